Background: an optimization exercise with open tools, aiming at small area. Do not read the settings as production practice. At most, simulation tests tie the RTL to the original design; equivalence was not proved. The runs stand in the order in which they began. Some may have run side by side, so a run need not build on the results above it, and the first need not be the original design. Not every run is shown, and edits may drop behaviour that the tests do not exercise. Function not checked in runs 1 to 5, 16, 18 and 21: the RTL went through the layout flow alone. No driver is modelled on the clock port, so clocking that relies on it looks cheaper here than on a real chip.

==> flow/design.v <==
package mul_pkg;
  localparam int XLEN    = 32;
  localparam int PROD_W  = 64;
  localparam int DIGITS  = 16;
  localparam int PP_W    = 34;   
  localparam int RD_W    = 5;
  localparam int LATENCY = 6;
  typedef enum logic [1:0] {
    OP_MUL   = 2'b00,
    OP_MULH  = 2'b01,
    OP_MULHU = 2'b11
  } mul_op_t;
endpackage
module mul_stage_reg #(
  parameter int W = 1
) (
  input  logic         Clk,
  input  logic         Reset,
  input  logic         valid,
  input  logic [W-1:0] data,
  output logic         out_valid,
  output logic [W-1:0] out_data
);
  always_ff @(posedge Clk or posedge Reset) begin
    if (Reset) begin
      out_valid <= 1'b0;
    end else begin
      out_valid <= valid;
    end
  end
  always_ff @(posedge Clk) begin
    out_data <= data;
  end
endmodule
module fa (
  input  logic a,
  input  logic b,
  input  logic ci,
  output logic s,
  output logic co
);
  assign s  = a ^ b ^ ci;
  assign co = (a & b) | (a & ci) | (b & ci);
endmodule
module ha (
  input  logic a,
  input  logic b,
  output logic s,
  output logic co
);
  assign s  = a ^ b;
  assign co = a & b;
endmodule
module booth_encoder (
  input  logic [mul_pkg::XLEN-1:0]   b,
  output logic [mul_pkg::DIGITS-1:0] one,
  output logic [mul_pkg::DIGITS-1:0] two,
  output logic [mul_pkg::DIGITS-1:0] neg
);
  logic [mul_pkg::XLEN:0] b_ext;
  assign b_ext = {b, 1'b0};
  for (genvar i = 0; i < mul_pkg::DIGITS; i++) begin : g_digit
    logic [2:0] trip;
    assign trip   = b_ext[2*i +: 3];
    assign neg[i] = trip[2] & ~(trip[1] & trip[0]);
    assign one[i] = trip[1] ^ trip[0];
    assign two[i] = (trip[2] & ~trip[1] & ~trip[0]) |
                    (~trip[2] & trip[1] & trip[0]);
  end
endmodule
module pp_generator (
  input  logic [mul_pkg::XLEN-1:0]        a,
  input  logic                            sa,       
  input  logic                            u,        
  input  logic [mul_pkg::DIGITS-1:0]      one,
  input  logic [mul_pkg::DIGITS-1:0]      two,
  input  logic [mul_pkg::DIGITS-1:0]      neg,
  output logic [mul_pkg::DIGITS*mul_pkg::PP_W-1:0] pp,
  output logic [mul_pkg::XLEN-1:0]        corr
);
  logic [mul_pkg::XLEN+1:0] a_x;   
  assign a_x = {{2{sa}}, a};
  for (genvar i = 0; i < mul_pkg::DIGITS; i++) begin : g_row
    for (genvar j = 0; j < mul_pkg::PP_W; j++) begin : g_bit
      logic m;
      if (j == 0) begin : g_lsb
        assign m = one[i] & a_x[0];
      end else begin : g_mid
        assign m = (one[i] & a_x[j]) | (two[i] & a_x[j-1]);
      end
      if (j == mul_pkg::PP_W - 1) begin : g_sign
        assign pp[mul_pkg::PP_W*i+j] = ~(m ^ neg[i]);
      end else begin : g_val
        assign pp[mul_pkg::PP_W*i+j] = m ^ neg[i];
      end
    end
  end
  assign corr = u ? a : '0;
endmodule
module reduction_tree (
  input  logic [16*34-1:0] pp,
  input  logic [15:0]      neg,
  input  logic [31:0]      corr,
  output logic [63:0]      sum,
  output logic [63:0]      carry
);
  logic s0, c0;
  logic s1, c1;
  logic s2, c2;
  logic s3, c3;
  logic s4, c4;
  logic s5, c5;
  logic s6, c6;
  logic s7, c7;
  logic s8, c8;
  logic s9, c9;
  logic s10, c10;
  logic s11, c11;
  logic s12, c12;
  logic s13, c13;
  logic s14, c14;
  logic s15, c15;
  logic s16, c16;
  logic s17, c17;
  logic s18, c18;
  logic s19, c19;
  logic s20, c20;
  logic s21, c21;
  logic s22, c22;
  logic s23, c23;
  logic s24, c24;
  logic s25, c25;
  logic s26, c26;
  logic s27, c27;
  logic s28, c28;
  logic s29, c29;
  logic s30, c30;
  logic s31, c31;
  logic s32, c32;
  logic s33, c33;
  logic s34, c34;
  logic s35, c35;
  logic s36, c36;
  logic s37, c37;
  logic s38, c38;
  logic s39, c39;
  logic s40, c40;
  logic s41, c41;
  logic s42, c42;
  logic s43, c43;
  logic s44, c44;
  logic s45, c45;
  logic s46, c46;
  logic s47, c47;
  logic s48, c48;
  logic s49, c49;
  logic s50, c50;
  logic s51, c51;
  logic s52, c52;
  logic s53, c53;
  logic s54, c54;
  logic s55, c55;
  logic s56, c56;
  logic s57, c57;
  logic s58, c58;
  logic s59, c59;
  logic s60, c60;
  logic s61, c61;
  logic s62, c62;
  logic s63, c63;
  logic s64, c64;
  logic s65, c65;
  logic s66, c66;
  logic s67, c67;
  logic s68, c68;
  logic s69, c69;
  logic s70, c70;
  logic s71, c71;
  logic s72, c72;
  logic s73, c73;
  logic s74, c74;
  logic s75, c75;
  logic s76, c76;
  logic s77, c77;
  logic s78, c78;
  logic s79, c79;
  logic s80, c80;
  logic s81, c81;
  logic s82, c82;
  logic s83, c83;
  logic s84, c84;
  logic s85, c85;
  logic s86, c86;
  logic s87, c87;
  logic s88, c88;
  logic s89, c89;
  logic s90, c90;
  logic s91, c91;
  logic s92, c92;
  logic s93, c93;
  logic s94, c94;
  logic s95, c95;
  logic s96, c96;
  logic s97, c97;
  logic s98, c98;
  logic s99, c99;
  logic s100, c100;
  logic s101, c101;
  logic s102, c102;
  logic s103, c103;
  logic s104, c104;
  logic s105, c105;
  logic s106, c106;
  logic s107, c107;
  logic s108, c108;
  logic s109, c109;
  logic s110, c110;
  logic s111, c111;
  logic s112, c112;
  logic s113, c113;
  logic s114, c114;
  logic s115, c115;
  logic s116, c116;
  logic s117, c117;
  logic s118, c118;
  logic s119, c119;
  logic s120, c120;
  logic s121, c121;
  logic s122, c122;
  logic s123, c123;
  logic s124, c124;
  logic s125, c125;
  logic s126, c126;
  logic s127, c127;
  logic s128, c128;
  logic s129, c129;
  logic s130, c130;
  logic s131, c131;
  logic s132, c132;
  logic s133, c133;
  logic s134, c134;
  logic s135, c135;
  logic s136, c136;
  logic s137, c137;
  logic s138, c138;
  logic s139, c139;
  logic s140, c140;
  logic s141, c141;
  logic s142, c142;
  logic s143, c143;
  logic s144, c144;
  logic s145, c145;
  logic s146, c146;
  logic s147, c147;
  logic s148, c148;
  logic s149, c149;
  logic s150, c150;
  logic s151, c151;
  logic s152, c152;
  logic s153, c153;
  logic s154, c154;
  logic s155, c155;
  logic s156, c156;
  logic s157, c157;
  logic s158, c158;
  logic s159, c159;
  logic s160, c160;
  logic s161, c161;
  logic s162, c162;
  logic s163, c163;
  logic s164, c164;
  logic s165, c165;
  logic s166, c166;
  logic s167, c167;
  logic s168, c168;
  logic s169, c169;
  logic s170, c170;
  logic s171, c171;
  logic s172, c172;
  logic s173, c173;
  logic s174, c174;
  logic s175, c175;
  logic s176, c176;
  logic s177, c177;
  logic s178, c178;
  logic s179, c179;
  logic s180, c180;
  logic s181, c181;
  logic s182, c182;
  logic s183, c183;
  logic s184, c184;
  logic s185, c185;
  logic s186, c186;
  logic s187, c187;
  logic s188, c188;
  logic s189, c189;
  logic s190, c190;
  logic s191, c191;
  logic s192, c192;
  logic s193, c193;
  logic s194, c194;
  logic s195, c195;
  logic s196, c196;
  logic s197, c197;
  logic s198, c198;
  logic s199, c199;
  logic s200, c200;
  logic s201, c201;
  logic s202, c202;
  logic s203, c203;
  logic s204, c204;
  logic s205, c205;
  logic s206, c206;
  logic s207, c207;
  logic s208, c208;
  logic s209, c209;
  logic s210, c210;
  logic s211, c211;
  logic s212, c212;
  logic s213, c213;
  logic s214, c214;
  logic s215, c215;
  logic s216, c216;
  logic s217, c217;
  logic s218, c218;
  logic s219, c219;
  logic s220, c220;
  logic s221, c221;
  logic s222, c222;
  logic s223, c223;
  logic s224, c224;
  logic s225, c225;
  logic s226, c226;
  logic s227, c227;
  logic s228, c228;
  logic s229, c229;
  logic s230, c230;
  logic s231, c231;
  logic s232, c232;
  logic s233, c233;
  logic s234, c234;
  logic s235, c235;
  logic s236, c236;
  logic s237, c237;
  logic s238, c238;
  logic s239, c239;
  logic s240, c240;
  logic s241, c241;
  logic s242, c242;
  logic s243, c243;
  logic s244, c244;
  logic s245, c245;
  logic s246, c246;
  logic s247, c247;
  logic s248, c248;
  logic s249, c249;
  logic s250, c250;
  logic s251, c251;
  logic s252, c252;
  logic s253, c253;
  logic s254, c254;
  logic s255, c255;
  logic s256, c256;
  logic s257, c257;
  logic s258, c258;
  logic s259, c259;
  logic s260, c260;
  logic s261, c261;
  logic s262, c262;
  logic s263, c263;
  logic s264, c264;
  logic s265, c265;
  logic s266, c266;
  logic s267, c267;
  logic s268, c268;
  logic s269, c269;
  logic s270, c270;
  logic s271, c271;
  logic s272, c272;
  logic s273, c273;
  logic s274, c274;
  logic s275, c275;
  logic s276, c276;
  logic s277, c277;
  logic s278, c278;
  logic s279, c279;
  logic s280, c280;
  logic s281, c281;
  logic s282, c282;
  logic s283, c283;
  logic s284, c284;
  logic s285, c285;
  logic s286, c286;
  logic s287, c287;
  logic s288, c288;
  logic s289, c289;
  logic s290, c290;
  logic s291, c291;
  logic s292, c292;
  logic s293, c293;
  logic s294, c294;
  logic s295, c295;
  logic s296, c296;
  logic s297, c297;
  logic s298, c298;
  logic s299, c299;
  logic s300, c300;
  logic s301, c301;
  logic s302, c302;
  logic s303, c303;
  logic s304, c304;
  logic s305, c305;
  logic s306, c306;
  logic s307, c307;
  logic s308, c308;
  logic s309, c309;
  logic s310, c310;
  logic s311, c311;
  logic s312, c312;
  logic s313, c313;
  logic s314, c314;
  logic s315, c315;
  logic s316, c316;
  logic s317, c317;
  logic s318, c318;
  logic s319, c319;
  logic s320, c320;
  logic s321, c321;
  logic s322, c322;
  logic s323, c323;
  logic s324, c324;
  logic s325, c325;
  logic s326, c326;
  logic s327, c327;
  logic s328, c328;
  logic s329, c329;
  logic s330, c330;
  logic s331, c331;
  logic s332, c332;
  logic s333, c333;
  logic s334, c334;
  logic s335, c335;
  logic s336, c336;
  logic s337, c337;
  logic s338, c338;
  logic s339, c339;
  logic s340, c340;
  logic s341, c341;
  logic s342, c342;
  logic s343, c343;
  logic s344, c344;
  logic s345, c345;
  logic s346, c346;
  logic s347, c347;
  logic s348, c348;
  logic s349, c349;
  logic s350, c350;
  logic s351, c351;
  logic s352, c352;
  logic s353, c353;
  logic s354, c354;
  logic s355, c355;
  logic s356, c356;
  logic s357, c357;
  logic s358, c358;
  logic s359, c359;
  logic s360, c360;
  logic s361, c361;
  logic s362, c362;
  logic s363, c363;
  logic s364, c364;
  logic s365, c365;
  logic s366, c366;
  logic s367, c367;
  logic s368, c368;
  logic s369, c369;
  logic s370, c370;
  logic s371, c371;
  logic s372, c372;
  logic s373, c373;
  logic s374, c374;
  logic s375, c375;
  logic s376, c376;
  logic s377, c377;
  logic s378, c378;
  logic s379, c379;
  logic s380, c380;
  logic s381, c381;
  logic s382, c382;
  logic s383, c383;
  logic s384, c384;
  logic s385, c385;
  logic s386, c386;
  logic s387, c387;
  logic s388, c388;
  logic s389, c389;
  logic s390, c390;
  logic s391, c391;
  logic s392, c392;
  logic s393, c393;
  logic s394, c394;
  logic s395, c395;
  logic s396, c396;
  logic s397, c397;
  logic s398, c398;
  logic s399, c399;
  logic s400, c400;
  logic s401, c401;
  logic s402, c402;
  logic s403, c403;
  logic s404, c404;
  logic s405, c405;
  logic s406, c406;
  logic s407, c407;
  logic s408, c408;
  logic s409, c409;
  logic s410, c410;
  logic s411, c411;
  logic s412, c412;
  logic s413, c413;
  logic s414, c414;
  logic s415, c415;
  logic s416, c416;
  logic s417, c417;
  logic s418, c418;
  logic s419, c419;
  logic s420, c420;
  logic s421, c421;
  logic s422, c422;
  logic s423, c423;
  logic s424, c424;
  logic s425, c425;
  logic s426, c426;
  logic s427, c427;
  logic s428, c428;
  logic s429, c429;
  logic s430, c430;
  logic s431, c431;
  logic s432, c432;
  logic s433, c433;
  logic s434, c434;
  logic s435, c435;
  logic s436, c436;
  logic s437, c437;
  logic s438, c438;
  logic s439, c439;
  logic s440, c440;
  logic s441, c441;
  logic s442, c442;
  logic s443, c443;
  logic s444, c444;
  logic s445, c445;
  logic s446, c446;
  logic s447, c447;
  logic s448, c448;
  logic s449, c449;
  logic s450, c450;
  logic s451, c451;
  logic s452, c452;
  logic s453, c453;
  logic s454, c454;
  logic s455, c455;
  logic s456, c456;
  logic s457, c457;
  logic s458, c458;
  logic s459, c459;
  logic s460, c460;
  logic s461, c461;
  logic s462, c462;
  logic s463, c463;
  logic s464, c464;
  logic s465, c465;
  logic s466, c466;
  logic s467, c467;
  logic s468, c468;
  logic s469, c469;
  logic s470, c470;
  logic s471, c471;
  logic s472, c472;
  logic s473, c473;
  logic s474, c474;
  logic s475, c475;
  logic s476, c476;
  logic s477, c477;
  logic s478, c478;
  logic s479, c479;
  logic s480, c480;
  logic s481, c481;
  logic s482, c482;
  logic s483, c483;
  logic s484, c484;
  logic s485, c485;
  logic s486, c486;
  logic s487, c487;
  logic s488, c488;
  logic s489, c489;
  logic s490, c490;
  logic s491, c491;
  logic s492, c492;
  logic s493, c493;
  logic s494, c494;
  logic s495, c495;
  logic s496, c496;
  logic s497, c497;
  logic s498, c498;
  logic s499, c499;
  logic s500, c500;
  logic s501, c501;
  logic s502, c502;
  logic s503, c503;
  logic s504, c504;
  logic s505, c505;
  logic s506, c506;
  logic s507, c507;
  logic s508, c508;
  logic s509, c509;
  logic s510, c510;
  logic s511, c511;
  logic s512, c512;
  logic s513, c513;
  logic s514, c514;
  logic s515, c515;
  logic s516, c516;
  logic s517, c517;
  logic s518, c518;
  logic s519, c519;
  logic s520, c520;
  logic s521, c521;
  logic s522, c522;
  logic s523, c523;
  logic s524, c524;
  logic s525, c525;
  ha u_ha0 (.a(pp[24]), .b(pp[56]), .s(s0), .co(c0));
  ha u_ha1 (.a(pp[25]), .b(pp[57]), .s(s1), .co(c1));
  fa u_fa2 (.a(pp[26]), .b(pp[58]), .ci(pp[90]), .s(s2), .co(c2));
  ha u_ha3 (.a(pp[122]), .b(pp[154]), .s(s3), .co(c3));
  fa u_fa4 (.a(pp[27]), .b(pp[59]), .ci(pp[91]), .s(s4), .co(c4));
  ha u_ha5 (.a(pp[123]), .b(pp[155]), .s(s5), .co(c5));
  fa u_fa6 (.a(pp[28]), .b(pp[60]), .ci(pp[92]), .s(s6), .co(c6));
  fa u_fa7 (.a(pp[124]), .b(pp[156]), .ci(pp[188]), .s(s7), .co(c7));
  ha u_ha8 (.a(pp[220]), .b(pp[252]), .s(s8), .co(c8));
  fa u_fa9 (.a(pp[29]), .b(pp[61]), .ci(pp[93]), .s(s9), .co(c9));
  fa u_fa10 (.a(pp[125]), .b(pp[157]), .ci(pp[189]), .s(s10), .co(c10));
  ha u_ha11 (.a(pp[221]), .b(pp[253]), .s(s11), .co(c11));
  fa u_fa12 (.a(pp[30]), .b(pp[62]), .ci(pp[94]), .s(s12), .co(c12));
  fa u_fa13 (.a(pp[126]), .b(pp[158]), .ci(pp[190]), .s(s13), .co(c13));
  fa u_fa14 (.a(pp[222]), .b(pp[254]), .ci(pp[286]), .s(s14), .co(c14));
  ha u_ha15 (.a(pp[318]), .b(pp[350]), .s(s15), .co(c15));
  fa u_fa16 (.a(pp[31]), .b(pp[63]), .ci(pp[95]), .s(s16), .co(c16));
  fa u_fa17 (.a(pp[127]), .b(pp[159]), .ci(pp[191]), .s(s17), .co(c17));
  fa u_fa18 (.a(pp[223]), .b(pp[255]), .ci(pp[287]), .s(s18), .co(c18));
  ha u_ha19 (.a(pp[319]), .b(pp[351]), .s(s19), .co(c19));
  fa u_fa20 (.a(pp[32]), .b(pp[64]), .ci(pp[96]), .s(s20), .co(c20));
  fa u_fa21 (.a(pp[128]), .b(pp[160]), .ci(pp[192]), .s(s21), .co(c21));
  fa u_fa22 (.a(pp[224]), .b(pp[256]), .ci(pp[288]), .s(s22), .co(c22));
  fa u_fa23 (.a(pp[320]), .b(pp[352]), .ci(pp[384]), .s(s23), .co(c23));
  fa u_fa24 (.a(1'b1), .b(pp[33]), .ci(pp[65]), .s(s24), .co(c24));
  fa u_fa25 (.a(pp[97]), .b(pp[129]), .ci(pp[161]), .s(s25), .co(c25));
  fa u_fa26 (.a(pp[193]), .b(pp[225]), .ci(pp[257]), .s(s26), .co(c26));
  fa u_fa27 (.a(pp[289]), .b(pp[321]), .ci(pp[353]), .s(s27), .co(c27));
  ha u_ha28 (.a(pp[385]), .b(pp[417]), .s(s28), .co(c28));
  fa u_fa29 (.a(1'b1), .b(pp[66]), .ci(pp[98]), .s(s29), .co(c29));
  fa u_fa30 (.a(pp[130]), .b(pp[162]), .ci(pp[194]), .s(s30), .co(c30));
  fa u_fa31 (.a(pp[226]), .b(pp[258]), .ci(pp[290]), .s(s31), .co(c31));
  fa u_fa32 (.a(pp[322]), .b(pp[354]), .ci(pp[386]), .s(s32), .co(c32));
  ha u_ha33 (.a(pp[418]), .b(pp[450]), .s(s33), .co(c33));
  fa u_fa34 (.a(pp[67]), .b(pp[99]), .ci(pp[131]), .s(s34), .co(c34));
  fa u_fa35 (.a(pp[163]), .b(pp[195]), .ci(pp[227]), .s(s35), .co(c35));
  fa u_fa36 (.a(pp[259]), .b(pp[291]), .ci(pp[323]), .s(s36), .co(c36));
  fa u_fa37 (.a(pp[355]), .b(pp[387]), .ci(pp[419]), .s(s37), .co(c37));
  fa u_fa38 (.a(1'b1), .b(pp[100]), .ci(pp[132]), .s(s38), .co(c38));
  fa u_fa39 (.a(pp[164]), .b(pp[196]), .ci(pp[228]), .s(s39), .co(c39));
  fa u_fa40 (.a(pp[260]), .b(pp[292]), .ci(pp[324]), .s(s40), .co(c40));
  ha u_ha41 (.a(pp[356]), .b(pp[388]), .s(s41), .co(c41));
  fa u_fa42 (.a(pp[101]), .b(pp[133]), .ci(pp[165]), .s(s42), .co(c42));
  fa u_fa43 (.a(pp[197]), .b(pp[229]), .ci(pp[261]), .s(s43), .co(c43));
  fa u_fa44 (.a(pp[293]), .b(pp[325]), .ci(pp[357]), .s(s44), .co(c44));
  fa u_fa45 (.a(1'b1), .b(pp[134]), .ci(pp[166]), .s(s45), .co(c45));
  fa u_fa46 (.a(pp[198]), .b(pp[230]), .ci(pp[262]), .s(s46), .co(c46));
  ha u_ha47 (.a(pp[294]), .b(pp[326]), .s(s47), .co(c47));
  fa u_fa48 (.a(pp[135]), .b(pp[167]), .ci(pp[199]), .s(s48), .co(c48));
  fa u_fa49 (.a(pp[231]), .b(pp[263]), .ci(pp[295]), .s(s49), .co(c49));
  fa u_fa50 (.a(1'b1), .b(pp[168]), .ci(pp[200]), .s(s50), .co(c50));
  ha u_ha51 (.a(pp[232]), .b(pp[264]), .s(s51), .co(c51));
  fa u_fa52 (.a(pp[169]), .b(pp[201]), .ci(pp[233]), .s(s52), .co(c52));
  ha u_ha53 (.a(1'b1), .b(pp[202]), .s(s53), .co(c53));
  ha u_ha54 (.a(pp[16]), .b(pp[48]), .s(s54), .co(c54));
  ha u_ha55 (.a(pp[17]), .b(pp[49]), .s(s55), .co(c55));
  fa u_fa56 (.a(pp[18]), .b(pp[50]), .ci(pp[82]), .s(s56), .co(c56));
  ha u_ha57 (.a(pp[114]), .b(pp[146]), .s(s57), .co(c57));
  fa u_fa58 (.a(pp[19]), .b(pp[51]), .ci(pp[83]), .s(s58), .co(c58));
  ha u_ha59 (.a(pp[115]), .b(pp[147]), .s(s59), .co(c59));
  fa u_fa60 (.a(pp[20]), .b(pp[52]), .ci(pp[84]), .s(s60), .co(c60));
  fa u_fa61 (.a(pp[116]), .b(pp[148]), .ci(pp[180]), .s(s61), .co(c61));
  ha u_ha62 (.a(pp[212]), .b(pp[244]), .s(s62), .co(c62));
  fa u_fa63 (.a(pp[21]), .b(pp[53]), .ci(pp[85]), .s(s63), .co(c63));
  fa u_fa64 (.a(pp[117]), .b(pp[149]), .ci(pp[181]), .s(s64), .co(c64));
  ha u_ha65 (.a(pp[213]), .b(pp[245]), .s(s65), .co(c65));
  fa u_fa66 (.a(pp[22]), .b(pp[54]), .ci(pp[86]), .s(s66), .co(c66));
  fa u_fa67 (.a(pp[118]), .b(pp[150]), .ci(pp[182]), .s(s67), .co(c67));
  fa u_fa68 (.a(pp[214]), .b(pp[246]), .ci(pp[278]), .s(s68), .co(c68));
  ha u_ha69 (.a(pp[310]), .b(pp[342]), .s(s69), .co(c69));
  fa u_fa70 (.a(pp[23]), .b(pp[55]), .ci(pp[87]), .s(s70), .co(c70));
  fa u_fa71 (.a(pp[119]), .b(pp[151]), .ci(pp[183]), .s(s71), .co(c71));
  fa u_fa72 (.a(pp[215]), .b(pp[247]), .ci(pp[279]), .s(s72), .co(c72));
  ha u_ha73 (.a(pp[311]), .b(pp[343]), .s(s73), .co(c73));
  fa u_fa74 (.a(pp[88]), .b(pp[120]), .ci(pp[152]), .s(s74), .co(c74));
  fa u_fa75 (.a(pp[184]), .b(pp[216]), .ci(pp[248]), .s(s75), .co(c75));
  fa u_fa76 (.a(pp[280]), .b(pp[312]), .ci(pp[344]), .s(s76), .co(c76));
  fa u_fa77 (.a(pp[376]), .b(pp[408]), .ci(neg[12]), .s(s77), .co(c77));
  fa u_fa78 (.a(pp[89]), .b(pp[121]), .ci(pp[153]), .s(s78), .co(c78));
  fa u_fa79 (.a(pp[185]), .b(pp[217]), .ci(pp[249]), .s(s79), .co(c79));
  fa u_fa80 (.a(pp[281]), .b(pp[313]), .ci(pp[345]), .s(s80), .co(c80));
  fa u_fa81 (.a(pp[377]), .b(pp[409]), .ci(c0), .s(s81), .co(c81));
  fa u_fa82 (.a(pp[186]), .b(pp[218]), .ci(pp[250]), .s(s82), .co(c82));
  fa u_fa83 (.a(pp[282]), .b(pp[314]), .ci(pp[346]), .s(s83), .co(c83));
  fa u_fa84 (.a(pp[378]), .b(pp[410]), .ci(pp[442]), .s(s84), .co(c84));
  fa u_fa85 (.a(neg[13]), .b(c1), .ci(s3), .s(s85), .co(c85));
  fa u_fa86 (.a(pp[187]), .b(pp[219]), .ci(pp[251]), .s(s86), .co(c86));
  fa u_fa87 (.a(pp[283]), .b(pp[315]), .ci(pp[347]), .s(s87), .co(c87));
  fa u_fa88 (.a(pp[379]), .b(pp[411]), .ci(pp[443]), .s(s88), .co(c88));
  fa u_fa89 (.a(c2), .b(c3), .ci(s5), .s(s89), .co(c89));
  fa u_fa90 (.a(pp[284]), .b(pp[316]), .ci(pp[348]), .s(s90), .co(c90));
  fa u_fa91 (.a(pp[380]), .b(pp[412]), .ci(pp[444]), .s(s91), .co(c91));
  fa u_fa92 (.a(pp[476]), .b(neg[14]), .ci(c4), .s(s92), .co(c92));
  fa u_fa93 (.a(c5), .b(s8), .ci(s6), .s(s93), .co(c93));
  fa u_fa94 (.a(pp[285]), .b(pp[317]), .ci(pp[349]), .s(s94), .co(c94));
  fa u_fa95 (.a(pp[381]), .b(pp[413]), .ci(pp[445]), .s(s95), .co(c95));
  fa u_fa96 (.a(pp[477]), .b(c6), .ci(c7), .s(s96), .co(c96));
  fa u_fa97 (.a(c8), .b(s11), .ci(s9), .s(s97), .co(c97));
  fa u_fa98 (.a(pp[382]), .b(pp[414]), .ci(pp[446]), .s(s98), .co(c98));
  fa u_fa99 (.a(pp[478]), .b(pp[510]), .ci(neg[15]), .s(s99), .co(c99));
  fa u_fa100 (.a(c9), .b(c10), .ci(c11), .s(s100), .co(c100));
  fa u_fa101 (.a(s15), .b(s12), .ci(s13), .s(s101), .co(c101));
  fa u_fa102 (.a(pp[383]), .b(pp[415]), .ci(pp[447]), .s(s102), .co(c102));
  fa u_fa103 (.a(pp[479]), .b(pp[511]), .ci(c12), .s(s103), .co(c103));
  fa u_fa104 (.a(c13), .b(c14), .ci(c15), .s(s104), .co(c104));
  fa u_fa105 (.a(s19), .b(s16), .ci(s17), .s(s105), .co(c105));
  fa u_fa106 (.a(pp[416]), .b(pp[448]), .ci(pp[480]), .s(s106), .co(c106));
  fa u_fa107 (.a(pp[512]), .b(corr[0]), .ci(c16), .s(s107), .co(c107));
  fa u_fa108 (.a(c17), .b(c18), .ci(c19), .s(s108), .co(c108));
  fa u_fa109 (.a(s20), .b(s21), .ci(s22), .s(s109), .co(c109));
  fa u_fa110 (.a(pp[449]), .b(pp[481]), .ci(pp[513]), .s(s110), .co(c110));
  fa u_fa111 (.a(corr[1]), .b(c20), .ci(c21), .s(s111), .co(c111));
  fa u_fa112 (.a(c22), .b(c23), .ci(s28), .s(s112), .co(c112));
  fa u_fa113 (.a(s24), .b(s25), .ci(s26), .s(s113), .co(c113));
  fa u_fa114 (.a(pp[482]), .b(pp[514]), .ci(corr[2]), .s(s114), .co(c114));
  fa u_fa115 (.a(c24), .b(c25), .ci(c26), .s(s115), .co(c115));
  fa u_fa116 (.a(c27), .b(c28), .ci(s33), .s(s116), .co(c116));
  fa u_fa117 (.a(s29), .b(s30), .ci(s31), .s(s117), .co(c117));
  fa u_fa118 (.a(pp[451]), .b(pp[483]), .ci(pp[515]), .s(s118), .co(c118));
  fa u_fa119 (.a(corr[3]), .b(c29), .ci(c30), .s(s119), .co(c119));
  fa u_fa120 (.a(c31), .b(c32), .ci(c33), .s(s120), .co(c120));
  fa u_fa121 (.a(s34), .b(s35), .ci(s36), .s(s121), .co(c121));
  fa u_fa122 (.a(pp[420]), .b(pp[452]), .ci(pp[484]), .s(s122), .co(c122));
  fa u_fa123 (.a(pp[516]), .b(corr[4]), .ci(c34), .s(s123), .co(c123));
  fa u_fa124 (.a(c35), .b(c36), .ci(c37), .s(s124), .co(c124));
  fa u_fa125 (.a(s41), .b(s38), .ci(s39), .s(s125), .co(c125));
  fa u_fa126 (.a(pp[389]), .b(pp[421]), .ci(pp[453]), .s(s126), .co(c126));
  fa u_fa127 (.a(pp[485]), .b(pp[517]), .ci(corr[5]), .s(s127), .co(c127));
  fa u_fa128 (.a(c38), .b(c39), .ci(c40), .s(s128), .co(c128));
  fa u_fa129 (.a(c41), .b(s42), .ci(s43), .s(s129), .co(c129));
  fa u_fa130 (.a(pp[358]), .b(pp[390]), .ci(pp[422]), .s(s130), .co(c130));
  fa u_fa131 (.a(pp[454]), .b(pp[486]), .ci(pp[518]), .s(s131), .co(c131));
  fa u_fa132 (.a(corr[6]), .b(c42), .ci(c43), .s(s132), .co(c132));
  fa u_fa133 (.a(c44), .b(s47), .ci(s45), .s(s133), .co(c133));
  fa u_fa134 (.a(pp[327]), .b(pp[359]), .ci(pp[391]), .s(s134), .co(c134));
  fa u_fa135 (.a(pp[423]), .b(pp[455]), .ci(pp[487]), .s(s135), .co(c135));
  fa u_fa136 (.a(pp[519]), .b(corr[7]), .ci(c45), .s(s136), .co(c136));
  fa u_fa137 (.a(c46), .b(c47), .ci(s48), .s(s137), .co(c137));
  fa u_fa138 (.a(pp[296]), .b(pp[328]), .ci(pp[360]), .s(s138), .co(c138));
  fa u_fa139 (.a(pp[392]), .b(pp[424]), .ci(pp[456]), .s(s139), .co(c139));
  fa u_fa140 (.a(pp[488]), .b(pp[520]), .ci(corr[8]), .s(s140), .co(c140));
  fa u_fa141 (.a(c48), .b(c49), .ci(s51), .s(s141), .co(c141));
  fa u_fa142 (.a(pp[265]), .b(pp[297]), .ci(pp[329]), .s(s142), .co(c142));
  fa u_fa143 (.a(pp[361]), .b(pp[393]), .ci(pp[425]), .s(s143), .co(c143));
  fa u_fa144 (.a(pp[457]), .b(pp[489]), .ci(pp[521]), .s(s144), .co(c144));
  fa u_fa145 (.a(corr[9]), .b(c50), .ci(c51), .s(s145), .co(c145));
  fa u_fa146 (.a(pp[234]), .b(pp[266]), .ci(pp[298]), .s(s146), .co(c146));
  fa u_fa147 (.a(pp[330]), .b(pp[362]), .ci(pp[394]), .s(s147), .co(c147));
  fa u_fa148 (.a(pp[426]), .b(pp[458]), .ci(pp[490]), .s(s148), .co(c148));
  fa u_fa149 (.a(pp[522]), .b(corr[10]), .ci(c52), .s(s149), .co(c149));
  fa u_fa150 (.a(pp[203]), .b(pp[235]), .ci(pp[267]), .s(s150), .co(c150));
  fa u_fa151 (.a(pp[299]), .b(pp[331]), .ci(pp[363]), .s(s151), .co(c151));
  fa u_fa152 (.a(pp[395]), .b(pp[427]), .ci(pp[459]), .s(s152), .co(c152));
  fa u_fa153 (.a(pp[491]), .b(pp[523]), .ci(corr[11]), .s(s153), .co(c153));
  fa u_fa154 (.a(1'b1), .b(pp[236]), .ci(pp[268]), .s(s154), .co(c154));
  fa u_fa155 (.a(pp[300]), .b(pp[332]), .ci(pp[364]), .s(s155), .co(c155));
  fa u_fa156 (.a(pp[396]), .b(pp[428]), .ci(pp[460]), .s(s156), .co(c156));
  ha u_ha157 (.a(pp[492]), .b(pp[524]), .s(s157), .co(c157));
  fa u_fa158 (.a(pp[237]), .b(pp[269]), .ci(pp[301]), .s(s158), .co(c158));
  fa u_fa159 (.a(pp[333]), .b(pp[365]), .ci(pp[397]), .s(s159), .co(c159));
  fa u_fa160 (.a(pp[429]), .b(pp[461]), .ci(pp[493]), .s(s160), .co(c160));
  fa u_fa161 (.a(1'b1), .b(pp[270]), .ci(pp[302]), .s(s161), .co(c161));
  fa u_fa162 (.a(pp[334]), .b(pp[366]), .ci(pp[398]), .s(s162), .co(c162));
  ha u_ha163 (.a(pp[430]), .b(pp[462]), .s(s163), .co(c163));
  fa u_fa164 (.a(pp[271]), .b(pp[303]), .ci(pp[335]), .s(s164), .co(c164));
  fa u_fa165 (.a(pp[367]), .b(pp[399]), .ci(pp[431]), .s(s165), .co(c165));
  fa u_fa166 (.a(1'b1), .b(pp[304]), .ci(pp[336]), .s(s166), .co(c166));
  ha u_ha167 (.a(pp[368]), .b(pp[400]), .s(s167), .co(c167));
  fa u_fa168 (.a(pp[305]), .b(pp[337]), .ci(pp[369]), .s(s168), .co(c168));
  ha u_ha169 (.a(1'b1), .b(pp[338]), .s(s169), .co(c169));
  ha u_ha170 (.a(pp[10]), .b(pp[42]), .s(s170), .co(c170));
  ha u_ha171 (.a(pp[11]), .b(pp[43]), .s(s171), .co(c171));
  fa u_fa172 (.a(pp[12]), .b(pp[44]), .ci(pp[76]), .s(s172), .co(c172));
  ha u_ha173 (.a(pp[108]), .b(pp[140]), .s(s173), .co(c173));
  fa u_fa174 (.a(pp[13]), .b(pp[45]), .ci(pp[77]), .s(s174), .co(c174));
  ha u_ha175 (.a(pp[109]), .b(pp[141]), .s(s175), .co(c175));
  fa u_fa176 (.a(pp[14]), .b(pp[46]), .ci(pp[78]), .s(s176), .co(c176));
  fa u_fa177 (.a(pp[110]), .b(pp[142]), .ci(pp[174]), .s(s177), .co(c177));
  ha u_ha178 (.a(pp[206]), .b(pp[238]), .s(s178), .co(c178));
  fa u_fa179 (.a(pp[15]), .b(pp[47]), .ci(pp[79]), .s(s179), .co(c179));
  fa u_fa180 (.a(pp[111]), .b(pp[143]), .ci(pp[175]), .s(s180), .co(c180));
  ha u_ha181 (.a(pp[207]), .b(pp[239]), .s(s181), .co(c181));
  fa u_fa182 (.a(pp[80]), .b(pp[112]), .ci(pp[144]), .s(s182), .co(c182));
  fa u_fa183 (.a(pp[176]), .b(pp[208]), .ci(pp[240]), .s(s183), .co(c183));
  fa u_fa184 (.a(pp[272]), .b(neg[8]), .ci(s54), .s(s184), .co(c184));
  fa u_fa185 (.a(pp[81]), .b(pp[113]), .ci(pp[145]), .s(s185), .co(c185));
  fa u_fa186 (.a(pp[177]), .b(pp[209]), .ci(pp[241]), .s(s186), .co(c186));
  fa u_fa187 (.a(pp[273]), .b(c54), .ci(s55), .s(s187), .co(c187));
  fa u_fa188 (.a(pp[178]), .b(pp[210]), .ci(pp[242]), .s(s188), .co(c188));
  fa u_fa189 (.a(pp[274]), .b(pp[306]), .ci(neg[9]), .s(s189), .co(c189));
  fa u_fa190 (.a(c55), .b(s57), .ci(s56), .s(s190), .co(c190));
  fa u_fa191 (.a(pp[179]), .b(pp[211]), .ci(pp[243]), .s(s191), .co(c191));
  fa u_fa192 (.a(pp[275]), .b(pp[307]), .ci(c56), .s(s192), .co(c192));
  fa u_fa193 (.a(c57), .b(s59), .ci(s58), .s(s193), .co(c193));
  fa u_fa194 (.a(pp[276]), .b(pp[308]), .ci(pp[340]), .s(s194), .co(c194));
  fa u_fa195 (.a(neg[10]), .b(c58), .ci(c59), .s(s195), .co(c195));
  fa u_fa196 (.a(s62), .b(s60), .ci(s61), .s(s196), .co(c196));
  fa u_fa197 (.a(pp[277]), .b(pp[309]), .ci(pp[341]), .s(s197), .co(c197));
  fa u_fa198 (.a(c60), .b(c61), .ci(c62), .s(s198), .co(c198));
  fa u_fa199 (.a(s65), .b(s63), .ci(s64), .s(s199), .co(c199));
  fa u_fa200 (.a(pp[374]), .b(neg[11]), .ci(c63), .s(s200), .co(c200));
  fa u_fa201 (.a(c64), .b(c65), .ci(s69), .s(s201), .co(c201));
  fa u_fa202 (.a(s66), .b(s67), .ci(s68), .s(s202), .co(c202));
  fa u_fa203 (.a(pp[375]), .b(c66), .ci(c67), .s(s203), .co(c203));
  fa u_fa204 (.a(c68), .b(c69), .ci(s73), .s(s204), .co(c204));
  fa u_fa205 (.a(s70), .b(s71), .ci(s72), .s(s205), .co(c205));
  fa u_fa206 (.a(c70), .b(c71), .ci(c72), .s(s206), .co(c206));
  fa u_fa207 (.a(c73), .b(s0), .ci(s74), .s(s207), .co(c207));
  fa u_fa208 (.a(s75), .b(s76), .ci(s77), .s(s208), .co(c208));
  fa u_fa209 (.a(c74), .b(c75), .ci(c76), .s(s209), .co(c209));
  fa u_fa210 (.a(c77), .b(s1), .ci(s78), .s(s210), .co(c210));
  fa u_fa211 (.a(s79), .b(s80), .ci(s81), .s(s211), .co(c211));
  fa u_fa212 (.a(c78), .b(c79), .ci(c80), .s(s212), .co(c212));
  fa u_fa213 (.a(c81), .b(s82), .ci(s83), .s(s213), .co(c213));
  fa u_fa214 (.a(s84), .b(s2), .ci(s85), .s(s214), .co(c214));
  fa u_fa215 (.a(c82), .b(c83), .ci(c84), .s(s215), .co(c215));
  fa u_fa216 (.a(c85), .b(s86), .ci(s87), .s(s216), .co(c216));
  fa u_fa217 (.a(s88), .b(s4), .ci(s89), .s(s217), .co(c217));
  fa u_fa218 (.a(c86), .b(c87), .ci(c88), .s(s218), .co(c218));
  fa u_fa219 (.a(c89), .b(s90), .ci(s91), .s(s219), .co(c219));
  fa u_fa220 (.a(s7), .b(s92), .ci(s93), .s(s220), .co(c220));
  fa u_fa221 (.a(c90), .b(c91), .ci(c92), .s(s221), .co(c221));
  fa u_fa222 (.a(s94), .b(s95), .ci(s10), .s(s222), .co(c222));
  fa u_fa223 (.a(c93), .b(s96), .ci(s97), .s(s223), .co(c223));
  fa u_fa224 (.a(c94), .b(c95), .ci(c96), .s(s224), .co(c224));
  fa u_fa225 (.a(s98), .b(s14), .ci(s99), .s(s225), .co(c225));
  fa u_fa226 (.a(c97), .b(s100), .ci(s101), .s(s226), .co(c226));
  fa u_fa227 (.a(c98), .b(c99), .ci(c100), .s(s227), .co(c227));
  fa u_fa228 (.a(s102), .b(s18), .ci(s103), .s(s228), .co(c228));
  fa u_fa229 (.a(c101), .b(s104), .ci(s105), .s(s229), .co(c229));
  fa u_fa230 (.a(c102), .b(c103), .ci(c104), .s(s230), .co(c230));
  fa u_fa231 (.a(s106), .b(s23), .ci(s107), .s(s231), .co(c231));
  fa u_fa232 (.a(c105), .b(s108), .ci(s109), .s(s232), .co(c232));
  fa u_fa233 (.a(c106), .b(c107), .ci(c108), .s(s233), .co(c233));
  fa u_fa234 (.a(s110), .b(s27), .ci(c109), .s(s234), .co(c234));
  fa u_fa235 (.a(s111), .b(s112), .ci(s113), .s(s235), .co(c235));
  fa u_fa236 (.a(c110), .b(c111), .ci(c112), .s(s236), .co(c236));
  fa u_fa237 (.a(s114), .b(s32), .ci(c113), .s(s237), .co(c237));
  fa u_fa238 (.a(s115), .b(s116), .ci(s117), .s(s238), .co(c238));
  fa u_fa239 (.a(c114), .b(c115), .ci(c116), .s(s239), .co(c239));
  fa u_fa240 (.a(s118), .b(s37), .ci(c117), .s(s240), .co(c240));
  fa u_fa241 (.a(s119), .b(s120), .ci(s121), .s(s241), .co(c241));
  fa u_fa242 (.a(c118), .b(c119), .ci(c120), .s(s242), .co(c242));
  fa u_fa243 (.a(s122), .b(s40), .ci(s123), .s(s243), .co(c243));
  fa u_fa244 (.a(c121), .b(s124), .ci(s125), .s(s244), .co(c244));
  fa u_fa245 (.a(c122), .b(c123), .ci(c124), .s(s245), .co(c245));
  fa u_fa246 (.a(s126), .b(s127), .ci(s44), .s(s246), .co(c246));
  fa u_fa247 (.a(c125), .b(s128), .ci(s129), .s(s247), .co(c247));
  fa u_fa248 (.a(c126), .b(c127), .ci(c128), .s(s248), .co(c248));
  fa u_fa249 (.a(s130), .b(s131), .ci(s46), .s(s249), .co(c249));
  fa u_fa250 (.a(c129), .b(s132), .ci(s133), .s(s250), .co(c250));
  fa u_fa251 (.a(c130), .b(c131), .ci(c132), .s(s251), .co(c251));
  fa u_fa252 (.a(s134), .b(s135), .ci(s49), .s(s252), .co(c252));
  fa u_fa253 (.a(s136), .b(c133), .ci(s137), .s(s253), .co(c253));
  fa u_fa254 (.a(c134), .b(c135), .ci(c136), .s(s254), .co(c254));
  fa u_fa255 (.a(s138), .b(s139), .ci(s140), .s(s255), .co(c255));
  fa u_fa256 (.a(s50), .b(c137), .ci(s141), .s(s256), .co(c256));
  fa u_fa257 (.a(c138), .b(c139), .ci(c140), .s(s257), .co(c257));
  fa u_fa258 (.a(c141), .b(s142), .ci(s143), .s(s258), .co(c258));
  fa u_fa259 (.a(s144), .b(s52), .ci(s145), .s(s259), .co(c259));
  fa u_fa260 (.a(c142), .b(c143), .ci(c144), .s(s260), .co(c260));
  fa u_fa261 (.a(c145), .b(s53), .ci(s146), .s(s261), .co(c261));
  fa u_fa262 (.a(s147), .b(s148), .ci(s149), .s(s262), .co(c262));
  fa u_fa263 (.a(c146), .b(c147), .ci(c148), .s(s263), .co(c263));
  fa u_fa264 (.a(c53), .b(c149), .ci(s150), .s(s264), .co(c264));
  fa u_fa265 (.a(s151), .b(s152), .ci(s153), .s(s265), .co(c265));
  fa u_fa266 (.a(corr[12]), .b(c150), .ci(c151), .s(s266), .co(c266));
  fa u_fa267 (.a(c152), .b(c153), .ci(s157), .s(s267), .co(c267));
  fa u_fa268 (.a(s154), .b(s155), .ci(s156), .s(s268), .co(c268));
  fa u_fa269 (.a(pp[525]), .b(corr[13]), .ci(c154), .s(s269), .co(c269));
  fa u_fa270 (.a(c155), .b(c156), .ci(c157), .s(s270), .co(c270));
  fa u_fa271 (.a(s158), .b(s159), .ci(s160), .s(s271), .co(c271));
  fa u_fa272 (.a(pp[494]), .b(pp[526]), .ci(corr[14]), .s(s272), .co(c272));
  fa u_fa273 (.a(c158), .b(c159), .ci(c160), .s(s273), .co(c273));
  fa u_fa274 (.a(s163), .b(s161), .ci(s162), .s(s274), .co(c274));
  fa u_fa275 (.a(pp[463]), .b(pp[495]), .ci(pp[527]), .s(s275), .co(c275));
  fa u_fa276 (.a(corr[15]), .b(c161), .ci(c162), .s(s276), .co(c276));
  fa u_fa277 (.a(c163), .b(s164), .ci(s165), .s(s277), .co(c277));
  fa u_fa278 (.a(pp[432]), .b(pp[464]), .ci(pp[496]), .s(s278), .co(c278));
  fa u_fa279 (.a(pp[528]), .b(corr[16]), .ci(c164), .s(s279), .co(c279));
  fa u_fa280 (.a(c165), .b(s167), .ci(s166), .s(s280), .co(c280));
  fa u_fa281 (.a(pp[401]), .b(pp[433]), .ci(pp[465]), .s(s281), .co(c281));
  fa u_fa282 (.a(pp[497]), .b(pp[529]), .ci(corr[17]), .s(s282), .co(c282));
  fa u_fa283 (.a(c166), .b(c167), .ci(s168), .s(s283), .co(c283));
  fa u_fa284 (.a(pp[370]), .b(pp[402]), .ci(pp[434]), .s(s284), .co(c284));
  fa u_fa285 (.a(pp[466]), .b(pp[498]), .ci(pp[530]), .s(s285), .co(c285));
  fa u_fa286 (.a(corr[18]), .b(c168), .ci(s169), .s(s286), .co(c286));
  fa u_fa287 (.a(pp[339]), .b(pp[371]), .ci(pp[403]), .s(s287), .co(c287));
  fa u_fa288 (.a(pp[435]), .b(pp[467]), .ci(pp[499]), .s(s288), .co(c288));
  fa u_fa289 (.a(pp[531]), .b(corr[19]), .ci(c169), .s(s289), .co(c289));
  fa u_fa290 (.a(1'b1), .b(pp[372]), .ci(pp[404]), .s(s290), .co(c290));
  fa u_fa291 (.a(pp[436]), .b(pp[468]), .ci(pp[500]), .s(s291), .co(c291));
  ha u_ha292 (.a(pp[532]), .b(corr[20]), .s(s292), .co(c292));
  fa u_fa293 (.a(pp[373]), .b(pp[405]), .ci(pp[437]), .s(s293), .co(c293));
  fa u_fa294 (.a(pp[469]), .b(pp[501]), .ci(pp[533]), .s(s294), .co(c294));
  fa u_fa295 (.a(1'b1), .b(pp[406]), .ci(pp[438]), .s(s295), .co(c295));
  ha u_ha296 (.a(pp[470]), .b(pp[502]), .s(s296), .co(c296));
  fa u_fa297 (.a(pp[407]), .b(pp[439]), .ci(pp[471]), .s(s297), .co(c297));
  ha u_ha298 (.a(1'b1), .b(pp[440]), .s(s298), .co(c298));
  ha u_ha299 (.a(pp[6]), .b(pp[38]), .s(s299), .co(c299));
  ha u_ha300 (.a(pp[7]), .b(pp[39]), .s(s300), .co(c300));
  fa u_fa301 (.a(pp[8]), .b(pp[40]), .ci(pp[72]), .s(s301), .co(c301));
  ha u_ha302 (.a(pp[104]), .b(pp[136]), .s(s302), .co(c302));
  fa u_fa303 (.a(pp[9]), .b(pp[41]), .ci(pp[73]), .s(s303), .co(c303));
  ha u_ha304 (.a(pp[105]), .b(pp[137]), .s(s304), .co(c304));
  fa u_fa305 (.a(pp[74]), .b(pp[106]), .ci(pp[138]), .s(s305), .co(c305));
  fa u_fa306 (.a(pp[170]), .b(neg[5]), .ci(s170), .s(s306), .co(c306));
  fa u_fa307 (.a(pp[75]), .b(pp[107]), .ci(pp[139]), .s(s307), .co(c307));
  fa u_fa308 (.a(pp[171]), .b(c170), .ci(s171), .s(s308), .co(c308));
  fa u_fa309 (.a(pp[172]), .b(pp[204]), .ci(neg[6]), .s(s309), .co(c309));
  fa u_fa310 (.a(c171), .b(s173), .ci(s172), .s(s310), .co(c310));
  fa u_fa311 (.a(pp[173]), .b(pp[205]), .ci(c172), .s(s311), .co(c311));
  fa u_fa312 (.a(c173), .b(s175), .ci(s174), .s(s312), .co(c312));
  fa u_fa313 (.a(neg[7]), .b(c174), .ci(c175), .s(s313), .co(c313));
  fa u_fa314 (.a(s178), .b(s176), .ci(s177), .s(s314), .co(c314));
  fa u_fa315 (.a(c176), .b(c177), .ci(c178), .s(s315), .co(c315));
  fa u_fa316 (.a(s181), .b(s179), .ci(s180), .s(s316), .co(c316));
  fa u_fa317 (.a(c179), .b(c180), .ci(c181), .s(s317), .co(c317));
  fa u_fa318 (.a(s182), .b(s183), .ci(s184), .s(s318), .co(c318));
  fa u_fa319 (.a(c182), .b(c183), .ci(c184), .s(s319), .co(c319));
  fa u_fa320 (.a(s185), .b(s186), .ci(s187), .s(s320), .co(c320));
  fa u_fa321 (.a(c185), .b(c186), .ci(c187), .s(s321), .co(c321));
  fa u_fa322 (.a(s188), .b(s189), .ci(s190), .s(s322), .co(c322));
  fa u_fa323 (.a(c188), .b(c189), .ci(s191), .s(s323), .co(c323));
  fa u_fa324 (.a(s192), .b(c190), .ci(s193), .s(s324), .co(c324));
  fa u_fa325 (.a(c191), .b(c192), .ci(s194), .s(s325), .co(c325));
  fa u_fa326 (.a(c193), .b(s195), .ci(s196), .s(s326), .co(c326));
  fa u_fa327 (.a(c194), .b(c195), .ci(s197), .s(s327), .co(c327));
  fa u_fa328 (.a(c196), .b(s198), .ci(s199), .s(s328), .co(c328));
  fa u_fa329 (.a(c197), .b(c198), .ci(s200), .s(s329), .co(c329));
  fa u_fa330 (.a(c199), .b(s201), .ci(s202), .s(s330), .co(c330));
  fa u_fa331 (.a(c200), .b(c201), .ci(c202), .s(s331), .co(c331));
  fa u_fa332 (.a(s203), .b(s204), .ci(s205), .s(s332), .co(c332));
  fa u_fa333 (.a(c203), .b(c204), .ci(c205), .s(s333), .co(c333));
  fa u_fa334 (.a(s206), .b(s207), .ci(s208), .s(s334), .co(c334));
  fa u_fa335 (.a(c206), .b(c207), .ci(s209), .s(s335), .co(c335));
  fa u_fa336 (.a(c208), .b(s210), .ci(s211), .s(s336), .co(c336));
  fa u_fa337 (.a(c209), .b(c210), .ci(s212), .s(s337), .co(c337));
  fa u_fa338 (.a(c211), .b(s213), .ci(s214), .s(s338), .co(c338));
  fa u_fa339 (.a(c212), .b(c213), .ci(s215), .s(s339), .co(c339));
  fa u_fa340 (.a(c214), .b(s216), .ci(s217), .s(s340), .co(c340));
  fa u_fa341 (.a(c215), .b(c216), .ci(s218), .s(s341), .co(c341));
  fa u_fa342 (.a(c217), .b(s219), .ci(s220), .s(s342), .co(c342));
  fa u_fa343 (.a(c218), .b(c219), .ci(s221), .s(s343), .co(c343));
  fa u_fa344 (.a(s222), .b(c220), .ci(s223), .s(s344), .co(c344));
  fa u_fa345 (.a(c221), .b(c222), .ci(s224), .s(s345), .co(c345));
  fa u_fa346 (.a(s225), .b(c223), .ci(s226), .s(s346), .co(c346));
  fa u_fa347 (.a(c224), .b(c225), .ci(s227), .s(s347), .co(c347));
  fa u_fa348 (.a(s228), .b(c226), .ci(s229), .s(s348), .co(c348));
  fa u_fa349 (.a(c227), .b(c228), .ci(s230), .s(s349), .co(c349));
  fa u_fa350 (.a(s231), .b(c229), .ci(s232), .s(s350), .co(c350));
  fa u_fa351 (.a(c230), .b(c231), .ci(s233), .s(s351), .co(c351));
  fa u_fa352 (.a(s234), .b(c232), .ci(s235), .s(s352), .co(c352));
  fa u_fa353 (.a(c233), .b(c234), .ci(s236), .s(s353), .co(c353));
  fa u_fa354 (.a(s237), .b(c235), .ci(s238), .s(s354), .co(c354));
  fa u_fa355 (.a(c236), .b(c237), .ci(s239), .s(s355), .co(c355));
  fa u_fa356 (.a(s240), .b(c238), .ci(s241), .s(s356), .co(c356));
  fa u_fa357 (.a(c239), .b(c240), .ci(s242), .s(s357), .co(c357));
  fa u_fa358 (.a(s243), .b(c241), .ci(s244), .s(s358), .co(c358));
  fa u_fa359 (.a(c242), .b(c243), .ci(s245), .s(s359), .co(c359));
  fa u_fa360 (.a(s246), .b(c244), .ci(s247), .s(s360), .co(c360));
  fa u_fa361 (.a(c245), .b(c246), .ci(s248), .s(s361), .co(c361));
  fa u_fa362 (.a(s249), .b(c247), .ci(s250), .s(s362), .co(c362));
  fa u_fa363 (.a(c248), .b(c249), .ci(s251), .s(s363), .co(c363));
  fa u_fa364 (.a(s252), .b(c250), .ci(s253), .s(s364), .co(c364));
  fa u_fa365 (.a(c251), .b(c252), .ci(s254), .s(s365), .co(c365));
  fa u_fa366 (.a(s255), .b(c253), .ci(s256), .s(s366), .co(c366));
  fa u_fa367 (.a(c254), .b(c255), .ci(s257), .s(s367), .co(c367));
  fa u_fa368 (.a(c256), .b(s258), .ci(s259), .s(s368), .co(c368));
  fa u_fa369 (.a(c257), .b(c258), .ci(s260), .s(s369), .co(c369));
  fa u_fa370 (.a(c259), .b(s261), .ci(s262), .s(s370), .co(c370));
  fa u_fa371 (.a(c260), .b(c261), .ci(s263), .s(s371), .co(c371));
  fa u_fa372 (.a(c262), .b(s264), .ci(s265), .s(s372), .co(c372));
  fa u_fa373 (.a(c263), .b(c264), .ci(c265), .s(s373), .co(c373));
  fa u_fa374 (.a(s266), .b(s267), .ci(s268), .s(s374), .co(c374));
  fa u_fa375 (.a(c266), .b(c267), .ci(s269), .s(s375), .co(c375));
  fa u_fa376 (.a(c268), .b(s270), .ci(s271), .s(s376), .co(c376));
  fa u_fa377 (.a(c269), .b(c270), .ci(s272), .s(s377), .co(c377));
  fa u_fa378 (.a(c271), .b(s273), .ci(s274), .s(s378), .co(c378));
  fa u_fa379 (.a(c272), .b(c273), .ci(s275), .s(s379), .co(c379));
  fa u_fa380 (.a(c274), .b(s276), .ci(s277), .s(s380), .co(c380));
  fa u_fa381 (.a(c275), .b(c276), .ci(s278), .s(s381), .co(c381));
  fa u_fa382 (.a(s279), .b(c277), .ci(s280), .s(s382), .co(c382));
  fa u_fa383 (.a(c278), .b(c279), .ci(s281), .s(s383), .co(c383));
  fa u_fa384 (.a(s282), .b(c280), .ci(s283), .s(s384), .co(c384));
  fa u_fa385 (.a(c281), .b(c282), .ci(s284), .s(s385), .co(c385));
  fa u_fa386 (.a(s285), .b(c283), .ci(s286), .s(s386), .co(c386));
  fa u_fa387 (.a(c284), .b(c285), .ci(c286), .s(s387), .co(c387));
  fa u_fa388 (.a(s287), .b(s288), .ci(s289), .s(s388), .co(c388));
  fa u_fa389 (.a(c287), .b(c288), .ci(c289), .s(s389), .co(c389));
  fa u_fa390 (.a(s292), .b(s290), .ci(s291), .s(s390), .co(c390));
  fa u_fa391 (.a(corr[21]), .b(c290), .ci(c291), .s(s391), .co(c391));
  fa u_fa392 (.a(c292), .b(s293), .ci(s294), .s(s392), .co(c392));
  fa u_fa393 (.a(pp[534]), .b(corr[22]), .ci(c293), .s(s393), .co(c393));
  fa u_fa394 (.a(c294), .b(s296), .ci(s295), .s(s394), .co(c394));
  fa u_fa395 (.a(pp[503]), .b(pp[535]), .ci(corr[23]), .s(s395), .co(c395));
  fa u_fa396 (.a(c295), .b(c296), .ci(s297), .s(s396), .co(c396));
  fa u_fa397 (.a(pp[472]), .b(pp[504]), .ci(pp[536]), .s(s397), .co(c397));
  fa u_fa398 (.a(corr[24]), .b(c297), .ci(s298), .s(s398), .co(c398));
  fa u_fa399 (.a(pp[441]), .b(pp[473]), .ci(pp[505]), .s(s399), .co(c399));
  fa u_fa400 (.a(pp[537]), .b(corr[25]), .ci(c298), .s(s400), .co(c400));
  fa u_fa401 (.a(1'b1), .b(pp[474]), .ci(pp[506]), .s(s401), .co(c401));
  ha u_ha402 (.a(pp[538]), .b(corr[26]), .s(s402), .co(c402));
  fa u_fa403 (.a(pp[475]), .b(pp[507]), .ci(pp[539]), .s(s403), .co(c403));
  ha u_ha404 (.a(1'b1), .b(pp[508]), .s(s404), .co(c404));
  ha u_ha405 (.a(pp[4]), .b(pp[36]), .s(s405), .co(c405));
  ha u_ha406 (.a(pp[5]), .b(pp[37]), .s(s406), .co(c406));
  fa u_fa407 (.a(pp[70]), .b(pp[102]), .ci(neg[3]), .s(s407), .co(c407));
  fa u_fa408 (.a(pp[71]), .b(pp[103]), .ci(c299), .s(s408), .co(c408));
  fa u_fa409 (.a(neg[4]), .b(c300), .ci(s302), .s(s409), .co(c409));
  fa u_fa410 (.a(c301), .b(c302), .ci(s304), .s(s410), .co(c410));
  fa u_fa411 (.a(c303), .b(c304), .ci(s305), .s(s411), .co(c411));
  fa u_fa412 (.a(c305), .b(c306), .ci(s307), .s(s412), .co(c412));
  fa u_fa413 (.a(c307), .b(c308), .ci(s309), .s(s413), .co(c413));
  fa u_fa414 (.a(c309), .b(s311), .ci(c310), .s(s414), .co(c414));
  fa u_fa415 (.a(c311), .b(c312), .ci(s313), .s(s415), .co(c415));
  fa u_fa416 (.a(c313), .b(c314), .ci(s315), .s(s416), .co(c416));
  fa u_fa417 (.a(c315), .b(c316), .ci(s317), .s(s417), .co(c417));
  fa u_fa418 (.a(c317), .b(s319), .ci(c318), .s(s418), .co(c418));
  fa u_fa419 (.a(c319), .b(s321), .ci(c320), .s(s419), .co(c419));
  fa u_fa420 (.a(c321), .b(s323), .ci(c322), .s(s420), .co(c420));
  fa u_fa421 (.a(c323), .b(s325), .ci(c324), .s(s421), .co(c421));
  fa u_fa422 (.a(c325), .b(s327), .ci(c326), .s(s422), .co(c422));
  fa u_fa423 (.a(c327), .b(s329), .ci(c328), .s(s423), .co(c423));
  fa u_fa424 (.a(c329), .b(s331), .ci(c330), .s(s424), .co(c424));
  fa u_fa425 (.a(c331), .b(s333), .ci(c332), .s(s425), .co(c425));
  fa u_fa426 (.a(c333), .b(s335), .ci(c334), .s(s426), .co(c426));
  fa u_fa427 (.a(c335), .b(s337), .ci(c336), .s(s427), .co(c427));
  fa u_fa428 (.a(c337), .b(s339), .ci(c338), .s(s428), .co(c428));
  fa u_fa429 (.a(c339), .b(s341), .ci(c340), .s(s429), .co(c429));
  fa u_fa430 (.a(c341), .b(s343), .ci(c342), .s(s430), .co(c430));
  fa u_fa431 (.a(c343), .b(s345), .ci(c344), .s(s431), .co(c431));
  fa u_fa432 (.a(c345), .b(s347), .ci(c346), .s(s432), .co(c432));
  fa u_fa433 (.a(c347), .b(s349), .ci(c348), .s(s433), .co(c433));
  fa u_fa434 (.a(c349), .b(s351), .ci(c350), .s(s434), .co(c434));
  fa u_fa435 (.a(c351), .b(s353), .ci(c352), .s(s435), .co(c435));
  fa u_fa436 (.a(c353), .b(s355), .ci(c354), .s(s436), .co(c436));
  fa u_fa437 (.a(c355), .b(s357), .ci(c356), .s(s437), .co(c437));
  fa u_fa438 (.a(c357), .b(s359), .ci(c358), .s(s438), .co(c438));
  fa u_fa439 (.a(c359), .b(s361), .ci(c360), .s(s439), .co(c439));
  fa u_fa440 (.a(c361), .b(s363), .ci(c362), .s(s440), .co(c440));
  fa u_fa441 (.a(c363), .b(s365), .ci(c364), .s(s441), .co(c441));
  fa u_fa442 (.a(c365), .b(s367), .ci(c366), .s(s442), .co(c442));
  fa u_fa443 (.a(c367), .b(s369), .ci(c368), .s(s443), .co(c443));
  fa u_fa444 (.a(c369), .b(s371), .ci(c370), .s(s444), .co(c444));
  fa u_fa445 (.a(c371), .b(c372), .ci(s373), .s(s445), .co(c445));
  fa u_fa446 (.a(c373), .b(s375), .ci(c374), .s(s446), .co(c446));
  fa u_fa447 (.a(c375), .b(s377), .ci(c376), .s(s447), .co(c447));
  fa u_fa448 (.a(c377), .b(s379), .ci(c378), .s(s448), .co(c448));
  fa u_fa449 (.a(c379), .b(s381), .ci(c380), .s(s449), .co(c449));
  fa u_fa450 (.a(c381), .b(s383), .ci(c382), .s(s450), .co(c450));
  fa u_fa451 (.a(c383), .b(s385), .ci(c384), .s(s451), .co(c451));
  fa u_fa452 (.a(c385), .b(s387), .ci(c386), .s(s452), .co(c452));
  fa u_fa453 (.a(c387), .b(c388), .ci(s389), .s(s453), .co(c453));
  fa u_fa454 (.a(c389), .b(c390), .ci(s391), .s(s454), .co(c454));
  fa u_fa455 (.a(c391), .b(s393), .ci(c392), .s(s455), .co(c455));
  fa u_fa456 (.a(c393), .b(s395), .ci(c394), .s(s456), .co(c456));
  fa u_fa457 (.a(c395), .b(s397), .ci(c396), .s(s457), .co(c457));
  fa u_fa458 (.a(c397), .b(c398), .ci(s399), .s(s458), .co(c458));
  fa u_fa459 (.a(c399), .b(c400), .ci(s402), .s(s459), .co(c459));
  fa u_fa460 (.a(corr[27]), .b(c401), .ci(c402), .s(s460), .co(c460));
  fa u_fa461 (.a(pp[540]), .b(corr[28]), .ci(c403), .s(s461), .co(c461));
  fa u_fa462 (.a(pp[509]), .b(pp[541]), .ci(corr[29]), .s(s462), .co(c462));
  ha u_ha463 (.a(1'b1), .b(pp[542]), .s(s463), .co(c463));
  ha u_ha464 (.a(pp[2]), .b(pp[34]), .s(s464), .co(c464));
  ha u_ha465 (.a(pp[3]), .b(pp[35]), .s(s465), .co(c465));
  fa u_fa466 (.a(pp[68]), .b(neg[2]), .ci(s405), .s(s466), .co(c466));
  fa u_fa467 (.a(pp[69]), .b(c405), .ci(s406), .s(s467), .co(c467));
  fa u_fa468 (.a(c406), .b(s299), .ci(s407), .s(s468), .co(c468));
  fa u_fa469 (.a(c407), .b(s300), .ci(s408), .s(s469), .co(c469));
  fa u_fa470 (.a(c408), .b(s301), .ci(s409), .s(s470), .co(c470));
  fa u_fa471 (.a(c409), .b(s303), .ci(s410), .s(s471), .co(c471));
  fa u_fa472 (.a(c410), .b(s306), .ci(s411), .s(s472), .co(c472));
  fa u_fa473 (.a(c411), .b(s308), .ci(s412), .s(s473), .co(c473));
  fa u_fa474 (.a(c412), .b(s310), .ci(s413), .s(s474), .co(c474));
  fa u_fa475 (.a(c413), .b(s312), .ci(s414), .s(s475), .co(c475));
  fa u_fa476 (.a(c414), .b(s314), .ci(s415), .s(s476), .co(c476));
  fa u_fa477 (.a(c415), .b(s316), .ci(s416), .s(s477), .co(c477));
  fa u_fa478 (.a(c416), .b(s417), .ci(s318), .s(s478), .co(c478));
  fa u_fa479 (.a(c417), .b(s320), .ci(s418), .s(s479), .co(c479));
  fa u_fa480 (.a(c418), .b(s322), .ci(s419), .s(s480), .co(c480));
  fa u_fa481 (.a(c419), .b(s324), .ci(s420), .s(s481), .co(c481));
  fa u_fa482 (.a(c420), .b(s326), .ci(s421), .s(s482), .co(c482));
  fa u_fa483 (.a(c421), .b(s328), .ci(s422), .s(s483), .co(c483));
  fa u_fa484 (.a(c422), .b(s330), .ci(s423), .s(s484), .co(c484));
  fa u_fa485 (.a(c423), .b(s332), .ci(s424), .s(s485), .co(c485));
  fa u_fa486 (.a(c424), .b(s334), .ci(s425), .s(s486), .co(c486));
  fa u_fa487 (.a(c425), .b(s336), .ci(s426), .s(s487), .co(c487));
  fa u_fa488 (.a(c426), .b(s427), .ci(s338), .s(s488), .co(c488));
  fa u_fa489 (.a(c427), .b(s340), .ci(s428), .s(s489), .co(c489));
  fa u_fa490 (.a(c428), .b(s429), .ci(s342), .s(s490), .co(c490));
  fa u_fa491 (.a(c429), .b(s344), .ci(s430), .s(s491), .co(c491));
  fa u_fa492 (.a(c430), .b(s346), .ci(s431), .s(s492), .co(c492));
  fa u_fa493 (.a(c431), .b(s348), .ci(s432), .s(s493), .co(c493));
  fa u_fa494 (.a(c432), .b(s350), .ci(s433), .s(s494), .co(c494));
  fa u_fa495 (.a(c433), .b(s352), .ci(s434), .s(s495), .co(c495));
  fa u_fa496 (.a(c434), .b(s354), .ci(s435), .s(s496), .co(c496));
  fa u_fa497 (.a(c435), .b(s356), .ci(s436), .s(s497), .co(c497));
  fa u_fa498 (.a(c436), .b(s358), .ci(s437), .s(s498), .co(c498));
  fa u_fa499 (.a(c437), .b(s360), .ci(s438), .s(s499), .co(c499));
  fa u_fa500 (.a(c438), .b(s362), .ci(s439), .s(s500), .co(c500));
  fa u_fa501 (.a(c439), .b(s364), .ci(s440), .s(s501), .co(c501));
  fa u_fa502 (.a(s366), .b(c440), .ci(s441), .s(s502), .co(c502));
  fa u_fa503 (.a(s368), .b(c441), .ci(s442), .s(s503), .co(c503));
  fa u_fa504 (.a(s370), .b(c442), .ci(s443), .s(s504), .co(c504));
  fa u_fa505 (.a(c443), .b(s372), .ci(s444), .s(s505), .co(c505));
  fa u_fa506 (.a(c444), .b(s374), .ci(s445), .s(s506), .co(c506));
  fa u_fa507 (.a(c445), .b(s376), .ci(s446), .s(s507), .co(c507));
  fa u_fa508 (.a(c446), .b(s378), .ci(s447), .s(s508), .co(c508));
  fa u_fa509 (.a(c447), .b(s380), .ci(s448), .s(s509), .co(c509));
  fa u_fa510 (.a(c448), .b(s382), .ci(s449), .s(s510), .co(c510));
  fa u_fa511 (.a(c449), .b(s384), .ci(s450), .s(s511), .co(c511));
  fa u_fa512 (.a(s386), .b(c450), .ci(s451), .s(s512), .co(c512));
  fa u_fa513 (.a(s388), .b(c451), .ci(s452), .s(s513), .co(c513));
  fa u_fa514 (.a(s390), .b(c452), .ci(s453), .s(s514), .co(c514));
  fa u_fa515 (.a(c453), .b(s392), .ci(s454), .s(s515), .co(c515));
  fa u_fa516 (.a(c454), .b(s394), .ci(s455), .s(s516), .co(c516));
  fa u_fa517 (.a(c455), .b(s396), .ci(s456), .s(s517), .co(c517));
  fa u_fa518 (.a(s398), .b(c456), .ci(s457), .s(s518), .co(c518));
  fa u_fa519 (.a(s400), .b(c457), .ci(s458), .s(s519), .co(c519));
  fa u_fa520 (.a(s401), .b(c458), .ci(s459), .s(s520), .co(c520));
  fa u_fa521 (.a(c459), .b(s403), .ci(s460), .s(s521), .co(c521));
  fa u_fa522 (.a(c460), .b(s404), .ci(s461), .s(s522), .co(c522));
  fa u_fa523 (.a(c404), .b(c461), .ci(s462), .s(s523), .co(c523));
  fa u_fa524 (.a(corr[30]), .b(c462), .ci(s463), .s(s524), .co(c524));
  fa u_fa525 (.a(pp[543]), .b(corr[31]), .ci(c463), .s(s525), .co(c525));
  assign sum[0] = pp[0];
  assign carry[0] = neg[0];
  assign sum[1] = pp[1];
  assign carry[1] = 1'b0;
  assign sum[2] = s464;
  assign carry[2] = neg[1];
  assign sum[3] = c464;
  assign carry[3] = s465;
  assign sum[4] = c465;
  assign carry[4] = s466;
  assign sum[5] = c466;
  assign carry[5] = s467;
  assign sum[6] = c467;
  assign carry[6] = s468;
  assign sum[7] = c468;
  assign carry[7] = s469;
  assign sum[8] = c469;
  assign carry[8] = s470;
  assign sum[9] = c470;
  assign carry[9] = s471;
  assign sum[10] = c471;
  assign carry[10] = s472;
  assign sum[11] = c472;
  assign carry[11] = s473;
  assign sum[12] = c473;
  assign carry[12] = s474;
  assign sum[13] = c474;
  assign carry[13] = s475;
  assign sum[14] = c475;
  assign carry[14] = s476;
  assign sum[15] = c476;
  assign carry[15] = s477;
  assign sum[16] = c477;
  assign carry[16] = s478;
  assign sum[17] = c478;
  assign carry[17] = s479;
  assign sum[18] = c479;
  assign carry[18] = s480;
  assign sum[19] = c480;
  assign carry[19] = s481;
  assign sum[20] = c481;
  assign carry[20] = s482;
  assign sum[21] = c482;
  assign carry[21] = s483;
  assign sum[22] = c483;
  assign carry[22] = s484;
  assign sum[23] = c484;
  assign carry[23] = s485;
  assign sum[24] = c485;
  assign carry[24] = s486;
  assign sum[25] = c486;
  assign carry[25] = s487;
  assign sum[26] = c487;
  assign carry[26] = s488;
  assign sum[27] = c488;
  assign carry[27] = s489;
  assign sum[28] = c489;
  assign carry[28] = s490;
  assign sum[29] = c490;
  assign carry[29] = s491;
  assign sum[30] = c491;
  assign carry[30] = s492;
  assign sum[31] = c492;
  assign carry[31] = s493;
  assign sum[32] = c493;
  assign carry[32] = s494;
  assign sum[33] = c494;
  assign carry[33] = s495;
  assign sum[34] = c495;
  assign carry[34] = s496;
  assign sum[35] = c496;
  assign carry[35] = s497;
  assign sum[36] = c497;
  assign carry[36] = s498;
  assign sum[37] = c498;
  assign carry[37] = s499;
  assign sum[38] = c499;
  assign carry[38] = s500;
  assign sum[39] = c500;
  assign carry[39] = s501;
  assign sum[40] = c501;
  assign carry[40] = s502;
  assign sum[41] = c502;
  assign carry[41] = s503;
  assign sum[42] = c503;
  assign carry[42] = s504;
  assign sum[43] = c504;
  assign carry[43] = s505;
  assign sum[44] = c505;
  assign carry[44] = s506;
  assign sum[45] = c506;
  assign carry[45] = s507;
  assign sum[46] = c507;
  assign carry[46] = s508;
  assign sum[47] = c508;
  assign carry[47] = s509;
  assign sum[48] = c509;
  assign carry[48] = s510;
  assign sum[49] = c510;
  assign carry[49] = s511;
  assign sum[50] = c511;
  assign carry[50] = s512;
  assign sum[51] = c512;
  assign carry[51] = s513;
  assign sum[52] = c513;
  assign carry[52] = s514;
  assign sum[53] = c514;
  assign carry[53] = s515;
  assign sum[54] = c515;
  assign carry[54] = s516;
  assign sum[55] = c516;
  assign carry[55] = s517;
  assign sum[56] = c517;
  assign carry[56] = s518;
  assign sum[57] = c518;
  assign carry[57] = s519;
  assign sum[58] = c519;
  assign carry[58] = s520;
  assign sum[59] = c520;
  assign carry[59] = s521;
  assign sum[60] = c521;
  assign carry[60] = s522;
  assign sum[61] = c522;
  assign carry[61] = s523;
  assign sum[62] = c523;
  assign carry[62] = s524;
  assign sum[63] = c524;
  assign carry[63] = s525;
endmodule
module half_select (
  input  logic                       hi,
  input  logic [mul_pkg::PROD_W-1:0] sum,
  input  logic [mul_pkg::PROD_W-1:0] carry,
  output logic [mul_pkg::XLEN-1:0]   x,
  output logic [mul_pkg::XLEN-1:0]   y,
  output logic [7:0]                 grp_g,
  output logic [7:0]                 grp_p
);
  logic [mul_pkg::XLEN-1:0] g;
  logic [mul_pkg::XLEN-1:0] p;
  assign x = hi ? sum[mul_pkg::PROD_W-1:mul_pkg::XLEN]   : sum[mul_pkg::XLEN-1:0];
  assign y = hi ? carry[mul_pkg::PROD_W-1:mul_pkg::XLEN] : carry[mul_pkg::XLEN-1:0];
  assign g = sum[mul_pkg::XLEN-1:0] & carry[mul_pkg::XLEN-1:0];
  assign p = sum[mul_pkg::XLEN-1:0] | carry[mul_pkg::XLEN-1:0];
  for (genvar k = 0; k < 8; k++) begin : g_grp
    assign grp_g[k] = g[4*k+3] | (p[4*k+3] & g[4*k+2]) |
                      (p[4*k+3] & p[4*k+2] & g[4*k+1]) |
                      (p[4*k+3] & p[4*k+2] & p[4*k+1] & g[4*k]);
    assign grp_p[k] = &p[4*k +: 4];
  end
endmodule
module final_adder (
  input  logic                     hi,
  input  logic [mul_pkg::XLEN-1:0] x,
  input  logic [mul_pkg::XLEN-1:0] y,
  input  logic [7:0]               grp_g,
  input  logic [7:0]               grp_p,
  output logic [mul_pkg::XLEN-1:0] result
);
  logic c32;
  always_comb begin
    c32 = 1'b0;
    for (int k = 0; k < 8; k++) begin
      c32 = grp_g[k] | (grp_p[k] & c32);
    end
  end
  assign result = x + y + {{(mul_pkg::XLEN-1){1'b0}}, hi & c32};
endmodule
module booth_mul (
  input  logic                     Clk,
  input  logic                     Reset,
  input  logic                     start,
  input  logic [1:0]               op,
  input  logic [mul_pkg::XLEN-1:0] a,
  input  logic [mul_pkg::XLEN-1:0] b,
  input  logic [mul_pkg::RD_W-1:0] rd,
  output logic                     done,
  output logic [mul_pkg::RD_W-1:0] rd_out,
  output logic [mul_pkg::XLEN-1:0] result
);
  localparam int XLEN = mul_pkg::XLEN;
  localparam int RD_W = mul_pkg::RD_W;
  logic [mul_pkg::DIGITS-1:0] one_in;
  logic [mul_pkg::DIGITS-1:0] two_in;
  logic [mul_pkg::DIGITS-1:0] neg_in;
  booth_encoder u_enc (.b (b), .one (one_in), .two (two_in), .neg (neg_in));
  logic                       v0;
  logic                       hi0;    
  logic                       sa0;    
  logic                       u0;     
  logic [RD_W-1:0]            rd0;
  logic [XLEN-1:0]            a0;
  logic [mul_pkg::DIGITS-1:0] one;
  logic [mul_pkg::DIGITS-1:0] two;
  logic [mul_pkg::DIGITS-1:0] neg;
  mul_stage_reg #(.W(3 + RD_W + XLEN + 3 * mul_pkg::DIGITS)) u_s0 (
    .Clk (Clk), .Reset (Reset),
    .valid (start),
    .data ({op[0], ~op[1] & a[XLEN-1], op[1] & b[XLEN-1], rd, a, one_in, two_in, neg_in}),
    .out_valid (v0), .out_data ({hi0, sa0, u0, rd0, a0, one, two, neg})
  );
  logic [mul_pkg::DIGITS*mul_pkg::PP_W-1:0] pp;
  logic [XLEN-1:0]                         corr;
  logic [mul_pkg::PROD_W-1:0]              cs_sum;
  logic [mul_pkg::PROD_W-1:0]              cs_carry;
  logic [XLEN-1:0]                         x0;
  logic [XLEN-1:0]                         y0;
  logic [7:0]                              gg0;
  logic [7:0]                              gp0;
  pp_generator u_pp (
    .a (a0), .sa (sa0), .u (u0),
    .one (one), .two (two), .neg (neg),
    .pp (pp), .corr (corr)
  );
  reduction_tree u_tree (
    .pp (pp), .neg (neg), .corr (corr), .sum (cs_sum), .carry (cs_carry)
  );
  half_select u_sel (
    .hi (hi0), .sum (cs_sum), .carry (cs_carry), .x (x0), .y (y0),
    .grp_g (gg0), .grp_p (gp0)
  );
  logic            v1;
  logic [RD_W-1:0] rd1;
  logic [XLEN-1:0] x1;
  logic [XLEN-1:0] y1;
  logic            hi1;
  logic [7:0]      gg1;
  logic [7:0]      gp1;
  mul_stage_reg #(.W(1 + RD_W + 2 * XLEN + 16)) u_s1 (
    .Clk (Clk), .Reset (Reset),
    .valid (v0), .data ({hi0, rd0, x0, y0, gg0, gp0}),
    .out_valid (v1), .out_data ({hi1, rd1, x1, y1, gg1, gp1})
  );
  logic [XLEN-1:0] r1;
  final_adder u_add (
    .hi (hi1), .x (x1), .y (y1), .grp_g (gg1), .grp_p (gp1), .result (r1)
  );
  logic [2:0]             vd;
  logic [RD_W+XLEN-1:0]   dd [3];
  mul_stage_reg #(.W(RD_W + XLEN)) u_s2 (
    .Clk (Clk), .Reset (Reset),
    .valid (v1), .data ({rd1, r1}),
    .out_valid (vd[0]), .out_data (dd[0])
  );
  for (genvar k = 1; k < 3; k++) begin : g_delay
    mul_stage_reg #(.W(RD_W + XLEN)) u_sd (
      .Clk (Clk), .Reset (Reset),
      .valid (vd[k-1]), .data (dd[k-1]),
      .out_valid (vd[k]), .out_data (dd[k])
    );
  end
  always_ff @(posedge Clk or posedge Reset) begin
    if (Reset) begin
      done   <= 1'b0;
      rd_out <= '0;
      result <= '0;
    end else begin
      done <= vd[2];
      if (vd[2]) begin
        {rd_out, result} <= dd[2];
      end
    end
  end
endmodule
==> flow/run.sh <==
#!/bin/bash
# synth_recipe.tcl (not shown) runs the flow's synth.tcl, then flattens the netlist and writes it again
# the make line also repeats each setting of config.mk as NAME=value (left out here)
make -C /OpenROAD-flow-scripts/flow DESIGN_CONFIG=/design/flow/config.mk WORK_HOME=/design/flow/orfs CLKGATE_MAP_FILE= SYNTH_SCRIPT=/design/flow/synth_recipe.tcl finish
==> flow/config.mk <==
export PLATFORM = sky130hd
export DESIGN_NAME = booth_mul
export DESIGN_NICKNAME = booth_mul
export VERILOG_FILES = /design/flow/design.v
export SDC_FILE = /design/flow/constraint.sdc
export NUM_CORES = 4
export LEC_CHECK = 0
export ABC_AREA = 1
export CAP_MARGIN = 0
export CORE_MARGIN = 2
export CORE_UTILIZATION = 55
export SLEW_MARGIN = 0
==> flow/constraint.sdc <==
create_clock -name core_clock -period 4.5 [get_ports {Clk}]
set_input_delay 0.9000 -clock core_clock [delete_from_list [all_inputs] [get_ports {Clk}]]
set_output_delay 0.9000 -clock core_clock [all_outputs]
set_load 0.01 [all_outputs]
==> results of run 1 <==
## worst max-delay path: cells and delay by family, from the launching register on
family          cells  cell delay (ps)
compound gates      4              670
fa+ha+maj           6             2910
buf+inv             5              350
xor+xnor            1              120
flops               1              330
## per-layer routing
| metal | track usage, % | up-vias |
|---|---|---|
| met1 | 52.4 | 13500 |
| met2 | 68.5 | 1938 |
| met5 | 0 | - |
| met4 | 29.8 | 4 |
| li1 | - | 11600 |
| met3 | 12.4 | 550 |
## timing repair
action                                 4_1_cts  5_1_grt
gates resized for setup                     47      198
endpoints found under the hold margin        0        0
setup buffers                               10       12
pin swaps                                   16       63
setup endpoints to repair                   25       37
gates cloned                                 0        2
## per-stage QoR
step	setup TNS [ps]	hold WS, ps	worst slack, ps
floorplan	0	310	59.4
global placement	-739	310	-177
detailed placement	-1100	312	-204
CTS	-26.2	319	-14.2
global route	-646	328	-106
finish	-81.1	314	-38.6
## cell usage after synthesis (2+ instances only)
cell type	n	share of area, %
inv_1	575	6.8
nand2_1	284	3.3
a21oi_2	3	0.082
buf_2	59	0.93
xor2_1	557	15
nand2_2	12	0.24
clkbuf_1	198	2.3
o21ai_1	5	0.078
nor3_1	8	0.13
mux2_2	40	1.4
fa_1	459	29
dfxtp_1	284	18
o22ai_1	513	10
inv_2	15	0.18
o21ai_0	97	1.5
a21o_1	9	0.21
buf_1	7	0.082
o31ai_1	5	0.12
a221oi_1	2	0.055
nand3_1	36	0.56
a21boi_0	2	0.047
clkinv_1	4	0.047
o311ai_0	2	0.055
nand4_1	8	0.16
buf_4	2	0.047
ha_1	98	3.8
xnor2_1	8	0.22
a21oi_1	47	0.74
o21bai_1	3	0.071
nor2_1	77	0.91
a31oi_1	5	0.098
nand2_4	3	0.11
o21a_1	2	0.047
dfrtp_1	43	3.4
## flip-flops by register name, summed over array words and instances, names as in the netlist
signal	cells
g_delay.u_sd.out_valid	2
u_s0.out_data	88
u_s1.out_valid	1
rd_out	5
u_s2.out_data	37
g_delay.u_sd.out_data	74
result	32
u_s0.out_valid	1
done	1
u_s1.out_data	85
u_s2.out_valid	1
## kinds of logic after synthesis
family,after synthesis,share of synthesized area (%)
XOR/XNOR,565,15.5
multiplexers,41,1.44
AND/OR/NAND/NOR,432,5.54
adder cells (fa/ha/maj),558,32.7
buffers and inverters,860,10.4
flip-flops,327,21.2
AO/OA/AOI/OAI,699,13.3
## worst max path at each step
stage	startpoint	end	slack, ps	cells past startpoint
2_1_floorplan	u_s0.out_data[32]	u_s1.out_data[15]	60	17
3_3_place_gp	u_s0.out_data[67]	u_s1.out_data[6]	-180	17
3_5_place_dp	u_s0.out_data[67]	u_s1.out_data[6]	-200	17
4_1_cts	u_s0.out_data[74]	u_s1.out_data[15]	-10	16
5_1_grt	u_s0.out_data[67]	u_s1.out_data[20]	-110	16
6_report	u_s0.out_data[76]	u_s1.out_data[15]	-40	16
## final cells by class
| class | count | area share [%] |
|---|---|---|
| Clock buffer | 46 | 2.71 |
| Multi-Input combinational cell | 2295 | 58.8 |
| Timing Repair Buffer | 450 | 11.3 |
| Antenna cell | 1 | 0.00657 |
| Sequential cell | 327 | 17.8 |
| Clock inverter | 21 | 0.854 |
| Tap cell | 765 | 2.51 |
| Timing Repair inverter | 2 | 0.0328 |
| Inverter | 594 | 5.96 |
==> impl_results.md, run 1 <==
- Final Cycle Share: 101%
- Pin count of the biggest net entering global routing: 57
- Post-layout nets: 4,338
- Vias: 27,600
- Critical path peak fanout: 3
- Final Hold Fails: 0
- Reg2reg end: u_s1.out_data[15]
- IO Port Bufs: 111
- Most common flop cell mapped by yosys: dfxtp_1
- Most common cell after layout, fill and taps aside: xor2_1
- Ys Warns: 6
- Vias per inst: 6.14
- Filler Cells Inserted: 4,703
- Max-cap violations: 0
- DRT antenna net count: 0
- Clock net sink count: 327
- Max Root-Sink Buffers: 3
- Final critical-path required period: 4540 ps
- Dpl hpwl: 103 mm
- Setup crit end kind: register
- Residual DRC count: 0
- FF/Latch Area: 6790 sq um
- Core Box Area: 57,600 sq um
- Worst path cell trace: inv_1 -> o22ai_1 -> xor2_1 -> fa_1 -> inv_1 -> fa_1 -> inv_1 -> fa_1 -> fa_1 -> inv_1 -> fa_1 -> inv_1 -> fa_2 -> o211a_1 -> a21oi_2 -> o311ai_1
- Hold Buf Count CTS: 0
- Post-route cell area: 38,100 sq um
- Post-synth EDFFs: 0
- Clock root cell: clkbuf_16
- Starting DRC count in detailed routing: 2,676
- Endpoints failing setup: 3
- Placed Area: 35,700 sq um
- Met2 wire length: 58.0 mm
- WL final: 131 mm
- Crit path max-delay cell type: fa_1
- TritonCTS clock tree: built
- Slew Limit Fails: 0
- Met1 wire length: 46.0 mm
- Top Ports: 112
- Violated checks: setup timing
- Total global routing track utilization: 43.8%
- Max Used Layer: met5
- Global-route wire length before repair: 189 mm
- Data required time at the worst endpoint: 4940 ps
- Fraction of registers with async set/reset: 13.1%
- Setup slack, reg-to-reg: -40 ps
- Status: failed layout checks
- Row count: 88
- DIE AREA: 60,000 sq um
- Seq cells post-synth: 327
- CP peak stage delay: 650 ps
- Crit start category: register
- Drt pass-1 iters: 8
- GPL Wtd Cong: 1.07
- Final non-filler cell total: 4,501
- Worst Hold Launch: u_s2.out_data[15]
- Mapped Nets: 4,113
- Mapped Area: 31,900 sq um
- Min setup slack post-route: -38.6 ps
- Hold Path Class: register to register
- Antenna violations before repair: 5
- FMAX: 220 MHz
- Multi-input gate area: 22,400 sq um
- Overflow after GRT: 0
- Clock transition at path regs: 60 ps
- Clock Latency Late Sink: 620 ps
- Reg2Reg Depth: 16
- Initial Util: 55.4%
- Final Util: 66.2%
- Number of placed instances, taps included: 4,409
- Worst Max-Slew Pin Slew: 937 ps
- WP data arrival: 4980 ps
- Gate Count Post-Synth: 3,482
- Yosys cell types: 44
- Setup CP Type: register to register
- CTS buffer count: 37
- Sequential-to-total area share from yosys stat: 21.2%
- Worst r2r src: u_s0.out_data[76]
- Commonest non-fill, non-tap cells in the layout: xor2_1, inv_1, o22ai_1, fa_1, nand2_1
- Relative slew slack: 37.5%
- Vias in the first global route: 28,600
- P&R area growth vs syn: 19.4%
- Die Y: 245 um
- Die width: 245 um
- Htree depth: 2
- RSZ-0062 raised after global routing: true
- Metal3 WL: 15.2 mm
- Final setup skew: 69.5 ps
- Synth Area per Inst: 9.17 sq um
- WL per Instance: 29.1 um
- Share of layout cells above drive strength 1: 17.3%
- Hold EP: g_delay[1].u_sd.out_data[15]
- Hold Path Stages: 0
Power of run 1 is not shown: the default activity estimate is doubtful for this run.
==> run 2, diff against run 1 <==
--- a/flow/config.mk
+++ b/flow/config.mk
@@ -8,5 +8,5 @@
 export ABC_AREA = 1
-export CAP_MARGIN = 0
+export CAP_MARGIN = 20
 export CORE_MARGIN = 2
 export CORE_UTILIZATION = 55
-export SLEW_MARGIN = 0
+export SLEW_MARGIN = 20
==> impl_results.md, run 2 <==
- Largest Register: u_s0.out_data
- Worst Max-Slew Pin Slew: 937 ps (unchanged)
- Setup CP Type: register to register
- Yosys cell types: 44 (unchanged)
- Crit start category: register
- Place WS: -204 ps (unchanged)
- Row count: 88 (unchanged)
- FMAX: 220 MHz (unchanged)
- Fraction of registers with async set/reset: 13.1% (unchanged)
- Yosys top cell by area: fa_1
- Largest regs: u_s0.out_data x88, u_s1.out_data x85, g_delay.u_sd.out_data x74
- Clock Latency Late Sink: 620 ps (about the same)
- DIE AREA: 60,000 sq um (unchanged)
- Vias in the first global route: 28,600 (unchanged)
- Slew Limit Fails: 0 (unchanged)
- Data required time at the worst endpoint: 4940 ps (about the same)
- Mapped Area: 31,900 sq um (unchanged)
- Drt pass-1 iters: 8 (unchanged)
- Residual DRC count: 0 (unchanged)
- Clock root cell: clkbuf_16
- Reg2Reg Depth: 16 (unchanged)
- Final critical-path required period: 4540 ps (unchanged)
- Worst Hold Launch: u_s2.out_data[15]
- Seq cells post-synth: 327 (unchanged)
- Fin Setup TNS: -81.1 ps (unchanged)
- Die width: 245 um (unchanged)
- Max Root-Sink Buffers: 3 (unchanged)
- Placed Area: 35,700 sq um (unchanged)
- Reg2reg end: u_s1.out_data[15]
- Post-layout nets: 4,338 (unchanged)
- Endpoints failing setup: 3 (unchanged)
- WL final: 131 mm (unchanged)
- Most common cell in the netlist: inv_1
- Final setup skew: 69.5 ps (unchanged)
- Ys Warns: 6 (unchanged)
- Final Cycle Share: 101% (unchanged)
- Top Ports: 112 (unchanged)
- Top cells by count, synth: inv_1, xor2_1, o22ai_1
- Setup slack, reg-to-reg: -40 ps (about the same)
- Dpl hpwl: 103 mm (unchanged)
- Pin count of the biggest net entering global routing: 57 (unchanged)
- Share of layout cells above drive strength 1: 17.3% (unchanged)
- Commonest non-fill, non-tap cells in the layout: xor2_1, inv_1, o22ai_1, fa_1, nand2_1
- Synth top area cells: fa_1, dfxtp_1, xor2_1, o22ai_1, inv_1
- DRT antenna net count: 0 (unchanged)
- Most common flop cell mapped by yosys: dfxtp_1
- Post-synthesis compound-gate area fraction: 13.3% (unchanged)
- Post-synthesis mux area share: 1.44% (unchanged)
- Core Box Area: 57,600 sq um (unchanged)
- Starting DRC count in detailed routing: 2,676 (unchanged)
- P&R area growth vs syn: 19.4% (unchanged)
- TritonCTS clock tree: built
- Synth Area per Inst: 9.17 sq um (unchanged)
- Overflow after GRT: 0 (unchanged)
- Antenna violations before repair: 5 (unchanged)
- Clock net sink count: 327 (unchanged)
- WP data arrival: 4980 ps (about the same)
- Post-route cell area: 38,100 sq um (unchanged)
- Top cell type's share of synthesized area: 28.8% (unchanged)
- GPL Wtd Cong: 1.07 (unchanged)
- Final Util: 66.2% (unchanged)
- Vias per inst: 6.14 (unchanged)
- Hold Path Class: register to register
- Critical path peak fanout: 3 (unchanged)
- Sequential-to-total area share from yosys stat: 21.2% (unchanged)
- Die Y: 245 um (unchanged)
- Setup crit end kind: register
- IO Port Bufs: 111 (unchanged)
- Xor-xnor portion of the synthesized cell area: 15.5% (unchanged)
- Worst r2r src: u_s0.out_data[76]
- Clock transition at path regs: 60 ps (about the same)
- Most common cell after layout, fill and taps aside: xor2_1
- Vias: 27,600 (unchanged)
- Post-synth EDFFs: 0 (unchanged)
- Max-cap violations: 0 (unchanged)
- WL per Instance: 29.1 um (unchanged)
- CTS buffer count: 37 (unchanged)
- Crit path launch: u_s0.out_data[76]
- Initial Util: 55.4% (unchanged)
- Mapped Nets: 4,113 (unchanged)
- Min setup slack post-route: -38.6 ps (unchanged)
- Simple-Gate Fraction of Synth Area: 5.54% (unchanged)
- Global-route wire length before repair: 189 mm (unchanged)
- Htree depth: 2 (unchanged)
- Status: failed layout checks
- Gate Count Post-Synth: 3,482 (unchanged)
- Largest family of logic cells by synthesized area: adder cells
- Total global routing track utilization: 43.8% (unchanged)
- Critical Path Sink: u_s1.out_data[15]
- RSZ-0062 raised after global routing: true
- Violated checks: setup timing
- Relative slew slack: 37.5% (unchanged)
- Max reg flops: 88 (unchanged)
- Final Hold Fails: 0 (unchanged)
- Post-synthesis adder-cell area fraction: 32.7% (unchanged)
==> run 2: cell counts after synthesis <==
No cell type changed its count.
==> run 2: layout make-up <==
type / instances / area (sq um)
multi-input combinational: 2295 / 22400
fill: 4703 / 19500
sequential: 327 / 6790
timing repair buffer: 450 / 4300
inverter: 594 / 2270
clock buffer: 46 / 1030
tap: 765 / 957
clock inverter: 21 / 325
timing repair inverter: 2 / 12.5
antenna: 1 / 2.50
==> run 2: worst min path at each step <==
stage / to / cells after the start
after global placement: g_delay[2].u_sd.out_data[33] / 0
after global routing: g_delay[2].u_sd.out_data[21] / 0
after CTS: g_delay[1].u_sd.out_data[15] / 0
final: g_delay[1].u_sd.out_data[15] / 0
after detailed placement: g_delay[2].u_sd.out_data[25] / 0
after floorplan: g_delay[1].u_sd.out_data[0] / 0
==> run 2: layer usage <==
layer	GRT usage (%)	vias to the layer above	share of wire [%]
met5	0	-	0.018
met2	68.5	1938	44
met3	12.4	550	12
met1	52.4	13500	35
met4	29.8	4	9.0
li1	-	11600	-
==> run 2: repair_timing <==
action / 4_1_cts / 5_1_grt
hold buffers: 0 / 0
setup buffers: 10 / 12
resized for setup: 47 / 198
gates cloned: 0 / 2
pin swaps: 16 / 63
setup endpoints to repair: 25 / 37
==> run 2: critical path, stage by stage, from the launching register on <==
cell and delay (ps):
dfxtp_1 330, inv_1 60, o22ai_1 180, xor2_1 120, fa_1 650, inv_1 80, fa_1 510, inv_1 50
fa_1 470, fa_1 380, inv_1 70, fa_1 410, inv_1 90, fa_2 490, o211a_1 260, a21oi_2 110
o311ai_1 120
==> run 2: through the flow <==
step	instances	hold WS, ps
final	4501	314
after detailed placement	4409	312
after global routing	4500	328
after CTS	4486	319
after floorplan	3482	310
after global placement	4409	310
==> run 2: cell families after synthesis <==
| group | Yosys count |
|---|---|
| DFF | 327 |
| and+or+nand+nor | 432 |
| muxes | 41 |
| adders and majority gates | 558 |
| buffers and inverters | 860 |
| xor gates and xnor gates | 565 |
| AOI/OAI and AO/OA | 699 |
Power of run 2 is not shown: the default activity estimate is doubtful for this run.
==> run 3, diff against run 2 <==
--- a/flow/design.v
+++ b/flow/design.v
@@ -41,4 +41,3 @@
 );
-  assign s  = a ^ b ^ ci;
-  assign co = (a & b) | (a & ci) | (b & ci);
+  assign {co, s} = a + b + ci;
 endmodule
@@ -50,4 +49,3 @@
 );
-  assign s  = a ^ b;
-  assign co = a & b;
+  assign {co, s} = a + b;
 endmodule
@@ -656,3 +654,4 @@
   fa u_fa23 (.a(pp[320]), .b(pp[352]), .ci(pp[384]), .s(s23), .co(c23));
-  fa u_fa24 (.a(1'b1), .b(pp[33]), .ci(pp[65]), .s(s24), .co(c24));
+  assign s24 = ~(pp[33] ^ pp[65]);
+  assign c24 = pp[33] | pp[65];
   fa u_fa25 (.a(pp[97]), .b(pp[129]), .ci(pp[161]), .s(s25), .co(c25));
@@ -661,3 +660,4 @@
   ha u_ha28 (.a(pp[385]), .b(pp[417]), .s(s28), .co(c28));
-  fa u_fa29 (.a(1'b1), .b(pp[66]), .ci(pp[98]), .s(s29), .co(c29));
+  assign s29 = ~(pp[66] ^ pp[98]);
+  assign c29 = pp[66] | pp[98];
   fa u_fa30 (.a(pp[130]), .b(pp[162]), .ci(pp[194]), .s(s30), .co(c30));
@@ -670,3 +670,4 @@
   fa u_fa37 (.a(pp[355]), .b(pp[387]), .ci(pp[419]), .s(s37), .co(c37));
-  fa u_fa38 (.a(1'b1), .b(pp[100]), .ci(pp[132]), .s(s38), .co(c38));
+  assign s38 = ~(pp[100] ^ pp[132]);
+  assign c38 = pp[100] | pp[132];
   fa u_fa39 (.a(pp[164]), .b(pp[196]), .ci(pp[228]), .s(s39), .co(c39));
@@ -677,3 +678,4 @@
   fa u_fa44 (.a(pp[293]), .b(pp[325]), .ci(pp[357]), .s(s44), .co(c44));
-  fa u_fa45 (.a(1'b1), .b(pp[134]), .ci(pp[166]), .s(s45), .co(c45));
+  assign s45 = ~(pp[134] ^ pp[166]);
+  assign c45 = pp[134] | pp[166];
   fa u_fa46 (.a(pp[198]), .b(pp[230]), .ci(pp[262]), .s(s46), .co(c46));
@@ -682,6 +684,8 @@
   fa u_fa49 (.a(pp[231]), .b(pp[263]), .ci(pp[295]), .s(s49), .co(c49));
-  fa u_fa50 (.a(1'b1), .b(pp[168]), .ci(pp[200]), .s(s50), .co(c50));
+  assign s50 = ~(pp[168] ^ pp[200]);
+  assign c50 = pp[168] | pp[200];
   ha u_ha51 (.a(pp[232]), .b(pp[264]), .s(s51), .co(c51));
   fa u_fa52 (.a(pp[169]), .b(pp[201]), .ci(pp[233]), .s(s52), .co(c52));
-  ha u_ha53 (.a(1'b1), .b(pp[202]), .s(s53), .co(c53));
+  assign s53 = ~pp[202];
+  assign c53 = pp[202];
   ha u_ha54 (.a(pp[16]), .b(pp[48]), .s(s54), .co(c54));
@@ -721,51 +725,51 @@
   fa u_fa88 (.a(pp[379]), .b(pp[411]), .ci(pp[443]), .s(s88), .co(c88));
-  fa u_fa89 (.a(c2), .b(c3), .ci(s5), .s(s89), .co(c89));
+  fa u_fa89 (.a(c3), .b(s5), .ci(c2), .s(s89), .co(c89));
   fa u_fa90 (.a(pp[284]), .b(pp[316]), .ci(pp[348]), .s(s90), .co(c90));
   fa u_fa91 (.a(pp[380]), .b(pp[412]), .ci(pp[444]), .s(s91), .co(c91));
-  fa u_fa92 (.a(pp[476]), .b(neg[14]), .ci(c4), .s(s92), .co(c92));
-  fa u_fa93 (.a(c5), .b(s8), .ci(s6), .s(s93), .co(c93));
+  fa u_fa92 (.a(pp[476]), .b(neg[14]), .ci(c5), .s(s92), .co(c92));
+  fa u_fa93 (.a(s8), .b(c4), .ci(s6), .s(s93), .co(c93));
   fa u_fa94 (.a(pp[285]), .b(pp[317]), .ci(pp[349]), .s(s94), .co(c94));
   fa u_fa95 (.a(pp[381]), .b(pp[413]), .ci(pp[445]), .s(s95), .co(c95));
-  fa u_fa96 (.a(pp[477]), .b(c6), .ci(c7), .s(s96), .co(c96));
-  fa u_fa97 (.a(c8), .b(s11), .ci(s9), .s(s97), .co(c97));
+  fa u_fa96 (.a(pp[477]), .b(c8), .ci(s11), .s(s96), .co(c96));
+  fa u_fa97 (.a(c6), .b(c7), .ci(s9), .s(s97), .co(c97));
   fa u_fa98 (.a(pp[382]), .b(pp[414]), .ci(pp[446]), .s(s98), .co(c98));
   fa u_fa99 (.a(pp[478]), .b(pp[510]), .ci(neg[15]), .s(s99), .co(c99));
-  fa u_fa100 (.a(c9), .b(c10), .ci(c11), .s(s100), .co(c100));
-  fa u_fa101 (.a(s15), .b(s12), .ci(s13), .s(s101), .co(c101));
+  fa u_fa100 (.a(c11), .b(s15), .ci(c9), .s(s100), .co(c100));
+  fa u_fa101 (.a(c10), .b(s12), .ci(s13), .s(s101), .co(c101));
   fa u_fa102 (.a(pp[383]), .b(pp[415]), .ci(pp[447]), .s(s102), .co(c102));
-  fa u_fa103 (.a(pp[479]), .b(pp[511]), .ci(c12), .s(s103), .co(c103));
-  fa u_fa104 (.a(c13), .b(c14), .ci(c15), .s(s104), .co(c104));
-  fa u_fa105 (.a(s19), .b(s16), .ci(s17), .s(s105), .co(c105));
+  fa u_fa103 (.a(pp[479]), .b(pp[511]), .ci(c15), .s(s103), .co(c103));
+  fa u_fa104 (.a(s19), .b(c12), .ci(c13), .s(s104), .co(c104));
+  fa u_fa105 (.a(c14), .b(s16), .ci(s17), .s(s105), .co(c105));
   fa u_fa106 (.a(pp[416]), .b(pp[448]), .ci(pp[480]), .s(s106), .co(c106));
-  fa u_fa107 (.a(pp[512]), .b(corr[0]), .ci(c16), .s(s107), .co(c107));
-  fa u_fa108 (.a(c17), .b(c18), .ci(c19), .s(s108), .co(c108));
+  fa u_fa107 (.a(pp[512]), .b(corr[0]), .ci(c19), .s(s107), .co(c107));
+  fa u_fa108 (.a(c16), .b(c17), .ci(c18), .s(s108), .co(c108));
   fa u_fa109 (.a(s20), .b(s21), .ci(s22), .s(s109), .co(c109));
   fa u_fa110 (.a(pp[449]), .b(pp[481]), .ci(pp[513]), .s(s110), .co(c110));
-  fa u_fa111 (.a(corr[1]), .b(c20), .ci(c21), .s(s111), .co(c111));
-  fa u_fa112 (.a(c22), .b(c23), .ci(s28), .s(s112), .co(c112));
+  fa u_fa111 (.a(corr[1]), .b(s28), .ci(c20), .s(s111), .co(c111));
+  fa u_fa112 (.a(c21), .b(c22), .ci(c23), .s(s112), .co(c112));
   fa u_fa113 (.a(s24), .b(s25), .ci(s26), .s(s113), .co(c113));
   fa u_fa114 (.a(pp[482]), .b(pp[514]), .ci(corr[2]), .s(s114), .co(c114));
-  fa u_fa115 (.a(c24), .b(c25), .ci(c26), .s(s115), .co(c115));
-  fa u_fa116 (.a(c27), .b(c28), .ci(s33), .s(s116), .co(c116));
+  fa u_fa115 (.a(c28), .b(s33), .ci(c24), .s(s115), .co(c115));
+  fa u_fa116 (.a(c25), .b(c26), .ci(c27), .s(s116), .co(c116));
   fa u_fa117 (.a(s29), .b(s30), .ci(s31), .s(s117), .co(c117));
   fa u_fa118 (.a(pp[451]), .b(pp[483]), .ci(pp[515]), .s(s118), .co(c118));
-  fa u_fa119 (.a(corr[3]), .b(c29), .ci(c30), .s(s119), .co(c119));
-  fa u_fa120 (.a(c31), .b(c32), .ci(c33), .s(s120), .co(c120));
+  fa u_fa119 (.a(corr[3]), .b(c33), .ci(c29), .s(s119), .co(c119));
+  fa u_fa120 (.a(c30), .b(c31), .ci(c32), .s(s120), .co(c120));
   fa u_fa121 (.a(s34), .b(s35), .ci(s36), .s(s121), .co(c121));
   fa u_fa122 (.a(pp[420]), .b(pp[452]), .ci(pp[484]), .s(s122), .co(c122));
-  fa u_fa123 (.a(pp[516]), .b(corr[4]), .ci(c34), .s(s123), .co(c123));
-  fa u_fa124 (.a(c35), .b(c36), .ci(c37), .s(s124), .co(c124));
-  fa u_fa125 (.a(s41), .b(s38), .ci(s39), .s(s125), .co(c125));
+  fa u_fa123 (.a(pp[516]), .b(corr[4]), .ci(s41), .s(s123), .co(c123));
+  fa u_fa124 (.a(c34), .b(c35), .ci(c36), .s(s124), .co(c124));
+  fa u_fa125 (.a(c37), .b(s38), .ci(s39), .s(s125), .co(c125));
   fa u_fa126 (.a(pp[389]), .b(pp[421]), .ci(pp[453]), .s(s126), .co(c126));
   fa u_fa127 (.a(pp[485]), .b(pp[517]), .ci(corr[5]), .s(s127), .co(c127));
-  fa u_fa128 (.a(c38), .b(c39), .ci(c40), .s(s128), .co(c128));
-  fa u_fa129 (.a(c41), .b(s42), .ci(s43), .s(s129), .co(c129));
+  fa u_fa128 (.a(c41), .b(c38), .ci(c39), .s(s128), .co(c128));
+  fa u_fa129 (.a(c40), .b(s42), .ci(s43), .s(s129), .co(c129));
   fa u_fa130 (.a(pp[358]), .b(pp[390]), .ci(pp[422]), .s(s130), .co(c130));
   fa u_fa131 (.a(pp[454]), .b(pp[486]), .ci(pp[518]), .s(s131), .co(c131));
-  fa u_fa132 (.a(corr[6]), .b(c42), .ci(c43), .s(s132), .co(c132));
-  fa u_fa133 (.a(c44), .b(s47), .ci(s45), .s(s133), .co(c133));
+  fa u_fa132 (.a(corr[6]), .b(s47), .ci(c42), .s(s132), .co(c132));
+  fa u_fa133 (.a(c43), .b(c44), .ci(s45), .s(s133), .co(c133));
   fa u_fa134 (.a(pp[327]), .b(pp[359]), .ci(pp[391]), .s(s134), .co(c134));
   fa u_fa135 (.a(pp[423]), .b(pp[455]), .ci(pp[487]), .s(s135), .co(c135));
-  fa u_fa136 (.a(pp[519]), .b(corr[7]), .ci(c45), .s(s136), .co(c136));
-  fa u_fa137 (.a(c46), .b(c47), .ci(s48), .s(s137), .co(c137));
+  fa u_fa136 (.a(pp[519]), .b(corr[7]), .ci(c47), .s(s136), .co(c136));
+  fa u_fa137 (.a(c45), .b(c46), .ci(s48), .s(s137), .co(c137));
   fa u_fa138 (.a(pp[296]), .b(pp[328]), .ci(pp[360]), .s(s138), .co(c138));
@@ -773,3 +777,3 @@
   fa u_fa140 (.a(pp[488]), .b(pp[520]), .ci(corr[8]), .s(s140), .co(c140));
-  fa u_fa141 (.a(c48), .b(c49), .ci(s51), .s(s141), .co(c141));
+  fa u_fa141 (.a(s51), .b(c48), .ci(c49), .s(s141), .co(c141));
   fa u_fa142 (.a(pp[265]), .b(pp[297]), .ci(pp[329]), .s(s142), .co(c142));
@@ -777,3 +781,3 @@
   fa u_fa144 (.a(pp[457]), .b(pp[489]), .ci(pp[521]), .s(s144), .co(c144));
-  fa u_fa145 (.a(corr[9]), .b(c50), .ci(c51), .s(s145), .co(c145));
+  fa u_fa145 (.a(corr[9]), .b(c51), .ci(c50), .s(s145), .co(c145));
   fa u_fa146 (.a(pp[234]), .b(pp[266]), .ci(pp[298]), .s(s146), .co(c146));
@@ -781,3 +785,3 @@
   fa u_fa148 (.a(pp[426]), .b(pp[458]), .ci(pp[490]), .s(s148), .co(c148));
-  fa u_fa149 (.a(pp[522]), .b(corr[10]), .ci(c52), .s(s149), .co(c149));
+  fa u_fa149 (.a(pp[522]), .b(corr[10]), .ci(s53), .s(s149), .co(c149));
   fa u_fa150 (.a(pp[203]), .b(pp[235]), .ci(pp[267]), .s(s150), .co(c150));
@@ -786,3 +790,4 @@
   fa u_fa153 (.a(pp[491]), .b(pp[523]), .ci(corr[11]), .s(s153), .co(c153));
-  fa u_fa154 (.a(1'b1), .b(pp[236]), .ci(pp[268]), .s(s154), .co(c154));
+  assign s154 = ~(pp[236] ^ pp[268]);
+  assign c154 = pp[236] | pp[268];
   fa u_fa155 (.a(pp[300]), .b(pp[332]), .ci(pp[364]), .s(s155), .co(c155));
@@ -793,3 +798,4 @@
   fa u_fa160 (.a(pp[429]), .b(pp[461]), .ci(pp[493]), .s(s160), .co(c160));
-  fa u_fa161 (.a(1'b1), .b(pp[270]), .ci(pp[302]), .s(s161), .co(c161));
+  assign s161 = ~(pp[270] ^ pp[302]);
+  assign c161 = pp[270] | pp[302];
   fa u_fa162 (.a(pp[334]), .b(pp[366]), .ci(pp[398]), .s(s162), .co(c162));
@@ -798,6 +804,8 @@
   fa u_fa165 (.a(pp[367]), .b(pp[399]), .ci(pp[431]), .s(s165), .co(c165));
-  fa u_fa166 (.a(1'b1), .b(pp[304]), .ci(pp[336]), .s(s166), .co(c166));
+  assign s166 = ~(pp[304] ^ pp[336]);
+  assign c166 = pp[304] | pp[336];
   ha u_ha167 (.a(pp[368]), .b(pp[400]), .s(s167), .co(c167));
   fa u_fa168 (.a(pp[305]), .b(pp[337]), .ci(pp[369]), .s(s168), .co(c168));
-  ha u_ha169 (.a(1'b1), .b(pp[338]), .s(s169), .co(c169));
+  assign s169 = ~pp[338];
+  assign c169 = pp[338];
   ha u_ha170 (.a(pp[10]), .b(pp[42]), .s(s170), .co(c170));
@@ -824,97 +832,97 @@
   fa u_fa191 (.a(pp[179]), .b(pp[211]), .ci(pp[243]), .s(s191), .co(c191));
-  fa u_fa192 (.a(pp[275]), .b(pp[307]), .ci(c56), .s(s192), .co(c192));
-  fa u_fa193 (.a(c57), .b(s59), .ci(s58), .s(s193), .co(c193));
+  fa u_fa192 (.a(pp[275]), .b(pp[307]), .ci(c57), .s(s192), .co(c192));
+  fa u_fa193 (.a(s59), .b(c56), .ci(s58), .s(s193), .co(c193));
   fa u_fa194 (.a(pp[276]), .b(pp[308]), .ci(pp[340]), .s(s194), .co(c194));
-  fa u_fa195 (.a(neg[10]), .b(c58), .ci(c59), .s(s195), .co(c195));
-  fa u_fa196 (.a(s62), .b(s60), .ci(s61), .s(s196), .co(c196));
+  fa u_fa195 (.a(neg[10]), .b(c59), .ci(s62), .s(s195), .co(c195));
+  fa u_fa196 (.a(c58), .b(s60), .ci(s61), .s(s196), .co(c196));
   fa u_fa197 (.a(pp[277]), .b(pp[309]), .ci(pp[341]), .s(s197), .co(c197));
-  fa u_fa198 (.a(c60), .b(c61), .ci(c62), .s(s198), .co(c198));
-  fa u_fa199 (.a(s65), .b(s63), .ci(s64), .s(s199), .co(c199));
-  fa u_fa200 (.a(pp[374]), .b(neg[11]), .ci(c63), .s(s200), .co(c200));
-  fa u_fa201 (.a(c64), .b(c65), .ci(s69), .s(s201), .co(c201));
+  fa u_fa198 (.a(c62), .b(s65), .ci(c60), .s(s198), .co(c198));
+  fa u_fa199 (.a(c61), .b(s63), .ci(s64), .s(s199), .co(c199));
+  fa u_fa200 (.a(pp[374]), .b(neg[11]), .ci(c65), .s(s200), .co(c200));
+  fa u_fa201 (.a(s69), .b(c63), .ci(c64), .s(s201), .co(c201));
   fa u_fa202 (.a(s66), .b(s67), .ci(s68), .s(s202), .co(c202));
-  fa u_fa203 (.a(pp[375]), .b(c66), .ci(c67), .s(s203), .co(c203));
-  fa u_fa204 (.a(c68), .b(c69), .ci(s73), .s(s204), .co(c204));
+  fa u_fa203 (.a(pp[375]), .b(c69), .ci(s73), .s(s203), .co(c203));
+  fa u_fa204 (.a(c66), .b(c67), .ci(c68), .s(s204), .co(c204));
   fa u_fa205 (.a(s70), .b(s71), .ci(s72), .s(s205), .co(c205));
-  fa u_fa206 (.a(c70), .b(c71), .ci(c72), .s(s206), .co(c206));
-  fa u_fa207 (.a(c73), .b(s0), .ci(s74), .s(s207), .co(c207));
+  fa u_fa206 (.a(c73), .b(s0), .ci(c70), .s(s206), .co(c206));
+  fa u_fa207 (.a(c71), .b(c72), .ci(s74), .s(s207), .co(c207));
   fa u_fa208 (.a(s75), .b(s76), .ci(s77), .s(s208), .co(c208));
-  fa u_fa209 (.a(c74), .b(c75), .ci(c76), .s(s209), .co(c209));
-  fa u_fa210 (.a(c77), .b(s1), .ci(s78), .s(s210), .co(c210));
+  fa u_fa209 (.a(s1), .b(c74), .ci(c75), .s(s209), .co(c209));
+  fa u_fa210 (.a(c76), .b(c77), .ci(s78), .s(s210), .co(c210));
   fa u_fa211 (.a(s79), .b(s80), .ci(s81), .s(s211), .co(c211));
   fa u_fa212 (.a(c78), .b(c79), .ci(c80), .s(s212), .co(c212));
-  fa u_fa213 (.a(c81), .b(s82), .ci(s83), .s(s213), .co(c213));
-  fa u_fa214 (.a(s84), .b(s2), .ci(s85), .s(s214), .co(c214));
+  fa u_fa213 (.a(s82), .b(s83), .ci(s84), .s(s213), .co(c213));
+  fa u_fa214 (.a(s2), .b(c81), .ci(s85), .s(s214), .co(c214));
   fa u_fa215 (.a(c82), .b(c83), .ci(c84), .s(s215), .co(c215));
-  fa u_fa216 (.a(c85), .b(s86), .ci(s87), .s(s216), .co(c216));
-  fa u_fa217 (.a(s88), .b(s4), .ci(s89), .s(s217), .co(c217));
+  fa u_fa216 (.a(s86), .b(s87), .ci(s88), .s(s216), .co(c216));
+  fa u_fa217 (.a(s4), .b(c85), .ci(s89), .s(s217), .co(c217));
   fa u_fa218 (.a(c86), .b(c87), .ci(c88), .s(s218), .co(c218));
-  fa u_fa219 (.a(c89), .b(s90), .ci(s91), .s(s219), .co(c219));
-  fa u_fa220 (.a(s7), .b(s92), .ci(s93), .s(s220), .co(c220));
-  fa u_fa221 (.a(c90), .b(c91), .ci(c92), .s(s221), .co(c221));
-  fa u_fa222 (.a(s94), .b(s95), .ci(s10), .s(s222), .co(c222));
-  fa u_fa223 (.a(c93), .b(s96), .ci(s97), .s(s223), .co(c223));
-  fa u_fa224 (.a(c94), .b(c95), .ci(c96), .s(s224), .co(c224));
-  fa u_fa225 (.a(s98), .b(s14), .ci(s99), .s(s225), .co(c225));
+  fa u_fa219 (.a(s90), .b(s91), .ci(s7), .s(s219), .co(c219));
+  fa u_fa220 (.a(s92), .b(c89), .ci(s93), .s(s220), .co(c220));
+  fa u_fa221 (.a(c90), .b(c91), .ci(s94), .s(s221), .co(c221));
+  fa u_fa222 (.a(s95), .b(s10), .ci(c92), .s(s222), .co(c222));
+  fa u_fa223 (.a(s96), .b(c93), .ci(s97), .s(s223), .co(c223));
+  fa u_fa224 (.a(c94), .b(c95), .ci(s98), .s(s224), .co(c224));
+  fa u_fa225 (.a(s99), .b(s14), .ci(c96), .s(s225), .co(c225));
   fa u_fa226 (.a(c97), .b(s100), .ci(s101), .s(s226), .co(c226));
-  fa u_fa227 (.a(c98), .b(c99), .ci(c100), .s(s227), .co(c227));
-  fa u_fa228 (.a(s102), .b(s18), .ci(s103), .s(s228), .co(c228));
+  fa u_fa227 (.a(c98), .b(c99), .ci(s102), .s(s227), .co(c227));
+  fa u_fa228 (.a(s18), .b(s103), .ci(c100), .s(s228), .co(c228));
   fa u_fa229 (.a(c101), .b(s104), .ci(s105), .s(s229), .co(c229));
-  fa u_fa230 (.a(c102), .b(c103), .ci(c104), .s(s230), .co(c230));
-  fa u_fa231 (.a(s106), .b(s23), .ci(s107), .s(s231), .co(c231));
+  fa u_fa230 (.a(c102), .b(s106), .ci(s23), .s(s230), .co(c230));
+  fa u_fa231 (.a(c103), .b(s107), .ci(c104), .s(s231), .co(c231));
   fa u_fa232 (.a(c105), .b(s108), .ci(s109), .s(s232), .co(c232));
-  fa u_fa233 (.a(c106), .b(c107), .ci(c108), .s(s233), .co(c233));
-  fa u_fa234 (.a(s110), .b(s27), .ci(c109), .s(s234), .co(c234));
+  fa u_fa233 (.a(c106), .b(s110), .ci(s27), .s(s233), .co(c233));
+  fa u_fa234 (.a(c107), .b(c108), .ci(c109), .s(s234), .co(c234));
   fa u_fa235 (.a(s111), .b(s112), .ci(s113), .s(s235), .co(c235));
-  fa u_fa236 (.a(c110), .b(c111), .ci(c112), .s(s236), .co(c236));
-  fa u_fa237 (.a(s114), .b(s32), .ci(c113), .s(s237), .co(c237));
+  fa u_fa236 (.a(c110), .b(s114), .ci(s32), .s(s236), .co(c236));
+  fa u_fa237 (.a(c111), .b(c112), .ci(c113), .s(s237), .co(c237));
   fa u_fa238 (.a(s115), .b(s116), .ci(s117), .s(s238), .co(c238));
-  fa u_fa239 (.a(c114), .b(c115), .ci(c116), .s(s239), .co(c239));
-  fa u_fa240 (.a(s118), .b(s37), .ci(c117), .s(s240), .co(c240));
+  fa u_fa239 (.a(c114), .b(s118), .ci(s37), .s(s239), .co(c239));
+  fa u_fa240 (.a(c115), .b(c116), .ci(c117), .s(s240), .co(c240));
   fa u_fa241 (.a(s119), .b(s120), .ci(s121), .s(s241), .co(c241));
-  fa u_fa242 (.a(c118), .b(c119), .ci(c120), .s(s242), .co(c242));
-  fa u_fa243 (.a(s122), .b(s40), .ci(s123), .s(s243), .co(c243));
+  fa u_fa242 (.a(c118), .b(s122), .ci(s40), .s(s242), .co(c242));
+  fa u_fa243 (.a(c119), .b(c120), .ci(s123), .s(s243), .co(c243));
   fa u_fa244 (.a(c121), .b(s124), .ci(s125), .s(s244), .co(c244));
-  fa u_fa245 (.a(c122), .b(c123), .ci(c124), .s(s245), .co(c245));
-  fa u_fa246 (.a(s126), .b(s127), .ci(s44), .s(s246), .co(c246));
+  fa u_fa245 (.a(c122), .b(s126), .ci(s127), .s(s245), .co(c245));
+  fa u_fa246 (.a(s44), .b(c123), .ci(c124), .s(s246), .co(c246));
   fa u_fa247 (.a(c125), .b(s128), .ci(s129), .s(s247), .co(c247));
-  fa u_fa248 (.a(c126), .b(c127), .ci(c128), .s(s248), .co(c248));
-  fa u_fa249 (.a(s130), .b(s131), .ci(s46), .s(s249), .co(c249));
+  fa u_fa248 (.a(c126), .b(c127), .ci(s130), .s(s248), .co(c248));
+  fa u_fa249 (.a(s131), .b(s46), .ci(c128), .s(s249), .co(c249));
   fa u_fa250 (.a(c129), .b(s132), .ci(s133), .s(s250), .co(c250));
-  fa u_fa251 (.a(c130), .b(c131), .ci(c132), .s(s251), .co(c251));
-  fa u_fa252 (.a(s134), .b(s135), .ci(s49), .s(s252), .co(c252));
-  fa u_fa253 (.a(s136), .b(c133), .ci(s137), .s(s253), .co(c253));
-  fa u_fa254 (.a(c134), .b(c135), .ci(c136), .s(s254), .co(c254));
-  fa u_fa255 (.a(s138), .b(s139), .ci(s140), .s(s255), .co(c255));
-  fa u_fa256 (.a(s50), .b(c137), .ci(s141), .s(s256), .co(c256));
+  fa u_fa251 (.a(c130), .b(c131), .ci(s134), .s(s251), .co(c251));
+  fa u_fa252 (.a(s135), .b(s49), .ci(s136), .s(s252), .co(c252));
+  fa u_fa253 (.a(c132), .b(c133), .ci(s137), .s(s253), .co(c253));
+  fa u_fa254 (.a(c134), .b(c135), .ci(s138), .s(s254), .co(c254));
+  fa u_fa255 (.a(s139), .b(s140), .ci(s50), .s(s255), .co(c255));
+  fa u_fa256 (.a(c136), .b(c137), .ci(s141), .s(s256), .co(c256));
   fa u_fa257 (.a(c138), .b(c139), .ci(c140), .s(s257), .co(c257));
-  fa u_fa258 (.a(c141), .b(s142), .ci(s143), .s(s258), .co(c258));
-  fa u_fa259 (.a(s144), .b(s52), .ci(s145), .s(s259), .co(c259));
+  fa u_fa258 (.a(s142), .b(s143), .ci(s144), .s(s258), .co(c258));
+  fa u_fa259 (.a(s52), .b(c141), .ci(s145), .s(s259), .co(c259));
   fa u_fa260 (.a(c142), .b(c143), .ci(c144), .s(s260), .co(c260));
-  fa u_fa261 (.a(c145), .b(s53), .ci(s146), .s(s261), .co(c261));
-  fa u_fa262 (.a(s147), .b(s148), .ci(s149), .s(s262), .co(c262));
-  fa u_fa263 (.a(c146), .b(c147), .ci(c148), .s(s263), .co(c263));
-  fa u_fa264 (.a(c53), .b(c149), .ci(s150), .s(s264), .co(c264));
-  fa u_fa265 (.a(s151), .b(s152), .ci(s153), .s(s265), .co(c265));
-  fa u_fa266 (.a(corr[12]), .b(c150), .ci(c151), .s(s266), .co(c266));
-  fa u_fa267 (.a(c152), .b(c153), .ci(s157), .s(s267), .co(c267));
+  fa u_fa261 (.a(c52), .b(s146), .ci(s147), .s(s261), .co(c261));
+  fa u_fa262 (.a(s148), .b(c145), .ci(s149), .s(s262), .co(c262));
+  fa u_fa263 (.a(c53), .b(c146), .ci(c147), .s(s263), .co(c263));
+  fa u_fa264 (.a(c148), .b(s150), .ci(s151), .s(s264), .co(c264));
+  fa u_fa265 (.a(s152), .b(s153), .ci(c149), .s(s265), .co(c265));
+  fa u_fa266 (.a(corr[12]), .b(s157), .ci(c150), .s(s266), .co(c266));
+  fa u_fa267 (.a(c151), .b(c152), .ci(c153), .s(s267), .co(c267));
   fa u_fa268 (.a(s154), .b(s155), .ci(s156), .s(s268), .co(c268));
-  fa u_fa269 (.a(pp[525]), .b(corr[13]), .ci(c154), .s(s269), .co(c269));
-  fa u_fa270 (.a(c155), .b(c156), .ci(c157), .s(s270), .co(c270));
+  fa u_fa269 (.a(pp[525]), .b(corr[13]), .ci(c157), .s(s269), .co(c269));
+  fa u_fa270 (.a(c154), .b(c155), .ci(c156), .s(s270), .co(c270));
   fa u_fa271 (.a(s158), .b(s159), .ci(s160), .s(s271), .co(c271));
   fa u_fa272 (.a(pp[494]), .b(pp[526]), .ci(corr[14]), .s(s272), .co(c272));
-  fa u_fa273 (.a(c158), .b(c159), .ci(c160), .s(s273), .co(c273));
-  fa u_fa274 (.a(s163), .b(s161), .ci(s162), .s(s274), .co(c274));
+  fa u_fa273 (.a(s163), .b(c158), .ci(c159), .s(s273), .co(c273));
+  fa u_fa274 (.a(c160), .b(s161), .ci(s162), .s(s274), .co(c274));
   fa u_fa275 (.a(pp[463]), .b(pp[495]), .ci(pp[527]), .s(s275), .co(c275));
-  fa u_fa276 (.a(corr[15]), .b(c161), .ci(c162), .s(s276), .co(c276));
-  fa u_fa277 (.a(c163), .b(s164), .ci(s165), .s(s277), .co(c277));
+  fa u_fa276 (.a(corr[15]), .b(c163), .ci(c161), .s(s276), .co(c276));
+  fa u_fa277 (.a(c162), .b(s164), .ci(s165), .s(s277), .co(c277));
   fa u_fa278 (.a(pp[432]), .b(pp[464]), .ci(pp[496]), .s(s278), .co(c278));
-  fa u_fa279 (.a(pp[528]), .b(corr[16]), .ci(c164), .s(s279), .co(c279));
-  fa u_fa280 (.a(c165), .b(s167), .ci(s166), .s(s280), .co(c280));
+  fa u_fa279 (.a(pp[528]), .b(corr[16]), .ci(s167), .s(s279), .co(c279));
+  fa u_fa280 (.a(c164), .b(c165), .ci(s166), .s(s280), .co(c280));
   fa u_fa281 (.a(pp[401]), .b(pp[433]), .ci(pp[465]), .s(s281), .co(c281));
   fa u_fa282 (.a(pp[497]), .b(pp[529]), .ci(corr[17]), .s(s282), .co(c282));
-  fa u_fa283 (.a(c166), .b(c167), .ci(s168), .s(s283), .co(c283));
+  fa u_fa283 (.a(c167), .b(c166), .ci(s168), .s(s283), .co(c283));
   fa u_fa284 (.a(pp[370]), .b(pp[402]), .ci(pp[434]), .s(s284), .co(c284));
   fa u_fa285 (.a(pp[466]), .b(pp[498]), .ci(pp[530]), .s(s285), .co(c285));
-  fa u_fa286 (.a(corr[18]), .b(c168), .ci(s169), .s(s286), .co(c286));
+  fa u_fa286 (.a(corr[18]), .b(s169), .ci(c168), .s(s286), .co(c286));
   fa u_fa287 (.a(pp[339]), .b(pp[371]), .ci(pp[403]), .s(s287), .co(c287));
@@ -922,3 +930,4 @@
   fa u_fa289 (.a(pp[531]), .b(corr[19]), .ci(c169), .s(s289), .co(c289));
-  fa u_fa290 (.a(1'b1), .b(pp[372]), .ci(pp[404]), .s(s290), .co(c290));
+  assign s290 = ~(pp[372] ^ pp[404]);
+  assign c290 = pp[372] | pp[404];
   fa u_fa291 (.a(pp[436]), .b(pp[468]), .ci(pp[500]), .s(s291), .co(c291));
@@ -927,6 +936,8 @@
   fa u_fa294 (.a(pp[469]), .b(pp[501]), .ci(pp[533]), .s(s294), .co(c294));
-  fa u_fa295 (.a(1'b1), .b(pp[406]), .ci(pp[438]), .s(s295), .co(c295));
+  assign s295 = ~(pp[406] ^ pp[438]);
+  assign c295 = pp[406] | pp[438];
   ha u_ha296 (.a(pp[470]), .b(pp[502]), .s(s296), .co(c296));
   fa u_fa297 (.a(pp[407]), .b(pp[439]), .ci(pp[471]), .s(s297), .co(c297));
-  ha u_ha298 (.a(1'b1), .b(pp[440]), .s(s298), .co(c298));
+  assign s298 = ~pp[440];
+  assign c298 = pp[440];
   ha u_ha299 (.a(pp[6]), .b(pp[38]), .s(s299), .co(c299));
@@ -943,34 +954,34 @@
   fa u_fa310 (.a(c171), .b(s173), .ci(s172), .s(s310), .co(c310));
-  fa u_fa311 (.a(pp[173]), .b(pp[205]), .ci(c172), .s(s311), .co(c311));
-  fa u_fa312 (.a(c173), .b(s175), .ci(s174), .s(s312), .co(c312));
-  fa u_fa313 (.a(neg[7]), .b(c174), .ci(c175), .s(s313), .co(c313));
-  fa u_fa314 (.a(s178), .b(s176), .ci(s177), .s(s314), .co(c314));
-  fa u_fa315 (.a(c176), .b(c177), .ci(c178), .s(s315), .co(c315));
-  fa u_fa316 (.a(s181), .b(s179), .ci(s180), .s(s316), .co(c316));
-  fa u_fa317 (.a(c179), .b(c180), .ci(c181), .s(s317), .co(c317));
+  fa u_fa311 (.a(pp[173]), .b(pp[205]), .ci(c173), .s(s311), .co(c311));
+  fa u_fa312 (.a(s175), .b(c172), .ci(s174), .s(s312), .co(c312));
+  fa u_fa313 (.a(neg[7]), .b(c175), .ci(s178), .s(s313), .co(c313));
+  fa u_fa314 (.a(c174), .b(s176), .ci(s177), .s(s314), .co(c314));
+  fa u_fa315 (.a(c178), .b(s181), .ci(c176), .s(s315), .co(c315));
+  fa u_fa316 (.a(c177), .b(s179), .ci(s180), .s(s316), .co(c316));
+  fa u_fa317 (.a(c181), .b(c179), .ci(c180), .s(s317), .co(c317));
   fa u_fa318 (.a(s182), .b(s183), .ci(s184), .s(s318), .co(c318));
-  fa u_fa319 (.a(c182), .b(c183), .ci(c184), .s(s319), .co(c319));
-  fa u_fa320 (.a(s185), .b(s186), .ci(s187), .s(s320), .co(c320));
-  fa u_fa321 (.a(c185), .b(c186), .ci(c187), .s(s321), .co(c321));
-  fa u_fa322 (.a(s188), .b(s189), .ci(s190), .s(s322), .co(c322));
+  fa u_fa319 (.a(c182), .b(c183), .ci(s185), .s(s319), .co(c319));
+  fa u_fa320 (.a(s186), .b(c184), .ci(s187), .s(s320), .co(c320));
+  fa u_fa321 (.a(c185), .b(c186), .ci(s188), .s(s321), .co(c321));
+  fa u_fa322 (.a(s189), .b(c187), .ci(s190), .s(s322), .co(c322));
   fa u_fa323 (.a(c188), .b(c189), .ci(s191), .s(s323), .co(c323));
   fa u_fa324 (.a(s192), .b(c190), .ci(s193), .s(s324), .co(c324));
-  fa u_fa325 (.a(c191), .b(c192), .ci(s194), .s(s325), .co(c325));
-  fa u_fa326 (.a(c193), .b(s195), .ci(s196), .s(s326), .co(c326));
-  fa u_fa327 (.a(c194), .b(c195), .ci(s197), .s(s327), .co(c327));
+  fa u_fa325 (.a(c191), .b(s194), .ci(c192), .s(s325), .co(c325));
+  fa u_fa326 (.a(s195), .b(c193), .ci(s196), .s(s326), .co(c326));
+  fa u_fa327 (.a(c194), .b(s197), .ci(c195), .s(s327), .co(c327));
   fa u_fa328 (.a(c196), .b(s198), .ci(s199), .s(s328), .co(c328));
-  fa u_fa329 (.a(c197), .b(c198), .ci(s200), .s(s329), .co(c329));
+  fa u_fa329 (.a(c197), .b(s200), .ci(c198), .s(s329), .co(c329));
   fa u_fa330 (.a(c199), .b(s201), .ci(s202), .s(s330), .co(c330));
-  fa u_fa331 (.a(c200), .b(c201), .ci(c202), .s(s331), .co(c331));
-  fa u_fa332 (.a(s203), .b(s204), .ci(s205), .s(s332), .co(c332));
+  fa u_fa331 (.a(c200), .b(c201), .ci(s203), .s(s331), .co(c331));
+  fa u_fa332 (.a(c202), .b(s204), .ci(s205), .s(s332), .co(c332));
   fa u_fa333 (.a(c203), .b(c204), .ci(c205), .s(s333), .co(c333));
   fa u_fa334 (.a(s206), .b(s207), .ci(s208), .s(s334), .co(c334));
-  fa u_fa335 (.a(c206), .b(c207), .ci(s209), .s(s335), .co(c335));
-  fa u_fa336 (.a(c208), .b(s210), .ci(s211), .s(s336), .co(c336));
+  fa u_fa335 (.a(c206), .b(c207), .ci(c208), .s(s335), .co(c335));
+  fa u_fa336 (.a(s209), .b(s210), .ci(s211), .s(s336), .co(c336));
   fa u_fa337 (.a(c209), .b(c210), .ci(s212), .s(s337), .co(c337));
-  fa u_fa338 (.a(c211), .b(s213), .ci(s214), .s(s338), .co(c338));
+  fa u_fa338 (.a(s213), .b(c211), .ci(s214), .s(s338), .co(c338));
   fa u_fa339 (.a(c212), .b(c213), .ci(s215), .s(s339), .co(c339));
-  fa u_fa340 (.a(c214), .b(s216), .ci(s217), .s(s340), .co(c340));
+  fa u_fa340 (.a(s216), .b(c214), .ci(s217), .s(s340), .co(c340));
   fa u_fa341 (.a(c215), .b(c216), .ci(s218), .s(s341), .co(c341));
-  fa u_fa342 (.a(c217), .b(s219), .ci(s220), .s(s342), .co(c342));
+  fa u_fa342 (.a(s219), .b(c217), .ci(s220), .s(s342), .co(c342));
   fa u_fa343 (.a(c218), .b(c219), .ci(s221), .s(s343), .co(c343));
@@ -979,60 +990,62 @@
   fa u_fa346 (.a(s225), .b(c223), .ci(s226), .s(s346), .co(c346));
-  fa u_fa347 (.a(c224), .b(c225), .ci(s227), .s(s347), .co(c347));
+  fa u_fa347 (.a(c224), .b(s227), .ci(c225), .s(s347), .co(c347));
   fa u_fa348 (.a(s228), .b(c226), .ci(s229), .s(s348), .co(c348));
-  fa u_fa349 (.a(c227), .b(c228), .ci(s230), .s(s349), .co(c349));
+  fa u_fa349 (.a(c227), .b(s230), .ci(c228), .s(s349), .co(c349));
   fa u_fa350 (.a(s231), .b(c229), .ci(s232), .s(s350), .co(c350));
-  fa u_fa351 (.a(c230), .b(c231), .ci(s233), .s(s351), .co(c351));
-  fa u_fa352 (.a(s234), .b(c232), .ci(s235), .s(s352), .co(c352));
-  fa u_fa353 (.a(c233), .b(c234), .ci(s236), .s(s353), .co(c353));
-  fa u_fa354 (.a(s237), .b(c235), .ci(s238), .s(s354), .co(c354));
-  fa u_fa355 (.a(c236), .b(c237), .ci(s239), .s(s355), .co(c355));
-  fa u_fa356 (.a(s240), .b(c238), .ci(s241), .s(s356), .co(c356));
-  fa u_fa357 (.a(c239), .b(c240), .ci(s242), .s(s357), .co(c357));
+  fa u_fa351 (.a(c230), .b(s233), .ci(c231), .s(s351), .co(c351));
+  fa u_fa352 (.a(c232), .b(s234), .ci(s235), .s(s352), .co(c352));
+  fa u_fa353 (.a(c233), .b(s236), .ci(c234), .s(s353), .co(c353));
+  fa u_fa354 (.a(c235), .b(s237), .ci(s238), .s(s354), .co(c354));
+  fa u_fa355 (.a(c236), .b(s239), .ci(c237), .s(s355), .co(c355));
+  fa u_fa356 (.a(c238), .b(s240), .ci(s241), .s(s356), .co(c356));
+  fa u_fa357 (.a(c239), .b(s242), .ci(c240), .s(s357), .co(c357));
   fa u_fa358 (.a(s243), .b(c241), .ci(s244), .s(s358), .co(c358));
-  fa u_fa359 (.a(c242), .b(c243), .ci(s245), .s(s359), .co(c359));
+  fa u_fa359 (.a(c242), .b(s245), .ci(c243), .s(s359), .co(c359));
   fa u_fa360 (.a(s246), .b(c244), .ci(s247), .s(s360), .co(c360));
-  fa u_fa361 (.a(c245), .b(c246), .ci(s248), .s(s361), .co(c361));
+  fa u_fa361 (.a(c245), .b(s248), .ci(c246), .s(s361), .co(c361));
   fa u_fa362 (.a(s249), .b(c247), .ci(s250), .s(s362), .co(c362));
-  fa u_fa363 (.a(c248), .b(c249), .ci(s251), .s(s363), .co(c363));
+  fa u_fa363 (.a(c248), .b(s251), .ci(c249), .s(s363), .co(c363));
   fa u_fa364 (.a(s252), .b(c250), .ci(s253), .s(s364), .co(c364));
-  fa u_fa365 (.a(c251), .b(c252), .ci(s254), .s(s365), .co(c365));
-  fa u_fa366 (.a(s255), .b(c253), .ci(s256), .s(s366), .co(c366));
+  fa u_fa365 (.a(c251), .b(s254), .ci(s255), .s(s365), .co(c365));
+  fa u_fa366 (.a(c252), .b(c253), .ci(s256), .s(s366), .co(c366));
   fa u_fa367 (.a(c254), .b(c255), .ci(s257), .s(s367), .co(c367));
-  fa u_fa368 (.a(c256), .b(s258), .ci(s259), .s(s368), .co(c368));
+  fa u_fa368 (.a(s258), .b(c256), .ci(s259), .s(s368), .co(c368));
   fa u_fa369 (.a(c257), .b(c258), .ci(s260), .s(s369), .co(c369));
-  fa u_fa370 (.a(c259), .b(s261), .ci(s262), .s(s370), .co(c370));
+  fa u_fa370 (.a(s261), .b(c259), .ci(s262), .s(s370), .co(c370));
   fa u_fa371 (.a(c260), .b(c261), .ci(s263), .s(s371), .co(c371));
-  fa u_fa372 (.a(c262), .b(s264), .ci(s265), .s(s372), .co(c372));
-  fa u_fa373 (.a(c263), .b(c264), .ci(c265), .s(s373), .co(c373));
-  fa u_fa374 (.a(s266), .b(s267), .ci(s268), .s(s374), .co(c374));
-  fa u_fa375 (.a(c266), .b(c267), .ci(s269), .s(s375), .co(c375));
+  fa u_fa372 (.a(s264), .b(c262), .ci(s265), .s(s372), .co(c372));
+  fa u_fa373 (.a(c263), .b(c264), .ci(s266), .s(s373), .co(c373));
+  fa u_fa374 (.a(s267), .b(s268), .ci(c265), .s(s374), .co(c374));
+  fa u_fa375 (.a(s269), .b(c266), .ci(c267), .s(s375), .co(c375));
   fa u_fa376 (.a(c268), .b(s270), .ci(s271), .s(s376), .co(c376));
-  fa u_fa377 (.a(c269), .b(c270), .ci(s272), .s(s377), .co(c377));
+  fa u_fa377 (.a(s272), .b(c269), .ci(c270), .s(s377), .co(c377));
   fa u_fa378 (.a(c271), .b(s273), .ci(s274), .s(s378), .co(c378));
-  fa u_fa379 (.a(c272), .b(c273), .ci(s275), .s(s379), .co(c379));
+  fa u_fa379 (.a(c272), .b(s275), .ci(c273), .s(s379), .co(c379));
   fa u_fa380 (.a(c274), .b(s276), .ci(s277), .s(s380), .co(c380));
-  fa u_fa381 (.a(c275), .b(c276), .ci(s278), .s(s381), .co(c381));
+  fa u_fa381 (.a(c275), .b(s278), .ci(c276), .s(s381), .co(c381));
   fa u_fa382 (.a(s279), .b(c277), .ci(s280), .s(s382), .co(c382));
-  fa u_fa383 (.a(c278), .b(c279), .ci(s281), .s(s383), .co(c383));
-  fa u_fa384 (.a(s282), .b(c280), .ci(s283), .s(s384), .co(c384));
+  fa u_fa383 (.a(c278), .b(s281), .ci(s282), .s(s383), .co(c383));
+  fa u_fa384 (.a(c279), .b(c280), .ci(s283), .s(s384), .co(c384));
   fa u_fa385 (.a(c281), .b(c282), .ci(s284), .s(s385), .co(c385));
   fa u_fa386 (.a(s285), .b(c283), .ci(s286), .s(s386), .co(c386));
-  fa u_fa387 (.a(c284), .b(c285), .ci(c286), .s(s387), .co(c387));
-  fa u_fa388 (.a(s287), .b(s288), .ci(s289), .s(s388), .co(c388));
-  fa u_fa389 (.a(c287), .b(c288), .ci(c289), .s(s389), .co(c389));
-  fa u_fa390 (.a(s292), .b(s290), .ci(s291), .s(s390), .co(c390));
-  fa u_fa391 (.a(corr[21]), .b(c290), .ci(c291), .s(s391), .co(c391));
-  fa u_fa392 (.a(c292), .b(s293), .ci(s294), .s(s392), .co(c392));
-  fa u_fa393 (.a(pp[534]), .b(corr[22]), .ci(c293), .s(s393), .co(c393));
-  fa u_fa394 (.a(c294), .b(s296), .ci(s295), .s(s394), .co(c394));
+  fa u_fa387 (.a(c284), .b(c285), .ci(s287), .s(s387), .co(c387));
+  fa u_fa388 (.a(s288), .b(s289), .ci(c286), .s(s388), .co(c388));
+  fa u_fa389 (.a(s292), .b(c287), .ci(c288), .s(s389), .co(c389));
+  fa u_fa390 (.a(s290), .b(s291), .ci(c289), .s(s390), .co(c390));
+  fa u_fa391 (.a(corr[21]), .b(c292), .ci(c290), .s(s391), .co(c391));
+  fa u_fa392 (.a(c291), .b(s293), .ci(s294), .s(s392), .co(c392));
+  fa u_fa393 (.a(pp[534]), .b(corr[22]), .ci(s296), .s(s393), .co(c393));
+  fa u_fa394 (.a(c293), .b(c294), .ci(s295), .s(s394), .co(c394));
   fa u_fa395 (.a(pp[503]), .b(pp[535]), .ci(corr[23]), .s(s395), .co(c395));
-  fa u_fa396 (.a(c295), .b(c296), .ci(s297), .s(s396), .co(c396));
+  fa u_fa396 (.a(c296), .b(c295), .ci(s297), .s(s396), .co(c396));
   fa u_fa397 (.a(pp[472]), .b(pp[504]), .ci(pp[536]), .s(s397), .co(c397));
-  fa u_fa398 (.a(corr[24]), .b(c297), .ci(s298), .s(s398), .co(c398));
+  fa u_fa398 (.a(corr[24]), .b(s298), .ci(c297), .s(s398), .co(c398));
   fa u_fa399 (.a(pp[441]), .b(pp[473]), .ci(pp[505]), .s(s399), .co(c399));
   fa u_fa400 (.a(pp[537]), .b(corr[25]), .ci(c298), .s(s400), .co(c400));
-  fa u_fa401 (.a(1'b1), .b(pp[474]), .ci(pp[506]), .s(s401), .co(c401));
+  assign s401 = ~(pp[474] ^ pp[506]);
+  assign c401 = pp[474] | pp[506];
   ha u_ha402 (.a(pp[538]), .b(corr[26]), .s(s402), .co(c402));
   fa u_fa403 (.a(pp[475]), .b(pp[507]), .ci(pp[539]), .s(s403), .co(c403));
-  ha u_ha404 (.a(1'b1), .b(pp[508]), .s(s404), .co(c404));
+  assign s404 = ~pp[508];
+  assign c404 = pp[508];
   ha u_ha405 (.a(pp[4]), .b(pp[36]), .s(s405), .co(c405));
@@ -1042,8 +1055,8 @@
   fa u_fa409 (.a(neg[4]), .b(c300), .ci(s302), .s(s409), .co(c409));
-  fa u_fa410 (.a(c301), .b(c302), .ci(s304), .s(s410), .co(c410));
-  fa u_fa411 (.a(c303), .b(c304), .ci(s305), .s(s411), .co(c411));
-  fa u_fa412 (.a(c305), .b(c306), .ci(s307), .s(s412), .co(c412));
-  fa u_fa413 (.a(c307), .b(c308), .ci(s309), .s(s413), .co(c413));
+  fa u_fa410 (.a(c302), .b(s304), .ci(c301), .s(s410), .co(c410));
+  fa u_fa411 (.a(c304), .b(c303), .ci(s305), .s(s411), .co(c411));
+  fa u_fa412 (.a(c305), .b(s307), .ci(c306), .s(s412), .co(c412));
+  fa u_fa413 (.a(c307), .b(s309), .ci(c308), .s(s413), .co(c413));
   fa u_fa414 (.a(c309), .b(s311), .ci(c310), .s(s414), .co(c414));
-  fa u_fa415 (.a(c311), .b(c312), .ci(s313), .s(s415), .co(c415));
+  fa u_fa415 (.a(c311), .b(s313), .ci(c312), .s(s415), .co(c415));
   fa u_fa416 (.a(c313), .b(c314), .ci(s315), .s(s416), .co(c416));
@@ -1057,4 +1070,4 @@
   fa u_fa424 (.a(c329), .b(s331), .ci(c330), .s(s424), .co(c424));
-  fa u_fa425 (.a(c331), .b(s333), .ci(c332), .s(s425), .co(c425));
-  fa u_fa426 (.a(c333), .b(s335), .ci(c334), .s(s426), .co(c426));
+  fa u_fa425 (.a(c331), .b(c332), .ci(s333), .s(s425), .co(c425));
+  fa u_fa426 (.a(c333), .b(c334), .ci(s335), .s(s426), .co(c426));
   fa u_fa427 (.a(c335), .b(s337), .ci(c336), .s(s427), .co(c427));
@@ -1077,3 +1090,3 @@
   fa u_fa444 (.a(c369), .b(s371), .ci(c370), .s(s444), .co(c444));
-  fa u_fa445 (.a(c371), .b(c372), .ci(s373), .s(s445), .co(c445));
+  fa u_fa445 (.a(c371), .b(s373), .ci(c372), .s(s445), .co(c445));
   fa u_fa446 (.a(c373), .b(s375), .ci(c374), .s(s446), .co(c446));
@@ -1082,16 +1095,17 @@
   fa u_fa449 (.a(c379), .b(s381), .ci(c380), .s(s449), .co(c449));
-  fa u_fa450 (.a(c381), .b(s383), .ci(c382), .s(s450), .co(c450));
+  fa u_fa450 (.a(s383), .b(c381), .ci(c382), .s(s450), .co(c450));
   fa u_fa451 (.a(c383), .b(s385), .ci(c384), .s(s451), .co(c451));
   fa u_fa452 (.a(c385), .b(s387), .ci(c386), .s(s452), .co(c452));
-  fa u_fa453 (.a(c387), .b(c388), .ci(s389), .s(s453), .co(c453));
-  fa u_fa454 (.a(c389), .b(c390), .ci(s391), .s(s454), .co(c454));
+  fa u_fa453 (.a(c387), .b(s389), .ci(s390), .s(s453), .co(c453));
+  fa u_fa454 (.a(c389), .b(s391), .ci(c390), .s(s454), .co(c454));
   fa u_fa455 (.a(c391), .b(s393), .ci(c392), .s(s455), .co(c455));
-  fa u_fa456 (.a(c393), .b(s395), .ci(c394), .s(s456), .co(c456));
+  fa u_fa456 (.a(s395), .b(c393), .ci(c394), .s(s456), .co(c456));
   fa u_fa457 (.a(c395), .b(s397), .ci(c396), .s(s457), .co(c457));
-  fa u_fa458 (.a(c397), .b(c398), .ci(s399), .s(s458), .co(c458));
-  fa u_fa459 (.a(c399), .b(c400), .ci(s402), .s(s459), .co(c459));
-  fa u_fa460 (.a(corr[27]), .b(c401), .ci(c402), .s(s460), .co(c460));
-  fa u_fa461 (.a(pp[540]), .b(corr[28]), .ci(c403), .s(s461), .co(c461));
+  fa u_fa458 (.a(c397), .b(s399), .ci(s400), .s(s458), .co(c458));
+  fa u_fa459 (.a(s402), .b(c399), .ci(s401), .s(s459), .co(c459));
+  fa u_fa460 (.a(corr[27]), .b(c402), .ci(c401), .s(s460), .co(c460));
+  fa u_fa461 (.a(pp[540]), .b(corr[28]), .ci(s404), .s(s461), .co(c461));
   fa u_fa462 (.a(pp[509]), .b(pp[541]), .ci(corr[29]), .s(s462), .co(c462));
-  ha u_ha463 (.a(1'b1), .b(pp[542]), .s(s463), .co(c463));
+  assign s463 = ~pp[542];
+  assign c463 = pp[542];
   ha u_ha464 (.a(pp[2]), .b(pp[34]), .s(s464), .co(c464));
@@ -1101,35 +1115,35 @@
   fa u_fa468 (.a(c406), .b(s299), .ci(s407), .s(s468), .co(c468));
-  fa u_fa469 (.a(c407), .b(s300), .ci(s408), .s(s469), .co(c469));
-  fa u_fa470 (.a(c408), .b(s301), .ci(s409), .s(s470), .co(c470));
-  fa u_fa471 (.a(c409), .b(s303), .ci(s410), .s(s471), .co(c471));
+  fa u_fa469 (.a(s300), .b(c407), .ci(s408), .s(s469), .co(c469));
+  fa u_fa470 (.a(s301), .b(c408), .ci(s409), .s(s470), .co(c470));
+  fa u_fa471 (.a(s303), .b(c409), .ci(s410), .s(s471), .co(c471));
   fa u_fa472 (.a(c410), .b(s306), .ci(s411), .s(s472), .co(c472));
-  fa u_fa473 (.a(c411), .b(s308), .ci(s412), .s(s473), .co(c473));
-  fa u_fa474 (.a(c412), .b(s310), .ci(s413), .s(s474), .co(c474));
-  fa u_fa475 (.a(c413), .b(s312), .ci(s414), .s(s475), .co(c475));
-  fa u_fa476 (.a(c414), .b(s314), .ci(s415), .s(s476), .co(c476));
-  fa u_fa477 (.a(c415), .b(s316), .ci(s416), .s(s477), .co(c477));
-  fa u_fa478 (.a(c416), .b(s417), .ci(s318), .s(s478), .co(c478));
+  fa u_fa473 (.a(s308), .b(c411), .ci(s412), .s(s473), .co(c473));
+  fa u_fa474 (.a(s310), .b(c412), .ci(s413), .s(s474), .co(c474));
+  fa u_fa475 (.a(s312), .b(c413), .ci(s414), .s(s475), .co(c475));
+  fa u_fa476 (.a(s314), .b(c414), .ci(s415), .s(s476), .co(c476));
+  fa u_fa477 (.a(s316), .b(c415), .ci(s416), .s(s477), .co(c477));
+  fa u_fa478 (.a(c416), .b(s318), .ci(s417), .s(s478), .co(c478));
   fa u_fa479 (.a(c417), .b(s320), .ci(s418), .s(s479), .co(c479));
-  fa u_fa480 (.a(c418), .b(s322), .ci(s419), .s(s480), .co(c480));
-  fa u_fa481 (.a(c419), .b(s324), .ci(s420), .s(s481), .co(c481));
-  fa u_fa482 (.a(c420), .b(s326), .ci(s421), .s(s482), .co(c482));
-  fa u_fa483 (.a(c421), .b(s328), .ci(s422), .s(s483), .co(c483));
-  fa u_fa484 (.a(c422), .b(s330), .ci(s423), .s(s484), .co(c484));
-  fa u_fa485 (.a(c423), .b(s332), .ci(s424), .s(s485), .co(c485));
-  fa u_fa486 (.a(c424), .b(s334), .ci(s425), .s(s486), .co(c486));
-  fa u_fa487 (.a(c425), .b(s336), .ci(s426), .s(s487), .co(c487));
-  fa u_fa488 (.a(c426), .b(s427), .ci(s338), .s(s488), .co(c488));
-  fa u_fa489 (.a(c427), .b(s340), .ci(s428), .s(s489), .co(c489));
-  fa u_fa490 (.a(c428), .b(s429), .ci(s342), .s(s490), .co(c490));
-  fa u_fa491 (.a(c429), .b(s344), .ci(s430), .s(s491), .co(c491));
-  fa u_fa492 (.a(c430), .b(s346), .ci(s431), .s(s492), .co(c492));
-  fa u_fa493 (.a(c431), .b(s348), .ci(s432), .s(s493), .co(c493));
-  fa u_fa494 (.a(c432), .b(s350), .ci(s433), .s(s494), .co(c494));
-  fa u_fa495 (.a(c433), .b(s352), .ci(s434), .s(s495), .co(c495));
-  fa u_fa496 (.a(c434), .b(s354), .ci(s435), .s(s496), .co(c496));
-  fa u_fa497 (.a(c435), .b(s356), .ci(s436), .s(s497), .co(c497));
-  fa u_fa498 (.a(c436), .b(s358), .ci(s437), .s(s498), .co(c498));
-  fa u_fa499 (.a(c437), .b(s360), .ci(s438), .s(s499), .co(c499));
-  fa u_fa500 (.a(c438), .b(s362), .ci(s439), .s(s500), .co(c500));
-  fa u_fa501 (.a(c439), .b(s364), .ci(s440), .s(s501), .co(c501));
+  fa u_fa480 (.a(s322), .b(c418), .ci(s419), .s(s480), .co(c480));
+  fa u_fa481 (.a(s324), .b(c419), .ci(s420), .s(s481), .co(c481));
+  fa u_fa482 (.a(s326), .b(c420), .ci(s421), .s(s482), .co(c482));
+  fa u_fa483 (.a(s328), .b(c421), .ci(s422), .s(s483), .co(c483));
+  fa u_fa484 (.a(s330), .b(c422), .ci(s423), .s(s484), .co(c484));
+  fa u_fa485 (.a(s332), .b(c423), .ci(s424), .s(s485), .co(c485));
+  fa u_fa486 (.a(s334), .b(c424), .ci(s425), .s(s486), .co(c486));
+  fa u_fa487 (.a(s336), .b(c425), .ci(s426), .s(s487), .co(c487));
+  fa u_fa488 (.a(c426), .b(s338), .ci(s427), .s(s488), .co(c488));
+  fa u_fa489 (.a(s340), .b(c427), .ci(s428), .s(s489), .co(c489));
+  fa u_fa490 (.a(s342), .b(c428), .ci(s429), .s(s490), .co(c490));
+  fa u_fa491 (.a(s344), .b(c429), .ci(s430), .s(s491), .co(c491));
+  fa u_fa492 (.a(s346), .b(c430), .ci(s431), .s(s492), .co(c492));
+  fa u_fa493 (.a(s348), .b(c431), .ci(s432), .s(s493), .co(c493));
+  fa u_fa494 (.a(s350), .b(c432), .ci(s433), .s(s494), .co(c494));
+  fa u_fa495 (.a(s352), .b(c433), .ci(s434), .s(s495), .co(c495));
+  fa u_fa496 (.a(s354), .b(c434), .ci(s435), .s(s496), .co(c496));
+  fa u_fa497 (.a(s356), .b(c435), .ci(s436), .s(s497), .co(c497));
+  fa u_fa498 (.a(s358), .b(c436), .ci(s437), .s(s498), .co(c498));
+  fa u_fa499 (.a(s360), .b(c437), .ci(s438), .s(s499), .co(c499));
+  fa u_fa500 (.a(s362), .b(c438), .ci(s439), .s(s500), .co(c500));
+  fa u_fa501 (.a(s364), .b(c439), .ci(s440), .s(s501), .co(c501));
   fa u_fa502 (.a(s366), .b(c440), .ci(s441), .s(s502), .co(c502));
@@ -1137,22 +1151,22 @@
   fa u_fa504 (.a(s370), .b(c442), .ci(s443), .s(s504), .co(c504));
-  fa u_fa505 (.a(c443), .b(s372), .ci(s444), .s(s505), .co(c505));
-  fa u_fa506 (.a(c444), .b(s374), .ci(s445), .s(s506), .co(c506));
-  fa u_fa507 (.a(c445), .b(s376), .ci(s446), .s(s507), .co(c507));
-  fa u_fa508 (.a(c446), .b(s378), .ci(s447), .s(s508), .co(c508));
-  fa u_fa509 (.a(c447), .b(s380), .ci(s448), .s(s509), .co(c509));
-  fa u_fa510 (.a(c448), .b(s382), .ci(s449), .s(s510), .co(c510));
-  fa u_fa511 (.a(c449), .b(s384), .ci(s450), .s(s511), .co(c511));
+  fa u_fa505 (.a(s372), .b(c443), .ci(s444), .s(s505), .co(c505));
+  fa u_fa506 (.a(s374), .b(c444), .ci(s445), .s(s506), .co(c506));
+  fa u_fa507 (.a(s376), .b(s446), .ci(c445), .s(s507), .co(c507));
+  fa u_fa508 (.a(s378), .b(c446), .ci(s447), .s(s508), .co(c508));
+  fa u_fa509 (.a(s380), .b(c447), .ci(s448), .s(s509), .co(c509));
+  fa u_fa510 (.a(s382), .b(c448), .ci(s449), .s(s510), .co(c510));
+  fa u_fa511 (.a(s384), .b(c449), .ci(s450), .s(s511), .co(c511));
   fa u_fa512 (.a(s386), .b(c450), .ci(s451), .s(s512), .co(c512));
-  fa u_fa513 (.a(s388), .b(c451), .ci(s452), .s(s513), .co(c513));
-  fa u_fa514 (.a(s390), .b(c452), .ci(s453), .s(s514), .co(c514));
-  fa u_fa515 (.a(c453), .b(s392), .ci(s454), .s(s515), .co(c515));
-  fa u_fa516 (.a(c454), .b(s394), .ci(s455), .s(s516), .co(c516));
-  fa u_fa517 (.a(c455), .b(s396), .ci(s456), .s(s517), .co(c517));
+  fa u_fa513 (.a(s388), .b(s452), .ci(c451), .s(s513), .co(c513));
+  fa u_fa514 (.a(c388), .b(s453), .ci(c452), .s(s514), .co(c514));
+  fa u_fa515 (.a(s392), .b(c453), .ci(s454), .s(s515), .co(c515));
+  fa u_fa516 (.a(s394), .b(c454), .ci(s455), .s(s516), .co(c516));
+  fa u_fa517 (.a(s396), .b(c455), .ci(s456), .s(s517), .co(c517));
   fa u_fa518 (.a(s398), .b(c456), .ci(s457), .s(s518), .co(c518));
-  fa u_fa519 (.a(s400), .b(c457), .ci(s458), .s(s519), .co(c519));
-  fa u_fa520 (.a(s401), .b(c458), .ci(s459), .s(s520), .co(c520));
-  fa u_fa521 (.a(c459), .b(s403), .ci(s460), .s(s521), .co(c521));
-  fa u_fa522 (.a(c460), .b(s404), .ci(s461), .s(s522), .co(c522));
-  fa u_fa523 (.a(c404), .b(c461), .ci(s462), .s(s523), .co(c523));
-  fa u_fa524 (.a(corr[30]), .b(c462), .ci(s463), .s(s524), .co(c524));
+  fa u_fa519 (.a(c398), .b(s458), .ci(c457), .s(s519), .co(c519));
+  fa u_fa520 (.a(c400), .b(s459), .ci(c458), .s(s520), .co(c520));
+  fa u_fa521 (.a(s403), .b(c459), .ci(s460), .s(s521), .co(c521));
+  fa u_fa522 (.a(c403), .b(c460), .ci(s461), .s(s522), .co(c522));
+  fa u_fa523 (.a(c404), .b(s462), .ci(c461), .s(s523), .co(c523));
+  fa u_fa524 (.a(corr[30]), .b(s463), .ci(c462), .s(s524), .co(c524));
   fa u_fa525 (.a(pp[543]), .b(corr[31]), .ci(c463), .s(s525), .co(c525));
--- a/flow/config.mk
+++ b/flow/config.mk
@@ -10,3 +10,5 @@
 export CORE_MARGIN = 2
-export CORE_UTILIZATION = 55
+export CORE_UTILIZATION = 40
+export SETUP_SLACK_MARGIN = 0.15
 export SLEW_MARGIN = 20
+export TNS_END_PERCENT = 100
==> impl_results.md, run 3 <==
- Crit path launch: u_s0.out_data[77]
- Die width: 283 um (+16%)
- Clock Latency Late Sink: 620 ps (about the same)
- M2 GR Usage: 45.8% (-23 points)
- Mapped Area: 31,200 sq um (-2.4%)
- Clock net sink count: 327 (unchanged)
- TritonCTS clock tree: built
- Reg2Reg Depth: 13 (-3)
- Yosys cell types: 49 (+11%)
- Grt met3 use: 7.98% (-4.4 points)
- Ys Warns: 6 (unchanged)
- CTS buffer count: 40 (+8.1%)
- Synth Area per Inst: 9.60 sq um (+4.7%)
- Antenna violations before repair: 10 (+5)
- DIE AREA: 80,100 sq um (+34%)
- Clock root cell: clkbuf_16
- Largest Register: u_s0.out_data
- Most common flop cell mapped by yosys: dfxtp_1
- Final Hold Fails: 0 (unchanged)
- Clock transition at path regs: 60 ps (about the same)
- Htree depth: 2 (unchanged)
- Residual DRC count: 0 (unchanged)
- Final setup skew: 56.3 ps (-13.2 ps)
- Most common cell in the netlist: xor2_1
- Final Cycle Share: 102% (+1.5 points)
- Hold Buf Count CTS: 0 (unchanged)
- Worst Hold Launch: g_delay[1].u_sd.out_data[14]
- Violated checks: setup timing
- Starting DRC count in detailed routing: 2,740 (+2.4%)
- Critical path peak fanout: 5 (+2)
- Crit start category: register
- P&R area growth vs syn: 25.3%
- WL per Instance: 26.1 um (-10%)
- Seq cells post-synth: 327 (unchanged)
- Multi-input gate area: 22,900 sq um (+2.4%)
- Vias: 25,900 (-6.4%)
- WL final: 120 mm (-8.0%)
- Max reg flops: 88 (unchanged)
- Max-cap violations: 0 (unchanged)
- Vias per inst: 5.61 (-8.7%)
- Top cells by count, synth: xor2_1, o22ai_1, fa_1
- Max Root-Sink Buffers: 3 (unchanged)
- Overflow after GRT: 0 (unchanged)
- RSZ-0062 raised after global routing: true
- Endpoints failing setup: 8 (+5)
- Post-synth EDFFs: 0 (unchanged)
- Hold EP: g_delay[2].u_sd.out_data[14]
- Dpl hpwl: 95.2 mm (-7.1%)
- Status: failed layout checks
- Slew Limit Fails: 0 (unchanged)
- Top Ports: 112 (unchanged)
- Top cell type's share of synthesized area: 29.5% (+0.70 points)
- Relative slew slack: 30.2% (-7.4 points)
- Busiest layer in global routing: met2
- Final critical-path required period: 4600 ps (+65.9 ps)
- DRT antenna net count: 0 (unchanged)
- FMAX: 217 MHz (-1.4%)
- WP data arrival: 5080 ps (+100 ps)
- IO Port Bufs: 111 (unchanged)
- Data required time at the worst endpoint: 4980 ps (+40 ps)
- Hold Path Stages: 0 (unchanged)
- FF/Latch Area: 6810 sq um (+0.28%)
- Setup crit end kind: register
- Min setup slack post-route: -104 ps (-65.9 ps)
- Mapped Nets: 3,878 (-5.7%)
- Fin Setup TNS: -347 ps (-266 ps)
- Core Box Area: 77,300 sq um (+34%)
- Pin count of the biggest net entering global routing: 52 (-8.8%)
- Initial Util: 40.3% (-15 points)
- Drt pass-1 iters: 6 (-2)
- Die Y: 283 um (+16%)
- Vias in the first global route: 26,600 (-7.0%)
- Gate Count Post-Synth: 3,247 (-6.7%)
- Share of layout cells above drive strength 1: 24.4% (+7.1 points)
- Largest regs: u_s0.out_data x88, u_s1.out_data x85, g_delay.u_sd.out_data x74
- Commonest non-fill, non-tap cells in the layout: xor2_1, o22ai_1, fa_1, inv_1, buf_4
- Sequential-to-total area share from yosys stat: 21.7% (+0.51 points)
- Global-route wire length before repair: 175 mm (-7.1%)
- Hold Path Class: register to register
- Row count: 102 (+16%)
- Synth top area cells: fa_1, dfxtp_1, xor2_1, o22ai_1, inv_1
- Most common cell after layout, fill and taps aside: xor2_1
- Worst r2r src: u_s0.out_data[77]
- Filler Cells Inserted: 7,198 (+53%)
- Reg2reg end: u_s1.out_data[23]
- Fraction of registers with async set/reset: 13.1% (unchanged)
- Yosys top cell by area: fa_1
- Total global routing track utilization: 29.6% (-14 points)
- Routing usage on met1: 38.2% (-14 points)
- GPL Wtd Cong: 0.991 (-7.6%)
- Setup CP Type: register to register
- Post-layout nets: 4,169 (-3.9%)
- Setup slack, reg-to-reg: -100 ps (-70 ps)
- Worst Max-Slew Pin Slew: 1050 ps (+109 ps)
## run 3: cell count changes in the layout (fill, tap and decap cells not counted), moves of 12 or more
cell,delta
buf_12,+15
buf_4,+45
dfxtp_1,-15
dfxtp_2,+15
fa_1,-62
fa_2,+62
inv_1,-218
inv_2,+12
nand2_1,-44
o21ai_0,-14
o22ai_1,-18
xor2_2,+12
## run 3: per-layer routing
metal  routed length [um]  part of all wire [%]
met1                47400                    39
met5                   70                 0.058
met2                53300                    44
met4                 7240                   6.0
met3                12400                    10
## run 3: layout make-up
type	instances	share of cell area [%]
multi-input combinational	2267	58.8
sequential	327	17.4
timing repair buffer	515	13.0
inverter	387	3.84
tap	1040	3.33
clock buffer	52	2.89
clock inverter	21	0.715
antenna	2	0.0128
## run 3: worst max path at each step
stage	to	cells past startpoint
final	u_s1.out_data[23]	13
after global routing	u_s1.out_data[7]	16
after floorplan	u_s1.out_data[15]	15
after global placement	u_s1.out_data[20]	11
after CTS	u_s1.out_data[15]	14
after detailed placement	u_s1.out_data[20]	11
## run 3: worst max-delay path, cell delays in order (launching register included)
cell and delay [ps]:
dfxtp_2 360, clkinvlp_4 240, buf_6 200, buf_6 120, buf_4 130, o22ai_2 180, xor2_1 240, fa_2 530
fa_2 460, fa_2 390, fa_2 400, fa_2 540, fa_2 620, o21ai_2 50
## run 3: kinds of logic (layout without fill, tap and decap cells)
| group | after synthesis | count (layout) | synth area share, % |
|---|---|---|---|
| AOI/OAI and AO/OA | 697 | 697 | 13.7 |
| buffers and inverters | 653 | 975 | 8.14 |
| xor gates and xnor gates | 565 | 565 | 15.9 |
| adders and majority gates | 558 | 558 | 33.5 |
| and+or+nand+nor | 395 | 395 | 5.33 |
| DFF | 327 | 327 | 21.7 |
| muxes | 52 | 52 | 1.84 |
| other | 0 | 2 | 0 |
## run 3: metrics by stage
stage | hold slack [ps] | worst slack, ps | cells | cell area (sq um) | util [%]
2_1_floorplan | 310 | 139 | 3247 | 31300 | -
3_3_place_gp | 310 | -270 | 4497 | 35900 | 46.4
3_5_place_dp | 312 | -232 | 4497 | 35900 | 46.4
4_1_cts | 319 | -30.4 | 4580 | 37900 | 49.1
5_1_grt | 326 | -122 | 4609 | 39000 | 50.5
6_report | 311 | -104 | 4611 | 39000 | 50.5
## run 3: repair_timing
action	4_1_cts	5_1_grt
pin swaps	123	139
setup buffers	8	27
gates resized for setup	196	216
setup endpoints to repair	51	55
gates cloned	2	2
Power of run 3 is not shown: the default activity estimate is doubtful for this run.
==> run 4, diff against run 3 <==
--- a/flow/design.v
+++ b/flow/design.v
@@ -13,23 +13,2 @@
 endpackage
-module mul_stage_reg #(
-  parameter int W = 1
-) (
-  input  logic         Clk,
-  input  logic         Reset,
-  input  logic         valid,
-  input  logic [W-1:0] data,
-  output logic         out_valid,
-  output logic [W-1:0] out_data
-);
-  always_ff @(posedge Clk or posedge Reset) begin
-    if (Reset) begin
-      out_valid <= 1'b0;
-    end else begin
-      out_valid <= valid;
-    end
-  end
-  always_ff @(posedge Clk) begin
-    out_data <= data;
-  end
-endmodule
 module fa (
@@ -1352,34 +1331,46 @@
 );
-  localparam int XLEN = mul_pkg::XLEN;
-  localparam int RD_W = mul_pkg::RD_W;
-  logic [mul_pkg::DIGITS-1:0] one_in;
-  logic [mul_pkg::DIGITS-1:0] two_in;
-  logic [mul_pkg::DIGITS-1:0] neg_in;
+  localparam int XLEN   = mul_pkg::XLEN;
+  localparam int RD_W   = mul_pkg::RD_W;
+  localparam int DIGITS = mul_pkg::DIGITS;
+  logic [4:0] v;
+  always_ff @(posedge Clk or posedge Reset) begin
+    if (Reset) begin
+      v <= '0;
+    end else begin
+      v <= {v[3:0], start};
+    end
+  end
+  logic [DIGITS-1:0] one_in;
+  logic [DIGITS-1:0] two_in;
+  logic [DIGITS-1:0] neg_in;
   booth_encoder u_enc (.b (b), .one (one_in), .two (two_in), .neg (neg_in));
-  logic                       v0;
-  logic                       hi0;    
-  logic                       sa0;    
-  logic                       u0;     
-  logic [RD_W-1:0]            rd0;
-  logic [XLEN-1:0]            a0;
-  logic [mul_pkg::DIGITS-1:0] one;
-  logic [mul_pkg::DIGITS-1:0] two;
-  logic [mul_pkg::DIGITS-1:0] neg;
-  mul_stage_reg #(.W(3 + RD_W + XLEN + 3 * mul_pkg::DIGITS)) u_s0 (
-    .Clk (Clk), .Reset (Reset),
-    .valid (start),
-    .data ({op[0], ~op[1] & a[XLEN-1], op[1] & b[XLEN-1], rd, a, one_in, two_in, neg_in}),
-    .out_valid (v0), .out_data ({hi0, sa0, u0, rd0, a0, one, two, neg})
-  );
-  logic [mul_pkg::DIGITS*mul_pkg::PP_W-1:0] pp;
-  logic [XLEN-1:0]                         corr;
-  logic [mul_pkg::PROD_W-1:0]              cs_sum;
-  logic [mul_pkg::PROD_W-1:0]              cs_carry;
-  logic [XLEN-1:0]                         x0;
-  logic [XLEN-1:0]                         y0;
-  logic [7:0]                              gg0;
-  logic [7:0]                              gp0;
+  logic              hi0;    
+  logic              sa0;    
+  logic              u0;     
+  logic [RD_W-1:0]   rd0;
+  logic [XLEN-1:0]   a0;
+  logic [DIGITS-1:0] one0;
+  logic [DIGITS-1:0] two0;
+  logic [DIGITS-1:0] neg0;
+  always_ff @(posedge Clk) begin
+    hi0  <= op[0];
+    sa0  <= ~op[1] & a[XLEN-1];
+    u0   <= op[1] & b[XLEN-1];
+    rd0  <= rd;
+    a0   <= a;
+    one0 <= one_in;
+    two0 <= two_in;
+    neg0 <= neg_in;
+  end
+  logic [DIGITS*mul_pkg::PP_W-1:0] pp;
+  logic [XLEN-1:0]                 corr;
+  logic [mul_pkg::PROD_W-1:0]      cs_sum;
+  logic [mul_pkg::PROD_W-1:0]      cs_carry;
+  logic [XLEN-1:0]                 x0;
+  logic [XLEN-1:0]                 y0;
+  logic [7:0]                      gg0;
+  logic [7:0]                      gp0;
   pp_generator u_pp (
     .a (a0), .sa (sa0), .u (u0),
-    .one (one), .two (two), .neg (neg),
+    .one (one0), .two (two0), .neg (neg0),
     .pp (pp), .corr (corr)
@@ -1387,3 +1378,3 @@
   reduction_tree u_tree (
-    .pp (pp), .neg (neg), .corr (corr), .sum (cs_sum), .carry (cs_carry)
+    .pp (pp), .neg (neg0), .corr (corr), .sum (cs_sum), .carry (cs_carry)
   );
@@ -1393,3 +1384,3 @@
   );
-  logic            v1;
+  logic            hi1;
   logic [RD_W-1:0] rd1;
@@ -1397,10 +1388,12 @@
   logic [XLEN-1:0] y1;
-  logic            hi1;
   logic [7:0]      gg1;
   logic [7:0]      gp1;
-  mul_stage_reg #(.W(1 + RD_W + 2 * XLEN + 16)) u_s1 (
-    .Clk (Clk), .Reset (Reset),
-    .valid (v0), .data ({hi0, rd0, x0, y0, gg0, gp0}),
-    .out_valid (v1), .out_data ({hi1, rd1, x1, y1, gg1, gp1})
-  );
+  always_ff @(posedge Clk) begin
+    hi1 <= hi0;
+    rd1 <= rd0;
+    x1  <= x0;
+    y1  <= y0;
+    gg1 <= gg0;
+    gp1 <= gp0;
+  end
   logic [XLEN-1:0] r1;
@@ -1409,15 +1402,11 @@
   );
-  logic [2:0]             vd;
-  logic [RD_W+XLEN-1:0]   dd [3];
-  mul_stage_reg #(.W(RD_W + XLEN)) u_s2 (
-    .Clk (Clk), .Reset (Reset),
-    .valid (v1), .data ({rd1, r1}),
-    .out_valid (vd[0]), .out_data (dd[0])
-  );
-  for (genvar k = 1; k < 3; k++) begin : g_delay
-    mul_stage_reg #(.W(RD_W + XLEN)) u_sd (
-      .Clk (Clk), .Reset (Reset),
-      .valid (vd[k-1]), .data (dd[k-1]),
-      .out_valid (vd[k]), .out_data (dd[k])
-    );
+  logic [RD_W-1:0] rd2, rd3, rd4;
+  logic [XLEN-1:0] r2, r3, r4;
+  always_ff @(posedge Clk) begin
+    rd2 <= rd1;
+    r2  <= r1;
+    rd3 <= rd2;
+    r3  <= r2;
+    rd4 <= rd3;
+    r4  <= r3;
   end
@@ -1429,5 +1418,6 @@
     end else begin
-      done <= vd[2];
-      if (vd[2]) begin
-        {rd_out, result} <= dd[2];
+      done <= v[4];
+      if (v[4]) begin
+        rd_out <= rd4;
+        result <= r4;
       end
==> flow/flow/run.sh (new file) <==
#!/bin/bash
# Own layout flow: the standard flow (standard.sh) with three changes.
#  1. After the standard synthesis, polfix.py removes inverters between full
#     adders by reading some adders as working on complemented values (a full
#     adder is self-dual); the logic function and the registers are unchanged.
#  2. Ports are buffered with buf_1 instead of the default buffer cell.
#  3. After clock tree synthesis, skew.tcl delays the clock of the stage-1
#     registers (x1, y1, gg1, gp1: between the multiplier tree and the final
#     adder) by one clock buffer per leaf net. Both their input and output
#     paths are register-to-register paths inside the design.
# Each tool's output goes to a log file of its own in this folder.
set -euo pipefail
W=$(pwd)
F=$W/flow
R=$W/orfs/results/${FLOW_PLATFORM}/booth_mul/base
LIB=$FLOW_HOME/platforms/$FLOW_PLATFORM/lib/sky130_fd_sc_hd__tt_025C_1v80.lib
export BUFFER_PORTS_ARGS="-buffer_cell sky130_fd_sc_hd__buf_1"

bash standard.sh synth > $W/log_1_synth.log 2>&1
cp $R/1_2_yosys.v $W/standard_synth.v
python3 $F/polfix.py $W/standard_synth.v $R/1_2_yosys.v > $W/log_2_polfix.log 2>&1
rm -f $R/1_synth.odb $R/1_synth.sdc
bash standard.sh cts > $W/log_3_floorplan_place_cts.log 2>&1
cp $R/4_cts.odb $W/cts_before_skew.odb
SKEW_DB=$W/cts_before_skew.odb SKEW_LIB=$LIB SKEW_BUF=sky130_fd_sc_hd__clkbuf_4 \
  SKEW_REGEXP='^(x1|y1|gg1|gp1)\[' SKEW_OUT=$R/4_cts.odb \
  openroad -no_init -exit $F/skew.tcl > $W/log_4_skew.log 2>&1
bash standard.sh finish > $W/log_5_route_finish.log 2>&1
==> flow/flow/polfix.py (new file) <==
#!/usr/bin/env python3
"""Inverter clean-up of a flat sky130hd netlist written by Yosys.

A full adder is self-dual: FA(~a, ~b, ~c) = ~FA(a, b, c) on both outputs.
Each fa cell may therefore be read as working on complemented values,
which moves inverters from its inputs to its outputs or back. This picks,
per fa cell, the reading that needs the fewest inverters, and rewrites the
netlist with one shared inverter per signal that still needs its
complement. xor2/xnor2 drivers whose every load wants the complement are
swapped for the other cell instead. The logic function is unchanged.

usage: polfix.py IN.v OUT.v
"""
import re
import sys
import random

INV_RE = re.compile(r"^sky130_fd_sc_hd__(inv|clkinv)_\d+$")
FA_RE = re.compile(r"^sky130_fd_sc_hd__fa_\d+$")
OUT_PINS = {"X", "Y", "Q", "Q_N", "SUM", "COUT", "HI", "LO"}
SWAP = {  # cell -> (complement cell, output pin map)
    "sky130_fd_sc_hd__xor2_1": ("sky130_fd_sc_hd__xnor2_1", {"X": "Y"}),
    "sky130_fd_sc_hd__xnor2_1": ("sky130_fd_sc_hd__xor2_1", {"Y": "X"}),
}
INV_COST = 3.7536

src = open(sys.argv[1]).read()
m = re.search(r"^module\s+(\w+)", src, re.M)
head_end = src.index(";", m.end()) + 1
body = src[head_end:src.rindex("endmodule")]

cell_re = re.compile(r"^\s*(sky130_fd_sc_hd__\w+)\s+(\S+)\s*\((.*?)\);\s*$", re.M | re.S)
pin_re = re.compile(r"\.(\w+)\(\s*([^()]*?)\s*\)")
cells = []
for mm in cell_re.finditer(body):
    typ, name, pins = mm.group(1), mm.group(2), mm.group(3)
    cells.append([typ, name, [(p, n) for p, n in pin_re.findall(pins)]])
rest = cell_re.sub("", body)

drv = {}
for ci, (typ, name, pins) in enumerate(cells):
    for p, n in pins:
        if p in OUT_PINS:
            drv[n] = (ci, p)

def is_inv(ci):
    return INV_RE.match(cells[ci][0]) is not None

def root(net):
    """(root net, parity) through inverter chains."""
    k = 0
    while net in drv and is_inv(drv[net][0]):
        ci = drv[net][0]
        net = dict(cells[ci][2])["A"]
        k ^= 1
    return net, k

fa_idx = {ci: i for i, ci in enumerate(ci for ci in range(len(cells)) if FA_RE.match(cells[ci][0]))}

# loads: every input pin of every non-inverter cell, and nets used outside cells
loads = {}  # root -> list of (cell index or -1, pin, parity)
for ci, (typ, name, pins) in enumerate(cells):
    if is_inv(ci):
        continue
    for p, n in pins:
        if p in OUT_PINS or n == "":
            continue
        r, k = root(n)
        loads.setdefault(r, []).append((ci, p, k))
# nets referenced in assigns / other text (ports etc.)
other_refs = set(re.findall(r"[\\\w\.\[\]$]+", "\n".join(l for l in rest.splitlines() if l.strip().startswith("assign"))))
inv_outs = {n for n, (ci, p) in drv.items() if is_inv(ci)}
ext = {}
for n in inv_outs:
    if n in other_refs or re.sub(r"\[.*", "", n) in other_refs:
        r, k = root(n)
        ext.setdefault(r, []).append(k)

roots = set(loads) | set(ext)
def rdrv(r):
    return drv.get(r, (None, None))

# per fa: roots it touches
touch = {i: set() for i in fa_idx.values()}
for r in roots:
    d, _ = rdrv(r)
    if d is not None and d in fa_idx:
        touch[fa_idx[d]].add(r)
    for ci, p, k in loads.get(r, []):
        if ci in fa_idx:
            touch[fa_idx[ci]].add(r)

f = [0] * len(fa_idx)

def need(r):
    """set of needed physical polarities (0 = as is, 1 = complement)."""
    d, _ = rdrv(r)
    fd = f[fa_idx[d]] if d is not None and d in fa_idx else 0
    s = set()
    for ci, p, k in loads.get(r, []):
        fc = f[fa_idx[ci]] if ci in fa_idx else 0
        s.add(fd ^ k ^ fc)
    for k in ext.get(r, []):
        s.add(fd ^ k)
    return s

def cost(r):
    s = need(r)
    if 1 not in s:
        return 0.0
    d, _ = rdrv(r)
    if s == {1} and d is not None and cells[d][0] in SWAP and r not in other_refs:
        return 0.0
    return INV_COST

before = sum(cost(r) for r in roots)
import math
random.seed(1)
n = len(f)
cur = before
best = cur
bestf = f[:]
T0, T1, sweeps = 4.0, 0.05, 400
for sw in range(sweeps):
    T = T0 * (T1 / T0) ** (sw / (sweeps - 1))
    for _ in range(n):
        i = random.randrange(n)
        c0 = sum(cost(r) for r in touch[i])
        f[i] ^= 1
        c1 = sum(cost(r) for r in touch[i])
        dlt = c1 - c0
        if dlt <= 0 or random.random() < math.exp(-dlt / T):
            cur += dlt
            if cur < best - 1e-9:
                best = cur
                bestf = f[:]
        else:
            f[i] ^= 1
f[:] = bestf
# final greedy polish
for it in range(10):
    changed = 0
    for i in range(n):
        c0 = sum(cost(r) for r in touch[i])
        f[i] ^= 1
        c1 = sum(cost(r) for r in touch[i])
        if c1 < c0 - 1e-9:
            changed += 1
        else:
            f[i] ^= 1
    if not changed:
        break
after = sum(cost(r) for r in roots)
print(f"fa cells {len(f)}, flipped {sum(f)}, inverter area {before:.1f} -> {after:.1f}", file=sys.stderr)

# rewrite
out_cells = []
newinv = {}
ninv = 0
def comp(r):
    global ninv
    if r not in newinv:
        newinv[r] = f"_polinv{ninv}_"
        ninv += 1
    return newinv[r]

swapped = set()
for r in roots:
    s = need(r)
    d, _ = rdrv(r)
    if s == {1} and d is not None and cells[d][0] in SWAP and r not in other_refs:
        swapped.add(r)

keep_inv_out = {}
for ci, (typ, name, pins) in enumerate(cells):
    if is_inv(ci):
        continue
    newpins = []
    for p, n in pins:
        if p in OUT_PINS:
            if n in swapped:
                p = SWAP[typ][1][p]
            newpins.append((p, n))
            continue
        if n == "":
            newpins.append((p, n))
            continue
        r, k = root(n)
        d, _ = rdrv(r)
        fd = f[fa_idx[d]] if d is not None and d in fa_idx else 0
        fc = f[fa_idx[ci]] if ci in fa_idx else 0
        pol = fd ^ k ^ fc
        if r in swapped:
            pol ^= 1
        newpins.append((p, comp(r) if pol else r))
    if any(n in swapped for p, n in pins if p in OUT_PINS):
        typ = SWAP[typ][0]
    out_cells.append((typ, name, newpins))

# nets used outside cells that an inverter drove: keep them driven
extra = []
for n in inv_outs:
    if n in other_refs or re.sub(r"\[.*", "", n) in other_refs:
        r, k = root(n)
        d, _ = rdrv(r)
        fd = f[fa_idx[d]] if d is not None and d in fa_idx else 0
        pol = fd ^ k
        if r in swapped:
            pol ^= 1
        if pol:
            extra.append(("sky130_fd_sc_hd__inv_1", f"_polext_{len(extra)}_", [("A", r), ("Y", n)]))
        else:
            extra.append(("sky130_fd_sc_hd__buf_1", f"_polext_{len(extra)}_", [("A", r), ("X", n)]))
for r, nm in newinv.items():
    extra.append(("sky130_fd_sc_hd__inv_1", nm.replace("_polinv", "_polinvc"), [("A", r), ("Y", nm)]))

lines = [src[:head_end]]
lines.append(rest.rstrip() + "\n")
for w in newinv.values():
    lines.append(f"  wire {w};\n")
for typ, name, pins in out_cells + extra:
    pl = ",\n".join(f"    .{p}({n})" for p, n in pins)
    lines.append(f"  {typ} {name} (\n{pl}\n  );\n")
lines.append("endmodule\n")
open(sys.argv[2], "w").write("".join(lines))
print(f"inverters: {sum(1 for c in range(len(cells)) if is_inv(c))} -> {sum(1 for e in extra if 'inv' in e[0])}, swapped {len(swapped)}", file=sys.stderr)
==> flow/flow/skew.tcl (new file) <==
# Delays the clock of the registers whose names match SKEW_REGEXP by one buffer per
# clock-tree leaf net, after clock tree synthesis.
set db_file $::env(SKEW_DB)
read_db $db_file
read_liberty $::env(SKEW_LIB)
set block [ord::get_db_block]
set master [[ord::get_db] findMaster $::env(SKEW_BUF)]
array set groups {}
foreach inst [$block getInsts] {
  set name [$inst getName]
  foreach pat [list $::env(SKEW_REGEXP)] {
    if {[regexp $pat $name]} {
      set it [$inst findITerm CLK]
      if {$it eq "NULL" || $it eq ""} { continue }
      set net [$it getNet]
      lappend groups([$net getName]) $it
      break
    }
  }
}
set i 0
foreach netname [lsort [array names groups]] {
  set net [$block findNet $netname]
  set its $groups($netname)
  set sx 0; set sy 0
  foreach it $its {
    set b [[$it getInst] getBBox]
    set sx [expr {$sx + ([$b xMin] + [$b xMax]) / 2}]
    set sy [expr {$sy + ([$b yMin] + [$b yMax]) / 2}]
  }
  set n [llength $its]
  set x [expr {$sx / $n}]
  set y [expr {$sy / $n}]
  set buf [odb::dbInst_create $block $master "skew_buf_$i"]
  set nn [odb::dbNet_create $block "skew_clk_$i"]
  $nn setSigType CLOCK
  [$buf findITerm A] connect $net
  [$buf findITerm X] connect $nn
  foreach it $its {
    $it disconnect
    $it connect $nn
  }
  $buf setLocation $x $y
  $buf setPlacementStatus PLACED
  puts "skew: $netname -> skew_clk_$i ($n registers)"
  incr i
}
global_connect
detailed_placement
check_placement -verbose
write_db $::env(SKEW_OUT)
==> flow/standard.sh (new file) <==
#!/bin/bash
# synth_recipe.tcl (not shown) runs the flow's synth.tcl, then flattens the netlist and writes it again
# the make line also repeats each setting of config.mk as NAME=value (left out here)
make -C /OpenROAD-flow-scripts/flow DESIGN_CONFIG=/design/flow/config.mk WORK_HOME=/design/flow/orfs CLKGATE_MAP_FILE= SYNTH_SCRIPT=/design/flow/synth_recipe.tcl "${@:-finish}"
--- a/flow/config.mk
+++ b/flow/config.mk
@@ -11,4 +11,2 @@
 export CORE_UTILIZATION = 40
-export SETUP_SLACK_MARGIN = 0.15
 export SLEW_MARGIN = 20
-export TNS_END_PERCENT = 100
removed: flow/run.sh
==> impl_results.md, run 4 <==
- Status: aborted with a tool error
- Fail Step: netlist read-in after synthesis (1_synth)
- Stop Error: [ERROR STA-0171] /design/flow/orfs/results/sky130hd/booth_mul/base/1_2_yosys.v line 4031, syntax error
- Ys Warns: 2 (-4)
==> run 5, diff against run 4 <==
--- a/flow/design.v
+++ b/flow/design.v
@@ -1317,3 +1317,22 @@
   end
-  assign result = x + y + {{(mul_pkg::XLEN-1){1'b0}}, hi & c32};
+  logic [mul_pkg::XLEN-1:0] p;
+  logic [mul_pkg::XLEN-1:0] gg;
+  logic [mul_pkg::XLEN-1:0] pp;
+  logic                     cin;
+  assign cin = hi & c32;
+  assign p   = x ^ y;
+  always_comb begin
+    gg = x & y;
+    gg[0] = gg[0] | (p[0] & cin);
+    pp = p;
+    for (int l = 0; l < 5; l++) begin
+      for (int i = mul_pkg::XLEN - 1; i >= 0; i--) begin
+        if (((i >> l) & 1) == 1) begin
+          gg[i] = gg[i] | (pp[i] & gg[((i >> l) << l) - 1]);
+          pp[i] = pp[i] & pp[((i >> l) << l) - 1];
+        end
+      end
+    end
+  end
+  assign result = p ^ {gg[mul_pkg::XLEN-2:0], cin};
 endmodule
@@ -1342,6 +1361,2 @@
   end
-  logic [DIGITS-1:0] one_in;
-  logic [DIGITS-1:0] two_in;
-  logic [DIGITS-1:0] neg_in;
-  booth_encoder u_enc (.b (b), .one (one_in), .two (two_in), .neg (neg_in));
   logic              hi0;    
@@ -1351,2 +1366,3 @@
   logic [XLEN-1:0]   a0;
+  logic [XLEN-1:0]   b0;
   logic [DIGITS-1:0] one0;
@@ -1360,6 +1376,5 @@
     a0   <= a;
-    one0 <= one_in;
-    two0 <= two_in;
-    neg0 <= neg_in;
+    b0   <= b;
   end
+  booth_encoder u_enc (.b (b0), .one (one0), .two (two0), .neg (neg0));
   logic [DIGITS*mul_pkg::PP_W-1:0] pp;
--- a/flow/flow/run.sh
+++ b/flow/flow/run.sh
@@ -8,3 +8,3 @@
 #     registers (x1, y1, gg1, gp1: between the multiplier tree and the final
-#     adder) by one clock buffer per leaf net. Both their input and output
+#     adder) by a chain of two clock buffers per leaf net. Both their input and output
 #     paths are register-to-register paths inside the design.
@@ -24,4 +24,4 @@
 cp $R/4_cts.odb $W/cts_before_skew.odb
-SKEW_DB=$W/cts_before_skew.odb SKEW_LIB=$LIB SKEW_BUF=sky130_fd_sc_hd__clkbuf_4 \
-  SKEW_REGEXP='^(x1|y1|gg1|gp1)\[' SKEW_OUT=$R/4_cts.odb \
+SKEW_DB=$W/cts_before_skew.odb SKEW_LIB=$LIB SKEW_BUF="sky130_fd_sc_hd__clkbuf_2 sky130_fd_sc_hd__clkbuf_4" \
+  SKEW_REGEXP='^(x1|y1|gg1|gp1)[^A-Za-z0-9_]' SKEW_OUT=$R/4_cts.odb \
   openroad -no_init -exit $F/skew.tcl > $W/log_4_skew.log 2>&1
--- a/flow/flow/polfix.py
+++ b/flow/flow/polfix.py
@@ -219,5 +219,5 @@
 for w in newinv.values():
-    lines.append(f"  wire {w};\n")
+    lines.append(f"  wire {w};\n")  # plain names
 for typ, name, pins in out_cells + extra:
-    pl = ",\n".join(f"    .{p}({n})" for p, n in pins)
+    pl = ",\n".join(f"    .{p}({n}{' ' if n.startswith(chr(92)) else ''})" for p, n in pins)
     lines.append(f"  {typ} {name} (\n{pl}\n  );\n")
--- a/flow/flow/skew.tcl
+++ b/flow/flow/skew.tcl
@@ -1,2 +1,2 @@
-# Delays the clock of the registers whose names match SKEW_REGEXP by one buffer per
+# Delays the clock of the registers whose names match SKEW_REGEXP by a chain of buffers per
 # clock-tree leaf net, after clock tree synthesis.
@@ -6,3 +6,5 @@
 set block [ord::get_db_block]
-set master [[ord::get_db] findMaster $::env(SKEW_BUF)]
+# SKEW_BUF lists the buffers of the chain, first to last
+set masters {}
+foreach b $::env(SKEW_BUF) { lappend masters [[ord::get_db] findMaster $b] }
 array set groups {}
@@ -33,7 +35,15 @@
   set y [expr {$sy / $n}]
-  set buf [odb::dbInst_create $block $master "skew_buf_$i"]
-  set nn [odb::dbNet_create $block "skew_clk_$i"]
-  $nn setSigType CLOCK
-  [$buf findITerm A] connect $net
-  [$buf findITerm X] connect $nn
+  set k 0
+  set in $net
+  foreach master $masters {
+    set buf [odb::dbInst_create $block $master "skew_buf_${i}_$k"]
+    set nn [odb::dbNet_create $block "skew_clk_${i}_$k"]
+    $nn setSigType CLOCK
+    [$buf findITerm A] connect $in
+    [$buf findITerm X] connect $nn
+    $buf setLocation $x $y
+    $buf setPlacementStatus PLACED
+    set in $nn
+    incr k
+  }
   foreach it $its {
@@ -42,5 +52,3 @@
   }
-  $buf setLocation $x $y
-  $buf setPlacementStatus PLACED
-  puts "skew: $netname -> skew_clk_$i ($n registers)"
+  puts "skew: $netname -> $n registers"
   incr i
==> impl_results.md, run 5 <==
- Status: complete, no violations
- Global-route wire length before repair: 162 mm
- Share of layout cells above drive strength 1: 24.2%
- DIE AREA: 77,100 sq um
- WL per Instance: 24.7 um
- Final critical-path required period: 4430 ps
- Buf+Inv Stages, Crit Path: 2
- Clock transition at path regs: 60 ps
- Drt pass-1 iters: 8
- GPL Wtd Cong: 0.992
- Vias in the first global route: 25,600
- Setup crit end kind: register
- Hold Path Stages: 0
- Htree depth: 2
- Mapped Nets: 3,645
- Relative slew slack: 42.6%
- Slew Limit Fails: 0
- DRT antenna net count: 0
- Max-cap violations: 0
- Final hold slack: 312 ps
- Worst r2r src: b0[14]
- Post-layout nets: 4,009
- Data required time at the worst endpoint: 5140 ps
- CP peak stage delay: 650 ps
- WL final: 108 mm
- WP data arrival: 5080 ps
- Critical path peak fanout: 5
- RSZ-0062 raised after global routing: true
- Core Box Area: 74,300 sq um
- Crit start category: register
- Final non-filler cell total: 4,375
- Clock root cell: clkbuf_16
- Gate Count Post-Synth: 3,010
- Critical path's top delay family: adder cells
- Top Ports: 112
- Synth Area per Inst: 9.96 sq um
- Endpoints failing setup: 0
- Total global routing track utilization: 28.1%
- Number of placed instances, taps included: 4,247
- Overflow after GRT: 0
- Worst Hold Launch: r2[3]
- Commonest non-fill, non-tap cells in the layout: o22ai_1, xor2_1, fa_1, buf_4, dfxtp_1
- Setup slack, reg-to-reg: 70 ps
- Final Cycle Share: 98.5%
- Mapped Area: 30,000 sq um
- Row count: 100
- Clock Latency Late Sink: 840 ps
- Clock net sink count: 311
- Starting DRC count in detailed routing: 2,598
- Hold Path Class: register to register
- Reg2reg end: y1[7]
- Crit path max-delay cell type: fa_2
- Setup CP Type: register to register
- Min setup slack post-route: 67.5 ps
- Final Hold Fails: 0
- Most common cell after layout, fill and taps aside: o22ai_1
- Initial Util: 40.3%
- Placed Area: 34,500 sq um
- Crit-path most repeated cell: fa_1
- Worst Max-Slew Pin Slew: 861 ps
- TritonCTS clock tree: built
- Residual DRC count: 0
- Reg2Reg Depth: 12
- Dpl hpwl: 84.7 mm
- Ys Warns: 2 (unchanged)
- P&R area growth vs syn: 23.7%
- Die width: 278 um
- IO Port Bufs: 111
- Antenna violations before repair: 2
- FMAX: 226 MHz
- Pin count of the biggest net entering global routing: 50
- Vias per inst: 5.63
- Worst path cell trace: ha_4 -> clkinvlp_4 -> buf_4 -> o22ai_2 -> xor2_2 -> fa_1 -> fa_1 -> fa_1 -> fa_2 -> fa_1 -> fa_2 -> o21ai_1
- Die Y: 278 um
- Vias: 24,600
- Hold EP: r3[3]
- CTS buffer count: 38
- Max Root-Sink Buffers: 3
- Place WS: -437 ps
- Post-route cell area: 37,100 sq um
- Final setup skew: 295 ps
run 5: metal layers:
| layer | GRT usage, % | routed length [um] |
|---|---|---|
| met5 | 0 | 0 |
| met4 | 13.2 | 5860 |
| met1 | 36.5 | 43200 |
| met3 | 7.34 | 11100 |
| met2 | 43.7 | 47800 |
run 5: worst reg2reg max path, delay by kind of cell (launching register included):
family,cells,cell delay (ps)
buffers and inverters,2,290
xor gates and xnor gates,1,120
DFF,1,390
AOI/OAI and AO/OA,2,310
adders and majority gates,7,3380
run 5: layout make-up:
type                       instances  area (sq um)
antenna                            2          5.00
tap                              969          1210
inverter                         232           898
multi-input combinational       2208         22500
clock buffer                      51          1050
buffer                            32           200
sequential                       311          6470
timing repair buffer             551          4530
clock inverter                    19           211
fill                            6952         37200
run 5: what timing repair did:
item | in CTS | in global routing
gates cloned | 2 | 0
hold buffers | 0 | 0
setup endpoints to repair | 59 | 5
setup buffers | 20 | 2
pin swaps | 136 | 18
gates resized for setup | 212 | 24
run 5: worst max path at each step:
stage | from | to | slack [ps] | cells after the start
CTS | b0[1] | gg1[7] | -180 | 17
finish | b0[14] | y1[7] | 70 | 12
floorplan | b0[1] | gg1[7] | -10 | 16
detailed placement | b0[9] | y1[7] | -440 | 13
global route | b0[9] | gg1[7] | -70 | 17
global placement | b0[9] | y1[7] | -390 | 13
run 5: through the flow:
| stage | TNS (ps) | utilization [%] |
|---|---|---|
| floorplan | -11.3 | - |
| global placement | -8860 | 46.4 |
| detailed placement | -10930 | 46.4 |
| CTS | -812 | 49.5 |
| global route | -65.5 | 49.9 |
| finish | 0 | 49.9 |
Power of run 5 is not shown: the default activity estimate is doubtful for this run.
==> run 6, diff against run 5 <==
--- a/flow/design.v
+++ b/flow/design.v
@@ -1361,2 +1361,6 @@
   end
+  logic [DIGITS-1:0] one_in;
+  logic [DIGITS-1:0] two_in;
+  logic [DIGITS-1:0] neg_in;
+  booth_encoder u_enc (.b (b), .one (one_in), .two (two_in), .neg (neg_in));
   logic              hi0;    
@@ -1366,3 +1370,2 @@
   logic [XLEN-1:0]   a0;
-  logic [XLEN-1:0]   b0;
   logic [DIGITS-1:0] one0;
@@ -1376,5 +1379,6 @@
     a0   <= a;
-    b0   <= b;
+    one0 <= one_in;
+    two0 <= two_in;
+    neg0 <= neg_in;
   end
-  booth_encoder u_enc (.b (b0), .one (one0), .two (two0), .neg (neg0));
   logic [DIGITS*mul_pkg::PP_W-1:0] pp;
==> impl_results.md, run 6 <==
- Status: complete, no violations
- Total global routing track utilization: 28.3% (+0.27 points)
- Reg2reg end: y1[19]
- Final Hold Fails: 0 (unchanged)
- Hold Path Stages: 0 (unchanged)
- Worst r2r src: a0[30]
- Max-cap violations: 0 (unchanged)
- Worst Hold Launch: rd0[2]
- CTS buffer count: 39 (+2.6%)
- Number of placed instances, taps included: 4,189 (-1.4%)
- WL final: 110 mm (+1.9%)
- Row count: 100 (unchanged)
- Max Root-Sink Buffers: 3 (unchanged)
- Clock net sink count: 327 (+5.1%)
- Vias in the first global route: 24,500 (-4.3%)
- Setup slack, reg-to-reg: 180 ps (+110 ps)
- Starting DRC count in detailed routing: 2,506 (-3.5%)
- Post-route cell area: 35,400 sq um (-4.5%)
- Reg2Reg Depth: 14 (+2)
- Post-layout nets: 3,922 (-2.2%)
- Crit path max-delay cell type: fa_1
- Worst Max-Slew Pin Slew: 926 ps (+65.3 ps)
- Crit start category: register
- Vias per inst: 5.69 (+0.96%)
- Hold EP: rd1[2]
- Buf+Inv Stages, Crit Path: 5 (+3)
- Relative slew slack: 38.2% (-4.4 points)
- Final setup skew: 310 ps (+15.1 ps)
- Commonest non-fill, non-tap cells in the layout: o22ai_1, fa_1, xor2_1, buf_4, dfxtp_1
- Final Cycle Share: 96.0% (-2.5 points)
- FF/Latch Area: 6760 sq um (+4.5%)
- RSZ-0062 raised after global routing: false
- FMAX: 232 MHz (+2.7%)
- Critical path peak fanout: 19 (+14)
- Setup crit end kind: register
- Global-route wire length before repair: 161 mm (-0.60%)
- Residual DRC count: 0 (unchanged)
- Die width: 279 um (+0.41%)
- Hold Path Class: register to register
- WP data arrival: 5020 ps (-60 ps)
- Gate Count Post-Synth: 3,039 (+0.96%)
- Final critical-path required period: 4320 ps (-115 ps)
- P&R area growth vs syn: 17.2%
- Htree depth: 2 (unchanged)
- Die Y: 279 um (+0.41%)
- Pin count of the biggest net entering global routing: 57 (+14%)
- Clock Latency Late Sink: 850 ps (about the same)
- Mapped Area: 30,200 sq um (+0.83%)
- Dpl hpwl: 88.9 mm (+4.9%)
- Slew Limit Fails: 0 (unchanged)
- Overflow after GRT: 0 (unchanged)
- GPL Wtd Cong: 0.972 (-1.9%)
- Hold Buf Count CTS: 0 (unchanged)
- Antenna violations before repair: 8 (+6)
- IO Port Bufs: 111 (unchanged)
- Drt pass-1 iters: 7 (-1)
- Multi-input gate area: 21,600 sq um (-4.1%)
- Clock root cell: clkbuf_16
- Synth Area per Inst: 9.95 sq um (-0.13%)
- Setup CP Type: register to register
- Share of layout cells above drive strength 1: 16.3% (-7.9 points)
- Data required time at the worst endpoint: 5200 ps (+60 ps)
- DIE AREA: 77,800 sq um (+0.82%)
- Critical path's top delay family: adder cells
- Most common cell after layout, fill and taps aside: o22ai_1
- Final non-filler cell total: 4,288 (-2.0%)
- CP peak stage delay: 810 ps (+160 ps)
- WL per Instance: 25.7 um (+3.9%)
- DRT antenna net count: 0 (unchanged)
- Initial Util: 40.5% (+0.20 points)
- WP depth: 14 (+2)
- Clock transition at path regs: 100 ps (+40 ps)
- Vias: 24,400 (-1.0%)
- TritonCTS clock tree: built
- Top Ports: 112 (unchanged)
- Filler Cells Inserted: 7,095 (+2.1%)
- Worst path cell trace: inv_1 -> buf_12 -> buf_4 -> buf_4 -> o22ai_1 -> xor2_1 -> fa_1 -> fa_1 -> fa_1 -> fa_1 -> fa_1 -> inv_1 -> nand2_1 -> nand2_1
- Placed Area: 33,800 sq um (-2.2%)
- Mapped Nets: 3,674 (+0.80%)
- Ys Warns: 2 (unchanged)
- Endpoints failing setup: 0 (unchanged)
- Crit-path most repeated cell: fa_1
- Core Box Area: 74,600 sq um (+0.34%)
run 6: worst register-to-register path: stages, from the launching register on:
cell	delay, ps
dfxtp_1	320
inv_1	120
buf_12	130
buf_4	180
buf_4	300
o22ai_1	140
xor2_1	200
fa_1	470
fa_1	530
fa_1	480
fa_1	530
fa_1	810
inv_1	80
nand2_1	80
nand2_1	50
run 6: final cells by class:
type                       count  area share, %
antenna                        3         0.0212
buffer                        24          0.424
clock buffer                  47           2.96
clock inverter                23          0.806
inverter                     243           2.59
multi-input combinational   2202           60.9
sequential                   327           19.1
tap                          969           3.42
timing repair buffer         450           9.76
run 6: routing by layer:
| metal | GRT usage [%] | vias to the layer above | routed length, um |
|---|---|---|---|
| met2 | 43.2 | 1387 | 48300 |
| met3 | 8.05 | 328 | 11900 |
| met1 | 36.4 | 12000 | 42800 |
| met5 | 0 | - | 23 |
| li1 | - | 10600 | - |
| met4 | 15.3 | 4 | 6960 |
run 6: metrics by stage:
step,TNS (ps),utilization [%],hold slack (ps),setup slack [ps]
after global placement,-838,45.3,310,-142
final,0,47.5,303,182
after floorplan,0,-,310,0.620
after detailed placement,-1060,45.3,312,-184
after global routing,0,47.5,308,25.6
after CTS,-7.55,47.3,293,-7.55
run 6: timing repair:
action | in CTS | in global routing
endpoints found under the setup margin | 18 | 0
setup buffers | 2 | 0
resized for setup | 60 | 0
run 6: worst max path at each step:
stage | startpoint | to | slack (ps)
6_report | a0[30] | y1[19] | 180
5_1_grt | one0[6] | gg1[6] | 30
4_1_cts | a0[25] | gg1[7] | -8
3_5_place_dp | a0[23] | gg1[7] | -180
3_3_place_gp | a0[23] | gg1[7] | -140
2_1_floorplan | one0[3] | gg1[6] | 0.6
Power of run 6 is not shown: the default activity estimate is doubtful for this run.
==> run 7, diff against run 6 <==
--- a/flow/design.v
+++ b/flow/design.v
@@ -1366,18 +1366,18 @@
   logic              hi0;    
-  logic              sa0;    
+  logic              sa0_n;  
   logic              u0;     
   logic [RD_W-1:0]   rd0;
-  logic [XLEN-1:0]   a0;
-  logic [DIGITS-1:0] one0;
-  logic [DIGITS-1:0] two0;
+  logic [XLEN-1:0]   a0_n;
+  logic [DIGITS-1:0] one0_n;
+  logic [DIGITS-1:0] two0_n;
   logic [DIGITS-1:0] neg0;
   always_ff @(posedge Clk) begin
-    hi0  <= op[0];
-    sa0  <= ~op[1] & a[XLEN-1];
-    u0   <= op[1] & b[XLEN-1];
-    rd0  <= rd;
-    a0   <= a;
-    one0 <= one_in;
-    two0 <= two_in;
-    neg0 <= neg_in;
+    hi0    <= op[0];
+    sa0_n  <= ~(~op[1] & a[XLEN-1]);
+    u0     <= op[1] & b[XLEN-1];
+    rd0    <= rd;
+    a0_n   <= ~a;
+    one0_n <= ~one_in;
+    two0_n <= ~two_in;
+    neg0   <= neg_in;
   end
@@ -1392,4 +1392,4 @@
   pp_generator u_pp (
-    .a (a0), .sa (sa0), .u (u0),
-    .one (one0), .two (two0), .neg (neg0),
+    .a (~a0_n), .sa (~sa0_n), .u (u0),
+    .one (~one0_n), .two (~two0_n), .neg (neg0),
     .pp (pp), .corr (corr)
--- a/flow/flow/run.sh
+++ b/flow/flow/run.sh
@@ -24,3 +24,3 @@
 cp $R/4_cts.odb $W/cts_before_skew.odb
-SKEW_DB=$W/cts_before_skew.odb SKEW_LIB=$LIB SKEW_BUF="sky130_fd_sc_hd__clkbuf_2 sky130_fd_sc_hd__clkbuf_4" \
+SKEW_DB=$W/cts_before_skew.odb SKEW_LIB=$LIB SKEW_BUF="sky130_fd_sc_hd__clkbuf_2 sky130_fd_sc_hd__clkbuf_8" \
   SKEW_REGEXP='^(x1|y1|gg1|gp1)[^A-Za-z0-9_]' SKEW_OUT=$R/4_cts.odb \
==> impl_results.md, run 7 <==
- Final Cycle Share: 96.2% (+0.22 points)
- Global-route wire length before repair: 153 mm (-4.7%)
- Met2 wire length: 45.5 mm (-6.0%)
- Max Root-Sink Buffers: 3 (unchanged)
- DRT antenna net count: 0 (unchanged)
- DIE AREA: 78,400 sq um (+0.77%)
- Crit-path most repeated cell: fa_1
- Die width: 280 um (+0.38%)
- Fin Setup TNS: 0 ps (unchanged)
- WL final: 102 mm (-7.6%)
- Share of layout cells above drive strength 1: 14.6% (-1.7 points)
- RSZ-0062 raised after global routing: true
- Vias: 23,800 (-2.3%)
- Gate Count Post-Synth: 3,072 (+1.1%)
- Die Y: 280 um (+0.38%)
- Drt pass-1 iters: 5 (-2)
- Status: complete, no violations
- Vias in the first global route: 24,200 (-1.3%)
- Hold Buf Count CTS: 0 (unchanged)
- Relative slew slack: 37.1% (-1.0 points)
- Data required time at the worst endpoint: 5170 ps (-30 ps)
- Clock transition at path regs: 80 ps (-20 ps)
- CP peak stage delay: 550 ps (-260 ps)
- Setup crit end kind: register
- Core Box Area: 75,700 sq um (+1.5%)
- Crit path max-delay cell type: fa_1
- IO Port Bufs: 111 (unchanged)
- Metal3 WL: 10.2 mm (-14%)
- Hold Path Class: register to register
- WP data arrival: 4990 ps (-30 ps)
- Final non-filler cell total: 4,190 (-2.3%)
- Final setup skew: 266 ps (-43.4 ps)
- Commonest non-fill, non-tap cells in the layout: o22ai_1, fa_1, xor2_1, dfxtp_1, inv_1
- WL per Instance: 24.3 um (-5.4%)
- Setup CP Type: register to register
- Synth Area per Inst: 9.92 sq um (-0.30%)
- Top Ports: 112 (unchanged)
- Starting DRC count in detailed routing: 2,623 (+4.7%)
- Row count: 101 (+1.0%)
- Mapped Nets: 3,707 (+0.90%)
- Most common cell after layout, fill and taps aside: o22ai_1
- Number of placed instances, taps included: 4,091 (-2.3%)
- Clock net sink count: 327 (unchanged)
- TritonCTS clock tree: built
- Initial Util: 40.2% (-0.29 points)
- Htree depth: 2 (unchanged)
- Residual DRC count: 0 (unchanged)
- Worst path cell trace: buf_4 -> buf_4 -> buf_4 -> o22ai_1 -> xor2_1 -> fa_1 -> fa_1 -> fa_1 -> fa_1 -> fa_1 -> fa_1 -> o21ai_0
- Clock Latency Late Sink: 810 ps (-40 ps)
- Max Used Layer: met5
- Final hold slack: 301 ps (-2.27 ps)
- Max-cap violations: 0 (unchanged)
- Ys Warns: 2 (unchanged)
- GPL Wtd Cong: 1.02 (+4.5%)
- Antenna violations before repair: 6 (-2)
- Endpoints failing setup: 0 (unchanged)
- Met1 wire length: 39.9 mm (-6.8%)
- Total global routing track utilization: 26.1% (-2.2 points)
- P&R area growth vs syn: 14.9%
- Worst Max-Slew Pin Slew: 943 ps (+16.7 ps)
- FMAX: 231 MHz (-0.23%)
- Pin count of the biggest net entering global routing: 45 (-21%)
- Critical path peak fanout: 20 (+1)
- CTS buffer count: 39 (unchanged)
- Crit start category: register
- Final Hold Fails: 0 (unchanged)
- Post-layout nets: 3,817 (-2.7%)
- Mapped Area: 30,500 sq um (+0.78%)
- Clock root cell: clkbuf_16
- Overflow after GRT: 0 (unchanged)
- Vias per inst: 5.68 (about the same)
- Final critical-path required period: 4330 ps (+9.93 ps)
- Dpl hpwl: 78.3 mm (-12%)
- Slew Limit Fails: 0 (unchanged)
- Filler Cells Inserted: 7,081 (-0.20%)
[run 7: final timing paths]
path,from,end,slack (ps),cells past startpoint
max in group asynchronous,Reset,result[15],3380,2
worst min-delay path,r2[27],r3[27],300,0
min in group asynchronous,Reset,result[24],510,2
worst max-delay path,a0_n[24],y1[6],170,12
worst min register to register,r2[27],r3[27],300,0
worst max register to register,a0_n[24],y1[6],170,12
[run 7: area by class of cell]
class	instances	area, sq um	area share, %
flip-flops and latches	327	6770	19.3
inverters	233	875	2.50
multi-input cells	2181	21600	61.7
plain buffers	28	263	0.751
diodes	1	2.50	0.00715
clock inverters	15	211	0.604
repair buffers	372	2920	8.34
well taps	978	1220	3.50
clock buffers	55	1130	3.22
[run 7: worst max-delay path, delay by kind of cell, from the launching register on]
kind / cells / cell delay (ps)
compound gates: 2 / 230
flops: 1 / 340
xor+xnor: 1 / 160
fa+ha+maj: 6 / 3020
buf+inv: 3 / 650
[run 7: layer usage]
| layer | up-vias | GRT usage, % |
|---|---|---|
| met5 | - | 0 |
| met2 | 1423 | 40.9 |
| met4 | 2 | 13.3 |
| li1 | 10400 | - |
| met1 | 11700 | 34.3 |
| met3 | 321 | 5.19 |
[run 7: timing repair]
action                                  4_1_cts  5_1_grt
resized for setup                            31       13
endpoints found under the setup margin       16        2
setup buffers                                 0        0
pin swaps                                    22        8
[run 7: metrics by stage]
step	cell area [sq um]	utilization (%)	setup WS [ps]
after global routing	35000	46.2	-10.0
after floorplan	30500	-	-30.5
after global placement	33200	43.9	-126
after CTS	34700	45.8	-49.0
final	35000	46.2	172
after detailed placement	33200	43.9	-141
Power of run 7 is not shown: the default activity estimate is doubtful for this run.
==> run 8, diff against run 7 <==
--- a/flow/config.mk
+++ b/flow/config.mk
@@ -10,3 +10,3 @@
 export CORE_MARGIN = 2
-export CORE_UTILIZATION = 40
+export CORE_UTILIZATION = 50
 export SLEW_MARGIN = 20
==> impl_results.md, run 8 <==
- Buf+Inv Stages, Crit Path: 4 (+1)
- Clock transition at path regs: 70 ps (about the same)
- Vias in the first global route: 25,300 (+4.5%)
- IO Port Bufs: 111 (unchanged)
- Post-route cell area: 34,800 sq um (-0.67%)
- Row count: 90 (-11%)
- Commonest non-fill, non-tap cells in the layout: o22ai_1, xor2_1, fa_1, dfxtp_1, inv_1
- Gate Count Post-Synth: 3,072 (unchanged)
- FF/Latch Area: 6770 sq um (about the same)
- Vias per inst: 6.05 (+6.4%)
- Multi-input gate area: 21,600 sq um (-0.22%)
- WL per Instance: 27.6 um (+14%)
- Hold Path Stages: 0 (unchanged)
- DIE AREA: 62,900 sq um (-20%)
- TritonCTS clock tree: built
- Setup crit end kind: register
- Htree depth: 2 (unchanged)
- Mapped Area: 30,500 sq um (unchanged)
- Antenna violations before repair: 2 (-4)
- Setup CP Type: register to register
- Endpoints failing setup: 0 (unchanged)
- Post-layout nets: 3,831 (+0.37%)
- WL final: 110 mm (+8.5%)
- Worst Hold Launch: r3[30]
- Final hold slack: 312 ps (+11.0 ps)
- Crit-path most repeated cell: fa_1
- Vias: 24,200 (+1.7%)
- WP data arrival: 5070 ps (+80 ps)
- Final critical-path required period: 4360 ps (+30.4 ps)
- Top Ports: 112 (unchanged)
- Total global routing track utilization: 35.6% (+9.5 points)
- Hold Buf Count CTS: 0 (unchanged)
- Core Box Area: 60,200 sq um (-20%)
- Crit path max-delay cell type: fa_1
- Overflow after GRT: 0 (unchanged)
- Global-route wire length before repair: 165 mm (+7.6%)
- # diodes: 0 (-1)
- Filler Cells Inserted: 5,303 (-25%)
- DRT antenna net count: 0 (unchanged)
- CTS buffer count: 37 (-5.1%)
- Synth Area per Inst: 9.92 sq um (unchanged)
- Worst Max-Slew Pin Slew: 936 ps (-6.58 ps)
- Dpl hpwl: 85.5 mm (+9.2%)
- Drt pass-1 iters: 6 (+1)
- Pin count of the biggest net entering global routing: 46 (+2.2%)
- Crit start category: register
- GPL Wtd Cong: 0.994 (-2.1%)
- Share of layout cells above drive strength 1: 14.8% (+0.19 points)
- Reg2reg end: gg1[6]
- FMAX: 229 MHz (-0.70%)
- Placed Area: 33,000 sq um (-0.73%)
- Clock net sink count: 327 (unchanged)
- Die width: 251 um (-10%)
- Max Root-Sink Buffers: 3 (unchanged)
- Critical path peak fanout: 5 (-75%)
- Worst r2r src: one0_n[1]
- Hold Path Class: register to register
- Die Y: 251 um (-10%)
- Relative slew slack: 37.5% (+0.37 points)
- CP peak stage delay: 560 ps (about the same)
- Final setup skew: 290 ps (+23.9 ps)
- Status: complete, no violations
- Critical path's top delay family: adder cells
- Most common cell after layout, fill and taps aside: o22ai_1
- Final Hold Fails: 0 (unchanged)
- Initial Util: 50.6% (+10 points)
- Clock Latency Late Sink: 830 ps (+20 ps)
- Worst path cell trace: buf_4 -> o22ai_1 -> xor2_1 -> ha_2 -> inv_1 -> fa_1 -> fa_1 -> fa_2 -> fa_1 -> fa_1 -> inv_1 -> buf_4 -> nand2_1 -> nor2_1 -> a211oi_1 -> o31ai_1
- Slew Limit Fails: 0 (unchanged)
- Residual DRC count: 0 (unchanged)
- Hold EP: r4[30]
- Final Cycle Share: 96.8% (+0.68 points)
- Clock root cell: clkbuf_16
- RSZ-0062 raised after global routing: false
- Reg2Reg Depth: 16 (+4)
- Ys Warns: 2 (unchanged)
- Data required time at the worst endpoint: 5220 ps (+50 ps)
- Mapped Nets: 3,707 (unchanged)
- Starting DRC count in detailed routing: 2,481 (-5.4%)
- P&R area growth vs syn: 14.1%
- Setup slack, reg-to-reg: 140 ps (-30 ps)
- Max-cap violations: 0 (unchanged)
[run 8: worst max path at each step]
| stage | from | to | slack (ps) | cells past startpoint |
|---|---|---|---|---|
| after floorplan | a0_n[26] | gg1[7] | -30 | 15 |
| after global placement | a0_n[24] | gg1[7] | -230 | 13 |
| after detailed placement | one0_n[0] | gg1[6] | -290 | 15 |
| after CTS | one0_n[1] | gg1[6] | -70 | 16 |
| after global routing | one0_n[4] | gg1[7] | 6 | 13 |
| final | one0_n[1] | gg1[6] | 140 | 16 |
[run 8: worst reg2reg max path: cells and delay by family, from the launching register on]
family,cells,cell delay [ps]
flip-flops,1,360
AO/OA/AOI/OAI,3,510
buffers and inverters,4,440
XOR/XNOR,1,280
AND/OR/NAND/NOR,2,90
adder cells (fa/ha/maj),6,2820
[run 8: metal layers]
metal	global-route usage [%]	up-vias	part of all wire, %
met1	47.0	12100	39
met2	55.8	1395	45
li1	-	10400	-
met5	0	-	0
met3	5.21	325	8.6
met4	21.5	0	7.2
[run 8: what timing repair did]
| action | in CTS | in global routing |
|---|---|---|
| pin swaps | 20 | 2 |
| setup endpoints to repair | 23 | 2 |
| setup buffers | 0 | 0 |
| gates resized for setup | 39 | 2 |
[run 8: final cells by class]
| cell class | count | area share, % |
|---|---|---|
| buffer | 32 | 0.864 |
| clock buffer | 52 | 3.09 |
| clock inverter | 15 | 0.770 |
| inverter | 233 | 2.52 |
| multi-input combinational | 2181 | 62.0 |
| sequential | 327 | 19.5 |
| tap | 782 | 2.81 |
| timing repair buffer | 384 | 8.45 |
[run 8: metrics by stage]
step	TNS, ps	worst slack [ps]	std cells	utilization, %
floorplan	-30.5	-30.5	3072	-
global placement	-1370	-227	3907	54.8
detailed placement	-1920	-290	3907	54.8
CTS	-65.5	-65.5	3974	57.2
global route	0	6.25	4006	57.7
finish	0	142	4006	57.7
Power of run 8 is not shown: the default activity estimate is doubtful for this run.
==> run 9, diff against run 8 <==
--- a/flow/flow/run.sh
+++ b/flow/flow/run.sh
@@ -17,2 +17,3 @@
 export BUFFER_PORTS_ARGS="-buffer_cell sky130_fd_sc_hd__buf_1"
+export CTS_ARGS="-sink_clustering_enable -repair_clock_nets -sink_clustering_size 25 -sink_clustering_max_diameter 100 -dont_use_dummy_load"
 
--- a/flow/config.mk
+++ b/flow/config.mk
@@ -10,3 +10,5 @@
 export CORE_MARGIN = 2
-export CORE_UTILIZATION = 50
+export CORE_UTILIZATION = 40
+export CTS_CLUSTER_DIAMETER = 150
+export CTS_CLUSTER_SIZE = 40
 export SLEW_MARGIN = 20
==> impl_results.md, run 9 <==
- Pin count of the biggest net entering global routing: 45 (-2.2%)
- DIE AREA: 78,400 sq um (+25%)
- FMAX: 232 MHz (+1.0%)
- WL per Instance: 24.4 um (-11%)
- Clock net sink count: 327 (unchanged)
- Mapped Nets: 3,707 (unchanged)
- Slew Limit Fails: 0 (unchanged)
- Crit start category: register
- Clock root cell: clkbuf_16
- Post-layout nets: 3,793 (-0.99%)
- Share of layout cells above drive strength 1: 13.5% (-1.2 points)
- Clock Latency Late Sink: 820 ps (about the same)
- Vias in the first global route: 23,900 (-5.6%)
- Antenna violations before repair: 6 (+4)
- Final Hold Fails: 0 (unchanged)
- RSZ-0062 raised after global routing: true
- Final hold slack: 299 ps (-12.6 ps)
- Relative slew slack: 38.1% (+0.56 points)
- Synth Area per Inst: 9.92 sq um (unchanged)
- Setup crit end kind: register
- Endpoints failing setup: 0 (unchanged)
- P&R area growth vs syn: 12.0%
- FF/Latch Area: 6770 sq um (about the same)
- Critical path peak fanout: 17 (+12)
- Post-CTS Setup Bufs: 0 (unchanged)
- DRT antenna net count: 0 (unchanged)
- Worst Max-Slew Pin Slew: 929 ps (-7.38 ps)
- Core Box Area: 75,700 sq um (+26%)
- Multi-input gate area: 21,600 sq um (+0.33%)
- Hold Path Class: register to register
- Global-route wire length before repair: 152 mm (-7.7%)
- Total global routing track utilization: 25.8% (-9.8 points)
- Final non-filler cell total: 4,135 (+3.2%)
- Die width: 280 um (+12%)
- Starting DRC count in detailed routing: 2,462 (-0.77%)
- Gate Count Post-Synth: 3,072 (unchanged)
- WP data arrival: 4990 ps (-80 ps)
- Residual DRC count: 0 (unchanged)
- Hold Buf Count CTS: 0 (unchanged)
- GPL Wtd Cong: 1.02 (+2.2%)
- Row count: 101 (+12%)
- Most common cell after layout, fill and taps aside: o22ai_1
- WL final: 101 mm (-8.6%)
- Clock transition at path regs: 90 ps (+20 ps)
- TritonCTS clock tree: built
- Max Root-Sink Buffers: 3 (unchanged)
- Number of placed instances, taps included: 4,091 (+4.7%)
- Htree depth: 1 (-1)
- Vias per inst: 5.69 (-5.8%)
- Drt pass-1 iters: 6 (unchanged)
- Initial Util: 40.2% (-10 points)
- Commonest non-fill, non-tap cells in the layout: o22ai_1, xor2_1, fa_1, dfxtp_1, inv_1
- CTS buffer count: 21 (-43%)
- Filler Cells Inserted: 7,159 (+35%)
- Dpl hpwl: 78.3 mm (-8.5%)
- Final setup skew: 302 ps (+12.0 ps)
- Status: complete, no violations
- Setup CP Type: register to register
- Data required time at the worst endpoint: 5170 ps (-50 ps)
- Vias: 23,500 (-2.8%)
- Die Y: 280 um (+12%)
- Final critical-path required period: 4310 ps (-43.9 ps)
- Final Cycle Share: 95.9% (-0.98 points)
- Final Util: 45.1% (-13 points)
- Overflow after GRT: 0 (unchanged)
- Max-cap violations: 0 (unchanged)
- Ys Warns: 2 (unchanged)
- IO Port Bufs: 111 (unchanged)
- Mapped Area: 30,500 sq um (unchanged)
- Top Ports: 112 (unchanged)
-- run 9: path summary, 6_finish.rpt --
| kind | depth (start not counted) | slack (ps) | to | start |
|---|---|---|---|---|
| max | 11 | 190 | y1[8] | a0_n[28] |
| min | 0 | 300 | r4[3] | r3[3] |
| max reg2reg | 11 | 190 | y1[8] | a0_n[28] |
| min reg2reg | 0 | 300 | r4[3] | r3[3] |
| max in group asynchronous | 2 | 3380 | result[3] | Reset |
| min in group asynchronous | 2 | 490 | result[29] | Reset |
-- run 9: per-layer routing --
metal  GRT usage (%)  part of all wire [%]  wire length (um)  vias up
li1                -                     -                 -    10300
met1            34.4                    39             39800    11500
met2            40.5                    45             45200     1410
met5               0                     0                 0        -
met3            4.46                   9.7              9750      285
met4            12.9                   6.0              6050        0
-- run 9: metrics by stage --
stage	worst slack, ps	TNS (ps)	area [sq um]
4_1_cts	1.82	0	33900
5_1_grt	-28.2	-28.2	34100
3_3_place_gp	-126	-620	33200
6_report	186	0	34100
2_1_floorplan	-30.5	-30.5	30500
3_5_place_dp	-141	-732	33200
-- run 9: timing repair --
action,in CTS,in global routing
pin swaps,26,6
setup endpoints to repair,17,2
gates resized for setup,38,9
-- run 9: worst max-delay path, cell delays in order (launching register included) --
cell     delay (ps)
dfxtp_1         390
buf_4           350
buf_4           310
o22ai_1         140
xor2_1          180
fa_1            460
fa_1            480
fa_1            530
fa_1            460
fa_1            520
fa_1            540
mux2i_1          70
-- run 9: area by class of cell --
cell class,count,share of cell area [%]
inverter,233,2.56
buffer,22,0.605
multi-input combinational,2181,63.4
sequential,327,19.8
tap,978,3.59
timing repair buffer,372,8.48
antenna,1,0.00733
clock buffer,21,1.54
Power of run 9 is not shown: the default activity estimate is doubtful for this run.
==> run 10, diff against run 9 <==
--- a/flow/flow/run.sh
+++ b/flow/flow/run.sh
@@ -17,3 +17,3 @@
 export BUFFER_PORTS_ARGS="-buffer_cell sky130_fd_sc_hd__buf_1"
-export CTS_ARGS="-sink_clustering_enable -repair_clock_nets -sink_clustering_size 25 -sink_clustering_max_diameter 100 -dont_use_dummy_load"
+export CTS_ARGS="-sink_clustering_enable -repair_clock_nets -sink_clustering_size 30 -sink_clustering_max_diameter 70 -dont_use_dummy_load"
 
==> impl_results.md, run 10 <==
- Status: complete, no violations
- Overflow after GRT: 0 (unchanged)
- Busiest layer in global routing: met2
- Final critical-path required period: 4370 ps (+56.9 ps)
- Global-route wire length before repair: 153 mm (+0.26%)
- Residual DRC count: 0 (unchanged)
- Worst path cell trace: buf_4 -> o22ai_1 -> xor2_1 -> fa_1 -> fa_1 -> fa_1 -> fa_1 -> fa_1 -> fa_1 -> o21ai_1
- Most common cell after layout, fill and taps aside: o22ai_1
- Clock root cell: clkbuf_16
- Dpl hpwl: 78.3 mm (unchanged)
- Synth Area per Inst: 9.92 sq um (unchanged)
- Crit path max-delay cell type: fa_1
- Mapped Nets: 3,707 (unchanged)
- Vias in the first global route: 24,000 (+0.47%)
- Critical path's top delay family: adder cells
- Filler Cells Inserted: 7,125 (-0.47%)
- Routing usage on met1: 34.6% (+0.20 points)
- Hold Path Class: register to register
- Setup crit end kind: register
- Final Hold Fails: 0 (unchanged)
- Total global routing track utilization: 25.9% (+0.090 points)
- CP peak stage delay: 540 ps (about the same)
- Core Box Area: 75,700 sq um (unchanged)
- Setup CP Type: register to register
- Final Cycle Share: 97.1% (+1.3 points)
- Place WS: -141 ps (unchanged)
- Crit-path most repeated cell: fa_1
- Relative slew slack: 37.4% (-0.66 points)
- Ys Warns: 2 (unchanged)
- Antenna violations before repair: 6 (unchanged)
- Clock net sink count: 327 (unchanged)
- Placed Area: 33,200 sq um (unchanged)
- RSZ-0062 raised after global routing: false
- Clock Latency Late Sink: 860 ps (+40 ps)
- Max-cap violations: 0 (unchanged)
- WL final: 101 mm (about the same)
- DRT antenna net count: 0 (unchanged)
- Top Ports: 112 (unchanged)
- Row count: 101 (unchanged)
- WL per Instance: 24.3 um (-0.27%)
- Vias per inst: 5.67 (-0.33%)
- Min setup slack post-route: 129 ps (-56.9 ps)
- Endpoints failing setup: 0 (unchanged)
- Drt pass-1 iters: 6 (unchanged)
- CTS buffer count: 30 (+43%)
- Post-route cell area: 34,400 sq um (+0.91%)
- WP data arrival: 5030 ps (+40 ps)
- Worst Max-Slew Pin Slew: 939 ps (+9.87 ps)
- FMAX: 229 MHz (-1.3%)
- Post-layout nets: 3,808 (+0.40%)
- P&R area growth vs syn: 13.1%
- Data required time at the worst endpoint: 5160 ps (about the same)
- Clock transition at path regs: 100 ps (about the same)
- Die width: 280 um (unchanged)
- Post-CTS Setup Bufs: 0 (unchanged)
- Gate Count Post-Synth: 3,072 (unchanged)
- IO Port Bufs: 111 (unchanged)
- GPL Wtd Cong: 1.02 (unchanged)
- Final setup skew: 279 ps (-22.9 ps)
- Slew Limit Fails: 0 (unchanged)
- Critical path peak fanout: 17 (unchanged)
- Final hold slack: 258 ps (-41.6 ps)
- Starting DRC count in detailed routing: 2,499 (+1.5%)
- Crit start category: register
- DIE AREA: 78,400 sq um (unchanged)
- Fin Setup TNS: 0 ps (unchanged)
- Pin count of the biggest net entering global routing: 45 (unchanged)
- Commonest non-fill, non-tap cells in the layout: o22ai_1, fa_1, xor2_1, dfxtp_1, inv_1
- TritonCTS clock tree: built
- Max Root-Sink Buffers: 3 (unchanged)
- Vias: 23,500 (+0.034%)
- Share of layout cells above drive strength 1: 14.0% (+0.47 points)
- Buf+Inv Stages, Crit Path: 1 (-1)
- Die Y: 280 um (unchanged)
- M2 GR Usage: 40.4% (-0.11 points)
- Grt met3 use: 4.48% (+0.017 points)
- Htree depth: 1 (unchanged)
- Initial Util: 40.2% (unchanged)
- Mapped Area: 30,500 sq um (unchanged)
## run 10: cell types whose count changed in the layout (fill, tap and decap cells not counted), moves of 3 or more
| cell | change |
|---|---|
| clkbuf_8 | +3 |
| buf_6 | +8 |
| buf_4 | -8 |
| dfxtp_1 | -3 |
| clkbuf_16 | +9 |
| clkbuf_2 | +3 |
| dfxtp_2 | +3 |
## run 10: worst reg2reg max path, delay by kind of cell, from the launching register on
family	cells	cell delay (ps)
fa+ha+maj	6	3080
flops	1	410
compound gates	2	420
xor+xnor	1	180
buf+inv	1	350
## run 10: worst paths after layout
kind | start | to | slack, ps | depth (start not counted)
min in group asynchronous | Reset | result[29] | 480 | 2
min | r2[2] | r3[2] | 260 | 0
min reg2reg | r2[2] | r3[2] | 260 | 0
max reg2reg | a0_n[28] | y1[3] | 130 | 10
max | a0_n[28] | y1[3] | 130 | 10
max in group asynchronous | Reset | result[10] | 3400 | 2
## run 10: final cells by class
cell class | instances | area, sq um | share of cell area, %
plain buffers | 28 | 263 | 0.763
inverters | 233 | 875 | 2.54
repair buffers | 372 | 2930 | 8.49
diodes | 1 | 2.50 | 0.00727
clock buffers | 30 | 751 | 2.18
flip-flops and latches | 327 | 6770 | 19.7
multi-input cells | 2181 | 21600 | 62.8
well taps | 978 | 1220 | 3.55
## run 10: through the flow
stage                     instances  utilization, %
after CTS                      4121            45.0
after global placement         4091            43.9
after detailed placement       4091            43.9
after global routing           4150            45.5
final                          4150            45.5
after floorplan                3072               -
## run 10: layer usage
| layer | share of wire, % | routed length (um) | up-vias |
|---|---|---|---|
| met2 | 45 | 45000 | 1397 |
| met1 | 39 | 39800 | 11500 |
| met4 | 6.3 | 6350 | 0 |
| met3 | 9.7 | 9800 | 289 |
| li1 | - | - | 10300 |
| met5 | 0 | 0 | - |
## run 10: timing repair
action                                  CTS  global route
pin swaps                                29             9
hold buffers                              0             0
gates resized for setup                  34            21
endpoints found under the setup margin   21             3
Power of run 10 is not shown: the default activity estimate is doubtful for this run.
==> run 11, diff against run 10 <==
--- a/flow/flow/run.sh
+++ b/flow/flow/run.sh
@@ -1,3 +1,3 @@
 #!/bin/bash
-# Own layout flow: the standard flow (standard.sh) with three changes.
+# Own layout flow: the standard flow (standard.sh) with four changes.
 #  1. After the standard synthesis, polfix.py removes inverters between full
@@ -6,5 +6,8 @@
 #  2. Ports are buffered with buf_1 instead of the default buffer cell.
-#  3. After clock tree synthesis, skew.tcl delays the clock of the stage-1
+#  3. Clock tree synthesis uses clusters of up to 25 registers within 100 um
+#     and no dummy loads.
+#  4. After clock tree synthesis, skew.tcl delays the clock of the stage-1
 #     registers (x1, y1, gg1, gp1: between the multiplier tree and the final
-#     adder) by a chain of two clock buffers per leaf net. Both their input and output
+#     adder) by a chain of two clock buffers per leaf net (at most
+#     12 registers per chain). Both their input and output
 #     paths are register-to-register paths inside the design.
@@ -17,3 +20,3 @@
 export BUFFER_PORTS_ARGS="-buffer_cell sky130_fd_sc_hd__buf_1"
-export CTS_ARGS="-sink_clustering_enable -repair_clock_nets -sink_clustering_size 30 -sink_clustering_max_diameter 70 -dont_use_dummy_load"
+export CTS_ARGS="-sink_clustering_enable -repair_clock_nets -sink_clustering_size 25 -sink_clustering_max_diameter 100 -dont_use_dummy_load"
 
@@ -25,3 +28,3 @@
 cp $R/4_cts.odb $W/cts_before_skew.odb
-SKEW_DB=$W/cts_before_skew.odb SKEW_LIB=$LIB SKEW_BUF="sky130_fd_sc_hd__clkbuf_2 sky130_fd_sc_hd__clkbuf_8" \
+SKEW_MAX=12 SKEW_DB=$W/cts_before_skew.odb SKEW_LIB=$LIB SKEW_BUF="sky130_fd_sc_hd__clkbuf_2 sky130_fd_sc_hd__clkbuf_8" \
   SKEW_REGEXP='^(x1|y1|gg1|gp1)[^A-Za-z0-9_]' SKEW_OUT=$R/4_cts.odb \
--- a/flow/flow/skew.tcl
+++ b/flow/flow/skew.tcl
@@ -22,6 +22,18 @@
 }
+# split a leaf's registers into chunks of at most SKEW_MAX, ordered by x
+proc inst_x {it} { set b [[$it getInst] getBBox]; return [$b xMin] }
+set chunks {}
+foreach netname [lsort [array names groups]] {
+  set its [lsort -command {apply {{p q} { expr {[inst_x $p] - [inst_x $q]} }}} $groups($netname)]
+  set n [llength $its]
+  set k [expr {($n + $::env(SKEW_MAX) - 1) / $::env(SKEW_MAX)}]
+  set per [expr {($n + $k - 1) / $k}]
+  for {set s 0} {$s < $n} {incr s $per} {
+    lappend chunks [list $netname [lrange $its $s [expr {$s + $per - 1}]]]
+  }
+}
 set i 0
-foreach netname [lsort [array names groups]] {
+foreach chunk $chunks {
+  lassign $chunk netname its
   set net [$block findNet $netname]
-  set its $groups($netname)
   set sx 0; set sy 0
--- a/flow/config.mk
+++ b/flow/config.mk
@@ -11,4 +11,2 @@
 export CORE_UTILIZATION = 40
-export CTS_CLUSTER_DIAMETER = 150
-export CTS_CLUSTER_SIZE = 40
 export SLEW_MARGIN = 20
==> impl_results.md, run 11 <==
- Endpoints failing setup: 0 (unchanged)
- Die width: 280 um (unchanged)
- DIE AREA: 78,400 sq um (unchanged)
- Commonest non-fill, non-tap cells in the layout: o22ai_1, xor2_1, fa_1, dfxtp_1, inv_1
- Post-route cell area: 34,200 sq um (-0.80%)
- Initial Util: 40.2% (unchanged)
- Filler Cells Inserted: 7,155 (+0.42%)
- Vias: 23,500 (-0.17%)
- Clock Latency Late Sink: 800 ps (-60 ps)
- Htree depth: 1 (unchanged)
- Synth Area per Inst: 9.92 sq um (unchanged)
- Placed Area: 33,200 sq um (unchanged)
- Setup slack, reg-to-reg: 170 ps (+40 ps)
- Starting DRC count in detailed routing: 2,727 (+9.1%)
- Vias per inst: 5.68 (about the same)
- FMAX: 231 MHz (+0.86%)
- WP data arrival: 5000 ps (-30 ps)
- Antenna violations before repair: 6 (unchanged)
- Row count: 101 (unchanged)
- Min setup slack post-route: 166 ps (+37.1 ps)
- Most common cell after layout, fill and taps aside: o22ai_1
- Worst Max-Slew Pin Slew: 929 ps (-9.87 ps)
- RSZ-0062 raised after global routing: true
- Max-cap violations: 0 (unchanged)
- Final setup skew: 288 ps (+9.11 ps)
- Share of layout cells above drive strength 1: 13.6% (-0.36 points)
- Place WS: -141 ps (unchanged)
- Vias in the first global route: 23,900 (-0.45%)
- Mapped Nets: 3,707 (unchanged)
- Gate Count Post-Synth: 3,072 (unchanged)
- Final critical-path required period: 4330 ps (-37.1 ps)
- Final Cycle Share: 96.3% (-0.82 points)
- P&R area growth vs syn: 12.2%
- Critical path peak fanout: 18 (+1)
- Die Y: 280 um (unchanged)
- TritonCTS clock tree: built
- Hold Path Class: register to register
- Setup CP Type: register to register
- Number of placed instances, taps included: 4,091 (unchanged)
- Crit start category: register
- Ys Warns: 2 (unchanged)
- Relative slew slack: 38.1% (+0.66 points)
- IO Port Bufs: 111 (unchanged)
- CTS buffer count: 21 (-30%)
- Dpl hpwl: 78.3 mm (unchanged)
- Status: complete, no violations
- Clock transition at path regs: 110 ps (about the same)
- Mapped Area: 30,500 sq um (unchanged)
- FF/Latch Area: 6770 sq um (about the same)
- Final non-filler cell total: 4,139 (-0.27%)
- WL per Instance: 24.3 um (about the same)
- Drt pass-1 iters: 6 (unchanged)
- WL final: 101 mm (-0.19%)
- DRT antenna net count: 0 (unchanged)
- Final Hold Fails: 0 (unchanged)
- Total global routing track utilization: 25.8% (-0.068 points)
- Global-route wire length before repair: 152 mm (-0.19%)
- Final Util: 45.1% (-0.36 points)
- Clock net sink count: 327 (unchanged)
- Data required time at the worst endpoint: 5170 ps (about the same)
- Post-layout nets: 3,797 (-0.29%)
- Residual DRC count: 0 (unchanged)
- Top Ports: 112 (unchanged)
- Multi-input gate area: 21,600 sq um (about the same)
- GPL Wtd Cong: 1.02 (unchanged)
- Overflow after GRT: 0 (unchanged)
- Setup crit end kind: register
- Clock root cell: clkbuf_16
- Slew Limit Fails: 0 (unchanged)
- Core Box Area: 75,700 sq um (unchanged)
- Max Root-Sink Buffers: 3 (unchanged)
- Pin count of the biggest net entering global routing: 45 (unchanged)
## run 11: path summary, 6_finish.rpt
path	startpoint	to	depth (start not counted)
worst min-delay path	r3[3]	r4[3]	0
max in group asynchronous	Reset	result[10]	2
worst max-delay path	a0_n[23]	y1[9]	12
worst min register to register	r3[3]	r4[3]	0
worst max register to register	a0_n[23]	y1[9]	12
min in group asynchronous	Reset	result[29]	2
## run 11: area by class of cell
class / instances / area share, %
multi-input cells: 2181 / 63.3
plain buffers: 26 / 0.714
flip-flops and latches: 327 / 19.8
diodes: 1 / 0.00732
clock buffers: 21 / 1.54
well taps: 978 / 3.58
repair buffers: 372 / 8.47
inverters: 233 / 2.56
## run 11: metrics by stage
| stage | hold slack [ps] | TNS [ps] |
|---|---|---|
| after floorplan | 310 | -30.5 |
| after global placement | 310 | -620 |
| after detailed placement | 312 | -732 |
| after CTS | 330 | 0 |
| after global routing | 306 | -28.3 |
| final | 304 | 0 |
## run 11: repair_timing
item                       4_1_cts  5_1_grt
gates cloned                     0        0
hold endpoints to repair         0        0
hold buffers                     0        0
pin swaps                       26        6
setup endpoints to repair       17        2
resized for setup               38        9
setup buffers                    0        0
## run 11: critical path, cell delays in order, from the launching register on
cell     delay (ps)
dfxtp_1         390
buf_4           180
buf_6           170
buf_8           220
o22ai_1         130
xor2_1          190
fa_1            440
fa_1            500
fa_1            520
fa_1            470
fa_1            560
fa_1            550
o21ai_0          80
## run 11: routing by layer
| metal | routed length, um | global-route usage [%] |
|---|---|---|
| met2 | 45000 | 40.6 |
| met1 | 39800 | 34.4 |
| met4 | 6080 | 12.9 |
| met5 | 0 | 0 |
| met3 | 9890 | 4.53 |
Power of run 11 is not shown: the default activity estimate is doubtful for this run.
==> run 12, diff against run 11 <==
--- a/flow/config.mk
+++ b/flow/config.mk
@@ -11,2 +11,3 @@
 export CORE_UTILIZATION = 40
+export PLACE_DENSITY = 0.75
 export SLEW_MARGIN = 20
==> impl_results.md, run 12 <==
- Place WS: -140 ps (+0.837 ps)
- Worst r2r src: one0_n[0]
- Hold EP: r4[1]
- Final Cycle Share: 97.4% (+1.1 points)
- DIE AREA: 78,400 sq um (unchanged)
- Fin Setup TNS: 0 ps (unchanged)
- DRT antenna net count: 0 (unchanged)
- Overflow after GRT: 0 (unchanged)
- Vias per inst: 5.89 (+3.7%)
- Clock transition at path regs: 90 ps (-20 ps)
- Vias in the first global route: 24,800 (+3.9%)
- Endpoints failing setup: 0 (unchanged)
- Vias: 24,200 (+3.1%)
- Gate Count Post-Synth: 3,072 (unchanged)
- Relative slew slack: 37.6% (-0.51 points)
- Initial Util: 40.2% (unchanged)
- Setup slack, reg-to-reg: 120 ps (-50 ps)
- Synth Area per Inst: 9.92 sq um (unchanged)
- Antenna violations before repair: 7 (+1)
- Drt pass-1 iters: 6 (unchanged)
- Residual DRC count: 0 (unchanged)
- Mapped Area: 30,500 sq um (unchanged)
- WP data arrival: 5080 ps (+80 ps)
- Starting DRC count in detailed routing: 3,093 (+13%)
- CTS buffer count: 21 (unchanged)
- Setup CP Type: register to register
- Hold Buf Count CTS: 0 (unchanged)
- FMAX: 228 MHz (-1.1%)
- WL per Instance: 24.6 um (+0.94%)
- Min setup slack post-route: 118 ps (-48.2 ps)
- Global-route wire length before repair: 153 mm (+0.34%)
- Max-cap violations: 0 (unchanged)
- Most common cell after layout, fill and taps aside: o22ai_1
- Final setup skew: 288 ps (-0.932 ps)
- TritonCTS clock tree: built
- Commonest non-fill, non-tap cells in the layout: o22ai_1, fa_1, xor2_1, dfxtp_1, inv_1
- Post-layout nets: 3,770 (-0.71%)
- Crit start category: register
- Clock root cell: clkbuf_16
- Pin count of the biggest net entering global routing: 44 (-2.2%)
- Hold Path Class: register to register
- Filler Cells Inserted: 7,055 (-1.4%)
- Top Ports: 112 (unchanged)
- Hold Path Stages: 0 (unchanged)
- IO Port Bufs: 111 (unchanged)
- Total global routing track utilization: 25.8% (-0.030 points)
- Clock Latency Late Sink: 810 ps (about the same)
- P&R area growth vs syn: 11.3%
- Data required time at the worst endpoint: 5200 ps (+30 ps)
- Reg2Reg Depth: 13 (+1)
- Max Root-Sink Buffers: 3 (unchanged)
- Clock net sink count: 327 (unchanged)
- Critical path peak fanout: 13 (-5)
- WL final: 101 mm (+0.28%)
- Setup crit end kind: register
- Share of layout cells above drive strength 1: 12.3% (-1.4 points)
- Final critical-path required period: 4380 ps (+48.2 ps)
- Worst Max-Slew Pin Slew: 935 ps (+6.31 ps)
- RSZ-0062 raised after global routing: false
- Worst Hold Launch: r3[1]
- Htree depth: 1 (unchanged)
- Ys Warns: 2 (unchanged)
- Mapped Nets: 3,707 (unchanged)
- GPL Wtd Cong: 1.02 (about the same)
- Dpl hpwl: 77.0 mm (-1.6%)
- Final Hold Fails: 0 (unchanged)
- Reg2reg end: gg1[4]
- Slew Limit Fails: 0 (unchanged)
- Die width: 280 um (unchanged)
- Die Y: 280 um (unchanged)
- Final hold slack: 278 ps (-26.1 ps)
- Core Box Area: 75,700 sq um (unchanged)
- Row count: 101 (unchanged)
- Status: complete, no violations
[run 12: how the worst max path moves through the flow]
stage                          from      to  slack, ps  cells past startpoint
after global placement    two0_n[4]  gg1[6]        -90                     17
after detailed placement  two0_n[4]  gg1[6]       -140                     17
final                     one0_n[0]  gg1[4]        120                     13
after CTS                   neg0[2]  gg1[5]          1                     11
after floorplan            a0_n[26]  gg1[7]        -30                     15
after global routing       a0_n[25]   y1[2]          3                     11
[run 12: repair_timing]
action	4_1_cts	5_1_grt
setup buffers	3	0
gates resized for setup	40	9
pin swaps	14	0
endpoints found under the setup margin	16	4
[run 12: per-layer routing]
| metal | up-vias | part of all wire, % | global-route usage (%) |
|---|---|---|---|
| li1 | 10300 | - | - |
| met3 | 412 | 12 | 6.01 |
| met1 | 11800 | 37 | 33.5 |
| met2 | 1782 | 43 | 39.5 |
| met4 | 2 | 7.5 | 15.0 |
| met5 | - | 0.012 | 0 |
[run 12: cell type report]
class	count	area, sq um	share of cell area, %
antenna	1	2.50	0.00738
buffer	24	225	0.665
clock buffer	21	526	1.55
inverter	233	875	2.58
multi-input combinational	2181	21600	63.6
sequential	327	6770	20.0
tap	978	1220	3.61
timing repair buffer	347	2710	7.99
[run 12: stage by stage]
step / utilization (%) / area (sq um) / instances
floorplan: - / 30500 / 3072
global placement: 43.5 / 32900 / 4063
detailed placement: 43.5 / 32900 / 4063
CTS: 44.4 / 33600 / 4087
global route: 44.8 / 33900 / 4112
finish: 44.8 / 33900 / 4112
[run 12: worst max-delay path, cell delays in order (launching register included)]
cell     delay [ps]
dfxtp_1         430
buf_4           260
buf_4           240
o22ai_1         110
xnor2_1         170
fa_1            570
fa_1            450
fa_1            460
fa_1            510
fa_1            710
o22ai_1         130
inv_1            80
o21ai_0         120
o31ai_1         250
Power of run 12 is not shown: the default activity estimate is doubtful for this run.
==> run 13, diff against run 12 <==
--- a/flow/config.mk
+++ b/flow/config.mk
@@ -11,3 +11,3 @@
 export CORE_UTILIZATION = 40
-export PLACE_DENSITY = 0.75
+export PLACE_DENSITY = 0.85
 export SLEW_MARGIN = 20
==> impl_results.md, run 13 <==
- Status: complete, no violations
- Data required time at the worst endpoint: 5160 ps (-40 ps)
- Max-cap violations: 0 (unchanged)
- Row count: 101 (unchanged)
- WP depth: 11 (-2)
- Endpoints failing setup: 0 (unchanged)
- Crit-path most repeated cell: fa_1
- Slew Limit Fails: 0 (unchanged)
- Share of layout cells above drive strength 1: 13.5% (+1.2 points)
- DRT antenna net count: 0 (unchanged)
- DIE AREA: 78,400 sq um (unchanged)
- IO Port Bufs: 111 (unchanged)
- WL final: 103 mm (+1.5%)
- Top Ports: 112 (unchanged)
- Most common cell after layout, fill and taps aside: o22ai_1
- Total global routing track utilization: 26.3% (+0.44 points)
- Post-layout nets: 3,803 (+0.88%)
- Die width: 280 um (unchanged)
- Worst Hold Launch: r2[24]
- Drt pass-1 iters: 6 (unchanged)
- P&R area growth vs syn: 12.4%
- GPL Wtd Cong: 0.996 (-1.9%)
- Commonest non-fill, non-tap cells in the layout: o22ai_1, xor2_1, fa_1, dfxtp_1, inv_1
- Relative slew slack: 32.8% (-4.7 points)
- Max Root-Sink Buffers: 3 (unchanged)
- Worst r2r src: a0_n[20]
- Multi-input gate area: 21,600 sq um (about the same)
- Final setup skew: 330 ps (+42.9 ps)
- Post-route cell area: 34,200 sq um (+1.1%)
- Critical path's top delay family: adder cells
- Htree depth: 1 (unchanged)
- WP data arrival: 5000 ps (-80 ps)
- Crit start category: register
- Initial Util: 40.2% (unchanged)
- Filler Cells Inserted: 6,947 (-1.5%)
- Final Hold Fails: 0 (unchanged)
- Reg2reg end: y1[4]
- Ys Warns: 2 (unchanged)
- Antenna violations before repair: 7 (unchanged)
- Starting DRC count in detailed routing: 2,948 (-4.7%)
- Worst Max-Slew Pin Slew: 1010 ps (+70.5 ps)
- Overflow after GRT: 0 (unchanged)
- Clock root cell: clkbuf_16
- Setup CP Type: register to register
- WL per Instance: 24.7 um (+0.62%)
- Final critical-path required period: 4340 ps (-42.2 ps)
- TritonCTS clock tree: built
- Setup slack, reg-to-reg: 160 ps (+40 ps)
- Critical path peak fanout: 11 (-2)
- Final Util: 45.2% (+0.48 points)
- Clock transition at path regs: 100 ps (about the same)
- Mapped Area: 30,500 sq um (unchanged)
- FMAX: 230 MHz (+0.97%)
- Pin count of the biggest net entering global routing: 60 (+36%)
- Vias per inst: 5.93 (+0.69%)
- Worst path cell trace: buf_12 -> buf_4 -> o22ai_1 -> xor2_1 -> fa_1 -> fa_1 -> fa_1 -> fa_1 -> fa_1 -> fa_1 -> mux2i_1
- Setup crit end kind: register
- Hold Path Class: register to register
- Dpl hpwl: 79.0 mm (+2.6%)
- Core Box Area: 75,700 sq um (unchanged)
- Post-CTS Setup Bufs: 0 (-3)
- Placed Area: 33,300 sq um (+1.0%)
- Clock net sink count: 327 (unchanged)
- Residual DRC count: 0 (unchanged)
- Vias in the first global route: 25,700 (+3.6%)
- Die Y: 280 um (unchanged)
- Global-route wire length before repair: 156 mm (+2.0%)
- Crit path max-delay cell type: fa_1
- Final Cycle Share: 96.4% (-0.94 points)
- Critical Path Sink: y1[4]
- Reg2Reg Depth: 11 (-2)
- Final hold slack: 296 ps (+18.4 ps)
- CP peak stage delay: 590 ps (-120 ps)
- Crit path launch: a0_n[20]
- FF/Latch Area: 6770 sq um (about the same)
- CTS buffer count: 23 (+9.5%)
- Vias: 24,600 (+1.5%)
- Mapped Nets: 3,707 (unchanged)
- Gate Count Post-Synth: 3,072 (unchanged)
- Synth Area per Inst: 9.92 sq um (unchanged)
- Buf+Inv Stages, Crit Path: 2 (-1)
- Clock Latency Late Sink: 840 ps (+30 ps)
run 13: worst reg2reg max path, delay by kind of cell, from the launching register on:
| family | cells | cell delay [ps] |
|---|---|---|
| adders and majority gates | 6 | 3170 |
| AOI/OAI and AO/OA | 1 | 360 |
| DFF | 1 | 350 |
| buffers and inverters | 2 | 330 |
| xor gates and xnor gates | 1 | 160 |
| muxes | 1 | 70 |
run 13: metrics by stage:
step	instances	setup WS (ps)	TNS [ps]
after global placement	4097	-256	-1250
after floorplan	3072	-30.5	-30.5
after detailed placement	4097	-260	-1810
final	4146	160	0
after CTS	4120	-16.0	-16.0
after global routing	4145	-6.74	-6.74
run 13: routing by layer:
layer	global-route usage [%]	vias to the layer above	share of wire (%)
met1	33.4	12000	37
li1	-	10300	-
met4	16.9	0	8.1
met3	6.20	453	12
met5	0	-	0
met2	40.1	1848	43
run 13: area by class of cell:
| class | count | share of cell area (%) |
|---|---|---|
| clock buffer | 23 | 1.68 |
| tap | 978 | 3.57 |
| timing repair buffer | 378 | 8.75 |
| multi-input combinational | 2181 | 63.0 |
| antenna | 2 | 0.0146 |
| inverter | 233 | 2.56 |
| sequential | 327 | 19.8 |
| buffer | 24 | 0.658 |
run 13: worst min-delay path by stage:
stage / endpoint / cells after the start / slack [ps]
final: r3[24] / 0 / 300
after floorplan: r3[0] / 0 / 310
after global routing: r3[24] / 0 / 280
after detailed placement: r4[12] / 0 / 310
after global placement: r4[0] / 0 / 310
after CTS: r4[0] / 0 / 320
run 13: timing repair:
item	in CTS	in global routing
cloned	0	0
endpoints found under the setup margin	22	3
hold buffers	0	0
resized for setup	41	14
pin swaps	21	9
Power of run 13 is not shown: the default activity estimate is doubtful for this run.
==> run 14, diff against run 13 <==
--- a/flow/config.mk
+++ b/flow/config.mk
@@ -11,3 +11,4 @@
 export CORE_UTILIZATION = 40
-export PLACE_DENSITY = 0.85
+export GPL_ROUTABILITY_DRIVEN = 0
+export PLACE_DENSITY = 0.75
 export SLEW_MARGIN = 20
==> impl_results.md, run 14 <==
- Die Y: 280 um (unchanged)
- Final critical-path required period: 4330 ps (-10.7 ps)
- RSZ-0062 raised after global routing: false
- CP peak stage delay: 630 ps (+40 ps)
- Final Hold Fails: 0 (unchanged)
- Critical path peak fanout: 15 (+4)
- Hold Path Class: register to register
- Total global routing track utilization: 25.2% (-1.1 points)
- Most common cell after layout, fill and taps aside: o22ai_1
- Worst Hold Launch: r2[1]
- IO Port Bufs: 111 (unchanged)
- Reg2Reg Depth: 10 (-1)
- Final setup skew: 313 ps (-17.9 ps)
- DRT antenna net count: 0 (unchanged)
- Share of layout cells above drive strength 1: 12.7% (-0.86 points)
- Dpl hpwl: 76.2 mm (-3.6%)
- CTS buffer count: 24 (+4.3%)
- Ys Warns: 2 (unchanged)
- Final Cycle Share: 96.2% (-0.24 points)
- Crit start category: register
- Setup crit end kind: register
- Drt pass-1 iters: 12 (+6)
- Starting DRC count in detailed routing: 3,365 (+14%)
- Endpoints failing setup: 0 (unchanged)
- Global-route wire length before repair: 151 mm (-3.3%)
- P&R area growth vs syn: 11.4%
- Mapped Area: 30,500 sq um (unchanged)
- Clock transition at path regs: 90 ps (about the same)
- DIE AREA: 78,400 sq um (unchanged)
- WL final: 99.1 mm (-3.4%)
- Crit path max-delay cell type: dfxtp_1
- Commonest non-fill, non-tap cells in the layout: o22ai_1, fa_1, xor2_1, dfxtp_1, inv_1
- Overflow after GRT: 0 (unchanged)
- Mapped Nets: 3,707 (unchanged)
- Htree depth: 1 (unchanged)
- Max Root-Sink Buffers: 3 (unchanged)
- Max-cap violations: 0 (unchanged)
- Hold Path Stages: 0 (unchanged)
- Vias: 24,600 (+0.15%)
- Clock net sink count: 327 (unchanged)
- FMAX: 231 MHz (+0.25%)
- WP data arrival: 4970 ps (-30 ps)
- Setup CP Type: register to register
- Gate Count Post-Synth: 3,072 (unchanged)
- Vias in the first global route: 25,200 (-1.9%)
- Synth Area per Inst: 9.92 sq um (unchanged)
- Antenna violations before repair: 4 (-3)
- Residual DRC count: 0 (unchanged)
- Post-CTS Setup Bufs: 0 (unchanged)
- Status: complete, no violations
- Vias per inst: 5.96 (+0.47%)
- Post-layout nets: 3,790 (-0.34%)
- Clock Latency Late Sink: 830 ps (about the same)
- Initial Util: 40.2% (unchanged)
- Pin count of the biggest net entering global routing: 44 (-27%)
- Worst Max-Slew Pin Slew: 926 ps (-79.7 ps)
- Worst r2r src: one0_n[9]
- Placed Area: 33,000 sq um (-0.70%)
- Top Ports: 112 (unchanged)
- Clock root cell: clkbuf_16
- Crit-path most repeated cell: fa_1
- Post-route cell area: 33,900 sq um (-0.94%)
- Core Box Area: 75,700 sq um (unchanged)
- Die width: 280 um (unchanged)
- Row count: 101 (unchanged)
- Filler Cells Inserted: 6,924 (-0.33%)
- Crit path launch: one0_n[9]
- Worst path cell trace: buf_4 -> o22ai_1 -> xor2_1 -> fa_1 -> fa_1 -> fa_1 -> fa_1 -> fa_1 -> fa_1 -> o21ai_0
- Slew Limit Fails: 0 (unchanged)
- TritonCTS clock tree: built
- Data required time at the worst endpoint: 5140 ps (-20 ps)
- Hold Buf Count CTS: 0 (unchanged)
- WL per Instance: 24.0 um (-3.1%)
- Relative slew slack: 38.2% (+5.3 points)
run 14: cell count changes in the layout (fill, tap and decap cells not counted), moves of 2 or more:
cell     change
buf_6        -7
dfxtp_1      +2
xor2_2       -2
buf_12      -12
fa_2         -9
buf_4        +4
o21ai_1      -2
dfxtp_2      -2
fa_1         +9
o21ai_0      +2
o22ai_1      +3
o22ai_2      -3
xor2_1       +2
run 14: repair_timing:
| item | 4_1_cts | 5_1_grt |
|---|---|---|
| pin swaps | 9 | 0 |
| endpoints found under the setup margin | 5 | 1 |
| gates resized for setup | 17 | 1 |
run 14: routing by layer:
metal / track usage [%] / routed length [um] / up-vias
met4: 15.5 / 7950 / 4
met2: 38.0 / 42000 / 1979
met5: 0 / 51 / -
met1: 31.7 / 35900 / 11800
li1: - / - / 10300
met3: 7.34 / 13200 / 483
run 14: worst max-delay path: cells and delay by family (launching register included):
family / cells / cell delay (ps)
buffers and inverters: 1 / 310
flip-flops: 1 / 630
adder cells (fa/ha/maj): 6 / 3070
AO/OA/AOI/OAI: 2 / 220
XOR/XNOR: 1 / 180
run 14: metrics by stage:
stage                     setup WS, ps  hold WS, ps  setup TNS [ps]  std cells  util [%]
after floorplan                  -30.5          310           -30.5       3072         -
after global placement           -90.8          311            -196       4081      43.6
after detailed placement         -90.8          312            -229       4081      43.6
after CTS                         4.88          325               0       4105      44.5
after global routing              2.48          281               0       4133      44.8
final                              171          275               0       4133      44.8
run 14: cell type report:
| class | instances | area (sq um) | share of cell area, % |
|---|---|---|---|
| Tap cell | 978 | 1220 | 3.61 |
| Timing Repair Buffer | 362 | 2690 | 7.93 |
| Multi-Input combinational cell | 2181 | 21500 | 63.4 |
| Antenna cell | 2 | 5.00 | 0.0148 |
| Inverter | 233 | 875 | 2.58 |
| Clock buffer | 24 | 601 | 1.77 |
| Buffer | 26 | 244 | 0.719 |
| Sequential cell | 327 | 6770 | 20.0 |
run 14: path summary, 6_finish.rpt:
| check | slack, ps | endpoint |
|---|---|---|
| hold / removal | 270 | r3[1] |
| hold reg to reg | 270 | r3[1] |
| setup / recovery | 170 | y1[6] |
| setup reg to reg | 170 | y1[6] |
| min in group asynchronous | 500 | rd_out[2] |
| max in group asynchronous | 3410 | result[23] |
Power of run 14 is not shown: the default activity estimate is doubtful for this run.
==> run 15, diff against run 14 <==
--- a/flow/config.mk
+++ b/flow/config.mk
@@ -11,4 +11,3 @@
 export CORE_UTILIZATION = 40
-export GPL_ROUTABILITY_DRIVEN = 0
-export PLACE_DENSITY = 0.75
+export GPL_TIMING_DRIVEN = 0
 export SLEW_MARGIN = 20
==> impl_results.md, run 15 <==
- Place WS: -1680 ps (-1590 ps)
- Final critical-path required period: 4590 ps (+259 ps)
- CTS buffer count: 18 (-25%)
- Setup CP Type: register to register
- Residual DRC count: 0 (unchanged)
- RSZ-0062 raised after global routing: true
- IO Port Bufs: 111 (unchanged)
- Vias per inst: 6.36 (+6.8%)
- Total global routing track utilization: 43.7% (+19 points)
- WL final: 172 mm (+74%)
- Relative slew slack: 19.7% (-19 points)
- TritonCTS clock tree: built
- WP data arrival: 5260 ps (+290 ps)
- Metal3 WL: 23.6 mm (+78%)
- Die Y: 280 um (unchanged)
- Clock root cell: clkbuf_16
- Slew Limit Fails: 0 (unchanged)
- Placed Area: 32,200 sq um (-2.4%)
- Worst Max-Slew Pin Slew: 1210 ps (+279 ps)
- Crit start category: register
- Endpoints failing setup: 2 (+2)
- Initial Util: 40.2% (unchanged)
- Synth Area per Inst: 9.92 sq um (unchanged)
- Post-layout nets: 3,863 (+1.9%)
- Clock net sink count: 327 (unchanged)
- Top Ports: 112 (unchanged)
- Antenna violations before repair: 11 (+7)
- Row count: 101 (unchanged)
- Dpl hpwl: 133 mm (+74%)
- Violated checks: setup timing
- Max-cap violations: 0 (unchanged)
- Met2 wire length: 69.3 mm (+65%)
- Mapped Nets: 3,707 (unchanged)
- Status: failed layout checks
- Data required time at the worst endpoint: 5170 ps (+30 ps)
- Clock transition at path regs: 90 ps (about the same)
- Final Hold Fails: 0 (unchanged)
- Die width: 280 um (unchanged)
- Vias: 26,800 (+8.8%)
- Most common cell after layout, fill and taps aside: o22ai_1
- FMAX: 218 MHz (-5.6%)
- Overflow after GRT: 0 (unchanged)
- DIE AREA: 78,400 sq um (unchanged)
- Ys Warns: 2 (unchanged)
- Htree depth: 1 (unchanged)
- Starting DRC count in detailed routing: 4,067 (+21%)
- Final setup skew: 309 ps (-3.52 ps)
- Vias in the first global route: 26,300 (+4.5%)
- Setup crit end kind: register
- Post-route cell area: 36,100 sq um (+6.3%)
- Critical path peak fanout: 10 (-5)
- Core Box Area: 75,700 sq um (unchanged)
- GPL Wtd Cong: 1.06
- Hold Path Class: primary input to asynchronous set/reset pin
- Global-route wire length before repair: 228 mm (+51%)
- Reg2Reg Depth: 14 (+4)
- Met1 wire length: 63.7 mm (+78%)
- Min setup slack post-route: -88.4 ps (-259 ps)
- Gate Count Post-Synth: 3,072 (unchanged)
- Drt pass-1 iters: 10 (-2)
- Clock Latency Late Sink: 830 ps (about the same)
- P&R area growth vs syn: 18.4%
- Mapped Area: 30,500 sq um (unchanged)
- Max Used Layer: met5
- Final Cycle Share: 102% (+5.8 points)
- Max Root-Sink Buffers: 3 (unchanged)
- Share of layout cells above drive strength 1: 20.5% (+7.9 points)
- Commonest non-fill, non-tap cells in the layout: o22ai_1, xor2_1, fa_1, dfxtp_1, inv_1
- WL per Instance: 40.9 um (+71%)
- Pin count of the biggest net entering global routing: 35 (-20%)
- DRT antenna net count: 0 (unchanged)
run 15: cell types whose count changed in the layout (fill, tap and decap cells not counted), sizes merged:
cell / change
inv: -8
diode: +5
buf: -105
clkinvlp: +8
clkbuf: +178
run 15: what timing repair did:
action / CTS / global route
resized for setup: 818 / 35
setup buffers: 53 / 14
hold buffers: 0 / 0
setup endpoints to repair: 76 / 3
gates cloned: 0 / 0
pin swaps: 76 / 12
run 15: final cells by class:
cell class              count  area (sq um)
inverters                 233           915
plain buffers             285          3240
multi-input cells        2181         22200
repair buffers            182          1040
fillers                  7266         39600
clock buffers              18           450
flip-flops and latches    327          6950
diodes                      7          17.5
well taps                 978          1220
run 15: metrics by stage:
stage,setup TNS (ps),hold slack [ps],utilization [%],std cells
CTS,-305,222,47.1,4172
floorplan,-30.5,310,-,3072
global placement,-93460,310,42.5,4161
finish,-99.0,224,47.6,4211
global route,-101,242,47.6,4204
detailed placement,-79740,312,42.6,4165
run 15: routing by layer:
metal	vias to the layer above	GRT usage [%]
li1	10400	-
met1	13500	54.1
met2	2217	62.2
met3	623	17.2
met4	14	29.8
met5	-	1.56
run 15: critical path: stages, from the launching register on:
cell       delay [ps]
dfxtp_4           460
clkbuf_16         240
o22ai_2           140
xor2_2            180
fa_1              610
fa_1              450
fa_1              490
fa_2              360
fa_1              480
fa_2              720
inv_4              90
o22ai_2           180
inv_2              60
a31oi_1           140
o31ai_1            90
run 15: final timing paths:
check / from / to / slack [ps]
max: a0_n[30] / gg1[7] / -90
max reg2reg: a0_n[30] / gg1[7] / -90
min: Reset / result[30] / 220
min reg2reg: rd2[2] / rd3[2] / 300
min in group core_clock: rd2[2] / rd3[2] / 300
max in group asynchronous: Reset / v[1] / 3800
Power of run 15 is not shown: default switching activity piles up to over one toggle a cycle in this logic, so the estimate is an artifact.
==> run 16, diff against run 15 <==
--- a/flow/design.v
+++ b/flow/design.v
@@ -1372,3 +1372,3 @@
   logic [DIGITS-1:0] two0_n;
-  logic [DIGITS-1:0] neg0;
+  logic [DIGITS-1:0] neg0_n;
   always_ff @(posedge Clk) begin
@@ -1381,3 +1381,3 @@
     two0_n <= ~two_in;
-    neg0   <= neg_in;
+    neg0_n <= ~neg_in;
   end
@@ -1393,3 +1393,3 @@
     .a (~a0_n), .sa (~sa0_n), .u (u0),
-    .one (~one0_n), .two (~two0_n), .neg (neg0),
+    .one (~one0_n), .two (~two0_n), .neg (~neg0_n),
     .pp (pp), .corr (corr)
@@ -1397,3 +1397,3 @@
   reduction_tree u_tree (
-    .pp (pp), .neg (neg0), .corr (corr), .sum (cs_sum), .carry (cs_carry)
+    .pp (pp), .neg (~neg0_n), .corr (corr), .sum (cs_sum), .carry (cs_carry)
   );
--- a/flow/config.mk
+++ b/flow/config.mk
@@ -11,3 +11,2 @@
 export CORE_UTILIZATION = 40
-export GPL_TIMING_DRIVEN = 0
 export SLEW_MARGIN = 20
==> impl_results.md, run 16 <==
- Status: complete, no violations
- Top Ports: 112 (unchanged)
- Core Box Area: 75,700 sq um (unchanged)
- Mapped Area: 30,500 sq um (+0.19%)
- Commonest non-fill, non-tap cells in the layout: o22ai_1, fa_1, xor2_1, dfxtp_1, inv_1
- Hold Path Class: register to register
- DIE AREA: 78,500 sq um (+0.19%)
- # diodes: 0 (-7)
- FMAX: 232 MHz (+6.5%)
- Pin count of the biggest net entering global routing: 44 (+26%)
- Row count: 101 (unchanged)
- Final Util: 45.0% (-2.6 points)
- Place WS: -90.5 ps (+1590 ps)
- Starting DRC count in detailed routing: 2,451 (-40%)
- Endpoints failing setup: 0 (-2)
- DRT antenna net count: 0 (unchanged)
- Worst Max-Slew Pin Slew: 880 ps (-325 ps)
- Max Root-Sink Buffers: 3 (unchanged)
- Residual DRC count: 0 (unchanged)
- Final Hold Fails: 0 (unchanged)
- Gate Count Post-Synth: 3,081 (+0.29%)
- Crit start category: register
- Post-CTS Setup Bufs: 0 (-100%)
- Max Used Layer: met5
- Most common cell after layout, fill and taps aside: o22ai_1
- Die width: 280 um (about the same)
- Metal3 WL: 9.94 mm (-58%)
- Met2 wire length: 44.0 mm (-36%)
- Vias: 23,500 (-12%)
- CTS buffer count: 22 (+4)
- Final setup skew: 317 ps (+7.73 ps)
- Ys Warns: 2 (unchanged)
- Clock root cell: clkbuf_16
- WL per Instance: 24.1 um (-41%)
- Final hold slack: 278 ps (+53.6 ps)
- WP data arrival: 4940 ps (-320 ps)
- Critical path peak fanout: 5 (-5)
- Share of layout cells above drive strength 1: 13.0% (-7.6 points)
- Setup crit end kind: register
- Relative slew slack: 41.3% (+22 points)
- Dpl hpwl: 78.3 mm (-41%)
- GPL Wtd Cong: 0.965 (-9.3%)
- Htree depth: 1 (unchanged)
- RSZ-0062 raised after global routing: false
- Overflow after GRT: 0 (unchanged)
- Clock Latency Late Sink: 810 ps (-20 ps)
- Initial Util: 40.3% (+0.078 points)
- Mapped Nets: 3,716 (+0.24%)
- Clock transition at path regs: 90 ps (about the same)
- Filler Cells Inserted: 7,214 (-0.72%)
- Slew Limit Fails: 0 (unchanged)
- P&R area growth vs syn: 11.6%
- Max-cap violations: 0 (unchanged)
- Clock net sink count: 327 (unchanged)
- Setup CP Type: register to register
- Vias in the first global route: 23,600 (-10%)
- Total global routing track utilization: 25.6% (-18 points)
- IO Port Bufs: 111 (unchanged)
- Final critical-path required period: 4310 ps (-278 ps)
- Synth Area per Inst: 9.91 sq um (about the same)
- Drt pass-1 iters: 5 (-5)
- Data required time at the worst endpoint: 5130 ps (-40 ps)
- Vias per inst: 5.69 (-11%)
- Post-layout nets: 3,794 (-1.8%)
- Hold Buf Count CTS: 0 (unchanged)
- Met1 wire length: 39.7 mm (-38%)
- TritonCTS clock tree: built
- Die Y: 280 um (about the same)
- Global-route wire length before repair: 151 mm (-34%)
- Min setup slack post-route: 190 ps (+278 ps)
- WL final: 99.8 mm (-42%)
- Final Cycle Share: 95.8% (-6.2 points)
- Antenna violations before repair: 7 (-4)
run 16: per-stage QoR:
stage                     std cells  setup TNS [ps]  cell area, sq um
after floorplan                3081           -19.3             30600
after global placement         4090            -189             33300
after detailed placement       4090            -266             33300
after CTS                      4112               0             33800
after global routing           4135               0             34100
final                          4135               0             34100
run 16: routing by layer:
| metal | GRT usage [%] | vias up |
|---|---|---|
| met1 | 33.8 | 11600 |
| met4 | 12.2 | 2 |
| met3 | 5.69 | 307 |
| met5 | 0 | - |
| met2 | 39.8 | 1323 |
| li1 | - | 10300 |
run 16: worst paths after layout:
kind / start / endpoint / slack [ps] / cells past startpoint
setup reg to reg: sa0_n / y1[6] / 190 / 11
min in group asynchronous: Reset / result[13] / 310 / 2
hold reg to reg: rd0[0] / rd1[0] / 280 / 0
hold / removal: rd0[0] / rd1[0] / 280 / 0
max in group asynchronous: Reset / rd_out[3] / 3700 / 3
setup / recovery: sa0_n / y1[6] / 190 / 11
run 16: area by class of cell:
class / instances / area [sq um] / area share (%)
Tap cell: 978 / 1220 / 3.59
Buffer: 22 / 206 / 0.606
Multi-Input combinational cell: 2194 / 21600 / 63.4
Sequential cell: 327 / 6770 / 19.9
Timing Repair Buffer: 364 / 2850 / 8.38
Inverter: 228 / 856 / 2.51
Clock buffer: 22 / 551 / 1.62
run 16: worst max-delay path: stages, from the launching register on:
cell and delay, ps:
dfxtp_1 330, buf_12 140, buf_4 150, a21oi_1 220
xor2_2 290, fa_1 490, fa_1 490, fa_1 530
fa_1 470, fa_1 530, fa_2 670, o21ai_0 110
run 16: what timing repair did:
action | in CTS | in global routing
endpoints found under the hold margin | 0 | 0
pin swaps | 3 | 0
endpoints found under the setup margin | 5 | 1
gates resized for setup | 8 | 1
Power of run 16 is left out for the same reason.
==> run 17, diff against run 16 <==
--- a/flow/design.v
+++ b/flow/design.v
@@ -1372,3 +1372,3 @@
   logic [DIGITS-1:0] two0_n;
-  logic [DIGITS-1:0] neg0_n;
+  logic [DIGITS-1:0] neg0;
   always_ff @(posedge Clk) begin
@@ -1381,3 +1381,3 @@
     two0_n <= ~two_in;
-    neg0_n <= ~neg_in;
+    neg0   <= neg_in;
   end
@@ -1393,3 +1393,3 @@
     .a (~a0_n), .sa (~sa0_n), .u (u0),
-    .one (~one0_n), .two (~two0_n), .neg (~neg0_n),
+    .one (~one0_n), .two (~two0_n), .neg (neg0),
     .pp (pp), .corr (corr)
@@ -1397,3 +1397,3 @@
   reduction_tree u_tree (
-    .pp (pp), .neg (~neg0_n), .corr (corr), .sum (cs_sum), .carry (cs_carry)
+    .pp (pp), .neg (neg0), .corr (corr), .sum (cs_sum), .carry (cs_carry)
   );
--- a/flow/flow/run.sh
+++ b/flow/flow/run.sh
@@ -20,2 +20,3 @@
 export BUFFER_PORTS_ARGS="-buffer_cell sky130_fd_sc_hd__buf_1"
+export GPL_KEEP_OVERFLOW=0
 export CTS_ARGS="-sink_clustering_enable -repair_clock_nets -sink_clustering_size 25 -sink_clustering_max_diameter 100 -dont_use_dummy_load"
==> impl_results.md, run 17 <==
- Worst path cell trace: buf_16 -> o22ai_1 -> xor2_1 -> ha_1 -> inv_1 -> fa_1 -> fa_1 -> fa_2 -> fa_1 -> fa_1 -> inv_1 -> o22ai_1 -> inv_1 -> a31oi_1 -> o31ai_1
- Initial Util: 40.2% (-0.078 points)
- Max-cap violations: 0 (unchanged)
- GPL Wtd Cong: 0.940 (-2.6%)
- Min setup slack post-route: 135 ps (-55.4 ps)
- Worst r2r src: two0_n[9]
- CP peak stage delay: 620 ps (-50 ps)
- Status: complete, no violations
- Htree depth: 1 (unchanged)
- Met2 wire length: 44.7 mm (+1.5%)
- Clock root cell: clkbuf_16
- Overflow after GRT: 0 (unchanged)
- FMAX: 229 MHz (-1.3%)
- Filler Cells Inserted: 7,171 (-0.60%)
- Setup CP Type: register to register
- Residual DRC count: 0 (unchanged)
- Max Used Layer: met5
- Core Box Area: 75,700 sq um (unchanged)
- Reg2reg end: gg1[7]
- Setup slack, reg-to-reg: 130 ps (-60 ps)
- Top Ports: 112 (unchanged)
- Final Hold Fails: 0 (unchanged)
- Final critical-path required period: 4370 ps (+55.4 ps)
- Place WS: -1330 ps (-1240 ps)
- RSZ-0062 raised after global routing: false
- Vias per inst: 5.87 (+3.2%)
- Hold Path Class: primary input to asynchronous set/reset pin
- WP data arrival: 5040 ps (+100 ps)
- Data required time at the worst endpoint: 5170 ps (+40 ps)
- Slew Limit Fails: 0 (unchanged)
- Pin count of the biggest net entering global routing: 55 (+25%)
- Critical path peak fanout: 22 (+17)
- Vias in the first global route: 24,100 (+2.2%)
- Die width: 280 um (about the same)
- CTS buffer count: 22 (unchanged)
- Vias: 23,400 (-0.44%)
- Dpl hpwl: 75.3 mm (-3.9%)
- Clock Latency Late Sink: 830 ps (+20 ps)
- Commonest non-fill, non-tap cells in the layout: o22ai_1, fa_1, xor2_1, inv_1, dfxtp_1
- Clock transition at path regs: 90 ps (about the same)
- Ys Warns: 2 (unchanged)
- Max Root-Sink Buffers: 3 (unchanged)
- Metal3 WL: 12.4 mm (+25%)
- Final setup skew: 311 ps (-5.56 ps)
- Worst Max-Slew Pin Slew: 905 ps (+24.4 ps)
- Crit-path most repeated cell: fa_1
- Global-route wire length before repair: 156 mm (+3.3%)
- Clock net sink count: 327 (unchanged)
- P&R area growth vs syn: 10.7%
- Buf+Inv Stages, Crit Path: 4 (+2)
- Die Y: 280 um (about the same)
- Gate Count Post-Synth: 3,072 (-0.29%)
- WL final: 103 mm (+3.6%)
- Post-layout nets: 3,647 (-3.9%)
- Starting DRC count in detailed routing: 2,566 (+4.7%)
- WL per Instance: 25.9 um (+7.4%)
- Mapped Nets: 3,707 (-0.24%)
- # diodes: 0 (unchanged)
- TritonCTS clock tree: built
- Crit path max-delay cell type: dfxtp_2
- Most common cell after layout, fill and taps aside: o22ai_1
- DRT antenna net count: 0 (unchanged)
- Crit path launch: two0_n[9]
- Drt pass-1 iters: 6 (+1)
- DIE AREA: 78,400 sq um (-0.19%)
- Setup crit end kind: register
- Endpoints failing setup: 0 (unchanged)
- Relative slew slack: 39.7% (-1.6 points)
- Share of layout cells above drive strength 1: 11.5% (-1.4 points)
- IO Port Bufs: 111 (unchanged)
- Total global routing track utilization: 26.5% (+0.97 points)
- Synth Area per Inst: 9.92 sq um (about the same)
- Antenna violations before repair: 1 (-6)
- Final Cycle Share: 97.0% (+1.2 points)
- Met1 wire length: 39.8 mm (+0.25%)
- Crit start category: register
- Final Util: 44.5% (-0.49 points)
- Mapped Area: 30,500 sq um (-0.19%)
- Row count: 101 (unchanged)
- Reg2Reg Depth: 15 (+4)
- Critical path's top delay family: adder cells
run 17: area by class of cell:
| type | count | area, sq um | area share, % |
|---|---|---|---|
| well taps | 978 | 1220 | 3.63 |
| multi-input cells | 2181 | 21500 | 63.8 |
| repair buffers | 221 | 2290 | 6.79 |
| inverters | 233 | 902 | 2.68 |
| flip-flops and latches | 327 | 6980 | 20.7 |
| repair inverters | 2 | 15.0 | 0.0445 |
| clock buffers | 22 | 551 | 1.63 |
| plain buffers | 24 | 225 | 0.668 |
run 17: through the flow:
step                cells  setup TNS [ps]  area, sq um  hold WS, ps
global placement     3830          -90600        30800          311
global route         3988               0        33700          237
CTS                  3964           -40.4        33500          201
finish               3988               0        33700          225
floorplan            3072           -30.5        30500          310
detailed placement   3890          -48900        32300          312
run 17: how the worst max path moves through the flow:
| stage | depth (start not counted) | slack (ps) | to |
|---|---|---|---|
| finish | 15 | 130 | gg1[7] |
| CTS | 14 | -40 | gg1[7] |
| floorplan | 15 | -30 | gg1[7] |
| global route | 14 | 2 | gg1[7] |
| detailed placement | 13 | -1330 | gg1[7] |
| global placement | 13 | -1620 | gg1[7] |
run 17: layer usage:
layer | up-vias | track usage (%)
met2 | 1450 | 40.3
met3 | 353 | 8.42
met5 | - | 0
met1 | 11600 | 33.7
li1 | 10000 | -
met4 | 2 | 14.2
run 17: worst register-to-register path: stages, from the launching register on:
cell and delay, ps:
dfxtp_2 620, buf_16 230, o22ai_1 120, xor2_1 160
ha_1 310, inv_1 90, fa_1 440, fa_1 520
fa_2 420, fa_1 520, fa_1 550, inv_1 70
o22ai_1 170, inv_1 70, a31oi_1 130, o31ai_1 80
run 17: timing repair:
item / CTS / global route
pin swaps: 5 / 2
endpoints found under the setup margin: 74 / 10
hold buffers: 0 / 0
cloned: 2 / 0
resized for setup: 83 / 2
setup buffers: 50 / 0
Power of run 17 is not shown: the default activity estimate is doubtful for this run.
==> run 18, diff against run 17 <==
--- a/flow/design.v
+++ b/flow/design.v
@@ -1372,3 +1372,3 @@
   logic [DIGITS-1:0] two0_n;
-  logic [DIGITS-1:0] neg0;
+  logic [DIGITS-1:0] neg0_n;
   always_ff @(posedge Clk) begin
@@ -1381,3 +1381,3 @@
     two0_n <= ~two_in;
-    neg0   <= neg_in;
+    neg0_n <= ~neg_in;
   end
@@ -1393,3 +1393,3 @@
     .a (~a0_n), .sa (~sa0_n), .u (u0),
-    .one (~one0_n), .two (~two0_n), .neg (neg0),
+    .one (~one0_n), .two (~two0_n), .neg (~neg0_n),
     .pp (pp), .corr (corr)
@@ -1397,3 +1397,3 @@
   reduction_tree u_tree (
-    .pp (pp), .neg (neg0), .corr (corr), .sum (cs_sum), .carry (cs_carry)
+    .pp (pp), .neg (~neg0_n), .corr (corr), .sum (cs_sum), .carry (cs_carry)
   );
==> impl_results.md, run 18 <==
- Clock Latency Late Sink: 830 ps (about the same)
- Starting DRC count in detailed routing: 2,678 (+4.4%)
- IO Port Bufs: 111 (unchanged)
- Share of layout cells above drive strength 1: 12.7% (+1.1 points)
- Max Root-Sink Buffers: 3 (unchanged)
- Ys Warns: 2 (unchanged)
- Setup CP Type: register to register
- DRT antenna net count: 0 (unchanged)
- Reg2reg end: gg1[6]
- Residual DRC count: 0 (unchanged)
- Final critical-path required period: 4390 ps (+25.7 ps)
- Clock root cell: clkbuf_16
- Htree depth: 1 (unchanged)
- CTS buffer count: 24 (+9.1%)
- Commonest non-fill, non-tap cells in the layout: o22ai_1, fa_1, xor2_1, inv_1, dfxtp_1
- Crit path launch: one0_n[9]
- Final setup skew: 290 ps (-21.2 ps)
- Antenna violations before repair: 3 (+2)
- Vias per inst: 5.87 (about the same)
- Worst Max-Slew Pin Slew: 937 ps (+32.0 ps)
- TritonCTS clock tree: built
- Slew Limit Fails: 0 (unchanged)
- Setup slack, reg-to-reg: 110 ps (-30 ps)
- Overflow after GRT: 0 (unchanged)
- WL per Instance: 25.5 um (-1.6%)
- Endpoints failing setup: 0 (unchanged)
- Pin count of the biggest net entering global routing: 59 (+7.3%)
- Status: complete, no violations
- Top Ports: 112 (unchanged)
- Setup crit end kind: register
- WP data arrival: 5060 ps (+20 ps)
- Gate Count Post-Synth: 3,081 (+0.29%)
- Final Util: 45.3% (+0.73 points)
- Mapped Area: 30,500 sq um (+0.19%)
- Data required time at the worst endpoint: 5170 ps (about the same)
- Vias in the first global route: 24,200 (+0.43%)
- Vias: 23,700 (+1.1%)
- Worst r2r src: one0_n[9]
- WL final: 103 mm (-0.54%)
- GPL Wtd Cong: 0.911 (-3.1%)
- Max-cap violations: 0 (unchanged)
- Total global routing track utilization: 26.4% (-0.19 points)
- Die width: 280 um (about the same)
- Die Y: 280 um (about the same)
- Hold Path Class: primary input to asynchronous set/reset pin
- Clock net sink count: 327 (unchanged)
- Hold Buf Count CTS: 0 (unchanged)
- Relative slew slack: 37.5% (-2.2 points)
- DIE AREA: 78,500 sq um (+0.19%)
- Post-layout nets: 3,691 (+1.2%)
- Dpl hpwl: 73.7 mm (-2.1%)
- Row count: 101 (unchanged)
- Final Hold Fails: 0 (unchanged)
- Final Cycle Share: 97.6% (+0.57 points)
- Clock transition at path regs: 80 ps (about the same)
- Critical path peak fanout: 19 (-14%)
- Drt pass-1 iters: 5 (-1)
- Crit start category: register
- Core Box Area: 75,700 sq um (unchanged)
- Critical Path Sink: gg1[6]
- Global-route wire length before repair: 155 mm (-0.48%)
- P&R area growth vs syn: 12.2%
- Reg2Reg Depth: 14 (-1)
- Initial Util: 40.3% (+0.078 points)
- Synth Area per Inst: 9.91 sq um (about the same)
- FMAX: 228 MHz (-0.59%)
- Most common cell after layout, fill and taps aside: o22ai_1
- Mapped Nets: 3,716 (+0.24%)
run 18: critical path, stage by stage, from the launching register on:
cell	delay [ps]
dfxtp_2	700
buf_16	240
o22ai_1	100
xnor2_1	210
fa_1	520
fa_1	530
fa_1	450
fa_1	570
fa_1	470
nor2_1	150
inv_1	50
o21ai_0	100
nor3_1	70
a211oi_1	220
o31ai_1	110
run 18: routing by layer:
metal	share of wire [%]	vias up	wire (um)	track usage (%)
li1	-	10200	-	-
met5	0.013	-	13	0
met1	38	11500	39500	34.2
met2	44	1584	45100	40.8
met4	5.9	2	6020	12.2
met3	12	397	12200	7.38
run 18: worst min path at each step:
stage / startpoint / to / slack (ps) / cells past startpoint
floorplan: r2[0] / r3[0] / 310 / 0
global placement: rd3[2] / rd4[2] / 310 / 0
detailed placement: r2[17] / r3[17] / 310 / 0
CTS: Reset / result[6] / 240 / 2
global route: Reset / result[15] / 280 / 2
finish: Reset / result[14] / 270 / 2
run 18: layout make-up:
type / count / area (sq um)
Timing Repair Buffer: 255 / 2710
Sequential cell: 327 / 6990
Inverter: 228 / 891
Buffer: 26 / 244
Fill cell: 7106 / 41400
Multi-Input combinational cell: 2194 / 21600
Clock buffer: 24 / 601
Tap cell: 978 / 1220
Antenna cell: 1 / 2.50
run 18: repair_timing:
item                       CTS  global route
pin swaps                    6             0
setup endpoints to repair   50             1
gates resized for setup     63             2
setup buffers               73             7
gates cloned                 2             0
run 18: stage by stage:
stage | hold WS (ps) | cell area [sq um] | setup WS [ps] | instances | TNS (ps)
final | 272 | 34300 | 109 | 4033 | 0
after global routing | 276 | 34300 | -2.63 | 4032 | -2.63
after CTS | 238 | 33900 | -23.2 | 3999 | -23.2
after detailed placement | 312 | 32400 | -877 | 3900 | -21610
after global placement | 311 | 30800 | -1960 | 3838 | -110540
after floorplan | 310 | 30600 | -19.3 | 3081 | -19.3
Power of run 18 is not shown: the default activity estimate is doubtful for this run.
==> run 19, diff against run 18 <==
--- a/flow/design.v
+++ b/flow/design.v
@@ -1372,3 +1372,3 @@
   logic [DIGITS-1:0] two0_n;
-  logic [DIGITS-1:0] neg0_n;
+  logic [DIGITS-1:0] neg0;
   always_ff @(posedge Clk) begin
@@ -1381,3 +1381,3 @@
     two0_n <= ~two_in;
-    neg0_n <= ~neg_in;
+    neg0   <= neg_in;
   end
@@ -1393,3 +1393,3 @@
     .a (~a0_n), .sa (~sa0_n), .u (u0),
-    .one (~one0_n), .two (~two0_n), .neg (~neg0_n),
+    .one (~one0_n), .two (~two0_n), .neg (neg0),
     .pp (pp), .corr (corr)
@@ -1397,3 +1397,3 @@
   reduction_tree u_tree (
-    .pp (pp), .neg (~neg0_n), .corr (corr), .sum (cs_sum), .carry (cs_carry)
+    .pp (pp), .neg (neg0), .corr (corr), .sum (cs_sum), .carry (cs_carry)
   );
--- a/flow/config.mk
+++ b/flow/config.mk
@@ -8,5 +8,5 @@
 export ABC_AREA = 1
-export CAP_MARGIN = 20
+export CAP_MARGIN = 0
 export CORE_MARGIN = 2
 export CORE_UTILIZATION = 40
-export SLEW_MARGIN = 20
+export SLEW_MARGIN = 0
==> impl_results.md, run 19 <==
- Status: complete, no violations
- DRT antenna net count: 0 (unchanged)
- DIE AREA: 78,400 sq um (-0.19%)
- Dpl hpwl: 69.3 mm (-6.0%)
- Mapped Area: 30,500 sq um (-0.19%)
- Clock Latency Late Sink: 830 ps (about the same)
- Synth Area per Inst: 9.92 sq um (about the same)
- Post-layout nets: 3,671 (-0.54%)
- CP peak stage delay: 580 ps (-120 ps)
- Final setup skew: 299 ps (+8.72 ps)
- FF/Latch Area: 7040 sq um (+0.82%)
- Hold Path Class: primary input to asynchronous set/reset pin
- Residual DRC count: 0 (unchanged)
- Top Ports: 112 (unchanged)
- Ys Warns: 2 (unchanged)
- Total global routing track utilization: 26.8% (+0.44 points)
- Die Y: 280 um (about the same)
- GPL Wtd Cong: 0.940 (+3.2%)
- Row count: 101 (unchanged)
- Setup CP Type: register to register
- Pin count of the biggest net entering global routing: 89 (+51%)
- Worst path cell trace: inv_4 -> xor2_1 -> fa_1 -> fa_1 -> fa_1 -> fa_1 -> fa_1 -> fa_1 -> mux2i_2
- Commonest non-fill, non-tap cells in the layout: o22ai_1, fa_1, xor2_1, inv_1, dfxtp_1
- Clock net sink count: 327 (unchanged)
- Crit path max-delay cell type: dfxtp_4
- Core Box Area: 75,700 sq um (unchanged)
- Final Hold Fails: 0 (unchanged)
- Endpoints failing setup: 0 (unchanged)
- Data required time at the worst endpoint: 5170 ps (about the same)
- Max-cap violations: 0 (unchanged)
- Mapped Nets: 3,707 (-0.24%)
- Global-route wire length before repair: 157 mm (+1.3%)
- Setup crit end kind: register
- TritonCTS clock tree: built
- Multi-input gate area: 21,600 sq um (-0.14%)
- Vias: 23,700 (+0.20%)
- Slew Limit Fails: 0 (unchanged)
- CTS buffer count: 23 (-4.2%)
- Max Root-Sink Buffers: 3 (unchanged)
- Final critical-path required period: 4400 ps (+6.12 ps)
- Crit start category: register
- Vias per inst: 5.91 (+0.70%)
- Clock root cell: clkbuf_16
- Filler Cells Inserted: 7,195 (+1.3%)
- Most common cell after layout, fill and taps aside: o22ai_1
- Critical path peak fanout: 24 (+5)
- Final hold slack: 203 ps (-68.4 ps)
- IO Port Bufs: 111 (unchanged)
- Starting DRC count in detailed routing: 2,655 (-0.86%)
- Worst Max-Slew Pin Slew: 1250 ps (+313 ps)
- Initial Util: 40.2% (-0.078 points)
- Die width: 280 um (about the same)
- Clock transition at path regs: 90 ps (about the same)
- WP data arrival: 5070 ps (about the same)
- P&R area growth vs syn: 9.83%
- Placed Area: 31,100 sq um (-4.2%)
- Final Cycle Share: 97.7% (+0.14 points)
- Htree depth: 1 (unchanged)
- Drt pass-1 iters: 5 (unchanged)
- WL final: 107 mm (+3.6%)
- Gate Count Post-Synth: 3,072 (-0.29%)
- Vias in the first global route: 23,900 (-1.6%)
- FMAX: 227 MHz (-0.14%)
- Crit-path most repeated cell: fa_1
- WL per Instance: 26.5 um (+4.1%)
- Fin Setup TNS: 0 ps (unchanged)
- Antenna violations before repair: 1 (-2)
- Overflow after GRT: 0 (unchanged)
- Relative slew slack: 16.6% (-21 points)
- RSZ-0062 raised after global routing: false
- Final Util: 44.2% (-1.1 points)
- Post-route cell area: 33,500 sq um (-2.3%)
- Share of layout cells above drive strength 1: 12.4% (-0.25 points)
-- run 19: area by class of cell --
type / instances / share of cell area [%]
diodes: 1 / 0.00748
plain buffers: 24 / 0.673
clock buffers: 23 / 1.72
inverters: 233 / 2.77
multi-input cells: 2181 / 64.5
flip-flops and latches: 327 / 21.1
well taps: 978 / 3.66
repair buffers: 241 / 5.53
repair inverters: 5 / 0.112
-- run 19: critical path, delay by kind of cell (launching register included) --
family	cells	cell delay (ps)
multiplexers	1	350
XOR/XNOR	1	260
flip-flops	1	580
buffers and inverters	1	310
adder cells (fa/ha/maj)	6	2980
-- run 19: worst paths after layout --
check / end / from / slack, ps / depth (start not counted)
min: result[24] / Reset / 200 / 2
max in group asynchronous: result[4] / Reset / 3810 / 3
min reg2reg: r4[1] / r3[1] / 270 / 0
min in group core_clock: r4[1] / r3[1] / 270 / 0
max: x1[1] / neg0[6] / 100 / 9
max reg2reg: x1[1] / neg0[6] / 100 / 9
-- run 19: per-stage QoR --
| stage | setup slack, ps | instances |
|---|---|---|
| after floorplan | -30.5 | 3072 |
| after global placement | -1620 | 3830 |
| after detailed placement | -1640 | 3841 |
| after CTS | -50.9 | 3952 |
| after global routing | 5.30 | 4012 |
| final | 103 | 4013 |
-- run 19: metal layers --
metal | routed length (um) | up-vias | GRT usage (%)
li1 | - | 10100 | -
met1 | 40800 | 11700 | 34.6
met2 | 45800 | 1505 | 40.7
met3 | 12700 | 391 | 7.57
met4 | 7250 | 2 | 14.3
met5 | 13 | - | 0
-- run 19: repair_timing --
action,in CTS,in global routing
pin swaps,2,12
gates resized for setup,129,15
setup buffers,83,36
endpoints found under the setup margin,75,13
gates cloned,5,0
hold buffers,0,0
Power of run 19 is not shown: the default activity estimate is doubtful for this run.
==> run 20, diff against run 19 <==
--- a/flow/flow/run.sh
+++ b/flow/flow/run.sh
@@ -1,3 +1,3 @@
 #!/bin/bash
-# Own layout flow: the standard flow (standard.sh) with four changes.
+# Own layout flow: the standard flow (standard.sh) with five changes.
 #  1. After the standard synthesis, polfix.py removes inverters between full
@@ -6,5 +6,7 @@
 #  2. Ports are buffered with buf_1 instead of the default buffer cell.
-#  3. Clock tree synthesis uses clusters of up to 25 registers within 100 um
+#  3. Global placement keeps no buffers from its timing-driven repair
+#     (GPL_KEEP_OVERFLOW=0); the later repair steps still run.
+#  4. Clock tree synthesis uses clusters of up to 25 registers within 100 um
 #     and no dummy loads.
-#  4. After clock tree synthesis, skew.tcl delays the clock of the stage-1
+#  5. After clock tree synthesis, skew.tcl delays the clock of the stage-1
 #     registers (x1, y1, gg1, gp1: between the multiplier tree and the final
--- a/flow/config.mk
+++ b/flow/config.mk
@@ -8,5 +8,5 @@
 export ABC_AREA = 1
-export CAP_MARGIN = 0
+export CAP_MARGIN = 20
 export CORE_MARGIN = 2
 export CORE_UTILIZATION = 40
-export SLEW_MARGIN = 0
+export SLEW_MARGIN = 20
==> impl_results.md, run 20 <==
- Status: complete, no violations
- Post-layout nets: 3,647 (-0.65%)
- TritonCTS clock tree: built
- Most common cell after layout, fill and taps aside: o22ai_1
- Place WS: -1330 ps (+307 ps)
- Setup slack, reg-to-reg: 130 ps (+30 ps)
- Drt pass-1 iters: 6 (+1)
- CP peak stage delay: 620 ps (+40 ps)
- Die width: 280 um (unchanged)
- Share of layout cells above drive strength 1: 11.5% (-0.90 points)
- RSZ-0062 raised after global routing: false
- Worst path cell trace: buf_16 -> o22ai_1 -> xor2_1 -> ha_1 -> inv_1 -> fa_1 -> fa_1 -> fa_2 -> fa_1 -> fa_1 -> inv_1 -> o22ai_1 -> inv_1 -> a31oi_1 -> o31ai_1
- Reg2Reg Depth: 15 (+6)
- Htree depth: 1 (unchanged)
- WL per Instance: 25.9 um (-2.3%)
- Slew Limit Fails: 0 (unchanged)
- Die Y: 280 um (unchanged)
- Dpl hpwl: 75.3 mm (+8.6%)
- Met2 wire length: 44.7 mm (-2.4%)
- Buf+Inv Stages, Crit Path: 4 (+3)
- P&R area growth vs syn: 10.7%
- Crit path max-delay cell type: dfxtp_2
- Row count: 101 (unchanged)
- Min setup slack post-route: 135 ps (+31.8 ps)
- Reg2reg end: gg1[7]
- Endpoints failing setup: 0 (unchanged)
- Critical path's top delay family: adder cells
- Data required time at the worst endpoint: 5170 ps (about the same)
- Gate Count Post-Synth: 3,072 (unchanged)
- Hold Buf Count CTS: 0 (unchanged)
- Pin count of the biggest net entering global routing: 55 (-38%)
- Mapped Area: 30,500 sq um (unchanged)
- DIE AREA: 78,400 sq um (unchanged)
- Crit start category: register
- Clock transition at path regs: 90 ps (about the same)
- FMAX: 229 MHz (+0.73%)
- Final non-filler cell total: 3,988 (-0.62%)
- Synth Area per Inst: 9.92 sq um (unchanged)
- Core Box Area: 75,700 sq um (unchanged)
- Max Used Layer: met5
- Multi-input gate area: 21,500 sq um (-0.24%)
- DRT antenna net count: 0 (unchanged)
- Final Cycle Share: 97.0% (-0.71 points)
- Vias in the first global route: 24,100 (+1.2%)
- Max-cap violations: 0 (unchanged)
- Antenna violations before repair: 1 (unchanged)
- Max Root-Sink Buffers: 3 (unchanged)
- Final setup skew: 311 ps (+12.4 ps)
- Worst r2r src: two0_n[9]
- FF/Latch Area: 6980 sq um (-0.91%)
- Vias per inst: 5.87 (-0.70%)
- Number of placed instances, taps included: 3,890 (+1.3%)
- Clock Latency Late Sink: 830 ps (about the same)
- Ys Warns: 2 (unchanged)
- Residual DRC count: 0 (unchanged)
- Crit path launch: two0_n[9]
- Mapped Nets: 3,707 (unchanged)
- Vias: 23,400 (-1.3%)
- IO Port Bufs: 111 (unchanged)
- Starting DRC count in detailed routing: 2,566 (-3.4%)
- # diodes: 0 (-1)
- Clock net sink count: 327 (unchanged)
- Initial Util: 40.2% (unchanged)
- Setup CP Type: register to register
- Setup crit end kind: register
- Total global routing track utilization: 26.5% (-0.25 points)
- WP data arrival: 5040 ps (-30 ps)
- Relative slew slack: 39.7% (+23 points)
- GPL Wtd Cong: 0.940 (unchanged)
- WL final: 103 mm (-3.0%)
- Clock root cell: clkbuf_16
- CTS buffer count: 22 (-4.3%)
- Met1 wire length: 39.8 mm (-2.5%)
- Crit-path most repeated cell: fa_1
- Final critical-path required period: 4370 ps (-31.8 ps)
- Final Util: 44.5% (+0.33 points)
- Top Ports: 112 (unchanged)
- Global-route wire length before repair: 156 mm (-0.84%)
- Worst Max-Slew Pin Slew: 905 ps (-345 ps)
- Commonest non-fill, non-tap cells in the layout: o22ai_1, fa_1, xor2_1, inv_1, dfxtp_1
- Final Hold Fails: 0 (unchanged)
- Overflow after GRT: 0 (unchanged)
- Critical path peak fanout: 22 (-8.3%)
- Hold Path Class: primary input to asynchronous set/reset pin
- Filler Cells Inserted: 7,171 (-0.33%)
- Metal3 WL: 12.4 mm (-2.6%)
run 20: changes by cell type in the layout (fill, tap and decap cells not counted), moves of 2 or more:
cell and change:
o22ai_2 -2, buf_16 +19, buf_8 -4, buf_6 -3
dfxtp_4 -26, dfxtp_2 +27, o22ai_1 +3, buf_4 -52
xor2_1 +2, inv_2 +4, buf_12 +20, clkinvlp_4 -6
xor2_2 -2
run 20: per-layer routing:
layer  global-route usage, %  vias up
met4                    14.2        2
met5                       0        -
li1                        -    10000
met1                    33.7    11600
met3                    8.42      353
met2                    40.3     1450
run 20: worst max path at each step:
stage          endpoint  depth (start not counted)
6_report         gg1[7]                         15
5_1_grt          gg1[7]                         14
4_1_cts          gg1[7]                         14
3_5_place_dp     gg1[7]                         13
3_3_place_gp     gg1[7]                         13
2_1_floorplan    gg1[7]                         15
run 20: repair_timing:
item                                    4_1_cts  5_1_grt
endpoints found under the setup margin       74       10
gates cloned                                  2        0
gates resized for setup                      83        2
pin swaps                                     5        2
setup buffers                                50        0
run 20: metrics by stage:
step | hold WS [ps] | TNS (ps) | cell area (sq um)
6_report | 225 | 0 | 33700
5_1_grt | 237 | 0 | 33700
4_1_cts | 201 | -40.4 | 33500
3_5_place_dp | 312 | -48900 | 32300
3_3_place_gp | 311 | -90600 | 30800
2_1_floorplan | 310 | -30.5 | 30500
run 20: cell type report:
| type | instances | share of cell area (%) |
|---|---|---|
| inverter | 233 | 2.68 |
| timing repair inverter | 2 | 0.0445 |
| buffer | 24 | 0.668 |
| multi-input combinational | 2181 | 63.8 |
| timing repair buffer | 221 | 6.79 |
| sequential | 327 | 20.7 |
| tap | 978 | 3.63 |
| clock buffer | 22 | 1.63 |
Power of run 20 is not shown: the default activity estimate is doubtful for this run.
==> run 21, diff against run 20 <==
--- a/flow/design.v
+++ b/flow/design.v
@@ -1286,4 +1286,3 @@
   output logic [mul_pkg::XLEN-1:0]   y,
-  output logic [7:0]                 grp_g,
-  output logic [7:0]                 grp_p
+  output logic                       cin
 );
@@ -1291,2 +1290,8 @@
   logic [mul_pkg::XLEN-1:0] p;
+  logic [7:0]               grp_g;
+  logic [7:0]               grp_p;
+  logic [3:0]               g2;
+  logic [3:0]               p2;
+  logic [1:0]               g4;
+  logic [1:0]               p4;
   assign x = hi ? sum[mul_pkg::PROD_W-1:mul_pkg::XLEN]   : sum[mul_pkg::XLEN-1:0];
@@ -1301,18 +1306,18 @@
   end
+  for (genvar k = 0; k < 4; k++) begin : g_grp8
+    assign g2[k] = grp_g[2*k+1] | (grp_p[2*k+1] & grp_g[2*k]);
+    assign p2[k] = grp_p[2*k+1] & grp_p[2*k];
+  end
+  for (genvar k = 0; k < 2; k++) begin : g_grp16
+    assign g4[k] = g2[2*k+1] | (p2[2*k+1] & g2[2*k]);
+    assign p4[k] = p2[2*k+1] & p2[2*k];
+  end
+  assign cin = hi & (g4[1] | (p4[1] & g4[0]));
 endmodule
 module final_adder (
-  input  logic                     hi,
   input  logic [mul_pkg::XLEN-1:0] x,
   input  logic [mul_pkg::XLEN-1:0] y,
-  input  logic [7:0]               grp_g,
-  input  logic [7:0]               grp_p,
+  input  logic                     cin,
   output logic [mul_pkg::XLEN-1:0] result
 );
-  logic c32;
-  always_comb begin
-    c32 = 1'b0;
-    for (int k = 0; k < 8; k++) begin
-      c32 = grp_g[k] | (grp_p[k] & c32);
-    end
-  end
   logic [mul_pkg::XLEN-1:0] p;
@@ -1320,4 +1325,2 @@
   logic [mul_pkg::XLEN-1:0] pp;
-  logic                     cin;
-  assign cin = hi & c32;
   assign p   = x ^ y;
@@ -1389,4 +1392,3 @@
   logic [XLEN-1:0]                 y0;
-  logic [7:0]                      gg0;
-  logic [7:0]                      gp0;
+  logic                            c0;
   pp_generator u_pp (
@@ -1401,5 +1403,4 @@
     .hi (hi0), .sum (cs_sum), .carry (cs_carry), .x (x0), .y (y0),
-    .grp_g (gg0), .grp_p (gp0)
+    .cin (c0)
   );
-  logic            hi1;
   logic [RD_W-1:0] rd1;
@@ -1407,6 +1408,4 @@
   logic [XLEN-1:0] y1;
-  logic [7:0]      gg1;
-  logic [7:0]      gp1;
+  logic            c1;
   always_ff @(posedge Clk) begin
-    hi1 <= hi0;
     rd1 <= rd0;
@@ -1414,4 +1413,3 @@
     y1  <= y0;
-    gg1 <= gg0;
-    gp1 <= gp0;
+    c1  <= c0;
   end
@@ -1419,3 +1417,3 @@
   final_adder u_add (
-    .hi (hi1), .x (x1), .y (y1), .grp_g (gg1), .grp_p (gp1), .result (r1)
+    .x (x1), .y (y1), .cin (c1), .result (r1)
   );
--- a/flow/flow/run.sh
+++ b/flow/flow/run.sh
@@ -11,4 +11,4 @@
 #  5. After clock tree synthesis, skew.tcl delays the clock of the stage-1
-#     registers (x1, y1, gg1, gp1: between the multiplier tree and the final
-#     adder) by a chain of two clock buffers per leaf net (at most
+#     registers (x1, y1, c1: between the multiplier tree and the final
+#     adder) by a chain of three clock buffers per leaf net (at most
 #     12 registers per chain). Both their input and output
@@ -31,4 +31,4 @@
 cp $R/4_cts.odb $W/cts_before_skew.odb
-SKEW_MAX=12 SKEW_DB=$W/cts_before_skew.odb SKEW_LIB=$LIB SKEW_BUF="sky130_fd_sc_hd__clkbuf_2 sky130_fd_sc_hd__clkbuf_8" \
-  SKEW_REGEXP='^(x1|y1|gg1|gp1)[^A-Za-z0-9_]' SKEW_OUT=$R/4_cts.odb \
+SKEW_MAX=12 SKEW_DB=$W/cts_before_skew.odb SKEW_LIB=$LIB SKEW_BUF="sky130_fd_sc_hd__clkbuf_2 sky130_fd_sc_hd__clkbuf_2 sky130_fd_sc_hd__clkbuf_8" \
+  SKEW_REGEXP='^(x1|y1|c1)[^A-Za-z0-9_]' SKEW_OUT=$R/4_cts.odb \
   openroad -no_init -exit $F/skew.tcl > $W/log_4_skew.log 2>&1
==> impl_results.md, run 21 <==
- Status: complete, no violations
- Final hold slack: 211 ps (-14.5 ps)
- Worst Max-Slew Pin Slew: 927 ps (+22.1 ps)
- Setup CP Type: register to register
- Worst path cell trace: buf_4 -> buf_4 -> o22ai_1 -> xnor2_1 -> fa_1 -> fa_2 -> fa_1 -> fa_2 -> fa_1 -> fa_1 -> nand2_1 -> o211ai_1 -> nor2_1 -> nand2_1 -> nand2_1 -> nand2_1 -> a21oi_1 -> a21oi_1
- Placed Area: 32,200 sq um (about the same)
- Htree depth: 1 (unchanged)
- Share of layout cells above drive strength 1: 14.6% (+3.1 points)
- Post-layout nets: 3,751 (+2.9%)
- DIE AREA: 77,800 sq um (-0.78%)
- Setup crit end kind: register
- Gate Count Post-Synth: 3,099 (+0.88%)
- Global-route wire length before repair: 161 mm (+3.6%)
- Crit start category: register
- Drt pass-1 iters: 5 (-1)
- Number of placed instances, taps included: 3,913 (+0.59%)
- P&R area growth vs syn: 13.9%
- Starting DRC count in detailed routing: 2,780 (+8.3%)
- Row count: 100 (-0.99%)
- Mapped Nets: 3,734 (+0.73%)
- Synth Area per Inst: 9.75 sq um (-1.7%)
- TritonCTS clock tree: built
- Final critical-path required period: 4370 ps (+1.73 ps)
- Mapped Area: 30,200 sq um (-0.79%)
- Clock Latency Late Sink: 900 ps (+70 ps)
- GPL Wtd Cong: 0.927 (-1.3%)
- Slew Limit Fails: 0 (unchanged)
- Post-route cell area: 34,400 sq um (+2.1%)
- Vias per inst: 5.93 (+0.97%)
- Vias: 24,200 (+3.4%)
- Overflow after GRT: 0 (unchanged)
- Clock net sink count: 312 (-4.6%)
- WL per Instance: 26.4 um (+1.9%)
- Ys Warns: 2 (unchanged)
- Max Root-Sink Buffers: 3 (unchanged)
- IO Port Bufs: 111 (unchanged)
- Fin Setup TNS: 0 ps (unchanged)
- Buf+Inv Stages, Crit Path: 2 (-2)
- WP data arrival: 5130 ps (+90 ps)
- Antenna violations before repair: 3 (+2)
- Critical path's top delay family: adder cells
- Core Box Area: 74,600 sq um (-1.5%)
- Pin count of the biggest net entering global routing: 56 (+1.8%)
- Crit path max-delay cell type: fa_1
- Commonest non-fill, non-tap cells in the layout: o22ai_1, fa_1, xor2_1, inv_1, nand2_1
- Endpoints failing setup: 0 (unchanged)
- Relative slew slack: 38.2% (-1.5 points)
- Dpl hpwl: 76.5 mm (+1.6%)
- CTS buffer count: 22 (unchanged)
- Most common cell after layout, fill and taps aside: o22ai_1
- Final Cycle Share: 97.0% (about the same)
- Hold Path Class: primary input to asynchronous set/reset pin
- Die width: 279 um (-0.39%)
- Residual DRC count: 0 (unchanged)
- Initial Util: 40.5% (+0.28 points)
- Final Hold Fails: 0 (unchanged)
- Clock root cell: clkbuf_16
- FMAX: 229 MHz (about the same)
- Critical path peak fanout: 7 (-68%)
- CP peak stage delay: 570 ps (-50 ps)
- Clock transition at path regs: 100 ps (about the same)
- Die Y: 279 um (-0.39%)
- Vias in the first global route: 24,800 (+2.7%)
- DRT antenna net count: 0 (unchanged)
- WL final: 108 mm (+4.4%)
- Top Ports: 112 (unchanged)
- Total global routing track utilization: 27.6% (+1.1 points)
- Data required time at the worst endpoint: 5260 ps (+90 ps)
- Final non-filler cell total: 4,085 (+2.4%)
- Max-cap violations: 0 (unchanged)
- Final setup skew: 380 ps (+68.8 ps)
[run 21: metrics by stage]
stage / setup slack [ps] / util, %
floorplan: 0.0546 / -
global placement: -1640 / 41.1
detailed placement: -1660 / 43.2
CTS: -154 / 45.6
global route: -26.0 / 46.2
finish: 133 / 46.2
[run 21: path summary, 6_finish.rpt]
| check | slack [ps] | cells after the start | to | startpoint |
|---|---|---|---|---|
| setup / recovery | 130 | 18 | c1 | one0_n[1] |
| hold reg to reg | 300 | 0 | r4[14] | r3[14] |
| hold / removal | 210 | 2 | result[21] | Reset |
| max in group asynchronous | 3790 | 3 | result[12] | Reset |
| setup reg to reg | 130 | 18 | c1 | one0_n[1] |
| min in group core_clock | 300 | 0 | r4[14] | r3[14] |
[run 21: what timing repair did]
action / CTS / global route
gates cloned: 6 / 0
setup buffers: 97 / 12
hold buffers: 0 / 0
resized for setup: 109 / 18
endpoints found under the setup margin: 65 / 1
endpoints found under the hold margin: 0 / 0
pin swaps: 32 / 13
[run 21: layout make-up]
cell class                      count  area [sq um]
Tap cell                          969          1210
Buffer                             33           262
Timing Repair inverter              4          30.0
Clock buffer                       22           551
Sequential cell                   312          6710
Multi-Input combinational cell   2231         21800
Fill cell                        6972         40100
Antenna cell                        2          5.00
Timing Repair Buffer              287          2950
Inverter                          225           900
[run 21: routing by layer]
layer  wire length, um  global-route usage (%)  up-vias
met5                40                       0        -
met4              6350                    13.9        6
met3             12600                    8.86      350
met2             46900                    41.9     1572
met1             42100                    35.4    12000
li1                  -                       -    10300
Power of run 21 is not shown: the default activity estimate is doubtful for this run.
==> run 22, diff against run 21 <==
--- a/flow/design.v
+++ b/flow/design.v
@@ -1286,3 +1286,4 @@
   output logic [mul_pkg::XLEN-1:0]   y,
-  output logic                       cin
+  output logic [7:0]                 grp_g,
+  output logic [7:0]                 grp_p
 );
@@ -1290,8 +1291,2 @@
   logic [mul_pkg::XLEN-1:0] p;
-  logic [7:0]               grp_g;
-  logic [7:0]               grp_p;
-  logic [3:0]               g2;
-  logic [3:0]               p2;
-  logic [1:0]               g4;
-  logic [1:0]               p4;
   assign x = hi ? sum[mul_pkg::PROD_W-1:mul_pkg::XLEN]   : sum[mul_pkg::XLEN-1:0];
@@ -1306,18 +1301,18 @@
   end
-  for (genvar k = 0; k < 4; k++) begin : g_grp8
-    assign g2[k] = grp_g[2*k+1] | (grp_p[2*k+1] & grp_g[2*k]);
-    assign p2[k] = grp_p[2*k+1] & grp_p[2*k];
-  end
-  for (genvar k = 0; k < 2; k++) begin : g_grp16
-    assign g4[k] = g2[2*k+1] | (p2[2*k+1] & g2[2*k]);
-    assign p4[k] = p2[2*k+1] & p2[2*k];
-  end
-  assign cin = hi & (g4[1] | (p4[1] & g4[0]));
 endmodule
 module final_adder (
+  input  logic                     hi,
   input  logic [mul_pkg::XLEN-1:0] x,
   input  logic [mul_pkg::XLEN-1:0] y,
-  input  logic                     cin,
+  input  logic [7:0]               grp_g,
+  input  logic [7:0]               grp_p,
   output logic [mul_pkg::XLEN-1:0] result
 );
+  logic c32;
+  always_comb begin
+    c32 = 1'b0;
+    for (int k = 0; k < 8; k++) begin
+      c32 = grp_g[k] | (grp_p[k] & c32);
+    end
+  end
   logic [mul_pkg::XLEN-1:0] p;
@@ -1325,2 +1320,4 @@
   logic [mul_pkg::XLEN-1:0] pp;
+  logic                     cin;
+  assign cin = hi & c32;
   assign p   = x ^ y;
@@ -1392,3 +1389,4 @@
   logic [XLEN-1:0]                 y0;
-  logic                            c0;
+  logic [7:0]                      gg0;
+  logic [7:0]                      gp0;
   pp_generator u_pp (
@@ -1403,4 +1401,5 @@
     .hi (hi0), .sum (cs_sum), .carry (cs_carry), .x (x0), .y (y0),
-    .cin (c0)
+    .grp_g (gg0), .grp_p (gp0)
   );
+  logic            hi1;
   logic [RD_W-1:0] rd1;
@@ -1408,4 +1407,6 @@
   logic [XLEN-1:0] y1;
-  logic            c1;
+  logic [7:0]      gg1;
+  logic [7:0]      gp1;
   always_ff @(posedge Clk) begin
+    hi1 <= hi0;
     rd1 <= rd0;
@@ -1413,3 +1414,4 @@
     y1  <= y0;
-    c1  <= c0;
+    gg1 <= gg0;
+    gp1 <= gp0;
   end
@@ -1417,3 +1419,3 @@
   final_adder u_add (
-    .x (x1), .y (y1), .cin (c1), .result (r1)
+    .hi (hi1), .x (x1), .y (y1), .grp_g (gg1), .grp_p (gp1), .result (r1)
   );
--- a/flow/flow/run.sh
+++ b/flow/flow/run.sh
@@ -11,4 +11,4 @@
 #  5. After clock tree synthesis, skew.tcl delays the clock of the stage-1
-#     registers (x1, y1, c1: between the multiplier tree and the final
-#     adder) by a chain of three clock buffers per leaf net (at most
+#     registers (x1, y1, gg1, gp1: between the multiplier tree and the final
+#     adder) by a chain of two clock buffers per leaf net (at most
 #     12 registers per chain). Both their input and output
@@ -31,4 +31,4 @@
 cp $R/4_cts.odb $W/cts_before_skew.odb
-SKEW_MAX=12 SKEW_DB=$W/cts_before_skew.odb SKEW_LIB=$LIB SKEW_BUF="sky130_fd_sc_hd__clkbuf_2 sky130_fd_sc_hd__clkbuf_2 sky130_fd_sc_hd__clkbuf_8" \
-  SKEW_REGEXP='^(x1|y1|c1)[^A-Za-z0-9_]' SKEW_OUT=$R/4_cts.odb \
+SKEW_MAX=12 SKEW_DB=$W/cts_before_skew.odb SKEW_LIB=$LIB SKEW_BUF="sky130_fd_sc_hd__clkbuf_2 sky130_fd_sc_hd__clkbuf_8" \
+  SKEW_REGEXP='^(x1|y1|gg1|gp1)[^A-Za-z0-9_]' SKEW_OUT=$R/4_cts.odb \
   openroad -no_init -exit $F/skew.tcl > $W/log_4_skew.log 2>&1
--- a/flow/config.mk
+++ b/flow/config.mk
@@ -8,5 +8,5 @@
 export ABC_AREA = 1
-export CAP_MARGIN = 20
+export CAP_MARGIN = 0
 export CORE_MARGIN = 2
 export CORE_UTILIZATION = 40
-export SLEW_MARGIN = 20
+export SLEW_MARGIN = 0
==> impl_results.md, run 22 <==
- Status: complete, no violations
- Clock root cell: clkbuf_16
- Most common cell after layout, fill and taps aside: o22ai_1
- RSZ-0062 raised after global routing: false
- Initial Util: 40.2% (-0.28 points)
- Total global routing track utilization: 26.8% (-0.80 points)
- Core Box Area: 75,700 sq um (+1.5%)
- Worst Max-Slew Pin Slew: 1250 ps (+323 ps)
- DRT antenna net count: 0 (unchanged)
- DIE AREA: 78,400 sq um (+0.78%)
- Die width: 280 um (+0.39%)
- Setup crit end kind: register
- WL per Instance: 26.5 um (+0.46%)
- Max Root-Sink Buffers: 3 (unchanged)
- Gate Count Post-Synth: 3,072 (-0.87%)
- Crit path max-delay cell type: dfxtp_4
- Pin count of the biggest net entering global routing: 89 (+59%)
- Clock Latency Late Sink: 830 ps (-70 ps)
- Final Hold Fails: 0 (unchanged)
- IO Port Bufs: 111 (unchanged)
- Vias per inst: 5.91 (-0.26%)
- Data required time at the worst endpoint: 5170 ps (-90 ps)
- WL final: 107 mm (-1.3%)
- Antenna violations before repair: 1 (-2)
- Ys Warns: 2 (unchanged)
- Setup CP Type: register to register
- Starting DRC count in detailed routing: 2,655 (-4.5%)
- Critical path peak fanout: 24 (+17)
- Vias: 23,700 (-2.0%)
- Max-cap violations: 0 (unchanged)
- Commonest non-fill, non-tap cells in the layout: o22ai_1, fa_1, xor2_1, inv_1, dfxtp_1
- Top Ports: 112 (unchanged)
- Row count: 101 (+1.0%)
- Htree depth: 1 (unchanged)
- Clock transition at path regs: 90 ps (about the same)
- TritonCTS clock tree: built
- Residual DRC count: 0 (unchanged)
- CTS buffer count: 23 (+4.5%)
- Relative slew slack: 16.6% (-22 points)
- P&R area growth vs syn: 9.83%
- Final Cycle Share: 97.7% (+0.67 points)
- GPL Wtd Cong: 0.940 (+1.3%)
- Crit start category: register
- Synth Area per Inst: 9.92 sq um (+1.7%)
- Slew Limit Fails: 0 (unchanged)
- Clock net sink count: 327 (+4.8%)
- Fin Setup TNS: 0 ps (unchanged)
- WP data arrival: 5070 ps (-60 ps)
- Endpoints failing setup: 0 (unchanged)
- Share of layout cells above drive strength 1: 12.4% (-2.2 points)
- Mapped Area: 30,500 sq um (+0.79%)
- Global-route wire length before repair: 157 mm (-2.6%)
- Drt pass-1 iters: 5 (unchanged)
- Die Y: 280 um (+0.39%)
- FMAX: 227 MHz (-0.68%)
- Final setup skew: 299 ps (-81.2 ps)
- Crit-path most repeated cell: fa_1
- Mapped Nets: 3,707 (-0.72%)
- Vias in the first global route: 23,900 (-3.7%)
- Overflow after GRT: 0 (unchanged)
- Hold Path Class: primary input to asynchronous set/reset pin
- Post-layout nets: 3,671 (-2.1%)
- Dpl hpwl: 69.3 mm (-9.4%)
- Worst path cell trace: inv_4 -> xor2_1 -> fa_1 -> fa_1 -> fa_1 -> fa_1 -> fa_1 -> fa_1 -> mux2i_2
- CP peak stage delay: 580 ps (about the same)
- Final critical-path required period: 4400 ps (+30.1 ps)
## run 22: metrics by stage
stage	instances	setup slack (ps)	cell area, sq um	util (%)	hold WS (ps)
after global routing	4012	5.30	33500	44.2	205
after detailed placement	3841	-1640	31100	41.0	312
after floorplan	3072	-30.5	30500	-	310
after global placement	3830	-1620	30800	40.7	311
final	4013	103	33500	44.2	203
after CTS	3952	-50.9	32800	43.3	173
## run 22: final cells by class
class / count / area (sq um)
Sequential cell: 327 / 7040
Multi-Input combinational cell: 2181 / 21600
Inverter: 233 / 926
Timing Repair Buffer: 241 / 1850
Clock buffer: 23 / 576
Tap cell: 978 / 1220
Timing Repair inverter: 5 / 37.5
Antenna cell: 1 / 2.50
Fill cell: 7195 / 42200
Buffer: 24 / 225
## run 22: path summary, 6_finish.rpt
kind | endpoint | startpoint | slack [ps] | cells after the start
max | x1[1] | neg0[6] | 100 | 9
max reg2reg | x1[1] | neg0[6] | 100 | 9
min | result[24] | Reset | 200 | 2
max in group asynchronous | result[4] | Reset | 3810 | 3
min reg2reg | r4[1] | r3[1] | 270 | 0
min in group core_clock | r4[1] | r3[1] | 270 | 0
## run 22: repair_timing
item                                    in CTS  in global routing
cloned                                       5                  0
endpoints found under the setup margin      75                 13
hold buffers                                 0                  0
pin swaps                                    2                 12
setup buffers                               83                 36
gates resized for setup                    129                 15
## run 22: critical path, delay by kind of cell, from the launching register on
kind | cells | cell delay, ps
buffers and inverters | 1 | 310
XOR/XNOR | 1 | 260
adder cells (fa/ha/maj) | 6 | 2980
multiplexers | 1 | 350
flip-flops | 1 | 580
## run 22: layer usage
layer  part of all wire, %  global-route usage (%)
met5                 0.012                       0
met2                    43                    40.7
met3                    12                    7.57
met4                   6.8                    14.3
met1                    38                    34.6
Power of run 22 is not shown: the default activity estimate is doubtful for this run.
==> run 23, diff against run 22 <==
--- a/flow/config.mk
+++ b/flow/config.mk
@@ -10,3 +10,3 @@
 export CORE_MARGIN = 2
-export CORE_UTILIZATION = 40
+export CORE_UTILIZATION = 50
 export SLEW_MARGIN = 0
==> impl_results.md, run 23 <==
- Status: complete, no violations
- Dpl hpwl: 72.8 mm (+5.1%)
- Starting DRC count in detailed routing: 2,949 (+11%)
- Antenna violations before repair: 5 (+4)
- Vias per inst: 6.38 (+7.9%)
- Clock transition at path regs: 90 ps (about the same)
- Mapped Nets: 3,707 (unchanged)
- Max-cap violations: 0 (unchanged)
- Ys Warns: 2 (unchanged)
- CTS buffer count: 25 (+8.7%)
- Crit path launch: neg0[9]
- Total global routing track utilization: 36.2% (+9.4 points)
- WL final: 115 mm (+7.8%)
- Endpoints failing setup: 0 (unchanged)
- Die Y: 251 um (-10%)
- Final Cycle Share: 97.8% (about the same)
- WP data arrival: 5120 ps (+50 ps)
- Relative slew slack: 12.3% (-4.3 points)
- Core Box Area: 60,200 sq um (-20%)
- WL per Instance: 29.6 um (+12%)
- Critical path peak fanout: 24 (unchanged)
- Final setup skew: 314 ps (+15.1 ps)
- Setup crit end kind: register
- Final Hold Fails: 0 (unchanged)
- Post-route cell area: 34,000 sq um (+1.7%)
- IO Port Bufs: 111 (unchanged)
- Hold Path Class: primary input to asynchronous set/reset pin
- Share of layout cells above drive strength 1: 14.4% (+2.0 points)
- Htree depth: 1 (unchanged)
- Worst r2r src: neg0[9]
- Clock net sink count: 327 (unchanged)
- Mapped Area: 30,500 sq um (unchanged)
- Placed Area: 30,900 sq um (-0.58%)
- RSZ-0062 raised after global routing: false
- Die width: 251 um (-10%)
- P&R area growth vs syn: 11.7%
- Row count: 90 (-11%)
- Clock root cell: clkbuf_16
- Global-route wire length before repair: 167 mm (+6.5%)
- Gate Count Post-Synth: 3,072 (unchanged)
- GPL Wtd Cong: 0.952 (+1.3%)
- Overflow after GRT: 0 (unchanged)
- Final critical-path required period: 4400 ps (+4.06 ps)
- Post-layout nets: 3,734 (+1.7%)
- Vias: 24,800 (+4.3%)
- Synth Area per Inst: 9.92 sq um (unchanged)
- Clock Latency Late Sink: 850 ps (+20 ps)
- Setup CP Type: register to register
- DIE AREA: 62,900 sq um (-20%)
- Data required time at the worst endpoint: 5220 ps (+50 ps)
- Reg2reg end: y1[2]
- Worst Max-Slew Pin Slew: 1320 ps (+65.7 ps)
- Max Root-Sink Buffers: 3 (unchanged)
- TritonCTS clock tree: built
- Reg2Reg Depth: 9 (unchanged)
- Residual DRC count: 0 (unchanged)
- Commonest non-fill, non-tap cells in the layout: o22ai_1, fa_1, xor2_1, inv_1, dfxtp_1
- Drt pass-1 iters: 6 (+1)
- Setup slack, reg-to-reg: 100 ps (about the same)
- Initial Util: 50.6% (+10 points)
- Vias in the first global route: 25,500 (+6.9%)
- Most common cell after layout, fill and taps aside: o22ai_1
- FMAX: 227 MHz (about the same)
- DRT antenna net count: 0 (unchanged)
- Crit start category: register
- Pin count of the biggest net entering global routing: 55 (-38%)
- Slew Limit Fails: 0 (unchanged)
- Top Ports: 112 (unchanged)
## run 23: worst max path at each step
stage / end / slack (ps) / cells after the start
global placement: gg1[7] / -1610 / 13
finish: y1[2] / 100 / 9
global route: gg1[7] / 10 / 13
floorplan: gg1[7] / -30 / 15
detailed placement: gg1[7] / -1670 / 13
CTS: gg1[7] / -70 / 13
## run 23: timing repair
item                                   in CTS  in global routing
cloned                                      6                  1
setup buffers                             138                 29
pin swaps                                   6                  9
setup endpoints to repair                  76                  6
endpoints found under the hold margin       0                  0
gates resized for setup                   146                 11
hold buffers                                0                  0
## run 23: worst max-delay path: stages (launching register included)
cell     delay [ps]
dfxtp_4         570
inv_4           300
xor2_1          260
fa_1            540
fa_1            570
fa_1            460
fa_1            480
fa_2            730
fa_1            440
o21ai_0         150
## run 23: metrics by stage
step	std cells	utilization (%)	setup WS (ps)	setup TNS (ps)	hold WS, ps
6_report	3881	56.5	98.8	0	271
5_1_grt	3879	56.4	9.87	0	279
4_1_cts	3817	55.3	-74.9	-74.9	250
3_5_place_dp	3648	51.3	-1670	-74740	312
3_3_place_gp	3634	50.7	-1610	-86600	310
2_1_floorplan	3072	-	-30.5	-30.5	310
## run 23: final cells by class
class | count | area [sq um]
Timing Repair inverter | 6 | 46.3
Multi-Input combinational cell | 2181 | 21600
Inverter | 233 | 937
Timing Repair Buffer | 293 | 2490
Buffer | 32 | 300
Antenna cell | 2 | 5.00
Sequential cell | 327 | 7050
Tap cell | 782 | 978
Fill cell | 5189 | 26200
Clock buffer | 25 | 626
## run 23: layer usage
layer	up-vias	share of wire [%]	wire length, um	track usage [%]
met1	12200	37	42600	45.6
met4	8	7.5	8580	21.1
met5	-	0.051	59	0
met2	1732	43	49200	54.8
met3	558	13	14500	11.7
li1	10200	-	-	-
Power of run 23 is not shown: the default activity estimate is doubtful for this run.

## static timing again, ports no longer ideal
Ports are ideal in the flow. The routed layouts listed here were re-timed in OpenROAD.
Step 1 sets driving cells, clkbuf_16 on the clock port and buf_2 on the other inputs (assumed; they add their load-dependent delay and slew).
Step 2, shift: input delay + t, output delay - t, t = (earliest + latest rising clock arrival at the registers) / 2. This alone moves slack from input paths to output paths.
Three values: ideal ports, drivers, drivers and shift; two values: the first two.
run | t, ns | slack for setup (ns) | hold slack, ns | latest minus earliest clock arrival (ns)
run 1 | 0.649 | -0.039 / -0.039 / -0.039 | 0.314 / 0.314 / 0.314 | 0.070 / 0.070
run 2 | 0.649 | -0.039 / -0.039 / -0.039 | 0.314 / 0.314 / 0.314 | 0.070 / 0.070
run 3 | 0.657 | -0.104 / -0.104 / -0.104 | 0.311 / 0.311 / 0.311 | 0.057 / 0.057
run 5 | 0.758 | 0.068 / 0.068 / 0.068 | 0.312 / 0.312 / 0.312 | 0.294 / 0.295
run 6 | 0.757 | 0.182 / 0.182 / 0.182 | 0.303 / 0.303 / 0.303 | 0.310 / 0.310
run 7 | 0.740 | 0.172 / 0.172 / 0.172 | 0.301 / 0.301 / 0.301 | 0.270 / 0.270
run 8 | 0.751 | 0.142 / 0.142 / 0.142 | 0.312 / 0.312 / 0.312 | 0.290 / 0.290
run 9 | 0.726 | 0.186 / 0.186 / 0.186 | 0.299 / 0.299 / 0.299 | 0.313 / 0.313
run 10 | 0.768 | 0.129 / 0.129 / 0.129 | 0.258 / 0.258 / 0.258 | 0.302 / 0.301
run 11 | 0.718 | 0.166 / 0.166 / 0.166 | 0.304 / 0.304 / 0.304 | 0.299 / 0.299
run 12 | 0.732 | 0.118 / 0.118 / 0.118 | 0.278 / 0.278 / 0.278 | 0.287 / 0.288
run 13 | 0.741 | 0.160 / 0.160 / 0.160 | 0.296 / 0.296 / 0.296 | 0.331 / 0.330
run 14 | 0.734 | 0.171 / 0.171 / 0.171 | 0.275 / 0.275 / 0.275 | 0.312 / 0.313
run 15 | 0.744 | -0.088 / -0.088 / -0.088 | 0.224 / 0.179 / 0.298 | 0.309 / 0.310
run 16 | 0.717 | 0.190 / 0.190 / 0.190 | 0.278 / 0.265 / 0.278 | 0.317 / 0.317
run 17 | 0.736 | 0.135 / 0.135 / 0.135 | 0.225 / 0.179 / 0.282 | 0.312 / 0.311
run 18 | 0.749 | 0.109 / 0.109 / 0.109 | 0.272 / 0.233 / 0.278 | 0.290 / 0.290
run 19 | 0.746 | 0.103 / 0.103 / 0.103 | 0.203 / 0.162 / 0.275 | 0.298 / 0.299
run 20 | 0.736 | 0.135 / 0.135 / 0.135 | 0.225 / 0.179 / 0.282 | 0.312 / 0.311
run 21 | 0.771 | 0.133 / 0.133 / 0.133 | 0.211 / 0.173 / 0.303 | 0.380 / 0.380
run 22 | 0.746 | 0.103 / 0.103 / 0.103 | 0.203 / 0.162 / 0.275 | 0.298 / 0.299
run 23 | 0.751 | 0.099 / 0.099 / 0.099 | 0.271 / 0.231 / 0.296 | 0.314 / 0.314
Clock arrivals are far apart in 11 of these runs, so t is only a midpoint there and step 2 fits no single register.
